What follows belongs to an exercise in optimizing a design on an open flow for small area, a short achievable clock period and few clock cycles per item; a production flow would make more cautious choices. At most, simulation tests tie the RTL to the original design; equivalence was not proved. Runs are listed by start time; runs that overlapped did not see each other's results, and the first one shown may already differ from the original design. Not every run is shown, and edits may drop behaviour that the tests do not exercise. Function not checked in runs 3, 7 to 9, 12 to 14, 16, 18, 30 and 31: the RTL went through the layout flow alone. Power and IR drop assume default switching activity.

## flow/config.mk

```make
export PLATFORM = sky130hd
export DESIGN_NAME = pointer_motion_scaler_unit
export DESIGN_NICKNAME = pointer_motion_scaler_unit
export VERILOG_FILES = /design/flow/design.v
export SDC_FILE = /design/flow/constraint.sdc
export NUM_CORES = 4
export LEC_CHECK = 0
export CAP_MARGIN = 20
export CORE_MARGIN = 2
export CORE_UTILIZATION = 40
export SLEW_MARGIN = 20
```

## flow/run.sh

```bash
#!/bin/bash
# synth_recipe.tcl (not shown) runs the flow's synth.tcl, then flattens the netlist and writes it again
# the make line also repeats each setting of config.mk as NAME=value (left out here)
make -C /OpenROAD-flow-scripts/flow DESIGN_CONFIG=/design/flow/config.mk WORK_HOME=/design/flow/orfs CLKGATE_MAP_FILE= SYNTH_SCRIPT=/design/flow/synth_recipe.tcl finish
```

## flow/constraint.sdc

```tcl
create_clock -name core_clock -period 10.0 [get_ports {clk}]
set_input_delay 2.0000 -clock core_clock [delete_from_list [all_inputs] [get_ports {clk}]]
set_output_delay 2.0000 -clock core_clock [all_outputs]
set_load 0.01 [all_outputs]
```

## flow/design.v

```verilog
package pms_pkg;
  localparam int MOUSE_LEVELS_DEF  = 7;
  localparam int SCROLL_LEVELS_DEF = 8;
  localparam int QUEUE_DEPTH       = 2;
  localparam int RECIP_SHIFT       = 20;
  localparam int RECIP_W           = RECIP_SHIFT + 1;
  localparam int CMD_W             = 30;   
  localparam logic [2:0] KIND_REL_X  = 3'd0;
  localparam logic [2:0] KIND_REL_Y  = 3'd1;
  localparam logic [2:0] KIND_HWHEEL = 3'd2;
  localparam logic [2:0] KIND_WHEEL  = 3'd3;
  localparam logic [2:0] ACT_INV_WHEEL   = 3'd0;
  localparam logic [2:0] ACT_INV_HWHEEL  = 3'd1;
  localparam logic [2:0] ACT_MOUSE_UP    = 3'd2;
  localparam logic [2:0] ACT_MOUSE_DOWN  = 3'd3;
  localparam logic [2:0] ACT_SCROLL_UP   = 3'd4;
  localparam logic [2:0] ACT_SCROLL_DOWN = 3'd5;
  typedef enum logic [1:0] {
    OP_SCALE,
    OP_PASS,
    OP_CLR_MOUSE,
    OP_CLR_SCROLL
  } pms_op_t;
  typedef struct packed {
    logic [2:0] mul;
    logic [4:0] div;
  } pms_ratio_t;
  typedef struct packed {
    pms_op_t            op;
    logic [1:0]         axis;
    logic signed [15:0] value;
    logic               sync;
    pms_ratio_t         ratio;
    logic               invert;
  } pms_cmd_t;
  typedef struct packed {
    logic     valid;
    pms_cmd_t cmd;
  } pms_push_t;
  localparam logic [2:0] B_IDLE  = 3'd0;
  localparam logic [2:0] B_MUL   = 3'd1;
  localparam logic [2:0] B_RECIP = 3'd2;
  localparam logic [2:0] B_FIX   = 3'd3;
  localparam logic [2:0] B_DONE  = 3'd4;
endpackage
import pms_pkg::*;
module pms_front #(
  parameter int MOUSE_LEVELS  = pms_pkg::MOUSE_LEVELS_DEF,
  parameter int SCROLL_LEVELS = pms_pkg::SCROLL_LEVELS_DEF
) (
  input  logic              clk,
  input  logic              rst,
  input  logic              ev_valid,
  output logic              ev_ready,
  input  logic              ev_func,
  input  logic [2:0]        ev_event_kind,
  input  logic signed [15:0] ev_motion_value,
  input  logic              ev_sync_flag,
  input  logic [2:0]        ev_action,
  input  logic              full,
  output pms_pkg::pms_push_t push
);
  localparam logic [2:0] MouseTop    = 3'(MOUSE_LEVELS - 1);
  localparam logic [2:0] ScrollTop   = 3'(SCROLL_LEVELS - 1);
  localparam logic [2:0] MouseReset  = (MouseTop < 3'd4) ? MouseTop : 3'd4;
  localparam logic [2:0] ScrollReset = (ScrollTop < 3'd2) ? ScrollTop : 3'd2;
  function automatic logic [7:0] pms_mouse_ratio(input logic [2:0] lvl);
    logic [7:0] r;
    case (lvl)
      3'd0:    r = {3'd1, 5'd2};
      3'd1:    r = {3'd3, 5'd4};
      3'd2:    r = {3'd1, 5'd1};
      3'd3:    r = {3'd5, 5'd4};
      3'd4:    r = {3'd3, 5'd2};
      3'd5:    r = {3'd7, 5'd4};
      default: r = {3'd2, 5'd1};
    endcase
    pms_mouse_ratio = r;
  endfunction
  function automatic logic [7:0] pms_scroll_ratio(input logic [2:0] lvl);
    logic [7:0] r;
    case (lvl)
      3'd0:    r = {3'd1, 5'd4};
      3'd1:    r = {3'd1, 5'd3};
      3'd2:    r = {3'd7, 5'd20};
      3'd3:    r = {3'd2, 5'd5};
      3'd4:    r = {3'd1, 5'd2};
      3'd5:    r = {3'd1, 5'd1};
      3'd6:    r = {3'd2, 5'd1};
      default: r = {3'd3, 5'd1};
    endcase
    pms_scroll_ratio = r;
  endfunction
  logic [2:0] mouse_level, mouse_level_next;
  logic [2:0] scroll_level, scroll_level_next;
  logic       invert_horizontal, invert_horizontal_next;
  logic       invert_vertical, invert_vertical_next;
  logic       accept;
  assign ev_ready = !full;
  assign accept       = ev_valid && !full;
  always_comb begin
    mouse_level_next       = mouse_level;
    scroll_level_next      = scroll_level;
    invert_horizontal_next = invert_horizontal;
    invert_vertical_next   = invert_vertical;
    push.valid             = 1'b0;
    push.cmd.op            = OP_PASS;
    push.cmd.axis          = ev_event_kind[1:0];
    push.cmd.value         = ev_motion_value;
    push.cmd.sync          = ev_sync_flag;
    push.cmd.ratio         = pms_mouse_ratio(mouse_level);
    push.cmd.invert        = 1'b0;
    if (accept && ev_func) begin
      unique case (ev_action)
        ACT_INV_WHEEL: begin
          invert_vertical_next = !invert_vertical;
        end
        ACT_INV_HWHEEL: begin
          invert_horizontal_next = !invert_horizontal;
        end
        ACT_MOUSE_UP: begin
          if (mouse_level < MouseTop) mouse_level_next = mouse_level + 3'd1;
          push.valid  = 1'b1;
          push.cmd.op = OP_CLR_MOUSE;
        end
        ACT_MOUSE_DOWN: begin
          if (mouse_level != 3'd0) mouse_level_next = mouse_level - 3'd1;
          push.valid  = 1'b1;
          push.cmd.op = OP_CLR_MOUSE;
        end
        ACT_SCROLL_UP: begin
          if (scroll_level < ScrollTop) scroll_level_next = scroll_level + 3'd1;
          push.valid  = 1'b1;
          push.cmd.op = OP_CLR_SCROLL;
        end
        ACT_SCROLL_DOWN: begin
          if (scroll_level != 3'd0) scroll_level_next = scroll_level - 3'd1;
          push.valid  = 1'b1;
          push.cmd.op = OP_CLR_SCROLL;
        end
        default: ;
      endcase
    end else if (accept) begin
      push.valid = 1'b1;
      unique case (ev_event_kind)
        KIND_REL_X, KIND_REL_Y: begin
          push.cmd.op = OP_SCALE;
        end
        KIND_HWHEEL: begin
          push.cmd.op     = OP_SCALE;
          push.cmd.ratio  = pms_scroll_ratio(scroll_level);
          push.cmd.invert = invert_horizontal;
        end
        KIND_WHEEL: begin
          push.cmd.op     = OP_SCALE;
          push.cmd.ratio  = pms_scroll_ratio(scroll_level);
          push.cmd.invert = invert_vertical;
        end
        default: ;
      endcase
    end
  end
  always_ff @(posedge clk) begin
    if (rst) begin
      mouse_level       <= MouseReset;
      scroll_level      <= ScrollReset;
      invert_horizontal <= 1'b0;
      invert_vertical   <= 1'b0;
    end else begin
      mouse_level       <= mouse_level_next;
      scroll_level      <= scroll_level_next;
      invert_horizontal <= invert_horizontal_next;
      invert_vertical   <= invert_vertical_next;
    end
  end
endmodule
import pms_pkg::*;
module pms_queue (
  input  logic               clk,
  input  logic               rst,
  input  pms_pkg::pms_push_t push,
  output logic               full,
  output logic               pop_valid,
  input  logic               pop_ready,
  output pms_pkg::pms_cmd_t  pop_cmd
);
  localparam int Depth = QUEUE_DEPTH;
  localparam int PtrW  = $clog2(Depth);
  localparam int CntW  = $clog2(Depth + 1);
  logic [CMD_W-1:0]  slots [0:Depth-1];
  logic [PtrW-1:0] wr_ptr, rd_ptr;
  logic [CntW-1:0] count;
  logic            do_push, do_pop;
  assign full      = (count == CntW'(Depth));
  assign pop_valid = (count != '0);
  assign pop_cmd   = slots[rd_ptr];
  assign do_push   = push.valid && !full;
  assign do_pop    = pop_valid && pop_ready;
  always_ff @(posedge clk) begin
    if (do_push) slots[wr_ptr] <= push.cmd;
  end
  always_ff @(posedge clk) begin
    if (rst) begin
      wr_ptr <= '0;
      rd_ptr <= '0;
      count  <= '0;
    end else begin
      if (do_push) wr_ptr <= (wr_ptr == PtrW'(Depth - 1)) ? '0 : wr_ptr + 1'b1;
      if (do_pop)  rd_ptr <= (rd_ptr == PtrW'(Depth - 1)) ? '0 : rd_ptr + 1'b1;
      if (do_push && !do_pop)      count <= count + 1'b1;
      else if (do_pop && !do_push) count <= count - 1'b1;
    end
  end
endmodule
import pms_pkg::*;
module pms_back (
  input  logic              clk,
  input  logic              rst,
  input  logic              pop_valid,
  output logic              pop_ready,
  input  pms_pkg::pms_cmd_t pop_cmd,
  output logic              res_valid,
  input  logic              res_ready,
  output logic signed [15:0] res_scaled_value,
  output logic              res_keep_event
);
  function automatic logic [RECIP_W-1:0] pms_recip(input logic [4:0] div);
    logic [RECIP_W-1:0] r;
    case (div)
      5'd1:    r = RECIP_W'(64'd1 << RECIP_SHIFT);
      5'd2:    r = RECIP_W'((64'd1 << RECIP_SHIFT) / 2);
      5'd3:    r = RECIP_W'((64'd1 << RECIP_SHIFT) / 3);
      5'd4:    r = RECIP_W'((64'd1 << RECIP_SHIFT) / 4);
      5'd5:    r = RECIP_W'((64'd1 << RECIP_SHIFT) / 5);
      5'd20:   r = RECIP_W'((64'd1 << RECIP_SHIFT) / 20);
      default: r = '0;
    endcase
    pms_recip = r;
  endfunction
  logic [2:0]         state, state_next;
  pms_pkg::pms_cmd_t           cur;
  logic signed [5:0]  rem [0:3];
  logic [17:0]        n_mag, q_mag;
  logic               n_neg;
  logic               out_valid, out_keep;
  logic signed [15:0] out_value;
  logic               out_free, take, load_out;
  logic signed [18:0] n_val;
  logic [RECIP_W+17:0] recip_prod;
  logic [17:0]        q_est;
  logic [22:0]        qd;
  logic [17:0]        r_est;
  logic [17:0]        q_fix;
  logic [4:0]         r_fix;
  logic signed [18:0] q_s;
  logic signed [15:0] res_sat, res;
  logic               res_keep;
  assign out_free      = !out_valid || res_ready;
  assign res_valid = out_valid;
  assign res_scaled_value = out_value;
  assign res_keep_event   = out_keep;
  assign take      = pop_valid && ((state == B_IDLE) || (state == B_DONE && out_free));
  assign pop_ready = take;
  assign load_out  = (state == B_DONE) && out_free;
  always_comb begin
    n_val = 19'(cur.value) * 19'(signed'({1'b0, cur.ratio.mul})) + 19'(rem[cur.axis]);
  end
  assign recip_prod = (RECIP_W + 18)'(n_mag) * (RECIP_W + 18)'(pms_recip(cur.ratio.div));
  assign q_est      = 18'(recip_prod >> RECIP_SHIFT);
  always_comb begin
    qd    = 23'(q_mag) * 23'(cur.ratio.div);
    r_est = n_mag - 18'(qd);
    if (r_est >= 18'(cur.ratio.div)) begin
      q_fix = q_mag + 18'd1;
      r_fix = 5'(r_est - 18'(cur.ratio.div));
    end else begin
      q_fix = q_mag;
      r_fix = 5'(r_est);
    end
  end
  always_comb begin
    q_s = n_neg ? -$signed({1'b0, q_mag}) : $signed({1'b0, q_mag});
    if (q_s > 19'sd32767)       res_sat = 16'sh7fff;
    else if (q_s < -19'sd32768) res_sat = -16'sh8000;
    else                        res_sat = 16'(q_s);
    if (cur.op == OP_PASS) res_sat = cur.value;
    if (!cur.invert)                res = res_sat;
    else if (res_sat == -16'sh8000) res = 16'sh7fff;
    else                            res = -res_sat;
    res_keep = (cur.op == OP_PASS) || cur.sync || (res != 16'sd0);
  end
  always_comb begin
    state_next = state;
    unique case (state)
      B_IDLE:  state_next = B_IDLE;
      B_MUL:   state_next = B_RECIP;
      B_RECIP: state_next = B_FIX;
      B_FIX:   state_next = B_DONE;
      B_DONE:  if (out_free) state_next = B_IDLE;
      default: state_next = B_IDLE;
    endcase
    if (take) begin
      unique case (pop_cmd.op)
        OP_SCALE: state_next = B_MUL;
        OP_PASS:  state_next = B_DONE;
        default:  state_next = B_IDLE;
      endcase
    end
  end
  always_ff @(posedge clk) begin
    if (rst) state <= B_IDLE;
    else     state <= state_next;
  end
  always_ff @(posedge clk) begin
    if (take) cur <= pop_cmd;
    if (state == B_MUL) begin
      n_neg <= n_val[18];
      n_mag <= 18'(n_val[18] ? -n_val : n_val);
    end
    if (state == B_RECIP) q_mag <= q_est;
    if (state == B_FIX)   q_mag <= q_fix;
    if (load_out) begin
      out_value <= res;
      out_keep  <= res_keep;
    end
  end
  always_ff @(posedge clk) begin
    if (rst) begin
      out_valid <= 1'b0;
      rem[0]    <= '0;
      rem[1]    <= '0;
      rem[2]    <= '0;
      rem[3]    <= '0;
    end else begin
      if (load_out)           out_valid <= 1'b1;
      else if (res_ready) out_valid <= 1'b0;
      if (state == B_FIX) begin
        rem[cur.axis] <= n_neg ? -$signed({1'b0, r_fix}) : $signed({1'b0, r_fix});
      end
      if (take && pop_cmd.op == OP_CLR_MOUSE) begin
        rem[0] <= '0;
        rem[1] <= '0;
      end
      if (take && pop_cmd.op == OP_CLR_SCROLL) begin
        rem[2] <= '0;
        rem[3] <= '0;
      end
    end
  end
endmodule
import pms_pkg::*;
module pointer_motion_scaler_unit (
  input  logic               clk,
  input  logic               rst,
  input  logic               ev_valid,
  output logic               ev_ready,
  input  logic               ev_func,
  input  logic [2:0]         ev_event_kind,
  input  logic signed [15:0] ev_motion_value,
  input  logic               ev_sync_flag,
  input  logic [2:0]         ev_action,
  output logic               res_valid,
  input  logic               res_ready,
  output logic signed [15:0] res_scaled_value,
  output logic               res_keep_event
);
  localparam int MOUSE_LEVELS  = pms_pkg::MOUSE_LEVELS_DEF;
  localparam int SCROLL_LEVELS = pms_pkg::SCROLL_LEVELS_DEF;
  pms_pkg::pms_push_t push;
  pms_pkg::pms_cmd_t  pop_cmd;
  logic      full, pop_valid, pop_ready;
  pms_front #(
    .MOUSE_LEVELS  (MOUSE_LEVELS),
    .SCROLL_LEVELS (SCROLL_LEVELS)
  ) u_front (
    .clk             (clk),
    .rst             (rst),
    .ev_valid        (ev_valid),
    .ev_ready        (ev_ready),
    .ev_func         (ev_func),
    .ev_event_kind   (ev_event_kind),
    .ev_motion_value (ev_motion_value),
    .ev_sync_flag    (ev_sync_flag),
    .ev_action       (ev_action),
    .full            (full),
    .push            (push)
  );
  pms_queue u_queue (
    .clk       (clk),
    .rst       (rst),
    .push      (push),
    .full      (full),
    .pop_valid (pop_valid),
    .pop_ready (pop_ready),
    .pop_cmd   (pop_cmd)
  );
  pms_back u_back (
    .clk              (clk),
    .rst              (rst),
    .pop_valid        (pop_valid),
    .pop_ready        (pop_ready),
    .pop_cmd          (pop_cmd),
    .res_valid        (res_valid),
    .res_ready        (res_ready),
    .res_scaled_value (res_scaled_value),
    .res_keep_event   (res_keep_event)
  );
endmodule
```

==> results of run 1 <==
-- area by class of cell --
class                      count  area (sq um)
inverter                     451          1690
clock inverter                15           241
sequential                   184          5340
timing repair buffer          64           596
clock buffer                  17           425
tap                          748           936
fill                        5324         30800
multi-input combinational   1602         14900
-- final timing paths --
| check | startpoint | end | slack, ns | cells past startpoint |
|---|---|---|---|---|
| setup reg to reg | u_back.cur[2]$_DFFE_PP_ | u_back.q_mag[16]$_DFFE_PP_ | 1.59 | 26 |
| setup / recovery | u_back.cur[2]$_DFFE_PP_ | u_back.q_mag[16]$_DFFE_PP_ | 1.59 | 26 |
| hold / removal | u_queue.count[1]$_SDFFE_PP0P_ | u_queue.count[1]$_SDFFE_PP0P_ | 0.51 | 2 |
| hold reg to reg | u_queue.count[1]$_SDFFE_PP0P_ | u_queue.count[1]$_SDFFE_PP0P_ | 0.51 | 2 |
-- cells in the mapped netlist, drive strengths merged (48+ instances only) --
library cell and count:
o21ai 48, clkbuf 64, nor2 116, ha 209, fa 261, inv 451
nand2 225, xor2 48, edfxtp 165, xnor2 79, a21oi 74, and2 113
-- kinds of logic (layout without fill, tap and decap cells) --
kind of cell / Yosys count / in the layout
adder cells (fa/ha/maj): 470 / 470
buffers and inverters: 527 / 547
multiplexers: 55 / 55
flip-flops: 184 / 184
AND/OR/NAND/NOR: 644 / 644
XOR/XNOR: 127 / 127
AO/OA/AOI/OAI: 306 / 306
-- metrics by stage --
stage                     instances  setup slack (ns)
final                          3081              1.59
after global placement         3049              1.76
after floorplan                2313              2.26
after detailed placement       3049              1.60
after CTS                      3081              1.57
after global routing           3081              1.16
-- worst register-to-register path: stages, from the launching register on --
cell and delay, ns:
edfxtp_1 0.37, buf_4 0.21, inv_1 0.17, nand2_1 0.13, nor3_2 0.13, buf_4 0.26
a31o_2 0.42, nand2_1 0.16, fa_1 0.58, fa_1 0.57, fa_1 0.61, fa_1 0.57
inv_1 0.05, fa_1 0.52, inv_1 0.05, fa_1 0.52, inv_1 0.04, ha_1 0.30
and4_1 0.21, a221o_1 0.31, a31oi_1 0.55, o21ai_0 0.27, a31o_2 0.34, or2_2 0.30
a31oi_1 0.20, xor2_1 0.18, a21oi_1 0.08
-- cells in the final DEF (no fill, tap or decap), types with 9 or more instances in the layout --
master | synthesis | final
or3_1 | 9 | 9
dfxtp_1 | 19 | 19
nor2b_1 | 14 | 12
a31oi_1 | 20 | 20
o211ai_1 | 10 | 10
nand2b_1 | 24 | 24
or2_2 | 9 | 9
o21ai_0 | 45 | 45
o21bai_1 | 10 | 10
nand4_1 | 12 | 12
clkbuf_16 | 0 | 17
nor4_1 | 11 | 11
buf_4 | 1 | 18
a21o_1 | 29 | 29
nand3_1 | 32 | 32
a211oi_1 | 18 | 18
o31ai_1 | 15 | 15
xnor2_1 | 79 | 79
nor2_1 | 116 | 115
a21oi_1 | 74 | 72
and3_1 | 12 | 12
mux2i_1 | 15 | 15
mux2_2 | 34 | 34
edfxtp_1 | 165 | 165
clkdlybuf4s50_1 | 0 | 46
fa_1 | 261 | 261
o21a_1 | 9 | 9
ha_1 | 209 | 209
nand2_1 | 225 | 225
xor2_1 | 48 | 48
nor3_1 | 28 | 27
inv_1 | 451 | 451
and2_1 | 112 | 112
-- layer usage --
layer  vias to the layer above  track usage  routed length, um
met2                       315        0.336              26600
met3                        73       0.0144               1620
met5                         -            0                  0
met4                         0       0.0561               1120
met1                      8023        0.254              23800
li1                       7605            -                  -
-- flip-flops by register name, summed over array words and instances (netlist names), named ones only --
signal                     cells
u_front.invert_horizontal      1
u_back.out_valid               1
u_queue.wr_ptr                 1
u_queue.slots                 58
u_back.n_neg                   1
u_back.rem                    24
u_back.out_value              16
u_back.cur                    29
u_front.invert_vertical        1
u_front.scroll_level           3
u_front.mouse_level            3
u_back.q_mag                  18
u_back.n_mag                  18
u_queue.count                  2
u_queue.rd_ptr                 1
u_back.state                   3
u_back.out_keep                1
==> results.txt, run 1 <==
status complete, no violations; DRT Pass-1 Iters 7; Synth top area share 0.235; share of layout cells above drive strength 1 0.0544; Finished Cell Area 24200 sq um; Period minus WS final 8.41 ns; Most common cell on crit path fa_1; num rows 86; top cell type by total area after synthesis fa_1; TritonCTS Buffers 17; fin nets 2818; post-route clock period utilization 0.841; worst min path class flop to flop; total setup buffers inserted after CTS 0; initial core utilization 0.404; largest net degree at the start of global routing 38; Syn Area/Cell 9.62 sq um; clock-pin slew on the worst setup and hold paths 0.08 ns; Clk Latency, worst-skew pair 0.46 ns; Final Wtd Congestion 0.926; adder and majority cell fraction of the synthesized area 0.353; GRT overflow 0; post-DR vias/cell 5.20; via count 16000; Mapped Area 22200 sq um; placed instance area 23500 sq um; global-route wire length before repair 86700 um; relative slew slack 0.372; H-tree Lvls 4; Die W 240 um; kind of critical path flop to flop; Buffers & Inverters on Critical Path 6; ys async rst share 0; crit-path leading delay family adder cells; DRC viols 0; TritonCTS clock tree done; Netlist cell types 84; gr usage total 0.192; Max Slew Vio Count 0; Die Height 240 um; Root Buffer clkbuf_16; f_max 119 MHz; initial antenna violation count 0; Primary FF master, synth edfxtp_1; Max Cap Violations 0; complex-gate fraction of the synthesized area 0.0931; #FFs+latches synth 184; max incr delay on CP 0.61 ns; slowest stage cell, crit path fa_1; final core occ 0.439; EDFF count, synth 165; CTS Sinks 184; clock buffer depth 2; Resize count post-CTS 0; top post-synthesis cells by area fa_1, edfxtp_1, ha_1, inv_1, nand2_1; post-DP HPWL 43700 um; I/O Buffers 46; # setup viols final 0; Antenna Nets Post-Route 0; setup TNS 0 ns; post-synthesis cell count 2313; hold slack 0.511 ns; Worst Path Max Fanout 20; Routed WL per cell 17.3 um; unrepaired setup endpoints after global routing no; DRT iter0 DRCs 901; Arr. time, crit path 8.60 ns; cts hold-fix bufs 0; Req. time, crit path 10.19 ns; register area share after synthesis 0.240; Setup crit end kind flop; DRT Wirelength 53200 um; I/O pins 47; area delta synth->final 8.60%; Slew @ Worst Pin 0.933 ns; CORE AREA 55000 sq um; number of diodes 0; XOR/XNOR share of the synthesized area 0.0500; vias in the first global route 16500; Ys Warns 3; Final Hold Fails 0; mux share of post-synthesis cell area 0.0300; Worst Setup Start Kind flop; area of the die 57500 sq um; largest family of logic cells by synthesized area adder cells; Final Skew 0.0202 ns; fraction of the mapped netlist area in simple logic gates 0.144
Testbench counts, summed over its fixed seeds: cycles 30,445, items 8,000.
Power of run 1 is left out: the tool's default activity adds up to more than one toggle a clock period on the data nets, which glitch-free logic cannot reach.
==> run 2, diff against run 1 <==
==> flow/design.v (replaced) <==
module pointer_motion_scaler_unit (
  input  logic               clk,
  input  logic               rst,
  input  logic               ev_valid,
  output logic               ev_ready,
  input  logic               ev_func,
  input  logic [2:0]         ev_event_kind,
  input  logic signed [15:0] ev_motion_value,
  input  logic               ev_sync_flag,
  input  logic [2:0]         ev_action,
  output logic               res_valid,
  input  logic               res_ready,
  output logic signed [15:0] res_scaled_value,
  output logic               res_keep_event
);
  logic [2:0]        mouse_level, scroll_level;
  logic              inv_h, inv_v;
  logic signed [5:0] carry0, carry1, carry2, carry3;
  logic              m_valid;
  logic [17:0]       m_a1;
  logic signed [6:0] m_h;
  logic              m_d1, m_sig, m_kf;
  logic              o_valid;
  logic signed [15:0] o_value;
  logic              o_keep;
  logic o_free, accept, is_event;
  assign o_free   = !o_valid || res_ready;
  assign ev_ready = !m_valid || o_free;
  assign accept   = ev_valid && ev_ready;
  assign is_event = !ev_func;
  logic signed [15:0] v;
  logic [2:0]  kind;
  logic        scale, wheel;
  assign v     = ev_motion_value;
  assign kind  = ev_event_kind;
  assign scale = !kind[2];
  assign wheel = scale && kind[1];
  logic [2:0] mul;
  logic [4:0] div;
  logic [4:0] mm;
  logic [1:0] k;
  logic       d3, d5, d20;   
  always_comb begin
    mul = 3'd1; div = 5'd1; mm = 5'd1; k = 2'd0;
    if (!scale) begin
      mul = 3'd1; div = 5'd1; mm = 5'd1; k = 2'd0;
    end else if (!wheel) begin
      case (mouse_level)
        3'd0:    begin mul = 3'd1; div = 5'd2; mm = 5'd1; k = 2'd1; end
        3'd1:    begin mul = 3'd3; div = 5'd4; mm = 5'd3; k = 2'd2; end
        3'd2:    begin mul = 3'd1; div = 5'd1; mm = 5'd1; k = 2'd0; end
        3'd3:    begin mul = 3'd5; div = 5'd4; mm = 5'd5; k = 2'd2; end
        3'd4:    begin mul = 3'd3; div = 5'd2; mm = 5'd3; k = 2'd1; end
        3'd5:    begin mul = 3'd7; div = 5'd4; mm = 5'd7; k = 2'd2; end
        default: begin mul = 3'd2; div = 5'd1; mm = 5'd2; k = 2'd0; end
      endcase
    end else begin
      case (scroll_level)
        3'd0:    begin mul = 3'd1; div = 5'd4;  mm = 5'd1;  k = 2'd2; end
        3'd1:    begin mul = 3'd1; div = 5'd3;  mm = 5'd5;  k = 2'd0; end
        3'd2:    begin mul = 3'd7; div = 5'd20; mm = 5'd21; k = 2'd2; end
        3'd3:    begin mul = 3'd2; div = 5'd5;  mm = 5'd6;  k = 2'd0; end
        3'd4:    begin mul = 3'd1; div = 5'd2;  mm = 5'd1;  k = 2'd1; end
        3'd5:    begin mul = 3'd1; div = 5'd1;  mm = 5'd1;  k = 2'd0; end
        3'd6:    begin mul = 3'd2; div = 5'd1;  mm = 5'd2;  k = 2'd0; end
        default: begin mul = 3'd3; div = 5'd1;  mm = 5'd3;  k = 2'd0; end
      endcase
    end
  end
  assign d3  = (div == 5'd3);
  assign d20 = (div == 5'd20);
  assign d5  = (div == 5'd5) || d20;
  logic sig, nu;
  assign sig = wheel && (kind[0] ? inv_v : inv_h);
  assign nu  = sig ^ (d3 || d5);
  logic signed [20:0] vx, prod;
  logic [17:0] z;
  assign vx = 21'(v);
  always_comb begin
    case (mm)
      5'd1:    prod = vx;
      5'd2:    prod = vx <<< 1;
      5'd3:    prod = vx + (vx <<< 1);
      5'd5:    prod = vx + (vx <<< 2);
      5'd6:    prod = (vx <<< 1) + (vx <<< 2);
      5'd7:    prod = (vx <<< 3) - vx;
      default: prod = vx + (vx <<< 2) + (vx <<< 4);   
    endcase
    z = 18'(prod >>> k);
  end
  logic [4:0] s3;
  logic [5:0] s5;
  logic [1:0] v3;
  logic [2:0] v5;
  always_comb begin
    s3 = 5'(v[1:0]) + 5'(v[3:2]) + 5'(v[5:4]) + 5'(v[7:6]) + 5'(v[9:8]) +
         5'(v[11:10]) + 5'(v[13:12]) + 5'(v[14]) + 5'(v[15]);
    s5 = 6'(v[3:0]) + 6'(v[7:4]) + 6'(v[11:8]) + 6'(v[12]) + 6'({v[13], 1'b0}) +
         6'({v[14], 2'b00}) + 6'({v[15], 1'b0});
    v3 = 2'(s3 % 5'd3);
    v5 = 3'(s5 % 6'd5);
  end
  logic [1:0] l;
  logic [2:0] r;
  logic [4:0] r0;
  logic signed [2:0] c7;
  logic [1:0] pl;
  logic [2:0] r20;
  logic [3:0] r5x;
  always_comb begin
    l   = 2'(-v[1:0]);
    pl  = 2'(v[1:0] * mul[1:0]);
    r5x = 4'(v5) * 4'd3 + 4'(l);
    r20 = 3'(r5x % 4'd5);
    c7  = (l == 2'd0) ? 3'sd0 : 3'(3'sd1 - $signed({1'b0, l}));
    r   = 3'd0;
    r0  = 5'd0;
    if (d3) begin
      r = 3'(v3); r0 = 5'(v3);
    end else if (d20) begin
      r = r20; r0 = {r20[2:0], l};
    end else if (d5) begin
      r = (v5 >= 3'd3) ? 3'(2 * v5 - 5) : 3'(2 * v5); r0 = 5'(r);
    end else begin
      case (k)
        2'd1:    r0 = 5'(pl[0]);
        2'd2:    r0 = 5'(pl);
        default: r0 = 5'd0;
      endcase
    end
  end
  logic vsmall;
  logic signed [9:0] psm;
  logic q0m1, q0z, pneg;
  always_comb begin
    vsmall = (v[15:5] == {11{v[5]}});
    psm    = $signed(v[5:0]) * $signed({1'b0, mul});
    pneg   = v[15];
    q0z    = vsmall && !psm[9] && (psm < $signed({5'd0, div}));
    q0m1   = vsmall && psm[9] && (psm >= -$signed({5'd0, div}));
  end
  logic signed [5:0] c;
  logic signed [6:0] t, rf, rem;
  logic signed [1:0] fa;
  logic nneg, corr;
  logic signed [2:0] a;
  always_comb begin
    case (kind[1:0])
      2'd0: c = carry0;
      2'd1: c = carry1;
      2'd2: c = carry2;
      default: c = carry3;
    endcase
    t = 7'(r0) + 7'(c);
    if (t < 0) fa = -2'sd1;
    else if (t >= $signed({2'b0, div})) fa = 2'sd1;
    else fa = 2'sd0;
    rf = t - 7'(fa) * $signed({2'b0, div});
    nneg = (pneg && !(q0m1 && fa == 2'sd1)) || (q0z && fa == -2'sd1);
    corr = nneg && (rf != 7'sd0);
    rem  = corr ? rf - $signed({2'b0, div}) : rf;
    a    = 3'(fa) + $signed({2'b0, corr});
  end
  logic signed [7:0] w, h;
  always_comb begin
    if (d3)       w = 8'sd15 * 8'(a) - 8'sd5 * $signed({5'd0, r});
    else if (d5)  w = 8'sd15 * 8'(a) - 8'sd3 * $signed({5'd0, r}) + (d20 ? 8'(c7) : 8'sd0);
    else          w = 8'(a);
    if (!scale) w = 8'sd0;
    h = nu ? 8'sd1 - w : w;
  end
  always_ff @(posedge clk) begin
    if (rst) begin
      mouse_level  <= 3'd4;
      scroll_level <= 3'd2;
      inv_h        <= 1'b0;
      inv_v        <= 1'b0;
      carry0 <= '0; carry1 <= '0; carry2 <= '0; carry3 <= '0;
    end else if (accept) begin
      if (ev_func) begin
        case (ev_action)
          3'd0: inv_v <= !inv_v;
          3'd1: inv_h <= !inv_h;
          3'd2: begin
            if (mouse_level != 3'd6) mouse_level <= mouse_level + 3'd1;
            carry0 <= '0; carry1 <= '0;
          end
          3'd3: begin
            if (mouse_level != 3'd0) mouse_level <= mouse_level - 3'd1;
            carry0 <= '0; carry1 <= '0;
          end
          3'd4: begin
            if (scroll_level != 3'd7) scroll_level <= scroll_level + 3'd1;
            carry2 <= '0; carry3 <= '0;
          end
          3'd5: begin
            if (scroll_level != 3'd0) scroll_level <= scroll_level - 3'd1;
            carry2 <= '0; carry3 <= '0;
          end
          default: ;
        endcase
      end else if (scale) begin
        case (kind[1:0])
          2'd0: carry0 <= 6'(rem);
          2'd1: carry1 <= 6'(rem);
          2'd2: carry2 <= 6'(rem);
          default: carry3 <= 6'(rem);
        endcase
      end
    end
  end
  always_ff @(posedge clk) begin
    if (rst) m_valid <= 1'b0;
    else if (ev_ready) m_valid <= ev_valid && is_event;
    if (ev_ready) begin
      m_a1  <= z ^ {18{nu}};
      m_h   <= 7'(h);
      m_d1  <= !(d3 || d5);
      m_sig <= sig;
      m_kf  <= !scale || ev_sync_flag;
    end
  end
  logic [17:0] sa, sb, sc, sd, y18;
  logic signed [17:0] y;
  logic signed [15:0] yc;
  always_comb begin
    sa  = m_a1 + 18'(m_h);
    sb  = sa + (sa << 4);
    sc  = sb + (sb << 8);
    sd  = sc + (sc << 16);
    y18 = m_d1 ? sa : sd;
    y   = $signed(y18);
    if (y > 18'sd32767)                 yc = 16'sh7fff;
    else if (y < -18'sd32767 && m_sig)  yc = -16'sh7fff;
    else if (y < -18'sd32768)           yc = -16'sh8000;
    else                                yc = 16'(y);
  end
  always_ff @(posedge clk) begin
    if (rst) o_valid <= 1'b0;
    else if (o_free) o_valid <= m_valid;
    if (o_free) begin
      o_value <= yc;
      o_keep  <= m_kf || (yc != 16'sd0);
    end
  end
  assign res_valid        = o_valid;
  assign res_scaled_value = o_value;
  assign res_keep_event   = o_keep;
endmodule
==> results.txt, run 2 <==
status complete, but fails checks; layout check faults setup timing; setup ws final -5.71 ns; share of layout cells above drive strength 1 0.214; Worst Setup Start Kind primary input; largest registers m_a1 x18, o_value x16, m_h x7; Final Wtd Congestion 0.916; TritonCTS clock tree done; max incr delay on CP 0.55 ns; Mapped Area 14700 sq um; Period minus WS final 15.71 ns; Clk Latency, worst-skew pair 0.35 ns; global-route wire length before repair 69700 um; relative slew slack 0.340; I/O Buffers 46; Root Buffer clkbuf_16; Antenna Nets Post-Route 0; gr usage total 0.222; R2R setup slack -0.28 ns; Synth top area share 0.191; post-DP HPWL 35100 um; number of diodes 0; num rows 70; Die W 196 um; Ys Warns 1; GRT overflow 0; unrepaired setup endpoints after global routing yes; Max Cap Violations 0; DRC viols 0; Die Height 196 um; Worst Path Max Fanout 5; Max Slew Vio Count 0; kind of critical path primary input to flop; count leader, synth ha_1; most frequent cells in the layout buf_4, ha_1, inv_1; Worst Setup SP ev_motion_value[8]; slowest stage cell, crit path fa_1; register area share after synthesis 0.138; Buffers & Inverters on Critical Path 8; area of the die 38300 sq um; Final Skew 0.0113 ns; fin nets 2400; Netlist cell types 91; Syn Area/Cell 8.12 sq um; worst r2r src scroll_level[0]$_SDFFE_PP0P_; CTS Sinks 79; commonest non-fill, non-tap cell in the layout buf_4; #FFs+latches synth 79; Primary FF master, synth edfxtp_1; EDFF count, synth 45; DRT iter0 DRCs 708; largest net degree at the start of global routing 38; clock-pin slew on the worst setup and hold paths 0.07 ns; post-DR vias/cell 5.55; DRT Pass-1 Iters 5; TritonCTS Buffers 9; vias in the first global route 13900; initial antenna violation count 0; Req. time, crit path 10.09 ns; crit-path leading delay family adder cells; r2r endpoint m_h[6]$_DFFE_PN_; Finished Cell Area 18600 sq um; I/O pins 47; CORE AREA 36400 sq um; final core occ 0.511; f_max 63.6 MHz; Biggest register m_a1; H-tree Lvls 3; most instantiated cells after synthesis ha_1, inv_1, a21oi_1, nor2_1, nand2_1; Slew @ Worst Pin 0.983 ns; hold slack 0.460 ns; Arr. time, crit path 15.80 ns; R2R depth 52; max reg flops 18; top post-synthesis cells by area ha_1, edfxtp_1, fa_1, xnor2_1, a21oi_1; post-synthesis cell count 1811; Final Hold Fails 0; DRT Wirelength 42700 um; clock buffer depth 2; Crit path depth 74; Routed WL per cell 16.6 um; worst min path class flop to flop; ys async rst share 0; Critical Path End m_h[6]$_DFFE_PN_; Setup crit end kind flop; area delta synth->final 26.6%; top cell type by total area after synthesis ha_1; initial core utilization 0.403; Most common cell on crit path a21oi_2; post-route clock period utilization 1.57; # setup viols final 31; via count 14300; placed instance area 17600 sq um
==> run 2: worst register-to-register path, delay by kind of cell (launching register included) <==
kind                     cells  cell delay [ns]
AND/OR/NAND/NOR             11             1.57
AO/OA/AOI/OAI               20             3.39
buffers and inverters        5             0.37
XOR/XNOR                     4             0.50
flip-flops                   1             0.33
adder cells (fa/ha/maj)     12             3.84
==> run 2: layer usage <==
metal | GRT usage | vias up | part of all wire | wire length [um]
met1 | 0.292 | 6716 | 0.46 | 19500
met5 | 0 | - | 0 | 0
met3 | 0.0218 | 65 | 0.041 | 1760
met2 | 0.386 | 343 | 0.48 | 20300
li1 | - | 7157 | - | -
met4 | 0.0617 | 0 | 0.025 | 1050
==> run 2: logic make-up (layout without fill, tap and decap cells) <==
logic type / count (synthesis) / in the layout / synth area share
adder cells (fa/ha/maj): 270 / 270 / 0.253
AO/OA/AOI/OAI: 529 / 529 / 0.243
flip-flops: 79 / 79 / 0.138
multiplexers: 49 / 49 / 0.0395
XOR/XNOR: 157 / 157 / 0.0950
AND/OR/NAND/NOR: 502 / 502 / 0.172
buffers and inverters: 224 / 517 / 0.0584
other: 1 / 4 / 0.000255
==> run 2: repair_timing <==
item / CTS / global route
hold buffers: 0 / 0
gates resized for setup: 78 / 45
setup endpoints to repair: 31 / 31
setup buffers: 27 / 14
pin swaps: 92 / 31
==> run 2: layout make-up <==
type,count,area (sq um)
Tap cell,468,586
Clock buffer,11,275
Inverter,175,657
Sequential cell,79,2030
Fill cell,3448,17800
Timing Repair Buffer,326,2580
Clock inverter,5,51.3
Multi-Input combinational cell,1511,12400
==> run 2: worst min path at each step <==
| stage | startpoint | to | slack [ns] | cells past startpoint |
|---|---|---|---|---|
| floorplan | carry2[3]$_SDFFE_PP0P_ | carry2[3]$_SDFFE_PP0P_ | 0.43 | 2 |
| global placement | carry3[3]$_SDFFE_PP0P_ | carry3[3]$_SDFFE_PP0P_ | 0.44 | 2 |
| detailed placement | carry3[3]$_SDFFE_PP0P_ | carry3[3]$_SDFFE_PP0P_ | 0.44 | 2 |
| CTS | carry3[3]$_SDFFE_PP0P_ | carry3[3]$_SDFFE_PP0P_ | 0.46 | 2 |
| global route | carry1[3]$_SDFFE_PP0P_ | carry1[3]$_SDFFE_PP0P_ | 0.48 | 2 |
| finish | carry1[3]$_SDFFE_PP0P_ | carry1[3]$_SDFFE_PP0P_ | 0.46 | 2 |
==> run 2: metrics by stage <==
stage / cells / setup TNS [ns] / worst slack (ns)
4_1_cts: 2562 / -110.20 / -5.69
2_1_floorplan: 1814 / -114.90 / -6.03
3_5_place_dp: 2525 / -141.28 / -6.66
3_3_place_gp: 2525 / -133.80 / -6.40
6_report: 2575 / -111.30 / -5.71
5_1_grt: 2575 / -132.18 / -6.52
Testbench counts for the RTL of run 2, summed over its fixed seeds: cycles 8,008, items 8,000.
Power of run 2 is left out for the same reason.
==> run 3, diff against run 2 <==
==> flow/design.v (replaced) <==
module pointer_motion_scaler_unit (
  input  logic               clk,
  input  logic               rst,
  input  logic               ev_valid,
  output logic               ev_ready,
  input  logic               ev_func,
  input  logic [2:0]         ev_event_kind,
  input  logic signed [15:0] ev_motion_value,
  input  logic               ev_sync_flag,
  input  logic [2:0]         ev_action,
  output logic               res_valid,
  input  logic               res_ready,
  output logic signed [15:0] res_scaled_value,
  output logic               res_keep_event
);
  localparam int C1 = 0, C2 = 1, C4 = 2, C3 = 3, C5 = 4, C20 = 5;
  logic [2:0]        mouse_level, scroll_level;
  logic              inv_h, inv_v;
  logic signed [2:0] carry0, carry1;
  logic signed [5:0] carry2, carry3;
  logic              m_valid;
  logic [17:0]       m_a1;
  logic signed [6:0] m_h;
  logic              m_d1, m_sig, m_kf;
  logic              o_valid;
  logic signed [15:0] o_value;
  logic              o_keep;
  logic o_free, accept;
  assign o_free   = !o_valid || res_ready;
  assign ev_ready = !m_valid || o_free;
  assign accept   = ev_valid && ev_ready;
  logic signed [15:0] v;
  logic [2:0]  kind;
  logic        scale, wheel;
  assign v     = ev_motion_value;
  assign kind  = ev_event_kind;
  assign scale = !kind[2];
  assign wheel = scale && kind[1];
  logic [3:0] code;
  always_comb begin
    if (!scale)      code = 4'd2;
    else if (!wheel) code = {1'b0, mouse_level};
    else             code = {1'b1, scroll_level};
  end
  logic [2:0] cls;
  logic [2:0] msel;     
  logic [1:0] k;
  logic [2:0] tz, tm;   
  logic       zlo;      
  always_comb begin
    case (code)
      4'd0:    begin cls = C2;  msel = 3'd0; k = 2'd1; tz = 3'd1; tm = 3'd2; end  
      4'd1:    begin cls = C4;  msel = 3'd2; k = 2'd2; tz = 3'd1; tm = 3'd1; end  
      4'd2:    begin cls = C1;  msel = 3'd0; k = 2'd0; tz = 3'd0; tm = 3'd1; end  
      4'd3:    begin cls = C4;  msel = 3'd3; k = 2'd2; tz = 3'd0; tm = 3'd0; end  
      4'd4:    begin cls = C2;  msel = 3'd2; k = 2'd1; tz = 3'd0; tm = 3'd0; end  
      4'd5:    begin cls = C4;  msel = 3'd5; k = 2'd2; tz = 3'd0; tm = 3'd0; end  
      4'd8:    begin cls = C4;  msel = 3'd0; k = 2'd2; tz = 3'd3; tm = 3'd4; end  
      4'd9:    begin cls = C3;  msel = 3'd3; k = 2'd0; tz = 3'd2; tm = 3'd3; end  
      4'd10:   begin cls = C20; msel = 3'd6; k = 2'd2; tz = 3'd2; tm = 3'd2; end  
      4'd11:   begin cls = C5;  msel = 3'd4; k = 2'd0; tz = 3'd2; tm = 3'd2; end  
      4'd12:   begin cls = C2;  msel = 3'd0; k = 2'd1; tz = 3'd1; tm = 3'd2; end  
      4'd13:   begin cls = C1;  msel = 3'd0; k = 2'd0; tz = 3'd0; tm = 3'd1; end  
      4'd15:   begin cls = C1;  msel = 3'd2; k = 2'd0; tz = 3'd0; tm = 3'd0; end  
      default: begin cls = C1;  msel = 3'd1; k = 2'd0; tz = 3'd0; tm = 3'd0; end  
    endcase
  end
  logic chain;
  assign chain = (cls == C3) || (cls == C5) || (cls == C20);
  logic sig, nu;
  assign sig = wheel && (kind[0] ? inv_v : inv_h);
  assign nu  = sig ^ chain;
  logic signed [20:0] vx, x1, x2, x3, prod;
  logic cin;
  logic [17:0] z;
  assign vx = 21'(v);
  always_comb begin
    x1 = vx; x2 = '0; x3 = '0; cin = 1'b0;
    case (msel)
      3'd1: x1 = vx <<< 1;                                   
      3'd2: x2 = vx <<< 1;                                   
      3'd3: x2 = vx <<< 2;                                   
      3'd4: begin x1 = vx <<< 1; x2 = vx <<< 2; end          
      3'd5: begin x1 = vx <<< 3; x2 = ~vx; cin = 1'b1; end   
      3'd6: begin x2 = vx <<< 2; x3 = vx <<< 4; end          
      default: ;                                             
    endcase
    prod = x1 + x2 + x3 + 21'(cin);
    case (k)
      2'd1:    z = prod[18:1];
      2'd2:    z = prod[19:2];
      default: z = prod[17:0];
    endcase
  end
  logic [4:0] s3;
  logic [5:0] s5;
  logic [4:0] s5b;
  logic [1:0] v3;
  logic [2:0] v5;
  always_comb begin
    s3 = 5'(v[1:0]) + 5'(v[3:2]) + 5'(v[5:4]) + 5'(v[7:6]) + 5'(v[9:8]) +
         5'(v[11:10]) + 5'(v[13:12]) + 5'(v[14]) + 5'(v[15]);
    s5 = 6'(v[3:0]) + 6'(v[7:4]) + 6'(v[11:8]) +
         6'({v[14], v[13] | v[15], v[12]}) + 6'({v[13] & v[15], 1'b0});
    s5b = 5'(s5[3:0]) + 5'(s5[5:4]);    
    v3 = 2'(s3 % 5'd3);
    v5 = 3'(s5b % 5'd5);
  end
  logic [1:0] l;
  logic [2:0] r;
  logic [4:0] r0;
  logic [2:0] r20;
  always_comb begin
    l = 2'(-v[1:0]);
    case ({v5, l})
      {3'd0, 2'd0}: r20 = 3'd0; {3'd0, 2'd1}: r20 = 3'd1; {3'd0, 2'd2}: r20 = 3'd2; {3'd0, 2'd3}: r20 = 3'd3;
      {3'd1, 2'd0}: r20 = 3'd3; {3'd1, 2'd1}: r20 = 3'd4; {3'd1, 2'd2}: r20 = 3'd0; {3'd1, 2'd3}: r20 = 3'd1;
      {3'd2, 2'd0}: r20 = 3'd1; {3'd2, 2'd1}: r20 = 3'd2; {3'd2, 2'd2}: r20 = 3'd3; {3'd2, 2'd3}: r20 = 3'd4;
      {3'd3, 2'd0}: r20 = 3'd4; {3'd3, 2'd1}: r20 = 3'd0; {3'd3, 2'd2}: r20 = 3'd1; {3'd3, 2'd3}: r20 = 3'd2;
      {3'd4, 2'd0}: r20 = 3'd2; {3'd4, 2'd1}: r20 = 3'd3; {3'd4, 2'd2}: r20 = 3'd4; {3'd4, 2'd3}: r20 = 3'd0;
      default: r20 = 3'd0;
    endcase
    r  = 3'd0;
    r0 = 5'd0;
    case (cls)
      C2:  r0 = {4'd0, v[0]};                                
      C4:  r0 = {3'd0, 2'(v[1:0] * msel_mul4(msel))};
      C3:  begin r = {1'b0, v3}; r0 = {3'd0, v3}; end
      C5:  begin r = (v5 >= 3'd3) ? 3'(2 * v5 - 5) : 3'(2 * v5); r0 = {2'd0, r}; end
      C20: begin r = r20; r0 = {r20, l}; end
      default: ;
    endcase
  end
  function automatic logic [1:0] msel_mul4(input logic [2:0] ms);
    case (ms)
      3'd2:    msel_mul4 = 2'd3;    
      3'd3:    msel_mul4 = 2'd1;    
      3'd5:    msel_mul4 = 2'd3;    
      default: msel_mul4 = 2'd1;    
    endcase
  endfunction
  logic vs4, q0z, q0m1, pneg;
  always_comb begin
    vs4  = (v[15:3] == {13{v[15]}});
    pneg = v[15];
    q0z  = vs4 && !v[15] && (v[2:0] <= tz);
    q0m1 = vs4 && v[15] && (3'(-v[2:0]) <= tm) && (v[2:0] != 3'd0);
  end
  logic signed [5:0] c;
  logic [4:0] dv;
  logic signed [6:0] t, tp, tm1, tm2, rem7;
  logic signed [5:0] rem;
  logic signed [2:0] a;
  logic fneg, fpos, rz, nneg, corr;
  always_comb begin
    case (kind[1:0])
      2'd0: c = 6'(carry0);
      2'd1: c = 6'(carry1);
      2'd2: c = carry2;
      default: c = carry3;
    endcase
    case (cls)
      C2:  dv = 5'd2;
      C4:  dv = 5'd4;
      C3:  dv = 5'd3;
      C5:  dv = 5'd5;
      C20: dv = 5'd20;
      default: dv = 5'd1;
    endcase
    t    = $signed({2'b00, r0}) + 7'(c);
    tp   = t + $signed({2'b00, dv});
    tm1  = t - $signed({2'b00, dv});
    tm2  = tm1 - $signed({2'b00, dv});
    fneg = t[6];
    fpos = !tm1[6];
    rz   = fneg ? (tp == 7'sd0) : (fpos ? (tm1 == 7'sd0) : (t == 7'sd0));
    nneg = (pneg && !(q0m1 && fpos)) || (q0z && fneg);
    corr = nneg && !rz;
    case ({fneg, fpos, corr})
      3'b100:  rem7 = tp;
      3'b101:  rem7 = t;
      3'b010:  rem7 = tm1;
      3'b011:  rem7 = tm2;
      3'b001:  rem7 = tm1;
      default: rem7 = t;
    endcase
    rem = rem7[5:0];
    a   = (fneg ? -3'sd1 : (fpos ? 3'sd1 : 3'sd0)) + (corr ? 3'sd1 : 3'sd0);
  end
  logic signed [6:0] base, step, mr, c7, b0;
  always_comb begin
    case ({cls == C3, r})
      {1'b1, 3'd1}: mr = 7'sd5;
      {1'b1, 3'd2}: mr = 7'sd10;
      {1'b0, 3'd1}: mr = 7'sd3;
      {1'b0, 3'd2}: mr = 7'sd6;
      {1'b0, 3'd3}: mr = 7'sd9;
      {1'b0, 3'd4}: mr = 7'sd12;
      default:      mr = 7'sd0;
    endcase
    case (l)
      2'd2:    c7 = (cls == C20) ? -7'sd1 : 7'sd0;
      2'd3:    c7 = (cls == C20) ? -7'sd2 : 7'sd0;
      default: c7 = 7'sd0;
    endcase
    b0   = c7 - mr;                        
    base = nu ? 7'sd1 - b0 : b0;
    case ({chain, nu, a})
      {2'b10, -3'sd1}: step = -7'sd15;
      {2'b10,  3'sd1}: step =  7'sd15;
      {2'b10,  3'sd2}: step =  7'sd30;
      {2'b11, -3'sd1}: step =  7'sd15;
      {2'b11,  3'sd1}: step = -7'sd15;
      {2'b11,  3'sd2}: step = -7'sd30;
      {2'b00, -3'sd1}: step = -7'sd1;
      {2'b00,  3'sd1}: step =  7'sd1;
      {2'b00,  3'sd2}: step =  7'sd2;
      {2'b01, -3'sd1}: step =  7'sd1;
      {2'b01,  3'sd1}: step = -7'sd1;
      {2'b01,  3'sd2}: step = -7'sd2;
      default:         step = 7'sd0;
    endcase
    if (!scale) step = 7'sd0;
  end
  always_ff @(posedge clk) begin
    if (rst) begin
      mouse_level  <= 3'd4;
      scroll_level <= 3'd2;
      inv_h        <= 1'b0;
      inv_v        <= 1'b0;
      carry0 <= '0; carry1 <= '0; carry2 <= '0; carry3 <= '0;
    end else if (accept) begin
      if (ev_func) begin
        case (ev_action)
          3'd0: inv_v <= !inv_v;
          3'd1: inv_h <= !inv_h;
          3'd2: begin
            if (mouse_level != 3'd6) mouse_level <= mouse_level + 3'd1;
            carry0 <= '0; carry1 <= '0;
          end
          3'd3: begin
            if (mouse_level != 3'd0) mouse_level <= mouse_level - 3'd1;
            carry0 <= '0; carry1 <= '0;
          end
          3'd4: begin
            if (scroll_level != 3'd7) scroll_level <= scroll_level + 3'd1;
            carry2 <= '0; carry3 <= '0;
          end
          3'd5: begin
            if (scroll_level != 3'd0) scroll_level <= scroll_level - 3'd1;
            carry2 <= '0; carry3 <= '0;
          end
          default: ;
        endcase
      end else if (scale) begin
        case (kind[1:0])
          2'd0: carry0 <= 3'(rem);
          2'd1: carry1 <= 3'(rem);
          2'd2: carry2 <= rem;
          default: carry3 <= rem;
        endcase
      end
    end
  end
  always_ff @(posedge clk) begin
    if (rst) m_valid <= 1'b0;
    else if (ev_ready) m_valid <= ev_valid && !ev_func;
    if (ev_ready) begin
      m_a1  <= z ^ {18{nu}};
      m_h   <= base + step;
      m_d1  <= !chain;
      m_sig <= sig;
      m_kf  <= !scale || ev_sync_flag;
    end
  end
  logic [17:0] sa, sb, sc, sd, y18;
  logic signed [17:0] y;
  logic signed [15:0] yc;
  always_comb begin
    sa  = m_a1 + 18'(m_h);
    sb  = sa + (sa << 4);
    sc  = sb + (sb << 8);
    sd  = sc + (sc << 16);
    y18 = m_d1 ? sa : sd;
    y   = $signed(y18);
    if (!y[17] && y[16:15] != 2'b00)          yc = 16'sh7fff;
    else if (y[17] && y[16:15] != 2'b11)      yc = m_sig ? 16'sh8001 : 16'sh8000;
    else if (m_sig && y[15:0] == 16'h8000)    yc = 16'sh8001;
    else                                      yc = y[15:0];
  end
  always_ff @(posedge clk) begin
    if (rst) o_valid <= 1'b0;
    else if (o_free) o_valid <= m_valid;
    if (o_free) begin
      o_value <= yc;
      o_keep  <= m_kf || (yc != 16'sd0);
    end
  end
  assign res_valid        = o_valid;
  assign res_scaled_value = o_value;
  assign res_keep_event   = o_keep;
endmodule
==> results.txt, run 3 <==
status complete, but fails checks; layout check faults setup timing; Most common cell on crit path ha_4; DRT Pass-1 Iters 5; Primary FF master, synth edfxtp_1; Final Wtd Congestion 0.919; crit-path leading delay family adder cells; commonest non-fill, non-tap cell in the layout buf_4; Final Skew 0.00668 ns; post-synthesis cell count 1499; initial core utilization 0.404; placed instance area 14400 sq um; Final Hold Fails 0; Mapped Area 11900 sq um; setup ws final -1.56 ns; worst min path class flop to flop; R2R depth 30; EDFF count, synth 45; Max Slew Vio Count 0; worst r2r src m_a1[0]$_DFFE_PN_; Worst Setup SP ev_motion_value[8]; Critical Path End m_h[5]$_DFFE_PN_; CTS Sinks 73; Biggest register m_a1; Finished Cell Area 15500 sq um; DRT iter0 DRCs 742; unrepaired setup endpoints after global routing yes; ys async rst share 0; DRT Wirelength 31900 um; Arr. time, crit path 11.64 ns; Synth top area share 0.136; I/O pins 47; clock buffer depth 2; most frequent cells in the layout buf_4, inv_1, nand2_1; H-tree Lvls 3; vias in the first global route 11100; # setup viols final 25; max reg flops 18; Clk Latency, worst-skew pair 0.34 ns; DRC viols 0; Routed WL per cell 14.9 um; Antenna Nets Post-Route 0; fin nets 1943; Netlist cell types 92; DP Cell Count 2079; TritonCTS Buffers 9; Finished Layout Cells 2134; area delta synth->final 30.0%; Die Height 176 um; R2R setup slack 2.48 ns; Worst Path Max Fanout 8; Root Buffer clkbuf_16; top post-synthesis cells by area ha_1, edfxtp_1, fa_1, dfxtp_1, xnor2_1; largest net degree at the start of global routing 37; f_max 86.5 MHz; most instantiated cells after synthesis inv_1, ha_1, nand2_1, nor2_1, o21ai_0; count leader, synth inv_1; largest registers m_a1 x18, o_value x16, m_h x7; Syn Area/Cell 7.94 sq um; I/O Buffers 46; pre-CTS WS -2.94 ns; Ys Warns 1; Setup crit end kind flop; slowest stage cell, crit path fa_2; number of diodes 0; post-DR vias/cell 5.45; num rows 63; Period minus WS final 11.56 ns; kind of critical path primary input to flop; Max Cap Violations 0; post-DP HPWL 25500 um; register area share after synthesis 0.161; Die W 176 um; area of the die 31100 sq um; TritonCTS clock tree done; r2r endpoint o_value[14]$_DFFE_PP_; GRT overflow 0; relative slew slack 0.346; share of layout cells above drive strength 1 0.253; post-route clock period utilization 1.16; Slew @ Worst Pin 0.956 ns; #FFs+latches synth 73; Req. time, crit path 10.08 ns; via count 11600; max incr delay on CP 0.62 ns; top cell type by total area after synthesis ha_1; Hold Crit Depth 2; gr usage total 0.207; CORE AREA 29500 sq um; Buffers & Inverters on Critical Path 11; global-route wire length before repair 54000 um; Crit path depth 56; Worst Setup Start Kind primary input; clock-pin slew on the worst setup and hold paths 0.06 ns; initial antenna violation count 0; hold slack 0.447 ns
-- run 3: worst register-to-register path, delay by kind of cell, from the launching register on --
kind	cells	cell delay (ns)
xor+xnor	6	1.28
simple gates	3	0.30
fa+ha+maj	5	1.44
compound gates	15	3.76
flops	1	0.36
buf+inv	1	0.09
-- run 3: what timing repair did --
action / in CTS / in global routing
resized for setup: 139 / 35
hold buffers: 0 / 0
endpoints found under the setup margin: 25 / 25
pin swaps: 95 / 46
hold endpoints to repair: 0 / 0
setup buffers: 35 / 10
-- run 3: worst min-delay path by stage --
| stage | slack, ns | to | start |
|---|---|---|---|
| after floorplan | 0.42 | carry2[1]$_SDFFE_PP0P_ | carry2[1]$_SDFFE_PP0P_ |
| after global placement | 0.43 | carry2[2]$_SDFFE_PP0P_ | carry2[2]$_SDFFE_PP0P_ |
| after detailed placement | 0.44 | carry2[2]$_SDFFE_PP0P_ | carry2[2]$_SDFFE_PP0P_ |
| after CTS | 0.45 | carry2[2]$_SDFFE_PP0P_ | carry2[2]$_SDFFE_PP0P_ |
| after global routing | 0.46 | carry2[2]$_SDFFE_PP0P_ | carry2[2]$_SDFFE_PP0P_ |
| final | 0.45 | carry2[4]$_SDFFE_PP0P_ | carry2[4]$_SDFFE_PP0P_ |
-- run 3: kinds of logic after synthesis --
group | share of synthesized area
simple gates | 0.188
compound gates | 0.245
mux | 0.0326
buf+inv | 0.0686
xor+xnor | 0.0905
flops | 0.161
fa+ha+maj | 0.215
-- run 3: layout make-up --
cell class                 count  area [sq um]
inverter                     143           546
timing repair buffer         297          2370
multi-input combinational   1215          9880
tap                          390           488
clock inverter                 6          42.5
fill                        2750         14000
clock buffer                  10           229
sequential                    73          1910
-- run 3: routing by layer --
| metal | share of wire | global-route usage |
|---|---|---|
| met1 | 0.48 | 0.288 |
| met2 | 0.47 | 0.355 |
| met3 | 0.039 | 0.0170 |
| met4 | 0.0075 | 0.0334 |
| met5 | 0 | 0 |
-- run 3: through the flow --
step,setup TNS [ns],utilization
after floorplan,-34.86,-
after global placement,-46.68,0.487
after detailed placement,-50.83,0.487
after CTS,-20.15,0.519
after global routing,-30.68,0.525
final,-18.39,0.525
Power of run 3 is left out for the same reason.
==> run 4, diff against run 3 <==
==> flow/design.v (replaced) <==
module pointer_motion_scaler_unit (
  input  logic               clk,
  input  logic               rst,
  input  logic               ev_valid,
  output logic               ev_ready,
  input  logic               ev_func,
  input  logic [2:0]         ev_event_kind,
  input  logic signed [15:0] ev_motion_value,
  input  logic               ev_sync_flag,
  input  logic [2:0]         ev_action,
  output logic               res_valid,
  input  logic               res_ready,
  output logic signed [15:0] res_scaled_value,
  output logic               res_keep_event
);
  function automatic logic [1:0] mod3d(input logic [1:0] x);
    case (x)
      2'd0: mod3d = 2'd0;
      2'd1: mod3d = 2'd1;
      2'd2: mod3d = 2'd2;
      2'd3: mod3d = 2'd0;
      default: mod3d = 2'd0;
    endcase
  endfunction
  function automatic logic [1:0] add3(input logic [3:0] x);
    case (x)
      4'd0: add3 = 2'd0;
      4'd1: add3 = 2'd1;
      4'd2: add3 = 2'd2;
      4'd3: add3 = 2'd0;
      4'd4: add3 = 2'd1;
      4'd5: add3 = 2'd2;
      4'd6: add3 = 2'd0;
      4'd7: add3 = 2'd1;
      4'd8: add3 = 2'd2;
      4'd9: add3 = 2'd0;
      4'd10: add3 = 2'd1;
      4'd11: add3 = 2'd2;
      4'd12: add3 = 2'd0;
      4'd13: add3 = 2'd1;
      4'd14: add3 = 2'd2;
      4'd15: add3 = 2'd0;
      default: add3 = 2'd0;
    endcase
  endfunction
  function automatic logic [2:0] mod5n(input logic [3:0] x);
    case (x)
      4'd0: mod5n = 3'd0;
      4'd1: mod5n = 3'd1;
      4'd2: mod5n = 3'd2;
      4'd3: mod5n = 3'd3;
      4'd4: mod5n = 3'd4;
      4'd5: mod5n = 3'd0;
      4'd6: mod5n = 3'd1;
      4'd7: mod5n = 3'd2;
      4'd8: mod5n = 3'd3;
      4'd9: mod5n = 3'd4;
      4'd10: mod5n = 3'd0;
      4'd11: mod5n = 3'd1;
      4'd12: mod5n = 3'd2;
      4'd13: mod5n = 3'd3;
      4'd14: mod5n = 3'd4;
      4'd15: mod5n = 3'd0;
      default: mod5n = 3'd0;
    endcase
  endfunction
  function automatic logic [2:0] top5(input logic [3:0] x);
    case (x)
      4'd0: top5 = 3'd0;
      4'd1: top5 = 3'd1;
      4'd2: top5 = 3'd2;
      4'd3: top5 = 3'd3;
      4'd4: top5 = 3'd4;
      4'd5: top5 = 3'd0;
      4'd6: top5 = 3'd1;
      4'd7: top5 = 3'd2;
      4'd8: top5 = 3'd2;
      4'd9: top5 = 3'd3;
      4'd10: top5 = 3'd4;
      4'd11: top5 = 3'd0;
      4'd12: top5 = 3'd1;
      4'd13: top5 = 3'd2;
      4'd14: top5 = 3'd3;
      4'd15: top5 = 3'd4;
      default: top5 = 3'd0;
    endcase
  endfunction
  function automatic logic [2:0] add5(input logic [5:0] x);
    case (x)
      6'd0: add5 = 3'd0;
      6'd1: add5 = 3'd1;
      6'd2: add5 = 3'd2;
      6'd3: add5 = 3'd3;
      6'd4: add5 = 3'd4;
      6'd5: add5 = 3'd0;
      6'd6: add5 = 3'd0;
      6'd7: add5 = 3'd0;
      6'd8: add5 = 3'd1;
      6'd9: add5 = 3'd2;
      6'd10: add5 = 3'd3;
      6'd11: add5 = 3'd4;
      6'd12: add5 = 3'd0;
      6'd13: add5 = 3'd0;
      6'd14: add5 = 3'd0;
      6'd15: add5 = 3'd0;
      6'd16: add5 = 3'd2;
      6'd17: add5 = 3'd3;
      6'd18: add5 = 3'd4;
      6'd19: add5 = 3'd0;
      6'd20: add5 = 3'd1;
      6'd21: add5 = 3'd0;
      6'd22: add5 = 3'd0;
      6'd23: add5 = 3'd0;
      6'd24: add5 = 3'd3;
      6'd25: add5 = 3'd4;
      6'd26: add5 = 3'd0;
      6'd27: add5 = 3'd1;
      6'd28: add5 = 3'd2;
      6'd29: add5 = 3'd0;
      6'd30: add5 = 3'd0;
      6'd31: add5 = 3'd0;
      6'd32: add5 = 3'd4;
      6'd33: add5 = 3'd0;
      6'd34: add5 = 3'd1;
      6'd35: add5 = 3'd2;
      6'd36: add5 = 3'd3;
      6'd37: add5 = 3'd0;
      6'd38: add5 = 3'd0;
      6'd39: add5 = 3'd0;
      6'd40: add5 = 3'd0;
      6'd41: add5 = 3'd0;
      6'd42: add5 = 3'd0;
      6'd43: add5 = 3'd0;
      6'd44: add5 = 3'd0;
      6'd45: add5 = 3'd0;
      6'd46: add5 = 3'd0;
      6'd47: add5 = 3'd0;
      6'd48: add5 = 3'd0;
      6'd49: add5 = 3'd0;
      6'd50: add5 = 3'd0;
      6'd51: add5 = 3'd0;
      6'd52: add5 = 3'd0;
      6'd53: add5 = 3'd0;
      6'd54: add5 = 3'd0;
      6'd55: add5 = 3'd0;
      6'd56: add5 = 3'd0;
      6'd57: add5 = 3'd0;
      6'd58: add5 = 3'd0;
      6'd59: add5 = 3'd0;
      6'd60: add5 = 3'd0;
      6'd61: add5 = 3'd0;
      6'd62: add5 = 3'd0;
      6'd63: add5 = 3'd0;
      default: add5 = 3'd0;
    endcase
  endfunction
  function automatic logic [2:0] rdig(input logic [8:0] x);
    case (x)
      9'd0: rdig = 3'd0;
      9'd1: rdig = 3'd0;
      9'd2: rdig = 3'd0;
      9'd3: rdig = 3'd0;
      9'd4: rdig = 3'd0;
      9'd5: rdig = 3'd0;
      9'd6: rdig = 3'd0;
      9'd7: rdig = 3'd0;
      9'd8: rdig = 3'd0;
      9'd9: rdig = 3'd0;
      9'd10: rdig = 3'd0;
      9'd11: rdig = 3'd0;
      9'd12: rdig = 3'd0;
      9'd13: rdig = 3'd0;
      9'd14: rdig = 3'd0;
      9'd15: rdig = 3'd0;
      9'd16: rdig = 3'd0;
      9'd17: rdig = 3'd0;
      9'd18: rdig = 3'd0;
      9'd19: rdig = 3'd0;
      9'd20: rdig = 3'd0;
      9'd21: rdig = 3'd0;
      9'd22: rdig = 3'd0;
      9'd23: rdig = 3'd0;
      9'd24: rdig = 3'd0;
      9'd25: rdig = 3'd0;
      9'd26: rdig = 3'd0;
      9'd27: rdig = 3'd0;
      9'd28: rdig = 3'd0;
      9'd29: rdig = 3'd0;
      9'd30: rdig = 3'd0;
      9'd31: rdig = 3'd0;
      9'd32: rdig = 3'd0;
      9'd33: rdig = 3'd0;
      9'd34: rdig = 3'd0;
      9'd35: rdig = 3'd0;
      9'd36: rdig = 3'd0;
      9'd37: rdig = 3'd0;
      9'd38: rdig = 3'd0;
      9'd39: rdig = 3'd0;
      9'd40: rdig = 3'd0;
      9'd41: rdig = 3'd0;
      9'd42: rdig = 3'd0;
      9'd43: rdig = 3'd0;
      9'd44: rdig = 3'd0;
      9'd45: rdig = 3'd0;
      9'd46: rdig = 3'd0;
      9'd47: rdig = 3'd0;
      9'd48: rdig = 3'd0;
      9'd49: rdig = 3'd0;
      9'd50: rdig = 3'd0;
      9'd51: rdig = 3'd0;
      9'd52: rdig = 3'd0;
      9'd53: rdig = 3'd0;
      9'd54: rdig = 3'd0;
      9'd55: rdig = 3'd0;
      9'd56: rdig = 3'd0;
      9'd57: rdig = 3'd0;
      9'd58: rdig = 3'd0;
      9'd59: rdig = 3'd0;
      9'd60: rdig = 3'd0;
      9'd61: rdig = 3'd0;
      9'd62: rdig = 3'd0;
      9'd63: rdig = 3'd0;
      9'd64: rdig = 3'd0;
      9'd65: rdig = 3'd0;
      9'd66: rdig = 3'd0;
      9'd67: rdig = 3'd0;
      9'd68: rdig = 3'd0;
      9'd69: rdig = 3'd0;
      9'd70: rdig = 3'd0;
      9'd71: rdig = 3'd0;
      9'd72: rdig = 3'd0;
      9'd73: rdig = 3'd0;
      9'd74: rdig = 3'd0;
      9'd75: rdig = 3'd0;
      9'd76: rdig = 3'd0;
      9'd77: rdig = 3'd0;
      9'd78: rdig = 3'd0;
      9'd79: rdig = 3'd0;
      9'd80: rdig = 3'd0;
      9'd81: rdig = 3'd0;
      9'd82: rdig = 3'd0;
      9'd83: rdig = 3'd0;
      9'd84: rdig = 3'd0;
      9'd85: rdig = 3'd0;
      9'd86: rdig = 3'd0;
      9'd87: rdig = 3'd0;
      9'd88: rdig = 3'd0;
      9'd89: rdig = 3'd0;
      9'd90: rdig = 3'd0;
      9'd91: rdig = 3'd0;
      9'd92: rdig = 3'd0;
      9'd93: rdig = 3'd0;
      9'd94: rdig = 3'd0;
      9'd95: rdig = 3'd0;
      9'd96: rdig = 3'd0;
      9'd97: rdig = 3'd0;
      9'd98: rdig = 3'd0;
      9'd99: rdig = 3'd0;
      9'd100: rdig = 3'd0;
      9'd101: rdig = 3'd0;
      9'd102: rdig = 3'd0;
      9'd103: rdig = 3'd0;
      9'd104: rdig = 3'd0;
      9'd105: rdig = 3'd0;
      9'd106: rdig = 3'd0;
      9'd107: rdig = 3'd0;
      9'd108: rdig = 3'd0;
      9'd109: rdig = 3'd0;
      9'd110: rdig = 3'd0;
      9'd111: rdig = 3'd0;
      9'd112: rdig = 3'd0;
      9'd113: rdig = 3'd0;
      9'd114: rdig = 3'd0;
      9'd115: rdig = 3'd0;
      9'd116: rdig = 3'd0;
      9'd117: rdig = 3'd0;
      9'd118: rdig = 3'd0;
      9'd119: rdig = 3'd0;
      9'd120: rdig = 3'd0;
      9'd121: rdig = 3'd0;
      9'd122: rdig = 3'd0;
      9'd123: rdig = 3'd0;
      9'd124: rdig = 3'd0;
      9'd125: rdig = 3'd0;
      9'd126: rdig = 3'd0;
      9'd127: rdig = 3'd0;
      9'd128: rdig = 3'd0;
      9'd129: rdig = 3'd0;
      9'd130: rdig = 3'd0;
      9'd131: rdig = 3'd0;
      9'd132: rdig = 3'd0;
      9'd133: rdig = 3'd0;
      9'd134: rdig = 3'd0;
      9'd135: rdig = 3'd0;
      9'd136: rdig = 3'd0;
      9'd137: rdig = 3'd0;
      9'd138: rdig = 3'd0;
      9'd139: rdig = 3'd0;
      9'd140: rdig = 3'd0;
      9'd141: rdig = 3'd0;
      9'd142: rdig = 3'd0;
      9'd143: rdig = 3'd0;
      9'd144: rdig = 3'd0;
      9'd145: rdig = 3'd0;
      9'd146: rdig = 3'd0;
      9'd147: rdig = 3'd0;
      9'd148: rdig = 3'd0;
      9'd149: rdig = 3'd0;
      9'd150: rdig = 3'd0;
      9'd151: rdig = 3'd0;
      9'd152: rdig = 3'd0;
      9'd153: rdig = 3'd0;
      9'd154: rdig = 3'd0;
      9'd155: rdig = 3'd0;
      9'd156: rdig = 3'd0;
      9'd157: rdig = 3'd0;
      9'd158: rdig = 3'd0;
      9'd159: rdig = 3'd0;
      9'd160: rdig = 3'd1;
      9'd161: rdig = 3'd1;
      9'd162: rdig = 3'd1;
      9'd163: rdig = 3'd1;
      9'd164: rdig = 3'd1;
      9'd165: rdig = 3'd1;
      9'd166: rdig = 3'd1;
      9'd167: rdig = 3'd1;
      9'd168: rdig = 3'd1;
      9'd169: rdig = 3'd1;
      9'd170: rdig = 3'd1;
      9'd171: rdig = 3'd1;
      9'd172: rdig = 3'd1;
      9'd173: rdig = 3'd1;
      9'd174: rdig = 3'd1;
      9'd175: rdig = 3'd1;
      9'd176: rdig = 3'd1;
      9'd177: rdig = 3'd1;
      9'd178: rdig = 3'd1;
      9'd179: rdig = 3'd1;
      9'd180: rdig = 3'd0;
      9'd181: rdig = 3'd0;
      9'd182: rdig = 3'd0;
      9'd183: rdig = 3'd0;
      9'd184: rdig = 3'd0;
      9'd185: rdig = 3'd0;
      9'd186: rdig = 3'd0;
      9'd187: rdig = 3'd0;
      9'd188: rdig = 3'd0;
      9'd189: rdig = 3'd0;
      9'd190: rdig = 3'd0;
      9'd191: rdig = 3'd0;
      9'd192: rdig = 3'd2;
      9'd193: rdig = 3'd2;
      9'd194: rdig = 3'd2;
      9'd195: rdig = 3'd2;
      9'd196: rdig = 3'd2;
      9'd197: rdig = 3'd2;
      9'd198: rdig = 3'd2;
      9'd199: rdig = 3'd2;
      9'd200: rdig = 3'd2;
      9'd201: rdig = 3'd2;
      9'd202: rdig = 3'd2;
      9'd203: rdig = 3'd2;
      9'd204: rdig = 3'd2;
      9'd205: rdig = 3'd2;
      9'd206: rdig = 3'd2;
      9'd207: rdig = 3'd2;
      9'd208: rdig = 3'd2;
      9'd209: rdig = 3'd2;
      9'd210: rdig = 3'd2;
      9'd211: rdig = 3'd2;
      9'd212: rdig = 3'd0;
      9'd213: rdig = 3'd0;
      9'd214: rdig = 3'd0;
      9'd215: rdig = 3'd0;
      9'd216: rdig = 3'd0;
      9'd217: rdig = 3'd0;
      9'd218: rdig = 3'd0;
      9'd219: rdig = 3'd0;
      9'd220: rdig = 3'd0;
      9'd221: rdig = 3'd0;
      9'd222: rdig = 3'd0;
      9'd223: rdig = 3'd0;
      9'd224: rdig = 3'd0;
      9'd225: rdig = 3'd0;
      9'd226: rdig = 3'd0;
      9'd227: rdig = 3'd0;
      9'd228: rdig = 3'd0;
      9'd229: rdig = 3'd0;
      9'd230: rdig = 3'd0;
      9'd231: rdig = 3'd0;
      9'd232: rdig = 3'd0;
      9'd233: rdig = 3'd0;
      9'd234: rdig = 3'd0;
      9'd235: rdig = 3'd0;
      9'd236: rdig = 3'd0;
      9'd237: rdig = 3'd0;
      9'd238: rdig = 3'd0;
      9'd239: rdig = 3'd0;
      9'd240: rdig = 3'd0;
      9'd241: rdig = 3'd0;
      9'd242: rdig = 3'd0;
      9'd243: rdig = 3'd0;
      9'd244: rdig = 3'd0;
      9'd245: rdig = 3'd0;
      9'd246: rdig = 3'd0;
      9'd247: rdig = 3'd0;
      9'd248: rdig = 3'd0;
      9'd249: rdig = 3'd0;
      9'd250: rdig = 3'd0;
      9'd251: rdig = 3'd0;
      9'd252: rdig = 3'd0;
      9'd253: rdig = 3'd0;
      9'd254: rdig = 3'd0;
      9'd255: rdig = 3'd0;
      9'd256: rdig = 3'd0;
      9'd257: rdig = 3'd0;
      9'd258: rdig = 3'd0;
      9'd259: rdig = 3'd0;
      9'd260: rdig = 3'd2;
      9'd261: rdig = 3'd2;
      9'd262: rdig = 3'd2;
      9'd263: rdig = 3'd2;
      9'd264: rdig = 3'd4;
      9'd265: rdig = 3'd4;
      9'd266: rdig = 3'd4;
      9'd267: rdig = 3'd4;
      9'd268: rdig = 3'd1;
      9'd269: rdig = 3'd1;
      9'd270: rdig = 3'd1;
      9'd271: rdig = 3'd1;
      9'd272: rdig = 3'd3;
      9'd273: rdig = 3'd3;
      9'd274: rdig = 3'd3;
      9'd275: rdig = 3'd3;
      9'd276: rdig = 3'd0;
      9'd277: rdig = 3'd0;
      9'd278: rdig = 3'd0;
      9'd279: rdig = 3'd0;
      9'd280: rdig = 3'd0;
      9'd281: rdig = 3'd0;
      9'd282: rdig = 3'd0;
      9'd283: rdig = 3'd0;
      9'd284: rdig = 3'd0;
      9'd285: rdig = 3'd0;
      9'd286: rdig = 3'd0;
      9'd287: rdig = 3'd0;
      9'd288: rdig = 3'd0;
      9'd289: rdig = 3'd0;
      9'd290: rdig = 3'd0;
      9'd291: rdig = 3'd0;
      9'd292: rdig = 3'd2;
      9'd293: rdig = 3'd2;
      9'd294: rdig = 3'd2;
      9'd295: rdig = 3'd2;
      9'd296: rdig = 3'd4;
      9'd297: rdig = 3'd4;
      9'd298: rdig = 3'd4;
      9'd299: rdig = 3'd4;
      9'd300: rdig = 3'd1;
      9'd301: rdig = 3'd1;
      9'd302: rdig = 3'd1;
      9'd303: rdig = 3'd1;
      9'd304: rdig = 3'd3;
      9'd305: rdig = 3'd3;
      9'd306: rdig = 3'd3;
      9'd307: rdig = 3'd3;
      9'd308: rdig = 3'd0;
      9'd309: rdig = 3'd0;
      9'd310: rdig = 3'd0;
      9'd311: rdig = 3'd0;
      9'd312: rdig = 3'd0;
      9'd313: rdig = 3'd0;
      9'd314: rdig = 3'd0;
      9'd315: rdig = 3'd0;
      9'd316: rdig = 3'd0;
      9'd317: rdig = 3'd0;
      9'd318: rdig = 3'd0;
      9'd319: rdig = 3'd0;
      9'd320: rdig = 3'd0;
      9'd321: rdig = 3'd0;
      9'd322: rdig = 3'd0;
      9'd323: rdig = 3'd0;
      9'd324: rdig = 3'd2;
      9'd325: rdig = 3'd2;
      9'd326: rdig = 3'd2;
      9'd327: rdig = 3'd2;
      9'd328: rdig = 3'd4;
      9'd329: rdig = 3'd4;
      9'd330: rdig = 3'd4;
      9'd331: rdig = 3'd4;
      9'd332: rdig = 3'd1;
      9'd333: rdig = 3'd1;
      9'd334: rdig = 3'd1;
      9'd335: rdig = 3'd1;
      9'd336: rdig = 3'd3;
      9'd337: rdig = 3'd3;
      9'd338: rdig = 3'd3;
      9'd339: rdig = 3'd3;
      9'd340: rdig = 3'd0;
      9'd341: rdig = 3'd0;
      9'd342: rdig = 3'd0;
      9'd343: rdig = 3'd0;
      9'd344: rdig = 3'd0;
      9'd345: rdig = 3'd0;
      9'd346: rdig = 3'd0;
      9'd347: rdig = 3'd0;
      9'd348: rdig = 3'd0;
      9'd349: rdig = 3'd0;
      9'd350: rdig = 3'd0;
      9'd351: rdig = 3'd0;
      9'd352: rdig = 3'd0;
      9'd353: rdig = 3'd0;
      9'd354: rdig = 3'd0;
      9'd355: rdig = 3'd0;
      9'd356: rdig = 3'd0;
      9'd357: rdig = 3'd0;
      9'd358: rdig = 3'd0;
      9'd359: rdig = 3'd0;
      9'd360: rdig = 3'd0;
      9'd361: rdig = 3'd0;
      9'd362: rdig = 3'd0;
      9'd363: rdig = 3'd0;
      9'd364: rdig = 3'd0;
      9'd365: rdig = 3'd0;
      9'd366: rdig = 3'd0;
      9'd367: rdig = 3'd0;
      9'd368: rdig = 3'd0;
      9'd369: rdig = 3'd0;
      9'd370: rdig = 3'd0;
      9'd371: rdig = 3'd0;
      9'd372: rdig = 3'd0;
      9'd373: rdig = 3'd0;
      9'd374: rdig = 3'd0;
      9'd375: rdig = 3'd0;
      9'd376: rdig = 3'd0;
      9'd377: rdig = 3'd0;
      9'd378: rdig = 3'd0;
      9'd379: rdig = 3'd0;
      9'd380: rdig = 3'd0;
      9'd381: rdig = 3'd0;
      9'd382: rdig = 3'd0;
      9'd383: rdig = 3'd0;
      9'd384: rdig = 3'd0;
      9'd385: rdig = 3'd1;
      9'd386: rdig = 3'd2;
      9'd387: rdig = 3'd3;
      9'd388: rdig = 3'd3;
      9'd389: rdig = 3'd4;
      9'd390: rdig = 3'd0;
      9'd391: rdig = 3'd1;
      9'd392: rdig = 3'd1;
      9'd393: rdig = 3'd2;
      9'd394: rdig = 3'd3;
      9'd395: rdig = 3'd4;
      9'd396: rdig = 3'd4;
      9'd397: rdig = 3'd0;
      9'd398: rdig = 3'd1;
      9'd399: rdig = 3'd2;
      9'd400: rdig = 3'd2;
      9'd401: rdig = 3'd3;
      9'd402: rdig = 3'd4;
      9'd403: rdig = 3'd0;
      9'd404: rdig = 3'd0;
      9'd405: rdig = 3'd0;
      9'd406: rdig = 3'd0;
      9'd407: rdig = 3'd0;
      9'd408: rdig = 3'd0;
      9'd409: rdig = 3'd0;
      9'd410: rdig = 3'd0;
      9'd411: rdig = 3'd0;
      9'd412: rdig = 3'd0;
      9'd413: rdig = 3'd0;
      9'd414: rdig = 3'd0;
      9'd415: rdig = 3'd0;
      9'd416: rdig = 3'd0;
      9'd417: rdig = 3'd1;
      9'd418: rdig = 3'd2;
      9'd419: rdig = 3'd3;
      9'd420: rdig = 3'd3;
      9'd421: rdig = 3'd4;
      9'd422: rdig = 3'd0;
      9'd423: rdig = 3'd1;
      9'd424: rdig = 3'd1;
      9'd425: rdig = 3'd2;
      9'd426: rdig = 3'd3;
      9'd427: rdig = 3'd4;
      9'd428: rdig = 3'd4;
      9'd429: rdig = 3'd0;
      9'd430: rdig = 3'd1;
      9'd431: rdig = 3'd2;
      9'd432: rdig = 3'd2;
      9'd433: rdig = 3'd3;
      9'd434: rdig = 3'd4;
      9'd435: rdig = 3'd0;
      9'd436: rdig = 3'd0;
      9'd437: rdig = 3'd0;
      9'd438: rdig = 3'd0;
      9'd439: rdig = 3'd0;
      9'd440: rdig = 3'd0;
      9'd441: rdig = 3'd0;
      9'd442: rdig = 3'd0;
      9'd443: rdig = 3'd0;
      9'd444: rdig = 3'd0;
      9'd445: rdig = 3'd0;
      9'd446: rdig = 3'd0;
      9'd447: rdig = 3'd0;
      9'd448: rdig = 3'd0;
      9'd449: rdig = 3'd1;
      9'd450: rdig = 3'd2;
      9'd451: rdig = 3'd3;
      9'd452: rdig = 3'd3;
      9'd453: rdig = 3'd4;
      9'd454: rdig = 3'd0;
      9'd455: rdig = 3'd1;
      9'd456: rdig = 3'd1;
      9'd457: rdig = 3'd2;
      9'd458: rdig = 3'd3;
      9'd459: rdig = 3'd4;
      9'd460: rdig = 3'd4;
      9'd461: rdig = 3'd0;
      9'd462: rdig = 3'd1;
      9'd463: rdig = 3'd2;
      9'd464: rdig = 3'd2;
      9'd465: rdig = 3'd3;
      9'd466: rdig = 3'd4;
      9'd467: rdig = 3'd0;
      9'd468: rdig = 3'd0;
      9'd469: rdig = 3'd0;
      9'd470: rdig = 3'd0;
      9'd471: rdig = 3'd0;
      9'd472: rdig = 3'd0;
      9'd473: rdig = 3'd0;
      9'd474: rdig = 3'd0;
      9'd475: rdig = 3'd0;
      9'd476: rdig = 3'd0;
      9'd477: rdig = 3'd0;
      9'd478: rdig = 3'd0;
      9'd479: rdig = 3'd0;
      9'd480: rdig = 3'd0;
      9'd481: rdig = 3'd0;
      9'd482: rdig = 3'd0;
      9'd483: rdig = 3'd0;
      9'd484: rdig = 3'd0;
      9'd485: rdig = 3'd0;
      9'd486: rdig = 3'd0;
      9'd487: rdig = 3'd0;
      9'd488: rdig = 3'd0;
      9'd489: rdig = 3'd0;
      9'd490: rdig = 3'd0;
      9'd491: rdig = 3'd0;
      9'd492: rdig = 3'd0;
      9'd493: rdig = 3'd0;
      9'd494: rdig = 3'd0;
      9'd495: rdig = 3'd0;
      9'd496: rdig = 3'd0;
      9'd497: rdig = 3'd0;
      9'd498: rdig = 3'd0;
      9'd499: rdig = 3'd0;
      9'd500: rdig = 3'd0;
      9'd501: rdig = 3'd0;
      9'd502: rdig = 3'd0;
      9'd503: rdig = 3'd0;
      9'd504: rdig = 3'd0;
      9'd505: rdig = 3'd0;
      9'd506: rdig = 3'd0;
      9'd507: rdig = 3'd0;
      9'd508: rdig = 3'd0;
      9'd509: rdig = 3'd0;
      9'd510: rdig = 3'd0;
      9'd511: rdig = 3'd0;
      default: rdig = 3'd0;
    endcase
  endfunction
  function automatic logic [2:0] lowadd(input logic [5:0] x);
    case (x)
      6'd0: lowadd = 3'd0;
      6'd1: lowadd = 3'd0;
      6'd2: lowadd = 3'd0;
      6'd3: lowadd = 3'd0;
      6'd4: lowadd = 3'd0;
      6'd5: lowadd = 3'd0;
      6'd6: lowadd = 3'd0;
      6'd7: lowadd = 3'd0;
      6'd8: lowadd = 3'd0;
      6'd9: lowadd = 3'd0;
      6'd10: lowadd = 3'd0;
      6'd11: lowadd = 3'd0;
      6'd12: lowadd = 3'd0;
      6'd13: lowadd = 3'd0;
      6'd14: lowadd = 3'd0;
      6'd15: lowadd = 3'd0;
      6'd16: lowadd = 3'd0;
      6'd17: lowadd = 3'd1;
      6'd18: lowadd = 3'd0;
      6'd19: lowadd = 3'd1;
      6'd20: lowadd = 3'd1;
      6'd21: lowadd = 3'd4;
      6'd22: lowadd = 3'd1;
      6'd23: lowadd = 3'd4;
      6'd24: lowadd = 3'd0;
      6'd25: lowadd = 3'd1;
      6'd26: lowadd = 3'd0;
      6'd27: lowadd = 3'd1;
      6'd28: lowadd = 3'd1;
      6'd29: lowadd = 3'd4;
      6'd30: lowadd = 3'd1;
      6'd31: lowadd = 3'd4;
      6'd32: lowadd = 3'd0;
      6'd33: lowadd = 3'd1;
      6'd34: lowadd = 3'd2;
      6'd35: lowadd = 3'd3;
      6'd36: lowadd = 3'd1;
      6'd37: lowadd = 3'd2;
      6'd38: lowadd = 3'd3;
      6'd39: lowadd = 3'd4;
      6'd40: lowadd = 3'd2;
      6'd41: lowadd = 3'd3;
      6'd42: lowadd = 3'd4;
      6'd43: lowadd = 3'd5;
      6'd44: lowadd = 3'd3;
      6'd45: lowadd = 3'd4;
      6'd46: lowadd = 3'd5;
      6'd47: lowadd = 3'd6;
      6'd48: lowadd = 3'd0;
      6'd49: lowadd = 3'd1;
      6'd50: lowadd = 3'd2;
      6'd51: lowadd = 3'd3;
      6'd52: lowadd = 3'd1;
      6'd53: lowadd = 3'd2;
      6'd54: lowadd = 3'd3;
      6'd55: lowadd = 3'd4;
      6'd56: lowadd = 3'd2;
      6'd57: lowadd = 3'd3;
      6'd58: lowadd = 3'd4;
      6'd59: lowadd = 3'd5;
      6'd60: lowadd = 3'd3;
      6'd61: lowadd = 3'd4;
      6'd62: lowadd = 3'd5;
      6'd63: lowadd = 3'd6;
      default: lowadd = 3'd0;
    endcase
  endfunction
  function automatic logic [3:0] digadd(input logic [8:0] x);
    case (x)
      9'd0: digadd = 4'd0;
      9'd1: digadd = 4'd0;
      9'd2: digadd = 4'd0;
      9'd3: digadd = 4'd0;
      9'd4: digadd = 4'd0;
      9'd5: digadd = 4'd0;
      9'd6: digadd = 4'd0;
      9'd7: digadd = 4'd0;
      9'd8: digadd = 4'd0;
      9'd9: digadd = 4'd0;
      9'd10: digadd = 4'd0;
      9'd11: digadd = 4'd0;
      9'd12: digadd = 4'd0;
      9'd13: digadd = 4'd0;
      9'd14: digadd = 4'd0;
      9'd15: digadd = 4'd0;
      9'd16: digadd = 4'd0;
      9'd17: digadd = 4'd0;
      9'd18: digadd = 4'd0;
      9'd19: digadd = 4'd0;
      9'd20: digadd = 4'd0;
      9'd21: digadd = 4'd0;
      9'd22: digadd = 4'd0;
      9'd23: digadd = 4'd0;
      9'd24: digadd = 4'd0;
      9'd25: digadd = 4'd0;
      9'd26: digadd = 4'd0;
      9'd27: digadd = 4'd0;
      9'd28: digadd = 4'd0;
      9'd29: digadd = 4'd0;
      9'd30: digadd = 4'd0;
      9'd31: digadd = 4'd0;
      9'd32: digadd = 4'd0;
      9'd33: digadd = 4'd0;
      9'd34: digadd = 4'd0;
      9'd35: digadd = 4'd0;
      9'd36: digadd = 4'd0;
      9'd37: digadd = 4'd0;
      9'd38: digadd = 4'd0;
      9'd39: digadd = 4'd0;
      9'd40: digadd = 4'd0;
      9'd41: digadd = 4'd0;
      9'd42: digadd = 4'd0;
      9'd43: digadd = 4'd0;
      9'd44: digadd = 4'd0;
      9'd45: digadd = 4'd0;
      9'd46: digadd = 4'd0;
      9'd47: digadd = 4'd0;
      9'd48: digadd = 4'd0;
      9'd49: digadd = 4'd0;
      9'd50: digadd = 4'd0;
      9'd51: digadd = 4'd0;
      9'd52: digadd = 4'd0;
      9'd53: digadd = 4'd0;
      9'd54: digadd = 4'd0;
      9'd55: digadd = 4'd0;
      9'd56: digadd = 4'd0;
      9'd57: digadd = 4'd0;
      9'd58: digadd = 4'd0;
      9'd59: digadd = 4'd0;
      9'd60: digadd = 4'd0;
      9'd61: digadd = 4'd0;
      9'd62: digadd = 4'd0;
      9'd63: digadd = 4'd0;
      9'd64: digadd = 4'd8;
      9'd65: digadd = 4'd8;
      9'd66: digadd = 4'd8;
      9'd67: digadd = 4'd8;
      9'd68: digadd = 4'd8;
      9'd69: digadd = 4'd8;
      9'd70: digadd = 4'd8;
      9'd71: digadd = 4'd8;
      9'd72: digadd = 4'd8;
      9'd73: digadd = 4'd8;
      9'd74: digadd = 4'd8;
      9'd75: digadd = 4'd8;
      9'd76: digadd = 4'd8;
      9'd77: digadd = 4'd8;
      9'd78: digadd = 4'd8;
      9'd79: digadd = 4'd8;
      9'd80: digadd = 4'd8;
      9'd81: digadd = 4'd8;
      9'd82: digadd = 4'd8;
      9'd83: digadd = 4'd8;
      9'd84: digadd = 4'd8;
      9'd85: digadd = 4'd8;
      9'd86: digadd = 4'd8;
      9'd87: digadd = 4'd8;
      9'd88: digadd = 4'd8;
      9'd89: digadd = 4'd8;
      9'd90: digadd = 4'd8;
      9'd91: digadd = 4'd8;
      9'd92: digadd = 4'd8;
      9'd93: digadd = 4'd8;
      9'd94: digadd = 4'd8;
      9'd95: digadd = 4'd8;
      9'd96: digadd = 4'd8;
      9'd97: digadd = 4'd8;
      9'd98: digadd = 4'd8;
      9'd99: digadd = 4'd8;
      9'd100: digadd = 4'd8;
      9'd101: digadd = 4'd8;
      9'd102: digadd = 4'd8;
      9'd103: digadd = 4'd8;
      9'd104: digadd = 4'd8;
      9'd105: digadd = 4'd8;
      9'd106: digadd = 4'd8;
      9'd107: digadd = 4'd8;
      9'd108: digadd = 4'd8;
      9'd109: digadd = 4'd8;
      9'd110: digadd = 4'd8;
      9'd111: digadd = 4'd8;
      9'd112: digadd = 4'd8;
      9'd113: digadd = 4'd8;
      9'd114: digadd = 4'd8;
      9'd115: digadd = 4'd8;
      9'd116: digadd = 4'd8;
      9'd117: digadd = 4'd8;
      9'd118: digadd = 4'd8;
      9'd119: digadd = 4'd8;
      9'd120: digadd = 4'd8;
      9'd121: digadd = 4'd8;
      9'd122: digadd = 4'd8;
      9'd123: digadd = 4'd8;
      9'd124: digadd = 4'd8;
      9'd125: digadd = 4'd8;
      9'd126: digadd = 4'd8;
      9'd127: digadd = 4'd8;
      9'd128: digadd = 4'd0;
      9'd129: digadd = 4'd1;
      9'd130: digadd = 4'd2;
      9'd131: digadd = 4'd8;
      9'd132: digadd = 4'd9;
      9'd133: digadd = 4'd10;
      9'd134: digadd = 4'd11;
      9'd135: digadd = 4'd12;
      9'd136: digadd = 4'd1;
      9'd137: digadd = 4'd2;
      9'd138: digadd = 4'd8;
      9'd139: digadd = 4'd9;
      9'd140: digadd = 4'd10;
      9'd141: digadd = 4'd11;
      9'd142: digadd = 4'd12;
      9'd143: digadd = 4'd13;
      9'd144: digadd = 4'd2;
      9'd145: digadd = 4'd8;
      9'd146: digadd = 4'd9;
      9'd147: digadd = 4'd10;
      9'd148: digadd = 4'd11;
      9'd149: digadd = 4'd12;
      9'd150: digadd = 4'd13;
      9'd151: digadd = 4'd14;
      9'd152: digadd = 4'd8;
      9'd153: digadd = 4'd9;
      9'd154: digadd = 4'd10;
      9'd155: digadd = 4'd11;
      9'd156: digadd = 4'd12;
      9'd157: digadd = 4'd13;
      9'd158: digadd = 4'd14;
      9'd159: digadd = 4'd15;
      9'd160: digadd = 4'd9;
      9'd161: digadd = 4'd10;
      9'd162: digadd = 4'd11;
      9'd163: digadd = 4'd12;
      9'd164: digadd = 4'd13;
      9'd165: digadd = 4'd14;
      9'd166: digadd = 4'd15;
      9'd167: digadd = 4'd8;
      9'd168: digadd = 4'd10;
      9'd169: digadd = 4'd11;
      9'd170: digadd = 4'd12;
      9'd171: digadd = 4'd13;
      9'd172: digadd = 4'd14;
      9'd173: digadd = 4'd15;
      9'd174: digadd = 4'd8;
      9'd175: digadd = 4'd9;
      9'd176: digadd = 4'd11;
      9'd177: digadd = 4'd12;
      9'd178: digadd = 4'd13;
      9'd179: digadd = 4'd14;
      9'd180: digadd = 4'd15;
      9'd181: digadd = 4'd8;
      9'd182: digadd = 4'd9;
      9'd183: digadd = 4'd10;
      9'd184: digadd = 4'd12;
      9'd185: digadd = 4'd13;
      9'd186: digadd = 4'd14;
      9'd187: digadd = 4'd15;
      9'd188: digadd = 4'd8;
      9'd189: digadd = 4'd9;
      9'd190: digadd = 4'd10;
      9'd191: digadd = 4'd11;
      9'd192: digadd = 4'd1;
      9'd193: digadd = 4'd2;
      9'd194: digadd = 4'd8;
      9'd195: digadd = 4'd9;
      9'd196: digadd = 4'd10;
      9'd197: digadd = 4'd11;
      9'd198: digadd = 4'd12;
      9'd199: digadd = 4'd13;
      9'd200: digadd = 4'd2;
      9'd201: digadd = 4'd8;
      9'd202: digadd = 4'd9;
      9'd203: digadd = 4'd10;
      9'd204: digadd = 4'd11;
      9'd205: digadd = 4'd12;
      9'd206: digadd = 4'd13;
      9'd207: digadd = 4'd14;
      9'd208: digadd = 4'd8;
      9'd209: digadd = 4'd9;
      9'd210: digadd = 4'd10;
      9'd211: digadd = 4'd11;
      9'd212: digadd = 4'd12;
      9'd213: digadd = 4'd13;
      9'd214: digadd = 4'd14;
      9'd215: digadd = 4'd15;
      9'd216: digadd = 4'd9;
      9'd217: digadd = 4'd10;
      9'd218: digadd = 4'd11;
      9'd219: digadd = 4'd12;
      9'd220: digadd = 4'd13;
      9'd221: digadd = 4'd14;
      9'd222: digadd = 4'd15;
      9'd223: digadd = 4'd8;
      9'd224: digadd = 4'd10;
      9'd225: digadd = 4'd11;
      9'd226: digadd = 4'd12;
      9'd227: digadd = 4'd13;
      9'd228: digadd = 4'd14;
      9'd229: digadd = 4'd15;
      9'd230: digadd = 4'd8;
      9'd231: digadd = 4'd9;
      9'd232: digadd = 4'd11;
      9'd233: digadd = 4'd12;
      9'd234: digadd = 4'd13;
      9'd235: digadd = 4'd14;
      9'd236: digadd = 4'd15;
      9'd237: digadd = 4'd8;
      9'd238: digadd = 4'd9;
      9'd239: digadd = 4'd10;
      9'd240: digadd = 4'd12;
      9'd241: digadd = 4'd13;
      9'd242: digadd = 4'd14;
      9'd243: digadd = 4'd15;
      9'd244: digadd = 4'd8;
      9'd245: digadd = 4'd9;
      9'd246: digadd = 4'd10;
      9'd247: digadd = 4'd11;
      9'd248: digadd = 4'd13;
      9'd249: digadd = 4'd14;
      9'd250: digadd = 4'd15;
      9'd251: digadd = 4'd8;
      9'd252: digadd = 4'd9;
      9'd253: digadd = 4'd10;
      9'd254: digadd = 4'd11;
      9'd255: digadd = 4'd12;
      9'd256: digadd = 4'd0;
      9'd257: digadd = 4'd1;
      9'd258: digadd = 4'd2;
      9'd259: digadd = 4'd3;
      9'd260: digadd = 4'd4;
      9'd261: digadd = 4'd8;
      9'd262: digadd = 4'd9;
      9'd263: digadd = 4'd10;
      9'd264: digadd = 4'd1;
      9'd265: digadd = 4'd2;
      9'd266: digadd = 4'd3;
      9'd267: digadd = 4'd4;
      9'd268: digadd = 4'd8;
      9'd269: digadd = 4'd9;
      9'd270: digadd = 4'd10;
      9'd271: digadd = 4'd11;
      9'd272: digadd = 4'd2;
      9'd273: digadd = 4'd3;
      9'd274: digadd = 4'd4;
      9'd275: digadd = 4'd8;
      9'd276: digadd = 4'd9;
      9'd277: digadd = 4'd10;
      9'd278: digadd = 4'd11;
      9'd279: digadd = 4'd12;
      9'd280: digadd = 4'd3;
      9'd281: digadd = 4'd4;
      9'd282: digadd = 4'd8;
      9'd283: digadd = 4'd9;
      9'd284: digadd = 4'd10;
      9'd285: digadd = 4'd11;
      9'd286: digadd = 4'd12;
      9'd287: digadd = 4'd13;
      9'd288: digadd = 4'd4;
      9'd289: digadd = 4'd8;
      9'd290: digadd = 4'd9;
      9'd291: digadd = 4'd10;
      9'd292: digadd = 4'd11;
      9'd293: digadd = 4'd12;
      9'd294: digadd = 4'd13;
      9'd295: digadd = 4'd14;
      9'd296: digadd = 4'd8;
      9'd297: digadd = 4'd9;
      9'd298: digadd = 4'd10;
      9'd299: digadd = 4'd11;
      9'd300: digadd = 4'd12;
      9'd301: digadd = 4'd13;
      9'd302: digadd = 4'd14;
      9'd303: digadd = 4'd15;
      9'd304: digadd = 4'd9;
      9'd305: digadd = 4'd10;
      9'd306: digadd = 4'd11;
      9'd307: digadd = 4'd12;
      9'd308: digadd = 4'd13;
      9'd309: digadd = 4'd14;
      9'd310: digadd = 4'd15;
      9'd311: digadd = 4'd8;
      9'd312: digadd = 4'd10;
      9'd313: digadd = 4'd11;
      9'd314: digadd = 4'd12;
      9'd315: digadd = 4'd13;
      9'd316: digadd = 4'd14;
      9'd317: digadd = 4'd15;
      9'd318: digadd = 4'd8;
      9'd319: digadd = 4'd9;
      9'd320: digadd = 4'd1;
      9'd321: digadd = 4'd2;
      9'd322: digadd = 4'd3;
      9'd323: digadd = 4'd4;
      9'd324: digadd = 4'd8;
      9'd325: digadd = 4'd9;
      9'd326: digadd = 4'd10;
      9'd327: digadd = 4'd11;
      9'd328: digadd = 4'd2;
      9'd329: digadd = 4'd3;
      9'd330: digadd = 4'd4;
      9'd331: digadd = 4'd8;
      9'd332: digadd = 4'd9;
      9'd333: digadd = 4'd10;
      9'd334: digadd = 4'd11;
      9'd335: digadd = 4'd12;
      9'd336: digadd = 4'd3;
      9'd337: digadd = 4'd4;
      9'd338: digadd = 4'd8;
      9'd339: digadd = 4'd9;
      9'd340: digadd = 4'd10;
      9'd341: digadd = 4'd11;
      9'd342: digadd = 4'd12;
      9'd343: digadd = 4'd13;
      9'd344: digadd = 4'd4;
      9'd345: digadd = 4'd8;
      9'd346: digadd = 4'd9;
      9'd347: digadd = 4'd10;
      9'd348: digadd = 4'd11;
      9'd349: digadd = 4'd12;
      9'd350: digadd = 4'd13;
      9'd351: digadd = 4'd14;
      9'd352: digadd = 4'd8;
      9'd353: digadd = 4'd9;
      9'd354: digadd = 4'd10;
      9'd355: digadd = 4'd11;
      9'd356: digadd = 4'd12;
      9'd357: digadd = 4'd13;
      9'd358: digadd = 4'd14;
      9'd359: digadd = 4'd15;
      9'd360: digadd = 4'd9;
      9'd361: digadd = 4'd10;
      9'd362: digadd = 4'd11;
      9'd363: digadd = 4'd12;
      9'd364: digadd = 4'd13;
      9'd365: digadd = 4'd14;
      9'd366: digadd = 4'd15;
      9'd367: digadd = 4'd8;
      9'd368: digadd = 4'd10;
      9'd369: digadd = 4'd11;
      9'd370: digadd = 4'd12;
      9'd371: digadd = 4'd13;
      9'd372: digadd = 4'd14;
      9'd373: digadd = 4'd15;
      9'd374: digadd = 4'd8;
      9'd375: digadd = 4'd9;
      9'd376: digadd = 4'd11;
      9'd377: digadd = 4'd12;
      9'd378: digadd = 4'd13;
      9'd379: digadd = 4'd14;
      9'd380: digadd = 4'd15;
      9'd381: digadd = 4'd8;
      9'd382: digadd = 4'd9;
      9'd383: digadd = 4'd10;
      9'd384: digadd = 4'd0;
      9'd385: digadd = 4'd1;
      9'd386: digadd = 4'd2;
      9'd387: digadd = 4'd3;
      9'd388: digadd = 4'd4;
      9'd389: digadd = 4'd8;
      9'd390: digadd = 4'd9;
      9'd391: digadd = 4'd10;
      9'd392: digadd = 4'd1;
      9'd393: digadd = 4'd2;
      9'd394: digadd = 4'd3;
      9'd395: digadd = 4'd4;
      9'd396: digadd = 4'd8;
      9'd397: digadd = 4'd9;
      9'd398: digadd = 4'd10;
      9'd399: digadd = 4'd11;
      9'd400: digadd = 4'd2;
      9'd401: digadd = 4'd3;
      9'd402: digadd = 4'd4;
      9'd403: digadd = 4'd8;
      9'd404: digadd = 4'd9;
      9'd405: digadd = 4'd10;
      9'd406: digadd = 4'd11;
      9'd407: digadd = 4'd12;
      9'd408: digadd = 4'd3;
      9'd409: digadd = 4'd4;
      9'd410: digadd = 4'd8;
      9'd411: digadd = 4'd9;
      9'd412: digadd = 4'd10;
      9'd413: digadd = 4'd11;
      9'd414: digadd = 4'd12;
      9'd415: digadd = 4'd13;
      9'd416: digadd = 4'd4;
      9'd417: digadd = 4'd8;
      9'd418: digadd = 4'd9;
      9'd419: digadd = 4'd10;
      9'd420: digadd = 4'd11;
      9'd421: digadd = 4'd12;
      9'd422: digadd = 4'd13;
      9'd423: digadd = 4'd14;
      9'd424: digadd = 4'd8;
      9'd425: digadd = 4'd9;
      9'd426: digadd = 4'd10;
      9'd427: digadd = 4'd11;
      9'd428: digadd = 4'd12;
      9'd429: digadd = 4'd13;
      9'd430: digadd = 4'd14;
      9'd431: digadd = 4'd15;
      9'd432: digadd = 4'd9;
      9'd433: digadd = 4'd10;
      9'd434: digadd = 4'd11;
      9'd435: digadd = 4'd12;
      9'd436: digadd = 4'd13;
      9'd437: digadd = 4'd14;
      9'd438: digadd = 4'd15;
      9'd439: digadd = 4'd8;
      9'd440: digadd = 4'd10;
      9'd441: digadd = 4'd11;
      9'd442: digadd = 4'd12;
      9'd443: digadd = 4'd13;
      9'd444: digadd = 4'd14;
      9'd445: digadd = 4'd15;
      9'd446: digadd = 4'd8;
      9'd447: digadd = 4'd9;
      9'd448: digadd = 4'd1;
      9'd449: digadd = 4'd2;
      9'd450: digadd = 4'd3;
      9'd451: digadd = 4'd4;
      9'd452: digadd = 4'd8;
      9'd453: digadd = 4'd9;
      9'd454: digadd = 4'd10;
      9'd455: digadd = 4'd11;
      9'd456: digadd = 4'd2;
      9'd457: digadd = 4'd3;
      9'd458: digadd = 4'd4;
      9'd459: digadd = 4'd8;
      9'd460: digadd = 4'd9;
      9'd461: digadd = 4'd10;
      9'd462: digadd = 4'd11;
      9'd463: digadd = 4'd12;
      9'd464: digadd = 4'd3;
      9'd465: digadd = 4'd4;
      9'd466: digadd = 4'd8;
      9'd467: digadd = 4'd9;
      9'd468: digadd = 4'd10;
      9'd469: digadd = 4'd11;
      9'd470: digadd = 4'd12;
      9'd471: digadd = 4'd13;
      9'd472: digadd = 4'd4;
      9'd473: digadd = 4'd8;
      9'd474: digadd = 4'd9;
      9'd475: digadd = 4'd10;
      9'd476: digadd = 4'd11;
      9'd477: digadd = 4'd12;
      9'd478: digadd = 4'd13;
      9'd479: digadd = 4'd14;
      9'd480: digadd = 4'd8;
      9'd481: digadd = 4'd9;
      9'd482: digadd = 4'd10;
      9'd483: digadd = 4'd11;
      9'd484: digadd = 4'd12;
      9'd485: digadd = 4'd13;
      9'd486: digadd = 4'd14;
      9'd487: digadd = 4'd15;
      9'd488: digadd = 4'd9;
      9'd489: digadd = 4'd10;
      9'd490: digadd = 4'd11;
      9'd491: digadd = 4'd12;
      9'd492: digadd = 4'd13;
      9'd493: digadd = 4'd14;
      9'd494: digadd = 4'd15;
      9'd495: digadd = 4'd8;
      9'd496: digadd = 4'd10;
      9'd497: digadd = 4'd11;
      9'd498: digadd = 4'd12;
      9'd499: digadd = 4'd13;
      9'd500: digadd = 4'd14;
      9'd501: digadd = 4'd15;
      9'd502: digadd = 4'd8;
      9'd503: digadd = 4'd9;
      9'd504: digadd = 4'd11;
      9'd505: digadd = 4'd12;
      9'd506: digadd = 4'd13;
      9'd507: digadd = 4'd14;
      9'd508: digadd = 4'd15;
      9'd509: digadd = 4'd8;
      9'd510: digadd = 4'd9;
      9'd511: digadd = 4'd10;
      default: digadd = 4'd0;
    endcase
  endfunction
  function automatic logic [6:0] hm1(input logic [7:0] x);
    case (x)
      8'd0: hm1 = 7'd127;
      8'd1: hm1 = 7'd127;
      8'd2: hm1 = 7'd127;
      8'd3: hm1 = 7'd127;
      8'd4: hm1 = 7'd127;
      8'd5: hm1 = 7'd127;
      8'd6: hm1 = 7'd127;
      8'd7: hm1 = 7'd127;
      8'd8: hm1 = 7'd127;
      8'd9: hm1 = 7'd127;
      8'd10: hm1 = 7'd127;
      8'd11: hm1 = 7'd127;
      8'd12: hm1 = 7'd127;
      8'd13: hm1 = 7'd127;
      8'd14: hm1 = 7'd127;
      8'd15: hm1 = 7'd127;
      8'd16: hm1 = 7'd127;
      8'd17: hm1 = 7'd127;
      8'd18: hm1 = 7'd127;
      8'd19: hm1 = 7'd127;
      8'd20: hm1 = 7'd127;
      8'd21: hm1 = 7'd127;
      8'd22: hm1 = 7'd127;
      8'd23: hm1 = 7'd127;
      8'd24: hm1 = 7'd127;
      8'd25: hm1 = 7'd127;
      8'd26: hm1 = 7'd127;
      8'd27: hm1 = 7'd127;
      8'd28: hm1 = 7'd127;
      8'd29: hm1 = 7'd127;
      8'd30: hm1 = 7'd127;
      8'd31: hm1 = 7'd127;
      8'd32: hm1 = 7'd2;
      8'd33: hm1 = 7'd2;
      8'd34: hm1 = 7'd2;
      8'd35: hm1 = 7'd2;
      8'd36: hm1 = 7'd2;
      8'd37: hm1 = 7'd2;
      8'd38: hm1 = 7'd2;
      8'd39: hm1 = 7'd2;
      8'd40: hm1 = 7'd2;
      8'd41: hm1 = 7'd2;
      8'd42: hm1 = 7'd2;
      8'd43: hm1 = 7'd2;
      8'd44: hm1 = 7'd2;
      8'd45: hm1 = 7'd2;
      8'd46: hm1 = 7'd2;
      8'd47: hm1 = 7'd2;
      8'd48: hm1 = 7'd2;
      8'd49: hm1 = 7'd2;
      8'd50: hm1 = 7'd2;
      8'd51: hm1 = 7'd2;
      8'd52: hm1 = 7'd2;
      8'd53: hm1 = 7'd2;
      8'd54: hm1 = 7'd2;
      8'd55: hm1 = 7'd2;
      8'd56: hm1 = 7'd2;
      8'd57: hm1 = 7'd2;
      8'd58: hm1 = 7'd2;
      8'd59: hm1 = 7'd2;
      8'd60: hm1 = 7'd2;
      8'd61: hm1 = 7'd2;
      8'd62: hm1 = 7'd2;
      8'd63: hm1 = 7'd2;
      8'd64: hm1 = 7'd113;
      8'd65: hm1 = 7'd113;
      8'd66: hm1 = 7'd113;
      8'd67: hm1 = 7'd113;
      8'd68: hm1 = 7'd108;
      8'd69: hm1 = 7'd108;
      8'd70: hm1 = 7'd108;
      8'd71: hm1 = 7'd108;
      8'd72: hm1 = 7'd103;
      8'd73: hm1 = 7'd103;
      8'd74: hm1 = 7'd103;
      8'd75: hm1 = 7'd103;
      8'd76: hm1 = 7'd98;
      8'd77: hm1 = 7'd98;
      8'd78: hm1 = 7'd98;
      8'd79: hm1 = 7'd98;
      8'd80: hm1 = 7'd93;
      8'd81: hm1 = 7'd93;
      8'd82: hm1 = 7'd93;
      8'd83: hm1 = 7'd93;
      8'd84: hm1 = 7'd88;
      8'd85: hm1 = 7'd88;
      8'd86: hm1 = 7'd88;
      8'd87: hm1 = 7'd88;
      8'd88: hm1 = 7'd83;
      8'd89: hm1 = 7'd83;
      8'd90: hm1 = 7'd83;
      8'd91: hm1 = 7'd83;
      8'd92: hm1 = 7'd78;
      8'd93: hm1 = 7'd78;
      8'd94: hm1 = 7'd78;
      8'd95: hm1 = 7'd78;
      8'd96: hm1 = 7'd16;
      8'd97: hm1 = 7'd16;
      8'd98: hm1 = 7'd16;
      8'd99: hm1 = 7'd16;
      8'd100: hm1 = 7'd21;
      8'd101: hm1 = 7'd21;
      8'd102: hm1 = 7'd21;
      8'd103: hm1 = 7'd21;
      8'd104: hm1 = 7'd26;
      8'd105: hm1 = 7'd26;
      8'd106: hm1 = 7'd26;
      8'd107: hm1 = 7'd26;
      8'd108: hm1 = 7'd31;
      8'd109: hm1 = 7'd31;
      8'd110: hm1 = 7'd31;
      8'd111: hm1 = 7'd31;
      8'd112: hm1 = 7'd36;
      8'd113: hm1 = 7'd36;
      8'd114: hm1 = 7'd36;
      8'd115: hm1 = 7'd36;
      8'd116: hm1 = 7'd41;
      8'd117: hm1 = 7'd41;
      8'd118: hm1 = 7'd41;
      8'd119: hm1 = 7'd41;
      8'd120: hm1 = 7'd46;
      8'd121: hm1 = 7'd46;
      8'd122: hm1 = 7'd46;
      8'd123: hm1 = 7'd46;
      8'd124: hm1 = 7'd51;
      8'd125: hm1 = 7'd51;
      8'd126: hm1 = 7'd51;
      8'd127: hm1 = 7'd51;
      8'd128: hm1 = 7'd113;
      8'd129: hm1 = 7'd113;
      8'd130: hm1 = 7'd113;
      8'd131: hm1 = 7'd113;
      8'd132: hm1 = 7'd110;
      8'd133: hm1 = 7'd110;
      8'd134: hm1 = 7'd110;
      8'd135: hm1 = 7'd110;
      8'd136: hm1 = 7'd107;
      8'd137: hm1 = 7'd107;
      8'd138: hm1 = 7'd107;
      8'd139: hm1 = 7'd107;
      8'd140: hm1 = 7'd104;
      8'd141: hm1 = 7'd104;
      8'd142: hm1 = 7'd104;
      8'd143: hm1 = 7'd104;
      8'd144: hm1 = 7'd101;
      8'd145: hm1 = 7'd101;
      8'd146: hm1 = 7'd101;
      8'd147: hm1 = 7'd101;
      8'd148: hm1 = 7'd98;
      8'd149: hm1 = 7'd98;
      8'd150: hm1 = 7'd98;
      8'd151: hm1 = 7'd98;
      8'd152: hm1 = 7'd95;
      8'd153: hm1 = 7'd95;
      8'd154: hm1 = 7'd95;
      8'd155: hm1 = 7'd95;
      8'd156: hm1 = 7'd92;
      8'd157: hm1 = 7'd92;
      8'd158: hm1 = 7'd92;
      8'd159: hm1 = 7'd92;
      8'd160: hm1 = 7'd16;
      8'd161: hm1 = 7'd16;
      8'd162: hm1 = 7'd16;
      8'd163: hm1 = 7'd16;
      8'd164: hm1 = 7'd19;
      8'd165: hm1 = 7'd19;
      8'd166: hm1 = 7'd19;
      8'd167: hm1 = 7'd19;
      8'd168: hm1 = 7'd22;
      8'd169: hm1 = 7'd22;
      8'd170: hm1 = 7'd22;
      8'd171: hm1 = 7'd22;
      8'd172: hm1 = 7'd25;
      8'd173: hm1 = 7'd25;
      8'd174: hm1 = 7'd25;
      8'd175: hm1 = 7'd25;
      8'd176: hm1 = 7'd28;
      8'd177: hm1 = 7'd28;
      8'd178: hm1 = 7'd28;
      8'd179: hm1 = 7'd28;
      8'd180: hm1 = 7'd31;
      8'd181: hm1 = 7'd31;
      8'd182: hm1 = 7'd31;
      8'd183: hm1 = 7'd31;
      8'd184: hm1 = 7'd34;
      8'd185: hm1 = 7'd34;
      8'd186: hm1 = 7'd34;
      8'd187: hm1 = 7'd34;
      8'd188: hm1 = 7'd37;
      8'd189: hm1 = 7'd37;
      8'd190: hm1 = 7'd37;
      8'd191: hm1 = 7'd37;
      8'd192: hm1 = 7'd113;
      8'd193: hm1 = 7'd113;
      8'd194: hm1 = 7'd112;
      8'd195: hm1 = 7'd111;
      8'd196: hm1 = 7'd110;
      8'd197: hm1 = 7'd110;
      8'd198: hm1 = 7'd109;
      8'd199: hm1 = 7'd108;
      8'd200: hm1 = 7'd107;
      8'd201: hm1 = 7'd107;
      8'd202: hm1 = 7'd106;
      8'd203: hm1 = 7'd105;
      8'd204: hm1 = 7'd104;
      8'd205: hm1 = 7'd104;
      8'd206: hm1 = 7'd103;
      8'd207: hm1 = 7'd102;
      8'd208: hm1 = 7'd101;
      8'd209: hm1 = 7'd101;
      8'd210: hm1 = 7'd100;
      8'd211: hm1 = 7'd99;
      8'd212: hm1 = 7'd98;
      8'd213: hm1 = 7'd98;
      8'd214: hm1 = 7'd97;
      8'd215: hm1 = 7'd96;
      8'd216: hm1 = 7'd95;
      8'd217: hm1 = 7'd95;
      8'd218: hm1 = 7'd94;
      8'd219: hm1 = 7'd93;
      8'd220: hm1 = 7'd92;
      8'd221: hm1 = 7'd92;
      8'd222: hm1 = 7'd91;
      8'd223: hm1 = 7'd90;
      8'd224: hm1 = 7'd16;
      8'd225: hm1 = 7'd16;
      8'd226: hm1 = 7'd17;
      8'd227: hm1 = 7'd18;
      8'd228: hm1 = 7'd19;
      8'd229: hm1 = 7'd19;
      8'd230: hm1 = 7'd20;
      8'd231: hm1 = 7'd21;
      8'd232: hm1 = 7'd22;
      8'd233: hm1 = 7'd22;
      8'd234: hm1 = 7'd23;
      8'd235: hm1 = 7'd24;
      8'd236: hm1 = 7'd25;
      8'd237: hm1 = 7'd25;
      8'd238: hm1 = 7'd26;
      8'd239: hm1 = 7'd27;
      8'd240: hm1 = 7'd28;
      8'd241: hm1 = 7'd28;
      8'd242: hm1 = 7'd29;
      8'd243: hm1 = 7'd30;
      8'd244: hm1 = 7'd31;
      8'd245: hm1 = 7'd31;
      8'd246: hm1 = 7'd32;
      8'd247: hm1 = 7'd33;
      8'd248: hm1 = 7'd34;
      8'd249: hm1 = 7'd34;
      8'd250: hm1 = 7'd35;
      8'd251: hm1 = 7'd36;
      8'd252: hm1 = 7'd37;
      8'd253: hm1 = 7'd37;
      8'd254: hm1 = 7'd38;
      8'd255: hm1 = 7'd39;
      default: hm1 = 7'd0;
    endcase
  endfunction
  function automatic logic [6:0] h0(input logic [7:0] x);
    case (x)
      8'd0: h0 = 7'd0;
      8'd1: h0 = 7'd0;
      8'd2: h0 = 7'd0;
      8'd3: h0 = 7'd0;
      8'd4: h0 = 7'd0;
      8'd5: h0 = 7'd0;
      8'd6: h0 = 7'd0;
      8'd7: h0 = 7'd0;
      8'd8: h0 = 7'd0;
      8'd9: h0 = 7'd0;
      8'd10: h0 = 7'd0;
      8'd11: h0 = 7'd0;
      8'd12: h0 = 7'd0;
      8'd13: h0 = 7'd0;
      8'd14: h0 = 7'd0;
      8'd15: h0 = 7'd0;
      8'd16: h0 = 7'd0;
      8'd17: h0 = 7'd0;
      8'd18: h0 = 7'd0;
      8'd19: h0 = 7'd0;
      8'd20: h0 = 7'd0;
      8'd21: h0 = 7'd0;
      8'd22: h0 = 7'd0;
      8'd23: h0 = 7'd0;
      8'd24: h0 = 7'd0;
      8'd25: h0 = 7'd0;
      8'd26: h0 = 7'd0;
      8'd27: h0 = 7'd0;
      8'd28: h0 = 7'd0;
      8'd29: h0 = 7'd0;
      8'd30: h0 = 7'd0;
      8'd31: h0 = 7'd0;
      8'd32: h0 = 7'd1;
      8'd33: h0 = 7'd1;
      8'd34: h0 = 7'd1;
      8'd35: h0 = 7'd1;
      8'd36: h0 = 7'd1;
      8'd37: h0 = 7'd1;
      8'd38: h0 = 7'd1;
      8'd39: h0 = 7'd1;
      8'd40: h0 = 7'd1;
      8'd41: h0 = 7'd1;
      8'd42: h0 = 7'd1;
      8'd43: h0 = 7'd1;
      8'd44: h0 = 7'd1;
      8'd45: h0 = 7'd1;
      8'd46: h0 = 7'd1;
      8'd47: h0 = 7'd1;
      8'd48: h0 = 7'd1;
      8'd49: h0 = 7'd1;
      8'd50: h0 = 7'd1;
      8'd51: h0 = 7'd1;
      8'd52: h0 = 7'd1;
      8'd53: h0 = 7'd1;
      8'd54: h0 = 7'd1;
      8'd55: h0 = 7'd1;
      8'd56: h0 = 7'd1;
      8'd57: h0 = 7'd1;
      8'd58: h0 = 7'd1;
      8'd59: h0 = 7'd1;
      8'd60: h0 = 7'd1;
      8'd61: h0 = 7'd1;
      8'd62: h0 = 7'd1;
      8'd63: h0 = 7'd1;
      8'd64: h0 = 7'd0;
      8'd65: h0 = 7'd0;
      8'd66: h0 = 7'd0;
      8'd67: h0 = 7'd0;
      8'd68: h0 = 7'd123;
      8'd69: h0 = 7'd123;
      8'd70: h0 = 7'd123;
      8'd71: h0 = 7'd123;
      8'd72: h0 = 7'd118;
      8'd73: h0 = 7'd118;
      8'd74: h0 = 7'd118;
      8'd75: h0 = 7'd118;
      8'd76: h0 = 7'd113;
      8'd77: h0 = 7'd113;
      8'd78: h0 = 7'd113;
      8'd79: h0 = 7'd113;
      8'd80: h0 = 7'd108;
      8'd81: h0 = 7'd108;
      8'd82: h0 = 7'd108;
      8'd83: h0 = 7'd108;
      8'd84: h0 = 7'd103;
      8'd85: h0 = 7'd103;
      8'd86: h0 = 7'd103;
      8'd87: h0 = 7'd103;
      8'd88: h0 = 7'd98;
      8'd89: h0 = 7'd98;
      8'd90: h0 = 7'd98;
      8'd91: h0 = 7'd98;
      8'd92: h0 = 7'd93;
      8'd93: h0 = 7'd93;
      8'd94: h0 = 7'd93;
      8'd95: h0 = 7'd93;
      8'd96: h0 = 7'd1;
      8'd97: h0 = 7'd1;
      8'd98: h0 = 7'd1;
      8'd99: h0 = 7'd1;
      8'd100: h0 = 7'd6;
      8'd101: h0 = 7'd6;
      8'd102: h0 = 7'd6;
      8'd103: h0 = 7'd6;
      8'd104: h0 = 7'd11;
      8'd105: h0 = 7'd11;
      8'd106: h0 = 7'd11;
      8'd107: h0 = 7'd11;
      8'd108: h0 = 7'd16;
      8'd109: h0 = 7'd16;
      8'd110: h0 = 7'd16;
      8'd111: h0 = 7'd16;
      8'd112: h0 = 7'd21;
      8'd113: h0 = 7'd21;
      8'd114: h0 = 7'd21;
      8'd115: h0 = 7'd21;
      8'd116: h0 = 7'd26;
      8'd117: h0 = 7'd26;
      8'd118: h0 = 7'd26;
      8'd119: h0 = 7'd26;
      8'd120: h0 = 7'd31;
      8'd121: h0 = 7'd31;
      8'd122: h0 = 7'd31;
      8'd123: h0 = 7'd31;
      8'd124: h0 = 7'd36;
      8'd125: h0 = 7'd36;
      8'd126: h0 = 7'd36;
      8'd127: h0 = 7'd36;
      8'd128: h0 = 7'd0;
      8'd129: h0 = 7'd0;
      8'd130: h0 = 7'd0;
      8'd131: h0 = 7'd0;
      8'd132: h0 = 7'd125;
      8'd133: h0 = 7'd125;
      8'd134: h0 = 7'd125;
      8'd135: h0 = 7'd125;
      8'd136: h0 = 7'd122;
      8'd137: h0 = 7'd122;
      8'd138: h0 = 7'd122;
      8'd139: h0 = 7'd122;
      8'd140: h0 = 7'd119;
      8'd141: h0 = 7'd119;
      8'd142: h0 = 7'd119;
      8'd143: h0 = 7'd119;
      8'd144: h0 = 7'd116;
      8'd145: h0 = 7'd116;
      8'd146: h0 = 7'd116;
      8'd147: h0 = 7'd116;
      8'd148: h0 = 7'd113;
      8'd149: h0 = 7'd113;
      8'd150: h0 = 7'd113;
      8'd151: h0 = 7'd113;
      8'd152: h0 = 7'd110;
      8'd153: h0 = 7'd110;
      8'd154: h0 = 7'd110;
      8'd155: h0 = 7'd110;
      8'd156: h0 = 7'd107;
      8'd157: h0 = 7'd107;
      8'd158: h0 = 7'd107;
      8'd159: h0 = 7'd107;
      8'd160: h0 = 7'd1;
      8'd161: h0 = 7'd1;
      8'd162: h0 = 7'd1;
      8'd163: h0 = 7'd1;
      8'd164: h0 = 7'd4;
      8'd165: h0 = 7'd4;
      8'd166: h0 = 7'd4;
      8'd167: h0 = 7'd4;
      8'd168: h0 = 7'd7;
      8'd169: h0 = 7'd7;
      8'd170: h0 = 7'd7;
      8'd171: h0 = 7'd7;
      8'd172: h0 = 7'd10;
      8'd173: h0 = 7'd10;
      8'd174: h0 = 7'd10;
      8'd175: h0 = 7'd10;
      8'd176: h0 = 7'd13;
      8'd177: h0 = 7'd13;
      8'd178: h0 = 7'd13;
      8'd179: h0 = 7'd13;
      8'd180: h0 = 7'd16;
      8'd181: h0 = 7'd16;
      8'd182: h0 = 7'd16;
      8'd183: h0 = 7'd16;
      8'd184: h0 = 7'd19;
      8'd185: h0 = 7'd19;
      8'd186: h0 = 7'd19;
      8'd187: h0 = 7'd19;
      8'd188: h0 = 7'd22;
      8'd189: h0 = 7'd22;
      8'd190: h0 = 7'd22;
      8'd191: h0 = 7'd22;
      8'd192: h0 = 7'd0;
      8'd193: h0 = 7'd0;
      8'd194: h0 = 7'd127;
      8'd195: h0 = 7'd126;
      8'd196: h0 = 7'd125;
      8'd197: h0 = 7'd125;
      8'd198: h0 = 7'd124;
      8'd199: h0 = 7'd123;
      8'd200: h0 = 7'd122;
      8'd201: h0 = 7'd122;
      8'd202: h0 = 7'd121;
      8'd203: h0 = 7'd120;
      8'd204: h0 = 7'd119;
      8'd205: h0 = 7'd119;
      8'd206: h0 = 7'd118;
      8'd207: h0 = 7'd117;
      8'd208: h0 = 7'd116;
      8'd209: h0 = 7'd116;
      8'd210: h0 = 7'd115;
      8'd211: h0 = 7'd114;
      8'd212: h0 = 7'd113;
      8'd213: h0 = 7'd113;
      8'd214: h0 = 7'd112;
      8'd215: h0 = 7'd111;
      8'd216: h0 = 7'd110;
      8'd217: h0 = 7'd110;
      8'd218: h0 = 7'd109;
      8'd219: h0 = 7'd108;
      8'd220: h0 = 7'd107;
      8'd221: h0 = 7'd107;
      8'd222: h0 = 7'd106;
      8'd223: h0 = 7'd105;
      8'd224: h0 = 7'd1;
      8'd225: h0 = 7'd1;
      8'd226: h0 = 7'd2;
      8'd227: h0 = 7'd3;
      8'd228: h0 = 7'd4;
      8'd229: h0 = 7'd4;
      8'd230: h0 = 7'd5;
      8'd231: h0 = 7'd6;
      8'd232: h0 = 7'd7;
      8'd233: h0 = 7'd7;
      8'd234: h0 = 7'd8;
      8'd235: h0 = 7'd9;
      8'd236: h0 = 7'd10;
      8'd237: h0 = 7'd10;
      8'd238: h0 = 7'd11;
      8'd239: h0 = 7'd12;
      8'd240: h0 = 7'd13;
      8'd241: h0 = 7'd13;
      8'd242: h0 = 7'd14;
      8'd243: h0 = 7'd15;
      8'd244: h0 = 7'd16;
      8'd245: h0 = 7'd16;
      8'd246: h0 = 7'd17;
      8'd247: h0 = 7'd18;
      8'd248: h0 = 7'd19;
      8'd249: h0 = 7'd19;
      8'd250: h0 = 7'd20;
      8'd251: h0 = 7'd21;
      8'd252: h0 = 7'd22;
      8'd253: h0 = 7'd22;
      8'd254: h0 = 7'd23;
      8'd255: h0 = 7'd24;
      default: h0 = 7'd0;
    endcase
  endfunction
  function automatic logic [6:0] h1(input logic [7:0] x);
    case (x)
      8'd0: h1 = 7'd1;
      8'd1: h1 = 7'd1;
      8'd2: h1 = 7'd1;
      8'd3: h1 = 7'd1;
      8'd4: h1 = 7'd1;
      8'd5: h1 = 7'd1;
      8'd6: h1 = 7'd1;
      8'd7: h1 = 7'd1;
      8'd8: h1 = 7'd1;
      8'd9: h1 = 7'd1;
      8'd10: h1 = 7'd1;
      8'd11: h1 = 7'd1;
      8'd12: h1 = 7'd1;
      8'd13: h1 = 7'd1;
      8'd14: h1 = 7'd1;
      8'd15: h1 = 7'd1;
      8'd16: h1 = 7'd1;
      8'd17: h1 = 7'd1;
      8'd18: h1 = 7'd1;
      8'd19: h1 = 7'd1;
      8'd20: h1 = 7'd1;
      8'd21: h1 = 7'd1;
      8'd22: h1 = 7'd1;
      8'd23: h1 = 7'd1;
      8'd24: h1 = 7'd1;
      8'd25: h1 = 7'd1;
      8'd26: h1 = 7'd1;
      8'd27: h1 = 7'd1;
      8'd28: h1 = 7'd1;
      8'd29: h1 = 7'd1;
      8'd30: h1 = 7'd1;
      8'd31: h1 = 7'd1;
      8'd32: h1 = 7'd0;
      8'd33: h1 = 7'd0;
      8'd34: h1 = 7'd0;
      8'd35: h1 = 7'd0;
      8'd36: h1 = 7'd0;
      8'd37: h1 = 7'd0;
      8'd38: h1 = 7'd0;
      8'd39: h1 = 7'd0;
      8'd40: h1 = 7'd0;
      8'd41: h1 = 7'd0;
      8'd42: h1 = 7'd0;
      8'd43: h1 = 7'd0;
      8'd44: h1 = 7'd0;
      8'd45: h1 = 7'd0;
      8'd46: h1 = 7'd0;
      8'd47: h1 = 7'd0;
      8'd48: h1 = 7'd0;
      8'd49: h1 = 7'd0;
      8'd50: h1 = 7'd0;
      8'd51: h1 = 7'd0;
      8'd52: h1 = 7'd0;
      8'd53: h1 = 7'd0;
      8'd54: h1 = 7'd0;
      8'd55: h1 = 7'd0;
      8'd56: h1 = 7'd0;
      8'd57: h1 = 7'd0;
      8'd58: h1 = 7'd0;
      8'd59: h1 = 7'd0;
      8'd60: h1 = 7'd0;
      8'd61: h1 = 7'd0;
      8'd62: h1 = 7'd0;
      8'd63: h1 = 7'd0;
      8'd64: h1 = 7'd15;
      8'd65: h1 = 7'd15;
      8'd66: h1 = 7'd15;
      8'd67: h1 = 7'd15;
      8'd68: h1 = 7'd10;
      8'd69: h1 = 7'd10;
      8'd70: h1 = 7'd10;
      8'd71: h1 = 7'd10;
      8'd72: h1 = 7'd5;
      8'd73: h1 = 7'd5;
      8'd74: h1 = 7'd5;
      8'd75: h1 = 7'd5;
      8'd76: h1 = 7'd0;
      8'd77: h1 = 7'd0;
      8'd78: h1 = 7'd0;
      8'd79: h1 = 7'd0;
      8'd80: h1 = 7'd123;
      8'd81: h1 = 7'd123;
      8'd82: h1 = 7'd123;
      8'd83: h1 = 7'd123;
      8'd84: h1 = 7'd118;
      8'd85: h1 = 7'd118;
      8'd86: h1 = 7'd118;
      8'd87: h1 = 7'd118;
      8'd88: h1 = 7'd113;
      8'd89: h1 = 7'd113;
      8'd90: h1 = 7'd113;
      8'd91: h1 = 7'd113;
      8'd92: h1 = 7'd108;
      8'd93: h1 = 7'd108;
      8'd94: h1 = 7'd108;
      8'd95: h1 = 7'd108;
      8'd96: h1 = 7'd114;
      8'd97: h1 = 7'd114;
      8'd98: h1 = 7'd114;
      8'd99: h1 = 7'd114;
      8'd100: h1 = 7'd119;
      8'd101: h1 = 7'd119;
      8'd102: h1 = 7'd119;
      8'd103: h1 = 7'd119;
      8'd104: h1 = 7'd124;
      8'd105: h1 = 7'd124;
      8'd106: h1 = 7'd124;
      8'd107: h1 = 7'd124;
      8'd108: h1 = 7'd1;
      8'd109: h1 = 7'd1;
      8'd110: h1 = 7'd1;
      8'd111: h1 = 7'd1;
      8'd112: h1 = 7'd6;
      8'd113: h1 = 7'd6;
      8'd114: h1 = 7'd6;
      8'd115: h1 = 7'd6;
      8'd116: h1 = 7'd11;
      8'd117: h1 = 7'd11;
      8'd118: h1 = 7'd11;
      8'd119: h1 = 7'd11;
      8'd120: h1 = 7'd16;
      8'd121: h1 = 7'd16;
      8'd122: h1 = 7'd16;
      8'd123: h1 = 7'd16;
      8'd124: h1 = 7'd21;
      8'd125: h1 = 7'd21;
      8'd126: h1 = 7'd21;
      8'd127: h1 = 7'd21;
      8'd128: h1 = 7'd15;
      8'd129: h1 = 7'd15;
      8'd130: h1 = 7'd15;
      8'd131: h1 = 7'd15;
      8'd132: h1 = 7'd12;
      8'd133: h1 = 7'd12;
      8'd134: h1 = 7'd12;
      8'd135: h1 = 7'd12;
      8'd136: h1 = 7'd9;
      8'd137: h1 = 7'd9;
      8'd138: h1 = 7'd9;
      8'd139: h1 = 7'd9;
      8'd140: h1 = 7'd6;
      8'd141: h1 = 7'd6;
      8'd142: h1 = 7'd6;
      8'd143: h1 = 7'd6;
      8'd144: h1 = 7'd3;
      8'd145: h1 = 7'd3;
      8'd146: h1 = 7'd3;
      8'd147: h1 = 7'd3;
      8'd148: h1 = 7'd0;
      8'd149: h1 = 7'd0;
      8'd150: h1 = 7'd0;
      8'd151: h1 = 7'd0;
      8'd152: h1 = 7'd125;
      8'd153: h1 = 7'd125;
      8'd154: h1 = 7'd125;
      8'd155: h1 = 7'd125;
      8'd156: h1 = 7'd122;
      8'd157: h1 = 7'd122;
      8'd158: h1 = 7'd122;
      8'd159: h1 = 7'd122;
      8'd160: h1 = 7'd114;
      8'd161: h1 = 7'd114;
      8'd162: h1 = 7'd114;
      8'd163: h1 = 7'd114;
      8'd164: h1 = 7'd117;
      8'd165: h1 = 7'd117;
      8'd166: h1 = 7'd117;
      8'd167: h1 = 7'd117;
      8'd168: h1 = 7'd120;
      8'd169: h1 = 7'd120;
      8'd170: h1 = 7'd120;
      8'd171: h1 = 7'd120;
      8'd172: h1 = 7'd123;
      8'd173: h1 = 7'd123;
      8'd174: h1 = 7'd123;
      8'd175: h1 = 7'd123;
      8'd176: h1 = 7'd126;
      8'd177: h1 = 7'd126;
      8'd178: h1 = 7'd126;
      8'd179: h1 = 7'd126;
      8'd180: h1 = 7'd1;
      8'd181: h1 = 7'd1;
      8'd182: h1 = 7'd1;
      8'd183: h1 = 7'd1;
      8'd184: h1 = 7'd4;
      8'd185: h1 = 7'd4;
      8'd186: h1 = 7'd4;
      8'd187: h1 = 7'd4;
      8'd188: h1 = 7'd7;
      8'd189: h1 = 7'd7;
      8'd190: h1 = 7'd7;
      8'd191: h1 = 7'd7;
      8'd192: h1 = 7'd15;
      8'd193: h1 = 7'd15;
      8'd194: h1 = 7'd14;
      8'd195: h1 = 7'd13;
      8'd196: h1 = 7'd12;
      8'd197: h1 = 7'd12;
      8'd198: h1 = 7'd11;
      8'd199: h1 = 7'd10;
      8'd200: h1 = 7'd9;
      8'd201: h1 = 7'd9;
      8'd202: h1 = 7'd8;
      8'd203: h1 = 7'd7;
      8'd204: h1 = 7'd6;
      8'd205: h1 = 7'd6;
      8'd206: h1 = 7'd5;
      8'd207: h1 = 7'd4;
      8'd208: h1 = 7'd3;
      8'd209: h1 = 7'd3;
      8'd210: h1 = 7'd2;
      8'd211: h1 = 7'd1;
      8'd212: h1 = 7'd0;
      8'd213: h1 = 7'd0;
      8'd214: h1 = 7'd127;
      8'd215: h1 = 7'd126;
      8'd216: h1 = 7'd125;
      8'd217: h1 = 7'd125;
      8'd218: h1 = 7'd124;
      8'd219: h1 = 7'd123;
      8'd220: h1 = 7'd122;
      8'd221: h1 = 7'd122;
      8'd222: h1 = 7'd121;
      8'd223: h1 = 7'd120;
      8'd224: h1 = 7'd114;
      8'd225: h1 = 7'd114;
      8'd226: h1 = 7'd115;
      8'd227: h1 = 7'd116;
      8'd228: h1 = 7'd117;
      8'd229: h1 = 7'd117;
      8'd230: h1 = 7'd118;
      8'd231: h1 = 7'd119;
      8'd232: h1 = 7'd120;
      8'd233: h1 = 7'd120;
      8'd234: h1 = 7'd121;
      8'd235: h1 = 7'd122;
      8'd236: h1 = 7'd123;
      8'd237: h1 = 7'd123;
      8'd238: h1 = 7'd124;
      8'd239: h1 = 7'd125;
      8'd240: h1 = 7'd126;
      8'd241: h1 = 7'd126;
      8'd242: h1 = 7'd127;
      8'd243: h1 = 7'd0;
      8'd244: h1 = 7'd1;
      8'd245: h1 = 7'd1;
      8'd246: h1 = 7'd2;
      8'd247: h1 = 7'd3;
      8'd248: h1 = 7'd4;
      8'd249: h1 = 7'd4;
      8'd250: h1 = 7'd5;
      8'd251: h1 = 7'd6;
      8'd252: h1 = 7'd7;
      8'd253: h1 = 7'd7;
      8'd254: h1 = 7'd8;
      8'd255: h1 = 7'd9;
      default: h1 = 7'd0;
    endcase
  endfunction
  function automatic logic [6:0] h2(input logic [7:0] x);
    case (x)
      8'd0: h2 = 7'd2;
      8'd1: h2 = 7'd2;
      8'd2: h2 = 7'd2;
      8'd3: h2 = 7'd2;
      8'd4: h2 = 7'd2;
      8'd5: h2 = 7'd2;
      8'd6: h2 = 7'd2;
      8'd7: h2 = 7'd2;
      8'd8: h2 = 7'd2;
      8'd9: h2 = 7'd2;
      8'd10: h2 = 7'd2;
      8'd11: h2 = 7'd2;
      8'd12: h2 = 7'd2;
      8'd13: h2 = 7'd2;
      8'd14: h2 = 7'd2;
      8'd15: h2 = 7'd2;
      8'd16: h2 = 7'd2;
      8'd17: h2 = 7'd2;
      8'd18: h2 = 7'd2;
      8'd19: h2 = 7'd2;
      8'd20: h2 = 7'd2;
      8'd21: h2 = 7'd2;
      8'd22: h2 = 7'd2;
      8'd23: h2 = 7'd2;
      8'd24: h2 = 7'd2;
      8'd25: h2 = 7'd2;
      8'd26: h2 = 7'd2;
      8'd27: h2 = 7'd2;
      8'd28: h2 = 7'd2;
      8'd29: h2 = 7'd2;
      8'd30: h2 = 7'd2;
      8'd31: h2 = 7'd2;
      8'd32: h2 = 7'd127;
      8'd33: h2 = 7'd127;
      8'd34: h2 = 7'd127;
      8'd35: h2 = 7'd127;
      8'd36: h2 = 7'd127;
      8'd37: h2 = 7'd127;
      8'd38: h2 = 7'd127;
      8'd39: h2 = 7'd127;
      8'd40: h2 = 7'd127;
      8'd41: h2 = 7'd127;
      8'd42: h2 = 7'd127;
      8'd43: h2 = 7'd127;
      8'd44: h2 = 7'd127;
      8'd45: h2 = 7'd127;
      8'd46: h2 = 7'd127;
      8'd47: h2 = 7'd127;
      8'd48: h2 = 7'd127;
      8'd49: h2 = 7'd127;
      8'd50: h2 = 7'd127;
      8'd51: h2 = 7'd127;
      8'd52: h2 = 7'd127;
      8'd53: h2 = 7'd127;
      8'd54: h2 = 7'd127;
      8'd55: h2 = 7'd127;
      8'd56: h2 = 7'd127;
      8'd57: h2 = 7'd127;
      8'd58: h2 = 7'd127;
      8'd59: h2 = 7'd127;
      8'd60: h2 = 7'd127;
      8'd61: h2 = 7'd127;
      8'd62: h2 = 7'd127;
      8'd63: h2 = 7'd127;
      8'd64: h2 = 7'd30;
      8'd65: h2 = 7'd30;
      8'd66: h2 = 7'd30;
      8'd67: h2 = 7'd30;
      8'd68: h2 = 7'd25;
      8'd69: h2 = 7'd25;
      8'd70: h2 = 7'd25;
      8'd71: h2 = 7'd25;
      8'd72: h2 = 7'd20;
      8'd73: h2 = 7'd20;
      8'd74: h2 = 7'd20;
      8'd75: h2 = 7'd20;
      8'd76: h2 = 7'd15;
      8'd77: h2 = 7'd15;
      8'd78: h2 = 7'd15;
      8'd79: h2 = 7'd15;
      8'd80: h2 = 7'd10;
      8'd81: h2 = 7'd10;
      8'd82: h2 = 7'd10;
      8'd83: h2 = 7'd10;
      8'd84: h2 = 7'd5;
      8'd85: h2 = 7'd5;
      8'd86: h2 = 7'd5;
      8'd87: h2 = 7'd5;
      8'd88: h2 = 7'd0;
      8'd89: h2 = 7'd0;
      8'd90: h2 = 7'd0;
      8'd91: h2 = 7'd0;
      8'd92: h2 = 7'd123;
      8'd93: h2 = 7'd123;
      8'd94: h2 = 7'd123;
      8'd95: h2 = 7'd123;
      8'd96: h2 = 7'd99;
      8'd97: h2 = 7'd99;
      8'd98: h2 = 7'd99;
      8'd99: h2 = 7'd99;
      8'd100: h2 = 7'd104;
      8'd101: h2 = 7'd104;
      8'd102: h2 = 7'd104;
      8'd103: h2 = 7'd104;
      8'd104: h2 = 7'd109;
      8'd105: h2 = 7'd109;
      8'd106: h2 = 7'd109;
      8'd107: h2 = 7'd109;
      8'd108: h2 = 7'd114;
      8'd109: h2 = 7'd114;
      8'd110: h2 = 7'd114;
      8'd111: h2 = 7'd114;
      8'd112: h2 = 7'd119;
      8'd113: h2 = 7'd119;
      8'd114: h2 = 7'd119;
      8'd115: h2 = 7'd119;
      8'd116: h2 = 7'd124;
      8'd117: h2 = 7'd124;
      8'd118: h2 = 7'd124;
      8'd119: h2 = 7'd124;
      8'd120: h2 = 7'd1;
      8'd121: h2 = 7'd1;
      8'd122: h2 = 7'd1;
      8'd123: h2 = 7'd1;
      8'd124: h2 = 7'd6;
      8'd125: h2 = 7'd6;
      8'd126: h2 = 7'd6;
      8'd127: h2 = 7'd6;
      8'd128: h2 = 7'd30;
      8'd129: h2 = 7'd30;
      8'd130: h2 = 7'd30;
      8'd131: h2 = 7'd30;
      8'd132: h2 = 7'd27;
      8'd133: h2 = 7'd27;
      8'd134: h2 = 7'd27;
      8'd135: h2 = 7'd27;
      8'd136: h2 = 7'd24;
      8'd137: h2 = 7'd24;
      8'd138: h2 = 7'd24;
      8'd139: h2 = 7'd24;
      8'd140: h2 = 7'd21;
      8'd141: h2 = 7'd21;
      8'd142: h2 = 7'd21;
      8'd143: h2 = 7'd21;
      8'd144: h2 = 7'd18;
      8'd145: h2 = 7'd18;
      8'd146: h2 = 7'd18;
      8'd147: h2 = 7'd18;
      8'd148: h2 = 7'd15;
      8'd149: h2 = 7'd15;
      8'd150: h2 = 7'd15;
      8'd151: h2 = 7'd15;
      8'd152: h2 = 7'd12;
      8'd153: h2 = 7'd12;
      8'd154: h2 = 7'd12;
      8'd155: h2 = 7'd12;
      8'd156: h2 = 7'd9;
      8'd157: h2 = 7'd9;
      8'd158: h2 = 7'd9;
      8'd159: h2 = 7'd9;
      8'd160: h2 = 7'd99;
      8'd161: h2 = 7'd99;
      8'd162: h2 = 7'd99;
      8'd163: h2 = 7'd99;
      8'd164: h2 = 7'd102;
      8'd165: h2 = 7'd102;
      8'd166: h2 = 7'd102;
      8'd167: h2 = 7'd102;
      8'd168: h2 = 7'd105;
      8'd169: h2 = 7'd105;
      8'd170: h2 = 7'd105;
      8'd171: h2 = 7'd105;
      8'd172: h2 = 7'd108;
      8'd173: h2 = 7'd108;
      8'd174: h2 = 7'd108;
      8'd175: h2 = 7'd108;
      8'd176: h2 = 7'd111;
      8'd177: h2 = 7'd111;
      8'd178: h2 = 7'd111;
      8'd179: h2 = 7'd111;
      8'd180: h2 = 7'd114;
      8'd181: h2 = 7'd114;
      8'd182: h2 = 7'd114;
      8'd183: h2 = 7'd114;
      8'd184: h2 = 7'd117;
      8'd185: h2 = 7'd117;
      8'd186: h2 = 7'd117;
      8'd187: h2 = 7'd117;
      8'd188: h2 = 7'd120;
      8'd189: h2 = 7'd120;
      8'd190: h2 = 7'd120;
      8'd191: h2 = 7'd120;
      8'd192: h2 = 7'd30;
      8'd193: h2 = 7'd30;
      8'd194: h2 = 7'd29;
      8'd195: h2 = 7'd28;
      8'd196: h2 = 7'd27;
      8'd197: h2 = 7'd27;
      8'd198: h2 = 7'd26;
      8'd199: h2 = 7'd25;
      8'd200: h2 = 7'd24;
      8'd201: h2 = 7'd24;
      8'd202: h2 = 7'd23;
      8'd203: h2 = 7'd22;
      8'd204: h2 = 7'd21;
      8'd205: h2 = 7'd21;
      8'd206: h2 = 7'd20;
      8'd207: h2 = 7'd19;
      8'd208: h2 = 7'd18;
      8'd209: h2 = 7'd18;
      8'd210: h2 = 7'd17;
      8'd211: h2 = 7'd16;
      8'd212: h2 = 7'd15;
      8'd213: h2 = 7'd15;
      8'd214: h2 = 7'd14;
      8'd215: h2 = 7'd13;
      8'd216: h2 = 7'd12;
      8'd217: h2 = 7'd12;
      8'd218: h2 = 7'd11;
      8'd219: h2 = 7'd10;
      8'd220: h2 = 7'd9;
      8'd221: h2 = 7'd9;
      8'd222: h2 = 7'd8;
      8'd223: h2 = 7'd7;
      8'd224: h2 = 7'd99;
      8'd225: h2 = 7'd99;
      8'd226: h2 = 7'd100;
      8'd227: h2 = 7'd101;
      8'd228: h2 = 7'd102;
      8'd229: h2 = 7'd102;
      8'd230: h2 = 7'd103;
      8'd231: h2 = 7'd104;
      8'd232: h2 = 7'd105;
      8'd233: h2 = 7'd105;
      8'd234: h2 = 7'd106;
      8'd235: h2 = 7'd107;
      8'd236: h2 = 7'd108;
      8'd237: h2 = 7'd108;
      8'd238: h2 = 7'd109;
      8'd239: h2 = 7'd110;
      8'd240: h2 = 7'd111;
      8'd241: h2 = 7'd111;
      8'd242: h2 = 7'd112;
      8'd243: h2 = 7'd113;
      8'd244: h2 = 7'd114;
      8'd245: h2 = 7'd114;
      8'd246: h2 = 7'd115;
      8'd247: h2 = 7'd116;
      8'd248: h2 = 7'd117;
      8'd249: h2 = 7'd117;
      8'd250: h2 = 7'd118;
      8'd251: h2 = 7'd119;
      8'd252: h2 = 7'd120;
      8'd253: h2 = 7'd120;
      8'd254: h2 = 7'd121;
      8'd255: h2 = 7'd122;
      default: h2 = 7'd0;
    endcase
  endfunction
  function automatic logic [1:0] q0tab(input logic [6:0] x);
    case (x)
      7'd0: q0tab = 2'd1;
      7'd1: q0tab = 2'd1;
      7'd2: q0tab = 2'd0;
      7'd3: q0tab = 2'd0;
      7'd4: q0tab = 2'd0;
      7'd5: q0tab = 2'd0;
      7'd6: q0tab = 2'd2;
      7'd7: q0tab = 2'd2;
      7'd8: q0tab = 2'd1;
      7'd9: q0tab = 2'd1;
      7'd10: q0tab = 2'd0;
      7'd11: q0tab = 2'd0;
      7'd12: q0tab = 2'd0;
      7'd13: q0tab = 2'd0;
      7'd14: q0tab = 2'd0;
      7'd15: q0tab = 2'd2;
      7'd16: q0tab = 2'd1;
      7'd17: q0tab = 2'd0;
      7'd18: q0tab = 2'd0;
      7'd19: q0tab = 2'd0;
      7'd20: q0tab = 2'd0;
      7'd21: q0tab = 2'd0;
      7'd22: q0tab = 2'd0;
      7'd23: q0tab = 2'd2;
      7'd24: q0tab = 2'd1;
      7'd25: q0tab = 2'd0;
      7'd26: q0tab = 2'd0;
      7'd27: q0tab = 2'd0;
      7'd28: q0tab = 2'd0;
      7'd29: q0tab = 2'd0;
      7'd30: q0tab = 2'd0;
      7'd31: q0tab = 2'd0;
      7'd32: q0tab = 2'd1;
      7'd33: q0tab = 2'd0;
      7'd34: q0tab = 2'd0;
      7'd35: q0tab = 2'd0;
      7'd36: q0tab = 2'd0;
      7'd37: q0tab = 2'd0;
      7'd38: q0tab = 2'd0;
      7'd39: q0tab = 2'd0;
      7'd40: q0tab = 2'd1;
      7'd41: q0tab = 2'd0;
      7'd42: q0tab = 2'd0;
      7'd43: q0tab = 2'd0;
      7'd44: q0tab = 2'd0;
      7'd45: q0tab = 2'd0;
      7'd46: q0tab = 2'd0;
      7'd47: q0tab = 2'd0;
      7'd48: q0tab = 2'd1;
      7'd49: q0tab = 2'd0;
      7'd50: q0tab = 2'd0;
      7'd51: q0tab = 2'd0;
      7'd52: q0tab = 2'd0;
      7'd53: q0tab = 2'd0;
      7'd54: q0tab = 2'd0;
      7'd55: q0tab = 2'd0;
      7'd56: q0tab = 2'd1;
      7'd57: q0tab = 2'd0;
      7'd58: q0tab = 2'd0;
      7'd59: q0tab = 2'd0;
      7'd60: q0tab = 2'd0;
      7'd61: q0tab = 2'd0;
      7'd62: q0tab = 2'd0;
      7'd63: q0tab = 2'd0;
      7'd64: q0tab = 2'd1;
      7'd65: q0tab = 2'd1;
      7'd66: q0tab = 2'd1;
      7'd67: q0tab = 2'd1;
      7'd68: q0tab = 2'd2;
      7'd69: q0tab = 2'd2;
      7'd70: q0tab = 2'd2;
      7'd71: q0tab = 2'd2;
      7'd72: q0tab = 2'd1;
      7'd73: q0tab = 2'd1;
      7'd74: q0tab = 2'd1;
      7'd75: q0tab = 2'd0;
      7'd76: q0tab = 2'd0;
      7'd77: q0tab = 2'd2;
      7'd78: q0tab = 2'd2;
      7'd79: q0tab = 2'd2;
      7'd80: q0tab = 2'd1;
      7'd81: q0tab = 2'd1;
      7'd82: q0tab = 2'd1;
      7'd83: q0tab = 2'd0;
      7'd84: q0tab = 2'd0;
      7'd85: q0tab = 2'd0;
      7'd86: q0tab = 2'd2;
      7'd87: q0tab = 2'd2;
      7'd88: q0tab = 2'd1;
      7'd89: q0tab = 2'd1;
      7'd90: q0tab = 2'd1;
      7'd91: q0tab = 2'd0;
      7'd92: q0tab = 2'd0;
      7'd93: q0tab = 2'd0;
      7'd94: q0tab = 2'd2;
      7'd95: q0tab = 2'd2;
      7'd96: q0tab = 2'd1;
      7'd97: q0tab = 2'd1;
      7'd98: q0tab = 2'd0;
      7'd99: q0tab = 2'd0;
      7'd100: q0tab = 2'd0;
      7'd101: q0tab = 2'd0;
      7'd102: q0tab = 2'd2;
      7'd103: q0tab = 2'd2;
      7'd104: q0tab = 2'd1;
      7'd105: q0tab = 2'd0;
      7'd106: q0tab = 2'd0;
      7'd107: q0tab = 2'd0;
      7'd108: q0tab = 2'd0;
      7'd109: q0tab = 2'd0;
      7'd110: q0tab = 2'd0;
      7'd111: q0tab = 2'd2;
      7'd112: q0tab = 2'd1;
      7'd113: q0tab = 2'd0;
      7'd114: q0tab = 2'd0;
      7'd115: q0tab = 2'd0;
      7'd116: q0tab = 2'd0;
      7'd117: q0tab = 2'd0;
      7'd118: q0tab = 2'd0;
      7'd119: q0tab = 2'd0;
      7'd120: q0tab = 2'd1;
      7'd121: q0tab = 2'd0;
      7'd122: q0tab = 2'd0;
      7'd123: q0tab = 2'd0;
      7'd124: q0tab = 2'd0;
      7'd125: q0tab = 2'd0;
      7'd126: q0tab = 2'd0;
      7'd127: q0tab = 2'd0;
      default: q0tab = 2'd0;
    endcase
  endfunction
  logic [2:0]  mouse_level, scroll_level;
  logic        inv_h, inv_v;
  logic [1:0]  cres0, cres1;
  logic [4:0]  cres2, cres3;
  logic        csgn0, csgn1, csgn2, csgn3;
  logic              m_valid;
  logic [17:0]       m_a1;
  logic [6:0]        m_h;
  logic              m_d1, m_sig, m_kf;
  logic              o_valid;
  logic signed [15:0] o_value;
  logic              o_keep;
  logic o_free, accept;
  assign o_free   = !o_valid || res_ready;
  assign ev_ready = !m_valid || o_free;
  assign accept   = ev_valid && ev_ready;
  logic signed [15:0] v;
  logic [2:0]  kind;
  logic        scale, wheel;
  assign v     = ev_motion_value;
  assign kind  = ev_event_kind;
  assign scale = !kind[2];
  assign wheel = scale && kind[1];
  logic [3:0] code;
  always_comb begin
    if (!scale)      code = 4'd2;
    else if (!wheel) code = {1'b0, mouse_level};
    else             code = {1'b1, scroll_level};
  end
  localparam logic [1:0] D1 = 2'd0, D3 = 2'd1, D5 = 2'd2, D20 = 2'd3;
  logic [1:0] k, dcl;
  logic [2:0] msel;     
  logic       lneg;
  always_comb begin
    case (code)
      4'd0:    begin k = 2'd1; dcl = D1;  msel = 3'd0; lneg = 1'b0; end  
      4'd1:    begin k = 2'd2; dcl = D1;  msel = 3'd2; lneg = 1'b1; end  
      4'd2:    begin k = 2'd0; dcl = D1;  msel = 3'd0; lneg = 1'b0; end  
      4'd3:    begin k = 2'd2; dcl = D1;  msel = 3'd3; lneg = 1'b0; end  
      4'd4:    begin k = 2'd1; dcl = D1;  msel = 3'd2; lneg = 1'b0; end  
      4'd5:    begin k = 2'd2; dcl = D1;  msel = 3'd5; lneg = 1'b1; end  
      4'd8:    begin k = 2'd2; dcl = D1;  msel = 3'd0; lneg = 1'b0; end  
      4'd9:    begin k = 2'd0; dcl = D3;  msel = 3'd3; lneg = 1'b0; end  
      4'd10:   begin k = 2'd2; dcl = D20; msel = 3'd6; lneg = 1'b1; end  
      4'd11:   begin k = 2'd0; dcl = D5;  msel = 3'd4; lneg = 1'b0; end  
      4'd12:   begin k = 2'd1; dcl = D1;  msel = 3'd0; lneg = 1'b0; end  
      4'd13:   begin k = 2'd0; dcl = D1;  msel = 3'd0; lneg = 1'b0; end  
      4'd15:   begin k = 2'd0; dcl = D1;  msel = 3'd2; lneg = 1'b0; end  
      default: begin k = 2'd0; dcl = D1;  msel = 3'd1; lneg = 1'b0; end  
    endcase
  end
  logic chain;
  assign chain = (dcl != D1);
  logic sig, nu;
  assign sig = wheel && (kind[0] ? inv_v : inv_h);
  assign nu  = sig ^ chain;
  logic signed [20:0] vx, x1, x2, x3, prod;
  logic cin;
  logic [17:0] z;
  assign vx = 21'(v);
  always_comb begin
    x1 = vx; x2 = '0; x3 = '0; cin = 1'b0;
    case (msel)
      3'd1: x1 = vx <<< 1;                                   
      3'd2: x2 = vx <<< 1;                                   
      3'd3: x2 = vx <<< 2;                                   
      3'd4: begin x1 = vx <<< 1; x2 = vx <<< 2; end          
      3'd5: begin x1 = vx <<< 3; x2 = ~vx; cin = 1'b1; end   
      3'd6: begin x2 = vx <<< 2; x3 = vx <<< 4; end          
      default: ;                                             
    endcase
    prod = x1 + x2 + x3 + 21'(cin);
    case (k)
      2'd1:    z = prod[18:1];
      2'd2:    z = prod[19:2];
      default: z = prod[17:0];
    endcase
  end
  logic [1:0] v3, t3a, t3b, t3c, t3d;
  logic [2:0] v5;
  always_comb begin
    t3a = add3({mod3d(v[1:0]), mod3d(v[3:2])});
    t3b = add3({mod3d(v[5:4]), mod3d(v[7:6])});
    t3c = add3({mod3d(v[9:8]), mod3d(v[11:10])});
    t3d = add3({mod3d(v[13:12]), (v[14] && v[15]) ? 2'd2 : 2'(v[14] ^ v[15])});
    v3  = add3({add3({t3a, t3b}), add3({t3c, t3d})});
    v5  = add5({add5({mod5n(v[3:0]), mod5n(v[7:4])}),
                add5({mod5n(v[11:8]), top5(v[15:12])})});
  end
  logic [1:0] l, low;
  logic [2:0] r;
  always_comb begin
    l   = {v[1] ^ v[0], v[0]};    
    low = lneg ? l : v[1:0];
    r   = rdig({dcl, v3, v5, l});
  end
  logic [1:0] qt;
  logic q0z, q0m1, q0m2;
  always_comb begin
    qt   = q0tab({code, v[2:0]});
    q0z  = (v[15:3] == 13'd0) && qt[0];
    q0m1 = (v[15:3] == {13{1'b1}}) && qt[1];
    q0m2 = v[15] && !q0m1;
  end
  logic [4:0] cres;
  logic       csgn;
  logic [2:0] ls;
  logic [3:0] ds;
  logic [1:0] nlow;
  logic [2:0] ndig;
  logic       wrap, nz, nneg, nsg;
  always_comb begin
    case (kind[1:0])
      2'd0: begin cres = {3'd0, cres0}; csgn = csgn0; end
      2'd1: begin cres = {3'd0, cres1}; csgn = csgn1; end
      2'd2: begin cres = cres2;         csgn = csgn2; end
      default: begin cres = cres3;      csgn = csgn3; end
    endcase
    ls   = lowadd({k, low, cres[1:0]});
    nlow = ls[1:0];
    ds   = digadd({dcl, ls[2], r, cres[4:2]});
    wrap = ds[3];
    ndig = ds[2:0];
    nz   = (nlow != 2'd0) || (ndig != 3'd0);
    nneg = q0m2 || (q0m1 && !(wrap && !csgn)) || (q0z && csgn && !wrap);
    nsg  = nneg && nz;
  end
  logic [7:0]  hsel;
  logic [6:0]  h;
  always_comb begin
    hsel = {dcl, nu, r, l};
    case ({wrap, csgn, nsg})
      3'b010:                 h = hm1(hsel);    
      3'b001, 3'b100, 3'b111: h = h1(hsel);     
      3'b101:                 h = h2(hsel);     
      default:                h = h0(hsel);     
    endcase
    if (!scale) h = 7'd0;
  end
  always_ff @(posedge clk) begin
    if (rst) begin
      mouse_level  <= 3'd4;
      scroll_level <= 3'd2;
      inv_h        <= 1'b0;
      inv_v        <= 1'b0;
      cres0 <= '0; cres1 <= '0; cres2 <= '0; cres3 <= '0;
      csgn0 <= 1'b0; csgn1 <= 1'b0; csgn2 <= 1'b0; csgn3 <= 1'b0;
    end else if (accept) begin
      if (ev_func) begin
        case (ev_action)
          3'd0: inv_v <= !inv_v;
          3'd1: inv_h <= !inv_h;
          3'd2: begin
            if (mouse_level != 3'd6) mouse_level <= mouse_level + 3'd1;
            cres0 <= '0; cres1 <= '0; csgn0 <= 1'b0; csgn1 <= 1'b0;
          end
          3'd3: begin
            if (mouse_level != 3'd0) mouse_level <= mouse_level - 3'd1;
            cres0 <= '0; cres1 <= '0; csgn0 <= 1'b0; csgn1 <= 1'b0;
          end
          3'd4: begin
            if (scroll_level != 3'd7) scroll_level <= scroll_level + 3'd1;
            cres2 <= '0; cres3 <= '0; csgn2 <= 1'b0; csgn3 <= 1'b0;
          end
          3'd5: begin
            if (scroll_level != 3'd0) scroll_level <= scroll_level - 3'd1;
            cres2 <= '0; cres3 <= '0; csgn2 <= 1'b0; csgn3 <= 1'b0;
          end
          default: ;
        endcase
      end else if (scale) begin
        case (kind[1:0])
          2'd0: begin cres0 <= nlow; csgn0 <= nsg; end
          2'd1: begin cres1 <= nlow; csgn1 <= nsg; end
          2'd2: begin cres2 <= {ndig, nlow}; csgn2 <= nsg; end
          default: begin cres3 <= {ndig, nlow}; csgn3 <= nsg; end
        endcase
      end
    end
  end
  always_ff @(posedge clk) begin
    if (rst) m_valid <= 1'b0;
    else if (ev_ready) m_valid <= ev_valid && !ev_func;
    if (ev_ready) begin
      m_a1  <= z ^ {18{nu}};
      m_h   <= h;
      m_d1  <= !chain;
      m_sig <= sig;
      m_kf  <= !scale || ev_sync_flag;
    end
  end
  logic [17:0] sa, sb, sc, sd, y;
  logic signed [15:0] yc;
  always_comb begin
    sa = m_a1 + {{11{m_h[6]}}, m_h};
    sb = sa + (sa << 4);
    sc = sb + (sb << 8);
    sd = sc + (sc << 16);
    y  = m_d1 ? sa : sd;
    if (!y[17] && y[16:15] != 2'b00)       yc = 16'sh7fff;
    else if (y[17] && y[16:15] != 2'b11)   yc = m_sig ? 16'sh8001 : 16'sh8000;
    else if (m_sig && y[15:0] == 16'h8000) yc = 16'sh8001;
    else                                   yc = y[15:0];
  end
  always_ff @(posedge clk) begin
    if (rst) o_valid <= 1'b0;
    else if (o_free) o_valid <= m_valid;
    if (o_free) begin
      o_value <= yc;
      o_keep  <= m_kf || (yc != 16'sd0);
    end
  end
  assign res_valid        = o_valid;
  assign res_scaled_value = o_value;
  assign res_keep_event   = o_keep;
endmodule
==> results.txt, run 4 <==
post-synthesis cell count 1754; Die W 185 um; global-route wire length before repair 60700 um; met3 wire length 2400 um; Max Cap Violations 0; gr usage total 0.216; Arr. time, crit path 9.18 ns; Worst Path Max Fanout 16; post-route clock period utilization 0.912; max reg flops 18; Mapped Area 13100 sq um; DRT Wirelength 37100 um; Ys Warns 1; TritonCTS Buffers 9; Synth top area share 0.123; setup TNS 0 ns; ys async rst share 0; #FFs+latches synth 73; Netlist cell types 104; hold slack 0.479 ns; Final Skew 0.00955 ns; fin nets 1928; unrepaired setup endpoints after global routing no; top cell type by total area after synthesis ha_1; CORE AREA 32400 sq um; post-DR vias/cell 5.91; DRT met1 WL 17100 um; clock-pin slew on the worst setup and hold paths 0.07 ns; via count 13000; Final Hold Fails 0; relative slew slack 0.301; CTS Sinks 73; Period minus WS final 9.12 ns; Top Metal Used met4; post-DP HPWL 28700 um; top post-synthesis cells by area ha_1, edfxtp_1, xnor2_1, nor2_1, nand2_1; DRT iter0 DRCs 1056; vias in the first global route 11800; kind of critical path primary input to flop; commonest non-fill, non-tap cell in the layout nor2_1; max incr delay on CP 0.54 ns; clock buffer depth 2; Most common cell on crit path o21ai_0; Worst Setup Start Kind primary input; most frequent cells in the layout nor2_1, nand2_1, inv_1, ha_1, a21oi_1; FILL cells 3326; area delta synth->final 9.37%; worst r2r src m_h[0]$_SDFFCE_PP0N_; area of the die 34100 sq um; Hold Crit Depth 2; I/O pins 47; Root Buffer clkbuf_16; status complete, no violations; initial core utilization 0.404; Primary FF master, synth edfxtp_1; Detail Route met2 WL 16800 um; Final Wtd Congestion 0.960; count leader, synth nor2_1; Max Slew Vio Count 0; Worst Setup SP ev_event_kind[1]; Die Height 185 um; DRC viols 0; TritonCTS clock tree done; GRT overflow 0; Syn Area/Cell 7.45 sq um; H-tree Lvls 3; Clk Latency, worst-skew pair 0.35 ns; most instantiated cells after synthesis nor2_1, nand2_1, ha_1, inv_1, a21oi_1; worst min path class flop to flop; Routed WL per cell 16.9 um; register area share after synthesis 0.146; number of diodes 0; largest registers m_a1 x18, o_value x16, m_h x7; f_max 110 MHz; # setup viols final 0; setup ws final 0.884 ns; Antenna Nets Post-Route 0; Biggest register m_a1; EDFF count, synth 45; Slew @ Worst Pin 1.05 ns; cts hold-fix bufs 0; initial antenna violation count 0; slowest stage cell, crit path clkdlybuf4s50_1; I/O Buffers 46; Worst Hold Launch m_valid$_SDFFE_PP0N_; largest net degree at the start of global routing 37; DRT Pass-1 Iters 5; share of layout cells above drive strength 1 0.0815; Setup crit end kind flop; num rows 66; Req. time, crit path 10.07 ns; R2R depth 36; pre-CTS WS 0.524 ns
## run 4: changes by cell type after synthesis, moves of 20 or more
cell and change:
a21oi_1 +21, fa_1 -26, xor2_1 -35, nand2_1 +53
o211ai_1 +23, a21o_1 -20, nor2_1 +67
## run 4: metrics by stage
step / utilization / instance area (sq um) / std cells
2_1_floorplan: - / 13100 / 1754
3_3_place_gp: 0.432 / 14000 / 2181
3_5_place_dp: 0.432 / 14000 / 2181
4_1_cts: 0.441 / 14300 / 2197
5_1_grt: 0.442 / 14300 / 2197
6_report: 0.442 / 14300 / 2197
## run 4: path summary, 6_finish.rpt
path	endpoint	slack, ns
setup / recovery	m_a1[17]$_DFFE_PN_	0.88
hold reg to reg	o_valid$_SDFFE_PP0P_	0.48
hold / removal	o_valid$_SDFFE_PP0P_	0.48
setup reg to reg	o_value[6]$_DFFE_PP_	2.35
## run 4: final cells by class
cell class / instances / area, sq um / area share
flip-flops and latches: 73 / 1910 / 0.134
clock buffers: 9 / 225 / 0.0158
inverters: 136 / 510 / 0.0357
multi-input cells: 1435 / 10200 / 0.713
well taps: 442 / 553 / 0.0387
repair buffers: 95 / 828 / 0.0579
clock inverters: 7 / 71.3 / 0.00499
## run 4: layer usage
metal | vias to the layer above | global-route usage
met5 | - | 0
met3 | 50 | 0.0275
met1 | 6081 | 0.299
li1 | 6392 | -
met2 | 463 | 0.349
met4 | 0 | 0.0667
## run 4: kinds of logic (layout without fill, tap and decap cells)
group	Yosys count	after routing	synth area share
multiplexers	63	63	0.0568
AO/OA/AOI/OAI	563	563	0.296
AND/OR/NAND/NOR	560	560	0.202
XOR/XNOR	99	99	0.0669
adder cells (fa/ha/maj)	150	150	0.156
buffers and inverters	246	247	0.0763
flip-flops	73	73	0.146
## run 4: critical path, delay by kind of cell
kind	cells	cell delay [ns]
adders and majority gates	3	1.12
xor gates and xnor gates	2	0.30
AOI/OAI and AO/OA	19	3.23
and+or+nand+nor	5	1.18
muxes	1	0.17
buffers and inverters	5	1.18
## run 4: repair_timing
action / 4_1_cts / 5_1_grt
resized for setup: 0 / 2
endpoints found under the setup margin: 0 / 2
setup buffers: 0 / 0
Testbench counts for the RTL of run 4, summed over its fixed seeds: cycles 8,008, items 8,000.
Power of run 4 is not shown: the default activity estimate is doubtful for this run.
==> run 5, diff against run 4 <==
--- a/flow/config.mk
+++ b/flow/config.mk
@@ -5,7 +5,9 @@
 export SDC_FILE = /design/flow/constraint.sdc
 export NUM_CORES = 4
 export LEC_CHECK = 0
+export ABC_CLOCK_PERIOD_IN_PS = 5000
 export CAP_MARGIN = 20
 export CORE_MARGIN = 2
 export CORE_UTILIZATION = 40
+export SETUP_SLACK_MARGIN = 4
 export SLEW_MARGIN = 20
==> results.txt, run 5 <==
most frequent cells in the layout buf_4, nand2_1, nor2_1; Netlist cell types 104; Final Skew 0.0101 ns; post-DP HPWL 29400 um; initial antenna violation count 1; commonest non-fill, non-tap cell in the layout buf_4; fin nets 2170; Synth top area share 0.123; num rows 66; Die W 185 um; kind of critical path primary input to flop; FILL cells 2822; placed instance area 14400 sq um; sequential cell area 1910 sq um; R2R setup slack 3.21 ns; GRT overflow 0; I/O pins 47; largest net degree at the start of global routing 37; area of the die 34100 sq um; share of layout cells above drive strength 1 0.367; Max Cap Violations 0; worst min path class flop to flop; area delta synth->final 43.3%; post-route clock period utilization 0.801; Buffers & Inverters on Critical Path 11; Worst Path Max Fanout 6; worst r2r src m_h[0]$_SDFFCE_PP0N_; relative slew slack 0.282; # setup viols final 0; Worst Setup Start Kind primary input; Hold Crit Depth 2; pre-CTS WS 0.394 ns; #FFs+latches synth 73; global-route wire length before repair 68300 um; ys async rst share 0; unrepaired setup endpoints after global routing yes; Ys Warns 1; Syn Area/Cell 7.45 sq um; Req. time, crit path 10.08 ns; Biggest register m_a1; DRT Pass-1 Iters 6; I/O Buffers 46; Primary FF master, synth edfxtp_1; hold slack 0.476 ns; max incr delay on CP 0.54 ns; TritonCTS clock tree done; post-DR vias/cell 5.96; post-synthesis cell count 1754; Clk Latency, worst-skew pair 0.35 ns; cts hold-fix bufs 0; CORE AREA 32400 sq um; Antenna Nets Post-Route 0; Routed WL per cell 18.7 um; Worst Hold Launch m_valid$_SDFFE_PP0N_; footprint of the multi-input gates 12300 sq um; max reg flops 18; Die Height 185 um; Root Buffer clkbuf_16; clock-pin slew on the worst setup and hold paths 0.07 ns; clock buffer depth 2; largest registers m_a1 x18, o_value x16, m_h x7; Mapped Area 13100 sq um; EDFF count, synth 45; count leader, synth nor2_1; Final Hold Fails 0; Final Wtd Congestion 0.911; setup TNS 0 ns; Period minus WS final 8.01 ns; Arr. time, crit path 8.09 ns; vias in the first global route 13300; Max Slew Vio Count 0; DRC viols 0; gr usage total 0.246; f_max 125 MHz; r2r endpoint o_keep$_DFFE_PP_; most instantiated cells after synthesis nor2_1, nand2_1, ha_1, inv_1, a21oi_1; Most common cell on crit path buf_6; setup ws final 1.99 ns; Setup crit end kind flop; hold path endpoint o_valid$_SDFFE_PP0P_; DRT Wirelength 45700 um; status complete, no violations; via count 14500; register area share after synthesis 0.146; top post-synthesis cells by area ha_1, edfxtp_1, xnor2_1, nor2_1, nand2_1; H-tree Lvls 3; R2R depth 37; top cell type by total area after synthesis ha_1; DRT iter0 DRCs 1093; Finished Cell Area 18700 sq um; slowest stage cell, crit path mux4_2; Slew @ Worst Pin 1.07 ns; TritonCTS Buffers 9; CTS Sinks 73; initial core utilization 0.404; crit-path leading delay family simple AND/OR/NAND/NOR gates
-- run 5: logic make-up after synthesis --
group / Yosys count / synth area share
AO/OA/AOI/OAI: 563 / 0.296
multiplexers: 63 / 0.0568
buffers and inverters: 246 / 0.0763
adder cells (fa/ha/maj): 150 / 0.156
XOR/XNOR: 99 / 0.0669
flip-flops: 73 / 0.146
AND/OR/NAND/NOR: 560 / 0.202
-- run 5: final cells by class --
class                   count  share of cell area
diodes                      1            0.000134
clock inverters             6             0.00468
inverters                 136              0.0293
flip-flops and latches     73               0.102
multi-input cells        1437               0.656
repair buffers            335               0.165
well taps                 442              0.0295
clock buffers              10              0.0134
-- run 5: worst register-to-register path, delay by kind of cell, from the launching register on --
family | cells | cell delay, ns
adders and majority gates | 6 | 1.47
and+or+nand+nor | 6 | 0.59
buffers and inverters | 3 | 0.36
xor gates and xnor gates | 9 | 1.66
DFF | 1 | 0.41
AOI/OAI and AO/OA | 12 | 1.82
muxes | 1 | 0.25
-- run 5: how the worst max path moves through the flow --
stage / depth (start not counted) / endpoint / start / slack (ns)
2_1_floorplan: 28 / m_h[3]$_SDFFCE_PP0N_ / ev_motion_value[9] / 2.37
3_3_place_gp: 27 / m_h[3]$_SDFFCE_PP0N_ / ev_motion_value[13] / 0.63
3_5_place_dp: 27 / m_h[3]$_SDFFCE_PP0N_ / ev_motion_value[13] / 0.39
4_1_cts: 28 / m_h[3]$_SDFFCE_PP0N_ / ev_motion_value[8] / 2.31
5_1_grt: 31 / m_h[3]$_SDFFCE_PP0N_ / ev_motion_value[8] / 1.93
6_report: 31 / m_h[3]$_SDFFCE_PP0N_ / ev_motion_value[8] / 1.99
-- run 5: stage by stage --
stage	utilization	std cells
final	0.579	2440
after global routing	0.579	2439
after CTS	0.528	2352
after detailed placement	0.443	2178
after global placement	0.443	2178
after floorplan	-	1754
-- run 5: layer usage --
layer | track usage | routed length [um] | up-vias
met4 | 0.0940 | 1680 | 0
met2 | 0.422 | 22000 | 581
li1 | - | - | 6903
met3 | 0.0253 | 2750 | 121
met1 | 0.318 | 19200 | 6940
met5 | 0 | 0 | -
-- run 5: repair_timing --
action | CTS | global route
gates cloned | 6 | 1
endpoints found under the setup margin | 52 | 48
hold endpoints to repair | 0 | 0
setup buffers | 152 | 86
resized for setup | 342 | 216
pin swaps | 161 | 184
Power of run 5 is not shown: the default activity estimate is doubtful for this run.
--- run 6: outline of the changes from run 5 ---
flow/design.v: 2652 -> 681 lines; modules unchanged: 0
  pointer_motion_scaler_unit: edited, 2652 -> 681 lines, shown in part
==> module pointer_motion_scaler_unit as of run 6, first 60 of 681 lines <==
module pointer_motion_scaler_unit (
  input  logic               clk,
  input  logic               rst,
  input  logic               ev_valid,
  output logic               ev_ready,
  input  logic               ev_func,
  input  logic [2:0]         ev_event_kind,
  input  logic signed [15:0] ev_motion_value,
  input  logic               ev_sync_flag,
  input  logic [2:0]         ev_action,
  output logic               res_valid,
  input  logic               res_ready,
  output logic signed [15:0] res_scaled_value,
  output logic               res_keep_event
);
  function automatic logic [1:0] q0tab(input logic [6:0] x);
    case (x)
      7'd0: q0tab = 2'd1;
      7'd1: q0tab = 2'd1;
      7'd2: q0tab = 2'd0;
      7'd3: q0tab = 2'd0;
      7'd4: q0tab = 2'd0;
      7'd5: q0tab = 2'd0;
      7'd6: q0tab = 2'd2;
      7'd7: q0tab = 2'd2;
      7'd8: q0tab = 2'd1;
      7'd9: q0tab = 2'd1;
      7'd10: q0tab = 2'd0;
      7'd11: q0tab = 2'd0;
      7'd12: q0tab = 2'd0;
      7'd13: q0tab = 2'd0;
      7'd14: q0tab = 2'd0;
      7'd15: q0tab = 2'd2;
      7'd16: q0tab = 2'd1;
      7'd17: q0tab = 2'd0;
      7'd18: q0tab = 2'd0;
      7'd19: q0tab = 2'd0;
      7'd20: q0tab = 2'd0;
      7'd21: q0tab = 2'd0;
      7'd22: q0tab = 2'd0;
      7'd23: q0tab = 2'd2;
      7'd24: q0tab = 2'd1;
      7'd25: q0tab = 2'd0;
      7'd26: q0tab = 2'd0;
      7'd27: q0tab = 2'd0;
      7'd28: q0tab = 2'd0;
      7'd29: q0tab = 2'd0;
      7'd30: q0tab = 2'd0;
      7'd31: q0tab = 2'd0;
      7'd32: q0tab = 2'd1;
      7'd33: q0tab = 2'd0;
      7'd34: q0tab = 2'd0;
      7'd35: q0tab = 2'd0;
      7'd36: q0tab = 2'd0;
      7'd37: q0tab = 2'd0;
      7'd38: q0tab = 2'd0;
      7'd39: q0tab = 2'd0;
      7'd40: q0tab = 2'd1;
      7'd41: q0tab = 2'd0;
      7'd42: q0tab = 2'd0;
--- a/flow/config.mk
+++ b/flow/config.mk
@@ -5,9 +5,7 @@
 export SDC_FILE = /design/flow/constraint.sdc
 export NUM_CORES = 4
 export LEC_CHECK = 0
-export ABC_CLOCK_PERIOD_IN_PS = 5000
 export CAP_MARGIN = 20
 export CORE_MARGIN = 2
 export CORE_UTILIZATION = 40
-export SETUP_SLACK_MARGIN = 4
 export SLEW_MARGIN = 20
==> results.txt, run 6 <==
top cell type by total area after synthesis ha_1; largest family of logic cells by synthesized area compound AO/OA/AOI/OAI gates; number of diodes 0; unrepaired setup endpoints after global routing no; sequential cell area 1990 sq um; Ys Warns 1; area of the die 29400 sq um; via count 10600; largest net degree at the start of global routing 37; Root Buffer clkbuf_16; Mapped Area 11200 sq um; I/O pins 47; register area share after synthesis 0.178; commonest non-fill, non-tap cell in the layout nor2_1; initial antenna violation count 0; Max Cap Violations 0; count leader, synth nor2_1; Worst Setup SP ev_motion_value[4]; TritonCTS clock tree done; pre-CTS WS 0.550 ns; # setup viols final 0; area delta synth->final 9.96%; worst min path class flop to flop; top post-synthesis cells by area ha_1, edfxtp_1, dfxtp_1, nor2_1, xnor2_1; Final Hold Fails 0; Most common cell on crit path nor3_1; Arr. time, crit path 9.34 ns; DRT iter0 DRCs 959; Period minus WS final 9.26 ns; Antenna Nets Post-Route 0; Finished Cell Area 12300 sq um; GRT overflow 0; post-route clock period utilization 0.926; initial core utilization 0.405; EDFF count, synth 45; Setup crit end kind flop; setup TNS 0 ns; Routed WL per cell 16.5 um; f_max 108 MHz; complex-gate fraction of the synthesized area 0.287; Syn Area/Cell 7.84 sq um; Worst Setup Start Kind primary input; Worst Path Max Fanout 12; share of layout cells above drive strength 1 0.0647; crit-path leading delay family compound AO/OA/AOI/OAI gates; setup ws final 0.745 ns; IR drop worst, VDD 0.323 mV; global-route wire length before repair 48800 um; max reg flops 18; Clk Latency, worst-skew pair 0.34 ns; XOR/XNOR share of the synthesized area 0.0586; DP Cell Count 1813; placed instance area 12000 sq um; CORE AREA 27700 sq um; #FFs+latches synth 77; largest registers m_a1 x18, o_value x16, m_h x7; TritonCTS Buffers 9; worst r2r src m_a1[1]$_DFFE_PN_; ys async rst share 0; most instantiated cells after synthesis nor2_1, nand2_1, ha_1, inv_1, a21oi_1; post-DP HPWL 24000 um; Die W 171 um; DRT Pass-1 Iters 6; relative slew slack 0.445; clock buffer depth 2; Buffers & Inverters on Critical Path 3; fin nets 1623; hold slack 0.451 ns; H-tree Lvls 3; gr usage total 0.203; Req. time, crit path 10.09 ns; mux share of post-synthesis cell area 0.0407; post-DR vias/cell 5.81; FILL cells 2726; Power Dens Cells 320 nW/um^2; Finished Layout Cells 1830; total setup buffers inserted after CTS 0; Die Height 171 um; cts hold-fix bufs 0; kind of critical path primary input to flop; DRT Wirelength 30100 um; post-synthesis cell count 1431; vias in the first global route 9782; Resize count post-CTS 0; fraction of the mapped netlist area in simple logic gates 0.185; I/O Buffers 46; status complete, no violations; CTS Sinks 77; Final Skew 0.0140 ns; slowest stage cell, crit path clkdlybuf4s50_1; static leakage 0.00507 uW; Max Slew Vio Count 0; Netlist cell types 90; most frequent cells in the layout nor2_1, nand2_1, ha_1; footprint of the multi-input gates 8450 sq um; adder and majority cell fraction of the synthesized area 0.181; Final Wtd Congestion 0.918; Slew @ Worst Pin 0.831 ns; num rows 61; Biggest register m_a1; Worst Hold Launch csgn1$_SDFFE_PP0P_; DRC viols 0; clock-pin slew on the worst setup and hold paths 0.06 ns; Primary FF master, synth edfxtp_1; max incr delay on CP 0.78 ns; Synth top area share 0.138
==> run 6: metrics by stage <==
| stage | total power (uW) | utilization |
|---|---|---|
| 4_1_cts | 3950 | 0.445 |
| 3_5_place_dp | 3610 | 0.434 |
| 6_report | 3950 | 0.445 |
| 5_1_grt | 4310 | 0.445 |
| 3_3_place_gp | 3570 | 0.434 |
| 2_1_floorplan | 2940 | - |
==> run 6: final timing paths <==
path | end | depth (start not counted) | slack, ns
setup / recovery | m_h[5]$_SDFFCE_PP0N_ | 26 | 0.74
hold / removal | csgn1$_SDFFE_PP0P_ | 2 | 0.45
setup reg to reg | o_value[7]$_DFFE_PP_ | 32 | 2.75
hold reg to reg | csgn1$_SDFFE_PP0P_ | 2 | 0.45
==> run 6: routing by layer <==
metal,wire (um),part of all wire,vias up,track usage
li1,-,-,5292,-
met4,784,0.026,0,0.0660
met1,13300,0.44,4940,0.261
met2,14600,0.48,351,0.356
met3,1440,0.048,44,0.0189
met5,0,0,-,0
==> run 6: final cells by class <==
| cell class | instances | share of cell area |
|---|---|---|
| multi-input cells | 1163 | 0.685 |
| flip-flops and latches | 77 | 0.162 |
| repair buffers | 74 | 0.0544 |
| well taps | 378 | 0.0384 |
| inverters | 122 | 0.0371 |
| clock buffers | 9 | 0.0183 |
| clock inverters | 7 | 0.00528 |
==> run 6: cells by family (layout without fill, tap and decap cells) <==
| logic type | count (synthesis) | count (layout) |
|---|---|---|
| AOI/OAI and AO/OA | 467 | 467 |
| xor gates and xnor gates | 75 | 75 |
| adders and majority gates | 148 | 148 |
| buffers and inverters | 191 | 212 |
| DFF | 77 | 77 |
| muxes | 39 | 39 |
| and+or+nand+nor | 434 | 434 |
==> run 6: worst register-to-register path, delay by kind of cell, from the launching register on <==
kind	cells	cell delay (ns)
compound gates	15	2.67
xor+xnor	8	1.80
fa+ha+maj	4	1.14
buf+inv	1	0.09
flops	1	0.42
mux	1	0.12
simple gates	3	0.72
==> run 6: report_power, final <==
part           internal (uW)  switching (uW)
clock                    174             143
combinational           1330            1730
sequential               535            26.7
total                   2040            1900
Testbench counts for the RTL of run 6, summed over its fixed seeds: cycles 8,008, items 8,000.
==> run 7: too many edits to list; what changed since run 6 <==
flow/design.v: 681 -> 717 lines; modules unchanged: 0
  pointer_motion_scaler_unit: edited, 681 -> 717 lines, shown in part
==> module pointer_motion_scaler_unit, changes in run 7, first 50 of 361 lines <==
@@ -433,6 +433,14 @@
   logic [1:0]  clow0, clow1, clow2, clow3;
   logic [4:0]  cdig2, cdig3;
   logic        csgn0, csgn1, csgn2, csgn3;
+  localparam logic [1:0] D1 = 2'd0, D3 = 2'd1, D5 = 2'd2, D20 = 2'd3;
+  logic               r_valid, r_evt, r_kf, r_scale, r_sig, r_q0z, r_q0m1;
+  logic [4:0]         r_r;
+  logic [1:0]         r_low;
+  logic               r_clrm, r_clrs;
+  logic [1:0]         r_axis, r_k, r_dcl;
+  logic [2:0]         r_msel;
+  logic signed [15:0] r_v;
   logic              m_valid;
   logic [17:0]       m_a1;
   logic [6:0]        m_h;
@@ -440,57 +448,125 @@
   logic              o_valid;
   logic signed [15:0] o_value;
   logic              o_keep;
-  logic o_free, accept;
+  logic o_free, r_adv, accept, accept1;
   assign o_free   = !o_valid || res_ready;
-  assign ev_ready = !m_valid || o_free;
+  assign r_adv    = !m_valid || o_free;
+  assign ev_ready = !r_valid || r_adv;
   assign accept   = ev_valid && ev_ready;
-  logic signed [15:0] v;
-  logic [2:0]  kind;
-  logic        scale, wheel;
-  assign v     = ev_motion_value;
-  assign kind  = ev_event_kind;
-  assign scale = !kind[2];
-  assign wheel = scale && kind[1];
+  assign accept1  = r_valid && r_adv;
+  logic       scale0, wheel0, sig0;
   logic [3:0] code;
+  logic [1:0] k0, dcl0;
+  logic [2:0] msel0;
+  logic       lneg0;
+  logic [1:0] qt;
   always_comb begin
-    if (!scale)      code = 4'd2;
-    else if (!wheel) code = {1'b0, mouse_level};
-    else             code = {1'b1, scroll_level};
+    scale0 = !ev_event_kind[2];
+    wheel0 = scale0 && ev_event_kind[1];
+    sig0   = wheel0 && (ev_event_kind[0] ? inv_v : inv_h);
+    if (!scale0)      code = 4'd2;
+    else if (!wheel0) code = {1'b0, mouse_level};
+    else              code = {1'b1, scroll_level};
==> results.txt, run 7 <==
fin nets 1794; I/O Buffers 46; Max Slew Vio Count 0; Synth top area share 0.191; relative slew slack 0.378; Antenna Nets Post-Route 0; clock-pin slew on the worst setup and hold paths 0.06 ns; Mapped Area 13200 sq um; largest registers m_a1 x18, o_value x16, r_v x16; most frequent cells in the layout nand2_1, nor2_1, inv_1; commonest non-fill, non-tap cell in the layout nand2_1; Ys Warns 1; max reg flops 18; top cell type by total area after synthesis edfxtp_1; slowest stage cell, crit path or4_1; Resize count post-CTS 0; post-DR vias/cell 5.85; Root Buffer clkbuf_16; Clk Latency, worst-skew pair 0.43 ns; DRT Wirelength 33800 um; hold slack 0.500 ns; largest family of logic cells by synthesized area compound AO/OA/AOI/OAI gates; total setup buffers inserted after CTS 0; kind of critical path flop to flop; CORE AREA 32500 sq um; number of diodes 0; Buffers & Inverters on Critical Path 1; global-route wire length before repair 56800 um; area of the die 34500 sq um; Setup crit end kind flop; post-route clock period utilization 0.640; DRC viols 0; IR drop worst, VDD 0.310 mV; # setup viols final 0; adder and majority cell fraction of the synthesized area 0.150; Most common cell on crit path a21oi_1; mux share of post-synthesis cell area 0.0308; Worst Setup Start Kind flop; initial core utilization 0.406; TritonCTS clock tree done; cts hold-fix bufs 0; vias in the first global route 11500; via count 12200; worst r2r src m_a1[0]$_DFFE_PP_; CTS Sinks 117; register area share after synthesis 0.241; Die Height 186 um; Final Hold Fails 0; GRT overflow 0; Arr. time, crit path 6.57 ns; status complete, no violations; gr usage total 0.201; Biggest register m_a1; crit-path leading delay family compound AO/OA/AOI/OAI gates; area delta synth->final 10.5%; num rows 66; count leader, synth nand2_1; Final Skew 0.0149 ns; Worst Setup SP m_a1[0]$_DFFE_PP_; Slew @ Worst Pin 0.926 ns; most instantiated cells after synthesis nand2_1, nor2_1, inv_1, ha_1, a21oi_1; post-DP HPWL 26100 um; complex-gate fraction of the synthesized area 0.276; Worst Hold Launch cdig3[3]$_SDFFE_PP0P_; Period minus WS final 6.40 ns; static leakage 0.00585 uW; XOR/XNOR share of the synthesized area 0.0487; Die W 186 um; Syn Area/Cell 8.11 sq um; H-tree Lvls 4; initial antenna violation count 0; Power Dens Cells 214 nW/um^2; setup TNS 0 ns; share of layout cells above drive strength 1 0.0513; I/O pins 47; Req. time, crit path 10.17 ns; Finished Cell Area 14600 sq um; largest net degree at the start of global routing 43; unrepaired setup endpoints after global routing no; Worst Path Max Fanout 4; top post-synthesis cells by area edfxtp_1, ha_1, dfxtp_1, nand2_1, a21oi_1; fraction of the mapped netlist area in simple logic gates 0.190; Final Wtd Congestion 0.917; Max Cap Violations 0; Routed WL per cell 16.3 um; TritonCTS Buffers 17; DRT iter0 DRCs 1023; EDFF count, synth 84; post-synthesis cell count 1627; ys async rst share 0; max incr delay on CP 0.51 ns; worst min path class flop to flop; f_max 156 MHz; placed instance area 14000 sq um; Primary FF master, synth edfxtp_1; DRT Pass-1 Iters 9; Netlist cell types 89; clock buffer depth 2; #FFs+latches synth 117
run 7: cell count changes after synthesis, sizes merged, moves of 11 or more:
cell,previous run,this run
a21oi,98,117
clkbuf,51,62
o22a,13,1
inv,120,138
a222oi,20,36
nand3,22,36
nand2,129,157
edfxtp,45,84
a22oi,32,45
run 7: through the flow:
stage / setup WS, ns / util / total power, uW / std cells
2_1_floorplan: 4.17 / - / 2080 / 1627
3_3_place_gp: 3.71 / 0.429 / 2510 / 2045
3_5_place_dp: 3.57 / 0.429 / 2520 / 2045
4_1_cts: 3.55 / 0.447 / 3140 / 2077
5_1_grt: 3.14 / 0.448 / 3390 / 2078
6_report: 3.60 / 0.448 / 3120 / 2078
run 7: layout make-up:
class	instances	area, sq um
Inverter	140	526
Timing Repair Buffer	55	541
Fill cell	3260	17900
Clock inverter	11	82.6
Sequential cell	117	3180
Clock buffer	21	504
Tap cell	442	553
Multi-Input combinational cell	1292	9200
run 7: cells by family (layout without fill, tap and decap cells):
logic type | count (synthesis) | count (layout)
AO/OA/AOI/OAI | 521 | 521
AND/OR/NAND/NOR | 521 | 521
buffers and inverters | 218 | 227
adder cells (fa/ha/maj) | 143 | 143
flip-flops | 117 | 117
XOR/XNOR | 71 | 71
multiplexers | 36 | 36
run 7: final timing paths:
| kind | to | slack, ns | cells past startpoint |
|---|---|---|---|
| min | cdig3[3]$_SDFFE_PP0P_ | 0.50 | 2 |
| min reg2reg | cdig3[3]$_SDFFE_PP0P_ | 0.50 | 2 |
| max reg2reg | o_keep$_DFFE_PP_ | 3.60 | 26 |
| max | o_keep$_DFFE_PP_ | 3.60 | 26 |
run 7: power breakdown:
group / internal (uW) / switching (uW) / leakage (uW)
Clock: 364 / 228 / 0.000286
Combinational: 791 / 1050 / 0.00438
Sequential: 639 / 50.2 / 0.00119
Total: 1790 / 1330 / 0.00585
run 7: worst reg2reg max path, cell delays in order, from the launching register on:
cell and delay [ns]:
edfxtp_1 0.36, ha_1 0.25, fa_1 0.43, a21oi_1 0.19
o22ai_1 0.11, o32ai_1 0.46, inv_1 0.15, ha_1 0.35
a21oi_1 0.22, o21ai_0 0.10, and2_1 0.16, o21ai_0 0.16
nand2b_1 0.08, a21oi_1 0.22, o21bai_1 0.09, a21oi_1 0.18
xnor2_1 0.15, ha_1 0.30, and3_1 0.18, a211oi_1 0.23
o211ai_1 0.15, xor2_1 0.17, xnor3_1 0.21, nor2_1 0.06
a21o_1 0.20, or4_1 0.51, or4_1 0.49
run 7: layer usage:
metal,track usage,share of wire
met1,0.260,0.46
met2,0.348,0.48
met3,0.0248,0.040
met4,0.0620,0.021
met5,0,0
==> run 8, diff against run 7 <==
--- a/flow/config.mk
+++ b/flow/config.mk
@@ -5,6 +5,7 @@
 export SDC_FILE = /design/flow/constraint.sdc
 export NUM_CORES = 4
 export LEC_CHECK = 0
+export ABC_AREA = 1
 export CAP_MARGIN = 20
 export CORE_MARGIN = 2
 export CORE_UTILIZATION = 40
==> results.txt, run 8 <==
max reg flops 18; IR drop worst, VDD 0.270 mV; kind of critical path primary input to output pin; commonest non-fill, non-tap cell in the layout nand2_1; Max Cap Violations 0; ys async rst share 0; Die Height 183 um; Antenna Nets Post-Route 0; Syn Area/Cell 6.78 sq um; I/O Buffers 46; initial core utilization 0.406; largest net degree at the start of global routing 43; DRT Pass-1 Iters 8; Resize count post-CTS 0; number of diodes 0; via count 12600; slowest stage cell, crit path nand2_2; most frequent cells in the layout nand2_1, inv_1, nand3_1; DRT Wirelength 34000 um; Root Buffer clkbuf_16; Synth top area share 0.196; post-DP HPWL 27000 um; area of the die 33600 sq um; count leader, synth nand2_1; Mapped Area 12900 sq um; hold slack 0.458 ns; Worst Setup Start Kind primary input; Final Skew 0.0119 ns; Final Wtd Congestion 0.887; status complete, no violations; CTS Sinks 117; max incr delay on CP 0.75 ns; setup ws final 3.31 ns; GRT overflow 0; Netlist cell types 61; Setup crit end kind output pin; static leakage 0.00675 uW; clock-pin slew on the worst setup and hold paths 0.06 ns; most instantiated cells after synthesis nand2_1, inv_1, nand3_1, o21ai_0, nor2_1; Die W 183 um; Power Dens Cells 243 nW/um^2; total setup buffers inserted after CTS 0; Most common cell on crit path clkdlybuf4s50_1; gr usage total 0.205; worst min path class flop to flop; num rows 65; DRT iter0 DRCs 877; H-tree Lvls 4; Clk Latency, worst-skew pair 0.43 ns; f_max 149 MHz; largest registers m_a1 x18, o_value x16, r_v x16; post-route clock period utilization 0.669; Slew @ Worst Pin 1.10 ns; Routed WL per cell 14.6 um; Max Slew Vio Count 0; DRC viols 0; Buffers & Inverters on Critical Path 3; Primary FF master, synth edfxtp_1; FILL cells 3185; clock buffer depth 2; Final Hold Fails 0; Ys Warns 1; critical path cell sequence clkdlybuf4s50_1 > inv_1 > nand2_1 > nor2_1 > nand2_2 > clkdlybuf4s50_1; # setup viols final 0; pre-CTS WS 3.24 ns; share of layout cells above drive strength 1 0.0372; Biggest register m_a1; unrepaired setup endpoints after global routing no; TritonCTS clock tree done; crit-path leading delay family simple AND/OR/NAND/NOR gates; top post-synthesis cells by area edfxtp_1, nand2_1, ha_1, inv_1, nand3_1; cts hold-fix bufs 0; total power draw 3460 uW; Arr. time, crit path 4.69 ns; Req. time, crit path 8.00 ns; post-synthesis cell count 1896; setup TNS 0 ns; initial antenna violation count 0; global-route wire length before repair 56500 um; post-DR vias/cell 5.39; #FFs+latches synth 117; top cell type by total area after synthesis edfxtp_1; area delta synth->final 10.6%; vias in the first global route 11800; CORE AREA 31600 sq um; relative slew slack 0.265; I/O pins 47; Period minus WS final 6.69 ns; fin nets 2095; register area share after synthesis 0.248; Worst Path Max Fanout 42; TritonCTS Buffers 17; EDFF count, synth 84
-- run 8: cell count changes after synthesis, sizes merged, moves of 19 or more --
| cell | change |
|---|---|
| o21ai | +62 |
| a22oi | -39 |
| o22ai | -23 |
| xnor2 | -41 |
| a21o | -19 |
| nand2 | +407 |
| nand3 | +106 |
| clkbuf | -37 |
| mux2i | -26 |
| inv | +117 |
| nor2b | -26 |
| a222oi | -36 |
| xor2 | +36 |
-- run 8: area by class of cell --
cell class	instances	area [sq um]	share of cell area
Clock buffer	17	425	0.0299
Timing Repair Buffer	48	475	0.0334
Multi-Input combinational cell	1485	8530	0.600
Sequential cell	117	3180	0.224
Inverter	255	960	0.0675
Tap cell	402	503	0.0354
Clock inverter	15	143	0.0100
-- run 8: path summary, 6_finish.rpt --
check | cells after the start | to | slack (ns) | startpoint
setup reg to reg | 30 | o_keep$_DFFE_PP_ | 4.71 | m_a1[0]$_DFFE_PP_
hold / removal | 1 | inv_h$_SDFFE_PP0P_ | 0.46 | inv_h$_SDFFE_PP0P_
setup / recovery | 6 | ev_ready | 3.31 | res_ready
hold reg to reg | 1 | inv_h$_SDFFE_PP0P_ | 0.46 | inv_h$_SDFFE_PP0P_
-- run 8: metrics by stage --
step / area, sq um / utilization / std cells
2_1_floorplan: 12900 / - / 1896
3_3_place_gp: 13700 / 0.432 / 2307
3_5_place_dp: 13700 / 0.432 / 2307
4_1_cts: 14200 / 0.450 / 2339
5_1_grt: 14200 / 0.450 / 2339
6_report: 14200 / 0.450 / 2339
-- run 8: worst register-to-register path, delay by kind of cell, from the launching register on --
family / cells / cell delay [ns]
fa+ha+maj: 4 / 1.42
simple gates: 13 / 1.22
compound gates: 7 / 1.20
xor+xnor: 3 / 0.58
flops: 1 / 0.36
buf+inv: 3 / 0.23
-- run 8: report_power, final --
| part | internal [uW] | switching [uW] |
|---|---|---|
| Clock | 347 | 248 |
| Sequential | 650 | 43.8 |
| Combinational | 844 | 1330 |
-- run 8: metal layers --
| metal | GRT usage | share of wire | vias to the layer above |
|---|---|---|---|
| met5 | 0 | 0 | - |
| met4 | 0.0589 | 0.015 | 0 |
| met3 | 0.0258 | 0.039 | 30 |
| met2 | 0.361 | 0.49 | 328 |
| met1 | 0.263 | 0.46 | 5832 |
| li1 | - | - | 6408 |
-- run 8: cells by family (layout without fill, tap and decap cells) --
logic type / count (synthesis) / count (layout) / share of synthesized area
AO/OA/AOI/OAI: 370 / 370 / 0.167
XOR/XNOR: 65 / 65 / 0.0443
adder cells (fa/ha/maj): 143 / 143 / 0.154
buffers and inverters: 294 / 335 / 0.0892
flip-flops: 117 / 117 / 0.248
AND/OR/NAND/NOR: 907 / 907 / 0.298
==> run 9, diff against run 8 <==
--- a/flow/config.mk
+++ b/flow/config.mk
@@ -5,8 +5,8 @@
 export SDC_FILE = /design/flow/constraint.sdc
 export NUM_CORES = 4
 export LEC_CHECK = 0
-export ABC_AREA = 1
 export CAP_MARGIN = 20
 export CORE_MARGIN = 2
 export CORE_UTILIZATION = 40
+export SETUP_SLACK_MARGIN = 4.0
 export SLEW_MARGIN = 20
==> results.txt, run 9 <==
status complete, no violations; GRT overflow 0; register area share after synthesis 0.241; Primary FF master, synth edfxtp_1; Critical Path End ev_ready; total power draw 3320 uW; Die Height 186 um; count leader, synth nand2_1; r2r endpoint o_keep$_DFFE_PP_; commonest non-fill, non-tap cell in the layout nand2_1; Max Slew Vio Count 0; #FFs+latches synth 117; R2R setup slack 4.31 ns; Root Buffer clkbuf_16; clock-pin slew on the worst setup and hold paths 0.05 ns; Netlist cell types 89; Finished Cell Area 14900 sq um; Most common cell on crit path clkdlybuf4s50_1; share of layout cells above drive strength 1 0.0776; post-synthesis cell count 1627; Syn Area/Cell 8.11 sq um; top cell type by total area after synthesis edfxtp_1; Mapped Area 13200 sq um; area of the die 34500 sq um; DRT iter0 DRCs 1071; EDFF count, synth 84; vias in the first global route 11600; # setup viols final 0; ys async rst share 0; Power Dens Cells 223 nW/um^2; kind of critical path primary input to output pin; max incr delay on CP 0.60 ns; cts hold-fix bufs 0; setup TNS 0 ns; Buffers & Inverters on Critical Path 2; top post-synthesis cells by area edfxtp_1, ha_1, dfxtp_1, nand2_1, a21oi_1; via count 12300; Arr. time, crit path 3.74 ns; slowest stage cell, crit path clkdlybuf4s50_1; FILL cells 3224; post-DP HPWL 26100 um; worst r2r src m_h[1]$_SDFFCE_PN0P_; post-DR vias/cell 5.88; TritonCTS Buffers 17; Period minus WS final 5.74 ns; Worst Setup SP res_ready; area delta synth->final 12.7%; clock buffer depth 2; Biggest register m_a1; static leakage 0.00595 uW; global-route wire length before repair 57100 um; Final Wtd Congestion 0.917; Crit path depth 4; initial antenna violation count 0; Setup crit end kind output pin; Synth top area share 0.191; R2R depth 26; post-route clock period utilization 0.574; Max Cap Violations 0; Final Skew 0.0153 ns; DRT Pass-1 Iters 9; worst min path class flop to flop; DRC viols 0; CTS Sinks 117; unrepaired setup endpoints after global routing yes; largest net degree at the start of global routing 43; Slew @ Worst Pin 0.948 ns; Clk Latency, worst-skew pair 0.43 ns; Req. time, crit path 8.00 ns; Worst Path Max Fanout 21; f_max 174 MHz; initial core utilization 0.406; CORE AREA 32500 sq um; Worst Setup Start Kind primary input; num rows 66; most frequent cells in the layout nand2_1, nor2_1, inv_1; largest registers m_a1 x18, o_value x16, r_v x16; number of diodes 0; Antenna Nets Post-Route 0; Routed WL per cell 16.6 um; placed instance area 14000 sq um; TritonCTS clock tree done; IR drop worst, VDD 0.319 mV; Final Hold Fails 0; relative slew slack 0.367; I/O pins 47; H-tree Lvls 4; I/O Buffers 46; Ys Warns 1; Die W 186 um; critical path cell sequence clkdlybuf4s50_1 > nor2b_2 > nand3_4 > clkdlybuf4s50_1; fin nets 1808; crit-path leading delay family buffers and inverters; DRT Wirelength 34600 um; most instantiated cells after synthesis nand2_1, nor2_1, inv_1, ha_1, a21oi_1; gr usage total 0.202; max reg flops 18
## run 9: cell count changes in the layout (fill, tap and decap cells not counted), sizes merged, moves of 23 or more
cell / delta
o21ai: -62
nand2: -407
a22oi: +39
inv: -118
o22ai: +23
a222oi: +36
xor2: -36
nand3: -105
nor2b: +26
mux2i: +26
xnor2: +41
## run 9: metal layers
metal,vias to the layer above,part of all wire,GRT usage
li1,6077,-,-
met1,5820,0.45,0.260
met2,362,0.49,0.350
met3,48,0.041,0.0256
met4,0,0.020,0.0661
met5,-,0,0
## run 9: how the worst min path moves through the flow
stage                                  endpoint  depth (start not counted)                  start
after floorplan                  m_kf$_DFFE_PP_                          0         r_kf$_DFFE_PN_
after global placement    cdig2[1]$_SDFFE_PP0P_                          2  cdig2[1]$_SDFFE_PP0P_
after global routing      cdig3[3]$_SDFFE_PP0P_                          2  cdig3[3]$_SDFFE_PP0P_
final                     cdig3[3]$_SDFFE_PP0P_                          2  cdig3[3]$_SDFFE_PP0P_
after CTS                 cdig3[3]$_SDFFE_PP0P_                          2  cdig3[3]$_SDFFE_PP0P_
after detailed placement  cdig3[3]$_SDFFE_PP0P_                          2  cdig3[3]$_SDFFE_PP0P_
## run 9: worst min-delay path: cells and delay by family, from the launching register on
family | cells | cell delay [ns]
flip-flops | 1 | 0.32
AND/OR/NAND/NOR | 1 | 0.08
AO/OA/AOI/OAI | 1 | 0.07
## run 9: repair_timing
item | 4_1_cts | 5_1_grt
pin swaps | 5 | 24
resized for setup | 13 | 28
setup endpoints to repair | 5 | 9
setup buffers | 8 | 6
hold endpoints to repair | 0 | 0
cloned | 0 | 1
## run 9: cell families after synthesis
group,Yosys count,synth area share
flops,117,0.241
xor+xnor,71,0.0487
simple gates,521,0.190
fa+ha+maj,143,0.150
buf+inv,218,0.0634
compound gates,521,0.276
mux,36,0.0308
## run 9: through the flow
stage                      util  cells  hold slack, ns  worst slack, ns
after floorplan               -   1627           0.400             4.17
after global placement    0.429   2045           0.480             3.71
after detailed placement  0.429   2045           0.487             3.57
after CTS                 0.452   2085           0.504             3.88
after global routing      0.457   2092           0.523             3.98
final                     0.457   2092           0.500             4.26
## run 9: area by class of cell
cell class | instances | area, sq um | area share
Tap cell | 442 | 553 | 0.0372
Inverter | 140 | 526 | 0.0353
Clock buffer | 21 | 504 | 0.0339
Timing Repair Buffer | 68 | 626 | 0.0421
Clock inverter | 11 | 82.6 | 0.00555
Multi-Input combinational cell | 1293 | 9400 | 0.632
Sequential cell | 117 | 3180 | 0.214
## run 9: where the power goes
| group | switching [uW] | leakage, uW | internal [uW] |
|---|---|---|---|
| Combinational | 1130 | 0.00448 | 906 |
| Sequential | 49.8 | 0.00119 | 639 |
| Clock | 229 | 0.000286 | 364 |
| Total | 1410 | 0.00595 | 1910 |
==> run 10, diff against run 9 <==
--- a/flow/design.v
+++ b/flow/design.v
@@ -435,24 +435,51 @@
   logic        csgn0, csgn1, csgn2, csgn3;
   localparam logic [1:0] D1 = 2'd0, D3 = 2'd1, D5 = 2'd2, D20 = 2'd3;
   logic               r_valid, r_evt, r_kf, r_scale, r_sig, r_q0z, r_q0m1;
-  logic [4:0]         r_r;
+  logic [2:0]         r_v3;
+  logic [4:0]         r_v5;
   logic [1:0]         r_low;
+  logic [2:0]         r_x1;     
+  logic [2:0]         r_x2;     
+  logic               r_x3;     
   logic               r_clrm, r_clrs;
   logic [1:0]         r_axis, r_k, r_dcl;
-  logic [2:0]         r_msel;
   logic signed [15:0] r_v;
   logic              m_valid;
-  logic [17:0]       m_a1;
+  logic [19:0]       m_prod;
+  logic [1:0]        m_k;
   logic [6:0]        m_h;
-  logic              m_d1, m_sig, m_kf;
+  logic              m_nu, m_d1, m_sig, m_kf;
+  logic              n_valid;
+  logic [15:0]       n_w;
+  logic              n_d1, n_kf;
   logic              o_valid;
   logic signed [15:0] o_value;
   logic              o_keep;
-  logic o_free, r_adv, accept, accept1;
-  assign o_free   = !o_valid || res_ready;
-  assign r_adv    = !m_valid || o_free;
-  assign ev_ready = !r_valid || r_adv;
+  logic o_free, n_adv, r_adv, accept, accept1;
+  logic full_n, full_m, full_r;
+  logic o_valid_d, n_valid_d, m_valid_d, r_valid_d;
+  assign o_free   = res_ready || !o_valid;
+  assign n_adv    = res_ready || !full_n;
+  assign r_adv    = res_ready || !full_m;
+  assign ev_ready = res_ready || !full_r;
   assign accept   = ev_valid && ev_ready;
+  always_comb begin
+    r_valid_d = ev_ready ? ev_valid : r_valid;
+    m_valid_d = r_adv ? (r_valid && r_evt) : m_valid;
+    n_valid_d = n_adv ? m_valid : n_valid;
+    o_valid_d = o_free ? n_valid : o_valid;
+  end
+  always_ff @(posedge clk) begin
+    if (rst) begin
+      full_n <= 1'b0;
+      full_m <= 1'b0;
+      full_r <= 1'b0;
+    end else begin
+      full_n <= o_valid_d && n_valid_d;
+      full_m <= o_valid_d && n_valid_d && m_valid_d;
+      full_r <= o_valid_d && n_valid_d && m_valid_d && r_valid_d;
+    end
+  end
   assign accept1  = r_valid && r_adv;
   logic       scale0, wheel0, sig0;
   logic [3:0] code;
@@ -486,7 +513,7 @@
     qt = q0tab({code, ev_motion_value[2:0]});
   end
   logic [2:0] v3;
-  logic [4:0] v5, v5t, u5;
+  logic [4:0] v5, v5t;
   always_comb begin
     v3 = add3oh(add3oh(add3oh(oh3d(ev_motion_value[1:0]), oh3d(ev_motion_value[3:2])), add3oh(oh3d(ev_motion_value[5:4]), oh3d(ev_motion_value[7:6]))),
                 add3oh(add3oh(oh3d(ev_motion_value[9:8]), oh3d(ev_motion_value[11:10])),
@@ -494,24 +521,9 @@
     v5t = oh5n(4'({ev_motion_value[14], ev_motion_value[13], ev_motion_value[12]}) + 4'({ev_motion_value[15], 1'b0}));
     v5  = add5oh(add5oh(oh5n(ev_motion_value[3:0]), oh5n(ev_motion_value[7:4])), add5oh(oh5n(ev_motion_value[11:8]), v5t));
   end
-  logic [1:0] l0, low0;
-  logic [4:0] r0d;
-  always_comb begin
-    l0   = {ev_motion_value[1] ^ ev_motion_value[0], ev_motion_value[0]};    
-    low0 = lneg0 ? l0 : ev_motion_value[1:0];
-    u5  = {v5[3], v5[1], v5[4], v5[2], v5[0]};    
-    case (dcl0)
-      D3:  r0d = {2'b00, v3};
-      D5:  r0d = {v5[2], v5[4], v5[1], v5[3], v5[0]};    
-      D20: case (l0)                                    
-             2'd0:    r0d = u5;
-             2'd1:    r0d = {u5[3:0], u5[4]};
-             2'd2:    r0d = {u5[2:0], u5[4:3]};
-             default: r0d = {u5[1:0], u5[4:2]};
-           endcase
-      default: r0d = 5'b00001;
-    endcase
-  end
+  logic [1:0] low0;
+  assign low0 = lneg0 ? {ev_motion_value[1] ^ ev_motion_value[0], ev_motion_value[0]}
+                      : ev_motion_value[1:0];
   always_ff @(posedge clk) begin
     if (rst) begin
       mouse_level  <= 3'd4;
@@ -543,8 +555,13 @@
       r_axis  <= ev_event_kind[1:0];
       r_k     <= k0;
       r_dcl   <= dcl0;
-      r_msel  <= msel0;
-      r_r     <= r0d;
+      r_x1    <= {msel0 == 3'd5, msel0 == 3'd1 || msel0 == 3'd4,
+                  msel0 != 3'd5 && msel0 != 3'd1 && msel0 != 3'd4};
+      r_x2    <= {msel0 == 3'd5, msel0 == 3'd3 || msel0 == 3'd4 || msel0 == 3'd6,
+                  msel0 == 3'd2};
+      r_x3    <= msel0 == 3'd6;
+      r_v3    <= v3;
+      r_v5    <= v5;
       r_low   <= low0;
       r_q0z   <= (ev_motion_value[15:3] == 13'd0) && qt[0];
       r_q0m1  <= (ev_motion_value[15:3] == {13{1'b1}}) && qt[1];
@@ -561,31 +578,30 @@
   assign sig   = r_sig;
   assign nu    = sig ^ chain;
   logic signed [20:0] vx, x1, x2, x3, prod;
-  logic cin;
-  logic [17:0] z;
   assign vx = 21'(v);
   always_comb begin
-    x1 = vx; x2 = '0; x3 = '0; cin = 1'b0;
-    case (r_msel)
-      3'd1: x1 = vx <<< 1;                                   
-      3'd2: x2 = vx <<< 1;                                   
-      3'd3: x2 = vx <<< 2;                                   
-      3'd4: begin x1 = vx <<< 1; x2 = vx <<< 2; end          
-      3'd5: begin x1 = vx <<< 3; x2 = ~vx; cin = 1'b1; end   
-      3'd6: begin x2 = vx <<< 2; x3 = vx <<< 4; end          
-      default: ;                                             
-    endcase
-    prod = x1 + x2 + x3 + 21'(cin);
-    case (k)
-      2'd1:    z = prod[18:1];
-      2'd2:    z = prod[19:2];
-      default: z = prod[17:0];
-    endcase
+    x1 = ({21{r_x1[0]}} & vx) | ({21{r_x1[1]}} & (vx <<< 1)) | ({21{r_x1[2]}} & (vx <<< 3));
+    x2 = ({21{r_x2[0]}} & (vx <<< 1)) | ({21{r_x2[1]}} & (vx <<< 2)) | ({21{r_x2[2]}} & ~vx);
+    x3 = {21{r_x3}} & (vx <<< 4);
+    prod = x1 + x2 + x3 + 21'(r_x2[2]);
   end
-  logic [4:0] r;
+  logic [4:0] r, u5;
   logic [2:0] rb;
   logic [1:0] low, l;
-  assign r   = r_r;
+  always_comb begin
+    u5 = {r_v5[3], r_v5[1], r_v5[4], r_v5[2], r_v5[0]};    
+    case (dcl)
+      D3:  r = {2'b00, r_v3};
+      D5:  r = {r_v5[2], r_v5[4], r_v5[1], r_v5[3], r_v5[0]};    
+      D20: case (l)                                               
+             2'd0:    r = u5;
+             2'd1:    r = {u5[3:0], u5[4]};
+             2'd2:    r = {u5[2:0], u5[4:3]};
+             default: r = {u5[1:0], u5[4:2]};
+           endcase
+      default: r = 5'b00001;
+    endcase
+  end
   assign rb  = {r[4], r[3] | r[2], r[3] | r[1]};
   assign low = r_low;
   assign l   = {v[1] ^ v[0], v[0]};
@@ -683,32 +699,52 @@
     if (rst) m_valid <= 1'b0;
     else if (r_adv) m_valid <= r_valid && r_evt;
     if (r_adv) begin
-      m_a1  <= z ^ {18{nu}};
-      m_h   <= h;
-      m_d1  <= !chain;
-      m_sig <= sig;
-      m_kf  <= r_kf;
+      m_prod <= prod[19:0];
+      m_k    <= k;
+      m_nu   <= nu;
+      m_h    <= h;
+      m_d1   <= !chain;
+      m_sig  <= sig;
+      m_kf   <= r_kf;
     end
   end
-  logic [17:0] sa;
-  logic [14:0] sb, sc;
-  logic signed [15:0] ys, yc;
+  logic [17:0] a1, sa;
+  logic [14:0] sb;
+  logic signed [15:0] ys;
   always_comb begin
-    sa = m_a1 + {{11{m_h[6]}}, m_h};
+    case (m_k)
+      2'd1:    a1 = m_prod[18:1];
+      2'd2:    a1 = m_prod[19:2];
+      default: a1 = m_prod[17:0];
+    endcase
+    sa = (a1 ^ {18{m_nu}}) + {{11{m_h[6]}}, m_h};
     sb = sa[14:0] + (sa[14:0] << 4);
-    sc = sb + (sb << 8);
     if (!sa[17] && sa[16:15] != 2'b00)       ys = 16'sh7fff;
     else if (sa[17] && sa[16:15] != 2'b11)   ys = m_sig ? 16'sh8001 : 16'sh8000;
     else if (m_sig && sa[15:0] == 16'h8000)  ys = 16'sh8001;
     else                                     ys = sa[15:0];
-    yc = m_d1 ? ys : {sc[14], sc};
+  end
+  always_ff @(posedge clk) begin
+    if (rst) n_valid <= 1'b0;
+    else if (n_adv) n_valid <= m_valid;
+    if (n_adv) begin
+      n_w  <= m_d1 ? ys : {1'b0, sb};
+      n_d1 <= m_d1;
+      n_kf <= m_kf;
+    end
+  end
+  logic [14:0] sc;
+  logic signed [15:0] yc;
+  always_comb begin
+    sc = n_w[14:0] + (n_w[14:0] << 8);
+    yc = n_d1 ? n_w : {sc[14], sc};
   end
   always_ff @(posedge clk) begin
     if (rst) o_valid <= 1'b0;
-    else if (o_free) o_valid <= m_valid;
+    else if (o_free) o_valid <= n_valid;
     if (o_free) begin
       o_value <= yc;
-      o_keep  <= m_kf || (yc != 16'sd0);
+      o_keep  <= n_kf || (yc != 16'sd0);
     end
   end
   assign res_valid        = o_valid;
--- a/flow/config.mk
+++ b/flow/config.mk
@@ -5,8 +5,8 @@
 export SDC_FILE = /design/flow/constraint.sdc
 export NUM_CORES = 4
 export LEC_CHECK = 0
+export ABC_AREA = 1
 export CAP_MARGIN = 20
 export CORE_MARGIN = 2
 export CORE_UTILIZATION = 40
-export SETUP_SLACK_MARGIN = 4.0
 export SLEW_MARGIN = 20
==> results.txt, run 10 <==
CORE AREA 33700 sq um; Mapped Area 13800 sq um; largest net degree at the start of global routing 48; hold slack 0.422 ns; fin nets 2032; unrepaired setup endpoints after global routing no; TritonCTS clock tree done; DRT Pass-1 Iters 6; complex-gate fraction of the synthesized area 0.175; Max Slew Vio Count 0; GRT overflow 0; crit-path leading delay family buffers and inverters; top cell type by total area after synthesis edfxtp_1; CTS Sinks 150; area of the die 35900 sq um; Arr. time, crit path 3.75 ns; Crit path depth 5; max incr delay on CP 0.65 ns; global-route wire length before repair 56600 um; DRT iter0 DRCs 701; Worst Path Max Fanout 47; initial antenna violation count 0; critical path cell sequence clkdlybuf4s50_1 > inv_1 > nand2_2 > buf_4 > clkdlybuf4s50_1; DRT Wirelength 33200 um; largest family of logic cells by synthesized area simple AND/OR/NAND/NOR gates; post-synthesis cell count 1825; Final Hold Fails 0; Worst Setup Start Kind primary input; gr usage total 0.189; Final Wtd Congestion 0.885; kind of critical path primary input to output pin; vias in the first global route 11800; most frequent cells in the layout nand2_1, inv_1, a21oi_1, o21ai_0, ha_1; DRC viols 0; Primary FF master, synth edfxtp_1; num rows 67; ys async rst share 0; Syn Area/Cell 7.54 sq um; XOR/XNOR share of the synthesized area 0.0489; most instantiated cells after synthesis nand2_1, inv_1, a21oi_1, o21ai_0, ha_1; share of layout cells above drive strength 1 0.0530; Clk Latency, worst-skew pair 0.44 ns; initial core utilization 0.409; worst min path class flop to flop; number of diodes 0; Die Height 190 um; relative slew slack 0.378; Routed WL per cell 14.4 um; # setup viols final 0; Die W 190 um; Root Buffer clkbuf_16; IR drop worst, VDD 0.147 mV; EDFF count, synth 113; top post-synthesis cells by area edfxtp_1, nand2_1, ha_1, inv_1, dfxtp_1; Power Dens Cells 211 nW/um^2; Setup crit end kind output pin; area delta synth->final 10.4%; I/O pins 47; Max Cap Violations 0; f_max 174 MHz; #FFs+latches synth 150; clock buffer depth 2; static leakage 0.00689 uW; setup TNS 0 ns; Period minus WS final 5.75 ns; via count 12400; total setup buffers inserted after CTS 0; status complete, no violations; adder and majority cell fraction of the synthesized area 0.148; R2R depth 21; Buffers & Inverters on Critical Path 4; count leader, synth nand2_1; Netlist cell types 63; Resize count post-CTS 0; Synth top area share 0.246; slowest stage cell, crit path clkdlybuf4s50_1; Most common cell on crit path clkdlybuf4s50_1; mux share of post-synthesis cell area 0; commonest non-fill, non-tap cell in the layout nand2_1; post-DR vias/cell 5.34; TritonCTS Buffers 17; Biggest register m_prod; clock-pin slew on the worst setup and hold paths 0.06 ns; Ys Warns 1; Final Skew 0.0181 ns; register area share after synthesis 0.300; fraction of the mapped netlist area in simple logic gates 0.251; Hold Crit Depth 0; Req. time, crit path 8.00 ns; Slew @ Worst Pin 0.931 ns; post-route clock period utilization 0.575; I/O Buffers 46; H-tree Lvls 4; cts hold-fix bufs 0; max reg flops 20; post-DP HPWL 26300 um; Antenna Nets Post-Route 0
==> run 10: cell count changes in the layout (fill, tap and decap cells not counted), moves of 26 or more <==
cell / delta
a222oi_1: -36
mux2i_1: -26
o21ai_0: +53
a22oi_1: -41
xnor2_1: -31
nand2_1: +308
nor2_1: -29
xor2_1: +39
inv_1: +76
edfxtp_1: +29
nand3_1: +59
==> run 10: kinds of logic (layout without fill, tap and decap cells) <==
kind of cell             after synthesis  count (layout)
buffers and inverters                269             313
flip-flops                           150             150
adder cells (fa/ha/maj)              148             148
AND/OR/NAND/NOR                      786             786
XOR/XNOR                              76              76
AO/OA/AOI/OAI                        396             396
==> run 10: final timing paths <==
check	end	slack, ns	start
min	n_kf$_DFFE_PN_	0.42	m_kf$_DFFE_PN_
max reg2reg	n_w[14]$_DFFE_PN_	4.58	m_k[1]$_DFFE_PN_
min reg2reg	n_kf$_DFFE_PN_	0.42	m_kf$_DFFE_PN_
max	ev_ready	4.25	res_ready
==> run 10: per-stage QoR <==
step                 util  power (uW)  cell area [sq um]  instances  worst slack [ns]
floorplan               -        2170              13800       1825              4.87
detailed placement  0.434        2600              14600       2285              4.21
CTS                 0.451        3230              15200       2317              4.21
global placement    0.434        2590              14600       2285              4.22
finish              0.451        3210              15200       2317              4.25
global route        0.451        3500              15200       2317              4.03
==> run 10: final cells by class <==
class	count	area [sq um]
multi-input combinational	1406	8580
inverter	232	878
clock buffer	18	429
clock inverter	14	139
timing repair buffer	49	483
fill	3387	18500
tap	448	561
sequential	150	4130
==> run 10: power breakdown <==
part	internal, uW	switching [uW]
clock	350	272
sequential	861	97.5
combinational	638	993
==> run 10: routing by layer <==
layer  track usage  vias up  wire (um)
met4        0.0522        0        535
met1         0.243     5699      15000
met3        0.0238       40       1320
li1              -     6316          -
met5             0        -          0
met2         0.334      323      16400
Testbench counts for the RTL of run 10, summed over its fixed seeds: cycles 8,016, items 8,000.
==> run 11, diff against run 10 <==
--- a/flow/config.mk
+++ b/flow/config.mk
@@ -9,4 +9,5 @@
 export CAP_MARGIN = 20
 export CORE_MARGIN = 2
 export CORE_UTILIZATION = 40
+export SETUP_SLACK_MARGIN = 5.0
 export SLEW_MARGIN = 20
==> results.txt, run 11 <==
relative slew slack 0.391; number of diodes 0; Max Slew Vio Count 0; GRT overflow 0; global-route wire length before repair 55800 um; top post-synthesis cells by area edfxtp_1, nand2_1, ha_1, inv_1, dfxtp_1; DRT iter0 DRCs 728; Final Wtd Congestion 0.898; fin nets 2046; Seq pwr share 0.297; Power Dens Cells 210 nW/um^2; via count 12500; TritonCTS Buffers 17; worst min path class flop to flop; final core occ 0.459; post-DP HPWL 26100 um; register area share after synthesis 0.300; sequential cell area 4130 sq um; adder and majority cell fraction of the synthesized area 0.148; share of layout cells above drive strength 1 0.0664; initial antenna violation count 0; Die Height 190 um; Primary FF master, synth edfxtp_1; Worst Hold Launch m_kf$_DFFE_PN_; Max Cap Violations 0; DRT Wirelength 33600 um; Final Skew 0.0156 ns; switching share of total power 0.424; Die W 190 um; initial core utilization 0.409; Finished Layout Cells 2331; unrepaired setup endpoints after global routing yes; Synth top area share 0.246; I/O Buffers 46; placed instance area 14600 sq um; footprint of the multi-input gates 8660 sq um; max incr delay on CP 0.47 ns; Routed WL per cell 14.4 um; fraction of the mapped netlist area in simple logic gates 0.251; IR drop worst, VDD 0.138 mV; slowest stage cell, crit path clkdlybuf4s50_1; max reg flops 20; top cell type by total area after synthesis edfxtp_1; clock-pin slew on the worst setup and hold paths 0.06 ns; TritonCTS clock tree done; Worst Setup Start Kind primary input; Root Buffer clkbuf_16; mux share of post-synthesis cell area 0; num rows 67; total power draw 3240 uW; CTS Sinks 150; Netlist cell types 63; most frequent cells in the layout nand2_1, inv_1, a21oi_1; H-tree Lvls 4; count leader, synth nand2_1; commonest non-fill, non-tap cell in the layout nand2_1; Hold Crit Depth 0; static leakage 0.00700 uW; FILL cells 3368; # setup viols final 0; vias in the first global route 11600; Arr. time, crit path 2.93 ns; worst r2r src m_k[0]$_DFFE_PN_; post-synthesis cell count 1825; Ys Warns 1; post-DR vias/cell 5.35; post-route clock period utilization 0.493; gr usage total 0.189; I/O pins 47; setup TNS 0 ns; Syn Area/Cell 7.54 sq um; area delta synth->final 12.3%; Biggest register m_prod; Finished Cell Area 15500 sq um; portion of total power attributed to combinational logic 0.509; critical path cell sequence clkdlybuf4s50_1 > inv_2 > nand2_4 > buf_12 > clkdlybuf4s15_1; Worst Setup SP res_ready; CORE AREA 33700 sq um; Period minus WS final 4.93 ns; Int Pwr 1870 uW; #FFs+latches synth 150; Slew @ Worst Pin 0.911 ns; P_sw 1370 uW; largest family of logic cells by synthesized area simple AND/OR/NAND/NOR gates; ys async rst share 0; Final Hold Fails 0; complex-gate fraction of the synthesized area 0.175; most instantiated cells after synthesis nand2_1, inv_1, a21oi_1, o21ai_0, ha_1; EDFF count, synth 113; Mapped Area 13800 sq um; R2R depth 25; cts hold-fix bufs 0; area of the die 35900 sq um; Antenna Nets Post-Route 0; R2R setup slack 5.27 ns; clock buffer depth 2; status complete, no violations; XOR/XNOR share of the synthesized area 0.0489; Worst Path Max Fanout 2; DP Cell Count 2285; clock power share 0.195; Req. time, crit path 8.00 ns; DRT Pass-1 Iters 5; largest net degree at the start of global routing 36; Setup crit end kind output pin; Clk Latency, worst-skew pair 0.43 ns; f_max 203 MHz; kind of critical path primary input to output pin; DRC viols 0
==> run 11: power by group through the flow <==
stage	combinational (uW)	clock (uW)	sequential [uW]
after floorplan	1220	0	949
after global placement	1590	0	976
after detailed placement	1600	0	977
after CTS	1620	645	963
after global routing	1880	671	979
final	1650	631	961
==> run 11: layout make-up <==
cell class | instances | area share
Clock inverter | 15 | 0.0100
Sequential cell | 150 | 0.267
Inverter | 232 | 0.0570
Multi-Input combinational cell | 1406 | 0.560
Clock buffer | 17 | 0.0275
Timing Repair Buffer | 63 | 0.0421
Tap cell | 448 | 0.0362
==> run 11: final timing paths <==
kind                            end
setup / recovery           ev_ready
setup reg to reg  n_w[14]$_DFFE_PN_
hold / removal       n_kf$_DFFE_PN_
hold reg to reg      n_kf$_DFFE_PN_
==> run 11: repair_timing <==
action	4_1_cts	5_1_grt
pin swaps	1	4
gates resized for setup	11	12
cloned	2	0
setup buffers	3	9
endpoints found under the setup margin	3	8
==> run 11: per-layer routing <==
metal | vias up | GRT usage | wire length, um
met5 | - | 0 | 0
met4 | 0 | 0.0784 | 1100
met3 | 63 | 0.0258 | 1340
met2 | 322 | 0.323 | 16100
met1 | 5732 | 0.241 | 15100
li1 | 6343 | - | -
==> run 11: cells by family after synthesis <==
family | count (synthesis)
simple gates | 786
compound gates | 396
buf+inv | 269
flops | 150
fa+ha+maj | 148
xor+xnor | 76
==> run 11: stage by stage <==
stage / hold WS (ns) / worst slack [ns]
2_1_floorplan: 0.400 / 5.30
3_3_place_gp: 0.403 / 4.22
3_5_place_dp: 0.420 / 4.21
4_1_cts: 0.436 / 5.03
5_1_grt: 0.454 / 4.94
6_report: 0.432 / 5.07
==> run 11: critical path: cells and delay by family <==
family	cells	cell delay, ns
buffers and inverters	4	0.84
AND/OR/NAND/NOR	1	0.07
==> run 12, diff against run 11 <==
--- a/flow/design.v
+++ b/flow/design.v
@@ -445,26 +445,28 @@
   logic [1:0]         r_axis, r_k, r_dcl;
   logic signed [15:0] r_v;
   logic              m_valid;
-  logic [19:0]       m_prod;
-  logic [1:0]        m_k;
+  logic [17:0]       m_a1;
   logic [6:0]        m_h;
-  logic              m_nu, m_d1, m_sig, m_kf;
+  logic              m_d1, m_sig, m_kf;
   logic              n_valid;
   logic [15:0]       n_w;
   logic              n_d1, n_kf;
   logic              o_valid;
   logic signed [15:0] o_value;
   logic              o_keep;
-  logic o_free, n_adv, r_adv, accept, accept1;
-  logic full_n, full_m, full_r;
+  logic o_free, n_adv, r_adv, r_ld, accept, accept1;
+  logic full_n, full_m, full_r, full_p;
   logic o_valid_d, n_valid_d, m_valid_d, r_valid_d;
   assign o_free   = res_ready || !o_valid;
   assign n_adv    = res_ready || !full_n;
   assign r_adv    = res_ready || !full_m;
-  assign ev_ready = res_ready || !full_r;
+  assign ev_ready = res_ready || !full_p;
+  assign r_ld     = res_ready || !full_r;
   assign accept   = ev_valid && ev_ready;
+  logic full_n_d;
+  assign full_n_d = o_valid_d && n_valid_d;
   always_comb begin
-    r_valid_d = ev_ready ? ev_valid : r_valid;
+    r_valid_d = r_ld ? accept : r_valid;
     m_valid_d = r_adv ? (r_valid && r_evt) : m_valid;
     n_valid_d = n_adv ? m_valid : n_valid;
     o_valid_d = o_free ? n_valid : o_valid;
@@ -474,10 +476,12 @@
       full_n <= 1'b0;
       full_m <= 1'b0;
       full_r <= 1'b0;
+      full_p <= 1'b0;
     end else begin
       full_n <= o_valid_d && n_valid_d;
       full_m <= o_valid_d && n_valid_d && m_valid_d;
       full_r <= o_valid_d && n_valid_d && m_valid_d && r_valid_d;
+      full_p <= o_valid_d && m_valid_d;
     end
   end
   assign accept1  = r_valid && r_adv;
@@ -544,8 +548,8 @@
   end
   always_ff @(posedge clk) begin
     if (rst) r_valid <= 1'b0;
-    else if (ev_ready) r_valid <= ev_valid;
-    if (ev_ready) begin
+    else if (r_ld) r_valid <= accept;
+    if (r_ld) begin
       r_evt   <= !ev_func;
       r_clrm  <= ev_func && (ev_action == 3'd2 || ev_action == 3'd3);
       r_clrs  <= ev_func && (ev_action == 3'd4 || ev_action == 3'd5);
@@ -578,12 +582,18 @@
   assign sig   = r_sig;
   assign nu    = sig ^ chain;
   logic signed [20:0] vx, x1, x2, x3, prod;
+  logic [17:0] z;
   assign vx = 21'(v);
   always_comb begin
     x1 = ({21{r_x1[0]}} & vx) | ({21{r_x1[1]}} & (vx <<< 1)) | ({21{r_x1[2]}} & (vx <<< 3));
     x2 = ({21{r_x2[0]}} & (vx <<< 1)) | ({21{r_x2[1]}} & (vx <<< 2)) | ({21{r_x2[2]}} & ~vx);
     x3 = {21{r_x3}} & (vx <<< 4);
     prod = x1 + x2 + x3 + 21'(r_x2[2]);
+    case (k)
+      2'd1:    z = prod[18:1];
+      2'd2:    z = prod[19:2];
+      default: z = prod[17:0];
+    endcase
   end
   logic [4:0] r, u5;
   logic [2:0] rb;
@@ -699,25 +709,18 @@
     if (rst) m_valid <= 1'b0;
     else if (r_adv) m_valid <= r_valid && r_evt;
     if (r_adv) begin
-      m_prod <= prod[19:0];
-      m_k    <= k;
-      m_nu   <= nu;
+      m_a1   <= z ^ {18{nu}};
       m_h    <= h;
       m_d1   <= !chain;
       m_sig  <= sig;
       m_kf   <= r_kf;
     end
   end
-  logic [17:0] a1, sa;
+  logic [17:0] sa;
   logic [14:0] sb;
   logic signed [15:0] ys;
   always_comb begin
-    case (m_k)
-      2'd1:    a1 = m_prod[18:1];
-      2'd2:    a1 = m_prod[19:2];
-      default: a1 = m_prod[17:0];
-    endcase
-    sa = (a1 ^ {18{m_nu}}) + {{11{m_h[6]}}, m_h};
+    sa = m_a1 + {{11{m_h[6]}}, m_h};
     sb = sa[14:0] + (sa[14:0] << 4);
     if (!sa[17] && sa[16:15] != 2'b00)       ys = 16'sh7fff;
     else if (sa[17] && sa[16:15] != 2'b11)   ys = m_sig ? 16'sh8001 : 16'sh8000;
--- a/flow/config.mk
+++ b/flow/config.mk
@@ -9,5 +9,5 @@
 export CAP_MARGIN = 20
 export CORE_MARGIN = 2
 export CORE_UTILIZATION = 40
-export SETUP_SLACK_MARGIN = 5.0
+export SETUP_SLACK_MARGIN = 5
 export SLEW_MARGIN = 20
==> results.txt, run 12 <==
H-tree Lvls 4; TritonCTS clock tree done; initial antenna violation count 0; Clk Latency, worst-skew pair 0.43 ns; largest net degree at the start of global routing 47; unrepaired setup endpoints after global routing no; R2R setup slack 5.44 ns; top cell type by total area after synthesis edfxtp_1; Final Wtd Congestion 0.886; FILL cells 3505; Netlist cell types 60; post-route clock period utilization 0.490; worst min path class flop to flop; Finished Cell Area 15300 sq um; DRT met1 WL 15600 um; Antenna Nets Post-Route 0; Final Skew 0.0190 ns; Power Dens Cells 208 nW/um^2; r2r endpoint m_h[6]$_SDFFCE_PN0N_; placed instance area 14700 sq um; Ys Warns 1; DRT Wirelength 34800 um; Routed WL per cell 14.4 um; relative slew slack 0.482; Worst Path Max Fanout 6; Detail Route met2 WL 17300 um; I/O Buffers 46; total power draw 3190 uW; Primary FF master, synth edfxtp_1; Root Buffer clkbuf_16; Setup crit end kind output pin; EDFF count, synth 108; CTS Sinks 146; gr usage total 0.195; max reg flops 18; Req. time, crit path 8.00 ns; Hold Crit Depth 0; number of diodes 0; fin nets 2122; area of the die 36200 sq um; most frequent cells in the layout nand2_1, inv_1, nor2_1; ys async rst share 0; #FFs+latches synth 146; TritonCTS Buffers 17; Worst Setup Start Kind primary input; area delta synth->final 10.5%; global-route wire length before repair 58000 um; f_max 204 MHz; via count 12800; clock-pin slew on the worst setup and hold paths 0.07 ns; post-DP HPWL 27800 um; Top Metal Used met4; post-DR vias/cell 5.30; initial core utilization 0.404; most instantiated cells after synthesis nand2_1, inv_1, nor2_1, a21oi_1, ha_1; Syn Area/Cell 7.24 sq um; status complete, no violations; clock buffer depth 2; DRC viols 0; DRT Pass-1 Iters 5; worst r2r src r_v[1]$_DFFE_PN_; CORE AREA 34400 sq um; kind of critical path primary input to output pin; Die Height 190 um; met3 wire length 1100 um; # setup viols final 0; Max Slew Vio Count 0; share of layout cells above drive strength 1 0.0561; top post-synthesis cells by area edfxtp_1, nand2_1, ha_1, inv_1, dfxtp_1; Arr. time, crit path 2.90 ns; static leakage 0.00717 uW; setup TNS 0 ns; GRT overflow 0; Period minus WS final 4.90 ns; vias in the first global route 12000; IR drop worst, VDD 0.123 mV; Critical Path End ev_ready; register area share after synthesis 0.289; Worst Setup SP res_ready; Biggest register m_a1; hold slack 0.416 ns; DRT iter0 DRCs 666; sequential cell area 4000 sq um; footprint of the multi-input gates 8710 sq um; post-synthesis cell count 1916; Final Hold Fails 0; num rows 68; Max Cap Violations 0; commonest non-fill, non-tap cell in the layout nand2_1; Slew @ Worst Pin 0.775 ns; I/O pins 47; Die W 190 um; count leader, synth nand2_1; Mapped Area 13900 sq um; R2R depth 23; Synth top area share 0.234
## run 12: logic make-up after synthesis
group           after synthesis  synth area share
simple gates                879             0.273
fa+ha+maj                   146             0.145
xor+xnor                     65            0.0410
flops                       146             0.289
compound gates              384             0.168
buf+inv                     296            0.0843
## run 12: worst max-delay path, stage by stage
cell and delay (ns):
clkdlybuf4s50_1 0.42, inv_2 0.11, nand2_1 0.09, dlygate4sd2_1 0.29
## run 12: timing repair
action	in CTS	in global routing
setup buffers	0	0
hold buffers	0	0
resized for setup	1	2
endpoints found under the setup margin	1	4
## run 12: per-layer routing
layer | up-vias | track usage
met5 | - | 0
met4 | 0 | 0.0680
met3 | 49 | 0.0191
met2 | 289 | 0.350
met1 | 5923 | 0.244
li1 | 6540 | -
## run 12: how the worst min path moves through the flow
stage	startpoint	end	slack (ns)
after floorplan	r_kf$_DFFE_PN_	m_kf$_DFFE_PN_	0.40
after global placement	r_kf$_DFFE_PN_	m_kf$_DFFE_PN_	0.40
after detailed placement	r_kf$_DFFE_PN_	m_kf$_DFFE_PN_	0.40
after CTS	r_kf$_DFFE_PN_	m_kf$_DFFE_PN_	0.42
after global routing	r_kf$_DFFE_PN_	m_kf$_DFFE_PN_	0.43
final	m_kf$_DFFE_PN_	n_kf$_DFFE_PN_	0.42
## run 12: power by group
part / internal (uW) / switching [uW] / total (uW)
clock network: 355 / 286 / 641
logic: 627 / 1000 / 1630
registers: 835 / 87.2 / 922
## run 12: area by class of cell
| class | count | share of cell area |
|---|---|---|
| sequential | 146 | 0.261 |
| timing repair buffer | 48 | 0.0309 |
| inverter | 261 | 0.0640 |
| multi-input combinational | 1474 | 0.568 |
| tap | 455 | 0.0371 |
| clock inverter | 15 | 0.0111 |
| clock buffer | 17 | 0.0277 |
## run 12: through the flow
stage / cells / worst slack, ns / util
after CTS: 2416 / 5.05 / 0.446
after floorplan: 1916 / 5.77 / -
after global routing: 2416 / 5.04 / 0.446
after global placement: 2384 / 4.80 / 0.429
final: 2416 / 5.10 / 0.446
after detailed placement: 2384 / 4.79 / 0.429
==> run 13, diff against run 12 <==
--- a/flow/config.mk
+++ b/flow/config.mk
@@ -8,6 +8,6 @@
 export ABC_AREA = 1
 export CAP_MARGIN = 20
 export CORE_MARGIN = 2
-export CORE_UTILIZATION = 40
+export CORE_UTILIZATION = 65
 export SETUP_SLACK_MARGIN = 5
 export SLEW_MARGIN = 20
==> results.txt, run 13 <==
status complete, no violations; Req. time, crit path 8.00 ns; sequential cell area 4000 sq um; IR drop worst, VDD 0.127 mV; initial core utilization 0.662; I/O pins 47; Critical Path End ev_ready; number of diodes 0; gr usage total 0.306; Slew @ Worst Pin 1.03 ns; R2R depth 24; f_max 204 MHz; Setup crit end kind output pin; Arr. time, crit path 2.89 ns; I/O Buffers 46; Worst Setup SP res_ready; Clk Latency, worst-skew pair 0.44 ns; largest net degree at the start of global routing 47; Final Skew 0.0167 ns; Netlist cell types 60; CORE AREA 21000 sq um; Syn Area/Cell 7.24 sq um; # setup viols final 0; relative slew slack 0.311; register area share after synthesis 0.289; DRT Wirelength 34300 um; Final Hold Fails 0; max reg flops 18; top cell type by total area after synthesis edfxtp_1; worst min path class flop to flop; ys async rst share 0; GRT overflow 0; Ys Warns 1; TritonCTS clock tree done; r2r endpoint m_h[6]$_SDFFCE_PN0N_; FILL cells 1754; post-DP HPWL 26700 um; most instantiated cells after synthesis nand2_1, inv_1, nor2_1, a21oi_1, ha_1; static leakage 0.00715 uW; area of the die 22500 sq um; DRT iter0 DRCs 1018; post-synthesis cell count 1916; Root Buffer clkbuf_16; cts hold-fix bufs 0; CTS Sinks 146; count leader, synth nand2_1; global-route wire length before repair 55900 um; clock buffer depth 2; Die Height 150 um; footprint of the multi-input gates 8710 sq um; R2R setup slack 5.51 ns; Antenna Nets Post-Route 0; Synth top area share 0.234; area delta synth->final 8.72%; setup TNS 0 ns; Final Wtd Congestion 0.940; worst r2r src r_v[1]$_DFFE_PN_; share of layout cells above drive strength 1 0.0566; Max Slew Vio Count 0; final core occ 0.720; Mapped Area 13900 sq um; kind of critical path primary input to output pin; clock-pin slew on the worst setup and hold paths 0.06 ns; via count 13000; commonest non-fill, non-tap cell in the layout nand2_1; DRT Pass-1 Iters 5; initial antenna violation count 0; unrepaired setup endpoints after global routing no; Die W 150 um; post-DR vias/cell 5.82; H-tree Lvls 4; post-route clock period utilization 0.489; fin nets 2122; vias in the first global route 12000; num rows 53; TritonCTS Buffers 17; Worst Setup Start Kind primary input; Period minus WS final 4.89 ns; total setup buffers inserted after CTS 0; Routed WL per cell 15.3 um; Biggest register m_a1; Power Dens Cells 211 nW/um^2; EDFF count, synth 108; Worst Path Max Fanout 6; top post-synthesis cells by area edfxtp_1, nand2_1, ha_1, inv_1, dfxtp_1; most frequent cells in the layout nand2_1, inv_1, nor2_1; #FFs+latches synth 146; Primary FF master, synth edfxtp_1; Max Cap Violations 0; DRC viols 0
==> run 13: where the power goes <==
part | total (uW) | switching, uW | internal (uW)
combinational | 1650 | 1020 | 627
clock | 617 | 277 | 340
sequential | 921 | 86.1 | 835
==> run 13: how the worst min path moves through the flow <==
stage	slack (ns)	cells after the start	to	start
after floorplan	0.40	0	m_kf$_DFFE_PN_	r_kf$_DFFE_PN_
after global placement	0.41	0	n_kf$_DFFE_PN_	m_kf$_DFFE_PN_
after detailed placement	0.42	0	n_kf$_DFFE_PN_	m_kf$_DFFE_PN_
after CTS	0.43	0	n_kf$_DFFE_PN_	m_kf$_DFFE_PN_
after global routing	0.45	0	n_kf$_DFFE_PN_	m_kf$_DFFE_PN_
final	0.43	0	n_kf$_DFFE_PN_	m_kf$_DFFE_PN_
==> run 13: stage by stage <==
| step | hold WS, ns | total power [uW] | area (sq um) | instances | setup WS (ns) |
|---|---|---|---|---|---|
| 2_1_floorplan | 0.400 | 2130 | 13900 | 1916 | 5.77 |
| 3_3_place_gp | 0.408 | 2500 | 14500 | 2204 | 4.78 |
| 3_5_place_dp | 0.422 | 2550 | 14500 | 2204 | 4.80 |
| 4_1_cts | 0.434 | 3180 | 15100 | 2236 | 5.04 |
| 5_1_grt | 0.445 | 3440 | 15100 | 2236 | 5.04 |
| 6_report | 0.429 | 3190 | 15100 | 2236 | 5.11 |
==> run 13: repair_timing <==
item	4_1_cts	5_1_grt
gates resized for setup	1	4
endpoints found under the setup margin	1	4
gates cloned	0	0
==> run 13: critical path, cell delays in order <==
cell	delay, ns
clkdlybuf4s50_1	0.47
inv_2	0.06
nand2_1	0.09
dlygate4sd2_1	0.27
==> run 13: cell type report <==
class,count,share of cell area
inverters,261,0.0651
multi-input cells,1474,0.578
well taps,275,0.0228
repair buffers,48,0.0314
clock inverters,13,0.00730
clock buffers,19,0.0301
flip-flops and latches,146,0.265
==> run 13: cells by family (layout without fill, tap and decap cells) <==
family                     after synthesis  count (layout)  share of synthesized area
AOI/OAI and AO/OA                      384             384                      0.168
xor gates and xnor gates                65              65                     0.0410
adders and majority gates              146             146                      0.145
buffers and inverters                  296             341                     0.0843
DFF                                    146             146                      0.289
and+or+nand+nor                        879             879                      0.273
==> run 13: metal layers <==
layer	GRT usage	wire length, um
met1	0.382	14500
met2	0.536	16800
met3	0.0415	1740
met4	0.125	1150
met5	0	0
==> run 14, diff against run 13 <==
--- a/flow/design.v
+++ b/flow/design.v
@@ -437,16 +437,15 @@
   logic               r_valid, r_evt, r_kf, r_scale, r_sig, r_q0z, r_q0m1;
   logic [2:0]         r_v3;
   logic [4:0]         r_v5;
-  logic [1:0]         r_low;
-  logic [2:0]         r_x1;     
-  logic [2:0]         r_x2;     
-  logic               r_x3;     
+  logic [2:0]         r_msel;   
+  logic               r_lneg;   
   logic               r_clrm, r_clrs;
   logic [1:0]         r_axis, r_k, r_dcl;
   logic signed [15:0] r_v;
   logic              m_valid;
   logic [17:0]       m_a1;
-  logic [6:0]        m_h;
+  logic [6:0]        m_hb;
+  logic              m_am1, m_ap1, m_ap2, m_neg;
   logic              m_d1, m_sig, m_kf;
   logic              n_valid;
   logic [15:0]       n_w;
@@ -525,9 +524,6 @@
     v5t = oh5n(4'({ev_motion_value[14], ev_motion_value[13], ev_motion_value[12]}) + 4'({ev_motion_value[15], 1'b0}));
     v5  = add5oh(add5oh(oh5n(ev_motion_value[3:0]), oh5n(ev_motion_value[7:4])), add5oh(oh5n(ev_motion_value[11:8]), v5t));
   end
-  logic [1:0] low0;
-  assign low0 = lneg0 ? {ev_motion_value[1] ^ ev_motion_value[0], ev_motion_value[0]}
-                      : ev_motion_value[1:0];
   always_ff @(posedge clk) begin
     if (rst) begin
       mouse_level  <= 3'd4;
@@ -559,14 +555,10 @@
       r_axis  <= ev_event_kind[1:0];
       r_k     <= k0;
       r_dcl   <= dcl0;
-      r_x1    <= {msel0 == 3'd5, msel0 == 3'd1 || msel0 == 3'd4,
-                  msel0 != 3'd5 && msel0 != 3'd1 && msel0 != 3'd4};
-      r_x2    <= {msel0 == 3'd5, msel0 == 3'd3 || msel0 == 3'd4 || msel0 == 3'd6,
-                  msel0 == 3'd2};
-      r_x3    <= msel0 == 3'd6;
+      r_msel  <= msel0;
+      r_lneg  <= lneg0;
       r_v3    <= v3;
       r_v5    <= v5;
-      r_low   <= low0;
       r_q0z   <= (ev_motion_value[15:3] == 13'd0) && qt[0];
       r_q0m1  <= (ev_motion_value[15:3] == {13{1'b1}}) && qt[1];
       r_v     <= ev_motion_value;
@@ -585,10 +577,17 @@
   logic [17:0] z;
   assign vx = 21'(v);
   always_comb begin
-    x1 = ({21{r_x1[0]}} & vx) | ({21{r_x1[1]}} & (vx <<< 1)) | ({21{r_x1[2]}} & (vx <<< 3));
-    x2 = ({21{r_x2[0]}} & (vx <<< 1)) | ({21{r_x2[1]}} & (vx <<< 2)) | ({21{r_x2[2]}} & ~vx);
-    x3 = {21{r_x3}} & (vx <<< 4);
-    prod = x1 + x2 + x3 + 21'(r_x2[2]);
+    x1 = vx; x2 = '0; x3 = '0;
+    case (r_msel)
+      3'd1: x1 = vx <<< 1;                              
+      3'd2: x2 = vx <<< 1;                              
+      3'd3: x2 = vx <<< 2;                              
+      3'd4: begin x1 = vx <<< 1; x2 = vx <<< 2; end     
+      3'd5: begin x1 = vx <<< 3; x2 = ~vx; end          
+      3'd6: begin x2 = vx <<< 2; x3 = vx <<< 4; end     
+      default: ;                                        
+    endcase
+    prod = x1 + x2 + x3 + 21'(r_msel == 3'd5);
     case (k)
       2'd1:    z = prod[18:1];
       2'd2:    z = prod[19:2];
@@ -613,7 +612,7 @@
     endcase
   end
   assign rb  = {r[4], r[3] | r[2], r[3] | r[1]};
-  assign low = r_low;
+  assign low = r_lneg ? {v[1] ^ v[0], v[0]} : v[1:0];
   assign l   = {v[1] ^ v[0], v[0]};
   logic q0z, q0m1, q0m2;
   assign q0z  = r_q0z;
@@ -660,27 +659,13 @@
     nneg = q0m2 || (q0m1 && !(wrap && !csgn)) || (q0z && csgn && !wrap);
     nsg  = nneg && nz;
   end
-  logic [6:0] hb, ks, hm1, hp1, hp2, h;
+  logic [6:0] hb;
   logic       am1, ap1, ap2;
   always_comb begin
-    hb  = hbase({dcl, nu, rb, l});
-    case ({chain, nu})
-      2'b10:   ks =  7'sd15;
-      2'b11:   ks = -7'sd15;
-      2'b01:   ks = -7'sd1;
-      default: ks =  7'sd1;
-    endcase
-    hm1 = hb - ks;
-    hp1 = hb + ks;
-    hp2 = hb + (ks << 1);
-    am1 = !wrap && csgn && !nsg;
-    ap2 = wrap && !csgn && nsg;
-    ap1 = (wrap || nsg) && !csgn && !ap2 || (wrap && csgn && nsg);
-    if (!r_scale) h = 7'd0;
-    else if (am1) h = hm1;
-    else if (ap1) h = hp1;
-    else if (ap2) h = hp2;
-    else          h = hb;
+    hb  = r_scale ? hbase({dcl, nu, rb, l}) : 7'd0;
+    am1 = r_scale && !wrap && csgn && !nsg;
+    ap2 = r_scale && wrap && !csgn && nsg;
+    ap1 = r_scale && ((wrap || nsg) && !csgn && !ap2 || (wrap && csgn && nsg));
   end
   always_ff @(posedge clk) begin
     if (rst) begin
@@ -710,17 +695,27 @@
     else if (r_adv) m_valid <= r_valid && r_evt;
     if (r_adv) begin
       m_a1   <= z ^ {18{nu}};
-      m_h    <= h;
+      m_hb   <= hb;
+      m_am1  <= am1;
+      m_ap1  <= ap1;
+      m_ap2  <= ap2;
+      m_neg  <= nu;
       m_d1   <= !chain;
       m_sig  <= sig;
       m_kf   <= r_kf;
     end
   end
-  logic [17:0] sa;
+  logic [17:0] sa, st;
   logic [14:0] sb;
   logic signed [15:0] ys;
   always_comb begin
-    sa = m_a1 + {{11{m_h[6]}}, m_h};
+    case ({m_d1, m_neg})
+      2'b10:   st = m_am1 ? -18'sd1  : m_ap1 ?  18'sd1  : m_ap2 ?  18'sd2  : 18'sd0;
+      2'b11:   st = m_am1 ?  18'sd1  : m_ap1 ? -18'sd1  : m_ap2 ? -18'sd2  : 18'sd0;
+      2'b00:   st = m_am1 ? -18'sd15 : m_ap1 ?  18'sd15 : m_ap2 ?  18'sd30 : 18'sd0;
+      default: st = m_am1 ?  18'sd15 : m_ap1 ? -18'sd15 : m_ap2 ? -18'sd30 : 18'sd0;
+    endcase
+    sa = m_a1 + {{11{m_hb[6]}}, m_hb} + st;
     sb = sa[14:0] + (sa[14:0] << 4);
     if (!sa[17] && sa[16:15] != 2'b00)       ys = 16'sh7fff;
     else if (sa[17] && sa[16:15] != 2'b11)   ys = m_sig ? 16'sh8001 : 16'sh8000;
--- a/flow/config.mk
+++ b/flow/config.mk
@@ -8,6 +8,6 @@
 export ABC_AREA = 1
 export CAP_MARGIN = 20
 export CORE_MARGIN = 2
-export CORE_UTILIZATION = 65
+export CORE_UTILIZATION = 40
 export SETUP_SLACK_MARGIN = 5
 export SLEW_MARGIN = 20
==> results.txt, run 14 <==
Final Skew 0.0179 ns; Syn Area/Cell 7.13 sq um; clock buffer depth 2; Clk Latency, worst-skew pair 0.43 ns; IR drop worst, VDD 0.177 mV; top cell type by total area after synthesis edfxtp_1; Root Buffer clkbuf_16; post-route clock period utilization 0.490; Netlist cell types 54; commonest non-fill, non-tap cell in the layout nand2_1; num rows 67; Mapped Area 13600 sq um; post-DR vias/cell 5.25; most instantiated cells after synthesis nand2_1, inv_1, nand3_1, o21ai_0, nor2_1; Final Hold Fails 0; Setup crit end kind output pin; ys async rst share 0; setup ws final 5.10 ns; DRT Pass-1 Iters 5; area delta synth->final 11.9%; most frequent cells in the layout nand2_1, inv_1, nand3_1; setup TNS 0 ns; Synth top area share 0.238; H-tree Lvls 4; count leader, synth nand2_1; Req. time, crit path 8.00 ns; static leakage 0.00717 uW; Worst Setup Start Kind primary input; TritonCTS Buffers 17; Die W 189 um; status complete, no violations; Final Wtd Congestion 0.912; post-synthesis cell count 1911; post-DP HPWL 27200 um; FILL cells 3441; CORE AREA 33500 sq um; R2R setup slack 5.42 ns; Ys Warns 1; Routed WL per cell 14.3 um; Power Dens Cells 232 nW/um^2; Primary FF master, synth edfxtp_1; initial antenna violation count 0; Arr. time, crit path 2.90 ns; DRT iter0 DRCs 757; R2R depth 20; fin nets 2134; unrepaired setup endpoints after global routing no; Biggest register m_a1; register area share after synthesis 0.294; initial core utilization 0.407; I/O Buffers 46; max reg flops 18; Period minus WS final 4.90 ns; pre-CTS WS 4.75 ns; f_max 204 MHz; relative slew slack 0.237; I/O pins 47; Critical Path End ev_ready; GRT overflow 0; CTS Sinks 146; Die Height 189 um; area of the die 35600 sq um; # setup viols final 0; gr usage total 0.197; Worst Path Max Fanout 6; Worst Setup SP res_ready; EDFF count, synth 108; worst min path class flop to flop; #FFs+latches synth 146; DRC viols 0; largest net degree at the start of global routing 44; top post-synthesis cells by area edfxtp_1, nand2_1, ha_1, inv_1, fa_1; Slew @ Worst Pin 1.14 ns; kind of critical path primary input to output pin; Max Cap Violations 0; r2r endpoint n_w[14]$_DFFE_PN_; via count 12700; Antenna Nets Post-Route 0; Max Slew Vio Count 0; worst r2r src m_d1$_DFFE_PN_; number of diodes 0; DRT Wirelength 34700 um; clock-pin slew on the worst setup and hold paths 0.07 ns; TritonCTS clock tree done; vias in the first global route 12200; global-route wire length before repair 58500 um; share of layout cells above drive strength 1 0.0492
==> run 14: changes by cell type in the layout (fill, tap and decap cells not counted), moves of 14 or more <==
cell,delta
nand3_1,+23
inv_1,+24
ha_1,-15
o21ai_0,+27
fa_1,+14
o221ai_1,-26
==> run 14: repair_timing <==
| item | 4_1_cts | 5_1_grt |
|---|---|---|
| resized for setup | 1 | 18 |
| endpoints found under the hold margin | 0 | 0 |
| setup buffers | 2 | 3 |
| endpoints found under the setup margin | 2 | 15 |
| pin swaps | 0 | 3 |
| gates cloned | 0 | 1 |
| hold buffers | 0 | 0 |
==> run 14: metrics by stage <==
stage	utilization	std cells	power [uW]	hold slack (ns)	area (sq um)
4_1_cts	0.452	2416	3490	0.431	15200
3_3_place_gp	0.435	2382	2840	0.403	14600
2_1_floorplan	-	1911	2360	0.400	13600
5_1_grt	0.455	2420	3880	0.434	15300
3_5_place_dp	0.435	2382	2850	0.408	14600
6_report	0.455	2420	3540	0.428	15300
==> run 14: worst min-delay path by stage <==
stage / start / endpoint / depth (start not counted)
3_5_place_dp: r_kf$_DFFE_PN_ / m_kf$_DFFE_PN_ / 0
3_3_place_gp: r_kf$_DFFE_PN_ / m_kf$_DFFE_PN_ / 0
2_1_floorplan: r_kf$_DFFE_PN_ / m_kf$_DFFE_PN_ / 0
4_1_cts: r_kf$_DFFE_PN_ / m_kf$_DFFE_PN_ / 0
5_1_grt: r_kf$_DFFE_PN_ / m_kf$_DFFE_PN_ / 0
6_report: r_kf$_DFFE_PN_ / m_kf$_DFFE_PN_ / 0
==> run 14: where the power goes <==
group,switching (uW),internal [uW]
clock,298,332
combinational,1240,761
sequential,74.6,838
total,1610,1930
==> run 14: cells by family after synthesis <==
kind of cell | after synthesis | synth area share
and+or+nand+nor | 886 | 0.275
AOI/OAI and AO/OA | 368 | 0.156
buffers and inverters | 314 | 0.0876
adders and majority gates | 147 | 0.156
DFF | 146 | 0.294
xor gates and xnor gates | 50 | 0.0321
==> run 14: final cells by class <==
| cell class | instances | area, sq um | share of cell area |
|---|---|---|---|
| inverters | 286 | 1080 | 0.0709 |
| repair inverters | 1 | 5.00 | 0.000328 |
| multi-input cells | 1451 | 8500 | 0.557 |
| well taps | 448 | 561 | 0.0367 |
| flip-flops and latches | 146 | 4000 | 0.262 |
| repair buffers | 56 | 538 | 0.0353 |
| clock inverters | 15 | 141 | 0.00927 |
| clock buffers | 17 | 425 | 0.0279 |
==> run 14: worst max-delay path: stages <==
cell             delay, ns
clkdlybuf4s50_1       0.47
inv_2                 0.06
nand2_2               0.09
dlygate4sd2_1         0.27
==> run 14: metal layers <==
layer  global-route usage  part of all wire  vias up  wire length, um
li1                     -                 -     6490                -
met1                0.253              0.46     5877            15800
met2                0.352              0.49      293            17100
met3               0.0218             0.035       47             1220
met4               0.0538             0.018        0              611
met5                    0                 0        -                0
==> run 15, diff against run 14 <==
--- a/flow/design.v
+++ b/flow/design.v
@@ -407,6 +407,16 @@
       default: hbase = 7'd0;
     endcase
   endfunction
+  function automatic logic [7:0] m15(input logic [5:0] x);
+    m15[0] = x == 6'd0 || x == 6'd3 || x == 6'd6 || x == 6'd9 || x == 6'd12 || x == 6'd15 || x == 6'd18 || x == 6'd21 || x == 6'd24 || x == 6'd27 || x == 6'd30 || x == 6'd33 || x == 6'd36 || x == 6'd39 || x == 6'd42 || x == 6'd45 || x == 6'd48 || x == 6'd51 || x == 6'd54 || x == 6'd57 || x == 6'd60 || x == 6'd63;
+    m15[1] = x == 6'd1 || x == 6'd4 || x == 6'd7 || x == 6'd10 || x == 6'd13 || x == 6'd16 || x == 6'd19 || x == 6'd22 || x == 6'd25 || x == 6'd28 || x == 6'd31 || x == 6'd34 || x == 6'd37 || x == 6'd40 || x == 6'd43 || x == 6'd46 || x == 6'd49 || x == 6'd52 || x == 6'd55 || x == 6'd58 || x == 6'd61;
+    m15[2] = x == 6'd2 || x == 6'd5 || x == 6'd8 || x == 6'd11 || x == 6'd14 || x == 6'd17 || x == 6'd20 || x == 6'd23 || x == 6'd26 || x == 6'd29 || x == 6'd32 || x == 6'd35 || x == 6'd38 || x == 6'd41 || x == 6'd44 || x == 6'd47 || x == 6'd50 || x == 6'd53 || x == 6'd56 || x == 6'd59 || x == 6'd62;
+    m15[3] = x == 6'd0 || x == 6'd5 || x == 6'd10 || x == 6'd15 || x == 6'd20 || x == 6'd25 || x == 6'd30 || x == 6'd35 || x == 6'd40 || x == 6'd45 || x == 6'd50 || x == 6'd55 || x == 6'd60;
+    m15[4] = x == 6'd1 || x == 6'd6 || x == 6'd11 || x == 6'd16 || x == 6'd21 || x == 6'd26 || x == 6'd31 || x == 6'd36 || x == 6'd41 || x == 6'd46 || x == 6'd51 || x == 6'd56 || x == 6'd61;
+    m15[5] = x == 6'd2 || x == 6'd7 || x == 6'd12 || x == 6'd17 || x == 6'd22 || x == 6'd27 || x == 6'd32 || x == 6'd37 || x == 6'd42 || x == 6'd47 || x == 6'd52 || x == 6'd57 || x == 6'd62;
+    m15[6] = x == 6'd3 || x == 6'd8 || x == 6'd13 || x == 6'd18 || x == 6'd23 || x == 6'd28 || x == 6'd33 || x == 6'd38 || x == 6'd43 || x == 6'd48 || x == 6'd53 || x == 6'd58 || x == 6'd63;
+    m15[7] = x == 6'd4 || x == 6'd9 || x == 6'd14 || x == 6'd19 || x == 6'd24 || x == 6'd29 || x == 6'd34 || x == 6'd39 || x == 6'd44 || x == 6'd49 || x == 6'd54 || x == 6'd59;
+  endfunction
   function automatic logic [2:0] oh3d(input logic [1:0] x);    
     oh3d = {x == 2'd2, x == 2'd1, x == 2'd0 || x == 2'd3};
   endfunction
@@ -435,8 +445,7 @@
   logic        csgn0, csgn1, csgn2, csgn3;
   localparam logic [1:0] D1 = 2'd0, D3 = 2'd1, D5 = 2'd2, D20 = 2'd3;
   logic               r_valid, r_evt, r_kf, r_scale, r_sig, r_q0z, r_q0m1;
-  logic [2:0]         r_v3;
-  logic [4:0]         r_v5;
+  logic [5:0]         r_ns;
   logic [2:0]         r_msel;   
   logic               r_lneg;   
   logic               r_clrm, r_clrs;
@@ -445,7 +454,7 @@
   logic              m_valid;
   logic [17:0]       m_a1;
   logic [6:0]        m_hb;
-  logic              m_am1, m_ap1, m_ap2, m_neg;
+  logic [5:0]        m_st;
   logic              m_d1, m_sig, m_kf;
   logic              n_valid;
   logic [15:0]       n_w;
@@ -515,15 +524,9 @@
     endcase
     qt = q0tab({code, ev_motion_value[2:0]});
   end
-  logic [2:0] v3;
-  logic [4:0] v5, v5t;
-  always_comb begin
-    v3 = add3oh(add3oh(add3oh(oh3d(ev_motion_value[1:0]), oh3d(ev_motion_value[3:2])), add3oh(oh3d(ev_motion_value[5:4]), oh3d(ev_motion_value[7:6]))),
-                add3oh(add3oh(oh3d(ev_motion_value[9:8]), oh3d(ev_motion_value[11:10])),
-                       add3oh(oh3d(ev_motion_value[13:12]), {ev_motion_value[14] & ev_motion_value[15], ev_motion_value[14] ^ ev_motion_value[15], !(ev_motion_value[14] | ev_motion_value[15])})));
-    v5t = oh5n(4'({ev_motion_value[14], ev_motion_value[13], ev_motion_value[12]}) + 4'({ev_motion_value[15], 1'b0}));
-    v5  = add5oh(add5oh(oh5n(ev_motion_value[3:0]), oh5n(ev_motion_value[7:4])), add5oh(oh5n(ev_motion_value[11:8]), v5t));
-  end
+  logic [5:0] ns0;
+  assign ns0 = 6'(ev_motion_value[3:0]) + 6'(ev_motion_value[7:4]) + 6'(ev_motion_value[11:8]) +
+               6'(ev_motion_value[14:12]) + 6'({3{ev_motion_value[15]}});
   always_ff @(posedge clk) begin
     if (rst) begin
       mouse_level  <= 3'd4;
@@ -557,8 +560,7 @@
       r_dcl   <= dcl0;
       r_msel  <= msel0;
       r_lneg  <= lneg0;
-      r_v3    <= v3;
-      r_v5    <= v5;
+      r_ns    <= ns0;
       r_q0z   <= (ev_motion_value[15:3] == 13'd0) && qt[0];
       r_q0m1  <= (ev_motion_value[15:3] == {13{1'b1}}) && qt[1];
       r_v     <= ev_motion_value;
@@ -597,7 +599,13 @@
   logic [4:0] r, u5;
   logic [2:0] rb;
   logic [1:0] low, l;
+  logic [7:0] m15v;
+  logic [2:0] r_v3;
+  logic [4:0] r_v5;
   always_comb begin
+    m15v = m15(r_ns);
+    r_v3 = m15v[2:0];
+    r_v5 = m15v[7:3];
     u5 = {r_v5[3], r_v5[1], r_v5[4], r_v5[2], r_v5[0]};    
     case (dcl)
       D3:  r = {2'b00, r_v3};
@@ -660,12 +668,19 @@
     nsg  = nneg && nz;
   end
   logic [6:0] hb;
+  logic [5:0] st;
   logic       am1, ap1, ap2;
   always_comb begin
     hb  = r_scale ? hbase({dcl, nu, rb, l}) : 7'd0;
     am1 = r_scale && !wrap && csgn && !nsg;
     ap2 = r_scale && wrap && !csgn && nsg;
     ap1 = r_scale && ((wrap || nsg) && !csgn && !ap2 || (wrap && csgn && nsg));
+    case ({chain, nu})
+      2'b00:   st = am1 ? -6'sd1  : ap1 ?  6'sd1  : ap2 ?  6'sd2  : 6'sd0;
+      2'b01:   st = am1 ?  6'sd1  : ap1 ? -6'sd1  : ap2 ? -6'sd2  : 6'sd0;
+      2'b10:   st = am1 ? -6'sd15 : ap1 ?  6'sd15 : ap2 ?  6'sd30 : 6'sd0;
+      default: st = am1 ?  6'sd15 : ap1 ? -6'sd15 : ap2 ? -6'sd30 : 6'sd0;
+    endcase
   end
   always_ff @(posedge clk) begin
     if (rst) begin
@@ -696,26 +711,17 @@
     if (r_adv) begin
       m_a1   <= z ^ {18{nu}};
       m_hb   <= hb;
-      m_am1  <= am1;
-      m_ap1  <= ap1;
-      m_ap2  <= ap2;
-      m_neg  <= nu;
+      m_st   <= st;
       m_d1   <= !chain;
       m_sig  <= sig;
       m_kf   <= r_kf;
     end
   end
-  logic [17:0] sa, st;
+  logic [17:0] sa;
   logic [14:0] sb;
   logic signed [15:0] ys;
   always_comb begin
-    case ({m_d1, m_neg})
-      2'b10:   st = m_am1 ? -18'sd1  : m_ap1 ?  18'sd1  : m_ap2 ?  18'sd2  : 18'sd0;
-      2'b11:   st = m_am1 ?  18'sd1  : m_ap1 ? -18'sd1  : m_ap2 ? -18'sd2  : 18'sd0;
-      2'b00:   st = m_am1 ? -18'sd15 : m_ap1 ?  18'sd15 : m_ap2 ?  18'sd30 : 18'sd0;
-      default: st = m_am1 ?  18'sd15 : m_ap1 ? -18'sd15 : m_ap2 ? -18'sd30 : 18'sd0;
-    endcase
-    sa = m_a1 + {{11{m_hb[6]}}, m_hb} + st;
+    sa = m_a1 + {{11{m_hb[6]}}, m_hb} + {{12{m_st[5]}}, m_st};
     sb = sa[14:0] + (sa[14:0] << 4);
     if (!sa[17] && sa[16:15] != 2'b00)       ys = 16'sh7fff;
     else if (sa[17] && sa[16:15] != 2'b11)   ys = m_sig ? 16'sh8001 : 16'sh8000;
==> results.txt, run 15 <==
Req. time, crit path 8.00 ns; largest net degree at the start of global routing 42; Die Height 181 um; static leakage 0.00647 uW; number of diodes 0; DP Cell Count 2061; Max Cap Violations 0; Finished Layout Cells 2108; Primary FF master, synth edfxtp_1; Syn Area/Cell 7.62 sq um; DRT iter0 DRCs 936; CTS Sinks 145; vias in the first global route 10800; Biggest register m_a1; CORE AREA 30700 sq um; via count 11200; hold path endpoint n_kf$_DFFE_PN_; #FFs+latches synth 145; worst min path class flop to flop; post-DR vias/cell 5.33; unrepaired setup endpoints after global routing no; Routed WL per cell 15.3 um; initial core utilization 0.408; P_sw 1610 uW; num rows 64; Power Dens Cells 255 nW/um^2; max reg flops 18; R2R depth 28; Slew @ Worst Pin 1.04 ns; TritonCTS clock tree done; top cell type by total area after synthesis edfxtp_1; I/O Buffers 46; hold slack 0.416 ns; clock power share 0.200; IR drop worst, VDD 0.161 mV; area of the die 32800 sq um; GRT overflow 0; clock buffer depth 2; Netlist cell types 46; most frequent cells in the layout nand2_1, inv_1, a21oi_1; post-synthesis cell count 1647; Mapped Area 12500 sq um; count leader, synth nand2_1; area delta synth->final 13.3%; share of layout cells above drive strength 1 0.0549; ys async rst share 0; Die W 181 um; Antenna Nets Post-Route 0; Period minus WS final 4.96 ns; Seq pwr share 0.259; DRT Pass-1 Iters 5; I/O pins 47; R2R setup slack 5.42 ns; Worst Path Max Fanout 6; fin nets 1864; Worst Setup Start Kind primary input; Final Hold Fails 0; global-route wire length before repair 53600 um; footprint of the multi-input gates 7610 sq um; FILL cells 3108; commonest non-fill, non-tap cell in the layout nand2_1; DRC viols 0; Worst Hold Launch m_kf$_DFFE_PN_; clock-pin slew on the worst setup and hold paths 0.07 ns; Final Skew 0.0117 ns; f_max 202 MHz; most instantiated cells after synthesis nand2_1, inv_1, a21oi_1, nor2_1, edfxtp_1; post-route clock period utilization 0.496; EDFF count, synth 107; kind of critical path primary input to output pin; relative slew slack 0.305; post-DP HPWL 25300 um; DRT Wirelength 32300 um; Root Buffer clkbuf_16; register area share after synthesis 0.317; sequential cell area 3970 sq um; initial antenna violation count 0; portion of total power attributed to combinational logic 0.541; Clk Latency, worst-skew pair 0.43 ns; placed instance area 13400 sq um; H-tree Lvls 4; # setup viols final 0; switching share of total power 0.446; Arr. time, crit path 2.96 ns; gr usage total 0.200; TritonCTS Buffers 17; Ys Warns 1; Finished Cell Area 14200 sq um; Final Wtd Congestion 0.896; Hold Crit Depth 0; worst r2r src r_msel[2]$_DFFE_PN_; Setup crit end kind output pin; setup TNS 0 ns; Max Slew Vio Count 0; top post-synthesis cells by area edfxtp_1, nand2_1, ha_1, fa_1, inv_1; Int Pwr 2010 uW; status complete, no violations; Synth top area share 0.256; r2r endpoint m_a1[15]$_DFFE_PN_
run 15: changes by cell type after synthesis, moves of 10 or more:
cell,delta
a21oi_1,+27
a221oi_1,-11
a22oi_1,-10
ha_1,-19
inv_1,-56
nand2_1,-147
nand3_1,-56
o21ai_0,-43
o22ai_1,+26
run 15: final cells by class:
class / instances / share of cell area
Inverter: 226 / 0.0602
Clock inverter: 15 / 0.0167
Sequential cell: 145 / 0.280
Multi-Input combinational cell: 1243 / 0.535
Timing Repair Buffer: 66 / 0.0435
Clock buffer: 17 / 0.0299
Tap cell: 396 / 0.0349
run 15: how the worst max path moves through the flow:
stage | start | endpoint | slack [ns] | cells after the start
floorplan | ev_motion_value[1] | r_ns[5]$_DFFE_PN_ | 5.35 | 10
global placement | ev_motion_value[1] | r_ns[5]$_DFFE_PN_ | 4.68 | 11
detailed placement | ev_motion_value[1] | r_ns[5]$_DFFE_PN_ | 4.63 | 11
CTS | res_ready | ev_ready | 4.97 | 4
global route | res_ready | ev_ready | 5.00 | 4
finish | res_ready | ev_ready | 5.04 | 4
run 15: cell families after synthesis:
| logic type | share of synthesized area |
|---|---|
| AO/OA/AOI/OAI | 0.166 |
| AND/OR/NAND/NOR | 0.226 |
| XOR/XNOR | 0.0468 |
| adder cells (fa/ha/maj) | 0.165 |
| flip-flops | 0.317 |
| buffers and inverters | 0.0799 |
run 15: power groups by stage:
stage	Combinational, uW	Sequential, uW	Clock (uW)
global placement	1880	952	0
CTS	1930	944	739
detailed placement	1910	957	0
finish	1960	936	725
floorplan	1430	941	0
global route	2230	955	766
run 15: metrics by stage:
| stage | total power [uW] | worst slack [ns] | utilization |
|---|---|---|---|
| floorplan | 2370 | 5.35 | - |
| global placement | 2830 | 4.68 | 0.435 |
| detailed placement | 2870 | 4.63 | 0.435 |
| CTS | 3610 | 4.97 | 0.457 |
| global route | 3950 | 5.00 | 0.462 |
| finish | 3620 | 5.04 | 0.462 |
run 15: repair_timing:
action | in CTS | in global routing
endpoints found under the setup margin | 5 | 27
hold buffers | 0 | 0
setup buffers | 0 | 15
gates resized for setup | 7 | 13
pin swaps | 1 | 3
run 15: critical path, cell delays in order:
cell             delay [ns]
clkdlybuf4s50_1        0.47
inv_2                  0.07
nand2_2                0.13
dlygate4sd2_1          0.28
run 15: routing by layer:
metal  part of all wire  GRT usage  up-vias
met5                  0          0        -
met3              0.047     0.0308       54
met4              0.027     0.0709        0
li1                   -          -     5658
met2               0.48      0.348      329
met1               0.45      0.253     5187
Testbench counts for the RTL of run 15, summed over its fixed seeds: cycles 8,016, items 8,000.
==> run 16, diff against run 15 <==
--- a/flow/design.v
+++ b/flow/design.v
@@ -456,40 +456,31 @@
   logic [6:0]        m_hb;
   logic [5:0]        m_st;
   logic              m_d1, m_sig, m_kf;
-  logic              n_valid;
-  logic [15:0]       n_w;
-  logic              n_d1, n_kf;
   logic              o_valid;
   logic signed [15:0] o_value;
   logic              o_keep;
-  logic o_free, n_adv, r_adv, r_ld, accept, accept1;
-  logic full_n, full_m, full_r, full_p;
-  logic o_valid_d, n_valid_d, m_valid_d, r_valid_d;
+  logic o_free, r_adv, r_ld, accept, accept1;
+  logic full_m, full_r, full_p;
+  logic o_valid_d, m_valid_d, r_valid_d;
   assign o_free   = res_ready || !o_valid;
-  assign n_adv    = res_ready || !full_n;
   assign r_adv    = res_ready || !full_m;
   assign ev_ready = res_ready || !full_p;
   assign r_ld     = res_ready || !full_r;
   assign accept   = ev_valid && ev_ready;
-  logic full_n_d;
-  assign full_n_d = o_valid_d && n_valid_d;
   always_comb begin
     r_valid_d = r_ld ? accept : r_valid;
     m_valid_d = r_adv ? (r_valid && r_evt) : m_valid;
-    n_valid_d = n_adv ? m_valid : n_valid;
-    o_valid_d = o_free ? n_valid : o_valid;
+    o_valid_d = o_free ? m_valid : o_valid;
   end
   always_ff @(posedge clk) begin
     if (rst) begin
-      full_n <= 1'b0;
       full_m <= 1'b0;
       full_r <= 1'b0;
       full_p <= 1'b0;
     end else begin
-      full_n <= o_valid_d && n_valid_d;
-      full_m <= o_valid_d && n_valid_d && m_valid_d;
-      full_r <= o_valid_d && n_valid_d && m_valid_d && r_valid_d;
-      full_p <= o_valid_d && m_valid_d;
+      full_m <= o_valid_d && m_valid_d;
+      full_r <= o_valid_d && m_valid_d && r_valid_d;
+      full_p <= m_valid_d;
     end
   end
   assign accept1  = r_valid && r_adv;
@@ -728,27 +719,18 @@
     else if (m_sig && sa[15:0] == 16'h8000)  ys = 16'sh8001;
     else                                     ys = sa[15:0];
   end
-  always_ff @(posedge clk) begin
-    if (rst) n_valid <= 1'b0;
-    else if (n_adv) n_valid <= m_valid;
-    if (n_adv) begin
-      n_w  <= m_d1 ? ys : {1'b0, sb};
-      n_d1 <= m_d1;
-      n_kf <= m_kf;
-    end
-  end
   logic [14:0] sc;
   logic signed [15:0] yc;
   always_comb begin
-    sc = n_w[14:0] + (n_w[14:0] << 8);
-    yc = n_d1 ? n_w : {sc[14], sc};
+    sc = sb + (sb << 8);
+    yc = m_d1 ? ys : {sc[14], sc};
   end
   always_ff @(posedge clk) begin
     if (rst) o_valid <= 1'b0;
-    else if (o_free) o_valid <= n_valid;
+    else if (o_free) o_valid <= m_valid;
     if (o_free) begin
       o_value <= yc;
-      o_keep  <= n_kf || (yc != 16'sd0);
+      o_keep  <= m_kf || (yc != 16'sd0);
     end
   end
   assign res_valid        = o_valid;
==> results.txt, run 16 <==
Max Cap Violations 0; R2R depth 31; relative slew slack 0.281; Worst Hold Launch inv_h$_SDFFE_PP0P_; number of diodes 0; Syn Area/Cell 7.28 sq um; share of layout cells above drive strength 1 0.0859; slowest stage cell, crit path fa_1; post-route clock period utilization 0.523; Arr. time, crit path 5.42 ns; Detail Route met2 WL 15600 um; Die W 177 um; Die Height 177 um; setup TNS 0 ns; placed instance area 13000 sq um; via count 11200; Final Wtd Congestion 0.909; Setup crit end kind flop; DRC viols 0; area of the die 31400 sq um; EDFF count, synth 89; DRT iter0 DRCs 971; largest net degree at the start of global routing 42; count leader, synth nand2_1; unrepaired setup endpoints after global routing yes; top post-synthesis cells by area edfxtp_1, nand2_1, ha_1, fa_1, inv_1; Mapped Area 12000 sq um; Final Hold Fails 0; Primary FF master, synth edfxtp_1; #FFs+latches synth 124; DRT Wirelength 32400 um; met3 wire length 1720 um; global-route wire length before repair 53200 um; # setup viols final 0; Biggest register m_a1; kind of critical path flop to flop; initial core utilization 0.406; cts hold-fix bufs 0; Period minus WS final 5.23 ns; Slew @ Worst Pin 1.07 ns; DRT Pass-1 Iters 5; ys async rst share 0; sequential cell area 3370 sq um; Top Metal Used met4; R2R setup slack 4.77 ns; Most common cell on crit path a21oi_2; fin nets 1888; DRT met1 WL 14300 um; I/O Buffers 46; Max Slew Vio Count 0; CTS Sinks 124; num rows 63; footprint of the multi-input gates 7820 sq um; post-synthesis cell count 1648; top cell type by total area after synthesis edfxtp_1; worst r2r src m_st[4]$_DFFE_PN_; post-DP HPWL 25300 um; I/O pins 47; Ys Warns 1; Final Skew 0.0134 ns; static leakage 0.00659 uW; initial antenna violation count 0; gr usage total 0.212; Antenna Nets Post-Route 0; area delta synth->final 16.6%; largest registers m_a1 x18, o_value x16, r_v x16; most frequent cells in the layout nand2_1, inv_1, a21oi_1; f_max 191 MHz; Worst Setup Start Kind flop; Power Dens Cells 337 nW/um^2; Clk Latency, worst-skew pair 0.43 ns; Root Buffer clkbuf_16; r2r endpoint o_keep$_DFFE_PN_; max reg flops 18; max incr delay on CP 0.46 ns; post-DR vias/cell 5.28; FILL cells 2954; H-tree Lvls 4; Finished Cell Area 14000 sq um; status complete, no violations; most instantiated cells after synthesis nand2_1, inv_1, a21oi_1, nor2_1, nand3_1; TritonCTS Buffers 17; Hold Crit Depth 1; worst min path class flop to flop; vias in the first global route 10600; clock-pin slew on the worst setup and hold paths 0.06 ns; GRT overflow 0; register area share after synthesis 0.281; Netlist cell types 53; commonest non-fill, non-tap cell in the layout nand2_1; Req. time, crit path 10.19 ns; clock buffer depth 2; Worst Setup SP m_st[4]$_DFFE_PN_; IR drop worst, VDD 0.359 mV; Routed WL per cell 15.2 um; hold path endpoint inv_h$_SDFFE_PP0P_; TritonCTS clock tree done; Worst Path Max Fanout 5; Synth top area share 0.223; CORE AREA 29600 sq um
## run 16: cells by family after synthesis
kind of cell             Yosys count  share of synthesized area
AO/OA/AOI/OAI                    335                      0.162
flip-flops                       124                      0.281
XOR/XNOR                          65                     0.0486
adder cells (fa/ha/maj)          137                      0.173
buffers and inverters            280                     0.0889
AND/OR/NAND/NOR                  706                      0.246
multiplexers                       1                   0.000938
## run 16: cell type report
| cell class | instances | share of cell area |
|---|---|---|
| multi-input cells | 1244 | 0.559 |
| flip-flops and latches | 124 | 0.241 |
| inverters | 250 | 0.0673 |
| repair buffers | 86 | 0.0556 |
| clock buffers | 22 | 0.0370 |
| well taps | 390 | 0.0349 |
| clock inverters | 9 | 0.00510 |
## run 16: where the power goes
group | leakage [uW] | total (uW) | switching [uW] | internal (uW)
Combinational | 0.00504 | 3320 | 1870 | 1450
Sequential | 0.00126 | 780 | 69.5 | 711
Clock | 0.000295 | 622 | 251 | 371
## run 16: critical path, delay by kind of cell, from the launching register on
kind            cells  cell delay (ns)
fa+ha+maj           4             1.38
compound gates      9             1.32
simple gates       11             0.85
xor+xnor            4             0.75
flops               1             0.44
buf+inv             3             0.21
## run 16: worst max-delay path by stage
stage	end	slack, ns	depth (start not counted)
after floorplan	o_keep$_DFFE_PN_	4.96	30
after global placement	r_ns[5]$_DFFE_PN_	4.60	11
after detailed placement	o_keep$_DFFE_PN_	4.48	30
after CTS	o_keep$_DFFE_PN_	4.78	32
after global routing	o_keep$_DFFE_PN_	4.42	32
final	o_keep$_DFFE_PN_	4.77	31
## run 16: per-stage QoR
step / setup WS [ns] / hold slack (ns) / total power, uW / utilization / cells
floorplan: 4.96 / 0.400 / 3010 / - / 1648
global placement: 4.60 / 0.437 / 3620 / 0.439 / 2059
detailed placement: 4.48 / 0.441 / 3650 / 0.439 / 2059
CTS: 4.78 / 0.448 / 4550 / 0.467 / 2112
global route: 4.42 / 0.481 / 5190 / 0.473 / 2125
finish: 4.77 / 0.448 / 4720 / 0.473 / 2125
## run 16: layer usage
metal	vias up	GRT usage
met1	5168	0.271
met2	338	0.361
met4	0	0.0702
met3	48	0.0367
met5	-	0
li1	5668	-
## run 16: repair_timing
item                       in CTS  in global routing
setup buffers                  22                 13
resized for setup              13                 29
setup endpoints to repair       8                 14
pin swaps                       6                 28
==> run 17, diff against run 16 <==
--- a/flow/design.v
+++ b/flow/design.v
@@ -721,16 +721,18 @@
   end
   logic [14:0] sc;
   logic signed [15:0] yc;
+  logic        yz;
   always_comb begin
     sc = sb + (sb << 8);
     yc = m_d1 ? ys : {sc[14], sc};
+    yz = (sa[14:0] == 15'd0) && (!m_d1 || sa[17:15] == 3'd0);
   end
   always_ff @(posedge clk) begin
     if (rst) o_valid <= 1'b0;
     else if (o_free) o_valid <= m_valid;
     if (o_free) begin
       o_value <= yc;
-      o_keep  <= m_kf || (yc != 16'sd0);
+      o_keep  <= m_kf || !yz;
     end
   end
   assign res_valid        = o_valid;
==> results.txt, run 17 <==
status complete, no violations; most frequent cells in the layout nand2_1, inv_1, a21oi_1; Setup crit end kind output pin; R2R depth 23; slowest stage cell, crit path clkdlybuf4s50_1; cts hold-fix bufs 0; Synth top area share 0.225; Routed WL per cell 14.5 um; Worst Setup Start Kind primary input; clock buffer depth 2; CTS Sinks 124; fin nets 1811; DRT Wirelength 29800 um; Final Skew 0.0183 ns; post-route clock period utilization 0.490; Final Hold Fails 0; Finished Cell Area 13500 sq um; TritonCTS Buffers 17; static leakage 0.00627 uW; initial antenna violation count 0; Netlist cell types 53; initial core utilization 0.404; max incr delay on CP 0.40 ns; unrepaired setup endpoints after global routing yes; Final Wtd Congestion 0.931; area of the die 31200 sq um; H-tree Lvls 4; via count 10700; top cell type by total area after synthesis edfxtp_1; area delta synth->final 13.5%; largest registers m_a1 x18, o_value x16, r_v x16; Die Height 177 um; Ys Warns 1; critical path cell sequence clkdlybuf4s50_1 > inv_1 > nand2_1 > dlygate4sd2_1; worst r2r src m_a1[1]$_DFFE_PN_; #FFs+latches synth 124; commonest non-fill, non-tap cell in the layout nand2_1; count leader, synth nand2_1; Worst Path Max Fanout 4; top post-synthesis cells by area edfxtp_1, nand2_1, ha_1, fa_1, inv_1; max reg flops 18; Power Dens Cells 328 nW/um^2; num rows 63; Clk Latency, worst-skew pair 0.43 ns; most instantiated cells after synthesis nand2_1, inv_1, a21oi_1, nor2_1, o21ai_0; Mapped Area 11900 sq um; DRT Pass-1 Iters 5; DRC viols 0; number of diodes 0; f_max 204 MHz; DRT iter0 DRCs 949; Period minus WS final 4.90 ns; Worst Setup SP res_ready; share of layout cells above drive strength 1 0.0669; placed instance area 12700 sq um; post-DP HPWL 23800 um; global-route wire length before repair 48800 um; post-DR vias/cell 5.24; Req. time, crit path 8.00 ns; TritonCTS clock tree done; register area share after synthesis 0.283; gr usage total 0.192; IR drop worst, VDD 0.287 mV; post-synthesis cell count 1601; Finished Layout Cells 2049; largest net degree at the start of global routing 42; I/O pins 47; Syn Area/Cell 7.44 sq um; R2R setup slack 5.22 ns; EDFF count, synth 89; GRT overflow 0; worst min path class flop to flop; kind of critical path primary input to output pin; Root Buffer clkbuf_16; Biggest register m_a1; clock-pin slew on the worst setup and hold paths 0.07 ns; # setup viols final 0; setup TNS 0 ns; Max Slew Vio Count 0; Antenna Nets Post-Route 0; Primary FF master, synth edfxtp_1; Arr. time, crit path 2.90 ns; ys async rst share 0; Die W 177 um; vias in the first global route 10000; total power draw 4430 uW; Slew @ Worst Pin 0.920 ns; final core occ 0.458; CORE AREA 29500 sq um; Max Cap Violations 0; Critical Path End ev_ready; I/O Buffers 46; r2r endpoint o_value[13]$_DFFE_PN_; DP Cell Count 2005; relative slew slack 0.384
-- run 17: worst max-delay path, delay by kind of cell --
family	cells	cell delay, ns
buffers and inverters	3	0.81
AND/OR/NAND/NOR	1	0.09
-- run 17: how the worst min path moves through the flow --
stage | start | to | slack, ns | cells past startpoint
after floorplan | r_kf$_DFFE_PN_ | m_kf$_DFFE_PN_ | 0.40 | 0
after global placement | inv_h$_SDFFE_PP0P_ | inv_h$_SDFFE_PP0P_ | 0.44 | 1
after detailed placement | inv_h$_SDFFE_PP0P_ | inv_h$_SDFFE_PP0P_ | 0.44 | 1
after CTS | inv_h$_SDFFE_PP0P_ | inv_h$_SDFFE_PP0P_ | 0.45 | 1
after global routing | inv_h$_SDFFE_PP0P_ | inv_h$_SDFFE_PP0P_ | 0.48 | 1
final | inv_h$_SDFFE_PP0P_ | inv_h$_SDFFE_PP0P_ | 0.45 | 1
-- run 17: area by class of cell --
class | instances | area, sq um
Sequential cell | 124 | 3370
Clock inverter | 15 | 164
Fill cell | 2993 | 16000
Timing Repair Buffer | 62 | 579
Inverter | 241 | 911
Clock buffer | 17 | 425
Tap cell | 390 | 488
Multi-Input combinational cell | 1200 | 7570
-- run 17: stage by stage --
step	setup slack, ns	hold WS [ns]
finish	5.10	0.445
global placement	4.72	0.436
detailed placement	4.67	0.439
floorplan	5.29	0.400
global route	4.96	0.478
CTS	5.01	0.449
-- run 17: what timing repair did --
item / 4_1_cts / 5_1_grt
pin swaps: 1 / 6
setup buffers: 7 / 5
resized for setup: 7 / 29
endpoints found under the setup margin: 9 / 13
-- run 17: per-layer routing --
layer	wire length, um	GRT usage	part of all wire
met1	13500	0.247	0.45
met5	0	0	0
met3	1170	0.0250	0.039
met2	14400	0.336	0.48
met4	685	0.0575	0.023
-- run 17: cell families after synthesis --
| logic type | synth area share |
|---|---|
| and+or+nand+nor | 0.234 |
| adders and majority gates | 0.174 |
| xor gates and xnor gates | 0.0515 |
| buffers and inverters | 0.0914 |
| muxes | 0.000946 |
| AOI/OAI and AO/OA | 0.165 |
| DFF | 0.283 |
-- run 17: report_power, final --
part / internal (uW) / leakage (uW) / total (uW) / switching, uW
clock network: 356 / 0.000291 / 627 / 271
logic: 1200 / 0.00472 / 3010 / 1810
registers: 723 / 0.00125 / 792 / 68.8
Testbench counts for the RTL of run 17, summed over its fixed seeds: cycles 8,012, items 8,000.
==> run 18, diff against run 17 <==
--- a/flow/design.v
+++ b/flow/design.v
@@ -441,7 +441,7 @@
   logic [2:0]  mouse_level, scroll_level;
   logic        inv_h, inv_v;
   logic [1:0]  clow0, clow1, clow2, clow3;
-  logic [4:0]  cdig2, cdig3;
+  logic [2:0]  cdig2, cdig3;    
   logic        csgn0, csgn1, csgn2, csgn3;
   localparam logic [1:0] D1 = 2'd0, D3 = 2'd1, D5 = 2'd2, D20 = 2'd3;
   logic               r_valid, r_evt, r_kf, r_scale, r_sig, r_q0z, r_q0m1;
@@ -626,13 +626,14 @@
   logic [4:0] cd5, s5;
   logic [2:0] cd3, s3;
   logic [4:0] ndig;
+  logic [2:0] ndigb;
   logic       w5, w3, wrap, nz, nneg, nsg;
   always_comb begin
     case (r_axis)
       2'd0:    begin clow = clow0; cdig = 5'b00001; csgn = csgn0; end
       2'd1:    begin clow = clow1; cdig = 5'b00001; csgn = csgn1; end
-      2'd2:    begin clow = clow2; cdig = cdig2;    csgn = csgn2; end
-      default: begin clow = clow3; cdig = cdig3;    csgn = csgn3; end
+      2'd2:    begin clow = clow2; cdig = 5'b00001 << cdig2; csgn = csgn2; end
+      default: begin clow = clow3; cdig = 5'b00001 << cdig3; csgn = csgn3; end
     endcase
     ls = 3'(low) + 3'(clow);
     case (k)
@@ -654,6 +655,7 @@
       D5, D20: begin ndig = s5;          wrap = w5; end
       default: begin ndig = 5'b00001;    wrap = k1; end
     endcase
+    ndigb = {ndig[4], ndig[3] | ndig[2], ndig[3] | ndig[1]};
     nz   = (nlow != 2'd0) || !ndig[0];
     nneg = q0m2 || (q0m1 && !(wrap && !csgn)) || (q0z && csgn && !wrap);
     nsg  = nneg && nz;
@@ -676,7 +678,7 @@
   always_ff @(posedge clk) begin
     if (rst) begin
       clow0 <= '0; clow1 <= '0; clow2 <= '0; clow3 <= '0;
-      cdig2 <= 5'b00001; cdig3 <= 5'b00001;
+      cdig2 <= 3'd0; cdig3 <= 3'd0;
       csgn0 <= 1'b0; csgn1 <= 1'b0; csgn2 <= 1'b0; csgn3 <= 1'b0;
     end else if (accept1) begin
       if (r_clrm) begin
@@ -684,14 +686,14 @@
       end
       if (r_clrs) begin
         clow2 <= '0; clow3 <= '0; csgn2 <= 1'b0; csgn3 <= 1'b0;
-        cdig2 <= 5'b00001; cdig3 <= 5'b00001;
+        cdig2 <= 3'd0; cdig3 <= 3'd0;
       end
       if (r_evt && r_scale) begin
         case (r_axis)
           2'd0: begin clow0 <= nlow; csgn0 <= nsg; end
           2'd1: begin clow1 <= nlow; csgn1 <= nsg; end
-          2'd2: begin clow2 <= nlow; cdig2 <= ndig; csgn2 <= nsg; end
-          default: begin clow3 <= nlow; cdig3 <= ndig; csgn3 <= nsg; end
+          2'd2: begin clow2 <= nlow; cdig2 <= ndigb; csgn2 <= nsg; end
+          default: begin clow3 <= nlow; cdig3 <= ndigb; csgn3 <= nsg; end
         endcase
       end
     end
==> results.txt, run 18 <==
status complete, no violations; worst min path class flop to flop; area delta synth->final 15.2%; static leakage 0.00645 uW; H-tree Lvls 4; unrepaired setup endpoints after global routing yes; top cell type by total area after synthesis edfxtp_1; Root Buffer clkbuf_16; fraction of the mapped netlist area in simple logic gates 0.243; Die W 175 um; largest family of logic cells by synthesized area simple AND/OR/NAND/NOR gates; Power Dens Cells 337 nW/um^2; initial antenna violation count 0; post-synthesis cell count 1608; Clk Latency, worst-skew pair 0.42 ns; Req. time, crit path 10.16 ns; mux share of post-synthesis cell area 0.000957; Final Skew 0.0107 ns; largest net degree at the start of global routing 42; IR drop worst, VDD 0.401 mV; setup TNS 0 ns; Antenna Nets Post-Route 0; share of layout cells above drive strength 1 0.0797; area of the die 30800 sq um; kind of critical path flop to flop; complex-gate fraction of the synthesized area 0.160; most frequent cells in the layout nand2_1, inv_1, nor2_1; I/O Buffers 46; f_max 199 MHz; Syn Area/Cell 7.32 sq um; DRC viols 0; TritonCTS Buffers 17; Worst Setup Start Kind flop; Netlist cell types 46; I/O pins 47; max reg flops 18; Worst Path Max Fanout 3; ys async rst share 0; top post-synthesis cells by area edfxtp_1, nand2_1, ha_1, fa_1, inv_1; Max Cap Violations 0; num rows 62; Mapped Area 11800 sq um; most instantiated cells after synthesis nand2_1, inv_1, nor2_1, a21oi_1, nand3_1; DP Cell Count 2014; adder and majority cell fraction of the synthesized area 0.176; Max Slew Vio Count 0; Arr. time, crit path 5.17 ns; Ys Warns 1; count leader, synth nand2_1; EDFF count, synth 89; largest registers m_a1 x18, o_value x16, r_v x16; DRT Wirelength 30200 um; Period minus WS final 5.01 ns; Die Height 175 um; post-DR vias/cell 5.17; cts hold-fix bufs 0; GRT overflow 0; Slew @ Worst Pin 0.980 ns; Worst Setup SP m_st[1]$_DFFE_PN_; CORE AREA 28900 sq um; Biggest register m_a1; gr usage total 0.198; DRT Pass-1 Iters 6; global-route wire length before repair 49800 um; XOR/XNOR share of the synthesized area 0.0491; #FFs+latches synth 120; relative slew slack 0.344; TritonCTS clock tree done; worst r2r src m_st[1]$_DFFE_PN_; Primary FF master, synth edfxtp_1; # setup viols final 0; via count 10700; initial core utilization 0.408; vias in the first global route 10100; DRT iter0 DRCs 895; post-route clock period utilization 0.501; Synth top area share 0.227; clock-pin slew on the worst setup and hold paths 0.06 ns; commonest non-fill, non-tap cell in the layout nand2_1; Setup crit end kind flop; Worst Hold Launch inv_v$_SDFFE_PP0P_; CTS Sinks 120; Final Wtd Congestion 0.904; register area share after synthesis 0.280; fin nets 1834; Finished Layout Cells 2066; Routed WL per cell 14.6 um; FILL cells 2891; number of diodes 0; Final Hold Fails 0; post-DP HPWL 23900 um; clock buffer depth 2
run 18: power by group:
part           total (uW)  internal, uW  switching [uW]
sequential            763           696            67.4
combinational        3200          1370            1830
clock                 597           352             245
run 18: what timing repair did:
| item | CTS | global route |
|---|---|---|
| setup buffers | 6 | 14 |
| setup endpoints to repair | 8 | 10 |
| cloned | 0 | 0 |
| gates resized for setup | 19 | 32 |
| pin swaps | 4 | 27 |
run 18: final timing paths:
check             depth (start not counted)                     to  slack (ns)
hold / removal                            1     inv_v$_SDFFE_PP0P_        0.45
hold reg to reg                           1     inv_v$_SDFFE_PP0P_        0.45
setup / recovery                         25  o_value[14]$_DFFE_PN_        4.99
setup reg to reg                         25  o_value[14]$_DFFE_PN_        4.99
run 18: final cells by class:
cell class,count,area [sq um],area share
inverters,244,920,0.0679
well taps,384,480,0.0355
flip-flops and latches,120,3290,0.243
clock inverters,13,105,0.00776
multi-input cells,1214,7620,0.562
clock buffers,19,475,0.0351
repair buffers,72,654,0.0483
run 18: logic make-up after synthesis:
family / count (synthesis)
muxes: 1
adders and majority gates: 137
buffers and inverters: 274
and+or+nand+nor: 683
DFF: 120
xor gates and xnor gates: 66
AOI/OAI and AO/OA: 327
run 18: routing by layer:
| layer | wire length, um | share of wire | GRT usage | vias up |
|---|---|---|---|---|
| met2 | 14100 | 0.47 | 0.333 | 284 |
| li1 | - | - | - | 5496 |
| met3 | 1220 | 0.040 | 0.0242 | 39 |
| met4 | 632 | 0.021 | 0.0568 | 0 |
| met1 | 14300 | 0.47 | 0.269 | 4869 |
| met5 | 0 | 0 | 0 | - |
run 18: per-stage QoR:
step | total power [uW] | setup slack, ns | utilization | cell area, sq um | hold slack, ns
final | 4560 | 4.99 | 0.470 | 13500 | 0.453
after global routing | 5000 | 4.71 | 0.470 | 13500 | 0.482
after floorplan | 2820 | 5.05 | - | 11800 | 0.400
after CTS | 4160 | 4.96 | 0.461 | 13300 | 0.457
after detailed placement | 3420 | 4.56 | 0.437 | 12600 | 0.449
after global placement | 3400 | 4.69 | 0.437 | 12600 | 0.443
run 18: worst max-delay path, stage by stage (launching register included):
cell and delay (ns):
edfxtp_1 0.41, fa_1 0.53, ha_4 0.19, fa_2 0.41, a21oi_2 0.20, o21bai_4 0.10
xor2_2 0.20, inv_2 0.05, buf_4 0.15, fa_1 0.44, nand3_2 0.09, nand2_2 0.06
xnor2_1 0.14, inv_1 0.07, ha_1 0.16, inv_1 0.06, fa_1 0.41, o21ai_2 0.16
nand2_1 0.07, nand2_1 0.07, a21oi_2 0.06, xor2_1 0.17, xnor2_1 0.16, or2_4 0.24
nand3_2 0.06, o21ai_1 0.07
==> run 19, diff against run 18 <==
--- a/flow/design.v
+++ b/flow/design.v
@@ -453,8 +453,7 @@
   logic signed [15:0] r_v;
   logic              m_valid;
   logic [17:0]       m_a1;
-  logic [6:0]        m_hb;
-  logic [5:0]        m_st;
+  logic [6:0]        m_h;
   logic              m_d1, m_sig, m_kf;
   logic              o_valid;
   logic signed [15:0] o_value;
@@ -703,8 +702,7 @@
     else if (r_adv) m_valid <= r_valid && r_evt;
     if (r_adv) begin
       m_a1   <= z ^ {18{nu}};
-      m_hb   <= hb;
-      m_st   <= st;
+      m_h    <= hb + {st[5], st};
       m_d1   <= !chain;
       m_sig  <= sig;
       m_kf   <= r_kf;
@@ -714,7 +712,7 @@
   logic [14:0] sb;
   logic signed [15:0] ys;
   always_comb begin
-    sa = m_a1 + {{11{m_hb[6]}}, m_hb} + {{12{m_st[5]}}, m_st};
+    sa = m_a1 + {{11{m_h[6]}}, m_h};
     sb = sa[14:0] + (sa[14:0] << 4);
     if (!sa[17] && sa[16:15] != 2'b00)       ys = 16'sh7fff;
     else if (sa[17] && sa[16:15] != 2'b11)   ys = m_sig ? 16'sh8001 : 16'sh8000;
==> results.txt, run 19 <==
status complete, no violations; clock-pin slew on the worst setup and hold paths 0.06 ns; Crit path depth 11; largest net degree at the start of global routing 42; Setup crit end kind flop; Max Cap Violations 0; Die W 174 um; Req. time, crit path 10.16 ns; Arr. time, crit path 5.08 ns; Most common cell on crit path fa_1; #FFs+latches synth 116; area delta synth->final 15.3%; Syn Area/Cell 7.27 sq um; max reg flops 18; DRC viols 0; IR drop worst, VDD 0.356 mV; Clk Latency, worst-skew pair 0.41 ns; kind of critical path primary input to flop; # setup viols final 0; cts hold-fix bufs 0; number of diodes 0; Synth top area share 0.222; Final Wtd Congestion 0.945; crit-path leading delay family adder cells; max incr delay on CP 0.54 ns; register area share after synthesis 0.276; slowest stage cell, crit path clkdlybuf4s50_1; initial antenna violation count 0; clock buffer depth 2; setup TNS 0 ns; gr usage total 0.205; Netlist cell types 58; post-route clock period utilization 0.492; CORE AREA 28500 sq um; Finished Layout Cells 2048; Worst Setup Start Kind primary input; Ys Warns 1; f_max 203 MHz; hold slack 0.466 ns; Antenna Nets Post-Route 0; initial core utilization 0.403; I/O Buffers 46; most frequent cells in the layout nand2_1, inv_1, a21oi_1; global-route wire length before repair 50500 um; TritonCTS Buffers 17; post-synthesis cell count 1584; static leakage 0.00617 uW; Slew @ Worst Pin 0.954 ns; Buffers & Inverters on Critical Path 4; critical path cell sequence clkdlybuf4s50_1 > fa_1 > fa_1 > inv_1 > fa_1 > inv_1 > ha_1 > inv_1 > fa_1 > o21ai_0 > xor2_1; Mapped Area 11500 sq um; R2R depth 29; Power Dens Cells 332 nW/um^2; area of the die 30100 sq um; Worst Path Max Fanout 5; total power draw 4410 uW; GRT overflow 0; DRT iter0 DRCs 1039; post-DP HPWL 24300 um; CTS Sinks 116; post-DR vias/cell 5.34; ys async rst share 0; share of layout cells above drive strength 1 0.0925; relative slew slack 0.358; TritonCTS clock tree done; Period minus WS final 4.92 ns; worst min path class flop to flop; vias in the first global route 10200; top post-synthesis cells by area edfxtp_1, nand2_1, ha_1, inv_1, a21oi_1; top cell type by total area after synthesis edfxtp_1; FILL cells 2922; Biggest register m_a1; commonest non-fill, non-tap cell in the layout nand2_1; Die Height 174 um; largest registers m_a1 x18, o_value x16, r_v x16; Hold Crit Depth 2; DRT Pass-1 Iters 6; most instantiated cells after synthesis nand2_1, inv_1, a21oi_1, nor2_1, ha_1; Routed WL per cell 15.3 um; Root Buffer clkbuf_16; EDFF count, synth 85; fin nets 1807; I/O pins 47; DRT Wirelength 31400 um; DP Cell Count 1991; Primary FF master, synth edfxtp_1; unrepaired setup endpoints after global routing no; H-tree Lvls 4; num rows 62; via count 10900; Max Slew Vio Count 0; Final Skew 0.0153 ns; Final Hold Fails 0; count leader, synth nand2_1
[run 19: changes by cell type after synthesis, moves of 7 or more]
cell      change
ha_1          +7
inv_2        +10
inv_1        -24
nand3_1      -12
fa_1         -16
o211ai_1      -7
nand2_1      -30
[run 19: per-stage QoR]
stage / utilization / instance area, sq um / setup slack [ns]
3_3_place_gp: 0.433 / 12400 / 4.64
3_5_place_dp: 0.433 / 12400 / 4.58
5_1_grt: 0.465 / 13300 / 4.98
4_1_cts: 0.454 / 13000 / 5.02
2_1_floorplan: - / 11500 / 5.34
6_report: 0.465 / 13300 / 5.08
[run 19: logic make-up (layout without fill, tap and decap cells)]
| logic type | count (synthesis) | in the layout | share of synthesized area |
|---|---|---|---|
| AND/OR/NAND/NOR | 662 | 663 | 0.245 |
| buffers and inverters | 263 | 342 | 0.0885 |
| flip-flops | 116 | 116 | 0.276 |
| XOR/XNOR | 76 | 76 | 0.0578 |
| adder cells (fa/ha/maj) | 128 | 128 | 0.160 |
| AO/OA/AOI/OAI | 339 | 339 | 0.173 |
[run 19: layout make-up]
class	count	area, sq um	share of cell area
Timing Repair Buffer	76	691	0.0521
Sequential cell	116	3170	0.239
Inverter	234	890	0.0670
Multi-Input combinational cell	1206	7480	0.564
Tap cell	384	480	0.0362
Clock inverter	15	129	0.00971
Clock buffer	17	425	0.0321
[run 19: worst register-to-register path, delay by kind of cell, from the launching register on]
kind                       cells  cell delay, ns
and+or+nand+nor               14            1.26
AOI/OAI and AO/OA              6            1.19
adders and majority gates      3            0.83
buffers and inverters          5            0.53
DFF                            1            0.51
xor gates and xnor gates       1            0.14
[run 19: timing repair]
action / in CTS / in global routing
pin swaps: 1 / 12
gates resized for setup: 8 / 45
setup endpoints to repair: 9 / 16
setup buffers: 4 / 20
gates cloned: 0 / 1
[run 19: power breakdown]
part | switching (uW) | leakage, uW | internal [uW]
logic | 1850 | 0.00472 | 1210
registers | 67.0 | 0.00117 | 696
clock network | 239 | 0.000279 | 343
[run 19: final timing paths]
| check | start | endpoint | slack, ns |
|---|---|---|---|
| max | ev_motion_value[0] | r_ns[5]$_DFFE_PN_ | 5.08 |
| min | csgn3$_SDFFE_PP0P_ | csgn3$_SDFFE_PP0P_ | 0.47 |
| max reg2reg | r_axis[1]$_DFFE_PN_ | m_h[5]$_DFFE_PN_ | 5.27 |
| min reg2reg | csgn3$_SDFFE_PP0P_ | csgn3$_SDFFE_PP0P_ | 0.47 |
[run 19: per-layer routing]
layer	vias to the layer above	wire length, um	track usage
li1	5465	-	-
met1	5035	14400	0.281
met2	392	14500	0.341
met3	36	1940	0.0283
met4	0	500	0.0550
met5	-	0	0
Testbench counts for the RTL of run 19, summed over its fixed seeds: cycles 8,012, items 8,000.
==> run 20, diff against run 19 <==
==> flow/design.v: back to that of run 17 <==
==> flow/flow/run.sh (new file) <==
#!/bin/bash
cp standard.sh standard.sh.txt
export SETUP_SLACK_MARGIN=5.6
bash standard.sh > standard.log 2>&1
==> flow/standard.sh (new file) <==
#!/bin/bash
# synth_recipe.tcl (not shown) runs the flow's synth.tcl, then flattens the netlist and writes it again
# the make line also repeats each setting of config.mk as NAME=value (left out here)
make -C /OpenROAD-flow-scripts/flow DESIGN_CONFIG=/design/flow/config.mk WORK_HOME=/design/flow/orfs CLKGATE_MAP_FILE= SYNTH_SCRIPT=/design/flow/synth_recipe.tcl "${@:-finish}"
--- a/flow/config.mk
+++ b/flow/config.mk
@@ -9,5 +9,4 @@
 export CAP_MARGIN = 20
 export CORE_MARGIN = 2
 export CORE_UTILIZATION = 40
-export SETUP_SLACK_MARGIN = 5
 export SLEW_MARGIN = 20
removed: flow/run.sh
==> results.txt, run 20 <==
Finished Cell Area 14400 sq um; initial core utilization 0.404; relative slew slack 0.331; clock buffer depth 2; TritonCTS clock tree done; commonest non-fill, non-tap cell in the layout nand2_1; Worst Path Max Fanout 4; largest net degree at the start of global routing 42; Biggest register m_a1; DRT Wirelength 31600 um; TritonCTS Buffers 17; unrepaired setup endpoints after global routing yes; vias in the first global route 10600; max reg flops 18; I/O pins 47; #FFs+latches synth 124; DRC viols 0; R2R depth 25; Root Buffer clkbuf_16; Netlist cell types 53; area of the die 31200 sq um; footprint of the multi-input gates 8130 sq um; gr usage total 0.203; GRT overflow 0; Final Hold Fails 0; largest registers m_a1 x18, o_value x16, r_v x16; ys async rst share 0; clock-pin slew on the worst setup and hold paths 0.07 ns; Die W 177 um; Primary FF master, synth edfxtp_1; post-synthesis cell count 1601; kind of critical path flop to flop; register area share after synthesis 0.283; sequential cell area 3370 sq um; DP Cell Count 2006; fin nets 1857; Synth top area share 0.225; Arr. time, crit path 4.71 ns; top cell type by total area after synthesis edfxtp_1; most instantiated cells after synthesis nand2_1, inv_1, a21oi_1, nor2_1, o21ai_0; Antenna Nets Post-Route 0; Worst Setup SP m_st[3]$_DFFE_PN_; Period minus WS final 4.54 ns; Final Skew 0.0182 ns; via count 11100; num rows 63; post-route clock period utilization 0.454; FILL cells 2866; Final Wtd Congestion 0.895; post-DP HPWL 24100 um; DRT Pass-1 Iters 6; Req. time, crit path 10.18 ns; Mapped Area 11900 sq um; setup TNS 0 ns; Setup crit end kind flop; # setup viols final 0; H-tree Lvls 4; CORE AREA 29500 sq um; R2R setup slack 5.46 ns; Die Height 177 um; post-DR vias/cell 5.30; worst r2r src m_st[3]$_DFFE_PN_; most frequent cells in the layout nand2_1, inv_1, nor2_1; Clk Latency, worst-skew pair 0.43 ns; EDFF count, synth 89; worst min path class flop to flop; Max Cap Violations 0; Syn Area/Cell 7.44 sq um; Max Slew Vio Count 0; I/O Buffers 46; top post-synthesis cells by area edfxtp_1, nand2_1, ha_1, fa_1, inv_1; placed instance area 12800 sq um; DRT iter0 DRCs 971; r2r endpoint o_value[15]$_DFFE_PN_; global-route wire length before repair 51100 um; share of layout cells above drive strength 1 0.160; initial antenna violation count 0; count leader, synth nand2_1; Finished Layout Cells 2095; Worst Setup Start Kind flop; f_max 220 MHz; CTS Sinks 124; Routed WL per cell 15.1 um; number of diodes 0; status complete, no violations; Ys Warns 1; area delta synth->final 21.0%; Slew @ Worst Pin 1.00 ns; Critical Path End o_value[15]$_DFFE_PN_
## run 20: changes by cell type after synthesis, sizes merged, moves of 5 or more
cell | before | now
ha | 96 | 89
o211ai | 9 | 19
xnor2 | 21 | 15
nor4 | 10 | 5
inv | 230 | 237
nor2 | 141 | 130
buf | 6 | 13
nand3 | 85 | 94
fa | 32 | 48
## run 20: worst min path at each step
stage                             to  depth (start not counted)  slack, ns                   from
4_1_cts           inv_h$_SDFFE_PP0P_                          1       0.45     inv_h$_SDFFE_PP0P_
2_1_floorplan         m_kf$_DFFE_PN_                          0       0.40         r_kf$_DFFE_PN_
3_5_place_dp      inv_h$_SDFFE_PP0P_                          1       0.44     inv_h$_SDFFE_PP0P_
6_report          inv_h$_SDFFE_PP0P_                          1       0.45     inv_h$_SDFFE_PP0P_
5_1_grt        clow0[0]$_SDFFE_PP0P_                          2       0.48  clow0[0]$_SDFFE_PP0P_
3_3_place_gp      inv_h$_SDFFE_PP0P_                          1       0.44     inv_h$_SDFFE_PP0P_
## run 20: cells by family after synthesis
group                    Yosys count  synth area share
flip-flops                       124             0.283
AO/OA/AOI/OAI                    342             0.165
buffers and inverters            277            0.0914
AND/OR/NAND/NOR                  650             0.234
adder cells (fa/ha/maj)          137             0.174
multiplexers                       1          0.000946
XOR/XNOR                          70            0.0515
## run 20: layer usage
metal  part of all wire  vias up  track usage
met5                  0        -            0
met4              0.043        0       0.0930
met3              0.041       69       0.0301
met2               0.48      322        0.348
met1               0.44     5166        0.252
li1                   -     5556            -
## run 20: critical path, cell delays in order, from the launching register on
cell and delay [ns]:
edfxtp_1 0.45, fa_1 0.49, buf_4 0.16, fa_2 0.40, nand3_2 0.09, nand3_4 0.09, a21oi_2 0.14, o21ai_1 0.07
xor2_1 0.24, inv_2 0.09, ha_4 0.25, a21oi_4 0.15, buf_4 0.13, nand2_1 0.05, xnor2_1 0.13, inv_1 0.06
ha_1 0.18, inv_1 0.07, fa_2 0.36, o21ai_2 0.16, nand2_1 0.07, nand2_1 0.07, a21oi_2 0.05, xor2_1 0.16
nand2_1 0.09, nand2_1 0.08
## run 20: final cells by class
class,instances,area share
clock buffers,18,0.0313
clock inverters,14,0.00947
multi-input cells,1200,0.565
repair buffers,107,0.0629
flip-flops and latches,124,0.234
inverters,241,0.0634
well taps,390,0.0339
repair inverters,1,0.000521
## run 20: what timing repair did
item                                    4_1_cts  5_1_grt
hold buffers                                  0        0
resized for setup                            81      108
endpoints found under the setup margin       33       40
setup buffers                                26       30
endpoints found under the hold margin         0        0
gates cloned                                  1        0
pin swaps                                    34       69
## run 20: per-stage QoR
step            util  hold slack, ns  setup slack (ns)
6_report       0.489           0.452              5.46
5_1_grt        0.489           0.484              5.21
4_1_cts        0.467           0.453              5.42
3_5_place_dp   0.434           0.443              4.77
3_3_place_gp   0.434           0.436              4.87
2_1_floorplan      -           0.400              5.48
Testbench counts for the RTL of run 20, summed over its fixed seeds: cycles 8,012, items 8,000.
Power of run 20 is not shown: the default activity estimate is doubtful for this run.
==> run 21, diff against run 20 <==
==> flow/design.v: back to that of run 19 <==
==> flow/run.sh (new file) <==
#!/bin/bash
# synth_recipe.tcl (not shown) runs the flow's synth.tcl, then flattens the netlist and writes it again
# the make line also repeats each setting of config.mk as NAME=value (left out here)
make -C /OpenROAD-flow-scripts/flow DESIGN_CONFIG=/design/flow/config.mk WORK_HOME=/design/flow/orfs CLKGATE_MAP_FILE= SYNTH_SCRIPT=/design/flow/synth_recipe.tcl finish
--- a/flow/config.mk
+++ b/flow/config.mk
@@ -9,4 +9,7 @@
 export CAP_MARGIN = 20
 export CORE_MARGIN = 2
 export CORE_UTILIZATION = 40
+export CTS_BUF_LIST = sky130_fd_sc_hd__clkbuf_8
+export CTS_CLUSTER_SIZE = 50
+export SETUP_SLACK_MARGIN = 5
 export SLEW_MARGIN = 20
removed: flow/flow/run.sh
removed: flow/standard.sh
==> results.txt, run 21 <==
top cell type by total area after synthesis edfxtp_1; kind of critical path primary input to flop; pre-CTS WS 4.58 ns; switching share of total power 0.505; Final Skew 0.0215 ns; Most common cell on crit path fa_1; DRT Wirelength 31300 um; Netlist cell types 58; relative slew slack 0.345; Power Dens Cells 325 nW/um^2; most instantiated cells after synthesis nand2_1, inv_1, a21oi_1, nor2_1, ha_1; fin nets 1806; placed instance area 12400 sq um; Buffers & Inverters on Critical Path 4; Setup crit end kind flop; Max Slew Vio Count 0; Clk Latency, worst-skew pair 0.44 ns; number of diodes 0; Final Wtd Congestion 0.945; worst r2r src r_axis[0]$_DFFE_PN_; DRT iter0 DRCs 1090; f_max 205 MHz; num rows 62; I/O pins 47; # setup viols final 0; commonest non-fill, non-tap cell in the layout nand2_1; area of the die 30100 sq um; DRC viols 0; Synth top area share 0.222; Root Buffer clkbuf_8; portion of total power attributed to combinational logic 0.722; post-DP HPWL 24300 um; Int Pwr 2100 uW; final core occ 0.457; hold path endpoint csgn3$_SDFFE_PP0P_; unrepaired setup endpoints after global routing yes; via count 10900; R2R depth 29; DRT Pass-1 Iters 8; Ys Warns 1; clock power share 0.098; GRT overflow 0; most frequent cells in the layout nand2_1, inv_1, a21oi_1; clock-pin slew on the worst setup and hold paths 0.08 ns; Die Height 174 um; ys async rst share 0; post-route clock period utilization 0.489; Arr. time, crit path 5.08 ns; initial core utilization 0.403; largest registers m_a1 x18, o_value x16, r_v x16; I/O Buffers 46; status complete, no violations; cts hold-fix bufs 0; Mapped Area 11500 sq um; crit-path leading delay family adder cells; TritonCTS Buffers 17; #FFs+latches synth 116; critical path cell sequence clkdlybuf4s50_1 > fa_1 > fa_1 > inv_1 > fa_1 > inv_1 > ha_1 > inv_1 > fa_1 > o21ai_0 > xor2_1; count leader, synth nand2_1; Req. time, crit path 10.19 ns; r2r endpoint m_h[5]$_DFFE_PN_; FILL cells 2949; Final Hold Fails 0; global-route wire length before repair 50300 um; Worst Setup Start Kind primary input; P_sw 2140 uW; CTS Sinks 116; Worst Hold Launch csgn3$_SDFFE_PP0P_; worst min path class flop to flop; initial antenna violation count 0; Biggest register m_a1; Slew @ Worst Pin 0.974 ns; post-DR vias/cell 5.33; Primary FF master, synth edfxtp_1; max incr delay on CP 0.54 ns; clock buffer depth 2; H-tree Lvls 4; post-synthesis cell count 1584; max reg flops 18; TritonCTS clock tree done; slowest stage cell, crit path clkdlybuf4s50_1; vias in the first global route 10200; area delta synth->final 13.4%; Max Cap Violations 0; Die W 174 um; EDFF count, synth 85; Hold Crit Depth 2; CORE AREA 28500 sq um; Routed WL per cell 15.3 um; Finished Cell Area 13100 sq um; Syn Area/Cell 7.27 sq um; IR drop worst, VDD 0.356 mV; Worst Path Max Fanout 5; setup ws final 5.11 ns; static leakage 0.00606 uW; register area share after synthesis 0.276; Seq pwr share 0.180; R2R setup slack 5.32 ns; top post-synthesis cells by area edfxtp_1, nand2_1, ha_1, inv_1, a21oi_1; Period minus WS final 4.89 ns; largest net degree at the start of global routing 42; share of layout cells above drive strength 1 0.0902; Antenna Nets Post-Route 0; setup TNS 0 ns; gr usage total 0.205
run 21: how the worst max path moves through the flow:
| stage | start | endpoint | slack (ns) | cells after the start |
|---|---|---|---|---|
| finish | ev_motion_value[0] | r_ns[5]$_DFFE_PN_ | 5.11 | 11 |
| floorplan | ev_motion_value[1] | r_ns[5]$_DFFE_PN_ | 5.34 | 10 |
| CTS | r_msel[2]$_DFFE_PN_ | m_a1[16]$_DFFE_PN_ | 5.01 | 29 |
| detailed placement | r_msel[0]$_DFFE_PN_ | m_a1[16]$_DFFE_PN_ | 4.58 | 25 |
| global route | r_msel[2]$_DFFE_PN_ | m_a1[16]$_DFFE_PN_ | 4.95 | 29 |
| global placement | ev_motion_value[1] | r_ns[5]$_DFFE_PN_ | 4.64 | 11 |
run 21: through the flow:
| stage | hold WS (ns) | instances | power [uW] |
|---|---|---|---|
| 2_1_floorplan | 0.400 | 1584 | 3070 |
| 4_1_cts | 0.468 | 2027 | 4170 |
| 3_5_place_dp | 0.456 | 1991 | 3730 |
| 3_3_place_gp | 0.446 | 1991 | 3710 |
| 5_1_grt | 0.485 | 2047 | 4700 |
| 6_report | 0.468 | 2047 | 4240 |
run 21: power groups by stage:
stage | Clock (uW) | Combinational [uW] | Sequential [uW]
floorplan | 0 | 2300 | 769
global placement | 0 | 2940 | 770
detailed placement | 0 | 2960 | 774
CTS | 429 | 2980 | 763
global route | 446 | 3470 | 776
finish | 416 | 3060 | 762
run 21: cell type report:
| cell class | instances | area [sq um] | area share |
|---|---|---|---|
| Clock buffer | 17 | 234 | 0.0179 |
| Clock inverter | 15 | 129 | 0.00987 |
| Inverter | 234 | 890 | 0.0682 |
| Multi-Input combinational cell | 1206 | 7470 | 0.572 |
| Sequential cell | 116 | 3170 | 0.243 |
| Tap cell | 384 | 480 | 0.0368 |
| Timing Repair Buffer | 75 | 679 | 0.0521 |
run 21: kinds of logic after synthesis:
| family | synth area share |
|---|---|
| compound gates | 0.173 |
| xor+xnor | 0.0578 |
| fa+ha+maj | 0.160 |
| buf+inv | 0.0885 |
| flops | 0.276 |
| simple gates | 0.245 |
run 21: worst reg2reg max path, delay by kind of cell, from the launching register on:
family / cells / cell delay, ns
xor gates and xnor gates: 1 / 0.14
adders and majority gates: 3 / 0.93
AOI/OAI and AO/OA: 6 / 0.97
buffers and inverters: 2 / 0.29
and+or+nand+nor: 17 / 1.60
DFF: 1 / 0.51
run 21: metal layers:
metal	up-vias	track usage	wire (um)
met5	-	0	0
met3	46	0.0261	1680
met1	5027	0.282	14600
met4	0	0.0564	646
li1	5466	-	-
met2	371	0.338	14400
run 21: timing repair:
item,CTS,global route
endpoints found under the setup margin,9,16
setup buffers,4,19
pin swaps,1,7
gates cloned,0,1
resized for setup,8,40
endpoints found under the hold margin,0,0
Testbench counts for the RTL of run 21, summed over its fixed seeds: cycles 8,012, items 8,000.
==> run 22, diff against run 21 <==
--- a/flow/config.mk
+++ b/flow/config.mk
@@ -9,7 +9,7 @@
 export CAP_MARGIN = 20
 export CORE_MARGIN = 2
 export CORE_UTILIZATION = 40
-export CTS_BUF_LIST = sky130_fd_sc_hd__clkbuf_8
-export CTS_CLUSTER_SIZE = 50
+export CTS_BUF_LIST = sky130_fd_sc_hd__clkbuf_4 sky130_fd_sc_hd__clkbuf_8
+export CTS_CLUSTER_SIZE = 25
 export SETUP_SLACK_MARGIN = 5
 export SLEW_MARGIN = 20
==> results.txt, run 22 <==
status complete, no violations; # setup viols final 0; total power draw 4240 uW; ys async rst share 0; #FFs+latches synth 116; global-route wire length before repair 50300 um; initial antenna violation count 0; GRT overflow 0; most frequent cells in the layout nand2_1, inv_1, a21oi_1; fin nets 1806; Slew @ Worst Pin 0.974 ns; I/O pins 47; Biggest register m_a1; relative slew slack 0.345; top post-synthesis cells by area edfxtp_1, nand2_1, ha_1, inv_1, a21oi_1; FILL cells 2949; Netlist cell types 58; Die Height 174 um; static leakage 0.00606 uW; worst min path class flop to flop; number of diodes 0; Primary FF master, synth edfxtp_1; count leader, synth nand2_1; switching share of total power 0.505; Period minus WS final 4.89 ns; share of layout cells above drive strength 1 0.0902; num rows 62; post-route clock period utilization 0.489; register area share after synthesis 0.276; Root Buffer clkbuf_8; post-DR vias/cell 5.33; Worst Setup Start Kind primary input; unrepaired setup endpoints after global routing yes; Max Cap Violations 0; largest registers m_a1 x18, o_value x16, r_v x16; Worst Path Max Fanout 5; Antenna Nets Post-Route 0; Routed WL per cell 15.3 um; CTS Sinks 116; Seq pwr share 0.180; most instantiated cells after synthesis nand2_1, inv_1, a21oi_1, nor2_1, ha_1; max reg flops 18; DRC viols 0; Clk Latency, worst-skew pair 0.44 ns; I/O Buffers 46; DRT Wirelength 31300 um; TritonCTS Buffers 17; Int Pwr 2100 uW; clock-pin slew on the worst setup and hold paths 0.08 ns; final core occ 0.457; setup TNS 0 ns; pre-CTS WS 4.58 ns; Die W 174 um; placed instance area 12400 sq um; post-DP HPWL 24300 um; f_max 205 MHz; Req. time, crit path 10.19 ns; Final Hold Fails 0; H-tree Lvls 4; R2R depth 29; kind of critical path primary input to flop; top cell type by total area after synthesis edfxtp_1; Power Dens Cells 325 nW/um^2; post-synthesis cell count 1584; gr usage total 0.205; Max Slew Vio Count 0; EDFF count, synth 85; DRT Pass-1 Iters 8; vias in the first global route 10200; largest net degree at the start of global routing 42; Setup crit end kind flop; Ys Warns 1; portion of total power attributed to combinational logic 0.722; Hold Crit Depth 2; Final Wtd Congestion 0.945; Syn Area/Cell 7.27 sq um; initial core utilization 0.403; Mapped Area 11500 sq um; clock buffer depth 2; via count 10900; Synth top area share 0.222; P_sw 2140 uW; cts hold-fix bufs 0; Final Skew 0.0215 ns; setup ws final 5.11 ns; Finished Cell Area 13100 sq um; Arr. time, crit path 5.08 ns; CORE AREA 28500 sq um; IR drop worst, VDD 0.356 mV; DRT iter0 DRCs 1090; commonest non-fill, non-tap cell in the layout nand2_1; area of the die 30100 sq um; TritonCTS clock tree done; clock power share 0.098; area delta synth->final 13.4%
==> run 22: cell counts after synthesis <==
Identical to the previous run, type by type.
==> run 22: power groups by stage <==
stage | clock, uW | sequential, uW | combinational [uW]
after floorplan | 0 | 769 | 2300
after global placement | 0 | 770 | 2940
after detailed placement | 0 | 774 | 2960
after CTS | 429 | 763 | 2980
after global routing | 446 | 776 | 3470
final | 416 | 762 | 3060
==> run 22: path summary, 6_finish.rpt <==
path / slack [ns] / startpoint / endpoint
min: 0.47 / csgn3$_SDFFE_PP0P_ / csgn3$_SDFFE_PP0P_
max: 5.11 / ev_motion_value[0] / r_ns[5]$_DFFE_PN_
max reg2reg: 5.32 / r_axis[0]$_DFFE_PN_ / m_h[5]$_DFFE_PN_
min reg2reg: 0.47 / csgn3$_SDFFE_PP0P_ / csgn3$_SDFFE_PP0P_
==> run 22: worst max-delay path, cell delays in order <==
cell	delay, ns
clkdlybuf4s50_1	0.54
fa_1	0.49
fa_1	0.51
inv_1	0.05
fa_1	0.43
inv_1	0.07
ha_1	0.17
inv_1	0.07
fa_1	0.46
o21ai_0	0.22
xor2_1	0.08
==> run 22: cell families (layout without fill, tap and decap cells) <==
family | Yosys count | after routing | synth area share
AND/OR/NAND/NOR | 662 | 663 | 0.245
AO/OA/AOI/OAI | 339 | 339 | 0.173
buffers and inverters | 263 | 341 | 0.0885
adder cells (fa/ha/maj) | 128 | 128 | 0.160
flip-flops | 116 | 116 | 0.276
XOR/XNOR | 76 | 76 | 0.0578
==> run 22: through the flow <==
| step | hold slack (ns) | std cells |
|---|---|---|
| 3_5_place_dp | 0.456 | 1991 |
| 4_1_cts | 0.468 | 2027 |
| 6_report | 0.468 | 2047 |
| 3_3_place_gp | 0.446 | 1991 |
| 2_1_floorplan | 0.400 | 1584 |
| 5_1_grt | 0.485 | 2047 |
==> run 22: area by class of cell <==
| cell class | count | area (sq um) | area share |
|---|---|---|---|
| Inverter | 234 | 890 | 0.0682 |
| Multi-Input combinational cell | 1206 | 7470 | 0.572 |
| Clock inverter | 15 | 129 | 0.00987 |
| Timing Repair Buffer | 75 | 679 | 0.0521 |
| Clock buffer | 17 | 234 | 0.0179 |
| Sequential cell | 116 | 3170 | 0.243 |
| Tap cell | 384 | 480 | 0.0368 |
==> run 22: what timing repair did <==
action                                  in CTS  in global routing
cloned                                       0                  1
setup buffers                                4                 19
endpoints found under the setup margin       9                 16
endpoints found under the hold margin        0                  0
pin swaps                                    1                  7
resized for setup                            8                 40
==> run 22: metal layers <==
layer,share of wire,GRT usage
met5,0,0
met1,0.47,0.282
met3,0.054,0.0261
met2,0.46,0.338
met4,0.021,0.0564
==> run 23, diff against run 22 <==
--- a/flow/config.mk
+++ b/flow/config.mk
@@ -9,7 +9,7 @@
 export CAP_MARGIN = 20
 export CORE_MARGIN = 2
 export CORE_UTILIZATION = 40
-export CTS_BUF_LIST = sky130_fd_sc_hd__clkbuf_4 sky130_fd_sc_hd__clkbuf_8
-export CTS_CLUSTER_SIZE = 25
+export CTS_BUF_LIST = sky130_fd_sc_hd__clkbuf_8
 export SETUP_SLACK_MARGIN = 5
 export SLEW_MARGIN = 20
+export TNS_END_PERCENT = 10
==> results.txt, run 23 <==
DRT Wirelength 31300 um; Ys Warns 1; hold slack 0.468 ns; ys async rst share 0; Routed WL per cell 15.3 um; clock power share 0.099; Slew @ Worst Pin 0.984 ns; Max Slew Vio Count 0; Seq pwr share 0.181; initial antenna violation count 0; Syn Area/Cell 7.27 sq um; Antenna Nets Post-Route 0; largest registers m_a1 x18, o_value x16, r_v x16; GRT overflow 0; Mapped Area 11500 sq um; pre-CTS WS 4.58 ns; max reg flops 18; Clk Latency, worst-skew pair 0.44 ns; post-route clock period utilization 0.493; unrepaired setup endpoints after global routing yes; area of the die 30100 sq um; Worst Path Max Fanout 6; post-DR vias/cell 5.33; # setup viols final 0; Die Height 174 um; most instantiated cells after synthesis nand2_1, inv_1, a21oi_1, nor2_1, ha_1; portion of total power attributed to combinational logic 0.721; critical path cell sequence clkdlybuf4s50_1 > fa_1 > fa_1 > inv_1 > fa_1 > inv_1 > ha_1 > inv_1 > fa_1 > o21ai_0 > xor2_1; switching share of total power 0.505; Most common cell on crit path fa_1; Req. time, crit path 10.19 ns; Die W 174 um; Primary FF master, synth edfxtp_1; commonest non-fill, non-tap cell in the layout nand2_1; Max Cap Violations 0; Period minus WS final 4.93 ns; Final Skew 0.0201 ns; I/O Buffers 46; #FFs+latches synth 116; DP Cell Count 1991; CTS Sinks 116; DRC viols 0; slowest stage cell, crit path clkdlybuf4s50_1; share of layout cells above drive strength 1 0.0851; worst min path class flop to flop; TritonCTS clock tree done; total power draw 4220 uW; initial core utilization 0.403; relative slew slack 0.338; DRT Pass-1 Iters 5; cts hold-fix bufs 0; largest net degree at the start of global routing 42; EDFF count, synth 85; post-synthesis cell count 1584; vias in the first global route 10100; status complete, no violations; most frequent cells in the layout nand2_1, inv_1, a21oi_1; num rows 62; Final Hold Fails 0; clock-pin slew on the worst setup and hold paths 0.08 ns; Netlist cell types 58; Worst Setup Start Kind primary input; IR drop worst, VDD 0.356 mV; gr usage total 0.204; global-route wire length before repair 50200 um; Biggest register m_a1; static leakage 0.00603 uW; max incr delay on CP 0.55 ns; kind of critical path primary input to flop; Final Wtd Congestion 0.945; I/O pins 47; fin nets 1799; Power Dens Cells 325 nW/um^2; top post-synthesis cells by area edfxtp_1, nand2_1, ha_1, inv_1, a21oi_1; setup ws final 5.07 ns; count leader, synth nand2_1; register area share after synthesis 0.276; H-tree Lvls 4; top cell type by total area after synthesis edfxtp_1; DRT iter0 DRCs 1045; f_max 203 MHz; TritonCTS Buffers 17; Int Pwr 2090 uW; Synth top area share 0.222; clock buffer depth 2; Arr. time, crit path 5.13 ns; Setup crit end kind flop; via count 10900; number of diodes 0; Finished Layout Cells 2040; setup TNS 0 ns; CORE AREA 28500 sq um; R2R setup slack 5.21 ns; P_sw 2130 uW; Root Buffer clkbuf_8; post-DP HPWL 24300 um; area delta synth->final 12.8%
-- run 23: timing repair --
action | in CTS | in global routing
setup buffers | 1 | 15
cloned | 0 | 1
setup endpoints to repair | 9 | 18
resized for setup | 3 | 42
pin swaps | 0 | 5
-- run 23: path summary, 6_finish.rpt --
path                         start               endpoint  cells after the start
max             ev_motion_value[1]      r_ns[5]$_DFFE_PN_                     11
max reg2reg       r_v[1]$_DFFE_PN_       m_h[5]$_DFFE_PN_                     27
min reg2reg  clow3[0]$_SDFFE_PP0P_  clow3[0]$_SDFFE_PP0P_                      2
min          clow3[0]$_SDFFE_PP0P_  clow3[0]$_SDFFE_PP0P_                      2
-- run 23: worst max-delay path: cells and delay by family --
kind                       cells  cell delay [ns]
xor gates and xnor gates       1             0.08
AOI/OAI and AO/OA              1             0.22
adders and majority gates      5             2.09
buffers and inverters          4             0.74
-- run 23: logic make-up (layout without fill, tap and decap cells) --
family,count (synthesis),after routing,share of synthesized area
AND/OR/NAND/NOR,662,663,0.245
AO/OA/AOI/OAI,339,339,0.173
buffers and inverters,263,334,0.0885
adder cells (fa/ha/maj),128,128,0.160
flip-flops,116,116,0.276
XOR/XNOR,76,76,0.0578
-- run 23: power by group through the flow --
stage | logic (uW) | clock network (uW) | registers [uW]
after floorplan | 2300 | 0 | 769
after global placement | 2940 | 0 | 770
after detailed placement | 2960 | 0 | 774
after CTS | 2980 | 429 | 763
after global routing | 3470 | 446 | 776
final | 3040 | 417 | 762
-- run 23: layer usage --
layer  vias to the layer above  GRT usage  wire length [um]
met5                         -          0                 0
met4                         0     0.0564               595
met3                        39     0.0261              1780
met2                       381      0.338             14400
met1                      5012      0.281             14500
li1                       5444          -                 -
-- run 23: area by class of cell --
class / count / area (sq um)
clock buffers: 17 / 234
clock inverters: 15 / 129
fillers: 2969 / 15600
inverters: 234 / 886
multi-input cells: 1206 / 7460
flip-flops and latches: 116 / 3170
well taps: 384 / 480
repair buffers: 68 / 624
-- run 23: through the flow --
step,util,area (sq um)
global route,0.455,13000
floorplan,-,11500
finish,0.455,13000
detailed placement,0.433,12400
CTS,0.446,12700
global placement,0.433,12400
==> run 24, diff against run 23 <==
--- a/flow/config.mk
+++ b/flow/config.mk
@@ -6,10 +6,9 @@
 export NUM_CORES = 4
 export LEC_CHECK = 0
 export ABC_AREA = 1
-export CAP_MARGIN = 20
+export CAP_MARGIN = 5
 export CORE_MARGIN = 2
 export CORE_UTILIZATION = 40
 export CTS_BUF_LIST = sky130_fd_sc_hd__clkbuf_8
 export SETUP_SLACK_MARGIN = 5
-export SLEW_MARGIN = 20
-export TNS_END_PERCENT = 10
+export SLEW_MARGIN = 5
==> results.txt, run 24 <==
initial antenna violation count 0; Final Wtd Congestion 0.945; post-DR vias/cell 5.33; DP Cell Count 1991; DRC viols 0; H-tree Lvls 4; Setup crit end kind flop; clock-pin slew on the worst setup and hold paths 0.08 ns; DRT Pass-1 Iters 8; Top Metal Used met4; sequential cell area 3170 sq um; # setup viols final 0; post-synthesis cell count 1584; Final Hold Fails 0; Mapped Area 11500 sq um; area of the die 30100 sq um; Max Cap Violations 0; r2r endpoint m_h[5]$_DFFE_PN_; Arr. time, crit path 5.08 ns; largest registers m_a1 x18, o_value x16, r_v x16; fin nets 1806; setup TNS 0 ns; Syn Area/Cell 7.27 sq um; Netlist cell types 58; register area share after synthesis 0.276; clock buffer depth 2; unrepaired setup endpoints after global routing yes; I/O Buffers 46; Period minus WS final 4.89 ns; DRT iter0 DRCs 1090; Worst Setup Start Kind primary input; Antenna Nets Post-Route 0; most frequent cells in the layout nand2_1, inv_1, a21oi_1; met3 wire length 1680 um; relative slew slack 0.345; top cell type by total area after synthesis edfxtp_1; top post-synthesis cells by area edfxtp_1, nand2_1, ha_1, inv_1, a21oi_1; Routed WL per cell 15.3 um; Finished Cell Area 13100 sq um; placed instance area 12400 sq um; Req. time, crit path 10.19 ns; TritonCTS clock tree done; gr usage total 0.205; Critical Path End r_ns[5]$_DFFE_PN_; IR drop worst, VDD 0.356 mV; FILL cells 2949; vias in the first global route 10200; count leader, synth nand2_1; Root Buffer clkbuf_8; Clk Latency, worst-skew pair 0.44 ns; static leakage 0.00606 uW; R2R depth 29; CORE AREA 28500 sq um; f_max 205 MHz; number of diodes 0; hold slack 0.468 ns; via count 10900; Detail Route met2 WL 14400 um; global-route wire length before repair 50300 um; kind of critical path primary input to flop; Finished Layout Cells 2047; most instantiated cells after synthesis nand2_1, inv_1, a21oi_1, nor2_1, ha_1; DRT Wirelength 31300 um; worst min path class flop to flop; footprint of the multi-input gates 7470 sq um; ys async rst share 0; Worst Setup SP ev_motion_value[0]; Hold Crit Depth 2; num rows 62; area delta synth->final 13.4%; initial core utilization 0.403; max reg flops 18; share of layout cells above drive strength 1 0.0902; DRT met1 WL 14600 um; GRT overflow 0; #FFs+latches synth 116; post-route clock period utilization 0.489; R2R setup slack 5.32 ns; EDFF count, synth 85; Max Slew Vio Count 0; Power Dens Cells 325 nW/um^2; Biggest register m_a1; Primary FF master, synth edfxtp_1; I/O pins 47; worst r2r src r_axis[0]$_DFFE_PN_; TritonCTS Buffers 17; post-DP HPWL 24300 um; Final Skew 0.0215 ns; Die W 174 um; largest net degree at the start of global routing 42; Die Height 174 um; Ys Warns 1; Worst Path Max Fanout 5; status complete, no violations; Synth top area share 0.222; Slew @ Worst Pin 0.974 ns; CTS Sinks 116; commonest non-fill, non-tap cell in the layout nand2_1
==> run 24: cells by family (layout without fill, tap and decap cells) <==
logic type      Yosys count  after routing  share of synthesized area
simple gates            662            663                      0.245
buf+inv                 263            341                     0.0885
fa+ha+maj               128            128                      0.160
xor+xnor                 76             76                     0.0578
flops                   116            116                      0.276
compound gates          339            339                      0.173
==> run 24: power breakdown <==
group	internal [uW]	switching (uW)
combinational	1200	1850
sequential	695	66.9
clock	198	219
total	2100	2140
==> run 24: cell type report <==
type | instances | area share
timing repair buffer | 75 | 0.0521
clock buffer | 17 | 0.0179
inverter | 234 | 0.0682
clock inverter | 15 | 0.00987
sequential | 116 | 0.243
tap | 384 | 0.0368
multi-input combinational | 1206 | 0.572
==> run 24: through the flow <==
step	utilization	total power [uW]	worst slack, ns
floorplan	-	3070	5.34
finish	0.457	4240	5.11
CTS	0.447	4170	5.01
detailed placement	0.433	3730	4.58
global placement	0.433	3710	4.64
global route	0.457	4700	4.95
==> run 24: worst max-delay path: stages <==
cell	delay, ns
clkdlybuf4s50_1	0.54
fa_1	0.49
fa_1	0.51
inv_1	0.05
fa_1	0.43
inv_1	0.07
ha_1	0.17
inv_1	0.07
fa_1	0.46
o21ai_0	0.22
xor2_1	0.08
==> run 24: what timing repair did <==
action	in CTS	in global routing
endpoints found under the setup margin	9	16
cloned	0	1
hold buffers	0	0
pin swaps	1	7
setup buffers	4	19
hold endpoints to repair	0	0
resized for setup	8	40
==> run 24: worst min path at each step <==
stage / end / startpoint
global route: clow3[0]$_SDFFE_PP0P_ / clow3[0]$_SDFFE_PP0P_
finish: csgn3$_SDFFE_PP0P_ / csgn3$_SDFFE_PP0P_
floorplan: m_kf$_DFFE_PN_ / r_kf$_DFFE_PN_
CTS: clow3[1]$_SDFFE_PP0P_ / clow3[1]$_SDFFE_PP0P_
detailed placement: clow3[0]$_SDFFE_PP0P_ / clow3[0]$_SDFFE_PP0P_
global placement: clow3[1]$_SDFFE_PP0P_ / clow3[1]$_SDFFE_PP0P_
==> run 24: per-layer routing <==
metal / GRT usage / up-vias
met5: 0 / -
met4: 0.0564 / 0
met3: 0.0261 / 46
met2: 0.338 / 371
met1: 0.282 / 5027
li1: - / 5466
==> run 25, diff against run 24 <==
--- a/flow/config.mk
+++ b/flow/config.mk
@@ -6,9 +6,10 @@
 export NUM_CORES = 4
 export LEC_CHECK = 0
 export ABC_AREA = 1
-export CAP_MARGIN = 5
+export CAP_MARGIN = 20
 export CORE_MARGIN = 2
 export CORE_UTILIZATION = 40
 export CTS_BUF_LIST = sky130_fd_sc_hd__clkbuf_8
+export CTS_CLUSTER_SIZE = 30
 export SETUP_SLACK_MARGIN = 5
-export SLEW_MARGIN = 5
+export SLEW_MARGIN = 20
==> results.txt, run 25 <==
via count 10900; DRC viols 0; P_sw 2140 uW; num rows 62; Final Wtd Congestion 0.945; Arr. time, crit path 5.08 ns; post-route clock period utilization 0.489; met1 usage 0.282; Worst Hold Launch csgn3$_SDFFE_PP0P_; Die W 174 um; clock-pin slew on the worst setup and hold paths 0.08 ns; global-route wire length before repair 50300 um; max reg flops 18; f_max 205 MHz; TritonCTS Buffers 17; Buffers & Inverters on Critical Path 4; placed instance area 12400 sq um; initial core utilization 0.403; relative slew slack 0.345; crit-path leading delay family adder cells; largest registers m_a1 x18, o_value x16, r_v x16; portion of total power attributed to combinational logic 0.722; GRT overflow 0; R2R setup slack 5.32 ns; setup TNS 0 ns; IR drop worst, VDD 0.356 mV; critical path cell sequence clkdlybuf4s50_1 > fa_1 > fa_1 > inv_1 > fa_1 > inv_1 > ha_1 > inv_1 > fa_1 > o21ai_0 > xor2_1; Worst Setup SP ev_motion_value[0]; complex-gate fraction of the synthesized area 0.173; Root Buffer clkbuf_8; r2r endpoint m_h[5]$_DFFE_PN_; post-synthesis cell count 1584; number of diodes 0; H-tree Lvls 4; Most common cell on crit path fa_1; initial antenna violation count 0; Clk Latency, worst-skew pair 0.44 ns; fin nets 1806; Slew @ Worst Pin 0.974 ns; most frequent cells in the layout nand2_1, inv_1, a21oi_1; Mapped Area 11500 sq um; unrepaired setup endpoints after global routing yes; vias in the first global route 10200; static leakage 0.00606 uW; XOR/XNOR share of the synthesized area 0.0578; count leader, synth nand2_1; Ys Warns 1; Crit path depth 11; GR Util met3 0.0261; largest net degree at the start of global routing 42; area of the die 30100 sq um; Critical Path End r_ns[5]$_DFFE_PN_; kind of critical path primary input to flop; Synth top area share 0.222; DRT iter0 DRCs 1090; worst min path class flop to flop; area delta synth->final 13.4%; #FFs+latches synth 116; gr usage total 0.205; DRT Pass-1 Iters 8; ys async rst share 0; Period minus WS final 4.89 ns; Routed WL per cell 15.3 um; GRT busiest layer met2; Req. time, crit path 10.19 ns; DRT Wirelength 31300 um; slowest stage cell, crit path clkdlybuf4s50_1; register area share after synthesis 0.276; Worst Path Max Fanout 5; Max Cap Violations 0; adder and majority cell fraction of the synthesized area 0.160; top post-synthesis cells by area edfxtp_1, nand2_1, ha_1, inv_1, a21oi_1; # setup viols final 0; Final Hold Fails 0; I/O pins 47; top cell type by total area after synthesis edfxtp_1; Setup crit end kind flop; mux share of post-synthesis cell area 0; I/O Buffers 46; final core occ 0.457; clock power share 0.098; switching share of total power 0.505; Power Dens Cells 325 nW/um^2; Int Pwr 2100 uW; TritonCTS clock tree done; EDFF count, synth 85; CTS Sinks 116; commonest non-fill, non-tap cell in the layout nand2_1; Seq pwr share 0.180; grt met2 use 0.338; worst r2r src r_axis[0]$_DFFE_PN_; Antenna Nets Post-Route 0; Finished Cell Area 13100 sq um; FILL cells 2949; clock buffer depth 2; CORE AREA 28500 sq um; Netlist cell types 58; R2R depth 29; fraction of the mapped netlist area in simple logic gates 0.245; cts hold-fix bufs 0; share of layout cells above drive strength 1 0.0902; max incr delay on CP 0.54 ns; status complete, no violations; Primary FF master, synth edfxtp_1; largest family of logic cells by synthesized area simple AND/OR/NAND/NOR gates; post-DR vias/cell 5.33; Syn Area/Cell 7.27 sq um; most instantiated cells after synthesis nand2_1, inv_1, a21oi_1, nor2_1, ha_1; Biggest register m_a1; post-DP HPWL 24300 um; Worst Setup Start Kind primary input; Final Skew 0.0215 ns; Max Slew Vio Count 0; Die Height 174 um
run 25: cell counts in the layout (fill, tap and decap cells not counted):
Identical to the previous run, type by type.
run 25: cells by family (layout without fill, tap and decap cells):
logic type	count (synthesis)	after routing
AND/OR/NAND/NOR	662	663
AO/OA/AOI/OAI	339	339
buffers and inverters	263	341
adder cells (fa/ha/maj)	128	128
flip-flops	116	116
XOR/XNOR	76	76
run 25: what timing repair did:
item                                    in CTS  in global routing
endpoints found under the setup margin       9                 16
pin swaps                                    1                  7
setup buffers                                4                 19
resized for setup                            8                 40
cloned                                       0                  1
run 25: per-layer routing:
| layer | routed length, um | vias up |
|---|---|---|
| met5 | 0 | - |
| met4 | 646 | 0 |
| met3 | 1680 | 46 |
| met2 | 14400 | 371 |
| met1 | 14600 | 5027 |
| li1 | - | 5466 |
run 25: area by class of cell:
| cell class | count | area, sq um | share of cell area |
|---|---|---|---|
| clock buffer | 17 | 234 | 0.0179 |
| clock inverter | 15 | 129 | 0.00987 |
| inverter | 234 | 890 | 0.0682 |
| multi-input combinational | 1206 | 7470 | 0.572 |
| sequential | 116 | 3170 | 0.243 |
| tap | 384 | 480 | 0.0368 |
| timing repair buffer | 75 | 679 | 0.0521 |
run 25: power by group through the flow:
stage	combinational, uW	clock, uW	sequential (uW)
finish	3060	416	762
global route	3470	446	776
CTS	2980	429	763
detailed placement	2960	0	774
global placement	2940	0	770
floorplan	2300	0	769
run 25: how the worst min path moves through the flow:
stage	to	slack, ns	cells after the start
2_1_floorplan	m_kf$_DFFE_PN_	0.40	0
3_3_place_gp	clow3[1]$_SDFFE_PP0P_	0.45	2
3_5_place_dp	clow3[0]$_SDFFE_PP0P_	0.46	2
4_1_cts	clow3[1]$_SDFFE_PP0P_	0.47	2
5_1_grt	clow3[0]$_SDFFE_PP0P_	0.49	2
6_report	csgn3$_SDFFE_PP0P_	0.47	2
run 25: per-stage QoR:
| step | cells | worst slack [ns] | power [uW] | hold WS [ns] |
|---|---|---|---|---|
| floorplan | 1584 | 5.34 | 3070 | 0.400 |
| global route | 2047 | 4.95 | 4700 | 0.485 |
| detailed placement | 1991 | 4.58 | 3730 | 0.456 |
| global placement | 1991 | 4.64 | 3710 | 0.446 |
| CTS | 2027 | 5.01 | 4170 | 0.468 |
| finish | 2047 | 5.11 | 4240 | 0.468 |
run 25: worst min-delay path, stage by stage, from the launching register on:
cell     delay, ns
dfxtp_1       0.31
nand2_1       0.06
a21oi_1       0.06
==> run 26, diff against run 25 <==
--- a/flow/design.v
+++ b/flow/design.v
@@ -446,7 +446,7 @@
   localparam logic [1:0] D1 = 2'd0, D3 = 2'd1, D5 = 2'd2, D20 = 2'd3;
   logic               r_valid, r_evt, r_kf, r_scale, r_sig, r_q0z, r_q0m1;
   logic [5:0]         r_ns;
-  logic [2:0]         r_msel;   
+  logic [3:0]         r_msel;   
   logic               r_lneg;   
   logic               r_clrm, r_clrs;
   logic [1:0]         r_axis, r_k, r_dcl;
@@ -486,7 +486,7 @@
   logic       scale0, wheel0, sig0;
   logic [3:0] code;
   logic [1:0] k0, dcl0;
-  logic [2:0] msel0;
+  logic [3:0] msel0;
   logic       lneg0;
   logic [1:0] qt;
   always_comb begin
@@ -497,20 +497,20 @@
     else if (!wheel0) code = {1'b0, mouse_level};
     else              code = {1'b1, scroll_level};
     case (code)
-      4'd0:    begin k0 = 2'd1; dcl0 = D1;  msel0 = 3'd0; lneg0 = 1'b0; end  
-      4'd1:    begin k0 = 2'd2; dcl0 = D1;  msel0 = 3'd2; lneg0 = 1'b1; end  
-      4'd2:    begin k0 = 2'd0; dcl0 = D1;  msel0 = 3'd0; lneg0 = 1'b0; end  
-      4'd3:    begin k0 = 2'd2; dcl0 = D1;  msel0 = 3'd3; lneg0 = 1'b0; end  
-      4'd4:    begin k0 = 2'd1; dcl0 = D1;  msel0 = 3'd2; lneg0 = 1'b0; end  
-      4'd5:    begin k0 = 2'd2; dcl0 = D1;  msel0 = 3'd5; lneg0 = 1'b1; end  
-      4'd8:    begin k0 = 2'd2; dcl0 = D1;  msel0 = 3'd0; lneg0 = 1'b0; end  
-      4'd9:    begin k0 = 2'd0; dcl0 = D3;  msel0 = 3'd3; lneg0 = 1'b0; end  
-      4'd10:   begin k0 = 2'd2; dcl0 = D20; msel0 = 3'd6; lneg0 = 1'b1; end  
-      4'd11:   begin k0 = 2'd0; dcl0 = D5;  msel0 = 3'd4; lneg0 = 1'b0; end  
-      4'd12:   begin k0 = 2'd1; dcl0 = D1;  msel0 = 3'd0; lneg0 = 1'b0; end  
-      4'd13:   begin k0 = 2'd0; dcl0 = D1;  msel0 = 3'd0; lneg0 = 1'b0; end  
-      4'd15:   begin k0 = 2'd0; dcl0 = D1;  msel0 = 3'd2; lneg0 = 1'b0; end  
-      default: begin k0 = 2'd0; dcl0 = D1;  msel0 = 3'd1; lneg0 = 1'b0; end  
+      4'd0:    begin k0 = 2'd1; dcl0 = D1;  msel0 = 4'd1;  lneg0 = 1'b0; end  
+      4'd1:    begin k0 = 2'd2; dcl0 = D1;  msel0 = 4'd2;  lneg0 = 1'b1; end  
+      4'd2:    begin k0 = 2'd0; dcl0 = D1;  msel0 = 4'd3;  lneg0 = 1'b0; end  
+      4'd3:    begin k0 = 2'd2; dcl0 = D1;  msel0 = 4'd4;  lneg0 = 1'b0; end  
+      4'd4:    begin k0 = 2'd1; dcl0 = D1;  msel0 = 4'd5;  lneg0 = 1'b0; end  
+      4'd5:    begin k0 = 2'd2; dcl0 = D1;  msel0 = 4'd6;  lneg0 = 1'b1; end  
+      4'd8:    begin k0 = 2'd2; dcl0 = D1;  msel0 = 4'd0;  lneg0 = 1'b0; end  
+      4'd9:    begin k0 = 2'd0; dcl0 = D3;  msel0 = 4'd9;  lneg0 = 1'b0; end  
+      4'd10:   begin k0 = 2'd2; dcl0 = D20; msel0 = 4'd10; lneg0 = 1'b1; end  
+      4'd11:   begin k0 = 2'd0; dcl0 = D5;  msel0 = 4'd11; lneg0 = 1'b0; end  
+      4'd12:   begin k0 = 2'd1; dcl0 = D1;  msel0 = 4'd1;  lneg0 = 1'b0; end  
+      4'd13:   begin k0 = 2'd0; dcl0 = D1;  msel0 = 4'd3;  lneg0 = 1'b0; end  
+      4'd15:   begin k0 = 2'd0; dcl0 = D1;  msel0 = 4'd8;  lneg0 = 1'b0; end  
+      default: begin k0 = 2'd0; dcl0 = D1;  msel0 = 4'd7;  lneg0 = 1'b0; end  
     endcase
     qt = q0tab({code, ev_motion_value[2:0]});
   end
@@ -565,26 +565,27 @@
   assign chain = (dcl != D1);
   assign sig   = r_sig;
   assign nu    = sig ^ chain;
-  logic signed [20:0] vx, x1, x2, x3, prod;
+  logic signed [21:0] vx, x1, x2, x3, prod;
   logic [17:0] z;
-  assign vx = 21'(v);
+  assign vx = 22'(v);
   always_comb begin
     x1 = vx; x2 = '0; x3 = '0;
     case (r_msel)
-      3'd1: x1 = vx <<< 1;                              
-      3'd2: x2 = vx <<< 1;                              
-      3'd3: x2 = vx <<< 2;                              
-      3'd4: begin x1 = vx <<< 1; x2 = vx <<< 2; end     
-      3'd5: begin x1 = vx <<< 3; x2 = ~vx; end          
-      3'd6: begin x2 = vx <<< 2; x3 = vx <<< 4; end     
-      default: ;                                        
-    endcase
-    prod = x1 + x2 + x3 + 21'(r_msel == 3'd5);
-    case (k)
-      2'd1:    z = prod[18:1];
-      2'd2:    z = prod[19:2];
-      default: z = prod[17:0];
+      4'd0:  ;                                           
+      4'd1:  x1 = vx <<< 1;                              
+      4'd2:  x2 = vx <<< 1;                              
+      4'd3:  x1 = vx <<< 2;                              
+      4'd4:  x2 = vx <<< 2;                              
+      4'd5:  begin x1 = vx <<< 1; x2 = vx <<< 2; end     
+      4'd6:  begin x1 = vx <<< 3; x2 = ~vx; end          
+      4'd7:  x1 = vx <<< 3;                              
+      4'd8:  begin x1 = vx <<< 2; x2 = vx <<< 3; end     
+      4'd9:  begin x1 = vx <<< 2; x3 = vx <<< 4; end     
+      4'd10: begin x2 = vx <<< 2; x3 = vx <<< 4; end     
+      default: begin x1 = vx <<< 3; x3 = vx <<< 4; end   
     endcase
+    prod = x1 + x2 + x3 + 22'(r_msel == 4'd6);
+    z    = prod[19:2];
   end
   logic [4:0] r, u5;
   logic [2:0] rb;
--- a/flow/config.mk
+++ b/flow/config.mk
@@ -5,11 +5,10 @@
 export SDC_FILE = /design/flow/constraint.sdc
 export NUM_CORES = 4
 export LEC_CHECK = 0
-export ABC_AREA = 1
+export ABC_AREA = 0
 export CAP_MARGIN = 20
 export CORE_MARGIN = 2
 export CORE_UTILIZATION = 40
 export CTS_BUF_LIST = sky130_fd_sc_hd__clkbuf_8
-export CTS_CLUSTER_SIZE = 30
 export SETUP_SLACK_MARGIN = 5
 export SLEW_MARGIN = 20
==> results.txt, run 26 <==
Arr. time, crit path 5.23 ns; Clk Latency, worst-skew pair 0.45 ns; Primary FF master, synth edfxtp_1; commonest non-fill, non-tap cell in the layout nand2_1; via count 10700; TritonCTS clock tree done; Final Skew 0.0336 ns; most instantiated cells after synthesis nand2_1, inv_1, nor2_1, ha_1, o21ai_0; most frequent cells in the layout nand2_1, inv_1, nor2_1; footprint of the multi-input gates 8560 sq um; Finished Layout Cells 1859; TritonCTS Buffers 17; Worst Path Max Fanout 5; initial core utilization 0.404; fin nets 1614; Max Cap Violations 0; #FFs+latches synth 117; clock buffer depth 2; Netlist cell types 83; Mapped Area 11900 sq um; Die Height 177 um; largest net degree at the start of global routing 43; clock-pin slew on the worst setup and hold paths 0.09 ns; CTS Sinks 117; top cell type by total area after synthesis edfxtp_1; static leakage 0.00581 uW; status complete, no violations; unrepaired setup endpoints after global routing yes; register area share after synthesis 0.268; DP Cell Count 1761; number of diodes 0; num rows 63; f_max 197 MHz; IR drop worst, VDD 0.308 mV; Final Wtd Congestion 0.902; relative slew slack 0.340; post-route clock period utilization 0.507; setup TNS 0 ns; Final Hold Fails 0; Req. time, crit path 10.17 ns; sequential cell area 3200 sq um; gr usage total 0.196; DRC viols 0; initial antenna violation count 0; Antenna Nets Post-Route 0; CORE AREA 29600 sq um; Max Slew Vio Count 0; # setup viols final 0; DRT iter0 DRCs 947; H-tree Lvls 4; Worst Setup Start Kind flop; global-route wire length before repair 50400 um; I/O Buffers 46; Routed WL per cell 16.9 um; count leader, synth nand2_1; DRT Pass-1 Iters 6; DRT Wirelength 31300 um; ys async rst share 0; GRT overflow 0; kind of critical path flop to flop; Power Dens Cells 331 nW/um^2; Synth top area share 0.216; EDFF count, synth 86; post-DP HPWL 22300 um; cts hold-fix bufs 0; Slew @ Worst Pin 0.989 ns; placed instance area 12700 sq um; top post-synthesis cells by area edfxtp_1, ha_1, fa_1, dfxtp_1, xnor2_1; Biggest register m_a1; worst min path class flop to flop; total power draw 4660 uW; share of layout cells above drive strength 1 0.153; post-synthesis cell count 1399; Setup crit end kind flop; vias in the first global route 10100; Root Buffer clkbuf_8; FILL cells 2797; Ys Warns 1; I/O pins 47; Period minus WS final 5.07 ns; post-DR vias/cell 5.78; max reg flops 18; Syn Area/Cell 8.54 sq um; hold slack 0.508 ns; area of the die 31300 sq um; largest registers m_a1 x18, o_value x16, r_v x16; area delta synth->final 17.8%; Die W 177 um; Finished Cell Area 14100 sq um
[run 26: final timing paths]
check | from | to | slack, ns | depth (start not counted)
setup / recovery | r_axis[0]$_DFFE_PN_ | m_h[6]$_DFFE_PN_ | 4.93 | 22
hold / removal | clow3[1]$_SDFFE_PP0P_ | clow3[1]$_SDFFE_PP0P_ | 0.51 | 2
setup reg to reg | r_axis[0]$_DFFE_PN_ | m_h[6]$_DFFE_PN_ | 4.93 | 22
hold reg to reg | clow3[1]$_SDFFE_PP0P_ | clow3[1]$_SDFFE_PP0P_ | 0.51 | 2
[run 26: power breakdown]
part | total [uW] | switching (uW) | internal [uW]
combinational | 3430 | 1800 | 1630
sequential | 751 | 59.5 | 691
clock | 479 | 230 | 249
total | 4660 | 2090 | 2570
[run 26: stage by stage]
step	worst slack, ns	utilization
floorplan	4.98	-
global placement	4.24	0.429
detailed placement	4.09	0.429
CTS	4.87	0.454
global route	4.71	0.476
finish	4.93	0.476
[run 26: repair_timing]
| item | 4_1_cts | 5_1_grt |
|---|---|---|
| gates resized for setup | 26 | 74 |
| pin swaps | 4 | 51 |
| endpoints found under the setup margin | 14 | 12 |
| gates cloned | 0 | 1 |
| setup buffers | 29 | 36 |
[run 26: cell families (layout without fill, tap and decap cells)]
logic type,Yosys count,count (layout),share of synthesized area
flip-flops,117,117,0.268
buffers and inverters,185,254,0.0595
adder cells (fa/ha/maj),131,131,0.157
XOR/XNOR,92,92,0.0681
AND/OR/NAND/NOR,422,422,0.178
multiplexers,31,31,0.0288
AO/OA/AOI/OAI,421,422,0.240
[run 26: cell type report]
| cell class | instances | area share |
|---|---|---|
| inverter | 103 | 0.0275 |
| multi-input combinational | 1098 | 0.608 |
| clock buffer | 17 | 0.0166 |
| tap | 390 | 0.0347 |
| clock inverter | 15 | 0.0127 |
| sequential | 117 | 0.228 |
| timing repair buffer | 119 | 0.0726 |
[run 26: metal layers]
| metal | track usage | routed length (um) | vias to the layer above |
|---|---|---|---|
| li1 | - | - | 5272 |
| met1 | 0.252 | 13600 | 5011 |
| met2 | 0.336 | 15200 | 397 |
| met3 | 0.0299 | 1640 | 64 |
| met4 | 0.0630 | 833 | 0 |
| met5 | 0 | 0 | - |
[run 26: critical path: stages, from the launching register on]
cell and delay, ns:
edfxtp_1 0.40, mux4_2 0.55, ha_4 0.18, fa_2 0.32
a22oi_2 0.17, or2_4 0.21, nor4b_4 0.08, o2111ai_2 0.24
o311ai_2 0.15, a211oi_2 0.27, nand3_2 0.13, o41a_4 0.51
xnor2_2 0.16, a221oi_2 0.17, o21a_1 0.16, ha_2 0.18
inv_2 0.04, fa_2 0.35, inv_2 0.06, a21o_1 0.12
a21oi_2 0.06, o211ai_1 0.16, o21ai_1 0.10
Testbench counts for the RTL of run 26, summed over its fixed seeds: cycles 8,012, items 8,000.
==> run 27, diff against run 26 <==
--- a/flow/config.mk
+++ b/flow/config.mk
@@ -5,10 +5,11 @@
 export SDC_FILE = /design/flow/constraint.sdc
 export NUM_CORES = 4
 export LEC_CHECK = 0
-export ABC_AREA = 0
+export ABC_AREA = 1
 export CAP_MARGIN = 20
 export CORE_MARGIN = 2
 export CORE_UTILIZATION = 40
 export CTS_BUF_LIST = sky130_fd_sc_hd__clkbuf_8
+export CTS_CLUSTER_SIZE = 30
 export SETUP_SLACK_MARGIN = 5
 export SLEW_MARGIN = 20
==> results.txt, run 27 <==
status complete, no violations; area of the die 30100 sq um; Final Wtd Congestion 0.892; Max Cap Violations 0; setup TNS 0 ns; num rows 61; final core occ 0.465; number of diodes 0; count leader, synth nand2_1; gr usage total 0.198; setup ws final 5.12 ns; Die W 173 um; Finished Cell Area 13000 sq um; Netlist cell types 56; Slew @ Worst Pin 1.04 ns; #FFs+latches synth 117; footprint of the multi-input gates 7420 sq um; vias in the first global route 10100; Final Hold Fails 0; unrepaired setup endpoints after global routing yes; clock buffer depth 2; via count 10700; Routed WL per cell 14.9 um; Worst Path Max Fanout 4; static leakage 0.00613 uW; # setup viols final 0; DRT Wirelength 29900 um; DRC viols 0; largest net degree at the start of global routing 43; commonest non-fill, non-tap cell in the layout nand2_1; Clk Latency, worst-skew pair 0.44 ns; CORE AREA 28000 sq um; EDFF count, synth 86; Die Height 173 um; cts hold-fix bufs 0; relative slew slack 0.302; Syn Area/Cell 7.34 sq um; Synth top area share 0.225; initial antenna violation count 0; largest registers m_a1 x18, o_value x16, r_v x16; Primary FF master, synth edfxtp_1; Req. time, crit path 8.00 ns; register area share after synthesis 0.279; Root Buffer clkbuf_8; kind of critical path primary input to output pin; Worst Setup Start Kind primary input; total power draw 4270 uW; DRT Pass-1 Iters 6; post-route clock period utilization 0.488; post-DR vias/cell 5.30; most frequent cells in the layout nand2_1, inv_1, nor2_1; Power Dens Cells 328 nW/um^2; post-DP HPWL 23100 um; Final Skew 0.0206 ns; Mapped Area 11500 sq um; Biggest register m_a1; I/O Buffers 46; post-synthesis cell count 1564; top cell type by total area after synthesis edfxtp_1; TritonCTS clock tree done; IR drop worst, VDD 0.294 mV; most instantiated cells after synthesis nand2_1, inv_1, nor2_1, a21oi_1, ha_1; H-tree Lvls 4; FILL cells 2836; top post-synthesis cells by area edfxtp_1, nand2_1, ha_1, inv_1, fa_1; Period minus WS final 4.88 ns; sequential cell area 3200 sq um; global-route wire length before repair 49100 um; ys async rst share 0; CTS Sinks 117; TritonCTS Buffers 17; area delta synth->final 13.7%; pre-CTS WS 4.49 ns; placed instance area 12300 sq um; Antenna Nets Post-Route 0; initial core utilization 0.410; worst min path class flop to flop; clock-pin slew on the worst setup and hold paths 0.07 ns; max reg flops 18; share of layout cells above drive strength 1 0.0846; fin nets 1777; Setup crit end kind output pin; GRT overflow 0; Arr. time, crit path 2.88 ns; Max Slew Vio Count 0; Ys Warns 1; f_max 205 MHz; I/O pins 47; DRT iter0 DRCs 1039
run 27: per-stage QoR:
step                      std cells  hold slack (ns)
after floorplan                1564            0.400
after global placement         1955            0.451
after detailed placement       1955            0.456
after CTS                      1992            0.468
after global routing           2010            0.493
final                          2010            0.464
run 27: what timing repair did:
item	in CTS	in global routing
pin swaps	0	5
setup buffers	5	18
setup endpoints to repair	7	12
gates resized for setup	8	53
gates cloned	0	0
run 27: worst paths after layout:
path,start,to,slack (ns),depth (start not counted)
worst max-delay path,res_ready,ev_ready,5.12,4
worst min-delay path,clow2[0]$_SDFFE_PP0P_,clow2[0]$_SDFFE_PP0P_,0.46,2
worst max register to register,r_v[0]$_DFFE_PN_,m_h[5]$_DFFE_PN_,5.31,28
worst min register to register,clow2[0]$_SDFFE_PP0P_,clow2[0]$_SDFFE_PP0P_,0.46,2
run 27: where the power goes:
| group | switching [uW] | internal [uW] | leakage, uW |
|---|---|---|---|
| Clock | 204 | 230 | 0.000217 |
| Combinational | 1830 | 1230 | 0.00474 |
| Sequential | 69.2 | 709 | 0.00118 |
| Total | 2100 | 2170 | 0.00613 |
run 27: worst max-delay path, stage by stage:
cell,delay (ns)
clkdlybuf4s50_1,0.40
inv_1,0.12
nand2_1,0.08
dlygate4sd2_1,0.28
run 27: cell families (layout without fill, tap and decap cells):
logic type,Yosys count,count (layout),synth area share
AOI/OAI and AO/OA,317,317,0.167
muxes,1,1,0.000873
DFF,117,117,0.279
xor gates and xnor gates,79,79,0.0603
buffers and inverters,272,340,0.0917
and+or+nand+nor,648,648,0.238
adders and majority gates,130,130,0.163
run 27: cell type report:
cell class / count / share of cell area
timing repair buffer: 73 / 0.0510
sequential: 117 / 0.246
multi-input combinational: 1175 / 0.569
clock buffer: 19 / 0.0201
inverter: 235 / 0.0691
tap: 378 / 0.0363
clock inverter: 13 / 0.00892
run 27: per-layer routing:
layer / global-route usage / wire length [um]
met1: 0.262 / 13800
met2: 0.332 / 14100
met3: 0.0279 / 1390
met4: 0.0639 / 634
met5: 0 / 0
==> run 28, diff against run 27 <==
--- a/flow/config.mk
+++ b/flow/config.mk
@@ -8,8 +8,7 @@
 export ABC_AREA = 1
 export CAP_MARGIN = 20
 export CORE_MARGIN = 2
-export CORE_UTILIZATION = 40
+export CORE_UTILIZATION = 60
 export CTS_BUF_LIST = sky130_fd_sc_hd__clkbuf_8
-export CTS_CLUSTER_SIZE = 30
 export SETUP_SLACK_MARGIN = 5
 export SLEW_MARGIN = 20
==> results.txt, run 28 <==
Arr. time, crit path 5.08 ns; initial antenna violation count 0; Clk Latency, worst-skew pair 0.46 ns; fin nets 1780; DRT Wirelength 29400 um; Final Wtd Congestion 0.958; Final Hold Fails 0; Req. time, crit path 10.20 ns; Synth top area share 0.225; initial core utilization 0.613; I/O Buffers 46; TritonCTS Buffers 17; status complete, no violations; vias in the first global route 10100; Routed WL per cell 15.7 um; Max Slew Vio Count 0; Max Cap Violations 0; DRC viols 0; kind of critical path primary input to flop; Syn Area/Cell 7.34 sq um; number of diodes 0; TritonCTS clock tree done; pre-CTS WS 4.44 ns; GRT overflow 0; # setup viols final 0; static leakage 0.00616 uW; R2R depth 29; most instantiated cells after synthesis nand2_1, inv_1, nor2_1, a21oi_1, ha_1; Root Buffer clkbuf_8; num rows 50; Die W 142 um; Final Skew 0.0128 ns; CORE AREA 18700 sq um; max reg flops 18; grt met2 use 0.494; DRT Pass-1 Iters 6; area delta synth->final 13.0%; GR Util met3 0.0421; f_max 205 MHz; Slew @ Worst Pin 1.07 ns; relative slew slack 0.285; GRT busiest layer met2; met1 usage 0.384; count leader, synth nand2_1; Worst Setup SP ev_motion_value[9]; ys async rst share 0; global-route wire length before repair 48200 um; post-DR vias/cell 5.83; worst r2r src r_axis[0]$_DFFE_PN_; area of the die 20200 sq um; R2R setup slack 5.22 ns; top post-synthesis cells by area edfxtp_1, nand2_1, ha_1, inv_1, fa_1; share of layout cells above drive strength 1 0.0887; most frequent cells in the layout nand2_1, inv_1, nor2_1; #FFs+latches synth 117; gr usage total 0.296; clock-pin slew on the worst setup and hold paths 0.08 ns; commonest non-fill, non-tap cell in the layout nand2_1; register area share after synthesis 0.279; Antenna Nets Post-Route 0; via count 10900; Period minus WS final 4.88 ns; Worst Setup Start Kind primary input; Worst Path Max Fanout 4; DRT iter0 DRCs 1184; Ys Warns 1; H-tree Lvls 4; r2r endpoint m_h[5]$_DFFE_PN_; IR drop worst, VDD 0.376 mV; post-synthesis cell count 1564; Setup crit end kind flop; top cell type by total area after synthesis edfxtp_1; Die Height 142 um; Biggest register m_a1; Critical Path End r_ns[5]$_DFFE_PN_; Netlist cell types 56; EDFF count, synth 86; worst min path class flop to flop; post-DP HPWL 22200 um; clock buffer depth 2; setup TNS 0 ns; post-route clock period utilization 0.488; Primary FF master, synth edfxtp_1; unrepaired setup endpoints after global routing yes; largest net degree at the start of global routing 43; I/O pins 47; Mapped Area 11500 sq um; CTS Sinks 117; largest registers m_a1 x18, o_value x16, r_v x16; setup ws final 5.12 ns; Power Dens Cells 334 nW/um^2
-- run 28: report_power, final --
| group | internal [uW] | total (uW) | switching (uW) |
|---|---|---|---|
| clock network | 282 | 503 | 221 |
| registers | 710 | 789 | 79.7 |
| logic | 1200 | 3040 | 1840 |
| total | 2190 | 4340 | 2150 |
-- run 28: worst min path at each step --
stage                            end  cells after the start  slack, ns                  start
3_5_place_dp   clow2[0]$_SDFFE_PP0P_                      2       0.45  clow2[0]$_SDFFE_PP0P_
4_1_cts        clow2[0]$_SDFFE_PP0P_                      2       0.46  clow2[0]$_SDFFE_PP0P_
5_1_grt        clow1[0]$_SDFFE_PP0P_                      2       0.49  clow1[0]$_SDFFE_PP0P_
6_report       clow2[0]$_SDFFE_PP0P_                      2       0.47  clow2[0]$_SDFFE_PP0P_
2_1_floorplan         m_kf$_DFFE_PN_                      0       0.40         r_kf$_DFFE_PN_
3_3_place_gp   clow2[0]$_SDFFE_PP0P_                      2       0.45  clow2[0]$_SDFFE_PP0P_
-- run 28: cell families after synthesis --
group / share of synthesized area
compound gates: 0.167
xor+xnor: 0.0603
fa+ha+maj: 0.163
buf+inv: 0.0917
flops: 0.279
mux: 0.000873
simple gates: 0.238
-- run 28: what timing repair did --
action	in CTS	in global routing
hold buffers	0	0
pin swaps	0	11
endpoints found under the setup margin	6	11
gates resized for setup	7	57
setup buffers	3	23
-- run 28: critical path: stages --
cell	delay, ns
clkdlybuf4s50_1	0.59
fa_1	0.49
fa_1	0.52
inv_1	0.05
fa_1	0.43
inv_1	0.06
ha_1	0.17
inv_1	0.06
fa_1	0.39
o21ai_0	0.21
xor2_1	0.09
-- run 28: layer usage --
layer / share of wire / routed length, um
met5: 0 / 0
met4: 0.035 / 1040
met3: 0.077 / 2260
met2: 0.47 / 13800
met1: 0.42 / 12400
-- run 28: layout make-up --
type | instances | area [sq um]
inverters | 235 | 896
clock inverters | 14 | 195
clock buffers | 18 | 248
fillers | 1551 | 5740
repair buffers | 76 | 687
flip-flops and latches | 117 | 3200
multi-input cells | 1175 | 7450
well taps | 234 | 293
-- run 28: stage by stage --
stage	cell area (sq um)	std cells	util	total power (uW)	hold WS, ns
5_1_grt	13000	1869	0.693	4730	0.491
3_3_place_gp	12100	1811	0.646	3640	0.448
2_1_floorplan	11500	1564	-	3020	0.400
4_1_cts	12600	1846	0.672	4210	0.463
3_5_place_dp	12100	1811	0.646	3690	0.450
6_report	13000	1869	0.693	4340	0.466
==> run 29, diff against run 28 <==
--- a/flow/config.mk
+++ b/flow/config.mk
@@ -8,7 +8,7 @@
 export ABC_AREA = 1
 export CAP_MARGIN = 20
 export CORE_MARGIN = 2
-export CORE_UTILIZATION = 60
+export CORE_UTILIZATION = 25
 export CTS_BUF_LIST = sky130_fd_sc_hd__clkbuf_8
 export SETUP_SLACK_MARGIN = 5
 export SLEW_MARGIN = 20
==> results.txt, run 29 <==
#FFs+latches synth 117; global-route wire length before repair 49000 um; area delta synth->final 16.4%; XOR/XNOR share of the synthesized area 0.0603; clock-pin slew on the worst setup and hold paths 0.08 ns; count leader, synth nand2_1; Seq pwr share 0.184; f_max 204 MHz; # setup viols final 0; Worst Setup Start Kind primary input; Most common cell on crit path fa_1; CTS Sinks 117; TritonCTS Buffers 17; clock power share 0.110; largest family of logic cells by synthesized area simple AND/OR/NAND/NOR gates; number of diodes 0; area of the die 47600 sq um; post-DR vias/cell 4.77; most instantiated cells after synthesis nand2_1, inv_1, nor2_1, a21oi_1, ha_1; Synth top area share 0.225; num rows 78; commonest non-fill, non-tap cell in the layout nand2_1; DRC viols 0; I/O Buffers 46; Clk Latency, worst-skew pair 0.48 ns; Max Cap Violations 0; H-tree Lvls 4; CORE AREA 45400 sq um; kind of critical path primary input to flop; unrepaired setup endpoints after global routing yes; DP Cell Count 2177; share of layout cells above drive strength 1 0.0855; max incr delay on CP 0.56 ns; initial core utilization 0.253; post-DP HPWL 23300 um; Final Hold Fails 0; Req. time, crit path 10.23 ns; post-route clock period utilization 0.490; relative slew slack 0.307; cts hold-fix bufs 0; DRT Pass-1 Iters 5; Finished Layout Cells 2237; EDFF count, synth 86; Biggest register m_a1; most frequent cells in the layout nand2_1, inv_1, nor2_1; gr usage total 0.126; portion of total power attributed to combinational logic 0.706; I/O pins 47; static leakage 0.00613 uW; Worst Path Max Fanout 6; ys async rst share 0; Mapped Area 11500 sq um; mux share of post-synthesis cell area 0.000873; Power Dens Cells 317 nW/um^2; clock buffer depth 2; initial antenna violation count 0; Slew @ Worst Pin 1.04 ns; critical path cell sequence clkdlybuf4s50_1 > fa_1 > fa_1 > inv_1 > fa_1 > inv_1 > ha_1 > inv_1 > fa_1 > o21ai_0 > xor2_1; top post-synthesis cells by area edfxtp_1, nand2_1, ha_1, inv_1, fa_1; Setup crit end kind flop; largest net degree at the start of global routing 43; Final Wtd Congestion 0.959; TritonCTS clock tree done; Die Height 218 um; DRT Wirelength 29700 um; largest registers m_a1 x18, o_value x16, r_v x16; vias in the first global route 9869; Primary FF master, synth edfxtp_1; worst min path class flop to flop; max reg flops 18; Antenna Nets Post-Route 0; setup TNS 0 ns; DRT iter0 DRCs 912; Int Pwr 2170 uW; Ys Warns 1; status complete, no violations; Final Skew 0.0198 ns; complex-gate fraction of the synthesized area 0.167; via count 10700; Syn Area/Cell 7.34 sq um; register area share after synthesis 0.279; Arr. time, crit path 5.13 ns; Routed WL per cell 13.3 um; switching share of total power 0.487; IR drop worst, VDD 0.283 mV; top cell type by total area after synthesis edfxtp_1; fraction of the mapped netlist area in simple logic gates 0.238; Netlist cell types 56; Period minus WS final 4.90 ns; GRT overflow 0; post-synthesis cell count 1564; slowest stage cell, crit path clkdlybuf4s50_1; fin nets 1782; Max Slew Vio Count 0; P_sw 2060 uW; Die W 218 um; adder and majority cell fraction of the synthesized area 0.163; Root Buffer clkbuf_8
-- run 29: cell counts after synthesis --
Identical to the previous run, type by type.
-- run 29: cells by family after synthesis --
| kind of cell | Yosys count |
|---|---|
| buffers and inverters | 272 |
| flip-flops | 117 |
| multiplexers | 1 |
| AND/OR/NAND/NOR | 648 |
| XOR/XNOR | 79 |
| adder cells (fa/ha/maj) | 130 |
| AO/OA/AOI/OAI | 317 |
-- run 29: worst paths after layout --
kind,cells past startpoint,from,slack [ns],endpoint
setup / recovery,11,ev_motion_value[1],5.10,r_ns[5]$_DFFE_PN_
hold / removal,2,clow3[0]$_SDFFE_PP0P_,0.46,clow3[0]$_SDFFE_PP0P_
setup reg to reg,28,r_axis[0]$_DFFE_PN_,5.32,m_h[5]$_DFFE_PN_
hold reg to reg,2,clow3[0]$_SDFFE_PP0P_,0.46,clow3[0]$_SDFFE_PP0P_
-- run 29: worst max-delay path, delay by kind of cell --
| kind | cells | cell delay (ns) |
|---|---|---|
| AO/OA/AOI/OAI | 1 | 0.23 |
| XOR/XNOR | 1 | 0.10 |
| adder cells (fa/ha/maj) | 5 | 2.07 |
| buffers and inverters | 4 | 0.73 |
-- run 29: per-stage QoR --
step           setup slack [ns]   util  cell area (sq um)  hold WS [ns]  power, uW
5_1_grt                    4.96  0.294              13400         0.489       4680
4_1_cts                    4.90  0.287              13000         0.466       4130
2_1_floorplan              5.22      -              11500         0.400       3020
3_3_place_gp               4.59  0.276              12500         0.453       3600
6_report                   5.10  0.294              13400         0.464       4230
3_5_place_dp               4.43  0.276              12500         0.455       3640
-- run 29: power by group through the flow --
stage / logic (uW) / registers [uW] / clock network [uW]
2_1_floorplan: 2230 / 783 / 0
3_3_place_gp: 2810 / 788 / 0
3_5_place_dp: 2850 / 788 / 0
4_1_cts: 2870 / 777 / 480
5_1_grt: 3400 / 790 / 498
6_report: 2990 / 779 / 466
-- run 29: timing repair --
action / 4_1_cts / 5_1_grt
pin swaps: 0 / 11
endpoints found under the setup margin: 6 / 11
gates cloned: 0 / 0
setup buffers: 3 / 25
endpoints found under the hold margin: 0 / 0
gates resized for setup: 8 / 44
-- run 29: layer usage --
layer	GRT usage	vias up	share of wire
li1	-	5376	-
met1	0.174	4894	0.48
met2	0.198	353	0.44
met3	0.0225	46	0.055
met4	0.0410	0	0.020
met5	0	-	0
-- run 29: final cells by class --
class | count | area, sq um
clock buffer | 19 | 262
clock inverter | 13 | 153
fill | 4897 | 32000
inverter | 235 | 895
multi-input combinational | 1175 | 7390
sequential | 117 | 3200
tap | 600 | 751
timing repair buffer | 78 | 699
==> run 30, diff against run 29 <==
--- a/flow/design.v
+++ b/flow/design.v
@@ -407,6 +407,64 @@
       default: hbase = 7'd0;
     endcase
   endfunction
+  function automatic logic [2:0] oh3t(input logic [3:0] x);
+    case (x)
+      4'd0: oh3t = 3'd1;
+      4'd1: oh3t = 3'd2;
+      4'd2: oh3t = 3'd4;
+      4'd3: oh3t = 3'd1;
+      4'd4: oh3t = 3'd2;
+      4'd5: oh3t = 3'd4;
+      4'd6: oh3t = 3'd1;
+      4'd7: oh3t = 3'd2;
+      4'd8: oh3t = 3'd4;
+      4'd9: oh3t = 3'd1;
+      4'd10: oh3t = 3'd2;
+      4'd11: oh3t = 3'd4;
+      4'd12: oh3t = 3'd1;
+      4'd13: oh3t = 3'd2;
+      4'd14: oh3t = 3'd4;
+      4'd15: oh3t = 3'd1;
+      default: oh3t = 3'd0;
+    endcase
+  endfunction
+  function automatic logic [4:0] oh5t(input logic [4:0] x);
+    case (x)
+      5'd0: oh5t = 5'd1;
+      5'd1: oh5t = 5'd2;
+      5'd2: oh5t = 5'd4;
+      5'd3: oh5t = 5'd8;
+      5'd4: oh5t = 5'd16;
+      5'd5: oh5t = 5'd1;
+      5'd6: oh5t = 5'd2;
+      5'd7: oh5t = 5'd4;
+      5'd8: oh5t = 5'd8;
+      5'd9: oh5t = 5'd16;
+      5'd10: oh5t = 5'd1;
+      5'd11: oh5t = 5'd2;
+      5'd12: oh5t = 5'd4;
+      5'd13: oh5t = 5'd8;
+      5'd14: oh5t = 5'd16;
+      5'd15: oh5t = 5'd1;
+      5'd16: oh5t = 5'd2;
+      5'd17: oh5t = 5'd4;
+      5'd18: oh5t = 5'd8;
+      5'd19: oh5t = 5'd16;
+      5'd20: oh5t = 5'd1;
+      5'd21: oh5t = 5'd2;
+      5'd22: oh5t = 5'd4;
+      5'd23: oh5t = 5'd8;
+      5'd24: oh5t = 5'd16;
+      5'd25: oh5t = 5'd1;
+      5'd26: oh5t = 5'd2;
+      5'd27: oh5t = 5'd4;
+      5'd28: oh5t = 5'd8;
+      5'd29: oh5t = 5'd16;
+      5'd30: oh5t = 5'd1;
+      5'd31: oh5t = 5'd2;
+      default: oh5t = 5'd0;
+    endcase
+  endfunction
   function automatic logic [7:0] m15(input logic [5:0] x);
     m15[0] = x == 6'd0 || x == 6'd3 || x == 6'd6 || x == 6'd9 || x == 6'd12 || x == 6'd15 || x == 6'd18 || x == 6'd21 || x == 6'd24 || x == 6'd27 || x == 6'd30 || x == 6'd33 || x == 6'd36 || x == 6'd39 || x == 6'd42 || x == 6'd45 || x == 6'd48 || x == 6'd51 || x == 6'd54 || x == 6'd57 || x == 6'd60 || x == 6'd63;
     m15[1] = x == 6'd1 || x == 6'd4 || x == 6'd7 || x == 6'd10 || x == 6'd13 || x == 6'd16 || x == 6'd19 || x == 6'd22 || x == 6'd25 || x == 6'd28 || x == 6'd31 || x == 6'd34 || x == 6'd37 || x == 6'd40 || x == 6'd43 || x == 6'd46 || x == 6'd49 || x == 6'd52 || x == 6'd55 || x == 6'd58 || x == 6'd61;
@@ -594,9 +652,9 @@
   logic [2:0] r_v3;
   logic [4:0] r_v5;
   always_comb begin
-    m15v = m15(r_ns);
-    r_v3 = m15v[2:0];
-    r_v5 = m15v[7:3];
+    m15v = '0;
+    r_v3 = oh3t(4'(r_ns[1:0]) + 4'(r_ns[3:2]) + 4'(r_ns[5:4]));
+    r_v5 = oh5t(5'(r_ns[3:0]) + 5'(r_ns[5:4]));
     u5 = {r_v5[3], r_v5[1], r_v5[4], r_v5[2], r_v5[0]};    
     case (dcl)
       D3:  r = {2'b00, r_v3};
--- a/flow/config.mk
+++ b/flow/config.mk
@@ -8,7 +8,8 @@
 export ABC_AREA = 1
 export CAP_MARGIN = 20
 export CORE_MARGIN = 2
-export CORE_UTILIZATION = 25
+export CORE_UTILIZATION = 40
 export CTS_BUF_LIST = sky130_fd_sc_hd__clkbuf_8
+export CTS_CLUSTER_SIZE = 30
 export SETUP_SLACK_MARGIN = 5
 export SLEW_MARGIN = 20
==> results.txt, run 30 <==
status complete, no violations; relative slew slack 0.311; Buffers & Inverters on Critical Path 3; crit-path leading delay family buffers and inverters; Final Wtd Congestion 0.926; DRT iter0 DRCs 694; post-synthesis cell count 1483; Die W 172 um; Routed WL per cell 14.4 um; count leader, synth nand2_1; Die Height 172 um; H-tree Lvls 4; Finished Layout Cells 1976; Period minus WS final 4.96 ns; Antenna Nets Post-Route 0; post-route clock period utilization 0.496; ys async rst share 0; Worst Setup Start Kind primary input; Clk Latency, worst-skew pair 0.46 ns; TritonCTS clock tree done; initial core utilization 0.405; most frequent cells in the layout nand2_1, inv_1, a21oi_1; Ys Warns 1; CORE AREA 27700 sq um; Netlist cell types 57; #FFs+latches synth 117; global-route wire length before repair 45500 um; DRT Pass-1 Iters 5; commonest non-fill, non-tap cell in the layout nand2_1; clock-pin slew on the worst setup and hold paths 0.07 ns; I/O pins 47; f_max 202 MHz; Biggest register m_a1; fin nets 1752; post-DR vias/cell 5.16; R2R depth 30; number of diodes 0; Synth top area share 0.230; worst min path class flop to flop; largest registers m_a1 x18, o_value x16, r_v x16; DRT Wirelength 28500 um; kind of critical path primary input to output pin; max reg flops 18; CTS Sinks 117; Req. time, crit path 8.00 ns; num rows 61; register area share after synthesis 0.285; vias in the first global route 9306; DRC viols 0; top cell type by total area after synthesis edfxtp_1; Worst Path Max Fanout 4; Primary FF master, synth edfxtp_1; Hold Crit Depth 2; Root Buffer clkbuf_8; Slew @ Worst Pin 1.03 ns; # setup viols final 0; Crit path depth 4; Setup crit end kind output pin; slowest stage cell, crit path clkdlybuf4s50_1; EDFF count, synth 86; unrepaired setup endpoints after global routing yes; share of layout cells above drive strength 1 0.148; post-DP HPWL 21800 um; cts hold-fix bufs 0; area of the die 29400 sq um; Syn Area/Cell 7.57 sq um; DP Cell Count 1885; critical path cell sequence clkdlybuf4s50_1 > inv_1 > nand2_2 > dlygate4sd2_1; GRT overflow 0; gr usage total 0.193; clock buffer depth 2; Max Slew Vio Count 0; Arr. time, crit path 2.96 ns; TritonCTS Buffers 17; Mapped Area 11200 sq um; area delta synth->final 19.2%; Max Cap Violations 0; I/O Buffers 46; via count 10200; max incr delay on CP 0.39 ns; Final Skew 0.0239 ns; top post-synthesis cells by area edfxtp_1, ha_1, nand2_1, inv_1, fa_1; Final Hold Fails 0; setup TNS 0 ns; largest net degree at the start of global routing 43; most instantiated cells after synthesis nand2_1, inv_1, a21oi_1, ha_1, nor2_1; initial antenna violation count 0
[run 30: area by class of cell]
cell class	instances	area, sq um
clock buffers	17	234
clock inverters	15	108
fillers	2708	14300
inverters	248	950
multi-input cells	1093	7470
flip-flops and latches	117	3200
well taps	378	473
repair buffers	108	956
[run 30: per-layer routing]
| layer | vias to the layer above | wire length, um | GRT usage |
|---|---|---|---|
| met5 | - | 0 | 0 |
| met4 | 0 | 730 | 0.0711 |
| met3 | 42 | 1310 | 0.0260 |
| met2 | 306 | 13400 | 0.318 |
| met1 | 4668 | 13000 | 0.259 |
| li1 | 5178 | - | - |
[run 30: kinds of logic (layout without fill, tap and decap cells)]
logic type / Yosys count / after routing / share of synthesized area
simple gates: 546 / 546 / 0.208
compound gates: 328 / 328 / 0.173
buf+inv: 273 / 388 / 0.0924
fa+ha+maj: 139 / 139 / 0.178
flops: 117 / 117 / 0.285
xor+xnor: 78 / 78 / 0.0608
mux: 2 / 2 / 0.00189
[run 30: worst min-delay path: stages (launching register included)]
cell,delay (ns)
dfxtp_1,0.31
nand2_1,0.06
a21oi_1,0.05
[run 30: final timing paths]
check	from	end	slack (ns)
max	res_ready	ev_ready	5.04
min	clow2[1]$_SDFFE_PP0P_	clow2[1]$_SDFFE_PP0P_	0.46
max reg2reg	m_a1[0]$_DFFE_PN_	o_value[15]$_DFFE_PN_	5.16
min reg2reg	clow2[1]$_SDFFE_PP0P_	clow2[1]$_SDFFE_PP0P_	0.46
[run 30: what timing repair did]
item / 4_1_cts / 5_1_grt
endpoints found under the setup margin: 10 / 10
setup buffers: 13 / 45
resized for setup: 23 / 106
endpoints found under the hold margin: 0 / 0
gates cloned: 0 / 0
pin swaps: 3 / 47
[run 30: through the flow]
stage	utilization	worst slack (ns)	instance area [sq um]	hold slack, ns
4_1_cts	0.455	4.95	12600	0.466
3_3_place_gp	0.436	4.45	12100	0.449
3_5_place_dp	0.436	4.36	12100	0.455
2_1_floorplan	-	5.04	11200	0.400
5_1_grt	0.483	4.89	13400	0.482
6_report	0.483	5.04	13400	0.464
Power of run 30 is not shown: the default activity estimate is doubtful for this run.
==> run 31, diff against run 30 <==
--- a/flow/design.v
+++ b/flow/design.v
@@ -146,265 +146,137 @@
       default: q0tab = 2'd0;
     endcase
   endfunction
-  function automatic logic [6:0] hbase(input logic [7:0] x);
+  function automatic logic [3:0] w0tab(input logic [6:0] x);
     case (x)
-      8'd0: hbase = 7'd0;
-      8'd1: hbase = 7'd0;
-      8'd2: hbase = 7'd0;
-      8'd3: hbase = 7'd0;
-      8'd4: hbase = 7'd0;
-      8'd5: hbase = 7'd0;
-      8'd6: hbase = 7'd0;
-      8'd7: hbase = 7'd0;
-      8'd8: hbase = 7'd0;
-      8'd9: hbase = 7'd0;
-      8'd10: hbase = 7'd0;
-      8'd11: hbase = 7'd0;
-      8'd12: hbase = 7'd0;
-      8'd13: hbase = 7'd0;
-      8'd14: hbase = 7'd0;
-      8'd15: hbase = 7'd0;
-      8'd16: hbase = 7'd0;
-      8'd17: hbase = 7'd0;
-      8'd18: hbase = 7'd0;
-      8'd19: hbase = 7'd0;
-      8'd20: hbase = 7'd0;
-      8'd21: hbase = 7'd0;
-      8'd22: hbase = 7'd0;
-      8'd23: hbase = 7'd0;
-      8'd24: hbase = 7'd0;
-      8'd25: hbase = 7'd0;
-      8'd26: hbase = 7'd0;
-      8'd27: hbase = 7'd0;
-      8'd28: hbase = 7'd0;
-      8'd29: hbase = 7'd0;
-      8'd30: hbase = 7'd0;
-      8'd31: hbase = 7'd0;
-      8'd32: hbase = 7'd1;
-      8'd33: hbase = 7'd1;
-      8'd34: hbase = 7'd1;
-      8'd35: hbase = 7'd1;
-      8'd36: hbase = 7'd1;
-      8'd37: hbase = 7'd1;
-      8'd38: hbase = 7'd1;
-      8'd39: hbase = 7'd1;
-      8'd40: hbase = 7'd1;
-      8'd41: hbase = 7'd1;
-      8'd42: hbase = 7'd1;
-      8'd43: hbase = 7'd1;
-      8'd44: hbase = 7'd1;
-      8'd45: hbase = 7'd1;
-      8'd46: hbase = 7'd1;
-      8'd47: hbase = 7'd1;
-      8'd48: hbase = 7'd1;
-      8'd49: hbase = 7'd1;
-      8'd50: hbase = 7'd1;
-      8'd51: hbase = 7'd1;
-      8'd52: hbase = 7'd1;
-      8'd53: hbase = 7'd1;
-      8'd54: hbase = 7'd1;
-      8'd55: hbase = 7'd1;
-      8'd56: hbase = 7'd1;
-      8'd57: hbase = 7'd1;
-      8'd58: hbase = 7'd1;
-      8'd59: hbase = 7'd1;
-      8'd60: hbase = 7'd1;
-      8'd61: hbase = 7'd1;
-      8'd62: hbase = 7'd1;
-      8'd63: hbase = 7'd1;
-      8'd64: hbase = 7'd0;
-      8'd65: hbase = 7'd0;
-      8'd66: hbase = 7'd0;
-      8'd67: hbase = 7'd0;
-      8'd68: hbase = 7'd123;
-      8'd69: hbase = 7'd123;
-      8'd70: hbase = 7'd123;
-      8'd71: hbase = 7'd123;
-      8'd72: hbase = 7'd118;
-      8'd73: hbase = 7'd118;
-      8'd74: hbase = 7'd118;
-      8'd75: hbase = 7'd118;
-      8'd76: hbase = 7'd113;
-      8'd77: hbase = 7'd113;
-      8'd78: hbase = 7'd113;
-      8'd79: hbase = 7'd113;
-      8'd80: hbase = 7'd108;
-      8'd81: hbase = 7'd108;
-      8'd82: hbase = 7'd108;
-      8'd83: hbase = 7'd108;
-      8'd84: hbase = 7'd0;
-      8'd85: hbase = 7'd0;
-      8'd86: hbase = 7'd0;
-      8'd87: hbase = 7'd0;
-      8'd88: hbase = 7'd0;
-      8'd89: hbase = 7'd0;
-      8'd90: hbase = 7'd0;
-      8'd91: hbase = 7'd0;
-      8'd92: hbase = 7'd0;
-      8'd93: hbase = 7'd0;
-      8'd94: hbase = 7'd0;
-      8'd95: hbase = 7'd0;
-      8'd96: hbase = 7'd1;
-      8'd97: hbase = 7'd1;
-      8'd98: hbase = 7'd1;
-      8'd99: hbase = 7'd1;
-      8'd100: hbase = 7'd6;
-      8'd101: hbase = 7'd6;
-      8'd102: hbase = 7'd6;
-      8'd103: hbase = 7'd6;
-      8'd104: hbase = 7'd11;
-      8'd105: hbase = 7'd11;
-      8'd106: hbase = 7'd11;
-      8'd107: hbase = 7'd11;
-      8'd108: hbase = 7'd16;
-      8'd109: hbase = 7'd16;
-      8'd110: hbase = 7'd16;
-      8'd111: hbase = 7'd16;
-      8'd112: hbase = 7'd21;
-      8'd113: hbase = 7'd21;
-      8'd114: hbase = 7'd21;
-      8'd115: hbase = 7'd21;
-      8'd116: hbase = 7'd1;
-      8'd117: hbase = 7'd1;
-      8'd118: hbase = 7'd1;
-      8'd119: hbase = 7'd1;
-      8'd120: hbase = 7'd1;
-      8'd121: hbase = 7'd1;
-      8'd122: hbase = 7'd1;
-      8'd123: hbase = 7'd1;
-      8'd124: hbase = 7'd1;
-      8'd125: hbase = 7'd1;
-      8'd126: hbase = 7'd1;
-      8'd127: hbase = 7'd1;
-      8'd128: hbase = 7'd0;
-      8'd129: hbase = 7'd0;
-      8'd130: hbase = 7'd0;
-      8'd131: hbase = 7'd0;
-      8'd132: hbase = 7'd125;
-      8'd133: hbase = 7'd125;
-      8'd134: hbase = 7'd125;
-      8'd135: hbase = 7'd125;
-      8'd136: hbase = 7'd122;
-      8'd137: hbase = 7'd122;
-      8'd138: hbase = 7'd122;
-      8'd139: hbase = 7'd122;
-      8'd140: hbase = 7'd119;
-      8'd141: hbase = 7'd119;
-      8'd142: hbase = 7'd119;
-      8'd143: hbase = 7'd119;
-      8'd144: hbase = 7'd116;
-      8'd145: hbase = 7'd116;
-      8'd146: hbase = 7'd116;
-      8'd147: hbase = 7'd116;
-      8'd148: hbase = 7'd0;
-      8'd149: hbase = 7'd0;
-      8'd150: hbase = 7'd0;
-      8'd151: hbase = 7'd0;
-      8'd152: hbase = 7'd0;
-      8'd153: hbase = 7'd0;
-      8'd154: hbase = 7'd0;
-      8'd155: hbase = 7'd0;
-      8'd156: hbase = 7'd0;
-      8'd157: hbase = 7'd0;
-      8'd158: hbase = 7'd0;
-      8'd159: hbase = 7'd0;
-      8'd160: hbase = 7'd1;
-      8'd161: hbase = 7'd1;
-      8'd162: hbase = 7'd1;
-      8'd163: hbase = 7'd1;
-      8'd164: hbase = 7'd4;
-      8'd165: hbase = 7'd4;
-      8'd166: hbase = 7'd4;
-      8'd167: hbase = 7'd4;
-      8'd168: hbase = 7'd7;
-      8'd169: hbase = 7'd7;
-      8'd170: hbase = 7'd7;
-      8'd171: hbase = 7'd7;
-      8'd172: hbase = 7'd10;
-      8'd173: hbase = 7'd10;
-      8'd174: hbase = 7'd10;
-      8'd175: hbase = 7'd10;
-      8'd176: hbase = 7'd13;
-      8'd177: hbase = 7'd13;
-      8'd178: hbase = 7'd13;
-      8'd179: hbase = 7'd13;
-      8'd180: hbase = 7'd1;
-      8'd181: hbase = 7'd1;
-      8'd182: hbase = 7'd1;
-      8'd183: hbase = 7'd1;
-      8'd184: hbase = 7'd1;
-      8'd185: hbase = 7'd1;
-      8'd186: hbase = 7'd1;
-      8'd187: hbase = 7'd1;
-      8'd188: hbase = 7'd1;
-      8'd189: hbase = 7'd1;
-      8'd190: hbase = 7'd1;
-      8'd191: hbase = 7'd1;
-      8'd192: hbase = 7'd0;
-      8'd193: hbase = 7'd0;
-      8'd194: hbase = 7'd127;
-      8'd195: hbase = 7'd126;
-      8'd196: hbase = 7'd125;
-      8'd197: hbase = 7'd125;
-      8'd198: hbase = 7'd124;
-      8'd199: hbase = 7'd123;
-      8'd200: hbase = 7'd122;
-      8'd201: hbase = 7'd122;
-      8'd202: hbase = 7'd121;
-      8'd203: hbase = 7'd120;
-      8'd204: hbase = 7'd119;
-      8'd205: hbase = 7'd119;
-      8'd206: hbase = 7'd118;
-      8'd207: hbase = 7'd117;
-      8'd208: hbase = 7'd116;
-      8'd209: hbase = 7'd116;
-      8'd210: hbase = 7'd115;
-      8'd211: hbase = 7'd114;
-      8'd212: hbase = 7'd0;
-      8'd213: hbase = 7'd0;
-      8'd214: hbase = 7'd127;
-      8'd215: hbase = 7'd126;
-      8'd216: hbase = 7'd0;
-      8'd217: hbase = 7'd0;
-      8'd218: hbase = 7'd127;
-      8'd219: hbase = 7'd126;
-      8'd220: hbase = 7'd0;
-      8'd221: hbase = 7'd0;
-      8'd222: hbase = 7'd127;
-      8'd223: hbase = 7'd126;
-      8'd224: hbase = 7'd1;
-      8'd225: hbase = 7'd1;
-      8'd226: hbase = 7'd2;
-      8'd227: hbase = 7'd3;
-      8'd228: hbase = 7'd4;
-      8'd229: hbase = 7'd4;
-      8'd230: hbase = 7'd5;
-      8'd231: hbase = 7'd6;
-      8'd232: hbase = 7'd7;
-      8'd233: hbase = 7'd7;
-      8'd234: hbase = 7'd8;
-      8'd235: hbase = 7'd9;
-      8'd236: hbase = 7'd10;
-      8'd237: hbase = 7'd10;
-      8'd238: hbase = 7'd11;
-      8'd239: hbase = 7'd12;
-      8'd240: hbase = 7'd13;
-      8'd241: hbase = 7'd13;
-      8'd242: hbase = 7'd14;
-      8'd243: hbase = 7'd15;
-      8'd244: hbase = 7'd1;
-      8'd245: hbase = 7'd1;
-      8'd246: hbase = 7'd2;
-      8'd247: hbase = 7'd3;
-      8'd248: hbase = 7'd1;
-      8'd249: hbase = 7'd1;
-      8'd250: hbase = 7'd2;
-      8'd251: hbase = 7'd3;
-      8'd252: hbase = 7'd1;
-      8'd253: hbase = 7'd1;
-      8'd254: hbase = 7'd2;
-      8'd255: hbase = 7'd3;
-      default: hbase = 7'd0;
+      7'd0: w0tab = 4'd0;
+      7'd1: w0tab = 4'd0;
+      7'd2: w0tab = 4'd0;
+      7'd3: w0tab = 4'd0;
+      7'd4: w0tab = 4'd0;
+      7'd5: w0tab = 4'd0;
+      7'd6: w0tab = 4'd0;
+      7'd7: w0tab = 4'd0;
+      7'd8: w0tab = 4'd0;
+      7'd9: w0tab = 4'd0;
+      7'd10: w0tab = 4'd0;
+      7'd11: w0tab = 4'd0;
+      7'd12: w0tab = 4'd0;
+      7'd13: w0tab = 4'd0;
+      7'd14: w0tab = 4'd0;
+      7'd15: w0tab = 4'd0;
+      7'd16: w0tab = 4'd0;
+      7'd17: w0tab = 4'd0;
+      7'd18: w0tab = 4'd0;
+      7'd19: w0tab = 4'd0;
+      7'd20: w0tab = 4'd0;
+      7'd21: w0tab = 4'd0;
+      7'd22: w0tab = 4'd0;
+      7'd23: w0tab = 4'd0;
+      7'd24: w0tab = 4'd0;
+      7'd25: w0tab = 4'd0;
+      7'd26: w0tab = 4'd0;
+      7'd27: w0tab = 4'd0;
+      7'd28: w0tab = 4'd0;
+      7'd29: w0tab = 4'd0;
+      7'd30: w0tab = 4'd0;
+      7'd31: w0tab = 4'd0;
+      7'd32: w0tab = 4'd0;
+      7'd33: w0tab = 4'd0;
+      7'd34: w0tab = 4'd0;
+      7'd35: w0tab = 4'd0;
+      7'd36: w0tab = 4'd5;
+      7'd37: w0tab = 4'd5;
+      7'd38: w0tab = 4'd5;
+      7'd39: w0tab = 4'd5;
+      7'd40: w0tab = 4'd10;
+      7'd41: w0tab = 4'd10;
+      7'd42: w0tab = 4'd10;
+      7'd43: w0tab = 4'd10;
+      7'd44: w0tab = 4'd15;
+      7'd45: w0tab = 4'd15;
+      7'd46: w0tab = 4'd15;
+      7'd47: w0tab = 4'd15;
+      7'd48: w0tab = 4'd4;
+      7'd49: w0tab = 4'd4;
+      7'd50: w0tab = 4'd4;
+      7'd51: w0tab = 4'd4;
+      7'd52: w0tab = 4'd0;
+      7'd53: w0tab = 4'd0;
+      7'd54: w0tab = 4'd0;
+      7'd55: w0tab = 4'd0;
+      7'd56: w0tab = 4'd0;
+      7'd57: w0tab = 4'd0;
+      7'd58: w0tab = 4'd0;
+      7'd59: w0tab = 4'd0;
+      7'd60: w0tab = 4'd0;
+      7'd61: w0tab = 4'd0;
+      7'd62: w0tab = 4'd0;
+      7'd63: w0tab = 4'd0;
+      7'd64: w0tab = 4'd0;
+      7'd65: w0tab = 4'd0;
+      7'd66: w0tab = 4'd0;
+      7'd67: w0tab = 4'd0;
+      7'd68: w0tab = 4'd3;
+      7'd69: w0tab = 4'd3;
+      7'd70: w0tab = 4'd3;
+      7'd71: w0tab = 4'd3;
+      7'd72: w0tab = 4'd6;
+      7'd73: w0tab = 4'd6;
+      7'd74: w0tab = 4'd6;
+      7'd75: w0tab = 4'd6;
+      7'd76: w0tab = 4'd9;
+      7'd77: w0tab = 4'd9;
+      7'd78: w0tab = 4'd9;
+      7'd79: w0tab = 4'd9;
+      7'd80: w0tab = 4'd12;
+      7'd81: w0tab = 4'd12;
+      7'd82: w0tab = 4'd12;
+      7'd83: w0tab = 4'd12;
+      7'd84: w0tab = 4'd0;
+      7'd85: w0tab = 4'd0;
+      7'd86: w0tab = 4'd0;
+      7'd87: w0tab = 4'd0;
+      7'd88: w0tab = 4'd0;
+      7'd89: w0tab = 4'd0;
+      7'd90: w0tab = 4'd0;
+      7'd91: w0tab = 4'd0;
+      7'd92: w0tab = 4'd0;
+      7'd93: w0tab = 4'd0;
+      7'd94: w0tab = 4'd0;
+      7'd95: w0tab = 4'd0;
+      7'd96: w0tab = 4'd0;
+      7'd97: w0tab = 4'd0;
+      7'd98: w0tab = 4'd1;
+      7'd99: w0tab = 4'd2;
+      7'd100: w0tab = 4'd3;
+      7'd101: w0tab = 4'd3;
+      7'd102: w0tab = 4'd4;
+      7'd103: w0tab = 4'd5;
+      7'd104: w0tab = 4'd6;
+      7'd105: w0tab = 4'd6;
+      7'd106: w0tab = 4'd7;
+      7'd107: w0tab = 4'd8;
+      7'd108: w0tab = 4'd9;
+      7'd109: w0tab = 4'd9;
+      7'd110: w0tab = 4'd10;
+      7'd111: w0tab = 4'd11;
+      7'd112: w0tab = 4'd12;
+      7'd113: w0tab = 4'd12;
+      7'd114: w0tab = 4'd13;
+      7'd115: w0tab = 4'd14;
+      7'd116: w0tab = 4'd0;
+      7'd117: w0tab = 4'd0;
+      7'd118: w0tab = 4'd0;
+      7'd119: w0tab = 4'd0;
+      7'd120: w0tab = 4'd0;
+      7'd121: w0tab = 4'd0;
+      7'd122: w0tab = 4'd0;
+      7'd123: w0tab = 4'd0;
+      7'd124: w0tab = 4'd0;
+      7'd125: w0tab = 4'd0;
+      7'd126: w0tab = 4'd0;
+      7'd127: w0tab = 4'd0;
+      default: w0tab = 4'd0;
     endcase
   endfunction
   function automatic logic [2:0] oh3t(input logic [3:0] x);
@@ -718,11 +590,11 @@
     nneg = q0m2 || (q0m1 && !(wrap && !csgn)) || (q0z && csgn && !wrap);
     nsg  = nneg && nz;
   end
-  logic [6:0] hb;
+  logic [3:0] w0n;
   logic [5:0] st;
   logic       am1, ap1, ap2;
   always_comb begin
-    hb  = r_scale ? hbase({dcl, nu, rb, l}) : 7'd0;
+    w0n = w0tab({dcl, rb, l});
     am1 = r_scale && !wrap && csgn && !nsg;
     ap2 = r_scale && wrap && !csgn && nsg;
     ap1 = r_scale && ((wrap || nsg) && !csgn && !ap2 || (wrap && csgn && nsg));
@@ -761,7 +633,7 @@
     else if (r_adv) m_valid <= r_valid && r_evt;
     if (r_adv) begin
       m_a1   <= z ^ {18{nu}};
-      m_h    <= hb + {st[5], st};
+      m_h    <= r_scale ? {st[5], st} + ({3'b000, w0n} ^ {7{!nu}}) + 7'd1 : 7'd0;
       m_d1   <= !chain;
       m_sig  <= sig;
       m_kf   <= r_kf;
==> results.txt, run 31 <==
status complete, no violations; placed instance area 11900 sq um; worst min path class flop to flop; worst r2r src m_h[0]$_SDFFCE_PN0N_; GRT overflow 0; TritonCTS clock tree done; fin nets 1710; I/O Buffers 46; Syn Area/Cell 7.62 sq um; largest net degree at the start of global routing 43; setup TNS 0 ns; Slew @ Worst Pin 0.875 ns; Clk Latency, worst-skew pair 0.45 ns; DRT Wirelength 28300 um; clock buffer depth 2; initial antenna violation count 1; cts hold-fix bufs 0; relative slew slack 0.414; post-DP HPWL 21400 um; DRT Pass-1 Iters 5; Ys Warns 1; Die W 170 um; Primary FF master, synth edfxtp_1; Max Cap Violations 0; Die Height 170 um; commonest non-fill, non-tap cell in the layout nand2_1; max reg flops 18; most instantiated cells after synthesis nand2_1, inv_1, a21oi_1, ha_1, nor2_1; via count 10000; Netlist cell types 52; ys async rst share 0; I/O pins 47; Final Wtd Congestion 0.932; Synth top area share 0.233; share of layout cells above drive strength 1 0.133; TritonCTS Buffers 17; Routed WL per cell 14.6 um; max incr delay on CP 0.41 ns; DRT iter0 DRCs 750; #FFs+latches synth 117; kind of critical path primary input to output pin; most frequent cells in the layout nand2_1, inv_1, a21oi_1; Finished Layout Cells 1933; Max Slew Vio Count 0; top cell type by total area after synthesis edfxtp_1; post-DR vias/cell 5.20; Biggest register m_a1; Root Buffer clkbuf_8; final core occ 0.487; unrepaired setup endpoints after global routing yes; Req. time, crit path 8.00 ns; area delta synth->final 18.9%; Worst Setup Start Kind primary input; register area share after synthesis 0.289; Arr. time, crit path 2.90 ns; post-synthesis cell count 1454; Worst Hold Launch inv_h$_SDFFE_PP0P_; CTS Sinks 117; Setup crit end kind output pin; Antenna Nets Post-Route 0; Worst Setup SP res_ready; DRC viols 0; global-route wire length before repair 45800 um; Final Hold Fails 0; Final Skew 0.0236 ns; post-route clock period utilization 0.490; Period minus WS final 4.90 ns; Mapped Area 11100 sq um; slowest stage cell, crit path clkdlybuf4s50_1; top post-synthesis cells by area edfxtp_1, ha_1, nand2_1, inv_1, fa_1; EDFF count, synth 86; number of diodes 0; H-tree Lvls 4; gr usage total 0.196; critical path cell sequence clkdlybuf4s50_1 > inv_2 > nand2_1 > dlygate4sd2_1; Worst Path Max Fanout 5; initial core utilization 0.409; CORE AREA 27100 sq um; # setup viols final 0; clock-pin slew on the worst setup and hold paths 0.09 ns; count leader, synth nand2_1; DP Cell Count 1849; vias in the first global route 9375; f_max 204 MHz; num rows 60; Finished Cell Area 13200 sq um; largest registers m_a1 x18, o_value x16, r_v x16; area of the die 29100 sq um
[run 31: worst max-delay path, delay by kind of cell]
kind,cells,cell delay (ns)
buffers and inverters,3,0.81
AND/OR/NAND/NOR,1,0.09
[run 31: cells by family (layout without fill, tap and decap cells)]
kind of cell             count (synthesis)  in the layout  synth area share
flip-flops                             117            117             0.289
AO/OA/AOI/OAI                          331            331             0.178
XOR/XNOR                                77             77            0.0608
AND/OR/NAND/NOR                        528            528             0.206
adder cells (fa/ha/maj)                134            134             0.175
buffers and inverters                  267            374            0.0913
[run 31: final cells by class]
type,count,area [sq um]
Clock buffer,17,234
Timing Repair Buffer,102,886
Fill cell,2671,13900
Tap cell,372,465
Clock inverter,15,189
Inverter,240,913
Multi-Input combinational cell,1070,7290
Sequential cell,117,3200
[run 31: path summary, 6_finish.rpt]
| check | to | cells past startpoint | slack [ns] |
|---|---|---|---|
| setup / recovery | ev_ready | 4 | 5.10 |
| hold / removal | inv_h$_SDFFE_PP0P_ | 1 | 0.45 |
| setup reg to reg | o_value[14]$_DFFE_PN_ | 25 | 5.12 |
| hold reg to reg | inv_h$_SDFFE_PP0P_ | 1 | 0.45 |
[run 31: stage by stage]
stage                     hold WS [ns]  worst slack, ns
after floorplan                  0.400             5.28
after global routing             0.471             4.78
final                            0.454             5.10
after detailed placement         0.439             4.56
after CTS                        0.454             5.03
after global placement           0.439             4.59
[run 31: per-layer routing]
layer / global-route usage / wire length, um / vias to the layer above
met4: 0.0717 / 769 / 0
li1: - / - / 5087
met2: 0.331 / 13700 / 282
met1: 0.258 / 12700 / 4636
met3: 0.0235 / 1150 / 40
met5: 0 / 0 / -
[run 31: what timing repair did]
item                       4_1_cts  5_1_grt
resized for setup               22       93
setup buffers                    9       43
pin swaps                        4       51
setup endpoints to repair       10       12
Power of run 31 is not shown: the default activity estimate is doubtful for this run.
==> run 32, diff against run 31 <==
==> flow/design.v: back to that of run 26 <==
--- a/flow/config.mk
+++ b/flow/config.mk
@@ -10,6 +10,6 @@
 export CORE_MARGIN = 2
 export CORE_UTILIZATION = 40
 export CTS_BUF_LIST = sky130_fd_sc_hd__clkbuf_8
-export CTS_CLUSTER_SIZE = 30
+export PLACE_DENSITY = 0.5
 export SETUP_SLACK_MARGIN = 5
 export SLEW_MARGIN = 20
==> results.txt, run 32 <==
status complete, no violations; Ys Warns 1; global-route wire length before repair 52100 um; DRT Wirelength 32600 um; Syn Area/Cell 7.34 sq um; f_max 205 MHz; Top Metal Used met4; largest net degree at the start of global routing 43; clock buffer depth 2; DP Cell Count 1955; Detail Route met2 WL 15400 um; Req. time, crit path 8.00 ns; max incr delay on CP 0.39 ns; DRT Pass-1 Iters 5; Finished Layout Cells 2027; CTS Sinks 117; top cell type by total area after synthesis edfxtp_1; EDFF count, synth 86; area delta synth->final 16.3%; met3 wire length 1250 um; I/O pins 47; top post-synthesis cells by area edfxtp_1, nand2_1, ha_1, inv_1, fa_1; hold slack 0.474 ns; Routed WL per cell 16.1 um; max reg flops 18; Final Skew 0.0212 ns; Final Wtd Congestion 0.901; TritonCTS clock tree done; DRT iter0 DRCs 903; TritonCTS Buffers 17; count leader, synth nand2_1; kind of critical path primary input to output pin; Slew @ Worst Pin 0.994 ns; worst min path class flop to flop; DRC viols 0; share of layout cells above drive strength 1 0.109; most instantiated cells after synthesis nand2_1, inv_1, nor2_1, a21oi_1, ha_1; FILL cells 2865; largest registers m_a1 x18, o_value x16, r_v x16; Max Slew Vio Count 0; number of diodes 0; fin nets 1794; Primary FF master, synth edfxtp_1; post-DP HPWL 24800 um; Worst Path Max Fanout 4; Netlist cell types 56; IR drop worst, VDD 0.366 mV; I/O Buffers 46; # setup viols final 0; post-DR vias/cell 5.29; via count 10700; unrepaired setup endpoints after global routing yes; GRT overflow 0; Power Dens Cells 327 nW/um^2; post-synthesis cell count 1564; Period minus WS final 4.87 ns; num rows 61; Clk Latency, worst-skew pair 0.46 ns; relative slew slack 0.335; initial core utilization 0.410; post-route clock period utilization 0.487; Mapped Area 11500 sq um; Biggest register m_a1; Antenna Nets Post-Route 0; clock-pin slew on the worst setup and hold paths 0.08 ns; setup TNS 0 ns; Root Buffer clkbuf_8; vias in the first global route 10200; static leakage 0.00624 uW; initial antenna violation count 0; gr usage total 0.214; ys async rst share 0; #FFs+latches synth 117; most frequent cells in the layout nand2_1, inv_1, nor2_1; critical path cell sequence clkdlybuf4s50_1 > inv_1 > nand2_1 > dlygate4sd2_1; Max Cap Violations 0; Die W 173 um; register area share after synthesis 0.279; commonest non-fill, non-tap cell in the layout nand2_1; slowest stage cell, crit path clkdlybuf4s50_1; Final Hold Fails 0; CORE AREA 28000 sq um; Setup crit end kind output pin; DRT met1 WL 15100 um; Die Height 173 um; Worst Setup Start Kind primary input; area of the die 30100 sq um; H-tree Lvls 4; Arr. time, crit path 2.87 ns; Synth top area share 0.225
[run 32: cell types whose count changed in the layout (fill, tap and decap cells not counted), sizes merged, moves of 4 or more]
cell / before / now
a21boi: 5 / 1
a21oi: 108 / 99
a31oi: 7 / 12
buf: 56 / 43
inv: 246 / 239
nand2: 305 / 383
nand4: 11 / 18
nor2: 101 / 127
nor3: 15 / 19
o211ai: 13 / 19
o21ai: 110 / 96
o22ai: 24 / 19
[run 32: cell families after synthesis]
logic type	share of synthesized area
multiplexers	0.000873
AO/OA/AOI/OAI	0.167
flip-flops	0.279
AND/OR/NAND/NOR	0.238
buffers and inverters	0.0917
adder cells (fa/ha/maj)	0.163
XOR/XNOR	0.0603
[run 32: cell type report]
class,count,area (sq um),share of cell area
Timing Repair Buffer,90,812,0.0608
Tap cell,378,473,0.0354
Multi-Input combinational cell,1175,7540,0.565
Clock buffer,17,234,0.0175
Inverter,235,910,0.0681
Sequential cell,117,3200,0.240
Clock inverter,15,173,0.0129
[run 32: timing repair]
item,CTS,global route
gates cloned,0,1
pin swaps,0,28
hold buffers,0,0
endpoints found under the setup margin,8,11
setup buffers,4,34
resized for setup,11,87
[run 32: where the power goes]
part | internal (uW) | switching (uW)
Combinational | 1240 | 1870
Clock | 230 | 238
Sequential | 709 | 78.9
[run 32: layer usage]
layer | vias to the layer above | GRT usage
li1 | 5405 | -
met1 | 5015 | 0.286
met2 | 252 | 0.359
met3 | 52 | 0.0294
met4 | 0 | 0.0681
met5 | - | 0
[run 32: final timing paths]
kind	endpoint	cells after the start	slack [ns]	start
setup / recovery	ev_ready	4	5.13	res_ready
setup reg to reg	m_h[5]$_DFFE_PN_	31	5.29	r_axis[0]$_DFFE_PN_
hold reg to reg	csgn3$_SDFFE_PP0P_	2	0.47	csgn3$_SDFFE_PP0P_
hold / removal	csgn3$_SDFFE_PP0P_	2	0.47	csgn3$_SDFFE_PP0P_
[run 32: critical path, delay by kind of cell]
kind	cells	cell delay, ns
simple gates	1	0.08
buf+inv	3	0.79
[run 32: through the flow]
| stage | total power (uW) | area, sq um | setup WS [ns] | utilization |
|---|---|---|---|---|
| after floorplan | 3020 | 11500 | 5.22 | - |
| after global placement | 3710 | 12300 | 4.58 | 0.438 |
| after detailed placement | 3700 | 12300 | 4.42 | 0.438 |
| after CTS | 4200 | 12700 | 4.99 | 0.454 |
| after global routing | 4840 | 13300 | 4.92 | 0.477 |
| final | 4360 | 13300 | 5.13 | 0.477 |
Testbench counts for the RTL of run 32, summed over its fixed seeds: cycles 8,012, items 8,000.
==> run 33, diff against run 32 <==
--- a/flow/config.mk
+++ b/flow/config.mk
@@ -10,6 +10,7 @@
 export CORE_MARGIN = 2
 export CORE_UTILIZATION = 40
 export CTS_BUF_LIST = sky130_fd_sc_hd__clkbuf_8
-export PLACE_DENSITY = 0.5
+export GPL_ROUTABILITY_DRIVEN = 0
+export GPL_TIMING_DRIVEN = 1
 export SETUP_SLACK_MARGIN = 5
 export SLEW_MARGIN = 20
==> results.txt, run 33 <==
share of layout cells above drive strength 1 0.0956; final core occ 0.470; # setup viols final 0; switching share of total power 0.495; Setup crit end kind output pin; commonest non-fill, non-tap cell in the layout nand2_1; Final Skew 0.0205 ns; Die W 173 um; clock power share 0.113; Seq pwr share 0.183; DP Cell Count 1955; register area share after synthesis 0.279; Critical Path End ev_ready; DRC viols 0; max reg flops 18; I/O pins 47; Clk Latency, worst-skew pair 0.46 ns; area delta synth->final 14.8%; clock-pin slew on the worst setup and hold paths 0.09 ns; Netlist cell types 56; Routed WL per cell 15.0 um; Root Buffer clkbuf_8; largest registers m_a1 x18, o_value x16, r_v x16; unrepaired setup endpoints after global routing yes; Syn Area/Cell 7.34 sq um; worst min path class flop to flop; vias in the first global route 10300; Max Slew Vio Count 0; ys async rst share 0; initial core utilization 0.410; footprint of the multi-input gates 7430 sq um; portion of total power attributed to combinational logic 0.704; Period minus WS final 4.87 ns; Worst Setup Start Kind primary input; gr usage total 0.200; R2R setup slack 5.25 ns; Worst Path Max Fanout 4; pre-CTS WS 4.46 ns; area of the die 30100 sq um; Biggest register m_a1; Worst Setup SP res_ready; CTS Sinks 117; Ys Warns 1; count leader, synth nand2_1; EDFF count, synth 86; total power draw 4310 uW; r2r endpoint o_value[15]$_DFFE_PN_; Mapped Area 11500 sq um; post-DP HPWL 23000 um; Power Dens Cells 327 nW/um^2; cts hold-fix bufs 0; Primary FF master, synth edfxtp_1; post-route clock period utilization 0.487; status complete, no violations; post-DR vias/cell 5.33; f_max 205 MHz; kind of critical path primary input to output pin; FILL cells 2816; Die Height 173 um; I/O Buffers 46; Req. time, crit path 8.00 ns; most instantiated cells after synthesis nand2_1, inv_1, nor2_1, a21oi_1, ha_1; Synth top area share 0.225; TritonCTS clock tree done; #FFs+latches synth 117; setup TNS 0 ns; CORE AREA 28000 sq um; static leakage 0.00618 uW; DRT Wirelength 30200 um; DRT Pass-1 Iters 6; GRT overflow 0; number of diodes 0; post-synthesis cell count 1564; top post-synthesis cells by area edfxtp_1, nand2_1, ha_1, inv_1, fa_1; sequential cell area 3200 sq um; num rows 61; fin nets 1787; P_sw 2130 uW; most frequent cells in the layout nand2_1, inv_1, nor2_1; initial antenna violation count 0; Slew @ Worst Pin 1.03 ns; Final Hold Fails 0; DRT iter0 DRCs 1125; H-tree Lvls 4; worst r2r src m_a1[0]$_DFFE_PN_; Max Cap Violations 0; Int Pwr 2180 uW; largest net degree at the start of global routing 43; IR drop worst, VDD 0.280 mV; relative slew slack 0.308; Arr. time, crit path 2.87 ns; global-route wire length before repair 49600 um; R2R depth 26; Finished Layout Cells 2020; via count 10800; TritonCTS Buffers 17; clock buffer depth 2; Antenna Nets Post-Route 0; top cell type by total area after synthesis edfxtp_1; setup ws final 5.13 ns
## run 33: cell type report
type,instances,area share
Multi-Input combinational cell,1176,0.564
Sequential cell,117,0.243
Inverter,235,0.0680
Timing Repair Buffer,82,0.0559
Tap cell,378,0.0359
Clock buffer,17,0.0178
Clock inverter,15,0.0147
## run 33: cell families after synthesis
group / synth area share
AND/OR/NAND/NOR: 0.238
AO/OA/AOI/OAI: 0.167
buffers and inverters: 0.0917
adder cells (fa/ha/maj): 0.163
flip-flops: 0.279
XOR/XNOR: 0.0603
multiplexers: 0.000873
## run 33: worst min-delay path by stage
stage,start,end,slack (ns),depth (start not counted)
after global placement,clow2[1]$_SDFFE_PP0P_,clow2[1]$_SDFFE_PP0P_,0.45,2
after global routing,clow1[0]$_SDFFE_PP0P_,clow1[0]$_SDFFE_PP0P_,0.49,2
after detailed placement,clow2[0]$_SDFFE_PP0P_,clow2[0]$_SDFFE_PP0P_,0.46,2
after CTS,clow2[0]$_SDFFE_PP0P_,clow2[0]$_SDFFE_PP0P_,0.47,2
final,clow2[1]$_SDFFE_PP0P_,clow2[1]$_SDFFE_PP0P_,0.47,2
after floorplan,r_kf$_DFFE_PN_,m_kf$_DFFE_PN_,0.40,0
## run 33: power by group through the flow
stage | combinational [uW] | clock, uW | sequential (uW)
floorplan | 2230 | 0 | 783
global placement | 2830 | 0 | 792
detailed placement | 2870 | 0 | 796
CTS | 2890 | 495 | 784
global route | 3450 | 516 | 801
finish | 3030 | 487 | 788
## run 33: timing repair
action                     4_1_cts  5_1_grt
setup buffers                    3       29
cloned                           0        1
setup endpoints to repair        7       12
resized for setup                8       58
pin swaps                        1       14
## run 33: worst max-delay path, stage by stage
cell,delay (ns)
clkdlybuf4s50_1,0.40
inv_1,0.11
nand2_1,0.07
dlygate4sd2_1,0.28
## run 33: metal layers
metal / share of wire / routed length (um) / track usage / vias to the layer above
met3: 0.051 / 1550 / 0.0292 / 71
met5: 0 / 0 / 0 / -
met1: 0.44 / 13400 / 0.253 / 4980
met4: 0.029 / 886 / 0.0752 / 0
met2: 0.48 / 14400 / 0.344 / 333
li1: - / - / - / 5389
## run 33: metrics by stage
| stage | cell area, sq um | hold slack, ns |
|---|---|---|
| final | 13200 | 0.473 |
| after CTS | 12700 | 0.471 |
| after global routing | 13200 | 0.494 |
| after floorplan | 11500 | 0.400 |
| after detailed placement | 12300 | 0.457 |
| after global placement | 12300 | 0.450 |
==> run 34, diff against run 33 <==
--- a/flow/config.mk
+++ b/flow/config.mk
@@ -10,7 +10,7 @@
 export CORE_MARGIN = 2
 export CORE_UTILIZATION = 40
 export CTS_BUF_LIST = sky130_fd_sc_hd__clkbuf_8
-export GPL_ROUTABILITY_DRIVEN = 0
-export GPL_TIMING_DRIVEN = 1
+export CTS_CLUSTER_DIAMETER = 200
+export CTS_CLUSTER_SIZE = 40
 export SETUP_SLACK_MARGIN = 5
 export SLEW_MARGIN = 20
==> results.txt, run 34 <==
#FFs+latches synth 117; max incr delay on CP 0.40 ns; Power Dens Cells 328 nW/um^2; Final Hold Fails 0; Worst Setup SP res_ready; critical path cell sequence clkdlybuf4s50_1 > inv_1 > nand2_1 > dlygate4sd2_1; fraction of the mapped netlist area in simple logic gates 0.238; post-route clock period utilization 0.488; Setup crit end kind output pin; largest net degree at the start of global routing 43; DRT Wirelength 29900 um; Period minus WS final 4.88 ns; DRC viols 0; largest registers m_a1 x18, o_value x16, r_v x16; Antenna Nets Post-Route 0; grt met2 use 0.332; XOR/XNOR share of the synthesized area 0.0603; Final Wtd Congestion 0.892; Finished Layout Cells 2010; most frequent cells in the layout nand2_1, inv_1, nor2_1; I/O pins 47; clock-pin slew on the worst setup and hold paths 0.07 ns; Arr. time, crit path 2.88 ns; H-tree Lvls 4; commonest non-fill, non-tap cell in the layout nand2_1; # setup viols final 0; top cell type by total area after synthesis edfxtp_1; number of diodes 0; worst min path class flop to flop; DP Cell Count 1955; relative slew slack 0.302; post-DP HPWL 23100 um; status complete, no violations; area delta synth->final 13.7%; IR drop worst, VDD 0.294 mV; Syn Area/Cell 7.34 sq um; post-synthesis cell count 1564; complex-gate fraction of the synthesized area 0.167; GRT overflow 0; count leader, synth nand2_1; Die Height 173 um; Mapped Area 11500 sq um; via count 10700; mux share of post-synthesis cell area 0.000873; share of layout cells above drive strength 1 0.0846; post-DR vias/cell 5.30; adder and majority cell fraction of the synthesized area 0.163; static leakage 0.00613 uW; Synth top area share 0.225; Ys Warns 1; TritonCTS clock tree done; Worst Setup Start Kind primary input; Max Slew Vio Count 0; met1 usage 0.262; slowest stage cell, crit path clkdlybuf4s50_1; Biggest register m_a1; num rows 61; Root Buffer clkbuf_8; TritonCTS Buffers 17; Clk Latency, worst-skew pair 0.44 ns; gr usage total 0.198; clock buffer depth 2; Buffers & Inverters on Critical Path 3; ys async rst share 0; most instantiated cells after synthesis nand2_1, inv_1, nor2_1, a21oi_1, ha_1; setup TNS 0 ns; register area share after synthesis 0.279; Max Cap Violations 0; Final Skew 0.0206 ns; fin nets 1777; area of the die 30100 sq um; largest family of logic cells by synthesized area simple AND/OR/NAND/NOR gates; I/O Buffers 46; f_max 205 MHz; Primary FF master, synth edfxtp_1; GR Util met3 0.0279; max reg flops 18; EDFF count, synth 86; worst r2r src r_v[0]$_DFFE_PN_; initial antenna violation count 0; top post-synthesis cells by area edfxtp_1, nand2_1, ha_1, inv_1, fa_1; Routed WL per cell 14.9 um; global-route wire length before repair 49100 um; initial core utilization 0.410; DRT iter0 DRCs 1039; Worst Path Max Fanout 4; GRT busiest layer met2; vias in the first global route 10100; Req. time, crit path 8.00 ns; Netlist cell types 56; unrepaired setup endpoints after global routing yes; DRT Pass-1 Iters 6; CTS Sinks 117; Worst Hold Launch clow2[0]$_SDFFE_PP0P_; cts hold-fix bufs 0; Die W 173 um; crit-path leading delay family buffers and inverters; Slew @ Worst Pin 1.04 ns; kind of critical path primary input to output pin; CORE AREA 28000 sq um; FILL cells 2836
==> run 34: area by class of cell <==
type / count / area [sq um] / area share
flip-flops and latches: 117 / 3200 / 0.246
clock inverters: 13 / 116 / 0.00892
repair buffers: 73 / 664 / 0.0510
well taps: 378 / 473 / 0.0363
multi-input cells: 1175 / 7420 / 0.569
inverters: 235 / 901 / 0.0691
clock buffers: 19 / 262 / 0.0201
==> run 34: path summary, 6_finish.rpt <==
kind	endpoint	slack (ns)	depth (start not counted)
setup / recovery	ev_ready	5.12	4
hold / removal	clow2[0]$_SDFFE_PP0P_	0.46	2
setup reg to reg	m_h[5]$_DFFE_PN_	5.31	28
hold reg to reg	clow2[0]$_SDFFE_PP0P_	0.46	2
==> run 34: logic make-up after synthesis <==
family,after synthesis
xor gates and xnor gates,79
DFF,117
and+or+nand+nor,648
buffers and inverters,272
muxes,1
AOI/OAI and AO/OA,317
adders and majority gates,130
==> run 34: layer usage <==
| metal | routed length (um) | vias to the layer above | share of wire |
|---|---|---|---|
| met1 | 13800 | 4925 | 0.46 |
| met4 | 634 | 0 | 0.021 |
| met2 | 14100 | 309 | 0.47 |
| li1 | - | 5384 | - |
| met3 | 1390 | 44 | 0.046 |
| met5 | 0 | - | 0 |
==> run 34: power breakdown <==
| part | internal, uW | switching [uW] | total [uW] |
|---|---|---|---|
| clock network | 230 | 204 | 435 |
| logic | 1230 | 1830 | 3060 |
| registers | 709 | 69.2 | 778 |
| total | 2170 | 2100 | 4270 |
==> run 34: what timing repair did <==
| action | 4_1_cts | 5_1_grt |
|---|---|---|
| setup buffers | 5 | 18 |
| pin swaps | 0 | 5 |
| resized for setup | 8 | 53 |
| setup endpoints to repair | 7 | 12 |
==> run 34: worst min-delay path, stage by stage (launching register included) <==
cell	delay, ns
dfxtp_1	0.31
nand2_1	0.06
a21oi_1	0.05
==> run 34: stage by stage <==
stage	util	setup slack (ns)	power (uW)	instance area [sq um]	hold slack, ns
after detailed placement	0.438	4.49	3680	12300	0.456
final	0.465	5.12	4270	13000	0.464
after floorplan	-	5.22	3020	11500	0.400
after CTS	0.454	4.91	4130	12700	0.468
after global routing	0.465	4.89	4710	13000	0.493
after global placement	0.438	4.59	3650	12300	0.451

afterwards: timing with drivers on the ports:
The results above use ideal ports. As a check the final layouts listed here were re-extracted and re-timed, cells and wires unchanged. Step 1: set_driving_cell puts a clkbuf_16 on clk and a buf_2 on each other input, an assumption about the parent block. Step 2 times the ports against the registers' clock, not the clock port: input delays grow and output delays shrink by t, the midpoint of the rising clock arrivals with the driver on. a / b / c = no drivers / after step 1 / after step 2; a / b = the first two.
| run | shift t [ns] | slack for setup (ns) | cell pins on the clock port's net |
|---|---|---|---|
| run 1 | 0.505 | 1.594 / 1.594 / 1.594 | 1 |
| run 2 | 0.389 | -5.712 / -5.697 / -6.086 | 1 |
| run 3 | 0.382 | -1.558 / -1.543 / -1.925 | 1 |
| run 4 | 0.387 | 0.884 / 0.902 / 0.515 | 1 |
| run 5 | 0.383 | 1.992 / 1.980 / 1.597 | 1 |
| run 6 | 0.382 | 0.745 / 0.767 / 0.385 | 1 |
| run 7 | 0.469 | 3.597 / 3.597 / 3.597 | 1 |
| run 8 | 0.476 | 3.307 / 3.283 / 3.283 | 1 |
| run 9 | 0.472 | 4.255 / 4.235 / 3.861 | 1 |
| run 10 | 0.473 | 4.252 / 4.229 / 4.229 | 1 |
| run 11 | 0.475 | 5.072 / 5.050 / 4.755 | 1 |
| run 12 | 0.474 | 5.096 / 5.073 / 4.879 | 1 |
| run 13 | 0.482 | 5.106 / 5.079 / 4.882 | 1 |
| run 14 | 0.472 | 5.101 / 5.076 / 5.076 | 1 |
| run 15 | 0.476 | 5.039 / 5.009 / 4.737 | 1 |
| run 16 | 0.476 | 4.770 / 4.770 / 4.668 | 1 |
| run 17 | 0.468 | 5.104 / 5.081 / 4.750 | 1 |
| run 18 | 0.455 | 4.987 / 4.987 / 4.756 | 1 |
| run 19 | 0.446 | 5.076 / 5.092 / 4.651 | 1 |
| run 20 | 0.467 | 5.464 / 5.464 / 5.266 | 1 |
| run 21 | 0.474 | 5.110 / 5.091 / 4.660 | 1 |
| run 22 | 0.474 | 5.110 / 5.091 / 4.660 | 1 |
| run 23 | 0.475 | 5.065 / 5.045 / 4.615 | 1 |
| run 24 | 0.474 | 5.110 / 5.091 / 4.660 | 1 |
| run 25 | 0.474 | 5.110 / 5.091 / 4.660 | 1 |
| run 26 | 0.479 | 4.934 / 4.934 / 4.645 | 1 |
| run 27 | 0.476 | 5.123 / 5.097 / 4.710 | 1 |
| run 28 | 0.494 | 5.120 / 5.104 / 4.645 | 1 |
| run 29 | 0.523 | 5.097 / 5.088 / 4.600 | 1 |
| run 30 | 0.490 | 5.044 / 5.023 / 4.728 | 1 |
| run 31 | 0.480 | 5.105 / 5.083 / 4.705 | 1 |
| run 32 | 0.492 | 5.126 / 5.098 / 4.727 | 1 |
| run 33 | 0.499 | 5.126 / 5.099 / 4.683 | 1 |
| run 34 | 0.476 | 5.123 / 5.097 / 4.710 | 1 |
For run 29, which loses most, drivers alone change the setup slack by -0.009 ns; drivers and shift together by -0.497 ns.
